What follows belongs to an exercise in optimizing a design on an open flow for a short achievable clock period and few clock cycles; a production flow would make more cautious choices. At most, simulation tests tie the RTL to the original design; equivalence was not proved. Runs are listed by start time; runs that overlapped did not see each other's results, and the first one shown may already differ from the original design. Some runs may be left out. An edit can pass the tests and still lose a function that they never use. Only the layout flow was run in runs 5 to 7, 9, 15, 17, 18, 21, 22, 24 and 25; the RTL was not checked for function there. Power figures rest on the tool's default switching activity, not on a simulated workload.

<file path="flow/design.v">
package proc_pkg;
    typedef enum logic [5-1:0] {
        op_rtype = 5'b00000,
        op_j     = 5'b00001,
        op_bne   = 5'b00010,
        op_jal   = 5'b00011,
        op_jr    = 5'b00100,
        op_addi  = 5'b00101,
        op_blt   = 5'b00110,
        op_sw    = 5'b00111,
        op_lw    = 5'b01000
    } opcode_e;
    typedef enum logic [5-1:0] {
        alu_add = 5'd0,
        alu_sub = 5'd1,
        alu_and = 5'd2,
        alu_or  = 5'd3,
        alu_sll = 5'd4,
        alu_sra = 5'd5
    } alu_op_e;
    typedef struct packed {
        opcode_e                   opcode;
        logic [5-1:0] rd;
        logic [5-1:0] rs;
        logic [5-1:0] rt;
        logic [4:0]                shamt;
        alu_op_e                   alu_op;
        logic [1:0]                spare;
    } insn_t;
    typedef struct packed {
        logic [32-1:0] pc;
        insn_t                 insn;
    } if_id_t;
    typedef struct packed {
        logic [32-1:0] pc;
        logic [32-1:0] a;
        logic [32-1:0] b;
        insn_t                 insn;
    } id_ex_t;
    typedef struct packed {
        logic [32-1:0] result;
        logic [32-1:0] b;
        insn_t                 insn;
    } ex_mem_t;
    typedef struct packed {
        logic [32-1:0] result;
        logic [32-1:0] load_data;
        insn_t                 insn;
    } mem_wb_t;
    typedef struct packed {
        logic                      en;
        logic [5-1:0] idx;
        logic [32-1:0]     data;
    } rf_write_t;
    typedef struct packed {
        logic [32-1:0] addr;
        logic [32-1:0] data;
        logic                  wren;
    } dmem_req_t;
endpackage
    function automatic logic [5-1:0] dest_reg(proc_pkg::insn_t insn);
        dest_reg = (insn.opcode == op_jal) ? 5'd31 : insn.rd;
    endfunction
    function automatic logic writes_reg(proc_pkg::insn_t insn);
        logic kind;
        kind = (insn.opcode == op_rtype) || (insn.opcode == op_addi) ||
               (insn.opcode == op_lw) || (insn.opcode == op_jal);
        writes_reg = kind && (dest_reg(insn) != '0);
    endfunction
    function automatic logic [5-1:0] src_b_reg(proc_pkg::insn_t insn);
        if ((insn.opcode == op_bne) || (insn.opcode == op_blt) ||
            (insn.opcode == op_jr) || (insn.opcode == op_sw)) begin
            src_b_reg = insn.rd;
        end else begin
            src_b_reg = insn.rt;
        end
    endfunction
import proc_pkg::*;
module proc_alu
(
    input  logic [32-1:0] a,
    input  logic [32-1:0] b,
    input  proc_pkg::alu_op_e               op,
    input  logic [4:0]            shamt,
    output logic [32-1:0] result,
    output logic                  not_equal,
    output logic                  less_than
);
    logic [32-1:0] diff;
    logic                  ovf;
    assign diff = a - b;
    assign ovf = (a[32-1] ^ b[32-1]) & (diff[32-1] ^ a[32-1]);
    assign not_equal = |diff;
    assign less_than = diff[32-1] ^ ovf;
    always_comb begin
        case (op)
            alu_add: result = a + b;
            alu_sub: result = diff;
            alu_and: result = a & b;
            alu_or:  result = a | b;
            alu_sll: result = a << shamt;
            alu_sra: result = $signed(a) >>> shamt;
            default: result = a + b;
        endcase
    end
endmodule
import proc_pkg::*;
module proc_fetch
(
    input  logic                  clock,
    input  logic                  arst_n,
    input  logic                  load_stall,
    input  logic                  redirect,
    input  logic [32-1:0] redirect_pc,
    output logic [32-1:0] pc,
    input  proc_pkg::insn_t                 insn,
    output proc_pkg::if_id_t                if_id
);
    always_ff @(posedge clock or negedge arst_n) begin
        if (!arst_n) begin
            pc <= 32'h0000_0000;
        end else if (redirect) begin
            pc <= redirect_pc;
        end else if (!load_stall) begin
            pc <= pc + 32'd1;
        end
    end
    always_ff @(posedge clock or negedge arst_n) begin
        if (!arst_n) begin
            if_id <= '0;
        end else if (redirect) begin
            if_id <= '0;
        end else if (!load_stall) begin
            if_id <= {pc, insn};
        end
    end
endmodule
import proc_pkg::*;
module proc_decode
(
    input  logic                      clock,
    input  logic                      arst_n,
    input  proc_pkg::if_id_t                    if_id,
    input  logic                      redirect,
    output logic [5-1:0] read_a,
    output logic [5-1:0] read_b,
    input  logic [32-1:0]     data_a,
    input  logic [32-1:0]     data_b,
    output logic                      load_stall,
    output proc_pkg::id_ex_t                    id_ex
);
    function automatic logic [5-1:0] dest_reg(proc_pkg::insn_t insn);
        dest_reg = (insn.opcode == op_jal) ? 5'd31 : insn.rd;
    endfunction
    function automatic logic writes_reg(proc_pkg::insn_t insn);
        logic kind;
        kind = (insn.opcode == op_rtype) || (insn.opcode == op_addi) ||
               (insn.opcode == op_lw) || (insn.opcode == op_jal);
        writes_reg = kind && (dest_reg(insn) != '0);
    endfunction
    function automatic logic [5-1:0] src_b_reg(proc_pkg::insn_t insn);
        if ((insn.opcode == op_bne) || (insn.opcode == op_blt) ||
            (insn.opcode == op_jr) || (insn.opcode == op_sw)) begin
            src_b_reg = insn.rd;
        end else begin
            src_b_reg = insn.rt;
        end
    endfunction
    logic                      uses_a;
    logic                      uses_b;
    logic                      ex_is_load;
    logic [5-1:0] ex_dest;
    assign read_a = if_id.insn.rs;
    assign read_b = src_b_reg(if_id.insn);
    assign uses_a = (if_id.insn.opcode == op_rtype) || (if_id.insn.opcode == op_addi) ||
                    (if_id.insn.opcode == op_lw) || (if_id.insn.opcode == op_sw) ||
                    (if_id.insn.opcode == op_bne) || (if_id.insn.opcode == op_blt);
    assign uses_b = (if_id.insn.opcode == op_rtype) || (if_id.insn.opcode == op_bne) ||
                    (if_id.insn.opcode == op_blt) || (if_id.insn.opcode == op_jr);
    assign ex_is_load = (id_ex.insn.opcode == op_lw) && (id_ex.insn.rd != '0);
    assign ex_dest    = id_ex.insn.rd;
    assign load_stall = ex_is_load &&
                        ((uses_a && (read_a == ex_dest)) || (uses_b && (read_b == ex_dest)));
    always_ff @(posedge clock or negedge arst_n) begin
        if (!arst_n) begin
            id_ex <= '0;
        end else if (redirect || load_stall) begin
            id_ex <= '0;
        end else begin
            id_ex <= {if_id.pc, data_a, data_b, if_id.insn};
        end
    end
endmodule
import proc_pkg::*;
module proc_execute
(
    input  logic                  clock,
    input  logic                  arst_n,
    input  proc_pkg::id_ex_t                id_ex,
    input  proc_pkg::ex_mem_t               mem_fwd,
    input  proc_pkg::rf_write_t             wb_fwd,
    output logic                  redirect,
    output logic [32-1:0] redirect_pc,
    output proc_pkg::ex_mem_t               ex_mem
);
    function automatic logic [5-1:0] dest_reg(proc_pkg::insn_t insn);
        dest_reg = (insn.opcode == op_jal) ? 5'd31 : insn.rd;
    endfunction
    function automatic logic writes_reg(proc_pkg::insn_t insn);
        logic kind;
        kind = (insn.opcode == op_rtype) || (insn.opcode == op_addi) ||
               (insn.opcode == op_lw) || (insn.opcode == op_jal);
        writes_reg = kind && (dest_reg(insn) != '0);
    endfunction
    function automatic logic [5-1:0] src_b_reg(proc_pkg::insn_t insn);
        if ((insn.opcode == op_bne) || (insn.opcode == op_blt) ||
            (insn.opcode == op_jr) || (insn.opcode == op_sw)) begin
            src_b_reg = insn.rd;
        end else begin
            src_b_reg = insn.rt;
        end
    endfunction
    logic [32-1:0] insn_bits;
    logic [32-1:0] true_a;
    logic [32-1:0] true_b;
    logic [32-1:0] imm_ext;
    logic [32-1:0] jump_target;
    logic [32-1:0] pc_next;
    logic [32-1:0] alu_b;
    logic [32-1:0] alu_result;
    proc_pkg::alu_op_e               alu_sel;
    logic                  use_imm;
    logic                  not_equal;
    logic                  less_than;
    function automatic logic [32-1:0] bypass(
        input logic [5-1:0] idx,
        input logic [32-1:0]     rf_val,
        input proc_pkg::ex_mem_t                   mem_src,
        input proc_pkg::rf_write_t                 wb_src
    );
        logic mem_hit;
        logic wb_hit;
        mem_hit = writes_reg(mem_src.insn) && (mem_src.insn.opcode != op_lw) &&
                  (dest_reg(mem_src.insn) == idx);
        wb_hit  = wb_src.en && (wb_src.idx == idx);
        if (idx == '0) begin
            bypass = rf_val;
        end else if (mem_hit) begin
            bypass = mem_src.result;
        end else if (wb_hit) begin
            bypass = wb_src.data;
        end else begin
            bypass = rf_val;
        end
    endfunction
    assign insn_bits = id_ex.insn;
    assign true_a    = bypass(id_ex.insn.rs, id_ex.a, mem_fwd, wb_fwd);
    assign true_b    = bypass(src_b_reg(id_ex.insn), id_ex.b, mem_fwd, wb_fwd);
    assign imm_ext     = {{(32-17){insn_bits[16]}}, insn_bits[16:0]};
    assign jump_target = {{(32-27){insn_bits[26]}}, insn_bits[26:0]};
    assign pc_next     = id_ex.pc + 32'd1;
    assign use_imm = (id_ex.insn.opcode == op_addi) || (id_ex.insn.opcode == op_lw) ||
                     (id_ex.insn.opcode == op_sw);
    assign alu_b   = use_imm ? imm_ext : true_b;
    always_comb begin
        case (id_ex.insn.opcode)
            op_rtype:       alu_sel = id_ex.insn.alu_op;
            op_bne, op_blt: alu_sel = alu_sub;
            default:        alu_sel = alu_add;
        endcase
    end
    proc_alu i_alu (
        .a         (true_a),
        .b         (alu_b),
        .op        (alu_sel),
        .shamt     (id_ex.insn.shamt),
        .result    (alu_result),
        .not_equal (not_equal),
        .less_than (less_than)
    );
    always_comb begin
        redirect    = 1'b0;
        redirect_pc = pc_next + imm_ext;
        case (id_ex.insn.opcode)
            op_bne: redirect = not_equal;
            op_blt: redirect = not_equal && !less_than;
            op_j, op_jal: begin
                redirect    = 1'b1;
                redirect_pc = jump_target;
            end
            op_jr: begin
                redirect    = 1'b1;
                redirect_pc = true_b;
            end
            default: ;
        endcase
    end
    always_ff @(posedge clock or negedge arst_n) begin
        if (!arst_n) begin
            ex_mem <= '0;
        end else begin
            ex_mem.result <= (id_ex.insn.opcode == op_jal) ? pc_next : alu_result;
            ex_mem.b      <= true_b;
            ex_mem.insn   <= id_ex.insn;
        end
    end
endmodule
import proc_pkg::*;
module proc_mem_wb
(
    input  logic                  clock,
    input  logic                  arst_n,
    input  proc_pkg::ex_mem_t               ex_mem,
    input  logic [32-1:0] q_dmem,
    output proc_pkg::dmem_req_t             dmem_req,
    output proc_pkg::rf_write_t             rf_write
);
    function automatic logic [5-1:0] dest_reg(proc_pkg::insn_t insn);
        dest_reg = (insn.opcode == op_jal) ? 5'd31 : insn.rd;
    endfunction
    function automatic logic writes_reg(proc_pkg::insn_t insn);
        logic kind;
        kind = (insn.opcode == op_rtype) || (insn.opcode == op_addi) ||
               (insn.opcode == op_lw) || (insn.opcode == op_jal);
        writes_reg = kind && (dest_reg(insn) != '0);
    endfunction
    function automatic logic [5-1:0] src_b_reg(proc_pkg::insn_t insn);
        if ((insn.opcode == op_bne) || (insn.opcode == op_blt) ||
            (insn.opcode == op_jr) || (insn.opcode == op_sw)) begin
            src_b_reg = insn.rd;
        end else begin
            src_b_reg = insn.rt;
        end
    endfunction
    proc_pkg::mem_wb_t mem_wb;
    logic    is_store;
    logic    store_fwd;
    assign is_store      = ex_mem.insn.opcode == op_sw;
    assign dmem_req.addr = ex_mem.result;
    assign dmem_req.wren = is_store;
    assign store_fwd     = is_store && rf_write.en && (rf_write.idx == ex_mem.insn.rd);
    assign dmem_req.data = store_fwd ? rf_write.data : ex_mem.b;
    always_ff @(posedge clock or negedge arst_n) begin
        if (!arst_n) begin
            mem_wb <= '0;
        end else begin
            mem_wb <= {ex_mem.result, q_dmem, ex_mem.insn};
        end
    end
    assign rf_write.en   = writes_reg(mem_wb.insn);
    assign rf_write.idx  = dest_reg(mem_wb.insn);
    assign rf_write.data = (mem_wb.insn.opcode == op_lw) ? mem_wb.load_data : mem_wb.result;
endmodule
import proc_pkg::*;
module processor
(
    input  logic                      clock,
    input  logic                      arst_n,
    output logic [32-1:0]     address_imem,
    input  proc_pkg::insn_t            q_imem,
    output proc_pkg::dmem_req_t                 dmem_req,
    input  logic [32-1:0]     q_dmem,
    output logic [5-1:0] ctrl_read_reg_a,
    output logic [5-1:0] ctrl_read_reg_b,
    input  logic [32-1:0]     data_read_reg_a,
    input  logic [32-1:0]     data_read_reg_b,
    output proc_pkg::rf_write_t                 rf_write
);
    proc_pkg::if_id_t                if_id;
    proc_pkg::id_ex_t                id_ex;
    proc_pkg::ex_mem_t               ex_mem;
    logic                  load_stall;
    logic                  redirect;
    logic [32-1:0] redirect_pc;
    proc_fetch i_fetch (
        .clock       (clock),
        .arst_n      (arst_n),
        .load_stall  (load_stall),
        .redirect    (redirect),
        .redirect_pc (redirect_pc),
        .pc          (address_imem),
        .insn        (q_imem),
        .if_id       (if_id)
    );
    proc_decode i_decode (
        .clock      (clock),
        .arst_n     (arst_n),
        .if_id      (if_id),
        .redirect   (redirect),
        .read_a     (ctrl_read_reg_a),
        .read_b     (ctrl_read_reg_b),
        .data_a     (data_read_reg_a),
        .data_b     (data_read_reg_b),
        .load_stall (load_stall),
        .id_ex      (id_ex)
    );
    proc_execute i_execute (
        .clock       (clock),
        .arst_n      (arst_n),
        .id_ex       (id_ex),
        .mem_fwd     (ex_mem),
        .wb_fwd      (rf_write),
        .redirect    (redirect),
        .redirect_pc (redirect_pc),
        .ex_mem      (ex_mem)
    );
    proc_mem_wb i_mem_wb (
        .clock    (clock),
        .arst_n   (arst_n),
        .ex_mem   (ex_mem),
        .q_dmem   (q_dmem),
        .dmem_req (dmem_req),
        .rf_write (rf_write)
    );
endmodule
import proc_pkg::*;
module cpu_top (
    input  logic                      clock,
    input  logic                      arst_n,
    output logic [32-1:0]     imem_addr,
    input  logic [32-1:0]     imem_rdata,
    output logic [32-1:0]     dmem_addr,
    output logic [32-1:0]     dmem_wdata,
    output logic                      dmem_wren,
    input  logic [32-1:0]     dmem_rdata,
    output logic [5-1:0] rf_raddr_a,
    output logic [5-1:0] rf_raddr_b,
    input  logic [32-1:0]     rf_rdata_a,
    input  logic [32-1:0]     rf_rdata_b,
    output logic                      rf_wen,
    output logic [5-1:0] rf_widx,
    output logic [32-1:0]     rf_wdata
);
    proc_pkg::dmem_req_t dmem_req;
    proc_pkg::rf_write_t rf_write;
    processor i_proc (
        .clock           (clock),
        .arst_n          (arst_n),
        .address_imem    (imem_addr),
        .q_imem          (imem_rdata),
        .dmem_req        (dmem_req),
        .q_dmem          (dmem_rdata),
        .ctrl_read_reg_a (rf_raddr_a),
        .ctrl_read_reg_b (rf_raddr_b),
        .data_read_reg_a (rf_rdata_a),
        .data_read_reg_b (rf_rdata_b),
        .rf_write        (rf_write)
    );
    assign dmem_addr  = dmem_req.addr;
    assign dmem_wdata = dmem_req.data;
    assign dmem_wren  = dmem_req.wren;
    assign rf_wen     = rf_write.en;
    assign rf_widx    = rf_write.idx;
    assign rf_wdata   = rf_write.data;
endmodule
</file>
<file path="flow/run.sh">
#!/bin/bash
# synth_recipe.tcl (not shown) runs the flow's synth.tcl, then flattens the netlist and writes it again
# the make line also repeats each setting of config.mk as NAME=value (left out here)
make -C /OpenROAD-flow-scripts/flow DESIGN_CONFIG=/design/flow/config.mk WORK_HOME=/design/flow/orfs CLKGATE_MAP_FILE= SYNTH_SCRIPT=/design/flow/synth_recipe.tcl finish
</file>
<file path="flow/config.mk">
export PLATFORM = sky130hd
export DESIGN_NAME = cpu_top
export DESIGN_NICKNAME = cpu_top
export VERILOG_FILES = /design/flow/design.v
export SDC_FILE = /design/flow/constraint.sdc
export NUM_CORES = 4
export LEC_CHECK = 0
export CAP_MARGIN = 20
export CORE_MARGIN = 2
export CORE_UTILIZATION = 40
export SLEW_MARGIN = 20
</file>
<file path="flow/constraint.sdc">
create_clock -name core_clock -period 9.0 [get_ports {clock}]
set_input_delay 1.8000 -clock core_clock [delete_from_list [all_inputs] [get_ports {clock}]]
set_output_delay 1.8000 -clock core_clock [all_outputs]
set_load 0.01 [all_outputs]
</file>
==> impl_metrics.tcl, run 1 <==
set metrics [dict create \
    r2r_cells 39 \
    mappedNetlistNets 3595 \
    synth_ff_type "dfrtp_1" \
    ys_types 97 \
    overflow 0 \
    cts_made_buffers 41 \
    r2r-end "i_proc.i_fetch.pc[21]" \
    dp_hpwl_um 107100 \
    wirelength_um 138800 \
    crit_arrival_ns 9.06 \
    hold_end "i_proc.i_decode.id_ex[96]" \
    antenna_found_initial 11 \
    relSlewSlack_pct 18.83 \
    avgSynthCellArea_um2 8.465 \
    multi_input_area_um2 17430 \
    clk_latency_ns 0.60 \
    ys_ff_latch 372 \
    yosysSeqAreaShare_pct 32.99 \
    period_minus_slack_ns 8.592 \
    vias 29140 \
    drt_first_pass_iters 6 \
    tightestPinTransition_ns 1.218 \
    path_class "flop to flop" \
    min_delay_path_depth 1 \
    crit_path_start_kind "flop" \
    crit_slowest_cell "fa_2" \
    final_net_count 3961 \
    layout-drive-gt1-share_pct 16.51 \
    clk_pin_slew_ns 0.08 \
    fillers 6762 \
    grt_pass1_vias 27930 \
    cts_tree "done" \
    hold_violations 0 \
    clock-root-buffer "clkbuf_16" \
    drc_errors 0 \
    synth-async-reset-ratio_pct 100.0 \
    clockBufferDepth 3 \
    die_w_um 269.6 \
    status "no timing/DRC/antenna violations" \
    regToRegStartpoint "i_proc.i_decode.id_ex[30]" \
    synth_edf_count 0 \
    grt_pass1_wl_um 198500 \
    core_um2 69910 \
    grt_max_degree 144 \
    crit_family "simple AND/OR/NAND/NOR gates" \
    syn_to_final_growth_pct 24.56 \
    seq_area_um2 9313 \
    synthCells 3333 \
    synth_top_area_share_pct 32.99 \
    yosys_warnings 5 \
    netlist_area_um2 28210 \
    fin_worst_skew_ns 0.04019 \
    dieArea_um2 72670 \
    max_freq_mhz 116.4 \
    cts_num_sinks 372 \
    maxCapViolCount 0 \
    io_pins 275 \
    portBuffers 274 \
    r2r_slack_ns 0.41 \
    vias_per_cell 6.234 \
    crit_required_ns 9.47 \
    hp-class "flop to flop" \
    pre_cts_slack_ns 0.03178 \
    drt_iter0_drc 3764 \
    synth_area_leaders "dfrtp_1 (33%), ha_1 (5.7%), nand2_1 (5.2%)" \
    die_h_um 269.6 \
    wl_per_cell_um 29.69 \
    synth_area_leader_cell "dfrtp_1" \
    endpoint_kind "flop" \
    rows 97 \
    track_usage_pct 36.84 \
    worst_slack_ns 0.4085 \
    gp_congestion 1.127 \
    worstHoldStart "i_proc.i_fetch.if_id[32]" \
    worstPathMaxFanout 9 \
    drtAntennaViolNets 0 \
    htreeDepth 2 \
    max_stage_delay_ns 0.60 \
    final-max-slew-violation-count 0 \
    setup_viol 0 \
    post-route-period-util_pct 95.46 \
    cp_num_buf_inv 8 \
    start_util_pct 40.36 \
]
-- area by class of cell --
cell class | instances | share of cell area [%]
antenna | 4 | 0.02848
clock buffer | 53 | 3.279
clock inverter | 21 | 0.6729
inverter | 141 | 1.506
multi-input combinational | 2567 | 49.61
sequential | 372 | 26.50
tap | 940 | 3.347
timing repair buffer | 576 | 15.06
-- per-stage QoR --
stage               area [µm²]  hold WS (ns)  utilization, %  instances  setup TNS [ns]
floorplan                28210        0.3519               -       3333               0
global placement         33320        0.4530           47.67       4582               0
detailed placement       33320        0.4411           47.67       4582               0
CTS                      34730        0.4625           49.69       4658               0
global route             35130        0.4906           50.26       4670        -0.06266
finish                   35140        0.4513           50.27       4674               0
-- Yosys cell counts (80+ instances only) --
| library cell | n |
|---|---|
| clkbuf_1 | 158 |
| nor2_1 | 288 |
| xnor2_1 | 88 |
| mux2_2 | 84 |
| inv_1 | 130 |
| mux2i_1 | 91 |
| nand3_1 | 80 |
| a21oi_1 | 216 |
| nand2_1 | 388 |
| and2_1 | 148 |
| o21ai_0 | 219 |
| ha_1 | 128 |
| nor3_1 | 81 |
| dfrtp_1 | 372 |
-- worst max path at each step --
stage,start,end,slack (ns),cells past startpoint
6_report,i_proc.i_decode.id_ex[30],i_proc.i_fetch.pc[21],0.41,39
5_1_grt,i_proc.i_decode.id_ex[30],i_proc.i_fetch.pc[21],-0.02,40
4_1_cts,i_proc.i_decode.id_ex[29],i_proc.i_fetch.pc[13],0.03,41
3_5_place_dp,i_proc.i_decode.id_ex[29],i_proc.i_fetch.pc[13],0.03,39
3_3_place_gp,i_proc.i_decode.id_ex[29],i_proc.i_fetch.pc[7],0.16,39
2_1_floorplan,i_proc.i_decode.id_ex[30],i_proc.i_fetch.pc[23],0.64,39
-- layer usage --
layer	vias up	GRT usage (%)	share of wire [%]
met1	14220	49.20	40
met4	10	15.57	5.2
met2	1778	56.14	43
met5	-	0	0.057
met3	393	9.956	11
li1	12740	-	-
-- worst reg2reg max path, delay by kind of cell, from the launching register on --
family | cells | cell delay, ns
AO/OA/AOI/OAI | 11 | 2.02
adder cells (fa/ha/maj) | 2 | 1.06
buffers and inverters | 8 | 1.42
flip-flops | 1 | 0.37
multiplexers | 3 | 0.78
AND/OR/NAND/NOR | 15 | 2.84
-- what timing repair did --
item / 4_1_cts / 5_1_grt
endpoints found under the hold margin: 0 / 0
gates resized for setup: 2 / 62
setup buffers: 2 / 9
hold buffers: 0 / 0
pin swaps: 1 / 15
setup endpoints to repair: 23 / 224
gates cloned: 0 / 3
-- sequential cells by signal, summed over array words and instances (netlist names) --
| signal | cells |
|---|---|
| i_proc.i_fetch.pc | 32 |
| i_proc.i_mem_wb.mem_wb | 74 |
| i_proc.i_decode.id_ex | 128 |
| i_proc.i_execute.ex_mem | 74 |
| i_proc.i_fetch.if_id | 64 |
-- kinds of logic after synthesis --
kind of cell    share of synthesized area [%]
compound gates                          22.56
simple gates                            19.57
flops                                   32.99
mux                                     8.728
xor+xnor                                4.005
buf+inv                                 6.151
fa+ha+maj                               5.996
-- placed cells by master, fill, tap and decap left out, types with 80 or more instances in the layout --
master | netlist | routed
clkdlybuf4s50_1 | 0 | 273
dfrtp_1 | 372 | 369
mux2i_1 | 91 | 87
o21ai_0 | 219 | 215
nor2_1 | 288 | 279
buf_4 | 42 | 275
xnor2_1 | 88 | 88
and2_1 | 148 | 145
inv_1 | 130 | 129
nand2_1 | 388 | 386
a21oi_1 | 216 | 209
ha_1 | 128 | 126
mux2_2 | 84 | 84
nor3_1 | 81 | 80
nand3_1 | 80 | 80
Testbench counts, summed over its fixed seeds: cycles 64,907.
Power of run 1 is not shown: default switching activity piles up to over one toggle a cycle in this logic, so the estimate is an artifact.
==> run 2, diff against run 1 <==
==> flow/design.v (replaced) <==
package proc_pkg;
    typedef enum logic [5-1:0] {
        op_rtype = 5'b00000,
        op_j     = 5'b00001,
        op_bne   = 5'b00010,
        op_jal   = 5'b00011,
        op_jr    = 5'b00100,
        op_addi  = 5'b00101,
        op_blt   = 5'b00110,
        op_sw    = 5'b00111,
        op_lw    = 5'b01000
    } opcode_e;
    typedef enum logic [5-1:0] {
        alu_add = 5'd0,
        alu_sub = 5'd1,
        alu_and = 5'd2,
        alu_or  = 5'd3,
        alu_sll = 5'd4,
        alu_sra = 5'd5
    } alu_op_e;
    typedef struct packed {
        opcode_e                   opcode;
        logic [5-1:0] rd;
        logic [5-1:0] rs;
        logic [5-1:0] rt;
        logic [4:0]                shamt;
        alu_op_e                   alu_op;
        logic [1:0]                spare;
    } insn_t;
    typedef struct packed {
        logic [32-1:0] pc;
        insn_t                 insn;
    } if_id_t;
    typedef struct packed {
        logic [32-1:0] pc;
        logic [32-1:0] a;
        logic [32-1:0] b;
        insn_t                 insn;
    } id_ex_t;
    typedef struct packed {
        logic [32-1:0] result;
        logic [32-1:0] b;
        insn_t                 insn;
    } ex_mem_t;
    typedef struct packed {
        logic [32-1:0] result;
        logic [32-1:0] load_data;
        insn_t                 insn;
    } mem_wb_t;
    typedef struct packed {
        logic                      en;
        logic [5-1:0] idx;
        logic [32-1:0]     data;
    } rf_write_t;
    typedef struct packed {
        logic [32-1:0] addr;
        logic [32-1:0] data;
        logic                  wren;
    } dmem_req_t;
endpackage
module cpu_top (
    input  logic                      clock,
    input  logic                      arst_n,
    output logic [32-1:0]     imem_addr,
    input  logic [32-1:0]     imem_rdata,
    output logic [32-1:0]     dmem_addr,
    output logic [32-1:0]     dmem_wdata,
    output logic                      dmem_wren,
    input  logic [32-1:0]     dmem_rdata,
    output logic [5-1:0] rf_raddr_a,
    output logic [5-1:0] rf_raddr_b,
    input  logic [32-1:0]     rf_rdata_a,
    input  logic [32-1:0]     rf_rdata_b,
    output logic                      rf_wen,
    output logic [5-1:0] rf_widx,
    output logic [32-1:0]     rf_wdata
);
    localparam logic [4:0] OP_R    = 5'd0;
    localparam logic [4:0] OP_J    = 5'd1;
    localparam logic [4:0] OP_BNE  = 5'd2;
    localparam logic [4:0] OP_JAL  = 5'd3;
    localparam logic [4:0] OP_JR   = 5'd4;
    localparam logic [4:0] OP_ADDI = 5'd5;
    localparam logic [4:0] OP_BLT  = 5'd6;
    localparam logic [4:0] OP_SW   = 5'd7;
    localparam logic [4:0] OP_LW   = 5'd8;
    logic [31:0] pc;
    logic        wb_en;
    logic [4:0]  wb_idx;
    logic        wb_load;
    logic [31:0] wb_data;
    logic        st_en;
    logic [31:0] mem_addr;
    logic [31:0] st_data;
    logic [31:0] insn;
    logic [4:0]  opcode;
    logic [4:0]  rd;
    logic [4:0]  rs;
    logic [4:0]  rt;
    logic [4:0]  shamt;
    logic [4:0]  func;
    logic [31:0] imm;
    logic [31:0] target;
    assign insn   = imem_rdata;
    assign opcode = insn[31:27];
    assign rd     = insn[26:22];
    assign rs     = insn[21:17];
    assign rt     = insn[16:12];
    assign shamt  = insn[11:7];
    assign func   = insn[6:2];
    assign imm    = {{15{insn[16]}}, insn[16:0]};
    assign target = {{5{insn[26]}}, insn[26:0]};
    assign imem_addr  = pc;
    assign rf_raddr_a = rs;
    assign rf_raddr_b = (opcode[2:1] == 2'b00) ? rt : rd;
    logic [31:0] a;
    logic [31:0] b;
    assign a = rf_rdata_a;
    assign b = rf_rdata_b;
    logic [31:0] sum_ab;
    logic [31:0] diff_ab;
    logic [31:0] sum_ai;
    logic [31:0] sll_a;
    logic [31:0] sra_a;
    logic [31:0] pc_inc;
    logic [31:0] pc_br;
    logic [31:0] alu_r;
    logic [31:0] result;
    assign sum_ab  = a + b;
    assign diff_ab = a - b;
    assign sum_ai  = a + imm;
    assign sll_a   = a << shamt;
    assign sra_a   = $signed(a) >>> shamt;
    assign pc_inc  = pc + 32'd1;
    assign pc_br   = pc_inc + imm;
    always_comb begin
        case (func)
            5'd1:    alu_r = diff_ab;
            5'd2:    alu_r = a & b;
            5'd3:    alu_r = a | b;
            5'd4:    alu_r = sll_a;
            5'd5:    alu_r = sra_a;
            default: alu_r = sum_ab;
        endcase
    end
    always_comb begin
        case (opcode)
            OP_R:    result = alu_r;
            OP_JAL:  result = pc_inc;
            default: result = sum_ai;
        endcase
    end
    logic ne;
    logic lt;
    assign ne = b != a;
    assign lt = $signed(b) < $signed(a);
    logic [31:0] next_pc;
    always_comb begin
        case (opcode)
            OP_J, OP_JAL: next_pc = target;
            OP_JR:        next_pc = b;
            OP_BNE:       next_pc = ne ? pc_br : pc_inc;
            OP_BLT:       next_pc = lt ? pc_br : pc_inc;
            default:      next_pc = pc_inc;
        endcase
    end
    logic       writes;
    logic [4:0] dest;
    assign dest   = (opcode == OP_JAL) ? 5'd31 : rd;
    assign writes = ((opcode == OP_R) || (opcode == OP_ADDI) || (opcode == OP_LW) ||
                     (opcode == OP_JAL)) && (dest != 5'd0);
    always_ff @(posedge clock or negedge arst_n) begin
        if (!arst_n) begin
            pc       <= 32'h0000_0000;
            wb_en    <= 1'b0;
            wb_idx   <= '0;
            wb_load  <= 1'b0;
            wb_data  <= '0;
            st_en    <= 1'b0;
            mem_addr <= '0;
            st_data  <= '0;
        end else begin
            pc       <= next_pc;
            wb_en    <= writes;
            wb_idx   <= dest;
            wb_load  <= opcode == OP_LW;
            wb_data  <= result;
            st_en    <= opcode == OP_SW;
            mem_addr <= sum_ai;
            st_data  <= b;
        end
    end
    assign rf_wen     = wb_en;
    assign rf_widx    = wb_idx;
    assign rf_wdata   = wb_load ? dmem_rdata : wb_data;
    assign dmem_addr  = mem_addr;
    assign dmem_wren  = st_en;
    assign dmem_wdata = st_data;
endmodule
==> run 2 against run 1 <==
  * Still clean
  * Cell count fell by 39%
  * Register-to-register slack improved by 3.6 ns
  * Via count fell by 39%
  * Area after synthesis fell by 40%
  * Critical path depth fell by 24
  * Die area fell by 39%
  * Flip-flop and latch count fell by 236
  * Highest routed layer is now met4
==> impl_metrics.tcl, run 2 <==
set metrics [dict create \
    yosys_warnings 1 \
    start_util_pct 40.44 \
    worstSetupStartpoint "imem_rdata[3]" \
    vdd_drop_max_v 0.00009422 \
    path_class "input pin to flop" \
    track_usage_pct 33.87 \
    drt_first_pass_iters 6 \
    fin_cells 2841 \
    crit_chain "clkdlybuf4s50_1 > nor3_1 > nand3b_1 > mux2i_1 > ha_1 > nor2b_1 > o31ai_1 > a21oi_1 > a31o_2 > a31o_2 > a31oi_1 > a21bo_2 > xor2_1 > a221oi_1 > a221o_1" \
    max_freq_mhz 152.5 \
    mappedNetlistNets 2403 \
    synth_area_leaders "dfrtp_1 (20%), ha_1 (15%), o21ai_0 (5.8%)" \
    portBuffers 274 \
    synth_edf_count 0 \
    relSlewSlack_pct 34.55 \
    ys_ff_latch 136 \
    status "no timing/DRC/antenna violations" \
    cpMostUsedCell "a31o_2" \
    r2r_cells 18 \
    grt_max_degree 90 \
    r2r-end "pc[29]" \
    placed_area_um2 20160 \
    synth-compound-area-share_pct 25.91 \
    yosys.area_share.simple_pct 15.54 \
    endpoint "wb_data[19]" \
    hp-class "flop to flop" \
    diodes 0 \
    clk_latency_ns 0.45 \
    synth_common_cells "ha_1 (197), nor2_1 (197), o21ai_0 (197)" \
    layout_commonest_cell "clkdlybuf4s50_1" \
    top_layer "met4" \
    hold_violations 0 \
    post-route-period-util_pct 72.87 \
    grt_pass1_wl_um 111200 \
    worstHoldStart "pc[20]" \
    clock-root-buffer "clkbuf_16" \
    seqPwrFrac_pct 24.5 \
    cts_tree "done" \
    core_um2 41850 \
    cp.depth 15 \
    worstPathMaxFanout 12 \
    crit_arrival_ns 6.93 \
    clockBufferDepth 2 \
    clk_pin_slew_ns 0.06 \
    synth_comb_area_leader "compound AO/OA/AOI/OAI gates" \
    synth_ff_type "dfrtp_1" \
    wirelength_um 75600 \
    p_comb_share_pct 53.6 \
    gp_congestion 0.9851 \
    leakage_nw 8.932 \
    crit_required_ns 9.37 \
    layout-drive-gt1-share_pct 7.559 \
    fin_area_um2 20760 \
    vias 17810 \
    max_stage_delay_ns 0.61 \
    synth-async-reset-ratio_pct 100.0 \
    rsz0062_at_grt "false" \
    cts_made_buffers 17 \
    maxCapViolCount 0 \
    period_minus_slack_ns 6.558 \
    wl_met1_um 32910 \
    synth_top_area_share_pct 20.11 \
    regToRegStartpoint "pc[2]" \
    drc_errors 0 \
    drtAntennaViolNets 0 \
    final-max-slew-violation-count 0 \
    die_w_um 209.7 \
    netlist_area_um2 16920 \
    power.total_mw 3.340 \
    vias_per_cell 6.268 \
    cts_setup_buffers 0 \
    final_cell_mix "clkdlybuf4s50_1 (269), o21ai_0 (197), ha_1 (197), nor2_1 (196), a21oi_1 (140)" \
    grt_pass1_vias 17330 \
    worst_hold_slack_ns 0.7198 \
    dp_hpwl_um 61340 \
    routed-wl-met3_um 5738 \
    ys_types 76 \
    yosysSeqAreaShare_pct 20.11 \
    p_sw_mw 1.384 \
    synth_area_leader_cell "dfrtp_1" \
    tns_ns 0 \
    drt_iter0_drc 1626 \
    dieArea_um2 43970 \
    overflow 0 \
    final_net_count 2620 \
    hold_buffers 0 \
    synthMuxAreaShare_pct 10.98 \
    htreeDepth 4 \
    synth-adder-area-share_pct 14.92 \
    place_inst 2810 \
    intPower_mw 1.956 \
    cts_resized 0 \
    setup_viol 0 \
    cp_num_buf_inv 1 \
    syn_to_final_growth_pct 22.66 \
    io_pins 275 \
    synthCells 2073 \
    cts_num_sinks 136 \
    met2_wirelength_um 33830 \
    antenna_found_initial 2 \
    swShare_pct 41.42 \
    wl_per_cell_um 26.61 \
    tightestPinTransition_ns 0.9818 \
    rows 75 \
    crit_path_start_kind "input pin" \
    fin_worst_skew_ns 0.01110 \
    min_delay_path_depth 3 \
    crit_slowest_cell "o31ai_1" \
    clock_power_share_pct 21.9 \
    die_h_um 209.7 \
    avgSynthCellArea_um2 8.164 \
    crit_family "compound AO/OA/AOI/OAI gates" \
    r2r_slack_ns 3.96 \
    fillers 4070 \
    endpoint_kind "flop" \
    synth-xor-area-share_pct 7.141 \
    power_density_nw_per_um2 160.9 \
]
## run 2: metal layers
layer / global-route usage, % / up-vias
li1: - / 8129
met1: 46.32 / 8656
met2: 53.73 / 891
met3: 4.669 / 132
met4: 14.21 / 0
met5: 0 / -
## run 2: worst min path at each step
stage | to | slack [ns]
2_1_floorplan | wb_data[0] | 0.65
5_1_grt | pc[19] | 0.79
3_3_place_gp | pc[19] | 0.70
6_report | pc[20] | 0.72
3_5_place_dp | pc[20] | 0.69
4_1_cts | pc[20] | 0.70
## run 2: cell families (layout without fill, tap and decap cells)
logic type,count (synthesis),count (layout)
AO/OA/AOI/OAI,667,667
AND/OR/NAND/NOR,562,562
buffers and inverters,230,459
adder cells (fa/ha/maj),200,200
multiplexers,140,140
XOR/XNOR,138,138
flip-flops,136,136
## run 2: cell type report
| class | count | area, µm² | area share, % |
|---|---|---|---|
| Inverter | 119 | 446.7 | 2.152 |
| Clock buffer | 20 | 456.7 | 2.200 |
| Sequential cell | 136 | 3403 | 16.39 |
| Multi-Input combinational cell | 1707 | 12640 | 60.90 |
| Tap cell | 539 | 674.4 | 3.249 |
| Timing Repair Buffer | 309 | 2989 | 14.40 |
| Clock inverter | 11 | 147.6 | 0.7112 |
## run 2: worst reg2reg max path, delay by kind of cell (launching register included)
family | cells | cell delay, ns
buffers and inverters | 1 | 0.14
adder cells (fa/ha/maj) | 1 | 0.38
AND/OR/NAND/NOR | 9 | 2.51
AO/OA/AOI/OAI | 6 | 1.18
XOR/XNOR | 1 | 0.24
flip-flops | 1 | 0.45
## run 2: stage by stage
step                      worst slack, ns  util [%]
after global placement              2.057     48.16
final                               2.442     49.60
after floorplan                     3.093         -
after CTS                           2.545     49.60
after detailed placement            2.100     48.16
after global routing                2.134     49.60
## run 2: power groups by stage
stage / sequential [mW] / combinational, mW / clock (mW)
after floorplan: 0.840 / 1.01 / 0
after detailed placement: 0.829 / 1.75 / 0
final: 0.819 / 1.79 / 0.731
after global placement: 0.827 / 1.75 / 0
after global routing: 0.832 / 1.93 / 0.759
after CTS: 0.818 / 1.76 / 0.738
Testbench counts for the RTL of run 2, summed over its fixed seeds: cycles 44,387.
==> run 3, diff against run 2 <==
--- a/flow/config.mk
+++ b/flow/config.mk
@@ -6,6 +6,9 @@
 export NUM_CORES = 4
 export LEC_CHECK = 0
+export ABC_CLOCK_PERIOD_IN_PS = 1000
 export CAP_MARGIN = 20
 export CORE_MARGIN = 2
 export CORE_UTILIZATION = 40
+export SETUP_SLACK_MARGIN = 5
 export SLEW_MARGIN = 20
+export TNS_END_PERCENT = 100
==> run 3 against run 2 <==
  * Maximum frequency increased by 25%
  * Worst hold slack got worse by 0.022 ns
  * Still clean
  * First-iteration DRC count increased by 37%
  * Clock power decreased by 3%
  * Die area unchanged
  * Routed wire length increased by 14%
  * Combinational power increased by 25%
  * Synthesized cell count unchanged
  * Largest cell class unchanged
  * Critical path depth increased by 4
==> impl_metrics.tcl, run 3 <==
set metrics [dict create \
    synth-async-reset-ratio_pct 100.0 \
    tightestPinTransition_ns 1.077 \
    htreeDepth 4 \
    max_stage_delay_ns 0.55 \
    crit_chain "buf_8 > or4_4 > buf_4 > buf_6 > o41ai_4 > xnor2_2 > ha_4 > buf_4 > nand3_2 > a32oi_4 > a21o_1 > buf_4 > a211oi_2 > or2_4 > o21ai_4 > a2111oi_4 > or4_4 > nand3_2 > o21ai_1" \
    cts_tree "done" \
    synth_edf_count 0 \
    crit_path_start_kind "input pin" \
    p_comb_share_pct 59.4 \
    drt_iter0_drc 2234 \
    portBuffers 274 \
    core_um2 41850 \
    clk_pin_slew_ns 0.07 \
    drt_first_pass_iters 6 \
    yosys_warnings 1 \
    rsz0062_at_grt "true" \
    rows 75 \
    yosysSeqAreaShare_pct 20.11 \
    synth_area_leaders "dfrtp_1 (20%), ha_1 (15%), o21ai_0 (5.8%)" \
    vias_per_cell 6.445 \
    vias 19310 \
    clk_latency_ns 0.49 \
    crit_required_ns 9.37 \
    synthCells 2073 \
    track_usage_pct 38.31 \
    dp_hpwl_um 62670 \
    path_class "input pin to flop" \
    status "no timing/DRC/antenna violations" \
    drtAntennaViolNets 0 \
    mappedNetlistNets 2403 \
    post-route-period-util_pct 58.21 \
    intPower_mw 2.125 \
    final-max-slew-violation-count 0 \
    period_minus_slack_ns 5.239 \
    ys_types 76 \
    gp_congestion 0.9514 \
    hp-class "flop to flop" \
    vdd_drop_max_v 0.0001431 \
    grt_max_degree 71 \
    clock_power_share_pct 18.8 \
    wirelength_um 86420 \
    setup_viol 0 \
    swShare_pct 43.69 \
    fin_worst_skew_ns 0.009769 \
    clockBufferDepth 2 \
    grt_pass1_vias 18950 \
    power_density_nw_per_um2 154.9 \
    crit_arrival_ns 5.60 \
    tns_ns 0 \
    syn_to_final_growth_pct 43.91 \
    grt_pass1_wl_um 123700 \
    crit_slowest_cell "or4_4" \
    worst_hold_slack_ns 0.6974 \
    clock-root-buffer "clkbuf_16" \
    synth_top_area_share_pct 20.11 \
    ys_ff_latch 136 \
    worst_slack_ns 3.761 \
    cpMostUsedCell "buf_4" \
    worstPathMaxFanout 3 \
    relSlewSlack_pct 28.23 \
    wl_per_cell_um 28.85 \
    netlist_area_um2 16920 \
    cts_num_sinks 136 \
    hold_violations 0 \
    die_h_um 209.7 \
    die_w_um 209.7 \
    layout-drive-gt1-share_pct 30.36 \
    seqPwrFrac_pct 21.8 \
    synth_ff_type "dfrtp_1" \
    endpoint_kind "flop" \
    antenna_found_initial 3 \
    pre_cts_slack_ns 2.236 \
    synth_common_cells "ha_1 (197), nor2_1 (197), o21ai_0 (197)" \
    final_cell_mix "nor2_1 (189), ha_1 (164), buf_4 (150), o21ai_0 (138), dfrtp_1 (132)" \
    synth_area_leader_cell "dfrtp_1" \
    p_sw_mw 1.648 \
    layout_commonest_cell "nor2_1" \
    cts_made_buffers 17 \
    diodes 0 \
    start_util_pct 40.44 \
    hold_buffers 0 \
    avgSynthCellArea_um2 8.164 \
    maxCapViolCount 0 \
    overflow 0 \
    leakage_nw 10.61 \
    dieArea_um2 43970 \
    drc_errors 0 \
    max_freq_mhz 190.9 \
    final_net_count 2776 \
    io_pins 275 \
]
run 3: cell counts after synthesis:
Identical to the previous run, type by type.
run 3: path summary, 6_finish.rpt:
check	start	endpoint	slack, ns	cells past startpoint
max	rf_rdata_b[3]	wb_data[31]	3.76	19
min	pc[0]	wb_data[0]	0.70	1
max reg2reg	pc[3]	pc[31]	4.84	20
min reg2reg	pc[0]	wb_data[0]	0.70	1
max in group asynchronous	arst_n	pc[0]	6.00	3
min in group asynchronous	arst_n	st_data[21]	1.20	1
run 3: kinds of logic (layout without fill, tap and decap cells):
kind of cell	Yosys count	count (layout)	share of synthesized area [%]
AOI/OAI and AO/OA	667	668	25.91
xor gates and xnor gates	138	138	7.141
adders and majority gates	200	200	14.92
buffers and inverters	230	612	5.404
DFF	136	136	20.11
muxes	140	140	10.98
and+or+nand+nor	562	563	15.54
run 3: layer usage:
layer / GRT usage (%) / wire, µm / vias to the layer above
li1: - / - / 8445
met1: 50.83 / 35410 / 9379
met2: 59.71 / 37800 / 1212
met3: 7.871 / 8178 / 273
met4: 18.20 / 5027 / 0
met5: 0 / 0 / -
run 3: layout make-up:
cell class	count	area (µm²)
Inverter	119	493.0
Tap cell	539	674.4
Timing Repair Buffer	463	4641
Clock inverter	11	98.84
Clock buffer	19	452.9
Fill cell	3806	17500
Multi-Input combinational cell	1709	14590
Sequential cell	136	3408
run 3: metrics by stage:
step | std cells | cell area, µm² | total power, mW | util, %
after global routing | 2996 | 24360 | 3.938 | 58.19
after CTS | 2971 | 23690 | 3.642 | 56.60
after floorplan | 2073 | 17340 | 1.890 | -
final | 2996 | 24360 | 3.773 | 58.19
after global placement | 2804 | 20420 | 2.631 | 48.80
after detailed placement | 2804 | 20420 | 2.629 | 48.80
run 3: worst max-delay path, delay by kind of cell:
| family | cells | cell delay (ns) |
|---|---|---|
| simple gates | 5 | 1.53 |
| compound gates | 7 | 1.15 |
| buf+inv | 5 | 0.62 |
| fa+ha+maj | 1 | 0.32 |
| xor+xnor | 1 | 0.17 |
run 3: what timing repair did:
action / in CTS / in global routing
setup buffers: 127 / 24
setup endpoints to repair: 128 / 110
resized for setup: 1094 / 101
gates cloned: 10 / 1
pin swaps: 127 / 87
run 3: power by group through the flow:
stage	clock network [mW]	logic (mW)	registers, mW
after floorplan	0	1.05	0.840
after global placement	0	1.81	0.821
after detailed placement	0	1.81	0.824
after CTS	0.724	2.10	0.818
after global routing	0.744	2.36	0.836
final	0.711	2.24	0.821
==> run 4, diff against run 3 <==
--- a/flow/config.mk
+++ b/flow/config.mk
@@ -6,5 +6,5 @@
 export NUM_CORES = 4
 export LEC_CHECK = 0
-export ABC_CLOCK_PERIOD_IN_PS = 1000
+export ABC_CLOCK_PERIOD_IN_PS = 3000
 export CAP_MARGIN = 20
 export CORE_MARGIN = 2
==> run 4 against run 3 <==
  * Still clean on timing, DRC and antenna
  * Worst hold slack did not move
  * Final area stayed put
  * Cell count stayed put
  * First-iteration DRC count unchanged
  * Combinational power about the same
  * Area after synthesis is the same
  * Routed wire length unchanged
  * Global-route usage did not move
  * Via count unchanged
  * Maximum frequency stayed put
  * Flip-flop and latch count unchanged
  * Largest cell class unchanged
  * Highest routed layer unchanged
==> impl_metrics.tcl, run 4 <==
set metrics [dict create \
    start_util_pct 40.44 \
    vdd_drop_max_v 0.0001431 \
    synth_ff_type "dfrtp_1" \
    synth-compound-area-share_pct 25.91 \
    synth_area_leader_cell "dfrtp_1" \
    avgSynthCellArea_um2 8.164 \
    synth_top_area_share_pct 20.11 \
    syn_to_final_growth_pct 43.91 \
    die_w_um 209.7 \
    ys_types 76 \
    relSlewSlack_pct 28.23 \
    final-max-slew-violation-count 0 \
    crit_slowest_cell "or4_4" \
    rows 75 \
    synthCells 2073 \
    rsz0062_at_grt "true" \
    cpMostUsedCell "buf_4" \
    fillers 3806 \
    drc_errors 0 \
    clockBufferDepth 2 \
    cts_tree "done" \
    crit_required_ns 9.37 \
    worstPathMaxFanout 3 \
    synth-async-reset-ratio_pct 100.0 \
    hold_violations 0 \
    synthMuxAreaShare_pct 10.98 \
    layout-drive-gt1-share_pct 30.36 \
    endpoint_kind "flop" \
    drt_first_pass_iters 6 \
    portBuffers 274 \
    tightestPinTransition_ns 1.077 \
    max_stage_delay_ns 0.55 \
    seqPwrFrac_pct 21.8 \
    gp_congestion 0.9514 \
    yosysSeqAreaShare_pct 20.11 \
    worst_hold_slack_ns 0.6974 \
    yosys_warnings 1 \
    final_net_count 2776 \
    dp_hpwl_um 62670 \
    dieArea_um2 43970 \
    cts_made_buffers 17 \
    mappedNetlistNets 2403 \
    drt_iter0_drc 2234 \
    io_pins 275 \
    drtAntennaViolNets 0 \
    clk_pin_slew_ns 0.07 \
    synth-adder-area-share_pct 14.92 \
    fin_worst_skew_ns 0.009769 \
    grt_pass1_wl_um 123700 \
    synth-xor-area-share_pct 7.141 \
    post-route-period-util_pct 58.21 \
    power.total_mw 3.773 \
    max_freq_mhz 190.9 \
    synth_area_leaders "dfrtp_1 (20%), ha_1 (15%), o21ai_0 (5.8%)" \
    core_um2 41850 \
    synth_common_cells "ha_1 (197), nor2_1 (197), o21ai_0 (197)" \
    htreeDepth 4 \
    maxCapViolCount 0 \
    swShare_pct 43.69 \
    setup_viol 0 \
    hold_buffers 0 \
    status "no timing/DRC/antenna violations" \
    synth_edf_count 0 \
    crit_chain "buf_8 > or4_4 > buf_4 > buf_6 > o41ai_4 > xnor2_2 > ha_4 > buf_4 > nand3_2 > a32oi_4 > a21o_1 > buf_4 > a211oi_2 > or2_4 > o21ai_4 > a2111oi_4 > or4_4 > nand3_2 > o21ai_1" \
    synth_comb_area_leader "compound AO/OA/AOI/OAI gates" \
    intPower_mw 2.125 \
    leakage_nw 10.61 \
    path_class "input pin to flop" \
    antenna_found_initial 3 \
    grt_pass1_vias 18950 \
    yosys.area_share.simple_pct 15.54 \
    diodes 0 \
    track_usage_pct 38.31 \
    ys_ff_latch 136 \
    netlist_area_um2 16920 \
    crit_path_start_kind "input pin" \
    crit_arrival_ns 5.60 \
    cts_num_sinks 136 \
    hp-class "flop to flop" \
    p_comb_share_pct 59.4 \
    clk_latency_ns 0.49 \
    final_cell_mix "nor2_1 (189), ha_1 (164), buf_4 (150), o21ai_0 (138), dfrtp_1 (132)" \
    wirelength_um 86420 \
    vias_per_cell 6.445 \
    layout_commonest_cell "nor2_1" \
    die_h_um 209.7 \
    vias 19310 \
    p_sw_mw 1.648 \
    power_density_nw_per_um2 154.9 \
    clock_power_share_pct 18.8 \
    grt_max_degree 71 \
    period_minus_slack_ns 5.239 \
    wl_per_cell_um 28.85 \
    clock-root-buffer "clkbuf_16" \
    cp_num_buf_inv 5 \
    tns_ns 0 \
    overflow 0 \
    crit_family "simple AND/OR/NAND/NOR gates" \
]
==> run 4: path summary, 6_finish.rpt <==
path	from	slack (ns)	endpoint	cells past startpoint
min	pc[0]	0.70	wb_data[0]	1
min reg2reg	pc[0]	0.70	wb_data[0]	1
max reg2reg	pc[3]	4.84	pc[31]	20
min in group asynchronous	arst_n	1.20	st_data[21]	1
max in group asynchronous	arst_n	6.00	pc[0]	3
max	rf_rdata_b[3]	3.76	wb_data[31]	19
==> run 4: through the flow <==
| step | util [%] | worst slack [ns] | area (µm²) | cells |
|---|---|---|---|---|
| floorplan | - | 3.686 | 17340 | 2073 |
| detailed placement | 48.80 | 2.236 | 20420 | 2804 |
| global placement | 48.80 | 2.218 | 20420 | 2804 |
| finish | 58.19 | 3.761 | 24360 | 2996 |
| global route | 58.19 | 3.661 | 24360 | 2996 |
| CTS | 56.60 | 3.718 | 23690 | 2971 |
==> run 4: what timing repair did <==
| action | 4_1_cts | 5_1_grt |
|---|---|---|
| setup endpoints to repair | 128 | 110 |
| gates resized for setup | 1094 | 101 |
| cloned | 10 | 1 |
| setup buffers | 127 | 24 |
| pin swaps | 127 | 87 |
==> run 4: power groups by stage <==
stage	clock, mW	sequential [mW]	combinational [mW]
CTS	0.724	0.818	2.10
finish	0.711	0.821	2.24
global placement	0	0.821	1.81
global route	0.744	0.836	2.36
detailed placement	0	0.824	1.81
floorplan	0	0.840	1.05
==> run 4: cell families (layout without fill, tap and decap cells) <==
family | after synthesis | count (layout)
compound gates | 667 | 668
xor+xnor | 138 | 138
fa+ha+maj | 200 | 200
buf+inv | 230 | 612
flops | 136 | 136
mux | 140 | 140
simple gates | 562 | 563
==> run 4: layout make-up <==
cell class | count | area, µm² | share of cell area (%)
multi-input combinational | 1709 | 14590 | 59.89
timing repair buffer | 463 | 4641 | 19.05
sequential | 136 | 3408 | 13.99
tap | 539 | 674.4 | 2.769
inverter | 119 | 493.0 | 2.024
clock buffer | 19 | 452.9 | 1.860
clock inverter | 11 | 98.84 | 0.4058
==> run 4: per-layer routing <==
layer	track usage [%]	up-vias	wire, µm
met5	0	-	0
met4	18.20	0	5027
met3	7.871	273	8178
met2	59.71	1212	37800
met1	50.83	9379	35410
li1	-	8445	-
==> run 5, diff against run 4 <==
==> flow/design.v (replaced) <==
package proc_pkg;
    typedef enum logic [5-1:0] {
        op_rtype = 5'b00000,
        op_j     = 5'b00001,
        op_bne   = 5'b00010,
        op_jal   = 5'b00011,
        op_jr    = 5'b00100,
        op_addi  = 5'b00101,
        op_blt   = 5'b00110,
        op_sw    = 5'b00111,
        op_lw    = 5'b01000
    } opcode_e;
    typedef enum logic [5-1:0] {
        alu_add = 5'd0,
        alu_sub = 5'd1,
        alu_and = 5'd2,
        alu_or  = 5'd3,
        alu_sll = 5'd4,
        alu_sra = 5'd5
    } alu_op_e;
    typedef struct packed {
        opcode_e                   opcode;
        logic [5-1:0] rd;
        logic [5-1:0] rs;
        logic [5-1:0] rt;
        logic [4:0]                shamt;
        alu_op_e                   alu_op;
        logic [1:0]                spare;
    } insn_t;
    typedef struct packed {
        logic [32-1:0] pc;
        insn_t                 insn;
    } if_id_t;
    typedef struct packed {
        logic [32-1:0] pc;
        logic [32-1:0] a;
        logic [32-1:0] b;
        insn_t                 insn;
    } id_ex_t;
    typedef struct packed {
        logic [32-1:0] result;
        logic [32-1:0] b;
        insn_t                 insn;
    } ex_mem_t;
    typedef struct packed {
        logic [32-1:0] result;
        logic [32-1:0] load_data;
        insn_t                 insn;
    } mem_wb_t;
    typedef struct packed {
        logic                      en;
        logic [5-1:0] idx;
        logic [32-1:0]     data;
    } rf_write_t;
    typedef struct packed {
        logic [32-1:0] addr;
        logic [32-1:0] data;
        logic                  wren;
    } dmem_req_t;
endpackage
module cpu_top (
    input  logic                      clock,
    input  logic                      arst_n,
    output logic [32-1:0]     imem_addr,
    input  logic [32-1:0]     imem_rdata,
    output logic [32-1:0]     dmem_addr,
    output logic [32-1:0]     dmem_wdata,
    output logic                      dmem_wren,
    input  logic [32-1:0]     dmem_rdata,
    output logic [5-1:0] rf_raddr_a,
    output logic [5-1:0] rf_raddr_b,
    input  logic [32-1:0]     rf_rdata_a,
    input  logic [32-1:0]     rf_rdata_b,
    output logic                      rf_wen,
    output logic [5-1:0] rf_widx,
    output logic [32-1:0]     rf_wdata
);
    localparam logic [4:0] OP_R    = 5'd0;
    localparam logic [4:0] OP_J    = 5'd1;
    localparam logic [4:0] OP_BNE  = 5'd2;
    localparam logic [4:0] OP_JAL  = 5'd3;
    localparam logic [4:0] OP_JR   = 5'd4;
    localparam logic [4:0] OP_ADDI = 5'd5;
    localparam logic [4:0] OP_BLT  = 5'd6;
    localparam logic [4:0] OP_SW   = 5'd7;
    localparam logic [4:0] OP_LW   = 5'd8;
    logic [31:0] pc;
    logic [31:0] ras;
    logic        d_valid;
    logic [31:0] d_insn;
    logic [31:0] d_pc1;
    logic        d_pred_taken;
    logic [31:0] d_pred_npc;
    logic [4:0]  d_ra;
    logic [4:0]  d_rb;
    logic        e_valid;
    logic        e_writes;
    logic [4:0]  e_dest;
    logic        e_is_lw;
    logic        e_is_sw;
    logic        e_is_r;
    logic        e_is_jal;
    logic        e_is_bne;
    logic        e_is_blt;
    logic        e_is_jr;
    logic [4:0]  e_func;
    logic [4:0]  e_shamt;
    logic [31:0] e_imm;
    logic [31:0] e_a;
    logic [31:0] e_b;
    logic        e_fa;
    logic        e_fb;
    logic [31:0] e_pc1;
    logic [31:0] e_brtgt;
    logic        e_pred_taken;
    logic [31:0] e_pred_npc;
    logic        m_writes;
    logic [4:0]  m_dest;
    logic        m_is_lw;
    logic        m_wren;
    logic [31:0] m_result;
    logic [31:0] m_sdata;
    logic        w_en;
    logic [4:0]  w_idx;
    logic [31:0] w_data;
    logic [31:0] f_insn;
    logic [4:0]  f_op;
    logic [31:0] f_pc1;
    logic [31:0] f_imm;
    logic [31:0] f_target;
    logic [31:0] f_brtgt;
    logic        f_is_br;
    logic        f_pred_taken;
    logic [31:0] f_pred_npc;
    assign imem_addr = pc;
    assign f_insn    = imem_rdata;
    assign f_op      = f_insn[31:27];
    assign f_pc1     = pc + 32'd1;
    assign f_imm     = {{15{f_insn[16]}}, f_insn[16:0]};
    assign f_target  = {{5{f_insn[26]}}, f_insn[26:0]};
    assign f_brtgt   = f_pc1 + f_imm;
    assign f_is_br   = (f_op == OP_BNE) || (f_op == OP_BLT);
    assign f_pred_taken = f_is_br && f_insn[16];
    always_comb begin
        if ((f_op == OP_J) || (f_op == OP_JAL)) begin
            f_pred_npc = f_target;
        end else if (f_op == OP_JR) begin
            f_pred_npc = ras;
        end else if (f_pred_taken) begin
            f_pred_npc = f_brtgt;
        end else begin
            f_pred_npc = f_pc1;
        end
    end
    logic [4:0]  d_op;
    logic [4:0]  d_rd;
    logic [31:0] d_imm;
    logic        d_is_r;
    logic        d_is_addi;
    logic        d_is_lw;
    logic        d_is_sw;
    logic        d_is_bne;
    logic        d_is_blt;
    logic        d_is_jr;
    logic        d_is_jal;
    logic        d_uses_a;
    logic        d_uses_b;
    logic [4:0]  d_dest;
    logic        d_writes;
    logic        stall;
    logic        d_mhit_a;
    logic        d_mhit_b;
    logic [31:0] m_wdata;
    logic [31:0] d_a;
    logic [31:0] d_b;
    assign d_op      = d_insn[31:27];
    assign d_rd      = d_insn[26:22];
    assign d_imm     = {{15{d_insn[16]}}, d_insn[16:0]};
    assign d_is_r    = d_op == OP_R;
    assign d_is_addi = d_op == OP_ADDI;
    assign d_is_lw   = d_op == OP_LW;
    assign d_is_sw   = d_op == OP_SW;
    assign d_is_bne  = d_op == OP_BNE;
    assign d_is_blt  = d_op == OP_BLT;
    assign d_is_jr   = d_op == OP_JR;
    assign d_is_jal  = d_op == OP_JAL;
    assign d_uses_a  = d_is_r || d_is_addi || d_is_lw || d_is_sw || d_is_bne || d_is_blt;
    assign d_uses_b  = d_is_r || d_is_bne || d_is_blt || d_is_jr || d_is_sw;
    assign d_dest    = d_is_jal ? 5'd31 : d_rd;
    assign d_writes  = (d_is_r || d_is_addi || d_is_lw || d_is_jal) && (d_dest != 5'd0);
    assign rf_raddr_a = d_ra;
    assign rf_raddr_b = d_rb;
    assign stall = d_valid && e_valid && e_is_lw && e_writes &&
                   ((d_uses_a && (d_ra == e_dest)) || (d_uses_b && (d_rb == e_dest)));
    assign m_wdata  = m_is_lw ? dmem_rdata : m_result;
    assign d_mhit_a = m_writes && (m_dest == d_ra);
    assign d_mhit_b = m_writes && (m_dest == d_rb);
    assign d_a      = d_mhit_a ? m_wdata : rf_rdata_a;
    assign d_b      = d_mhit_b ? m_wdata : rf_rdata_b;
    logic [31:0] a;
    logic [31:0] b;
    logic [31:0] sum_ab;
    logic [31:0] diff_ab;
    logic [31:0] sum_ai;
    logic [31:0] alu_r;
    logic [31:0] result;
    logic        ne;
    logic        lt;
    logic        taken;
    logic        mispredict;
    logic [31:0] redirect_pc;
    assign a = e_fa ? m_result : e_a;
    assign b = e_fb ? m_result : e_b;
    assign sum_ab  = a + b;
    assign diff_ab = a - b;
    assign sum_ai  = a + e_imm;
    always_comb begin
        case (e_func)
            5'd1:    alu_r = diff_ab;
            5'd2:    alu_r = a & b;
            5'd3:    alu_r = a | b;
            5'd4:    alu_r = a << e_shamt;
            5'd5:    alu_r = $signed(a) >>> e_shamt;
            default: alu_r = sum_ab;
        endcase
    end
    always_comb begin
        if (e_is_r) begin
            result = alu_r;
        end else if (e_is_jal) begin
            result = e_pc1;
        end else begin
            result = sum_ai;
        end
    end
    assign ne    = b != a;
    assign lt    = $signed(b) < $signed(a);
    assign taken = (e_is_bne && ne) || (e_is_blt && lt);
    assign mispredict = e_valid &&
                        (((e_is_bne || e_is_blt) && (taken != e_pred_taken)) ||
                         (e_is_jr && (b != e_pred_npc)));
    always_comb begin
        if (e_is_jr) begin
            redirect_pc = b;
        end else if (taken) begin
            redirect_pc = e_brtgt;
        end else begin
            redirect_pc = e_pc1;
        end
    end
    assign dmem_addr  = m_result;
    assign dmem_wdata = m_sdata;
    assign dmem_wren  = m_wren;
    assign rf_wen   = w_en;
    assign rf_widx  = w_idx;
    assign rf_wdata = w_data;
    always_ff @(posedge clock or negedge arst_n) begin
        if (!arst_n) begin
            pc  <= 32'h0000_0000;
            ras <= '0;
        end else if (mispredict) begin
            pc <= redirect_pc;
        end else if (!stall) begin
            pc <= f_pred_npc;
            if (f_op == OP_JAL) begin
                ras <= f_pc1;
            end
        end
    end
    always_ff @(posedge clock or negedge arst_n) begin
        if (!arst_n) begin
            d_valid      <= 1'b0;
            d_insn       <= '0;
            d_pc1        <= '0;
            d_pred_taken <= 1'b0;
            d_pred_npc   <= '0;
            d_ra         <= '0;
            d_rb         <= '0;
        end else if (mispredict) begin
            d_valid <= 1'b0;
        end else if (!stall) begin
            d_valid      <= 1'b1;
            d_insn       <= f_insn;
            d_pc1        <= f_pc1;
            d_pred_taken <= f_pred_taken;
            d_pred_npc   <= ras;
            d_ra         <= f_insn[21:17];
            d_rb         <= (f_op[2:1] == 2'b00) ? f_insn[16:12] : f_insn[26:22];
        end
    end
    always_ff @(posedge clock or negedge arst_n) begin
        if (!arst_n) begin
            e_valid      <= 1'b0;
            e_writes     <= 1'b0;
            e_dest       <= '0;
            e_is_lw      <= 1'b0;
            e_is_sw      <= 1'b0;
            e_is_r       <= 1'b0;
            e_is_jal     <= 1'b0;
            e_is_bne     <= 1'b0;
            e_is_blt     <= 1'b0;
            e_is_jr      <= 1'b0;
            e_func       <= '0;
            e_shamt      <= '0;
            e_imm        <= '0;
            e_a          <= '0;
            e_b          <= '0;
            e_fa         <= 1'b0;
            e_fb         <= 1'b0;
            e_pc1        <= '0;
            e_brtgt      <= '0;
            e_pred_taken <= 1'b0;
            e_pred_npc   <= '0;
        end else begin
            e_valid      <= d_valid && !mispredict && !stall;
            e_writes     <= d_valid && !mispredict && !stall && d_writes;
            e_dest       <= d_dest;
            e_is_lw      <= d_is_lw;
            e_is_sw      <= d_is_sw;
            e_is_r       <= d_is_r;
            e_is_jal     <= d_is_jal;
            e_is_bne     <= d_is_bne;
            e_is_blt     <= d_is_blt;
            e_is_jr      <= d_is_jr;
            e_func       <= d_insn[6:2];
            e_shamt      <= d_insn[11:7];
            e_imm        <= d_imm;
            e_a          <= d_a;
            e_b          <= d_b;
            e_fa         <= e_writes && !e_is_lw && (e_dest == d_ra);
            e_fb         <= e_writes && !e_is_lw && (e_dest == d_rb);
            e_pc1        <= d_pc1;
            e_brtgt      <= d_pc1 + d_imm;
            e_pred_taken <= d_pred_taken;
            e_pred_npc   <= d_pred_npc;
        end
    end
    always_ff @(posedge clock or negedge arst_n) begin
        if (!arst_n) begin
            m_writes <= 1'b0;
            m_dest   <= '0;
            m_is_lw  <= 1'b0;
            m_wren   <= 1'b0;
            m_result <= '0;
            m_sdata  <= '0;
        end else begin
            m_writes <= e_writes;
            m_dest   <= e_dest;
            m_is_lw  <= e_is_lw;
            m_wren   <= e_valid && e_is_sw;
            m_result <= result;
            m_sdata  <= b;
        end
    end
    always_ff @(posedge clock or negedge arst_n) begin
        if (!arst_n) begin
            w_en   <= 1'b0;
            w_idx  <= '0;
            w_data <= '0;
        end else begin
            w_en   <= m_writes;
            w_idx  <= m_dest;
            w_data <= m_wdata;
        end
    end
endmodule
--- a/flow/config.mk
+++ b/flow/config.mk
@@ -6,5 +6,5 @@
 export NUM_CORES = 4
 export LEC_CHECK = 0
-export ABC_CLOCK_PERIOD_IN_PS = 3000
+export ABC_CLOCK_PERIOD_IN_PS = 2000
 export CAP_MARGIN = 20
 export CORE_MARGIN = 2
==> run 5 against run 4 <==
  * Largest cell class unchanged
  * Die area rose by 91%
  * Sequential share of layout area rose by 13 points
  * Sequential power rose to 4.2 times the previous value
  * Power rose to 2.6 times the previous value
  * Routed wire length rose by 59%
  * Highest routed layer unchanged
  * Flip-flop and latch count rose by 335
  * Final area rose by 79%
  * Critical endpoint is now m_result[30]
==> impl_metrics.tcl, run 5 <==
set metrics [dict create \
    status "no timing/DRC/antenna violations" \
    dp_hpwl_um 96410 \
    cts_num_sinks 471 \
    clk_latency_ns 0.67 \
    die_h_um 289.5 \
    clock-root-buffer "clkbuf_16" \
    synth_most_common_cell "dfrtp_1" \
    core_um2 80680 \
    track_usage_pct 31.32 \
    clockBufferDepth 3 \
    grt_max_degree 179 \
    syn_to_final_growth_pct 33.74 \
    power_density_nw_per_um2 224.3 \
    crit_path_start_kind "flop" \
    vdd_drop_max_v 0.0001796 \
    crit_required_ns 9.53 \
    relSlewSlack_pct 26.17 \
    overflow 0 \
    ys_types 85 \
    vias 30020 \
    grt_pass1_vias 28780 \
    leakage_nw 18.62 \
    endpoint_kind "flop" \
    cts_tree "done" \
    synthCells 3419 \
    antenna_found_initial 1 \
    final-max-slew-violation-count 0 \
    rsz0062_at_grt "true" \
    r2r_slack_ns 4.35 \
    period_minus_slack_ns 4.647 \
    max_freq_mhz 215.2 \
    io_pins 275 \
    tightestPinTransition_ns 1.092 \
    wirelength_um 137200 \
    netlist_area_um2 32610 \
    avgSynthCellArea_um2 9.538 \
    worstHoldStart "d_pred_npc[31]" \
    vias_per_cell 6.048 \
    min_delay_path_depth 0 \
    drt_iter0_drc 3475 \
    post-route-period-util_pct 51.64 \
    synth_area_leader_cell "dfrtp_1" \
    hold_violations 0 \
    final_cell_mix "dfrtp_1 (453), nor2_1 (270), nand2_1 (260), clkdlybuf4s50_1 (259), a21oi_1 (258)" \
    clk_pin_slew_ns 0.06 \
    fin_worst_skew_ns 0.06248 \
    pre_cts_slack_ns 3.071 \
    diodes 0 \
    synth_ff_type "dfrtp_1" \
    maxCapViolCount 0 \
    gp_congestion 0.9970 \
    yosysSeqAreaShare_pct 36.14 \
    setup_viol 0 \
    synth_area_leaders "dfrtp_1 (36%), ha_1 (8.5%), mux2i_1 (5.7%)" \
    drc_errors 0 \
    r2r-end "m_result[30]" \
    r2r_cells 20 \
    synth_edf_count 0 \
    final_net_count 4217 \
    rows 104 \
    yosys_warnings 1 \
    ys_ff_latch 471 \
    synth_top_area_share_pct 36.14 \
    drtAntennaViolNets 0 \
    hold_end "e_pred_npc[31]" \
    worstPathMaxFanout 5 \
    start_util_pct 40.42 \
    portBuffers 274 \
    wl_per_cell_um 27.64 \
    die_w_um 289.5 \
    grt_pass1_wl_um 194400 \
    drt_first_pass_iters 8 \
    fillers 7152 \
    tns_ns 0 \
    mappedNetlistNets 3775 \
    regToRegStartpoint "e_fb" \
    layout_commonest_cell "dfrtp_1" \
    htreeDepth 2 \
    path_class "flop to flop" \
    synth_common_cells "dfrtp_1 (471), a21oi_1 (281), nor2_1 (281)" \
    hp-class "flop to flop" \
    worst_slack_ns 4.353 \
    dieArea_um2 83830 \
    cts_made_buffers 53 \
    crit_arrival_ns 5.18 \
    synth-async-reset-ratio_pct 100.0 \
    layout-drive-gt1-share_pct 23.85 \
]
==> run 5: cell count changes in the layout (fill, tap and decap cells not counted), moves of 81 or more <==
cell             previous run  this run
a21oi_1                   113       258
clkdlybuf4s50_1           106       259
dfrtp_1                   132       453
mux2i_1                    61       156
nand2_1                   128       260
nor2_1                    189       270
==> run 5: layout make-up <==
class / count / area [µm²] / share of cell area, %
clock buffers: 76 / 1563 / 3.583
clock inverters: 22 / 266.5 / 0.6110
inverters: 155 / 603.1 / 1.383
multi-input cells: 2612 / 21950 / 50.33
flip-flops and latches: 471 / 11810 / 27.08
well taps: 1060 / 1326 / 3.041
repair buffers: 568 / 6093 / 13.97
==> run 5: timing repair <==
action	in CTS	in global routing
pin swaps	57	80
cloned	20	9
setup endpoints to repair	194	191
gates resized for setup	295	284
hold endpoints to repair	0	0
setup buffers	116	104
hold buffers	0	0
==> run 5: power by group <==
group	internal, mW	switching, mW
registers	2.72	0.716
logic	1.94	2.15
clock network	1.28	0.982
total	5.94	3.84
==> run 5: cells by family after synthesis <==
family | count (synthesis) | share of synthesized area, %
compound gates | 899 | 17.93
simple gates | 875 | 12.43
flops | 471 | 36.14
mux | 418 | 15.43
buf+inv | 339 | 4.174
fa+ha+maj | 226 | 8.763
xor+xnor | 191 | 5.130
==> run 5: worst max-delay path, cell delays in order, from the launching register on <==
cell and delay (ns):
dfrtp_2 0.37, buf_12 0.15, buf_16 0.15, mux2i_4 0.26, ha_2 0.23, o21ai_2 0.07
or2_4 0.28, nor3_4 0.17, inv_1 0.08, or3_4 0.39, o21ai_2 0.18, xnor2_1 0.10
ha_2 0.40, nand4_1 0.16, buf_4 0.18, nor4_4 0.26, a211oi_4 0.13, o21ai_1 0.17
o211ai_1 0.14, or4b_4 0.50, a32oi_2 0.17
==> run 5: how the worst max path moves through the flow <==
stage / start / endpoint / slack (ns) / cells past startpoint
floorplan: imem_rdata[0] / pc[24] / 4.71 / 11
global placement: e_fb / ras[31] / 3.09 / 15
detailed placement: e_fa / ras[31] / 3.07 / 14
CTS: e_fb / m_result[30] / 4.44 / 19
global route: e_fb / m_result[30] / 4.26 / 20
finish: e_fb / m_result[30] / 4.35 / 20
==> run 5: per-layer routing <==
layer  routed length [µm]  up-vias  global-route usage (%)
li1                     -    13380                       -
met3                 9815      307                   3.885
met4                 8282        0                   15.50
met1                58400    14860                   43.55
met5                    0        -                       0
met2                60690     1480                   48.31
==> run 5: metrics by stage <==
stage / hold slack, ns / instance area [µm²] / util, % / std cells / power, mW
6_report: 0.3686 / 43620 / 54.06 / 4964 / 9.782
5_1_grt: 0.3819 / 43620 / 54.06 / 4964 / 10.26
4_1_cts: 0.3693 / 41220 / 51.10 / 4850 / 9.424
3_5_place_dp: 0.3602 / 36610 / 45.37 / 4616 / 6.878
3_3_place_gp: 0.3575 / 36590 / 45.35 / 4615 / 6.867
2_1_floorplan: 0.3501 / 32980 / - / 3419 / 5.424
==> run 6, diff against run 5 <==
--- a/flow/design.v
+++ b/flow/design.v
@@ -59,4 +59,37 @@
     } dmem_req_t;
 endpackage
+module proc_ks_add #(
+    parameter int W = 32
+) (
+    input  logic [W-1:0] x,
+    input  logic [W-1:0] y,
+    input  logic         cin,
+    output logic [W-1:0] s,
+    output logic         cout
+);
+    localparam int L = $clog2(W);
+    logic [W-1:0] p0;
+    logic [W-1:0] g [0:L];
+    logic [W-1:0] p [0:L];
+    assign p0 = x ^ y;
+    always_comb begin
+        g[0] = x & y;
+        g[0][0] = (x[0] & y[0]) | (p0[0] & cin);
+        p[0] = p0;
+    end
+    for (genvar l = 0; l < L; l++) begin : g_lvl
+        for (genvar i = 0; i < W; i++) begin : g_bit
+            if (i >= (1 << l)) begin : g_comb
+                assign g[l+1][i] = g[l][i] | (p[l][i] & g[l][i-(1<<l)]);
+                assign p[l+1][i] = p[l][i] & p[l][i-(1<<l)];
+            end else begin : g_pass
+                assign g[l+1][i] = g[l][i];
+                assign p[l+1][i] = p[l][i];
+            end
+        end
+    end
+    assign s    = p0 ^ {g[L][W-2:0], cin};
+    assign cout = g[L][W-1];
+endmodule
 module cpu_top (
     input  logic                      clock,
@@ -136,8 +169,8 @@
     assign f_insn    = imem_rdata;
     assign f_op      = f_insn[31:27];
-    assign f_pc1     = pc + 32'd1;
+    proc_ks_add i_f_pc1 (.x(pc), .y(32'd0), .cin(1'b1), .s(f_pc1), .cout());
     assign f_imm     = {{15{f_insn[16]}}, f_insn[16:0]};
     assign f_target  = {{5{f_insn[26]}}, f_insn[26:0]};
-    assign f_brtgt   = f_pc1 + f_imm;
+    proc_ks_add i_f_brtgt (.x(pc), .y(f_imm), .cin(1'b1), .s(f_brtgt), .cout());
     assign f_is_br   = (f_op == OP_BNE) || (f_op == OP_BLT);
     assign f_pred_taken = f_is_br && f_insn[16];
@@ -197,4 +230,6 @@
     assign d_mhit_b = m_writes && (m_dest == d_rb);
     assign d_a      = d_mhit_a ? m_wdata : rf_rdata_a;
+    logic [31:0] d_brtgt;
+    proc_ks_add i_d_brtgt (.x(d_pc1), .y(d_imm), .cin(1'b0), .s(d_brtgt), .cout());
     assign d_b      = d_mhit_b ? m_wdata : rf_rdata_b;
     logic [31:0] a;
@@ -212,7 +247,9 @@
     assign a = e_fa ? m_result : e_a;
     assign b = e_fb ? m_result : e_b;
-    assign sum_ab  = a + b;
-    assign diff_ab = a - b;
-    assign sum_ai  = a + e_imm;
+    logic        ge_ba;
+    proc_ks_add i_sum_ab  (.x(a), .y(b), .cin(1'b0), .s(sum_ab), .cout());
+    proc_ks_add i_diff_ab (.x(a), .y(~b), .cin(1'b1), .s(diff_ab), .cout());
+    proc_ks_add i_sum_ai  (.x(a), .y(e_imm), .cin(1'b0), .s(sum_ai), .cout());
+    proc_ks_add i_cmp (.x({~b[31], b[30:0]}), .y(~{~a[31], a[30:0]}), .cin(1'b1), .s(), .cout(ge_ba));
     always_comb begin
         case (e_func)
@@ -235,5 +272,5 @@
     end
     assign ne    = b != a;
-    assign lt    = $signed(b) < $signed(a);
+    assign lt    = !ge_ba;
     assign taken = (e_is_bne && ne) || (e_is_blt && lt);
     assign mispredict = e_valid &&
@@ -331,5 +368,5 @@
             e_fb         <= e_writes && !e_is_lw && (e_dest == d_rb);
             e_pc1        <= d_pc1;
-            e_brtgt      <= d_pc1 + d_imm;
+            e_brtgt      <= d_brtgt;
             e_pred_taken <= d_pred_taken;
             e_pred_npc   <= d_pred_npc;
==> run 6 against run 5 <==
  * Maximum frequency is 6.9% higher
  * First-iteration DRC count up 4.5%
  * Clock skew is 0.033 ns lower
  * Worst hold slack improved by 0.0069 ns
  * Register-to-register slack improved by 0.30 ns
  * Critical path type unchanged
  * Synthesized cell count rose by 8.9%
  * Critical path depth is 2 lower
  * Routed wire length grew 16%
  * Cell count rose by 7.0%
  * Utilization is 0.083 points higher
  * Area after synthesis increased by 3.8%
  * Still clean
  * Sequential power grew 5%
==> impl_metrics.tcl, run 6 <==
set metrics [dict create \
    synth_most_common_cell "dfrtp_1" \
    wirelength_um 159700 \
    cts_made_buffers 54 \
    grt_pass1_vias 31290 \
    post-route-period-util_pct 48.32 \
    final_net_count 4488 \
    track_usage_pct 34.69 \
    leakage_nw 18.79 \
    wl_per_cell_um 30.09 \
    final_core_util_pct 54.14 \
    tightestPinTransition_ns 1.274 \
    clk_pin_slew_ns 0.06 \
    vias 32980 \
    synth_area_leader_cell "dfrtp_1" \
    avgSynthCellArea_um2 9.092 \
    rsz0062_at_grt "true" \
    fin_worst_skew_ns 0.02931 \
    dp_hpwl_um 112200 \
    die_h_um 294.9 \
    htreeDepth 2 \
    io_pins 275 \
    ys_types 92 \
    power.total_mw 10.49 \
    core_um2 83690 \
    final_cell_mix "dfrtp_1 (460), nor2_1 (356), a21oi_1 (308), nand2_1 (278), clkdlybuf4s50_1 (258)" \
    synth_common_cells "dfrtp_1 (471), a21oi_1 (375), nor2_1 (373)" \
    hold_violations 0 \
    gp_congestion 1.043 \
    tns_ns 0 \
    die_w_um 294.9 \
    vdd_drop_max_v 0.0001664 \
    path_class "flop to flop" \
    synthCells 3724 \
    synth_area_leaders "dfrtp_1 (35%), ha_1 (8.2%), a21oi_1 (5.5%)" \
    rows 106 \
    hold_buffers 0 \
    drt_first_pass_iters 8 \
    yosys_warnings 324 \
    ys_ff_latch 471 \
    grt_pass1_wl_um 221500 \
    hp-class "flop to flop" \
    relSlewSlack_pct 13.97 \
    drtAntennaViolNets 0 \
    netlist_area_um2 33860 \
    cts_tree "done" \
    cts_num_sinks 471 \
    layout-drive-gt1-share_pct 23.50 \
    overflow 0 \
    vias_per_cell 6.213 \
    portBuffers 274 \
    maxCapViolCount 0 \
    synth_edf_count 0 \
    power_density_nw_per_um2 231.6 \
    mappedNetlistNets 4080 \
    drc_errors 0 \
    dieArea_um2 86990 \
    crit_required_ns 9.51 \
    layout_commonest_cell "dfrtp_1" \
    status "no timing/DRC/antenna violations" \
    crit_arrival_ns 4.86 \
    yosysSeqAreaShare_pct 34.81 \
    endpoint_kind "flop" \
    crit_path_start_kind "flop" \
    start_util_pct 40.46 \
    synth_ff_type "dfrtp_1" \
    syn_to_final_growth_pct 33.83 \
    worstPathMaxFanout 6 \
    setup_viol 0 \
    period_minus_slack_ns 4.349 \
    synth_top_area_share_pct 34.81 \
    clk_latency_ns 0.65 \
    clockBufferDepth 3 \
    drt_iter0_drc 3631 \
    max_freq_mhz 229.9 \
    clock-root-buffer "clkbuf_16" \
    synth-async-reset-ratio_pct 100.0 \
    final-max-slew-violation-count 0 \
    antenna_found_initial 3 \
    grt_max_degree 174 \
]
## run 6: cell count changes in the layout (fill, tap and decap cells not counted), moves of 19 or more
cell     change
mux2i_1     -33
o21ai_0     +42
a21oi_1     +50
o21ai_1     +19
a21oi_2     +40
mux2_2      -20
o21ai_2     +25
mux2_4      -38
nor2_1      +86
ha_1        -20
## run 6: cell families (layout without fill, tap and decap cells)
logic type,count (synthesis),after routing,share of synthesized area [%]
adders and majority gates,226,226,8.462
buffers and inverters,405,855,5.003
other,0,1,0
and+or+nand+nor,996,996,13.26
xor gates and xnor gates,161,161,4.165
AOI/OAI and AO/OA,1109,1109,20.63
muxes,356,356,13.67
DFF,471,471,34.81
## run 6: per-stage QoR
| stage | area (µm²) | instances | setup slack [ns] | hold slack, ns |
|---|---|---|---|---|
| global placement | 37680 | 4970 | 2.811 | 0.3555 |
| floorplan | 34040 | 3724 | 4.436 | 0.3471 |
| global route | 45310 | 5308 | 4.584 | 0.3818 |
| detailed placement | 37680 | 4970 | 2.822 | 0.3580 |
| CTS | 43140 | 5218 | 4.748 | 0.3740 |
| finish | 45310 | 5309 | 4.651 | 0.3755 |
## run 6: worst paths after layout
kind / start / to / slack (ns) / cells past startpoint
setup reg to reg: e_fb / ras[17] / 4.65 / 18
hold reg to reg: d_pred_npc[3] / e_pred_npc[3] / 0.38 / 0
setup / recovery: e_fb / ras[17] / 4.65 / 18
hold / removal: d_pred_npc[3] / e_pred_npc[3] / 0.38 / 0
max in group asynchronous: arst_n / pc[0] / 6.03 / 3
min in group asynchronous: arst_n / e_b[31] / 1.24 / 1
## run 6: report_power, final
part           internal, mW  total, mW  switching, mW
clock network          1.30       2.29          0.995
logic                  2.10       4.58           2.48
registers              2.72       3.62          0.906
## run 6: worst max-delay path, stage by stage, from the launching register on
cell and delay, ns:
dfrtp_4 0.56, buf_12 0.17, buf_16 0.14, mux2i_4 0.30, ha_4 0.25, or3_4 0.36, or4_4 0.57, a21oi_2 0.13
o31a_1 0.20, nor4_4 0.08, mux2i_4 0.21, o31ai_4 0.28, buf_6 0.14, buf_16 0.12, nand3_4 0.16, buf_12 0.22
buf_12 0.15, nand2_2 0.07, o21ai_1 0.07
## run 6: repair_timing
item,4_1_cts,5_1_grt
pin swaps,96,90
gates cloned,18,31
setup endpoints to repair,202,190
gates resized for setup,450,279
setup buffers,132,59
## run 6: layer usage
layer / global-route usage [%] / wire (µm)
met3: 6.225 / 13750
met2: 53.67 / 71140
met1: 45.43 / 62290
met5: 0 / 0
met4: 20.67 / 12550
## run 6: cell type report
class,count,area (µm²)
Tap cell,1134,1419
Fill cell,7480,38380
Multi-Input combinational cell,2848,23110
Clock inverter,21,261.5
Timing Repair Buffer,577,6434
Inverter,180,724.4
Sequential cell,471,11810
Antenna cell,1,2.502
Clock buffer,77,1558
==> run 7, diff against run 6 <==
--- a/flow/design.v
+++ b/flow/design.v
@@ -137,11 +137,16 @@
     logic        e_is_blt;
     logic        e_is_jr;
-    logic [4:0]  e_func;
+    logic        e_s_add;
+    logic        e_s_sub;
+    logic        e_s_and;
+    logic        e_s_or;
+    logic        e_s_sll;
+    logic        e_s_sra;
+    logic        e_s_ai;
+    logic        e_s_pc1;
     logic [4:0]  e_shamt;
     logic [31:0] e_imm;
     logic [31:0] e_a;
     logic [31:0] e_b;
-    logic        e_fa;
-    logic        e_fb;
     logic [31:0] e_pc1;
     logic [31:0] e_brtgt;
@@ -221,4 +226,14 @@
     assign d_uses_b  = d_is_r || d_is_bne || d_is_blt || d_is_jr || d_is_sw;
     assign d_dest    = d_is_jal ? 5'd31 : d_rd;
+    logic d_func_sub;
+    logic d_func_and;
+    logic d_func_or;
+    logic d_func_sll;
+    logic d_func_sra;
+    assign d_func_sub = d_insn[6:2] == 5'd1;
+    assign d_func_and = d_insn[6:2] == 5'd2;
+    assign d_func_or  = d_insn[6:2] == 5'd3;
+    assign d_func_sll = d_insn[6:2] == 5'd4;
+    assign d_func_sra = d_insn[6:2] == 5'd5;
     assign d_writes  = (d_is_r || d_is_addi || d_is_lw || d_is_jal) && (d_dest != 5'd0);
     assign rf_raddr_a = d_ra;
@@ -233,4 +248,8 @@
     proc_ks_add i_d_brtgt (.x(d_pc1), .y(d_imm), .cin(1'b0), .s(d_brtgt), .cout());
     assign d_b      = d_mhit_b ? m_wdata : rf_rdata_b;
+    logic e_fwd_a;
+    logic e_fwd_b;
+    assign e_fwd_a = e_writes && !e_is_lw && (e_dest == d_ra);
+    assign e_fwd_b = e_writes && !e_is_lw && (e_dest == d_rb);
     logic [31:0] a;
     logic [31:0] b;
@@ -238,5 +257,4 @@
     logic [31:0] diff_ab;
     logic [31:0] sum_ai;
-    logic [31:0] alu_r;
     logic [31:0] result;
     logic        ne;
@@ -245,6 +263,6 @@
     logic        mispredict;
     logic [31:0] redirect_pc;
-    assign a = e_fa ? m_result : e_a;
-    assign b = e_fb ? m_result : e_b;
+    assign a = e_a;
+    assign b = e_b;
     logic        ge_ba;
     proc_ks_add i_sum_ab  (.x(a), .y(b), .cin(1'b0), .s(sum_ab), .cout());
@@ -252,23 +270,12 @@
     proc_ks_add i_sum_ai  (.x(a), .y(e_imm), .cin(1'b0), .s(sum_ai), .cout());
     proc_ks_add i_cmp (.x({~b[31], b[30:0]}), .y(~{~a[31], a[30:0]}), .cin(1'b1), .s(), .cout(ge_ba));
-    always_comb begin
-        case (e_func)
-            5'd1:    alu_r = diff_ab;
-            5'd2:    alu_r = a & b;
-            5'd3:    alu_r = a | b;
-            5'd4:    alu_r = a << e_shamt;
-            5'd5:    alu_r = $signed(a) >>> e_shamt;
-            default: alu_r = sum_ab;
-        endcase
-    end
-    always_comb begin
-        if (e_is_r) begin
-            result = alu_r;
-        end else if (e_is_jal) begin
-            result = e_pc1;
-        end else begin
-            result = sum_ai;
-        end
-    end
+    logic [31:0] sll_a;
+    logic [31:0] sra_a;
+    assign sll_a = a << e_shamt;
+    assign sra_a = $signed(a) >>> e_shamt;
+    assign result = ({32{e_s_add}} & sum_ab) | ({32{e_s_sub}} & diff_ab) |
+                    ({32{e_s_and}} & (a & b)) | ({32{e_s_or}} & (a | b)) |
+                    ({32{e_s_sll}} & sll_a) | ({32{e_s_sra}} & sra_a) |
+                    ({32{e_s_ai}} & sum_ai) | ({32{e_s_pc1}} & e_pc1);
     assign ne    = b != a;
     assign lt    = !ge_ba;
@@ -296,8 +303,10 @@
             pc  <= 32'h0000_0000;
             ras <= '0;
-        end else if (mispredict) begin
-            pc <= redirect_pc;
-        end else if (!stall) begin
-            pc <= f_pred_npc;
+        end else begin
+            if (mispredict) begin
+                pc <= redirect_pc;
+            end else if (!stall) begin
+                pc <= f_pred_npc;
+            end
             if (f_op == OP_JAL) begin
                 ras <= f_pc1;
@@ -314,8 +323,6 @@
             d_ra         <= '0;
             d_rb         <= '0;
-        end else if (mispredict) begin
-            d_valid <= 1'b0;
         end else if (!stall) begin
-            d_valid      <= 1'b1;
+            d_valid      <= !mispredict;
             d_insn       <= f_insn;
             d_pc1        <= f_pc1;
@@ -324,4 +331,6 @@
             d_ra         <= f_insn[21:17];
             d_rb         <= (f_op[2:1] == 2'b00) ? f_insn[16:12] : f_insn[26:22];
+        end else if (mispredict) begin
+            d_valid <= 1'b0;
         end
     end
@@ -338,11 +347,16 @@
             e_is_blt     <= 1'b0;
             e_is_jr      <= 1'b0;
-            e_func       <= '0;
+            e_s_add      <= 1'b0;
+            e_s_sub      <= 1'b0;
+            e_s_and      <= 1'b0;
+            e_s_or       <= 1'b0;
+            e_s_sll      <= 1'b0;
+            e_s_sra      <= 1'b0;
+            e_s_ai       <= 1'b0;
+            e_s_pc1      <= 1'b0;
             e_shamt      <= '0;
             e_imm        <= '0;
             e_a          <= '0;
             e_b          <= '0;
-            e_fa         <= 1'b0;
-            e_fb         <= 1'b0;
             e_pc1        <= '0;
             e_brtgt      <= '0;
@@ -360,11 +374,17 @@
             e_is_blt     <= d_is_blt;
             e_is_jr      <= d_is_jr;
-            e_func       <= d_insn[6:2];
+            e_s_add      <= d_is_r && !d_func_sub && !d_func_and && !d_func_or &&
+                            !d_func_sll && !d_func_sra;
+            e_s_sub      <= d_is_r && d_func_sub;
+            e_s_and      <= d_is_r && d_func_and;
+            e_s_or       <= d_is_r && d_func_or;
+            e_s_sll      <= d_is_r && d_func_sll;
+            e_s_sra      <= d_is_r && d_func_sra;
+            e_s_ai       <= !d_is_r && !d_is_jal;
+            e_s_pc1      <= d_is_jal;
             e_shamt      <= d_insn[11:7];
             e_imm        <= d_imm;
-            e_a          <= d_a;
-            e_b          <= d_b;
-            e_fa         <= e_writes && !e_is_lw && (e_dest == d_ra);
-            e_fb         <= e_writes && !e_is_lw && (e_dest == d_rb);
+            e_a          <= e_fwd_a ? result : d_a;
+            e_b          <= e_fwd_b ? result : d_b;
             e_pc1        <= d_pc1;
             e_brtgt      <= d_brtgt;
==> run 7 against run 6 <==
  * Still clean on timing, DRC and antenna
  * First-iteration DRC count fell by 15%
  * Routed wire length fell by 19%
  * Combinational power fell by 33%
==> impl_metrics.tcl, run 7 <==
set metrics [dict create \
    seqPwrFrac_pct 36.1 \
    htreeDepth 2 \
    intPower_mw 5.484 \
    leakage_nw 16.80 \
    max_freq_mhz 247.7 \
    hold_violations 0 \
    netlist_area_um2 32850 \
    final_net_count 4303 \
    grt_max_degree 171 \
    drc_errors 0 \
    clock-root-buffer "clkbuf_16" \
    start_util_pct 40.20 \
    swShare_pct 36.95 \
    relSlewSlack_pct 30.18 \
    synth-async-reset-ratio_pct 100.0 \
    antenna_found_initial 2 \
    crit_required_ns 9.56 \
    final_cell_mix "nand2_1 (520), dfrtp_1 (432), a21oi_1 (320), nor2_1 (274), clkdlybuf4s50_1 (258)" \
    hold_buffers 0 \
    gp_congestion 0.9992 \
    synth_most_common_cell "nand2_1" \
    grt_pass1_wl_um 193300 \
    drt_first_pass_iters 6 \
    p_sw_mw 3.214 \
    layout_commonest_cell "nand2_1" \
    die_h_um 290.6 \
    track_usage_pct 29.99 \
    setup_viol 0 \
    cts_made_buffers 55 \
    hold_end "e_pred_npc[26]" \
    crit_arrival_ns 4.60 \
    crit_slowest_cell "or4_4" \
    vias_per_cell 5.935 \
    seq_area_um2 11950 \
    fin_worst_skew_ns 0.04221 \
    crit_chain "inv_1 > ha_1 > nor4_4 > nand3_1 > or4_4 > o31ai_4 > buf_4 > o21ai_2 > a211oi_4 > buf_4 > and2_4 > o221ai_1 > o211ai_1" \
    ys_types 90 \
    final_core_util_pct 48.28 \
    cp_num_buf_inv 3 \
    die_w_um 290.6 \
    power_density_nw_per_um2 220.5 \
    drt_iter0_drc 3095 \
    synth_area_leader_cell "dfrtp_1" \
    clockBufferDepth 3 \
    regToRegStartpoint "e_a[24]" \
    maxCapViolCount 0 \
    clk_pin_slew_ns 0.07 \
    p_comb_share_pct 35.5 \
    portBuffers 274 \
    post-route-period-util_pct 44.86 \
    path_class "flop to flop" \
    mappedNetlistNets 4117 \
    fillers 7954 \
    avgSynthCellArea_um2 8.747 \
    r2r_cells 13 \
    min_delay_path_depth 0 \
    tns_ns 0 \
    drtAntennaViolNets 0 \
    endpoint_kind "flop" \
    r2r-end "pc[21]" \
    status "no timing/DRC/antenna violations" \
    yosys_warnings 324 \
    cts_num_sinks 475 \
    rows 105 \
    overflow 0 \
    cpMostUsedCell "buf_4" \
    synth_area_leaders "dfrtp_1 (36%), ha_1 (8.6%), nand2_1 (5.9%)" \
    core_um2 81720 \
    max_stage_delay_ns 0.53 \
    clock_power_share_pct 28.5 \
    multi_input_area_um2 20020 \
    layout-drive-gt1-share_pct 11.60 \
    grt_pass1_vias 29210 \
    crit_family "simple AND/OR/NAND/NOR gates" \
    synthCells 3755 \
    cts_tree "done" \
    crit_path_start_kind "flop" \
    dp_hpwl_um 97280 \
    clk_latency_ns 0.65 \
    worstHoldStart "d_pred_npc[26]" \
    synth_edf_count 0 \
    wl_per_cell_um 25.64 \
    period_minus_slack_ns 4.037 \
    final-max-slew-violation-count 0 \
    synth_ff_type "dfrtp_1" \
    r2r_slack_ns 4.96 \
    ys_ff_latch 475 \
    synth_common_cells "nand2_1 (520), dfrtp_1 (475), a21oi_1 (327)" \
    io_pins 275 \
    vias 30010 \
    syn_to_final_growth_pct 20.12 \
    tightestPinTransition_ns 1.047 \
    worstPathMaxFanout 18 \
    vdd_drop_max_v 0.0001474 \
    rsz0062_at_grt "true" \
    hp-class "flop to flop" \
    wirelength_um 129700 \
    dieArea_um2 84430 \
    yosysSeqAreaShare_pct 36.19 \
    synth_top_area_share_pct 36.19 \
    worstSetupStartpoint "e_a[24]" \
]
[run 7: changes by cell type in the layout (fill, tap and decap cells not counted), sizes merged, moves of 17 or more]
cell,before,now
nand2,298,521
buf,281,76
nor2,375,278
mux2i,184,110
o211ai,43,108
mux2,114,58
a21oi,375,327
o21ai,264,293
clkbuf,98,72
a21o,53,74
mux4,58,39
xor2,48,65
[run 7: power groups by stage]
stage	combinational [mW]	clock (mW)	sequential, mW
after global placement	2.93	0	3.15
after CTS	3.02	2.51	3.12
after detailed placement	2.92	0	3.15
final	3.08	2.48	3.14
after floorplan	1.86	0	3.01
after global routing	3.36	2.60	3.20
[run 7: cell families after synthesis]
kind of cell    after synthesis  share of synthesized area [%]
buf+inv                     401                          4.861
fa+ha+maj                   232                          8.952
mux                         207                          8.015
xor+xnor                    164                          4.373
flops                       475                          36.19
compound gates             1154                          22.47
simple gates               1122                          15.14
[run 7: worst max path at each step]
| stage | end | slack, ns | cells after the start |
|---|---|---|---|
| after floorplan | pc[30] | 4.97 | 14 |
| after global placement | pc[21] | 3.65 | 10 |
| after detailed placement | pc[21] | 3.47 | 10 |
| after CTS | pc[28] | 4.89 | 14 |
| after global routing | pc[19] | 4.86 | 13 |
| final | pc[21] | 4.96 | 13 |
[run 7: layout make-up]
cell class,count,area share [%]
repair buffers,350,8.752
clock inverters,30,1.183
multi-input cells,2879,50.75
flip-flops and latches,475,30.29
well taps,1070,3.393
diodes,3,0.01903
inverters,180,1.754
clock buffers,70,3.859
[run 7: through the flow]
stage / hold WS, ns / instances / cell area (µm²) / setup slack [ns] / power, mW
4_1_cts: 0.3712 / 5044 / 39090 / 4.891 / 8.650
3_3_place_gp: 0.3574 / 4928 / 36560 / 3.647 / 6.078
6_report: 0.3731 / 5057 / 39460 / 4.963 / 8.698
5_1_grt: 0.3838 / 5055 / 39450 / 4.855 / 9.165
3_5_place_dp: 0.3583 / 4928 / 36560 / 3.469 / 6.070
2_1_floorplan: 0.3535 / 3755 / 32940 / 4.965 / 4.862
[run 7: repair_timing]
item	CTS	global route
setup buffers	15	10
gates resized for setup	134	77
endpoints found under the setup margin	99	76
pin swaps	15	19
cloned	1	0
[run 7: metal layers]
layer / GRT usage, % / part of all wire, % / vias to the layer above
met5: 0 / 0 / -
met4: 11.29 / 4.1 / 0
met3: 5.430 / 8.0 / 220
met2: 44.43 / 43 / 1362
met1: 43.44 / 45 / 14610
li1: - / - / 13820
==> run 8, diff against run 7 <==
--- a/flow/design.v
+++ b/flow/design.v
@@ -68,5 +68,5 @@
     output logic         cout
 );
-    localparam int L = $clog2(W);
+    localparam int L = 5;
     logic [W-1:0] p0;
     logic [W-1:0] g [0:L];
@@ -137,16 +137,11 @@
     logic        e_is_blt;
     logic        e_is_jr;
-    logic        e_s_add;
-    logic        e_s_sub;
-    logic        e_s_and;
-    logic        e_s_or;
-    logic        e_s_sll;
-    logic        e_s_sra;
-    logic        e_s_ai;
-    logic        e_s_pc1;
+    logic [4:0]  e_func;
     logic [4:0]  e_shamt;
     logic [31:0] e_imm;
     logic [31:0] e_a;
     logic [31:0] e_b;
+    logic        e_fa;
+    logic        e_fb;
     logic [31:0] e_pc1;
     logic [31:0] e_brtgt;
@@ -226,14 +221,4 @@
     assign d_uses_b  = d_is_r || d_is_bne || d_is_blt || d_is_jr || d_is_sw;
     assign d_dest    = d_is_jal ? 5'd31 : d_rd;
-    logic d_func_sub;
-    logic d_func_and;
-    logic d_func_or;
-    logic d_func_sll;
-    logic d_func_sra;
-    assign d_func_sub = d_insn[6:2] == 5'd1;
-    assign d_func_and = d_insn[6:2] == 5'd2;
-    assign d_func_or  = d_insn[6:2] == 5'd3;
-    assign d_func_sll = d_insn[6:2] == 5'd4;
-    assign d_func_sra = d_insn[6:2] == 5'd5;
     assign d_writes  = (d_is_r || d_is_addi || d_is_lw || d_is_jal) && (d_dest != 5'd0);
     assign rf_raddr_a = d_ra;
@@ -248,8 +233,4 @@
     proc_ks_add i_d_brtgt (.x(d_pc1), .y(d_imm), .cin(1'b0), .s(d_brtgt), .cout());
     assign d_b      = d_mhit_b ? m_wdata : rf_rdata_b;
-    logic e_fwd_a;
-    logic e_fwd_b;
-    assign e_fwd_a = e_writes && !e_is_lw && (e_dest == d_ra);
-    assign e_fwd_b = e_writes && !e_is_lw && (e_dest == d_rb);
     logic [31:0] a;
     logic [31:0] b;
@@ -257,4 +238,5 @@
     logic [31:0] diff_ab;
     logic [31:0] sum_ai;
+    logic [31:0] alu_r;
     logic [31:0] result;
     logic        ne;
@@ -263,6 +245,6 @@
     logic        mispredict;
     logic [31:0] redirect_pc;
-    assign a = e_a;
-    assign b = e_b;
+    assign a = e_fa ? m_result : e_a;
+    assign b = e_fb ? m_result : e_b;
     logic        ge_ba;
     proc_ks_add i_sum_ab  (.x(a), .y(b), .cin(1'b0), .s(sum_ab), .cout());
@@ -270,12 +252,23 @@
     proc_ks_add i_sum_ai  (.x(a), .y(e_imm), .cin(1'b0), .s(sum_ai), .cout());
     proc_ks_add i_cmp (.x({~b[31], b[30:0]}), .y(~{~a[31], a[30:0]}), .cin(1'b1), .s(), .cout(ge_ba));
-    logic [31:0] sll_a;
-    logic [31:0] sra_a;
-    assign sll_a = a << e_shamt;
-    assign sra_a = $signed(a) >>> e_shamt;
-    assign result = ({32{e_s_add}} & sum_ab) | ({32{e_s_sub}} & diff_ab) |
-                    ({32{e_s_and}} & (a & b)) | ({32{e_s_or}} & (a | b)) |
-                    ({32{e_s_sll}} & sll_a) | ({32{e_s_sra}} & sra_a) |
-                    ({32{e_s_ai}} & sum_ai) | ({32{e_s_pc1}} & e_pc1);
+    always_comb begin
+        case (e_func)
+            5'd1:    alu_r = diff_ab;
+            5'd2:    alu_r = a & b;
+            5'd3:    alu_r = a | b;
+            5'd4:    alu_r = a << e_shamt;
+            5'd5:    alu_r = $signed(a) >>> e_shamt;
+            default: alu_r = sum_ab;
+        endcase
+    end
+    always_comb begin
+        if (e_is_r) begin
+            result = alu_r;
+        end else if (e_is_jal) begin
+            result = e_pc1;
+        end else begin
+            result = sum_ai;
+        end
+    end
     assign ne    = b != a;
     assign lt    = !ge_ba;
@@ -303,10 +296,8 @@
             pc  <= 32'h0000_0000;
             ras <= '0;
-        end else begin
-            if (mispredict) begin
-                pc <= redirect_pc;
-            end else if (!stall) begin
-                pc <= f_pred_npc;
-            end
+        end else if (mispredict) begin
+            pc <= redirect_pc;
+        end else if (!stall) begin
+            pc <= f_pred_npc;
             if (f_op == OP_JAL) begin
                 ras <= f_pc1;
@@ -323,6 +314,8 @@
             d_ra         <= '0;
             d_rb         <= '0;
+        end else if (mispredict) begin
+            d_valid <= 1'b0;
         end else if (!stall) begin
-            d_valid      <= !mispredict;
+            d_valid      <= 1'b1;
             d_insn       <= f_insn;
             d_pc1        <= f_pc1;
@@ -331,6 +324,4 @@
             d_ra         <= f_insn[21:17];
             d_rb         <= (f_op[2:1] == 2'b00) ? f_insn[16:12] : f_insn[26:22];
-        end else if (mispredict) begin
-            d_valid <= 1'b0;
         end
     end
@@ -347,16 +338,11 @@
             e_is_blt     <= 1'b0;
             e_is_jr      <= 1'b0;
-            e_s_add      <= 1'b0;
-            e_s_sub      <= 1'b0;
-            e_s_and      <= 1'b0;
-            e_s_or       <= 1'b0;
-            e_s_sll      <= 1'b0;
-            e_s_sra      <= 1'b0;
-            e_s_ai       <= 1'b0;
-            e_s_pc1      <= 1'b0;
+            e_func       <= '0;
             e_shamt      <= '0;
             e_imm        <= '0;
             e_a          <= '0;
             e_b          <= '0;
+            e_fa         <= 1'b0;
+            e_fb         <= 1'b0;
             e_pc1        <= '0;
             e_brtgt      <= '0;
@@ -374,17 +360,11 @@
             e_is_blt     <= d_is_blt;
             e_is_jr      <= d_is_jr;
-            e_s_add      <= d_is_r && !d_func_sub && !d_func_and && !d_func_or &&
-                            !d_func_sll && !d_func_sra;
-            e_s_sub      <= d_is_r && d_func_sub;
-            e_s_and      <= d_is_r && d_func_and;
-            e_s_or       <= d_is_r && d_func_or;
-            e_s_sll      <= d_is_r && d_func_sll;
-            e_s_sra      <= d_is_r && d_func_sra;
-            e_s_ai       <= !d_is_r && !d_is_jal;
-            e_s_pc1      <= d_is_jal;
+            e_func       <= d_insn[6:2];
             e_shamt      <= d_insn[11:7];
             e_imm        <= d_imm;
-            e_a          <= e_fwd_a ? result : d_a;
-            e_b          <= e_fwd_b ? result : d_b;
+            e_a          <= d_a;
+            e_b          <= d_b;
+            e_fa         <= e_writes && !e_is_lw && (e_dest == d_ra);
+            e_fb         <= e_writes && !e_is_lw && (e_dest == d_rb);
             e_pc1        <= d_pc1;
             e_brtgt      <= d_brtgt;
==> run 8 against run 7 <==
  * Critical path type unchanged
  * Maximum frequency fell by 7.2%
  * Register-to-register slack got worse by 0.31 ns
  * Clock skew fell by 0.013 ns
  * First-iteration DRC count rose by 17%
  * Highest routed layer unchanged
  * Clock power fell by 8%
  * Utilization rose by 5.9 points
  * Combinational power rose by 49%
  * Still clean on timing, DRC and antenna
  * Non-clock buffer count rose by 227
  * Critical endpoint is now ras[17]
==> impl_metrics.tcl, run 8 <==
set metrics [dict create \
    clockBufferDepth 3 \
    fin_worst_skew_ns 0.02931 \
    power_density_nw_per_um2 231.6 \
    hold_violations 0 \
    maxCapViolCount 0 \
    die_w_um 294.9 \
    antenna_found_initial 3 \
    grt_pass1_vias 31290 \
    max_freq_mhz 229.9 \
    drt_iter0_drc 3631 \
    yosys.area_share.simple_pct 13.26 \
    die_h_um 294.9 \
    grt_max_degree 174 \
    final_core_util_pct 54.14 \
    rsz0062_at_grt "true" \
    clk_pin_slew_ns 0.06 \
    r2r_slack_ns 4.65 \
    relSlewSlack_pct 13.97 \
    cts_tree "done" \
    io_pins 275 \
    dp_hpwl_um 112200 \
    worstHoldStart "d_pred_npc[3]" \
    hp-class "flop to flop" \
    core_um2 83690 \
    clock-root-buffer "clkbuf_16" \
    crit_required_ns 9.51 \
    cts_made_buffers 54 \
    vias_per_cell 6.213 \
    final_net_count 4488 \
    synth-compound-area-share_pct 20.63 \
    yosysSeqAreaShare_pct 34.81 \
    synth_area_leaders "dfrtp_1 (35%), ha_1 (8.2%), a21oi_1 (5.5%)" \
    synth_top_area_share_pct 34.81 \
    portBuffers 274 \
    ys_types 92 \
    dieArea_um2 86990 \
    wl_met1_um 62290 \
    synth-async-reset-ratio_pct 100.0 \
    r2r_cells 18 \
    wirelength_um 159700 \
    avgSynthCellArea_um2 9.092 \
    drtAntennaViolNets 0 \
    synth_edf_count 0 \
    crit_path_start_kind "flop" \
    layout-drive-gt1-share_pct 23.50 \
    r2r-end "ras[17]" \
    post-route-period-util_pct 48.32 \
    routed-wl-met3_um 13750 \
    vdd_drop_max_v 0.0001664 \
    vias 32980 \
    crit_arrival_ns 4.86 \
    synth-adder-area-share_pct 8.462 \
    synth_most_common_cell "dfrtp_1" \
    layout_commonest_cell "dfrtp_1" \
    gp_congestion 1.043 \
    leakage_nw 18.79 \
    worstPathMaxFanout 6 \
    cts_num_sinks 471 \
    path_class "flop to flop" \
    top_layer "met4" \
    mappedNetlistNets 4080 \
    wl_per_cell_um 30.09 \
    final_cell_mix "dfrtp_1 (460), nor2_1 (356), a21oi_1 (308), nand2_1 (278), clkdlybuf4s50_1 (258)" \
    ys_ff_latch 471 \
    htreeDepth 2 \
    setup_viol 0 \
    drt_first_pass_iters 8 \
    regToRegStartpoint "e_fb" \
    synth-xor-area-share_pct 4.165 \
    netlist_area_um2 33860 \
    min_delay_path_depth 0 \
    met2_wirelength_um 71140 \
    syn_to_final_growth_pct 33.83 \
    synth_comb_area_leader "compound AO/OA/AOI/OAI gates" \
    tns_ns 0 \
    synth_ff_type "dfrtp_1" \
    synth_common_cells "dfrtp_1 (471), a21oi_1 (375), nor2_1 (373)" \
    rows 106 \
    overflow 0 \
    fillers 7480 \
    synthCells 3724 \
    final-max-slew-violation-count 0 \
    drc_errors 0 \
    yosys_warnings 324 \
    synthMuxAreaShare_pct 13.67 \
    clk_latency_ns 0.65 \
    hold_buffers 0 \
    hold_end "e_pred_npc[3]" \
    start_util_pct 40.46 \
    tightestPinTransition_ns 1.274 \
    period_minus_slack_ns 4.349 \
    status "no timing/DRC/antenna violations" \
    grt_pass1_wl_um 221500 \
    endpoint_kind "flop" \
    synth_area_leader_cell "dfrtp_1" \
    track_usage_pct 34.69 \
    worst_hold_slack_ns 0.3755 \
]
==> run 8: cell types whose count changed after synthesis, moves of 48 or more <==
cell	before	now
nand2_1	520	298
mux2i_1	110	183
mux2_4	0	51
nor2_1	278	373
o211ai_1	108	43
a21oi_1	327	375
==> run 8: logic make-up (layout without fill, tap and decap cells) <==
group,count (synthesis),after routing
other,0,1
AO/OA/AOI/OAI,1109,1109
XOR/XNOR,161,161
buffers and inverters,405,855
adder cells (fa/ha/maj),226,226
flip-flops,471,471
multiplexers,356,356
AND/OR/NAND/NOR,996,996
==> run 8: metal layers <==
metal,track usage [%],vias up
li1,-,14340
met1,45.43,16200
met2,53.67,1938
met3,6.225,516
met4,20.67,0
met5,0,-
==> run 8: how the worst max path moves through the flow <==
| stage | endpoint | slack, ns | from | cells past startpoint |
|---|---|---|---|---|
| floorplan | pc[26] | 4.44 | imem_rdata[0] | 14 |
| global placement | m_result[31] | 2.81 | e_fa | 13 |
| detailed placement | m_result[31] | 2.82 | e_fa | 13 |
| CTS | ras[6] | 4.75 | e_fb | 17 |
| global route | ras[21] | 4.58 | e_fb | 18 |
| finish | ras[17] | 4.65 | e_fb | 18 |
==> run 8: worst max-delay path, stage by stage (launching register included) <==
cell and delay, ns:
dfrtp_4 0.56, buf_12 0.17, buf_16 0.14, mux2i_4 0.30
ha_4 0.25, or3_4 0.36, or4_4 0.57, a21oi_2 0.13
o31a_1 0.20, nor4_4 0.08, mux2i_4 0.21, o31ai_4 0.28
buf_6 0.14, buf_16 0.12, nand3_4 0.16, buf_12 0.22
buf_12 0.15, nand2_2 0.07, o21ai_1 0.07
==> run 8: final cells by class <==
type	instances	area, µm²	share of cell area, %
inverter	180	724.4	1.599
clock inverter	21	261.5	0.5771
antenna	1	2.502	0.005523
multi-input combinational	2848	23110	50.99
tap	1134	1419	3.131
clock buffer	77	1558	3.438
sequential	471	11810	26.06
timing repair buffer	577	6434	14.20
==> run 8: report_power, final <==
part	switching (mW)	internal, mW
sequential	0.906	2.72
clock	0.995	1.30
combinational	2.48	2.10
total	4.38	6.11
==> run 8: what timing repair did <==
action                     in CTS  in global routing
setup endpoints to repair     202                190
resized for setup             450                279
pin swaps                      96                 90
cloned                         18                 31
setup buffers                 132                 59
==> run 8: stage by stage <==
| stage | instance area, µm² | setup WS (ns) | power, mW | cells |
|---|---|---|---|---|
| after floorplan | 34040 | 4.436 | 5.693 | 3724 |
| after global placement | 37680 | 2.811 | 7.387 | 4970 |
| after detailed placement | 37680 | 2.822 | 7.397 | 4970 |
| after CTS | 43140 | 4.748 | 10.07 | 5218 |
| after global routing | 45310 | 4.584 | 10.96 | 5308 |
| final | 45310 | 4.651 | 10.49 | 5309 |
Testbench counts for the RTL of run 8, summed over its fixed seeds: cycles 50,615.
==> run 9, diff against run 8 <==
--- a/flow/design.v
+++ b/flow/design.v
@@ -120,7 +120,14 @@
     logic [31:0] pc;
     logic [31:0] ras;
+    logic [255:0] bp;
+    logic        u_valid;
+    logic [7:0]  u_idx;
+    logic        u_taken;
+    logic        r_redirect;
+    logic [31:0] r_redirect_pc;
     logic        d_valid;
     logic [31:0] d_insn;
     logic [31:0] d_pc1;
+    logic [7:0]  d_pcl;
     logic        d_pred_taken;
     logic [31:0] d_pred_npc;
@@ -137,12 +144,18 @@
     logic        e_is_blt;
     logic        e_is_jr;
-    logic [4:0]  e_func;
+    logic        e_s_add;
+    logic        e_s_sub;
+    logic        e_s_and;
+    logic        e_s_or;
+    logic        e_s_sll;
+    logic        e_s_sra;
+    logic        e_s_ai;
+    logic        e_s_pc1;
     logic [4:0]  e_shamt;
     logic [31:0] e_imm;
     logic [31:0] e_a;
     logic [31:0] e_b;
-    logic        e_fa;
-    logic        e_fb;
     logic [31:0] e_pc1;
+    logic [7:0]  e_pcl;
     logic [31:0] e_brtgt;
     logic        e_pred_taken;
@@ -174,5 +187,5 @@
     proc_ks_add i_f_brtgt (.x(pc), .y(f_imm), .cin(1'b1), .s(f_brtgt), .cout());
     assign f_is_br   = (f_op == OP_BNE) || (f_op == OP_BLT);
-    assign f_pred_taken = f_is_br && f_insn[16];
+    assign f_pred_taken = f_is_br && (f_insn[16] || bp[pc[7:0]]);
     always_comb begin
         if ((f_op == OP_J) || (f_op == OP_JAL)) begin
@@ -221,4 +234,14 @@
     assign d_uses_b  = d_is_r || d_is_bne || d_is_blt || d_is_jr || d_is_sw;
     assign d_dest    = d_is_jal ? 5'd31 : d_rd;
+    logic d_func_sub;
+    logic d_func_and;
+    logic d_func_or;
+    logic d_func_sll;
+    logic d_func_sra;
+    assign d_func_sub = d_insn[6:2] == 5'd1;
+    assign d_func_and = d_insn[6:2] == 5'd2;
+    assign d_func_or  = d_insn[6:2] == 5'd3;
+    assign d_func_sll = d_insn[6:2] == 5'd4;
+    assign d_func_sra = d_insn[6:2] == 5'd5;
     assign d_writes  = (d_is_r || d_is_addi || d_is_lw || d_is_jal) && (d_dest != 5'd0);
     assign rf_raddr_a = d_ra;
@@ -233,4 +256,8 @@
     proc_ks_add i_d_brtgt (.x(d_pc1), .y(d_imm), .cin(1'b0), .s(d_brtgt), .cout());
     assign d_b      = d_mhit_b ? m_wdata : rf_rdata_b;
+    logic e_fwd_a;
+    logic e_fwd_b;
+    assign e_fwd_a = e_writes && !e_is_lw && (e_dest == d_ra);
+    assign e_fwd_b = e_writes && !e_is_lw && (e_dest == d_rb);
     logic [31:0] a;
     logic [31:0] b;
@@ -238,5 +265,4 @@
     logic [31:0] diff_ab;
     logic [31:0] sum_ai;
-    logic [31:0] alu_r;
     logic [31:0] result;
     logic        ne;
@@ -245,6 +271,6 @@
     logic        mispredict;
     logic [31:0] redirect_pc;
-    assign a = e_fa ? m_result : e_a;
-    assign b = e_fb ? m_result : e_b;
+    assign a = e_a;
+    assign b = e_b;
     logic        ge_ba;
     proc_ks_add i_sum_ab  (.x(a), .y(b), .cin(1'b0), .s(sum_ab), .cout());
@@ -252,27 +278,18 @@
     proc_ks_add i_sum_ai  (.x(a), .y(e_imm), .cin(1'b0), .s(sum_ai), .cout());
     proc_ks_add i_cmp (.x({~b[31], b[30:0]}), .y(~{~a[31], a[30:0]}), .cin(1'b1), .s(), .cout(ge_ba));
-    always_comb begin
-        case (e_func)
-            5'd1:    alu_r = diff_ab;
-            5'd2:    alu_r = a & b;
-            5'd3:    alu_r = a | b;
-            5'd4:    alu_r = a << e_shamt;
-            5'd5:    alu_r = $signed(a) >>> e_shamt;
-            default: alu_r = sum_ab;
-        endcase
-    end
-    always_comb begin
-        if (e_is_r) begin
-            result = alu_r;
-        end else if (e_is_jal) begin
-            result = e_pc1;
-        end else begin
-            result = sum_ai;
-        end
-    end
+    logic [31:0] sll_a;
+    logic [31:0] sra_a;
+    assign sll_a = a << e_shamt;
+    assign sra_a = $signed(a) >>> e_shamt;
+    assign result = ({32{e_s_add}} & sum_ab) | ({32{e_s_sub}} & diff_ab) |
+                    ({32{e_s_and}} & (a & b)) | ({32{e_s_or}} & (a | b)) |
+                    ({32{e_s_sll}} & sll_a) | ({32{e_s_sra}} & sra_a) |
+                    ({32{e_s_ai}} & sum_ai) | ({32{e_s_pc1}} & e_pc1);
     assign ne    = b != a;
     assign lt    = !ge_ba;
     assign taken = (e_is_bne && ne) || (e_is_blt && lt);
-    assign mispredict = e_valid &&
+    logic e_live;
+    assign e_live = e_valid && !r_redirect;
+    assign mispredict = e_live &&
                         (((e_is_bne || e_is_blt) && (taken != e_pred_taken)) ||
                          (e_is_jr && (b != e_pred_npc)));
@@ -296,8 +313,10 @@
             pc  <= 32'h0000_0000;
             ras <= '0;
-        end else if (mispredict) begin
-            pc <= redirect_pc;
-        end else if (!stall) begin
-            pc <= f_pred_npc;
+        end else begin
+            if (r_redirect) begin
+                pc <= r_redirect_pc;
+            end else if (!stall) begin
+                pc <= f_pred_npc;
+            end
             if (f_op == OP_JAL) begin
                 ras <= f_pc1;
@@ -310,18 +329,20 @@
             d_insn       <= '0;
             d_pc1        <= '0;
+            d_pcl        <= '0;
             d_pred_taken <= 1'b0;
             d_pred_npc   <= '0;
             d_ra         <= '0;
             d_rb         <= '0;
-        end else if (mispredict) begin
-            d_valid <= 1'b0;
         end else if (!stall) begin
-            d_valid      <= 1'b1;
+            d_valid      <= !r_redirect;
             d_insn       <= f_insn;
             d_pc1        <= f_pc1;
+            d_pcl        <= pc[7:0];
             d_pred_taken <= f_pred_taken;
             d_pred_npc   <= ras;
             d_ra         <= f_insn[21:17];
             d_rb         <= (f_op[2:1] == 2'b00) ? f_insn[16:12] : f_insn[26:22];
+        end else if (r_redirect) begin
+            d_valid <= 1'b0;
         end
     end
@@ -338,18 +359,24 @@
             e_is_blt     <= 1'b0;
             e_is_jr      <= 1'b0;
-            e_func       <= '0;
+            e_s_add      <= 1'b0;
+            e_s_sub      <= 1'b0;
+            e_s_and      <= 1'b0;
+            e_s_or       <= 1'b0;
+            e_s_sll      <= 1'b0;
+            e_s_sra      <= 1'b0;
+            e_s_ai       <= 1'b0;
+            e_s_pc1      <= 1'b0;
             e_shamt      <= '0;
             e_imm        <= '0;
             e_a          <= '0;
             e_b          <= '0;
-            e_fa         <= 1'b0;
-            e_fb         <= 1'b0;
             e_pc1        <= '0;
+            e_pcl        <= '0;
             e_brtgt      <= '0;
             e_pred_taken <= 1'b0;
             e_pred_npc   <= '0;
         end else begin
-            e_valid      <= d_valid && !mispredict && !stall;
-            e_writes     <= d_valid && !mispredict && !stall && d_writes;
+            e_valid      <= d_valid && !r_redirect && !stall;
+            e_writes     <= d_valid && !r_redirect && !stall && d_writes;
             e_dest       <= d_dest;
             e_is_lw      <= d_is_lw;
@@ -360,12 +387,19 @@
             e_is_blt     <= d_is_blt;
             e_is_jr      <= d_is_jr;
-            e_func       <= d_insn[6:2];
+            e_s_add      <= d_is_r && !d_func_sub && !d_func_and && !d_func_or &&
+                            !d_func_sll && !d_func_sra;
+            e_s_sub      <= d_is_r && d_func_sub;
+            e_s_and      <= d_is_r && d_func_and;
+            e_s_or       <= d_is_r && d_func_or;
+            e_s_sll      <= d_is_r && d_func_sll;
+            e_s_sra      <= d_is_r && d_func_sra;
+            e_s_ai       <= !d_is_r && !d_is_jal;
+            e_s_pc1      <= d_is_jal;
             e_shamt      <= d_insn[11:7];
             e_imm        <= d_imm;
-            e_a          <= d_a;
-            e_b          <= d_b;
-            e_fa         <= e_writes && !e_is_lw && (e_dest == d_ra);
-            e_fb         <= e_writes && !e_is_lw && (e_dest == d_rb);
+            e_a          <= e_fwd_a ? result : d_a;
+            e_b          <= e_fwd_b ? result : d_b;
             e_pc1        <= d_pc1;
+            e_pcl        <= d_pcl;
             e_brtgt      <= d_brtgt;
             e_pred_taken <= d_pred_taken;
@@ -382,8 +416,8 @@
             m_sdata  <= '0;
         end else begin
-            m_writes <= e_writes;
+            m_writes <= e_writes && !r_redirect;
             m_dest   <= e_dest;
             m_is_lw  <= e_is_lw;
-            m_wren   <= e_valid && e_is_sw;
+            m_wren   <= e_live && e_is_sw;
             m_result <= result;
             m_sdata  <= b;
@@ -401,3 +435,22 @@
         end
     end
+    always_ff @(posedge clock or negedge arst_n) begin
+        if (!arst_n) begin
+            r_redirect    <= 1'b0;
+            r_redirect_pc <= '0;
+            u_valid       <= 1'b0;
+            u_idx         <= '0;
+            u_taken       <= 1'b0;
+            bp            <= '0;
+        end else begin
+            r_redirect    <= mispredict;
+            r_redirect_pc <= redirect_pc;
+            u_valid       <= e_live && (e_is_bne || e_is_blt);
+            u_idx         <= e_pcl;
+            u_taken       <= taken;
+            if (u_valid) begin
+                bp[u_idx] <= u_taken;
+            end
+        end
+    end
 endmodule
==> run 9 against run 8 <==
  * Clock skew is 0.026 ns higher
  * Highest routed layer unchanged
  * Maximum frequency increased by 7.6%
  * Critical endpoint is now e_b[26]
  * Via count is 20% higher
  * Global-route usage is 7.2 points lower
  * Still clean
  * Die area rose by 36%
  * Routed wire length increased by 3.9%
==> impl_metrics.tcl, run 9 <==
set metrics [dict create \
    cts_num_sinks 790 \
    final_net_count 5400 \
    power_density_nw_per_um2 241.0 \
    synth_edf_count 0 \
    hold_violations 0 \
    track_usage_pct 27.53 \
    grt_pass1_vias 37510 \
    synth_ff_type "dfrtp_1" \
    drtAntennaViolNets 0 \
    maxCapViolCount 0 \
    cp_num_buf_inv 0 \
    worstHoldStart "e_pcl[3]" \
    cts_made_buffers 88 \
    r2r-end "e_b[26]" \
    fin_worst_skew_ns 0.05488 \
    tightestPinTransition_ns 1.199 \
    portBuffers 274 \
    endpoint_kind "flop" \
    ys_types 94 \
    relSlewSlack_pct 19.77 \
    leakage_nw 23.03 \
    start_util_pct 40.45 \
    synth_common_cells "dfrtp_1 (790), o21ai_0 (643), nand2_1 (600)" \
    htreeDepth 3 \
    clk_latency_ns 0.70 \
    overflow 0 \
    period_minus_slack_ns 4.040 \
    wirelength_um 166000 \
    multi_input_area_um2 25170 \
    rsz0062_at_grt "true" \
    dp_hpwl_um 119600 \
    yosysSeqAreaShare_pct 42.62 \
    vdd_drop_max_v 0.0001477 \
    synth_most_common_cell "dfrtp_1" \
    drt_first_pass_iters 6 \
    rows 124 \
    grt_pass1_wl_um 247400 \
    setup_viol 0 \
    final_cell_mix "dfrtp_1 (749), o21ai_0 (633), nand2_1 (596), a21oi_1 (306), nor2_1 (302)" \
    synth-async-reset-ratio_pct 100.0 \
    wl_per_cell_um 25.08 \
    dieArea_um2 118700 \
    gp_congestion 0.9944 \
    r2r_slack_ns 4.96 \
    grt_max_degree 147 \
    ys_ff_latch 790 \
    die_h_um 344.5 \
    path_class "flop to flop" \
    regToRegStartpoint "e_a[0]" \
    vias 39610 \
    syn_to_final_growth_pct 17.32 \
    netlist_area_um2 46380 \
    crit_family "compound AO/OA/AOI/OAI gates" \
    hold_end "u_idx[3]" \
    largest_register_ffs 256 \
    worst_hold_slack_ns 0.3404 \
    mappedNetlistNets 5224 \
    clockBufferDepth 3 \
    crit_path_start_kind "flop" \
    synth_top_area_share_pct 42.62 \
    tns_ns 0 \
    status "no timing/DRC/antenna violations" \
    worst_slack_ns 4.960 \
    hold_buffers 0 \
    fillers 10810 \
    clock-root-buffer "clkbuf_16" \
    hp-class "flop to flop" \
    regMostFlops "bp" \
    r2r_cells 11 \
    crit_slowest_cell "dfrtp_2" \
    core_um2 114700 \
    max_freq_mhz 247.5 \
    worstPathMaxFanout 8 \
    vias_per_cell 5.983 \
    crit_chain "ha_1 > fa_1 > a211oi_1 > o21bai_1 > nand4bb_1 > a21oi_1 > o31ai_2 > xnor2_1 > a221o_1 > or3_1 > mux2_2" \
    cp.depth 11 \
    place_inst 6417 \
    min_delay_path_depth 0 \
    crit_arrival_ns 4.58 \
    drc_errors 0 \
    crit_required_ns 9.54 \
    drt_iter0_drc 4868 \
    antenna_found_initial 4 \
    clk_pin_slew_ns 0.06 \
    synth_area_leaders "dfrtp_1 (43%), o21ai_0 (6.9%), ha_1 (6.2%)" \
    synth_area_leader_cell "dfrtp_1" \
    layout_commonest_cell "dfrtp_1" \
    yosys_warnings 324 \
    io_pins 275 \
    cts_tree "done" \
    seq_area_um2 19830 \
    final-max-slew-violation-count 0 \
    avgSynthCellArea_um2 9.546 \
    post-route-period-util_pct 44.89 \
    pre_cts_slack_ns 3.966 \
    worstSetupStartpoint "e_a[0]" \
    synthCells 4859 \
    max_stage_delay_ns 0.50 \
    die_w_um 344.5 \
    fin_cells 6621 \
    layout-drive-gt1-share_pct 12.57 \
]
-- run 9: changes by cell type after synthesis, sizes merged, moves of 24 or more --
cell and change:
inv +24, a21oi -57, mux2i -43, o21ai +432, dfrtp +319, nor2 -72
mux2 -24, clkbuf +88, mux4 +68, o211ai +45, nand2 +302
-- run 9: report_power, final --
part           internal, mW  leakage (nW)  switching, mW
Sequential             4.25          9.82          0.805
Combinational          1.79          11.7           2.46
Clock                  2.22          1.50           1.59
Total                  8.26          23.0           4.85
-- run 9: what timing repair did --
action / 4_1_cts / 5_1_grt
resized for setup: 71 / 88
pin swaps: 6 / 22
endpoints found under the setup margin: 120 / 142
setup buffers: 8 / 32
-- run 9: area by class of cell --
| class | count | area share [%] |
|---|---|---|
| multi-input cells | 3573 | 46.26 |
| flip-flops and latches | 790 | 36.45 |
| clock inverters | 39 | 1.014 |
| well taps | 1512 | 3.476 |
| repair buffers | 379 | 6.718 |
| diodes | 2 | 0.009197 |
| inverters | 203 | 1.423 |
| clock buffers | 123 | 4.656 |
-- run 9: cells by family after synthesis --
logic type,synth area share [%]
AO/OA/AOI/OAI,19.47
multiplexers,11.35
buffers and inverters,4.330
XOR/XNOR,3.191
flip-flops,42.62
adder cells (fa/ha/maj),6.420
AND/OR/NAND/NOR,12.62
-- run 9: per-layer routing --
metal | vias up | part of all wire (%) | track usage, %
li1 | 17830 | - | -
met1 | 19690 | 45 | 41.62
met2 | 1856 | 43 | 40.42
met3 | 243 | 9.1 | 4.894
met4 | 0 | 2.5 | 7.156
met5 | - | 0 | 0
-- run 9: metrics by stage --
| stage | util (%) | instance area (µm²) | total power, mW |
|---|---|---|---|
| 2_1_floorplan | - | 46390 | 7.428 |
| 3_3_place_gp | 43.98 | 50430 | 9.062 |
| 3_5_place_dp | 43.98 | 50430 | 9.085 |
| 4_1_cts | 46.94 | 53820 | 13.01 |
| 5_1_grt | 47.46 | 54410 | 13.77 |
| 6_report | 47.46 | 54420 | 13.11 |
-- run 9: worst max-delay path by stage --
stage	endpoint	slack (ns)
3_5_place_dp	pc[28]	3.97
4_1_cts	pc[28]	4.86
5_1_grt	pc[30]	4.83
3_3_place_gp	pc[28]	4.02
2_1_floorplan	pc[30]	5.00
6_report	e_b[26]	4.96
==> run 10, diff against run 9 <==
--- a/flow/design.v
+++ b/flow/design.v
@@ -144,5 +144,5 @@
     logic        e_is_blt;
     logic        e_is_jr;
-    logic        e_s_add;
+    logic        e_s_sum;
     logic        e_s_sub;
     logic        e_s_and;
@@ -150,8 +150,7 @@
     logic        e_s_sll;
     logic        e_s_sra;
-    logic        e_s_ai;
     logic        e_s_pc1;
     logic [4:0]  e_shamt;
-    logic [31:0] e_imm;
+    logic [31:0] e_op2;
     logic [31:0] e_a;
     logic [31:0] e_b;
@@ -260,9 +259,12 @@
     assign e_fwd_a = e_writes && !e_is_lw && (e_dest == d_ra);
     assign e_fwd_b = e_writes && !e_is_lw && (e_dest == d_rb);
+    logic        d_use_imm;
+    logic [31:0] d_op2;
+    assign d_use_imm = d_is_addi || d_is_lw || d_is_sw;
+    assign d_op2     = d_use_imm ? d_imm : d_b;
     logic [31:0] a;
     logic [31:0] b;
-    logic [31:0] sum_ab;
+    logic [31:0] sum;
     logic [31:0] diff_ab;
-    logic [31:0] sum_ai;
     logic [31:0] result;
     logic        ne;
@@ -274,7 +276,6 @@
     assign b = e_b;
     logic        ge_ba;
-    proc_ks_add i_sum_ab  (.x(a), .y(b), .cin(1'b0), .s(sum_ab), .cout());
+    proc_ks_add i_sum     (.x(a), .y(e_op2), .cin(1'b0), .s(sum), .cout());
     proc_ks_add i_diff_ab (.x(a), .y(~b), .cin(1'b1), .s(diff_ab), .cout());
-    proc_ks_add i_sum_ai  (.x(a), .y(e_imm), .cin(1'b0), .s(sum_ai), .cout());
     proc_ks_add i_cmp (.x({~b[31], b[30:0]}), .y(~{~a[31], a[30:0]}), .cin(1'b1), .s(), .cout(ge_ba));
     logic [31:0] sll_a;
@@ -282,8 +283,8 @@
     assign sll_a = a << e_shamt;
     assign sra_a = $signed(a) >>> e_shamt;
-    assign result = ({32{e_s_add}} & sum_ab) | ({32{e_s_sub}} & diff_ab) |
+    assign result = ({32{e_s_sum}} & sum) | ({32{e_s_sub}} & diff_ab) |
                     ({32{e_s_and}} & (a & b)) | ({32{e_s_or}} & (a | b)) |
                     ({32{e_s_sll}} & sll_a) | ({32{e_s_sra}} & sra_a) |
-                    ({32{e_s_ai}} & sum_ai) | ({32{e_s_pc1}} & e_pc1);
+                    ({32{e_s_pc1}} & e_pc1);
     assign ne    = b != a;
     assign lt    = !ge_ba;
@@ -326,14 +327,13 @@
     always_ff @(posedge clock or negedge arst_n) begin
         if (!arst_n) begin
-            d_valid      <= 1'b0;
-            d_insn       <= '0;
-            d_pc1        <= '0;
-            d_pcl        <= '0;
-            d_pred_taken <= 1'b0;
-            d_pred_npc   <= '0;
-            d_ra         <= '0;
-            d_rb         <= '0;
+            d_valid <= 1'b0;
         end else if (!stall) begin
-            d_valid      <= !r_redirect;
+            d_valid <= !r_redirect;
+        end else if (r_redirect) begin
+            d_valid <= 1'b0;
+        end
+    end
+    always_ff @(posedge clock) begin
+        if (!stall) begin
             d_insn       <= f_insn;
             d_pc1        <= f_pc1;
@@ -343,6 +343,4 @@
             d_ra         <= f_insn[21:17];
             d_rb         <= (f_op[2:1] == 2'b00) ? f_insn[16:12] : f_insn[26:22];
-        end else if (r_redirect) begin
-            d_valid <= 1'b0;
         end
     end
@@ -351,102 +349,63 @@
             e_valid      <= 1'b0;
             e_writes     <= 1'b0;
-            e_dest       <= '0;
-            e_is_lw      <= 1'b0;
-            e_is_sw      <= 1'b0;
-            e_is_r       <= 1'b0;
-            e_is_jal     <= 1'b0;
-            e_is_bne     <= 1'b0;
-            e_is_blt     <= 1'b0;
-            e_is_jr      <= 1'b0;
-            e_s_add      <= 1'b0;
-            e_s_sub      <= 1'b0;
-            e_s_and      <= 1'b0;
-            e_s_or       <= 1'b0;
-            e_s_sll      <= 1'b0;
-            e_s_sra      <= 1'b0;
-            e_s_ai       <= 1'b0;
-            e_s_pc1      <= 1'b0;
-            e_shamt      <= '0;
-            e_imm        <= '0;
-            e_a          <= '0;
-            e_b          <= '0;
-            e_pc1        <= '0;
-            e_pcl        <= '0;
-            e_brtgt      <= '0;
-            e_pred_taken <= 1'b0;
-            e_pred_npc   <= '0;
         end else begin
             e_valid      <= d_valid && !r_redirect && !stall;
             e_writes     <= d_valid && !r_redirect && !stall && d_writes;
-            e_dest       <= d_dest;
-            e_is_lw      <= d_is_lw;
-            e_is_sw      <= d_is_sw;
-            e_is_r       <= d_is_r;
-            e_is_jal     <= d_is_jal;
-            e_is_bne     <= d_is_bne;
-            e_is_blt     <= d_is_blt;
-            e_is_jr      <= d_is_jr;
-            e_s_add      <= d_is_r && !d_func_sub && !d_func_and && !d_func_or &&
-                            !d_func_sll && !d_func_sra;
-            e_s_sub      <= d_is_r && d_func_sub;
-            e_s_and      <= d_is_r && d_func_and;
-            e_s_or       <= d_is_r && d_func_or;
-            e_s_sll      <= d_is_r && d_func_sll;
-            e_s_sra      <= d_is_r && d_func_sra;
-            e_s_ai       <= !d_is_r && !d_is_jal;
-            e_s_pc1      <= d_is_jal;
-            e_shamt      <= d_insn[11:7];
-            e_imm        <= d_imm;
-            e_a          <= e_fwd_a ? result : d_a;
-            e_b          <= e_fwd_b ? result : d_b;
-            e_pc1        <= d_pc1;
-            e_pcl        <= d_pcl;
-            e_brtgt      <= d_brtgt;
-            e_pred_taken <= d_pred_taken;
-            e_pred_npc   <= d_pred_npc;
         end
     end
+    always_ff @(posedge clock) begin
+        e_dest       <= d_dest;
+        e_is_lw      <= d_is_lw;
+        e_is_sw      <= d_is_sw;
+        e_is_r       <= d_is_r;
+        e_is_jal     <= d_is_jal;
+        e_is_bne     <= d_is_bne;
+        e_is_blt     <= d_is_blt;
+        e_is_jr      <= d_is_jr;
+        e_s_sum      <= d_use_imm || (d_is_r && !d_func_sub && !d_func_and && !d_func_or &&
+                                      !d_func_sll && !d_func_sra);
+        e_s_sub      <= d_is_r && d_func_sub;
+        e_s_and      <= d_is_r && d_func_and;
+        e_s_or       <= d_is_r && d_func_or;
+        e_s_sll      <= d_is_r && d_func_sll;
+        e_s_sra      <= d_is_r && d_func_sra;
+        e_s_pc1      <= d_is_jal;
+        e_shamt      <= d_insn[11:7];
+        e_a          <= e_fwd_a ? result : d_a;
+        e_b          <= e_fwd_b ? result : d_b;
+        e_op2        <= (e_fwd_b && !d_use_imm) ? result : d_op2;
+        e_pc1        <= d_pc1;
+        e_pcl        <= d_pcl;
+        e_brtgt      <= d_brtgt;
+        e_pred_taken <= d_pred_taken;
+        e_pred_npc   <= d_pred_npc;
+    end
     always_ff @(posedge clock or negedge arst_n) begin
         if (!arst_n) begin
             m_writes <= 1'b0;
-            m_dest   <= '0;
-            m_is_lw  <= 1'b0;
             m_wren   <= 1'b0;
-            m_result <= '0;
-            m_sdata  <= '0;
+            w_en     <= 1'b0;
         end else begin
             m_writes <= e_writes && !r_redirect;
-            m_dest   <= e_dest;
-            m_is_lw  <= e_is_lw;
             m_wren   <= e_live && e_is_sw;
-            m_result <= result;
-            m_sdata  <= b;
+            w_en     <= m_writes;
         end
     end
-    always_ff @(posedge clock or negedge arst_n) begin
-        if (!arst_n) begin
-            w_en   <= 1'b0;
-            w_idx  <= '0;
-            w_data <= '0;
-        end else begin
-            w_en   <= m_writes;
-            w_idx  <= m_dest;
-            w_data <= m_wdata;
-        end
+    always_ff @(posedge clock) begin
+        m_dest   <= e_dest;
+        m_is_lw  <= e_is_lw;
+        m_result <= result;
+        m_sdata  <= b;
+        w_idx    <= m_dest;
+        w_data   <= m_wdata;
     end
     always_ff @(posedge clock or negedge arst_n) begin
         if (!arst_n) begin
             r_redirect    <= 1'b0;
-            r_redirect_pc <= '0;
             u_valid       <= 1'b0;
-            u_idx         <= '0;
-            u_taken       <= 1'b0;
             bp            <= '0;
         end else begin
             r_redirect    <= mispredict;
-            r_redirect_pc <= redirect_pc;
             u_valid       <= e_live && (e_is_bne || e_is_blt);
-            u_idx         <= e_pcl;
-            u_taken       <= taken;
             if (u_valid) begin
                 bp[u_idx] <= u_taken;
@@ -454,3 +413,8 @@
         end
     end
+    always_ff @(posedge clock) begin
+        r_redirect_pc <= redirect_pc;
+        u_idx         <= e_pcl;
+        u_taken       <= taken;
+    end
 endmodule
--- a/flow/config.mk
+++ b/flow/config.mk
@@ -9,5 +9,5 @@
 export CAP_MARGIN = 20
 export CORE_MARGIN = 2
-export CORE_UTILIZATION = 40
+export CORE_UTILIZATION = 65
 export SETUP_SLACK_MARGIN = 5
 export SLEW_MARGIN = 20
==> run 10 against run 9 <==
  * Non-clock buffer count decreased by 19
  * Clock power down 3%
  * First-iteration DRC count is 6.1% higher
  * Setup slack worse by 0.0030 ns
  * Routed wire length down 5.2%
  * Combinational power about the same
  * Cell count fell by 18%
  * Synthesized cell count decreased by 11%
==> impl_metrics.tcl, run 10 <==
set metrics [dict create \
    rows 94 \
    avgSynthCellArea_um2 9.950 \
    power.total_mw 13.27 \
    vdd_drop_max_v 0.0002067 \
    track_usage_pct 45.79 \
    synth_common_cells "o21ai_0 (641), dfxtp_1 (371), dfrtp_1 (328)" \
    regMostFlops "bp" \
    max_freq_mhz 247.3 \
    clockBufferDepth 3 \
    drt_first_pass_iters 7 \
    status "no timing/DRC/antenna violations" \
    drtAntennaViolNets 0 \
    final-max-slew-violation-count 0 \
    crit_slowest_cell "dfxtp_2" \
    mappedNetlistNets 4694 \
    grt_max_degree 175 \
    endpoint_kind "flop" \
    met2_wirelength_um 69280 \
    grt_pass1_vias 35780 \
    place_inst 5278 \
    rsz0062_at_grt "true" \
    ys_ff_latch 809 \
    gp_congestion 1.040 \
    synth_area_leader_cell "dfrtp_1" \
    power_density_nw_per_um2 263.5 \
    crit_required_ns 9.56 \
    drt_iter0_drc 5166 \
    dp_hpwl_um 110500 \
    synth-async-reset-ratio_pct 40.54 \
    die_h_um 261.6 \
    fin_worst_skew_ns 0.03112 \
    crit_arrival_ns 4.60 \
    cpMostUsedCell "buf_4" \
    synth_ff_type "dfxtp_1" \
    syn_to_final_growth_pct 16.73 \
    yosysSeqAreaShare_pct 43.91 \
    core_um2 65750 \
    synth_top_area_share_pct 19.03 \
    antenna_found_initial 9 \
    routed-wl-met3_um 19450 \
    yosys_warnings 324 \
    synthCells 4335 \
    tns_ns 0 \
    wirelength_um 157300 \
    max_stage_delay_ns 0.46 \
    layout-drive-gt1-share_pct 13.74 \
    clock-root-buffer "clkbuf_16" \
    io_pins 275 \
    synth_most_common_cell "o21ai_0" \
    clk_pin_slew_ns 0.06 \
    worstPathMaxFanout 10 \
    crit_path_start_kind "flop" \
    dieArea_um2 68440 \
    final_net_count 4881 \
    top_layer "met5" \
    cts_made_buffers 84 \
    drc_errors 0 \
    maxCapViolCount 0 \
    netlist_area_um2 43130 \
    crit_chain "inv_1 > ha_1 > o21bai_1 > a221oi_2 > o211ai_1 > buf_4 > a211oi_2 > buf_4 > nor4_4 > buf_4 > o41ai_4 > xnor2_1 > a221o_1 > nand2_1 > o21ai_1 > o21ba_2" \
    cts_tree "done" \
    period_minus_slack_ns 4.043 \
    setup_viol 0 \
    synth_edf_count 110 \
    htreeDepth 3 \
    vias 37450 \
    grt_pass1_wl_um 230700 \
    ys_types 87 \
    cts_num_sinks 809 \
    overflow 0 \
    portBuffers 274 \
    wl_per_cell_um 28.82 \
    fin_cells 5460 \
    leakage_nw 21.05 \
    hp-class "flop to flop" \
    largest_register_ffs 256 \
    final_cell_mix "o21ai_0 (619), dfxtp_1 (346), dfrtp_1 (321), nand2_1 (310), nor2_1 (291)" \
    path_class "flop to flop" \
    relSlewSlack_pct 13.49 \
    tightestPinTransition_ns 1.298 \
    clk_latency_ns 0.67 \
    hold_violations 0 \
    start_util_pct 65.61 \
    vias_per_cell 6.859 \
    layout_commonest_cell "o21ai_0" \
    hold_buffers 0 \
    synth_area_leaders "dfrtp_1 (19%), dfxtp_1 (17%), edfxtp_1 (7.7%)" \
    post-route-period-util_pct 44.93 \
    wl_met1_um 56760 \
    die_w_um 261.6 \
]
run 10: changes by cell type after synthesis, sizes merged, moves of 31 or more:
cell / change
a21oi: -92
a222oi: +31
dfrtp: -462
dfxtp: +371
edfxtp: +110
mux2: +37
nand2: -289
o211ai: -38
o21ai: -44
xnor2: +31
run 10: worst paths after layout:
check	slack (ns)	startpoint	to	depth (start not counted)
hold reg to reg	0.33	e_pcl[2]	u_idx[2]	0
hold / removal	0.33	e_pcl[2]	u_idx[2]	0
setup reg to reg	4.96	e_a[1]	e_op2[23]	16
min in group asynchronous	1.10	arst_n	bp[87]	1
setup / recovery	4.96	e_a[1]	e_op2[23]	16
max in group asynchronous	6.43	arst_n	r_redirect	2
run 10: report_power, final:
group / total (mW) / switching [mW] / internal [mW]
sequential: 5.29 / 0.833 / 4.46
combinational: 4.28 / 2.53 / 1.75
clock: 3.70 / 1.57 / 2.13
total: 13.3 / 4.93 / 8.33
run 10: cells by family after synthesis:
kind of cell,synth area share [%]
compound gates,17.80
simple gates,9.865
flops,43.91
buf+inv,4.540
mux,13.34
fa+ha+maj,6.712
xor+xnor,3.838
run 10: worst max-delay path: cells and delay by family, from the launching register on:
kind	cells	cell delay, ns
AOI/OAI and AO/OA	8	2.13
DFF	1	0.46
buffers and inverters	4	0.67
and+or+nand+nor	2	0.16
adders and majority gates	1	0.34
xor gates and xnor gates	1	0.17
run 10: cell type report:
type	instances	area, µm²
Timing Repair Buffer	360	3613
Tap cell	864	1081
Clock buffer	113	2404
Clock inverter	43	530.5
Fill cell	4373	15400
Antenna cell	4	10.01
Multi-Input combinational cell	3042	22850
Sequential cell	809	18990
Inverter	225	865.8
run 10: what timing repair did:
item,4_1_cts,5_1_grt
resized for setup,75,87
endpoints found under the hold margin,0,0
pin swaps,4,9
setup buffers,12,7
gates cloned,1,0
setup endpoints to repair,137,86
run 10: metrics by stage:
| step | util [%] | hold WS [ns] | setup slack, ns | area [µm²] |
|---|---|---|---|---|
| floorplan | - | 0.3096 | 4.921 | 43240 |
| global placement | 70.75 | 0.3110 | 3.946 | 46520 |
| detailed placement | 70.75 | 0.3121 | 3.959 | 46520 |
| CTS | 75.89 | 0.3265 | 4.953 | 49900 |
| global route | 76.57 | 0.3306 | 4.866 | 50340 |
| finish | 76.58 | 0.3254 | 4.957 | 50350 |
run 10: metal layers:
layer	vias up	global-route usage, %
li1	16080	-
met1	18170	58.82
met2	2613	68.51
met3	586	13.22
met4	6	28.54
met5	-	0
Testbench counts for the RTL of run 10, summed over its fixed seeds: cycles 47,728.
==> run 11, diff against run 10 <==
--- a/flow/config.mk
+++ b/flow/config.mk
@@ -9,5 +9,5 @@
 export CAP_MARGIN = 20
 export CORE_MARGIN = 2
-export CORE_UTILIZATION = 65
+export CORE_UTILIZATION = 40
 export SETUP_SLACK_MARGIN = 5
 export SLEW_MARGIN = 20
==> run 11 against run 10 <==
  * Still clean
  * Worst hold slack improved by 0.0018 ns
  * Area after synthesis did not move
  * Utilization fell by 29 points
  * Highest routed layer unchanged
  * Final area rose by 1.8%
  * Largest power group unchanged
==> impl_metrics.tcl, run 11 <==
set metrics [dict create \
    hold_buffers 0 \
    seq_area_um2 19000 \
    dp_hpwl_um 110000 \
    synth_area_leaders "dfrtp_1 (19%), dfxtp_1 (17%), edfxtp_1 (7.7%)" \
    swShare_pct 35.92 \
    vias_per_cell 5.919 \
    dieArea_um2 110500 \
    synth_area_leader_cell "dfrtp_1" \
    wl_per_cell_um 25.85 \
    start_util_pct 40.29 \
    clock-root-buffer "clkbuf_16" \
    final_cell_mix "o21ai_0 (623), dfxtp_1 (346), dfrtp_1 (323), nand2_1 (310), nor2_1 (291)" \
    track_usage_pct 27.52 \
    pre_cts_slack_ns 3.974 \
    r2r_slack_ns 4.97 \
    worstHoldStart "e_pcl[0]" \
    fin_worst_skew_ns 0.03877 \
    crit_required_ns 9.58 \
    status "no timing/DRC/antenna violations" \
    regToRegStartpoint "e_b[0]" \
    period_minus_slack_ns 4.028 \
    synth_most_common_cell "o21ai_0" \
    seqPwrFrac_pct 38.8 \
    grt_max_degree 132 \
    r2r-end "e_op2[26]" \
    clk_pin_slew_ns 0.07 \
    tns_ns 0 \
    cp_num_buf_inv 2 \
    min_delay_path_depth 0 \
    multi_input_area_um2 22790 \
    yosysSeqAreaShare_pct 43.91 \
    gp_congestion 0.9912 \
    cts_num_sinks 809 \
    drt_iter0_drc 4205 \
    yosys_warnings 324 \
    relSlewSlack_pct 20.70 \
    layout_commonest_cell "o21ai_0" \
    drc_errors 0 \
    clk_latency_ns 0.70 \
    synth_edf_count 110 \
    synth-async-reset-ratio_pct 40.54 \
    synthCells 4335 \
    ys_ff_latch 809 \
    grt_pass1_wl_um 228900 \
    cp.depth 15 \
    wirelength_um 155500 \
    netlist_area_um2 43130 \
    worst_slack_ns 4.972 \
    yosys.area_share.simple_pct 9.865 \
    path_class "flop to flop" \
    worstSetupStartpoint "e_b[0]" \
    cts_tree "done" \
    regMostFlops "bp" \
    vdd_drop_max_v 0.0001821 \
    layout-drive-gt1-share_pct 13.71 \
    synthMuxAreaShare_pct 13.34 \
    cts_made_buffers 91 \
    rsz0062_at_grt "true" \
    max_stage_delay_ns 0.48 \
    core_um2 107100 \
    antenna_found_initial 5 \
    largest_register_ffs 256 \
    leakage_nw 21.16 \
    synth_top_area_share_pct 19.03 \
    htreeDepth 3 \
    drt_first_pass_iters 6 \
    drtAntennaViolNets 0 \
    synth-compound-area-share_pct 17.80 \
    portBuffers 274 \
    hold_end "u_idx[0]" \
    crit_family "compound AO/OA/AOI/OAI gates" \
    clock_power_share_pct 30.0 \
    crit_arrival_ns 4.61 \
    syn_to_final_growth_pct 18.79 \
    hp-class "flop to flop" \
    crit_chain "ha_1 > inv_1 > fa_1 > nor2b_1 > o21a_1 > o21ai_0 > a31oi_2 > buf_4 > nor3_4 > a21oi_1 > o22ai_1 > mux2i_1 > o21a_1 > o22ai_1 > o21ba_2" \
    crit_slowest_cell "dfxtp_2" \
    endpoint_kind "flop" \
    r2r_cells 15 \
    synth-adder-area-share_pct 6.712 \
    die_w_um 332.4 \
    grt_pass1_vias 33860 \
    die_h_um 332.4 \
    p_sw_mw 4.778 \
    p_comb_share_pct 31.2 \
    mappedNetlistNets 4694 \
    final_net_count 4894 \
    maxCapViolCount 0 \
    post-route-period-util_pct 44.76 \
    synth_ff_type "dfxtp_1" \
    worstPathMaxFanout 6 \
    clockBufferDepth 3 \
    rows 120 \
    synth_comb_area_leader "compound AO/OA/AOI/OAI gates" \
    power_density_nw_per_um2 259.6 \
    final-max-slew-violation-count 0 \
    fillers 9856 \
    vias 35600 \
    avgSynthCellArea_um2 9.950 \
    max_freq_mhz 248.3 \
    crit_path_start_kind "flop" \
    synth_common_cells "o21ai_0 (641), dfxtp_1 (371), dfrtp_1 (328)" \
    intPower_mw 8.524 \
    tightestPinTransition_ns 1.189 \
    synth-xor-area-share_pct 3.838 \
    overflow 0 \
    io_pins 275 \
    setup_viol 0 \
    ys_types 87 \
    hold_violations 0 \
]
==> run 11: cell counts after synthesis <==
Identical to the previous run, type by type.
==> run 11: metrics by stage <==
stage          cell area [µm²]  total power [mW]  hold WS, ns  instances  utilization (%)
6_report                 51240             13.30       0.3273       6014            47.86
5_1_grt                  51240             13.89       0.3277       6013            47.86
4_1_cts                  50820             13.18       0.3258       6002            47.47
3_5_place_dp             47240             9.051       0.3121       5823            44.13
3_3_place_gp             47240             9.028       0.3117       5823            44.13
2_1_floorplan            43240             7.523       0.3096       4335                -
==> run 11: final cells by class <==
| cell class | count | share of cell area (%) |
|---|---|---|
| inverters | 225 | 1.682 |
| flip-flops and latches | 809 | 37.07 |
| clock inverters | 51 | 1.470 |
| repair buffers | 366 | 7.076 |
| well taps | 1403 | 3.426 |
| multi-input cells | 3042 | 44.48 |
| diodes | 1 | 0.004884 |
| clock buffers | 117 | 4.793 |
==> run 11: how the worst max path moves through the flow <==
stage,endpoint,slack [ns]
CTS,e_op2[17],4.94
floorplan,pc[31],4.92
detailed placement,pc[28],3.97
global placement,pc[31],3.97
finish,e_op2[26],4.97
global route,e_op2[26],4.89
==> run 11: kinds of logic (layout without fill, tap and decap cells) <==
group           count (synthesis)  count (layout)
compound gates               1279            1279
other cells                     0               1
buf+inv                       484             759
simple gates                  941             941
fa+ha+maj                     229             229
flops                         809             809
xor+xnor                      189             189
mux                           404             404
==> run 11: routing by layer <==
metal | vias up | track usage [%] | wire length, µm
met1 | 17440 | 39.97 | 69190
met5 | - | 0 | 13
met3 | 326 | 5.306 | 13950
met2 | 1739 | 40.93 | 66620
met4 | 2 | 9.255 | 5698
li1 | 16100 | - | -
==> run 11: power groups by stage <==
stage,Sequential (mW),Clock [mW],Combinational [mW]
after floorplan,4.89,0,2.63
after global placement,5.27,0,3.76
after detailed placement,5.27,0,3.78
after CTS,5.13,4.05,4.00
after global routing,5.21,4.19,4.49
final,5.16,3.99,4.15
==> run 11: timing repair <==
item                       4_1_cts  5_1_grt
hold endpoints to repair         0        0
cloned                           1        0
setup endpoints to repair      174       93
setup buffers                   10        9
pin swaps                        5       14
resized for setup               66       81
==> run 12, diff against run 11 <==
--- a/flow/design.v
+++ b/flow/design.v
@@ -121,12 +121,13 @@
     logic [31:0] ras;
     logic [255:0] bp;
+    logic [7:0]  bp_idx_n;
     logic        u_valid;
     logic [7:0]  u_idx;
     logic        u_taken;
     logic        r_redirect;
-    logic [31:0] r_redirect_pc;
     logic        d_valid;
     logic [31:0] d_insn;
     logic [31:0] d_pc1;
+    logic [31:0] d_brtgt;
     logic [7:0]  d_pcl;
     logic        d_pred_taken;
@@ -186,5 +187,5 @@
     proc_ks_add i_f_brtgt (.x(pc), .y(f_imm), .cin(1'b1), .s(f_brtgt), .cout());
     assign f_is_br   = (f_op == OP_BNE) || (f_op == OP_BLT);
-    assign f_pred_taken = f_is_br && (f_insn[16] || bp[pc[7:0]]);
+    assign f_pred_taken = f_is_br && (f_insn[16] || bp[~bp_idx_n]);
     always_comb begin
         if ((f_op == OP_J) || (f_op == OP_JAL)) begin
@@ -252,6 +253,4 @@
     assign d_mhit_b = m_writes && (m_dest == d_rb);
     assign d_a      = d_mhit_a ? m_wdata : rf_rdata_a;
-    logic [31:0] d_brtgt;
-    proc_ks_add i_d_brtgt (.x(d_pc1), .y(d_imm), .cin(1'b0), .s(d_brtgt), .cout());
     assign d_b      = d_mhit_b ? m_wdata : rf_rdata_b;
     logic e_fwd_a;
@@ -295,11 +294,16 @@
                         (((e_is_bne || e_is_blt) && (taken != e_pred_taken)) ||
                          (e_is_jr && (b != e_pred_npc)));
+    logic        r_is_jr;
+    logic        r_taken;
+    logic [31:0] r_b;
+    logic [31:0] r_brtgt;
+    logic [31:0] r_pc1;
     always_comb begin
-        if (e_is_jr) begin
-            redirect_pc = b;
-        end else if (taken) begin
-            redirect_pc = e_brtgt;
+        if (r_is_jr) begin
+            redirect_pc = r_b;
+        end else if (r_taken) begin
+            redirect_pc = r_brtgt;
         end else begin
-            redirect_pc = e_pc1;
+            redirect_pc = r_pc1;
         end
     end
@@ -312,11 +316,14 @@
     always_ff @(posedge clock or negedge arst_n) begin
         if (!arst_n) begin
-            pc  <= 32'h0000_0000;
-            ras <= '0;
+            pc       <= 32'h0000_0000;
+            bp_idx_n <= 8'hff;   
+            ras      <= '0;
         end else begin
             if (r_redirect) begin
-                pc <= r_redirect_pc;
+                pc       <= redirect_pc;
+                bp_idx_n <= ~redirect_pc[7:0];
             end else if (!stall) begin
-                pc <= f_pred_npc;
+                pc       <= f_pred_npc;
+                bp_idx_n <= ~f_pred_npc[7:0];
             end
             if (f_op == OP_JAL) begin
@@ -338,4 +345,5 @@
             d_insn       <= f_insn;
             d_pc1        <= f_pc1;
+            d_brtgt      <= f_brtgt;
             d_pcl        <= pc[7:0];
             d_pred_taken <= f_pred_taken;
@@ -414,5 +422,9 @@
     end
     always_ff @(posedge clock) begin
-        r_redirect_pc <= redirect_pc;
+        r_is_jr       <= e_is_jr;
+        r_taken       <= taken;
+        r_b           <= b;
+        r_brtgt       <= e_brtgt;
+        r_pc1         <= e_pc1;
         u_idx         <= e_pcl;
         u_taken       <= taken;
==> run 12 against run 11 <==
  * Largest power group unchanged
  * Register-to-register slack better by 0.16 ns
  * Critical endpoint is now pc[31]
  * Die area is 1.8% higher
  * Non-clock buffer count is 22 lower
  * Area after synthesis is 1.8% higher
  * Setup slack better by 0.032 ns
  * First-iteration DRC count is 0.17% lower
  * Combinational power is about 20% lower
  * Final area is 1.8% higher
==> impl_metrics.tcl, run 12 <==
set metrics [dict create \
    ys_types 91 \
    maxCapViolCount 0 \
    placed_area_um2 48010 \
    fin_worst_skew_ns 0.06848 \
    regMostFlops "bp" \
    synth_edf_count 142 \
    max_freq_mhz 250.2 \
    overflow 0 \
    endpoint_kind "flop" \
    core_um2 108900 \
    tns_ns 0 \
    gp_congestion 1.025 \
    worstPathMaxFanout 11 \
    drt_first_pass_iters 6 \
    endpoint "pc[31]" \
    leakage_nw 21.44 \
    period_minus_slack_ns 3.996 \
    r2r_cells 12 \
    drtAntennaViolNets 0 \
    wl_per_cell_um 25.92 \
    cts_num_sinks 882 \
    rsz0062_at_grt "true" \
    drt_iter0_drc 4198 \
    antenna_found_initial 14 \
    synth_common_cells "o21ai_0 (602), dfxtp_1 (404), nor2_1 (330)" \
    avgSynthCellArea_um2 10.30 \
    relSlewSlack_pct 19.01 \
    cts_made_buffers 96 \
    regToRegStartpoint "e_a[12]" \
    syn_to_final_growth_pct 18.80 \
    synth_area_leaders "dfrtp_1 (19%), dfxtp_1 (18%), edfxtp_1 (9.7%)" \
    post-route-period-util_pct 44.40 \
    power_density_nw_per_um2 254.7 \
    dieArea_um2 112500 \
    final-max-slew-violation-count 0 \
    worst_hold_slack_ns 0.3119 \
    hp-class "flop to flop" \
    synth-async-reset-ratio_pct 38.10 \
    power.total_mw 13.29 \
    vdd_drop_max_v 0.0001663 \
    track_usage_pct 26.72 \
    synth_area_leader_cell "dfrtp_1" \
    grt_max_degree 179 \
    clk_pin_slew_ns 0.06 \
    wirelength_um 154500 \
    crit_required_ns 9.56 \
    layout_commonest_cell "o21ai_0" \
    clock-root-buffer "clkbuf_16" \
    start_util_pct 40.35 \
    setup_viol 0 \
    yosysSeqAreaShare_pct 47.28 \
    diodes 0 \
    vias 35070 \
    cts_tree "done" \
    crit_arrival_ns 4.56 \
    layout-drive-gt1-share_pct 13.78 \
    r2r_slack_ns 5.13 \
    mappedNetlistNets 4593 \
    vias_per_cell 5.880 \
    clockBufferDepth 3 \
    drc_errors 0 \
    hold_buffers 0 \
    die_h_um 335.4 \
    yosys_warnings 324 \
    synth_most_common_cell "o21ai_0" \
    synth_ff_type "dfxtp_1" \
    synthCells 4266 \
    final_net_count 4792 \
    hold_violations 0 \
    ys_ff_latch 882 \
    dp_hpwl_um 109900 \
    status "no timing/DRC/antenna violations" \
    synth_top_area_share_pct 18.69 \
    final_cell_mix "o21ai_0 (596), dfxtp_1 (374), nor2_1 (329), dfrtp_1 (327), nand2_1 (285)" \
    grt_pass1_wl_um 224300 \
    htreeDepth 3 \
    tightestPinTransition_ns 1.210 \
    path_class "input pin to flop" \
    r2r-end "e_op2[29]" \
    worstSetupStartpoint "imem_rdata[16]" \
    io_pins 275 \
    rows 121 \
    die_w_um 335.4 \
    crit_path_start_kind "input pin" \
    final_core_util_pct 47.94 \
    fin_area_um2 52190 \
    fillers 9922 \
    portBuffers 274 \
    largest_register_ffs 256 \
    netlist_area_um2 43930 \
    grt_pass1_vias 33350 \
    clk_latency_ns 0.71 \
]
run 12: worst max-delay path: stages:
cell and delay [ns]:
dlygate4sd2_1 0.33, buf_12 0.19, ha_1 0.35, a21o_1 0.20, a21o_1 0.17, a21o_1 0.19
a21oi_1 0.20, o21a_1 0.17, a21boi_2 0.08, a221o_1 0.32, xnor2_1 0.15, a221oi_1 0.28
o21ai_1 0.11
run 12: final cells by class:
class                      count  area, µm²  share of cell area [%]
clock buffer                 125       2653                   5.083
multi-input combinational   2934      21880                   41.93
sequential                   882      20830                   39.92
inverter                     207      794.5                   1.522
timing repair buffer         344       3492                   6.692
clock inverter                57      760.7                   1.458
tap                         1414       1769                   3.390
run 12: how the worst min path moves through the flow:
stage                        to   startpoint  slack [ns]  depth (start not counted)
floorplan            r_brtgt[0]   e_brtgt[0]        0.31                          0
global placement    r_brtgt[12]  e_brtgt[12]        0.31                          0
detailed placement  r_brtgt[28]  e_brtgt[28]        0.31                          0
CTS                 r_brtgt[31]  e_brtgt[31]        0.32                          0
global route         r_brtgt[9]   e_brtgt[9]        0.33                          0
finish              r_brtgt[16]  e_brtgt[16]        0.31                          0
run 12: report_power, final:
part           total, mW  internal (mW)  leakage [nW]  switching, mW
combinational       3.30           1.41          10.4           1.89
clock               4.20           2.46          1.66           1.75
sequential          5.79           4.98          9.42          0.808
run 12: metal layers:
layer  share of wire (%)  GRT usage (%)  routed length, µm
met1                  45          39.00              69240
met2                  42          38.61              65430
met3                 9.8          6.514              15150
met4                 3.0          8.701               4676
met5               0.025              0                 38
run 12: what timing repair did:
| action | 4_1_cts | 5_1_grt |
|---|---|---|
| gates cloned | 1 | 2 |
| pin swaps | 8 | 15 |
| setup buffers | 9 | 6 |
| setup endpoints to repair | 123 | 80 |
| gates resized for setup | 92 | 46 |
run 12: logic make-up after synthesis:
group,count (synthesis),synth area share [%]
AOI/OAI and AO/OA,1229,16.88
buffers and inverters,451,4.173
and+or+nand+nor,946,9.815
muxes,402,13.02
DFF,882,47.28
adders and majority gates,197,5.663
xor gates and xnor gates,159,3.170
run 12: through the flow:
step | setup WS [ns] | instances
2_1_floorplan | 4.907 | 4266
3_3_place_gp | 3.674 | 5758
3_5_place_dp | 3.638 | 5761
4_1_cts | 4.994 | 5953
5_1_grt | 4.892 | 5963
6_report | 5.004 | 5963
Testbench counts for the RTL of run 12, summed over its fixed seeds: cycles 47,728.
==> run 13, diff against run 12 <==
==> flow/flow/run.sh (new file) <==
#!/bin/bash
# The standard layout, with timing repair aiming somewhat below the clock
# period: repair_timing keeps working until the setup slack reaches
# SETUP_SLACK_MARGIN. Make's output goes to standard.log, ORFS's own logs to
# orfs/logs.
set -euo pipefail
bash standard.sh SETUP_SLACK_MARGIN=7.0 finish > standard.log 2>&1
==> flow/standard.sh (new file) <==
#!/bin/bash
# synth_recipe.tcl (not shown) runs the flow's synth.tcl, then flattens the netlist and writes it again
# the make line also repeats each setting of config.mk as NAME=value (left out here)
make -C /OpenROAD-flow-scripts/flow DESIGN_CONFIG=/design/flow/config.mk WORK_HOME=/design/flow/orfs CLKGATE_MAP_FILE= SYNTH_SCRIPT=/design/flow/synth_recipe.tcl "${@:-finish}"
removed: flow/run.sh
==> run 13 against run 12 <==
  * Global-route usage up 7.6 points
  * Count of clock-buffer cells in the layout up 3
  * Register-to-register slack worse by 0.31 ns
  * Final area up 31%
==> impl_metrics.tcl, run 13 <==
set metrics [dict create \
    synth-async-reset-ratio_pct 38.10 \
    dieArea_um2 112500 \
    grt_max_degree 73 \
    relSlewSlack_pct 16.53 \
    regToRegStartpoint "bp_idx_n[0]" \
    fin_area_um2 68430 \
    r2r_cells 14 \
    synth_edf_count 142 \
    crit_arrival_ns 4.79 \
    worstHoldStart "d_pc1[31]" \
    placed_area_um2 50430 \
    antenna_found_initial 17 \
    rsz0062_at_grt "true" \
    netlist_area_um2 43930 \
    final-max-slew-violation-count 0 \
    path_class "flop to flop" \
    yosys_warnings 324 \
    clk_latency_ns 0.74 \
    fin_cells 6637 \
    period_minus_slack_ns 4.179 \
    endpoint_kind "flop" \
    grt_pass1_wl_um 281100 \
    maxCapViolCount 0 \
    clockBufferDepth 3 \
    core_um2 108900 \
    r2r_slack_ns 4.82 \
    wirelength_um 212600 \
    drt_iter0_drc 5481 \
    layout_commonest_cell "buf_6" \
    tns_ns 0 \
    syn_to_final_growth_pct 55.78 \
    vias_per_cell 6.419 \
    avgSynthCellArea_um2 10.30 \
    start_util_pct 40.35 \
    synth_area_leader_cell "dfrtp_1" \
    min_delay_path_depth 0 \
    clock-root-buffer "clkbuf_16" \
    leakage_nw 27.84 \
    wl_per_cell_um 32.04 \
    worst_slack_ns 4.821 \
    final_cell_mix "buf_6 (334), buf_4 (329), dfrtp_1 (294), o21ai_2 (271), dfxtp_1 (232)" \
    yosysSeqAreaShare_pct 47.28 \
    place_inst 5763 \
    status "no timing/DRC/antenna violations" \
    vias 42600 \
    worstPathMaxFanout 16 \
    synth_most_common_cell "o21ai_0" \
    track_usage_pct 34.31 \
    r2r-end "bp_idx_n[0]" \
    gp_congestion 0.9598 \
    dp_hpwl_um 115600 \
    power_density_nw_per_um2 238.0 \
    crit_path_start_kind "flop" \
    die_w_um 335.4 \
    hold_end "e_pc1[31]" \
    hold_violations 0 \
    max_freq_mhz 239.3 \
    htreeDepth 3 \
    tightestPinTransition_ns 1.247 \
    cts_num_sinks 882 \
    fin_worst_skew_ns 0.06582 \
    mappedNetlistNets 4593 \
    post-route-period-util_pct 46.43 \
    ys_ff_latch 882 \
    die_h_um 335.4 \
    synth_area_leaders "dfrtp_1 (19%), dfxtp_1 (18%), edfxtp_1 (9.7%)" \
    synthCells 4266 \
    portBuffers 274 \
    crit_required_ns 9.61 \
    synth_ff_type "dfxtp_1" \
    ys_types 91 \
    cts_made_buffers 95 \
    largest_register_ffs 256 \
    setup_viol 0 \
    hp-class "flop to flop" \
    rows 121 \
    final_net_count 5463 \
    vdd_drop_max_v 0.0001887 \
    drt_first_pass_iters 8 \
    layout-drive-gt1-share_pct 49.24 \
    regMostFlops "bp" \
    overflow 0 \
    io_pins 275 \
    drtAntennaViolNets 0 \
    worst_hold_slack_ns 0.3032 \
    synth_common_cells "o21ai_0 (602), dfxtp_1 (404), nor2_1 (330)" \
    clk_pin_slew_ns 0.07 \
    synth_top_area_share_pct 18.69 \
    grt_pass1_vias 39490 \
    cts_tree "done" \
    drc_errors 0 \
    pre_cts_slack_ns 3.818 \
]
run 13: cell types whose count changed in the layout (fill, tap and decap cells not counted), moves of 111 or more:
cell and change:
buf_4 +276, o21ai_2 +267, clkdlybuf4s50_1 -155, o21ai_0 -461
o21ai_1 +144, buf_6 +332, nor2_1 -111, dfxtp_1 -142
run 13: where the power goes:
group	switching [mW]	leakage (nW)	internal, mW
Clock	1.86	1.61	2.41
Combinational	3.36	16.8	2.80
Sequential	0.864	9.45	5.00
Total	6.08	27.8	10.2
run 13: cell type report:
| type | instances | area [µm²] |
|---|---|---|
| clock buffers | 128 | 2684 |
| multi-input cells | 2942 | 29050 |
| repair inverters | 3 | 62.56 |
| diodes | 6 | 15.01 |
| well taps | 1414 | 1769 |
| flip-flops and latches | 882 | 21270 |
| inverters | 207 | 847.1 |
| fillers | 7871 | 40420 |
| clock inverters | 50 | 614.3 |
| repair buffers | 1005 | 12120 |
run 13: timing repair:
item / 4_1_cts / 5_1_grt
cloned: 75 / 10
setup buffers: 434 / 171
resized for setup: 2092 / 598
hold buffers: 0 / 0
pin swaps: 302 / 250
endpoints found under the setup margin: 1026 / 810
endpoints found under the hold margin: 0 / 0
run 13: per-layer routing:
layer	GRT usage (%)	wire length (µm)	part of all wire, %	vias to the layer above
met5	0.4342	184	0.087	-
met3	11.24	30060	14	996
met1	45.86	78580	37	20770
met4	16.95	14960	7.0	18
li1	-	-	-	17300
met2	49.70	88870	42	3514
run 13: how the worst max path moves through the flow:
stage,end,slack (ns),startpoint,depth (start not counted)
CTS,pc[25],5.32,imem_rdata[1],15
detailed placement,pc[15],3.82,bp_idx_n[0],12
finish,bp_idx_n[0],4.82,bp_idx_n[0],14
floorplan,pc[15],4.91,imem_rdata[1],11
global placement,pc[15],3.94,bp_idx_n[0],12
global route,pc[0],4.91,bp_idx_n[0],14
run 13: stage by stage:
stage               utilization [%]  power, mW
floorplan                         -      7.879
global placement              46.30      9.212
detailed placement            46.33      9.245
CTS                           58.90      15.08
global route                  62.85      16.66
finish                        62.87      16.29
run 13: worst max-delay path, cell delays in order (launching register included):
cell      delay [ns]
dfstp_4         0.73
buf_4           0.21
buf_16          0.18
mux4_2          0.59
a221oi_1        0.38
o21ai_1         0.33
a21oi_1         0.23
or3_4           0.16
a211oi_4        0.06
buf_12          0.18
buf_12          0.15
mux2i_1         0.12
nor2_1          0.22
o21ai_2         0.14
a221oi_2        0.34
run 13: logic make-up (layout without fill, tap and decap cells):
family	count (synthesis)	after routing	synth area share [%]
other cells	0	6	0
compound gates	1229	1229	16.88
buf+inv	451	1393	4.173
simple gates	946	955	9.815
xor+xnor	159	159	3.170
mux	402	402	13.02
fa+ha+maj	197	197	5.663
flops	882	882	47.28
==> run 14, diff against run 13 <==
--- a/flow/flow/run.sh
+++ b/flow/flow/run.sh
@@ -5,3 +5,3 @@
 # orfs/logs.
 set -euo pipefail
-bash standard.sh SETUP_SLACK_MARGIN=7.0 finish > standard.log 2>&1
+bash standard.sh SETUP_SLACK_MARGIN=6.2 finish > standard.log 2>&1
==> run 14 against run 13 <==
  * Critical endpoint is now pc[22]
  * Synthesized cell count stayed put
  * Non-clock buffer count decreased by 278
  * First-iteration DRC count down 28%
  * Sequential share of layout area up 4.6 points
  * Clock skew down 0.016 ns
  * Global-route usage down 5.1 points
  * Die area is the same
  * Combinational power shrank 22%
  * Flip-flop and latch count is the same
==> impl_metrics.tcl, run 14 <==
set metrics [dict create \
    status "no timing/DRC/antenna violations" \
    crit_chain "buf_12 > inv_12 > ha_4 > fa_2 > nor2b_2 > o21a_2 > o21ai_4 > a211oi_4 > o211ai_1 > buf_4 > a21oi_4 > buf_6 > xor2_2 > o211a_1 > a21oi_1 > o21ai_1" \
    leakage_nw 24.64 \
    tns_ns 0 \
    placed_area_um2 48650 \
    core_um2 108900 \
    intPower_mw 9.560 \
    worstHoldStart "e_brtgt[0]" \
    hp-class "flop to flop" \
    period_minus_slack_ns 3.804 \
    synth_area_leader_cell "dfrtp_1" \
    cts_tree "done" \
    gp_congestion 0.9858 \
    vdd_drop_max_v 0.0001815 \
    yosysSeqAreaShare_pct 47.28 \
    synth_edf_count 142 \
    grt_pass1_wl_um 244200 \
    regToRegStartpoint "bp_idx_n[0]" \
    wirelength_um 170200 \
    vias_per_cell 5.913 \
    ys_types 91 \
    post-route-period-util_pct 42.26 \
    overflow 0 \
    hold_end "r_brtgt[0]" \
    synth_common_cells "o21ai_0 (602), dfxtp_1 (404), nor2_1 (330)" \
    regMostFlops "bp" \
    max_stage_delay_ns 0.35 \
    ys_ff_latch 882 \
    largest_register_ffs 256 \
    seq_area_um2 21180 \
    relSlewSlack_pct 17.56 \
    drt_iter0_drc 3963 \
    clock-root-buffer "clkbuf_16" \
    wl_per_cell_um 26.80 \
    clock_power_share_pct 28.2 \
    grt_max_degree 122 \
    r2r_slack_ns 5.33 \
    synth_ff_type "dfxtp_1" \
    maxCapViolCount 0 \
    avgSynthCellArea_um2 10.30 \
    die_h_um 335.4 \
    mappedNetlistNets 4593 \
    vias 37530 \
    dieArea_um2 112500 \
    dp_hpwl_um 110900 \
    endpoint_kind "flop" \
    r2r_cells 14 \
    layout_commonest_cell "o21ai_0" \
    antenna_found_initial 12 \
    crit_path_start_kind "input pin" \
    hold_buffers 0 \
    p_comb_share_pct 33.0 \
    min_delay_path_depth 0 \
    multi_input_area_um2 24840 \
    portBuffers 274 \
    cts_num_sinks 882 \
    yosys_warnings 324 \
    path_class "input pin to flop" \
    clk_pin_slew_ns 0.06 \
    synth_top_area_share_pct 18.69 \
    fin_area_um2 59310 \
    clk_latency_ns 0.71 \
    synth_most_common_cell "o21ai_0" \
    fillers 9227 \
    worstPathMaxFanout 5 \
    grt_pass1_vias 36360 \
    crit_required_ns 9.55 \
    tightestPinTransition_ns 1.232 \
    final-max-slew-violation-count 0 \
    hold_violations 0 \
    crit_arrival_ns 4.36 \
    power_density_nw_per_um2 245.3 \
    htreeDepth 3 \
    crit_slowest_cell "fa_2" \
    synth-async-reset-ratio_pct 38.10 \
    track_usage_pct 29.24 \
    final_net_count 5174 \
    netlist_area_um2 43930 \
    synthCells 4266 \
    clockBufferDepth 3 \
    cts_made_buffers 95 \
    max_freq_mhz 262.9 \
    p_sw_mw 4.990 \
    r2r-end "pc[0]" \
    fin_worst_skew_ns 0.05025 \
    io_pins 275 \
    rows 121 \
    seqPwrFrac_pct 38.8 \
    swShare_pct 34.29 \
    rsz0062_at_grt "true" \
    final_cell_mix "o21ai_0 (509), nor2_1 (300), buf_4 (299), dfrtp_1 (297), dfxtp_1 (262)" \
    drtAntennaViolNets 0 \
    drt_first_pass_iters 6 \
    drc_errors 0 \
    die_w_um 335.4 \
    synth_area_leaders "dfrtp_1 (19%), dfxtp_1 (18%), edfxtp_1 (9.7%)" \
    start_util_pct 40.35 \
    setup_viol 0 \
    syn_to_final_growth_pct 35.01 \
    layout-drive-gt1-share_pct 34.90 \
]
[run 14: cells by family (layout without fill, tap and decap cells)]
group / after synthesis / in the layout / share of synthesized area, %
AOI/OAI and AO/OA: 1229 / 1229 / 16.88
xor gates and xnor gates: 159 / 159 / 3.170
adders and majority gates: 197 / 197 / 5.663
buffers and inverters: 451 / 1113 / 4.173
DFF: 882 / 882 / 47.28
muxes: 402 / 402 / 13.02
other: 0 / 5 / 0
and+or+nand+nor: 946 / 947 / 9.815
[run 14: final cells by class]
cell class,instances,area share [%]
antenna,5,0.02110
sequential,882,35.70
tap,1414,2.983
timing repair buffer,727,12.46
clock buffer,138,4.747
clock inverter,41,0.8270
multi-input combinational,2934,41.88
inverter,207,1.380
[run 14: routing by layer]
metal | track usage, % | vias to the layer above | share of wire [%]
met5 | 0 | - | 0.023
met4 | 13.55 | 6 | 5.6
met3 | 5.683 | 509 | 8.8
met2 | 47.61 | 1986 | 47
met1 | 37.52 | 18400 | 39
li1 | - | 16630 | -
[run 14: what timing repair did]
| item | CTS | global route |
|---|---|---|
| hold endpoints to repair | 0 | 0 |
| pin swaps | 186 | 146 |
| gates resized for setup | 1453 | 306 |
| gates cloned | 24 | 2 |
| endpoints found under the setup margin | 724 | 607 |
| setup buffers | 276 | 98 |
[run 14: worst max-delay path: cells and delay by family]
kind | cells | cell delay [ns]
AOI/OAI and AO/OA | 8 | 1.40
adders and majority gates | 2 | 0.51
buffers and inverters | 4 | 0.44
and+or+nand+nor | 1 | 0.12
xor gates and xnor gates | 1 | 0.06
[run 14: how the worst max path moves through the flow]
stage	endpoint	slack [ns]	start
finish	pc[22]	5.20	imem_rdata[0]
global route	pc[28]	5.12	imem_rdata[0]
CTS	pc[24]	5.28	imem_rdata[0]
detailed placement	pc[30]	3.83	imem_rdata[0]
global placement	pc[30]	3.84	imem_rdata[0]
floorplan	pc[15]	4.90	imem_rdata[1]
[run 14: power by group through the flow]
stage	sequential, mW	clock, mW	combinational (mW)
finish	5.65	4.10	4.81
global route	5.71	4.30	5.06
detailed placement	5.81	0	3.24
global placement	5.79	0	3.22
CTS	5.63	4.15	4.34
floorplan	5.42	0	2.26
[run 14: through the flow]
| step | setup slack [ns] | power [mW] | util, % | std cells | hold slack [ns] |
|---|---|---|---|---|---|
| detailed placement | 3.825 | 9.046 | 44.69 | 5764 | 0.3121 |
| global route | 5.120 | 15.08 | 54.47 | 6344 | 0.3314 |
| global placement | 3.840 | 9.019 | 44.69 | 5764 | 0.3108 |
| finish | 5.196 | 14.55 | 54.48 | 6348 | 0.3211 |
| CTS | 5.279 | 14.12 | 52.67 | 6243 | 0.3239 |
| floorplan | 4.905 | 7.677 | - | 4266 | 0.3096 |
==> run 15, diff against run 14 <==
--- a/flow/design.v
+++ b/flow/design.v
@@ -121,4 +121,10 @@
     logic [31:0] ras;
     logic [255:0] bp;
+    logic [63:0] btb_v;
+    logic [15:0] btb_t [0:63];
+    logic        t_valid;
+    logic [5:0]  t_idx;
+    logic [15:0] t_tgt;
+    logic        d_dir;
     logic [7:0]  bp_idx_n;
     logic        u_valid;
@@ -129,5 +135,4 @@
     logic [31:0] d_insn;
     logic [31:0] d_pc1;
-    logic [31:0] d_brtgt;
     logic [7:0]  d_pcl;
     logic        d_pred_taken;
@@ -185,7 +190,13 @@
     assign f_imm     = {{15{f_insn[16]}}, f_insn[16:0]};
     assign f_target  = {{5{f_insn[26]}}, f_insn[26:0]};
-    proc_ks_add i_f_brtgt (.x(pc), .y(f_imm), .cin(1'b1), .s(f_brtgt), .cout());
+    logic        f_dir;
+    logic        f_btb_hit;
+    logic [5:0]  f_bidx;
+    assign f_bidx    = ~bp_idx_n[5:0];
+    assign f_btb_hit = btb_v[f_bidx];
+    assign f_brtgt   = {pc[31:16], btb_t[f_bidx]};
     assign f_is_br   = (f_op == OP_BNE) || (f_op == OP_BLT);
-    assign f_pred_taken = f_is_br && (f_insn[16] || bp[~bp_idx_n]);
+    assign f_dir        = f_is_br && (f_insn[16] || bp[~bp_idx_n]);
+    assign f_pred_taken = f_dir && f_btb_hit;
     always_comb begin
         if ((f_op == OP_J) || (f_op == OP_JAL)) begin
@@ -262,4 +273,8 @@
     assign d_use_imm = d_is_addi || d_is_lw || d_is_sw;
     assign d_op2     = d_use_imm ? d_imm : d_b;
+    logic [31:0] d_brtgt;
+    logic        d_late;
+    proc_ks_add i_d_brtgt (.x(d_pc1), .y(d_imm), .cin(1'b0), .s(d_brtgt), .cout());
+    assign d_late = d_valid && d_dir && !d_pred_taken;
     logic [31:0] a;
     logic [31:0] b;
@@ -289,8 +304,11 @@
     assign lt    = !ge_ba;
     assign taken = (e_is_bne && ne) || (e_is_blt && lt);
+    logic tgt_ok;
+    assign tgt_ok = e_pred_npc == e_brtgt;
     logic e_live;
     assign e_live = e_valid && !r_redirect;
     assign mispredict = e_live &&
-                        (((e_is_bne || e_is_blt) && (taken != e_pred_taken)) ||
+                        (((e_is_bne || e_is_blt) &&
+                          (taken ? !(e_pred_taken && tgt_ok) : e_pred_taken)) ||
                          (e_is_jr && (b != e_pred_npc)));
     logic        r_is_jr;
@@ -323,4 +341,7 @@
                 pc       <= redirect_pc;
                 bp_idx_n <= ~redirect_pc[7:0];
+            end else if (d_late) begin
+                pc       <= d_brtgt;
+                bp_idx_n <= ~d_brtgt[7:0];
             end else if (!stall) begin
                 pc       <= f_pred_npc;
@@ -336,5 +357,5 @@
             d_valid <= 1'b0;
         end else if (!stall) begin
-            d_valid <= !r_redirect;
+            d_valid <= !r_redirect && !d_late;
         end else if (r_redirect) begin
             d_valid <= 1'b0;
@@ -345,10 +366,13 @@
             d_insn       <= f_insn;
             d_pc1        <= f_pc1;
-            d_brtgt      <= f_brtgt;
             d_pcl        <= pc[7:0];
+            d_dir        <= f_dir;
             d_pred_taken <= f_pred_taken;
-            d_pred_npc   <= ras;
+            d_pred_npc   <= f_pred_npc;
             d_ra         <= f_insn[21:17];
             d_rb         <= (f_op[2:1] == 2'b00) ? f_insn[16:12] : f_insn[26:22];
+        end else if (d_late) begin
+            d_pred_taken <= 1'b1;
+            d_pred_npc   <= d_brtgt;
         end
     end
@@ -386,6 +410,6 @@
         e_pcl        <= d_pcl;
         e_brtgt      <= d_brtgt;
-        e_pred_taken <= d_pred_taken;
-        e_pred_npc   <= d_pred_npc;
+        e_pred_taken <= d_pred_taken || d_late;
+        e_pred_npc   <= d_late ? d_brtgt : d_pred_npc;
     end
     always_ff @(posedge clock or negedge arst_n) begin
@@ -413,4 +437,6 @@
             u_valid       <= 1'b0;
             bp            <= '0;
+            t_valid       <= 1'b0;
+            btb_v         <= '0;
         end else begin
             r_redirect    <= mispredict;
@@ -419,4 +445,8 @@
                 bp[u_idx] <= u_taken;
             end
+            t_valid       <= e_live && (e_is_bne || e_is_blt) && taken;
+            if (t_valid) begin
+                btb_v[t_idx] <= 1'b1;
+            end
         end
     end
@@ -428,4 +458,9 @@
         r_pc1         <= e_pc1;
         u_idx         <= e_pcl;
+        t_idx         <= e_pcl[5:0];
+        t_tgt         <= e_brtgt[15:0];
+        if (t_valid) begin
+            btb_t[t_idx] <= t_tgt;
+        end
         u_taken       <= taken;
     end
--- a/flow/flow/run.sh
+++ b/flow/flow/run.sh
@@ -5,3 +5,3 @@
 # orfs/logs.
 set -euo pipefail
-bash standard.sh SETUP_SLACK_MARGIN=6.2 finish > standard.log 2>&1
+bash standard.sh SETUP_SLACK_MARGIN=5.8 finish > standard.log 2>&1
==> run 15 against run 14 <==
  * Worst hold slack got worse by 0.00063 ns
  * Global-route usage fell by 2.3 points
  * First-iteration DRC count rose by 83%
  * Combinational power rose by 130%
  * Critical endpoint is now pc[2]
==> impl_metrics.tcl, run 15 <==
set metrics [dict create \
    synth_most_common_cell "edfxtp_1" \
    clk_pin_slew_ns 0.06 \
    drc_errors 0 \
    max_freq_mhz 252.3 \
    yosys_warnings 324 \
    synth-async-reset-ratio_pct 20.67 \
    largest_register_ffs 1024 \
    leakage_nw 39.94 \
    clk_latency_ns 0.89 \
    synth_area_leader_cell "edfxtp_1" \
    intPower_mw 20.66 \
    antenna_found_initial 9 \
    met2_wirelength_um 141600 \
    ys_types 87 \
    placed_area_um2 92850 \
    drt_first_pass_iters 8 \
    tns_ns 0 \
    layout-drive-gt1-share_pct 30.98 \
    vdd_drop_max_v 0.0002530 \
    final-max-slew-violation-count 0 \
    regMostFlops "btb_t" \
    synth_edf_count 1103 \
    fin_worst_skew_ns 0.09955 \
    vias 59780 \
    overflow 0 \
    maxCapViolCount 0 \
    place_inst 9262 \
    crit_arrival_ns 4.71 \
    clockBufferDepth 3 \
    p_sw_mw 11.09 \
    io_pins 275 \
    fin_area_um2 106900 \
    period_minus_slack_ns 3.964 \
    synth_area_leaders "edfxtp_1 (38%), mux4_2 (12%), dfrtp_1 (11%)" \
    worst_slack_ns 5.036 \
    die_h_um 469.0 \
    grt_max_degree 173 \
    rsz0062_at_grt "true" \
    synth_top_area_share_pct 38.29 \
    final_net_count 7311 \
    tightestPinTransition_ns 1.182 \
    cts_num_sinks 1940 \
    vias_per_cell 5.981 \
    hp-class "flop to flop" \
    fillers 18070 \
    p_comb_share_pct 35.2 \
    dieArea_um2 220000 \
    netlist_area_um2 86490 \
    mappedNetlistNets 6677 \
    hold_violations 0 \
    yosysSeqAreaShare_pct 60.00 \
    portBuffers 274 \
    power.total_mw 31.75 \
    clock_power_share_pct 27.0 \
    endpoint_kind "flop" \
    top_layer "met5" \
    dp_hpwl_um 191300 \
    synth_common_cells "edfxtp_1 (1103), o21ai_0 (633), nand2_1 (483)" \
    cts_tree "done" \
    power_density_nw_per_um2 297.0 \
    syn_to_final_growth_pct 23.63 \
    start_util_pct 40.26 \
    routed-wl-met3_um 26280 \
    gp_congestion 0.9663 \
    worstPathMaxFanout 8 \
    clock-root-buffer "clkbuf_16" \
    wirelength_um 302200 \
    wl_per_cell_um 30.24 \
    fin_cells 9995 \
    track_usage_pct 26.96 \
    die_w_um 469.0 \
    final_cell_mix "edfxtp_1 (1103), o21ai_0 (563), mux4_2 (454), nand2_1 (440), buf_4 (376)" \
    status "no timing/DRC/antenna violations" \
    crit_required_ns 9.74 \
    htreeDepth 4 \
    drt_iter0_drc 7241 \
    crit_path_start_kind "flop" \
    layout_commonest_cell "edfxtp_1" \
    core_um2 214800 \
    worst_hold_slack_ns 0.3205 \
    path_class "flop to flop" \
    wl_met1_um 118700 \
    post-route-period-util_pct 44.05 \
    setup_viol 0 \
    seqPwrFrac_pct 37.8 \
    final_core_util_pct 49.77 \
    avgSynthCellArea_um2 13.62 \
    pre_cts_slack_ns 3.536 \
    grt_pass1_wl_um 428400 \
    grt_pass1_vias 58620 \
    drtAntennaViolNets 0 \
    synth_ff_type "edfxtp_1" \
    biggestRegsByFlops "btb_t: 1024 flops, bp: 256 flops, btb_v: 64 flops" \
    rows 170 \
    cts_made_buffers 199 \
    synthCells 6350 \
    ys_ff_latch 1940 \
    swShare_pct 34.94 \
    relSlewSlack_pct 20.53 \
]
==> run 15: cell count changes after synthesis, moves of 32 or more <==
cell	previous run	this run
xor2_1	47	102
dfrtp_1	328	393
nand2_1	285	483
a31oi_1	14	47
dfxtp_1	404	436
mux4_2	123	454
o21bai_1	20	73
clkbuf_1	182	270
mux2_2	124	158
edfxtp_1	142	1103
==> run 15: layout make-up <==
| cell class | instances | area, µm² | share of cell area, % |
|---|---|---|---|
| flip-flops and latches | 1940 | 52230 | 48.85 |
| multi-input cells | 3831 | 35020 | 32.75 |
| repair buffers | 820 | 8541 | 7.987 |
| clock buffers | 260 | 5480 | 5.125 |
| well taps | 2838 | 3551 | 3.321 |
| clock inverters | 110 | 1351 | 1.264 |
| inverters | 192 | 742.0 | 0.6939 |
| diodes | 4 | 10.01 | 0.009361 |
==> run 15: repair_timing <==
action                                  CTS  global route
setup endpoints to repair               716           456
hold buffers                              0             0
cloned                                   34             9
pin swaps                               148           139
gates resized for setup                1312           272
setup buffers                           223            91
endpoints found under the hold margin     0             0
==> run 15: power by group through the flow <==
stage / sequential, mW / clock [mW] / combinational (mW)
global route: 12.1 / 9.04 / 11.7
floorplan: 12.0 / 0 / 5.40
global placement: 12.3 / 0 / 8.56
finish: 12.0 / 8.58 / 11.2
detailed placement: 12.3 / 0 / 8.65
CTS: 12.0 / 8.68 / 10.6
==> run 15: final timing paths <==
path                             start  cells after the start  slack (ns)   endpoint
setup / recovery           bp_idx_n[0]                     12        5.04      pc[2]
setup reg to reg           bp_idx_n[0]                     12        5.04      pc[2]
min in group asynchronous       arst_n                      1        0.90   m_writes
hold reg to reg              e_pc1[12]                      0        0.32  r_pc1[12]
max in group asynchronous       arst_n                      2        6.38     pc[11]
hold / removal               e_pc1[12]                      0        0.32  r_pc1[12]
==> run 15: critical path, cell delays in order, from the launching register on <==
cell      delay (ns)
dfstp_4         0.64
buf_12          0.16
buf_12          0.12
buf_16          0.12
buf_16          0.18
buf_16          0.17
mux4_2          0.51
mux4_2          0.49
mux4_2          0.59
mux2_4          0.32
o211ai_1        0.16
o21ai_1         0.13
a21o_1          0.17
==> run 15: routing by layer <==
| layer | GRT usage, % | vias up |
|---|---|---|
| li1 | - | 25370 |
| met1 | 35.35 | 30550 |
| met2 | 43.62 | 3188 |
| met3 | 5.271 | 666 |
| met4 | 11.70 | 6 |
| met5 | 0 | - |
==> run 15: cell families after synthesis <==
family	Yosys count	share of synthesized area [%]
AOI/OAI and AO/OA	1369	9.713
xor gates and xnor gates	206	2.086
adders and majority gates	197	2.876
buffers and inverters	580	2.757
DFF	1940	60.00
muxes	796	16.01
and+or+nand+nor	1262	6.560
==> run 16, diff against run 15 <==
==> flow/design.v: back to that of run 12 <==
==> run 16 against run 15 <==
  * Critical path depth grew 3
  * Final area shrank 47%
  * Die area shrank 49%
  * Synthesized cell count shrank 33%
  * Still clean
  * Register-to-register slack gained 0.31 ns
  * Flip-flop and latch count shrank 1058
  * Non-clock buffer count shrank 230
  * First-iteration DRC count shrank 45%
  * Clock skew shrank 0.039 ns
  * Area after synthesis shrank 49%
  * Critical path type is now input pin to flop
  * Count of clock-buffer cells in the layout shrank 121
  * Power shrank 55%
==> impl_metrics.tcl, run 16 <==
set metrics [dict create \
    start_util_pct 40.35 \
    status "no timing/DRC/antenna violations" \
    synthMuxAreaShare_pct 13.02 \
    worstHoldStart "e_pcl[3]" \
    syn_to_final_growth_pct 28.48 \
    placed_area_um2 48190 \
    synth-xor-area-share_pct 3.170 \
    regToRegStartpoint "bp_idx_n[0]" \
    grt_max_degree 147 \
    path_class "input pin to flop" \
    crit_family "compound AO/OA/AOI/OAI gates" \
    regMostFlops "bp" \
    synth_area_leaders "dfrtp_1 (19%), dfxtp_1 (18%), edfxtp_1 (9.7%)" \
    swShare_pct 33.73 \
    synth_most_common_cell "o21ai_0" \
    die_w_um 335.4 \
    ys_ff_latch 882 \
    netlist_area_um2 43930 \
    htreeDepth 3 \
    dp_hpwl_um 110800 \
    grt_pass1_wl_um 236700 \
    cpMostUsedCell "a211oi_2" \
    drc_errors 0 \
    max_stage_delay_ns 0.35 \
    clock-root-buffer "clkbuf_16" \
    final_cell_mix "o21ai_0 (543), nor2_1 (319), dfxtp_1 (318), dfrtp_1 (295), nand2_1 (269)" \
    maxCapViolCount 0 \
    vdd_drop_max_v 0.0001934 \
    rsz0062_at_grt "true" \
    avgSynthCellArea_um2 10.30 \
    drt_first_pass_iters 6 \
    layout_commonest_cell "o21ai_0" \
    seqPwrFrac_pct 40.2 \
    final-max-slew-violation-count 0 \
    wl_per_cell_um 26.33 \
    antenna_found_initial 12 \
    io_pins 275 \
    crit_slowest_cell "fa_2" \
    p_comb_share_pct 30.3 \
    fin_area_um2 56440 \
    tightestPinTransition_ns 1.154 \
    yosys.area_share.simple_pct 9.815 \
    vias_per_cell 5.909 \
    hold_violations 0 \
    cts_tree "done" \
    synth_comb_area_leader "compound AO/OA/AOI/OAI gates" \
    rows 121 \
    multi_input_area_um2 23640 \
    cts_num_sinks 882 \
    clock_power_share_pct 29.4 \
    gp_congestion 0.9565 \
    portBuffers 274 \
    intPower_mw 9.368 \
    setup_viol 0 \
    crit_arrival_ns 4.35 \
    synthCells 4266 \
    synth_ff_type "dfxtp_1" \
    leakage_nw 23.56 \
    fin_cells 6210 \
    clockBufferDepth 3 \
    relSlewSlack_pct 23.00 \
    synth-async-reset-ratio_pct 38.10 \
    tns_ns 0 \
    mappedNetlistNets 4593 \
    synth-compound-area-share_pct 16.88 \
    die_h_um 335.4 \
    synth_edf_count 142 \
    hold_end "u_idx[3]" \
    drtAntennaViolNets 0 \
    fillers 9547 \
    yosys_warnings 324 \
    synth_common_cells "o21ai_0 (602), dfxtp_1 (404), nor2_1 (330)" \
    wirelength_um 163500 \
    synth-adder-area-share_pct 5.663 \
    place_inst 5758 \
    overflow 0 \
    ys_types 91 \
    vias 36690 \
    crit_chain "buf_12 > inv_12 > ha_4 > fa_2 > nor2b_1 > o21a_1 > o21ai_2 > a211oi_2 > o211ai_1 > a21oi_2 > buf_4 > a211oi_2 > xnor2_1 > a21oi_1 > a211oi_1" \
    core_um2 108900 \
    final_net_count 5037 \
    hp-class "flop to flop" \
    synth_top_area_share_pct 18.69 \
    fin_worst_skew_ns 0.06043 \
    r2r_cells 11 \
    synth_area_leader_cell "dfrtp_1" \
    clk_pin_slew_ns 0.06 \
    drt_iter0_drc 3972 \
    seq_area_um2 21050 \
    crit_path_start_kind "input pin" \
    grt_pass1_vias 35300 \
    cts_made_buffers 96 \
    p_sw_mw 4.768 \
    yosysSeqAreaShare_pct 47.28 \
    dieArea_um2 112500 \
    track_usage_pct 28.16 \
    largest_register_ffs 256 \
    r2r_slack_ns 5.35 \
    post-route-period-util_pct 41.56 \
    layout-drive-gt1-share_pct 26.39 \
    hold_buffers 0 \
    max_freq_mhz 267.3 \
    min_delay_path_depth 0 \
    r2r-end "pc[29]" \
    power_density_nw_per_um2 250.5 \
    worstPathMaxFanout 3 \
    endpoint_kind "flop" \
    crit_required_ns 9.61 \
    period_minus_slack_ns 3.741 \
    clk_latency_ns 0.72 \
    cp_num_buf_inv 3 \
]
==> run 16: cell types whose count changed after synthesis, sizes merged, moves of 34 or more <==
cell / before / now
clkbuf: 270 / 183
buf: 118 / 61
mux2: 158 / 124
o21bai: 73 / 20
xor2: 102 / 47
mux4: 454 / 123
nand2: 483 / 285
dfrtp: 393 / 328
edfxtp: 1103 / 142
==> run 16: power groups by stage <==
| stage | clock network (mW) | registers, mW | logic [mW] |
|---|---|---|---|
| after floorplan | 0 | 5.42 | 2.20 |
| after global placement | 0 | 5.83 | 3.08 |
| after detailed placement | 0 | 5.85 | 3.10 |
| after CTS | 4.22 | 5.66 | 3.90 |
| after global routing | 4.37 | 5.75 | 4.55 |
| final | 4.16 | 5.68 | 4.29 |
==> run 16: layout make-up <==
cell class | instances | area share (%)
multi-input cells | 2933 | 41.89
flip-flops and latches | 882 | 37.30
repair buffers | 590 | 10.23
clock buffers | 139 | 5.083
well taps | 1414 | 3.135
inverters | 207 | 1.439
clock inverters | 43 | 0.9222
diodes | 2 | 0.008868
==> run 16: timing repair <==
| action | in CTS | in global routing |
|---|---|---|
| endpoints found under the setup margin | 480 | 382 |
| endpoints found under the hold margin | 0 | 0 |
| cloned | 14 | 2 |
| setup buffers | 182 | 69 |
| resized for setup | 796 | 219 |
| pin swaps | 102 | 126 |
==> run 16: metrics by stage <==
| stage | worst slack [ns] | total power [mW] | hold WS (ns) | util, % |
|---|---|---|---|---|
| 4_1_cts | 5.308 | 13.78 | 0.3053 | 50.48 |
| 6_report | 5.259 | 14.14 | 0.3108 | 51.85 |
| 3_3_place_gp | 3.848 | 8.915 | 0.3102 | 44.27 |
| 3_5_place_dp | 3.815 | 8.949 | 0.3121 | 44.27 |
| 5_1_grt | 5.198 | 14.66 | 0.3042 | 51.84 |
| 2_1_floorplan | 4.905 | 7.618 | 0.3096 | - |
==> run 16: worst max-delay path by stage <==
stage                        start  endpoint  slack (ns)  cells after the start
floorplan            imem_rdata[1]    pc[15]        4.90                     11
global placement     imem_rdata[1]    pc[15]        3.85                     12
detailed placement   imem_rdata[1]    pc[15]        3.82                     12
CTS                  imem_rdata[1]    pc[15]        5.31                     13
global route        imem_rdata[13]    pc[28]        5.20                     13
finish               imem_rdata[0]    pc[28]        5.26                     15
==> run 16: logic make-up after synthesis <==
family	count (synthesis)
flops	882
fa+ha+maj	197
compound gates	1229
mux	402
xor+xnor	159
simple gates	946
buf+inv	451
==> run 16: layer usage <==
metal | vias up | routed length [µm] | GRT usage [%]
met5 | - | 44 | 0
met4 | 8 | 6108 | 10.25
met3 | 346 | 15150 | 5.169
met2 | 1865 | 74030 | 43.85
met1 | 18140 | 68170 | 39.08
li1 | 16340 | - | -
Testbench counts for the RTL of run 16, summed over its fixed seeds: cycles 47,728.
==> run 17, diff against run 16 <==
--- a/flow/design.v
+++ b/flow/design.v
@@ -129,5 +129,4 @@
     logic [31:0] d_insn;
     logic [31:0] d_pc1;
-    logic [31:0] d_brtgt;
     logic [7:0]  d_pcl;
     logic        d_pred_taken;
@@ -185,5 +184,20 @@
     assign f_imm     = {{15{f_insn[16]}}, f_insn[16:0]};
     assign f_target  = {{5{f_insn[26]}}, f_insn[26:0]};
-    proc_ks_add i_f_brtgt (.x(pc), .y(f_imm), .cin(1'b1), .s(f_brtgt), .cout());
+    logic [15:0] f_lo;
+    logic        f_c16;
+    logic [15:0] f_hi_p1;
+    logic [15:0] f_hi_m1;
+    proc_ks_add #(.W(16)) i_f_lo (.x(pc[15:0]), .y(f_insn[15:0]), .cin(1'b1), .s(f_lo), .cout(f_c16));
+    proc_ks_add #(.W(16)) i_f_hi_p1 (.x(pc[31:16]), .y(16'd0), .cin(1'b1), .s(f_hi_p1), .cout());
+    proc_ks_add #(.W(16)) i_f_hi_m1 (.x(pc[31:16]), .y(16'hffff), .cin(1'b0), .s(f_hi_m1), .cout());
+    always_comb begin
+        if (f_c16 == f_insn[16]) begin
+            f_brtgt = {pc[31:16], f_lo};
+        end else if (f_c16) begin
+            f_brtgt = {f_hi_p1, f_lo};
+        end else begin
+            f_brtgt = {f_hi_m1, f_lo};
+        end
+    end
     assign f_is_br   = (f_op == OP_BNE) || (f_op == OP_BLT);
     assign f_pred_taken = f_is_br && (f_insn[16] || bp[~bp_idx_n]);
@@ -254,4 +268,6 @@
     assign d_a      = d_mhit_a ? m_wdata : rf_rdata_a;
     assign d_b      = d_mhit_b ? m_wdata : rf_rdata_b;
+    logic [31:0] d_brtgt;
+    proc_ks_add i_d_brtgt (.x(d_pc1), .y(d_imm), .cin(1'b0), .s(d_brtgt), .cout());
     logic e_fwd_a;
     logic e_fwd_b;
@@ -345,5 +361,4 @@
             d_insn       <= f_insn;
             d_pc1        <= f_pc1;
-            d_brtgt      <= f_brtgt;
             d_pcl        <= pc[7:0];
             d_pred_taken <= f_pred_taken;
==> run 17 against run 16 <==
  * Still clean
  * Utilization is 0.43 points lower
  * Combinational power increased by 2%
  * Non-clock buffer count fell by 15
  * Maximum frequency down 12%
  * Die area decreased by 0.74%
  * Synthesized cell count up 5.0%
  * Routed wire length decreased by 0.93%
  * Clock skew is 0.0074 ns lower
  * Setup slack lost 0.50 ns
  * Area after synthesis decreased by 0.75%
  * Sequential share of layout area down 1.5 points
==> impl_metrics.tcl, run 17 <==
set metrics [dict create \
    period_minus_slack_ns 4.240 \
    io_pins 275 \
    synth_ff_type "dfxtp_1" \
    yosys_warnings 487 \
    seqPwrFrac_pct 38.6 \
    dp_hpwl_um 111100 \
    layout_commonest_cell "o21ai_0" \
    overflow 0 \
    p_comb_share_pct 31.8 \
    die_w_um 334.1 \
    setup_viol 0 \
    yosysSeqAreaShare_pct 45.44 \
    clock_power_share_pct 29.6 \
    synth_most_common_cell "o21ai_0" \
    power_density_nw_per_um2 246.6 \
    synth_top_area_share_pct 18.83 \
    cts_num_sinks 850 \
    gp_congestion 0.9679 \
    worstPathMaxFanout 5 \
    syn_to_final_growth_pct 28.03 \
    regMostFlops "bp" \
    seq_area_um2 20000 \
    rows 121 \
    endpoint_kind "flop" \
    track_usage_pct 28.07 \
    grt_pass1_wl_um 235400 \
    start_util_pct 40.16 \
    r2r_slack_ns 4.84 \
    hold_violations 0 \
    final_cell_mix "o21ai_0 (582), nand2_1 (411), dfxtp_1 (342), nor2_1 (315), dfrtp_1 (297)" \
    max_freq_mhz 235.9 \
    clk_latency_ns 0.71 \
    final_net_count 5239 \
    die_h_um 334.1 \
    synth_area_leaders "dfrtp_1 (19%), dfxtp_1 (19%), o21ai_0 (7.6%)" \
    crit_arrival_ns 4.82 \
    vdd_drop_max_v 0.0001877 \
    post-route-period-util_pct 47.11 \
    status "no timing/DRC/antenna violations" \
    hp-class "flop to flop" \
    synthCells 4481 \
    fin_cells 6389 \
    drt_first_pass_iters 5 \
    synth_common_cells "o21ai_0 (664), nand2_1 (434), dfxtp_1 (404)" \
    largest_register_ffs 256 \
    cts_tree "done" \
    tightestPinTransition_ns 1.186 \
    grt_pass1_vias 35990 \
    p_sw_mw 4.781 \
    fin_worst_skew_ns 0.05304 \
    ys_types 88 \
    core_um2 108600 \
    htreeDepth 3 \
    portBuffers 274 \
    avgSynthCellArea_um2 9.729 \
    rsz0062_at_grt "true" \
    wl_per_cell_um 25.35 \
    drc_errors 0 \
    vias 37010 \
    antenna_found_initial 12 \
    place_inst 5960 \
    dieArea_um2 111600 \
    clockBufferDepth 3 \
    crit_required_ns 9.58 \
    ys_ff_latch 850 \
    crit_path_start_kind "input pin" \
    intPower_mw 8.983 \
    drtAntennaViolNets 0 \
    netlist_area_um2 43600 \
    relSlewSlack_pct 20.22 \
    layout-drive-gt1-share_pct 23.88 \
    synth_edf_count 110 \
    r2r_cells 15 \
    swShare_pct 34.74 \
    wirelength_um 162000 \
    vias_per_cell 5.793 \
    mappedNetlistNets 4827 \
    grt_max_degree 121 \
    cts_made_buffers 92 \
    synth_area_leader_cell "dfrtp_1" \
    maxCapViolCount 0 \
    final-max-slew-violation-count 0 \
    min_delay_path_depth 0 \
    tns_ns 0 \
    path_class "input pin to flop" \
    clock-root-buffer "clkbuf_16" \
    clk_pin_slew_ns 0.06 \
    drt_iter0_drc 2992 \
    multi_input_area_um2 24420 \
    synth-async-reset-ratio_pct 39.53 \
    leakage_nw 23.67 \
    fillers 9722 \
]
-- run 17: changes by cell type after synthesis, sizes merged, moves of 9 or more --
cell,before,now
a211oi,37,15
clkbuf,183,202
edfxtp,142,110
ha,194,212
mux2i,155,185
mux4,123,76
nand2,285,434
nand2b,28,41
nand3,69,48
o2111ai,8,17
o211ai,62,86
o21ai,606,666
xnor2,112,125
-- run 17: worst max-delay path, cell delays in order --
cell             delay, ns
clkdlybuf4s50_1       0.54
ha_4                  0.24
and2_1                0.17
o21ai_1               0.15
o211ai_1              0.11
buf_4                 0.17
a41o_4                0.25
or3_4                 0.36
or2_4                 0.25
or3_4                 0.34
nand2_1               0.07
o31ai_1               0.06
a221o_1               0.31
-- run 17: through the flow --
step	total power, mW	utilization, %	worst slack (ns)	cell area (µm²)	hold WS (ns)
after floorplan	7.372	-	4.297	43860	0.3096
after global placement	8.674	43.91	2.985	47670	0.3102
after detailed placement	8.715	43.91	2.957	47670	0.3121
after CTS	13.43	50.00	4.628	54270	0.2785
after global routing	14.31	51.41	4.671	55810	0.2821
final	13.76	51.42	4.760	55810	0.2809
-- run 17: path summary, 6_finish.rpt --
| check | startpoint | endpoint |
|---|---|---|
| setup / recovery | imem_rdata[8] | pc[20] |
| hold / removal | e_brtgt[6] | r_brtgt[6] |
| setup reg to reg | bp_idx_n[0] | pc[20] |
| hold reg to reg | e_brtgt[6] | r_brtgt[6] |
| max in group asynchronous | arst_n | pc[28] |
| min in group asynchronous | arst_n | bp[199] |
-- run 17: logic make-up (layout without fill, tap and decap cells) --
group | Yosys count | count (layout) | synth area share (%)
compound gates | 1296 | 1297 | 17.80
simple gates | 1094 | 1095 | 11.14
flops | 850 | 850 | 45.44
buf+inv | 460 | 948 | 4.273
mux | 389 | 389 | 11.54
fa+ha+maj | 216 | 216 | 6.268
xor+xnor | 176 | 176 | 3.536
other cells | 0 | 4 | 0
-- run 17: cell type report --
cell class	count	share of cell area [%]
multi-input cells	3173	43.75
clock inverters	47	1.231
repair buffers	575	9.953
clock buffers	125	4.618
inverters	199	1.408
repair inverters	2	0.02242
diodes	4	0.01793
well taps	1414	3.170
flip-flops and latches	850	35.83
-- run 17: routing by layer --
| metal | vias to the layer above | wire [µm] | share of wire (%) | track usage, % |
|---|---|---|---|---|
| li1 | 16870 | - | - | - |
| met1 | 18090 | 65470 | 40 | 35.91 |
| met2 | 1613 | 74900 | 46 | 45.44 |
| met3 | 434 | 11770 | 7.3 | 4.819 |
| met4 | 12 | 9766 | 6.0 | 14.91 |
| met5 | - | 79 | 0.049 | 0 |
-- run 17: power by group through the flow --
stage                     sequential (mW)  clock, mW  combinational (mW)
after detailed placement             5.50          0                3.21
after CTS                            5.31       4.13                4.00
after global placement               5.49          0                3.18
after global routing                 5.39       4.26                4.66
final                                5.32       4.07                4.38
after floorplan                      5.08          0                2.29
-- run 17: timing repair --
item / in CTS / in global routing
gates resized for setup: 806 / 234
setup buffers: 167 / 70
setup endpoints to repair: 575 / 398
hold buffers: 0 / 0
pin swaps: 139 / 142
cloned: 15 / 1
==> run 18, diff against run 17 <==
--- a/flow/design.v
+++ b/flow/design.v
@@ -178,8 +178,13 @@
     logic        f_pred_taken;
     logic [31:0] f_pred_npc;
-    assign imem_addr = pc;
+    logic [31:0] fa;
+    logic [7:0]  fa_idx;
+    assign fa = ({32{!r_redirect}} & pc) | ({32{s_alt}} & r_alt) | ({32{s_pc1}} & r_pc1);
+    assign fa_idx = ({8{!r_redirect}} & ~bp_idx_n) | ({8{s_alt}} & r_alt[7:0]) |
+                    ({8{s_pc1}} & r_pc1[7:0]);
+    assign imem_addr = fa;
     assign f_insn    = imem_rdata;
     assign f_op      = f_insn[31:27];
-    proc_ks_add i_f_pc1 (.x(pc), .y(32'd0), .cin(1'b1), .s(f_pc1), .cout());
+    proc_ks_add i_f_pc1 (.x(fa), .y(32'd0), .cin(1'b1), .s(f_pc1), .cout());
     assign f_imm     = {{15{f_insn[16]}}, f_insn[16:0]};
     assign f_target  = {{5{f_insn[26]}}, f_insn[26:0]};
@@ -188,10 +193,10 @@
     logic [15:0] f_hi_p1;
     logic [15:0] f_hi_m1;
-    proc_ks_add #(.W(16)) i_f_lo (.x(pc[15:0]), .y(f_insn[15:0]), .cin(1'b1), .s(f_lo), .cout(f_c16));
-    proc_ks_add #(.W(16)) i_f_hi_p1 (.x(pc[31:16]), .y(16'd0), .cin(1'b1), .s(f_hi_p1), .cout());
-    proc_ks_add #(.W(16)) i_f_hi_m1 (.x(pc[31:16]), .y(16'hffff), .cin(1'b0), .s(f_hi_m1), .cout());
+    proc_ks_add #(.W(16)) i_f_lo (.x(fa[15:0]), .y(f_insn[15:0]), .cin(1'b1), .s(f_lo), .cout(f_c16));
+    proc_ks_add #(.W(16)) i_f_hi_p1 (.x(fa[31:16]), .y(16'd0), .cin(1'b1), .s(f_hi_p1), .cout());
+    proc_ks_add #(.W(16)) i_f_hi_m1 (.x(fa[31:16]), .y(16'hffff), .cin(1'b0), .s(f_hi_m1), .cout());
     always_comb begin
         if (f_c16 == f_insn[16]) begin
-            f_brtgt = {pc[31:16], f_lo};
+            f_brtgt = {fa[31:16], f_lo};
         end else if (f_c16) begin
             f_brtgt = {f_hi_p1, f_lo};
@@ -201,5 +206,5 @@
     end
     assign f_is_br   = (f_op == OP_BNE) || (f_op == OP_BLT);
-    assign f_pred_taken = f_is_br && (f_insn[16] || bp[~bp_idx_n]);
+    assign f_pred_taken = f_is_br && (f_insn[16] || bp[fa_idx]);
     always_comb begin
         if ((f_op == OP_J) || (f_op == OP_JAL)) begin
@@ -287,5 +292,4 @@
     logic        taken;
     logic        mispredict;
-    logic [31:0] redirect_pc;
     assign a = e_a;
     assign b = e_b;
@@ -310,18 +314,10 @@
                         (((e_is_bne || e_is_blt) && (taken != e_pred_taken)) ||
                          (e_is_jr && (b != e_pred_npc)));
-    logic        r_is_jr;
-    logic        r_taken;
-    logic [31:0] r_b;
-    logic [31:0] r_brtgt;
+    logic        s_alt;
+    logic        s_pc1;
+    logic [31:0] r_alt;
     logic [31:0] r_pc1;
-    always_comb begin
-        if (r_is_jr) begin
-            redirect_pc = r_b;
-        end else if (r_taken) begin
-            redirect_pc = r_brtgt;
-        end else begin
-            redirect_pc = r_pc1;
-        end
-    end
+    logic        stall_f;
+    assign stall_f = stall && !r_redirect;
     assign dmem_addr  = m_result;
     assign dmem_wdata = m_sdata;
@@ -336,8 +332,5 @@
             ras      <= '0;
         end else begin
-            if (r_redirect) begin
-                pc       <= redirect_pc;
-                bp_idx_n <= ~redirect_pc[7:0];
-            end else if (!stall) begin
+            if (!stall_f) begin
                 pc       <= f_pred_npc;
                 bp_idx_n <= ~f_pred_npc[7:0];
@@ -351,15 +344,13 @@
         if (!arst_n) begin
             d_valid <= 1'b0;
-        end else if (!stall) begin
-            d_valid <= !r_redirect;
-        end else if (r_redirect) begin
-            d_valid <= 1'b0;
+        end else if (!stall_f) begin
+            d_valid <= 1'b1;
         end
     end
     always_ff @(posedge clock) begin
-        if (!stall) begin
+        if (!stall_f) begin
             d_insn       <= f_insn;
             d_pc1        <= f_pc1;
-            d_pcl        <= pc[7:0];
+            d_pcl        <= fa[7:0];
             d_pred_taken <= f_pred_taken;
             d_pred_npc   <= ras;
@@ -426,8 +417,12 @@
         if (!arst_n) begin
             r_redirect    <= 1'b0;
+            s_alt         <= 1'b0;
+            s_pc1         <= 1'b0;
             u_valid       <= 1'b0;
             bp            <= '0;
         end else begin
             r_redirect    <= mispredict;
+            s_alt         <= mispredict && (e_is_jr || taken);
+            s_pc1         <= mispredict && !(e_is_jr || taken);
             u_valid       <= e_live && (e_is_bne || e_is_blt);
             if (u_valid) begin
@@ -437,8 +432,5 @@
     end
     always_ff @(posedge clock) begin
-        r_is_jr       <= e_is_jr;
-        r_taken       <= taken;
-        r_b           <= b;
-        r_brtgt       <= e_brtgt;
+        r_alt         <= e_is_jr ? b : e_brtgt;
         r_pc1         <= e_pc1;
         u_idx         <= e_pcl;
==> run 18 against run 17 <==
  * Still clean
  * Global-route usage rose by 1.5 points
  * Sequential share of layout area down 2.7 points
  * Die area up 3.4%
  * Via count up 13%
  * Final area is 8.0% higher
  * Flip-flop and latch count grew 1
  * Area after synthesis up 3.5%
  * Register-to-register slack improved by 0.20 ns
  * Utilization is 2.3 points higher
  * Clock skew is 0.0023 ns lower
  * Critical endpoint is now imem_addr[16]
  * Largest power group is now combinational logic
==> impl_metrics.tcl, run 18 <==
set metrics [dict create \
    status "no timing/DRC/antenna violations" \
    synth_common_cells "o21ai_0 (603), nand2_1 (416), dfxtp_1 (403)" \
    die_h_um 339.8 \
    grt_max_degree 165 \
    gp_congestion 0.9939 \
    start_util_pct 40.21 \
    multi_input_area_um2 26710 \
    drc_errors 0 \
    synth-async-reset-ratio_pct 39.72 \
    hold_buffers 0 \
    ys_types 106 \
    top_usage_layer "met2" \
    drt_iter0_drc 4982 \
    yosysSeqAreaShare_pct 43.97 \
    dieArea_um2 115500 \
    period_minus_slack_ns 3.992 \
    vias 41650 \
    power_density_nw_per_um2 259.6 \
    cts_made_buffers 92 \
    seq_area_um2 19960 \
    synth_area_leader_cell "dfrtp_1" \
    clk_latency_ns 0.72 \
    vias_per_cell 6.069 \
    clock-root-buffer "clkbuf_16" \
    synth_most_common_cell "o21ai_0" \
    max_freq_mhz 250.5 \
    drt_first_pass_iters 6 \
    place_inst 6314 \
    gr-usage-met2_pct 43.99 \
    core_um2 112200 \
    clockBufferDepth 3 \
    grt_use_met1_pct 42.58 \
    wl_per_cell_um 26.32 \
    io_pins 275 \
    overflow 0 \
    grt_pass1_vias 38930 \
    regMostFlops "bp" \
    cts_num_sinks 851 \
    hp-class "flop to flop" \
    tns_ns 0 \
    fillers 9812 \
    regToRegStartpoint "s_alt" \
    cts_tree "done" \
    wirelength_um 180600 \
    track_usage_pct 29.53 \
    yosys_warnings 487 \
    tightestPinTransition_ns 0.9691 \
    post-route-period-util_pct 44.35 \
    vdd_drop_max_v 0.0002239 \
    rows 123 \
    worstHoldStart "d_pred_npc[12]" \
    worstSetupStartpoint "s_alt" \
    portBuffers 274 \
    crit_arrival_ns 2.19 \
    fin_worst_skew_ns 0.05074 \
    crit_path_start_kind "flop" \
    fin_cells 6862 \
    final_cell_mix "o21ai_0 (547), nand2_1 (397), dfxtp_1 (350), nor2_1 (341), dfrtp_1 (327)" \
    final_net_count 5626 \
    path_class "flop to output pin" \
    dp_hpwl_um 118000 \
    grt_use_met3_pct 6.747 \
    htreeDepth 3 \
    endpoint_kind "output pin" \
    netlist_area_um2 45110 \
    synth_area_leaders "dfrtp_1 (18%), dfxtp_1 (18%), edfxtp_1 (7.3%)" \
    synth_top_area_share_pct 18.30 \
    die_w_um 339.8 \
    maxCapViolCount 0 \
    largest_register_ffs 256 \
    relSlewSlack_pct 35.31 \
    final-max-slew-violation-count 0 \
    worstPathMaxFanout 5 \
    hold_violations 0 \
    crit_required_ns 7.20 \
    setup_viol 0 \
    synth_ff_type "dfxtp_1" \
    layout_commonest_cell "o21ai_0" \
    synth_edf_count 110 \
    clk_pin_slew_ns 0.06 \
    drtAntennaViolNets 0 \
    layout-drive-gt1-share_pct 26.89 \
    rsz0062_at_grt "true" \
    synthCells 4745 \
    syn_to_final_growth_pct 33.59 \
    grt_pass1_wl_um 258900 \
    leakage_nw 25.15 \
    antenna_found_initial 3 \
    mappedNetlistNets 5091 \
    ys_ff_latch 851 \
    avgSynthCellArea_um2 9.508 \
]
[run 18: cell types whose count changed after synthesis, moves of 32 or more]
cell / delta
a311oi_1: +43
a211oi_1: +49
mux2_2: +39
mux2i_1: -95
nand3_1: +59
and3_1: +41
o21ai_0: -61
nor3_1: +32
[run 18: power breakdown]
| part | internal (mW) | switching (mW) |
|---|---|---|
| sequential | 4.73 | 0.570 |
| clock | 2.32 | 1.73 |
| combinational | 2.79 | 3.50 |
[run 18: area by class of cell]
type	count	area share (%)
inverters	223	1.472
clock inverters	48	1.127
repair buffers	727	12.59
clock buffers	124	4.235
flip-flops and latches	851	33.13
diodes	4	0.01661
well taps	1500	3.114
multi-input cells	3385	44.32
[run 18: worst max-delay path, cell delays in order, from the launching register on]
cell and delay [ns]:
dfrtp_4 0.55, buf_4 0.18, buf_16 0.13, a22oi_2 0.37, o21ai_4 0.13, buf_6 0.15
[run 18: cell families after synthesis]
family / Yosys count / share of synthesized area [%]
compound gates: 1407 / 19.84
simple gates: 1258 / 12.92
flops: 851 / 43.97
buf+inv: 516 / 4.706
mux: 312 / 8.911
fa+ha+maj: 218 / 6.101
xor+xnor: 182 / 3.533
other cells: 1 / 0.008312
[run 18: final timing paths]
path,end,slack [ns],cells past startpoint
max,imem_addr[16],5.01,5
min reg2reg,e_pred_npc[12],0.31,0
max reg2reg,pc[22],5.04,19
min,e_pred_npc[12],0.31,0
max in group asynchronous,s_alt,6.11,2
min in group asynchronous,bp[230],1.14,1
[run 18: metrics by stage]
step	area, µm²	power [mW]	worst slack [ns]	hold WS (ns)	util [%]
2_1_floorplan	45420	7.920	4.780	0.3096	-
4_1_cts	57570	14.80	4.983	0.3026	51.31
6_report	60270	15.64	5.008	0.3123	53.72
5_1_grt	60260	16.18	4.934	0.3213	53.71
3_5_place_dp	49450	9.477	3.753	0.3121	44.08
3_3_place_gp	49450	9.425	3.770	0.3113	44.08
[run 18: timing repair]
action / 4_1_cts / 5_1_grt
gates resized for setup: 876 / 342
pin swaps: 159 / 198
setup buffers: 210 / 127
endpoints found under the setup margin: 473 / 331
gates cloned: 28 / 7
[run 18: routing by layer]
layer	vias to the layer above	share of wire, %	wire length, µm
met2	2605	43	76880
met1	20240	42	76740
met5	-	0.0078	14
met3	490	11	20300
met4	2	3.7	6692
li1	18310	-	-
==> run 19, diff against run 18 <==
--- a/flow/design.v
+++ b/flow/design.v
@@ -178,33 +178,15 @@
     logic        f_pred_taken;
     logic [31:0] f_pred_npc;
-    logic [31:0] fa;
-    logic [7:0]  fa_idx;
-    assign fa = ({32{!r_redirect}} & pc) | ({32{s_alt}} & r_alt) | ({32{s_pc1}} & r_pc1);
-    assign fa_idx = ({8{!r_redirect}} & ~bp_idx_n) | ({8{s_alt}} & r_alt[7:0]) |
-                    ({8{s_pc1}} & r_pc1[7:0]);
-    assign imem_addr = fa;
+    assign imem_addr = pc;
     assign f_insn    = imem_rdata;
     assign f_op      = f_insn[31:27];
-    proc_ks_add i_f_pc1 (.x(fa), .y(32'd0), .cin(1'b1), .s(f_pc1), .cout());
+    proc_ks_add i_f_pc1 (.x(pc), .y(32'd0), .cin(1'b1), .s(f_pc1), .cout());
     assign f_imm     = {{15{f_insn[16]}}, f_insn[16:0]};
     assign f_target  = {{5{f_insn[26]}}, f_insn[26:0]};
-    logic [15:0] f_lo;
-    logic        f_c16;
-    logic [15:0] f_hi_p1;
-    logic [15:0] f_hi_m1;
-    proc_ks_add #(.W(16)) i_f_lo (.x(fa[15:0]), .y(f_insn[15:0]), .cin(1'b1), .s(f_lo), .cout(f_c16));
-    proc_ks_add #(.W(16)) i_f_hi_p1 (.x(fa[31:16]), .y(16'd0), .cin(1'b1), .s(f_hi_p1), .cout());
-    proc_ks_add #(.W(16)) i_f_hi_m1 (.x(fa[31:16]), .y(16'hffff), .cin(1'b0), .s(f_hi_m1), .cout());
-    always_comb begin
-        if (f_c16 == f_insn[16]) begin
-            f_brtgt = {fa[31:16], f_lo};
-        end else if (f_c16) begin
-            f_brtgt = {f_hi_p1, f_lo};
-        end else begin
-            f_brtgt = {f_hi_m1, f_lo};
-        end
-    end
+    logic [9:0] f_brtgt_lo;
+    proc_ks_add #(.W(10)) i_f_brtgt (.x(f_pc1[9:0]), .y(f_insn[9:0]), .cin(1'b0), .s(f_brtgt_lo), .cout());
+    assign f_brtgt = {f_pc1[31:10], f_brtgt_lo};
     assign f_is_br   = (f_op == OP_BNE) || (f_op == OP_BLT);
-    assign f_pred_taken = f_is_br && (f_insn[16] || bp[fa_idx]);
+    assign f_pred_taken = f_is_br && (f_insn[16] || bp[~bp_idx_n]);
     always_comb begin
         if ((f_op == OP_J) || (f_op == OP_JAL)) begin
@@ -292,4 +274,5 @@
     logic        taken;
     logic        mispredict;
+    logic [31:0] redirect_pc;
     assign a = e_a;
     assign b = e_b;
@@ -309,15 +292,26 @@
     assign lt    = !ge_ba;
     assign taken = (e_is_bne && ne) || (e_is_blt && lt);
+    logic tgt_ok;
+    assign tgt_ok = e_pred_npc == e_brtgt;
     logic e_live;
     assign e_live = e_valid && !r_redirect;
     assign mispredict = e_live &&
-                        (((e_is_bne || e_is_blt) && (taken != e_pred_taken)) ||
+                        (((e_is_bne || e_is_blt) &&
+                          (taken ? !(e_pred_taken && tgt_ok) : e_pred_taken)) ||
                          (e_is_jr && (b != e_pred_npc)));
-    logic        s_alt;
-    logic        s_pc1;
-    logic [31:0] r_alt;
+    logic        r_is_jr;
+    logic        r_taken;
+    logic [31:0] r_b;
+    logic [31:0] r_brtgt;
     logic [31:0] r_pc1;
-    logic        stall_f;
-    assign stall_f = stall && !r_redirect;
+    always_comb begin
+        if (r_is_jr) begin
+            redirect_pc = r_b;
+        end else if (r_taken) begin
+            redirect_pc = r_brtgt;
+        end else begin
+            redirect_pc = r_pc1;
+        end
+    end
     assign dmem_addr  = m_result;
     assign dmem_wdata = m_sdata;
@@ -332,5 +326,8 @@
             ras      <= '0;
         end else begin
-            if (!stall_f) begin
+            if (r_redirect) begin
+                pc       <= redirect_pc;
+                bp_idx_n <= ~redirect_pc[7:0];
+            end else if (!stall) begin
                 pc       <= f_pred_npc;
                 bp_idx_n <= ~f_pred_npc[7:0];
@@ -344,15 +341,17 @@
         if (!arst_n) begin
             d_valid <= 1'b0;
-        end else if (!stall_f) begin
-            d_valid <= 1'b1;
+        end else if (!stall) begin
+            d_valid <= !r_redirect;
+        end else if (r_redirect) begin
+            d_valid <= 1'b0;
         end
     end
     always_ff @(posedge clock) begin
-        if (!stall_f) begin
+        if (!stall) begin
             d_insn       <= f_insn;
             d_pc1        <= f_pc1;
-            d_pcl        <= fa[7:0];
+            d_pcl        <= pc[7:0];
             d_pred_taken <= f_pred_taken;
-            d_pred_npc   <= ras;
+            d_pred_npc   <= f_pred_npc;
             d_ra         <= f_insn[21:17];
             d_rb         <= (f_op[2:1] == 2'b00) ? f_insn[16:12] : f_insn[26:22];
@@ -417,12 +416,8 @@
         if (!arst_n) begin
             r_redirect    <= 1'b0;
-            s_alt         <= 1'b0;
-            s_pc1         <= 1'b0;
             u_valid       <= 1'b0;
             bp            <= '0;
         end else begin
             r_redirect    <= mispredict;
-            s_alt         <= mispredict && (e_is_jr || taken);
-            s_pc1         <= mispredict && !(e_is_jr || taken);
             u_valid       <= e_live && (e_is_bne || e_is_blt);
             if (u_valid) begin
@@ -432,5 +427,8 @@
     end
     always_ff @(posedge clock) begin
-        r_alt         <= e_is_jr ? b : e_brtgt;
+        r_is_jr       <= e_is_jr;
+        r_taken       <= taken;
+        r_b           <= b;
+        r_brtgt       <= e_brtgt;
         r_pc1         <= e_pc1;
         u_idx         <= e_pcl;
--- a/flow/flow/run.sh
+++ b/flow/flow/run.sh
@@ -5,3 +5,3 @@
 # orfs/logs.
 set -euo pipefail
-bash standard.sh SETUP_SLACK_MARGIN=5.8 finish > standard.log 2>&1
+bash standard.sh SETUP_SLACK_MARGIN=6.0 finish > standard.log 2>&1
==> run 19 against run 18 <==
  * Clock skew shrank 0.0075 ns
  * Sequential share of layout area is 1.4 points higher
  * Flip-flop and latch count down 1
  * Worst hold slack gained 0.012 ns
  * Non-clock buffer count decreased by 95
  * Via count is 7.0% lower
  * Utilization shrank 1.6 points
  * Count of clock-buffer cells in the layout grew 14
  * First-iteration DRC count is 9.3% lower
  * Area after synthesis decreased by 0.27%
  * Critical path type is now flop to flop
  * Critical endpoint is now pc[2]
  * Largest power group is now sequential cells
  * Highest routed layer unchanged
==> impl_metrics.tcl, run 19 <==
set metrics [dict create \
    r2r_cells 12 \
    worstPathMaxFanout 5 \
    overflow 0 \
    synth-async-reset-ratio_pct 39.53 \
    synth_ff_type "dfxtp_1" \
    yosysSeqAreaShare_pct 44.03 \
    yosys.area_share.simple_pct 13.17 \
    setup_viol 0 \
    hold_violations 0 \
    clock-root-buffer "clkbuf_16" \
    clockBufferDepth 3 \
    cpMostUsedCell "buf_6" \
    gp_congestion 0.9774 \
    maxCapViolCount 0 \
    clk_pin_slew_ns 0.06 \
    grt_pass1_wl_um 246200 \
    power.total_mw 14.18 \
    vias_per_cell 5.883 \
    wirelength_um 169900 \
    synth_common_cells "nand2_1 (614), dfxtp_1 (404), o21ai_0 (337)" \
    track_usage_pct 28.26 \
    ys_ff_latch 850 \
    fillers 9938 \
    final_core_util_pct 52.15 \
    max_freq_mhz 288.2 \
    mappedNetlistNets 4868 \
    ys_types 92 \
    hp-class "flop to flop" \
    period_minus_slack_ns 3.470 \
    relSlewSlack_pct 21.70 \
    largest_register_ffs 256 \
    syn_to_final_growth_pct 29.86 \
    synth-adder-area-share_pct 5.823 \
    synthMuxAreaShare_pct 13.88 \
    final_cell_mix "nand2_1 (603), dfrtp_1 (302), dfxtp_1 (293), nor2_1 (281), buf_4 (260)" \
    grt_pass1_vias 36520 \
    tightestPinTransition_ns 1.170 \
    path_class "flop to flop" \
    min_delay_path_depth 0 \
    netlist_area_um2 44990 \
    start_util_pct 40.16 \
    synth-xor-area-share_pct 3.582 \
    endpoint_kind "flop" \
    clk_latency_ns 0.71 \
    core_um2 112000 \
    grt_max_degree 134 \
    synth_comb_area_leader "compound AO/OA/AOI/OAI gates" \
    layout-drive-gt1-share_pct 29.75 \
    die_h_um 339.4 \
    crit_required_ns 9.55 \
    status "no timing/DRC/antenna violations" \
    synth_most_common_cell "nand2_1" \
    cts_tree "done" \
    vias 38750 \
    cts_num_sinks 850 \
    regMostFlops "bp" \
    final-max-slew-violation-count 0 \
    power_density_nw_per_um2 242.7 \
    die_w_um 339.4 \
    drc_errors 0 \
    crit_family "multiplexers" \
    vdd_drop_max_v 0.0001654 \
    synth_top_area_share_pct 18.24 \
    portBuffers 274 \
    synth_edf_count 110 \
    rows 123 \
    leakage_nw 24.33 \
    synthCells 4531 \
    r2r_slack_ns 5.53 \
    synth_area_leaders "dfrtp_1 (18%), dfxtp_1 (18%), edfxtp_1 (7.3%)" \
    crit_chain "buf_6 > buf_12 > mux4_2 > mux4_2 > a311oi_4 > buf_6 > a211oi_4 > buf_6 > buf_6 > mux2i_4 > nor3_2 > o31ai_1" \
    cp.depth 12 \
    drt_iter0_drc 4517 \
    wl_per_cell_um 25.79 \
    hold_buffers 0 \
    antenna_found_initial 3 \
    crit_arrival_ns 4.02 \
    fin_worst_skew_ns 0.04329 \
    tns_ns 0 \
    cp_num_buf_inv 5 \
    dp_hpwl_um 114500 \
    io_pins 275 \
    post-route-period-util_pct 38.56 \
    drt_first_pass_iters 6 \
    rsz0062_at_grt "true" \
    yosys_warnings 427 \
    layout_commonest_cell "nand2_1" \
    synth_area_leader_cell "dfrtp_1" \
    htreeDepth 3 \
    cts_made_buffers 94 \
    crit_slowest_cell "dfstp_4" \
    dieArea_um2 115200 \
    synth-compound-area-share_pct 15.37 \
    crit_path_start_kind "flop" \
    drtAntennaViolNets 0 \
    final_net_count 5345 \
    max_stage_delay_ns 0.68 \
    avgSynthCellArea_um2 9.930 \
]
-- run 19: final timing paths --
kind                        startpoint  endpoint
hold / removal                e_pcl[0]  u_idx[0]
setup reg to reg           bp_idx_n[0]     pc[2]
hold reg to reg               e_pcl[0]  u_idx[0]
setup / recovery           bp_idx_n[0]     pc[2]
min in group asynchronous       arst_n   bp[142]
max in group asynchronous       arst_n    pc[21]
-- run 19: timing repair --
| action | in CTS | in global routing |
|---|---|---|
| setup endpoints to repair | 654 | 429 |
| setup buffers | 185 | 104 |
| cloned | 13 | 4 |
| pin swaps | 113 | 136 |
| gates resized for setup | 1226 | 298 |
-- run 19: where the power goes --
group	internal, mW	switching, mW
Sequential	4.64	0.725
Clock	2.39	1.70
Combinational	2.11	2.62
Total	9.14	5.04
-- run 19: metal layers --
layer	vias to the layer above	global-route usage [%]	share of wire (%)	routed length, µm
li1	17210	-	-	-
met2	2053	39.93	41	69850
met5	-	0	0.0071	12
met3	319	7.975	11	18940
met4	2	8.416	3.3	5582
met1	19170	41.66	44	75520
-- run 19: through the flow --
stage | instance area [µm²] | hold slack (ns) | setup WS [ns] | cells
after CTS | 56220 | 0.3257 | 5.668 | 6477
after floorplan | 45530 | 0.3096 | 5.448 | 4531
after global routing | 58420 | 0.3299 | 5.505 | 6586
final | 58420 | 0.3245 | 5.530 | 6587
after detailed placement | 49390 | 0.3121 | 4.369 | 6105
after global placement | 49390 | 0.3103 | 4.379 | 6105
-- run 19: logic make-up (layout without fill, tap and decap cells) --
kind of cell             count (synthesis)  after routing
AND/OR/NAND/NOR                       1336           1337
AO/OA/AOI/OAI                         1053           1054
buffers and inverters                  457           1010
multiplexers                           444            444
flip-flops                             850            850
XOR/XNOR                               184            184
adder cells (fa/ha/maj)                207            207
other                                    0              1
-- run 19: final cells by class --
class	instances	area, µm²	share of cell area, %
inverters	204	792.0	1.356
well taps	1500	1877	3.212
repair buffers	632	5912	10.12
diodes	1	2.502	0.004283
clock inverters	36	474.2	0.8117
clock buffers	138	2824	4.834
multi-input cells	3226	26390	45.17
flip-flops and latches	850	20150	34.49
Testbench counts for the RTL of run 19, summed over its fixed seeds: cycles 47,728.
==> run 20, diff against run 19 <==
--- a/flow/flow/run.sh
+++ b/flow/flow/run.sh
@@ -5,3 +5,3 @@
 # orfs/logs.
 set -euo pipefail
-bash standard.sh SETUP_SLACK_MARGIN=6.0 finish > standard.log 2>&1
+bash standard.sh SETUP_SLACK_MARGIN=5.8 finish > standard.log 2>&1
==> run 20 against run 19 <==
  * Routed wire length increased by 4.3%
  * Setup slack got worse by 0.0081 ns
  * Synthesized cell count unchanged
  * Largest power group unchanged
==> impl_metrics.tcl, run 20 <==
set metrics [dict create \
    status "no timing/DRC/antenna violations" \
    r2r-end "d_pred_npc[5]" \
    hp-class "flop to flop" \
    regToRegStartpoint "bp_idx_n[0]" \
    p_comb_share_pct 31.3 \
    dp_hpwl_um 123600 \
    cp_num_buf_inv 4 \
    tightestPinTransition_ns 1.147 \
    fin_worst_skew_ns 0.06471 \
    drc_errors 0 \
    final_net_count 5265 \
    hold_violations 0 \
    vias 38720 \
    r2r_slack_ns 5.52 \
    period_minus_slack_ns 3.478 \
    gp_congestion 0.9828 \
    ys_types 92 \
    max_freq_mhz 287.5 \
    layout-drive-gt1-share_pct 22.78 \
    final-max-slew-violation-count 0 \
    drt_iter0_drc 4409 \
    rows 123 \
    avgSynthCellArea_um2 9.930 \
    cts_made_buffers 94 \
    clk_pin_slew_ns 0.06 \
    relSlewSlack_pct 23.22 \
    clock-root-buffer "clkbuf_16" \
    rsz0062_at_grt "true" \
    grt_pass1_wl_um 253200 \
    power_density_nw_per_um2 242.8 \
    mappedNetlistNets 4868 \
    cts_num_sinks 850 \
    synth_ff_type "dfxtp_1" \
    core_um2 112000 \
    netlist_area_um2 44990 \
    synthCells 4531 \
    worstPathMaxFanout 7 \
    clock_power_share_pct 29.4 \
    vias_per_cell 5.951 \
    min_delay_path_depth 0 \
    clockBufferDepth 3 \
    p_sw_mw 4.906 \
    crit_arrival_ns 3.92 \
    die_w_um 339.4 \
    grt_pass1_vias 36720 \
    swShare_pct 35.85 \
    post-route-period-util_pct 38.65 \
    max_stage_delay_ns 0.74 \
    wirelength_um 177200 \
    final_core_util_pct 50.31 \
    endpoint_kind "flop" \
    overflow 0 \
    final_cell_mix "nand2_1 (608), dfxtp_1 (330), o21ai_0 (309), dfrtp_1 (304), nor2_1 (292)" \
    track_usage_pct 29.53 \
    hold_buffers 0 \
    intPower_mw 8.780 \
    cts_tree "done" \
    tns_ns 0 \
    path_class "flop to flop" \
    portBuffers 274 \
    grt_max_degree 133 \
    drt_first_pass_iters 6 \
    synth_edf_count 110 \
    layout_commonest_cell "nand2_1" \
    leakage_nw 23.53 \
    synth_top_area_share_pct 18.24 \
    synth_common_cells "nand2_1 (614), dfxtp_1 (404), o21ai_0 (337)" \
    synth_most_common_cell "nand2_1" \
    largest_register_ffs 256 \
    drtAntennaViolNets 0 \
    maxCapViolCount 0 \
    crit_path_start_kind "flop" \
    vdd_drop_max_v 0.0001727 \
    setup_viol 0 \
    synth_area_leader_cell "dfrtp_1" \
    ys_ff_latch 850 \
    synth_area_leaders "dfrtp_1 (18%), dfxtp_1 (18%), edfxtp_1 (7.3%)" \
    start_util_pct 40.16 \
    crit_slowest_cell "dfstp_4" \
    io_pins 275 \
    clk_latency_ns 0.71 \
    seqPwrFrac_pct 39.3 \
    antenna_found_initial 8 \
    wl_per_cell_um 27.24 \
    hold_end "u_idx[3]" \
    worstHoldStart "e_pcl[3]" \
    fillers 10270 \
    yosysSeqAreaShare_pct 44.03 \
    dieArea_um2 115200 \
    crit_family "multiplexers" \
    yosys_warnings 427 \
    r2r_cells 10 \
    crit_chain "buf_12 > buf_16 > mux4_2 > mux4_2 > a311oi_4 > buf_4 > a211oi_4 > buf_4 > mux2i_4 > or2_4" \
    die_h_um 339.4 \
    syn_to_final_growth_pct 25.29 \
    regMostFlops "bp" \
    htreeDepth 3 \
    synth-async-reset-ratio_pct 39.53 \
    crit_required_ns 9.45 \
]
run 20: cell types whose count changed in the layout (fill, tap and decap cells not counted), sizes merged:
| cell | change |
|---|---|
| clkinv | +1 |
| o21ai | +1 |
| bufinv | -1 |
| diode | +1 |
| clkinvlp | +3 |
| buf | -205 |
| dlymetal6s2s | -1 |
| clkbuf | +5 |
| dlygate4sd2 | +96 |
| bufbuf | -2 |
| clkdlybuf4s15 | +22 |
run 20: cell type report:
class | instances | area, µm² | area share, %
diodes | 2 | 5.005 | 0.008878
clock buffers | 134 | 2738 | 4.857
clock inverters | 39 | 511.7 | 0.9078
inverters | 204 | 798.3 | 1.416
multi-input cells | 3227 | 25270 | 44.83
flip-flops and latches | 850 | 20040 | 35.56
well taps | 1500 | 1877 | 3.329
repair buffers | 551 | 5129 | 9.098
run 20: what timing repair did:
| item | in CTS | in global routing |
|---|---|---|
| resized for setup | 572 | 254 |
| setup buffers | 113 | 80 |
| endpoints found under the setup margin | 534 | 240 |
| pin swaps | 33 | 87 |
| cloned | 10 | 4 |
run 20: kinds of logic (layout without fill, tap and decap cells):
group	after synthesis	count (layout)	synth area share, %
DFF	850	850	44.03
buffers and inverters	457	928	4.138
muxes	444	444	13.88
AOI/OAI and AO/OA	1053	1055	15.37
other	0	2	0
adders and majority gates	207	207	5.823
and+or+nand+nor	1336	1337	13.17
xor gates and xnor gates	184	184	3.582
run 20: how the worst max path moves through the flow:
stage,endpoint,cells past startpoint,from
floorplan,d_pred_npc[9],10,imem_rdata[1]
global placement,pc[0],8,imem_rdata[16]
detailed placement,pc[0],8,imem_rdata[16]
CTS,pc[0],10,bp_idx_n[0]
global route,d_pred_npc[5],11,bp_idx_n[0]
finish,d_pred_npc[5],10,bp_idx_n[0]
run 20: through the flow:
| step | power (mW) | cells | area, µm² | hold WS, ns | setup slack, ns |
|---|---|---|---|---|---|
| CTS | 13.37 | 6421 | 54720 | 0.3257 | 5.559 |
| floorplan | 7.407 | 4531 | 45150 | 0.3096 | 5.447 |
| finish | 13.69 | 6507 | 56370 | 0.3228 | 5.522 |
| detailed placement | 8.924 | 6125 | 49310 | 0.3121 | 4.194 |
| global route | 14.20 | 6507 | 56370 | 0.3317 | 5.492 |
| global placement | 8.896 | 6125 | 49310 | 0.3106 | 4.288 |
run 20: per-layer routing:
| layer | up-vias | part of all wire (%) | track usage (%) |
|---|---|---|---|
| met5 | - | 0.019 | 0 |
| met2 | 2151 | 44 | 45.29 |
| met1 | 19050 | 41 | 39.92 |
| met4 | 6 | 5.8 | 13.84 |
| li1 | 17070 | - | - |
| met3 | 446 | 9.9 | 6.188 |
run 20: power by group through the flow:
| stage | Combinational, mW | Clock [mW] | Sequential [mW] |
|---|---|---|---|
| final | 4.28 | 4.02 | 5.38 |
| after CTS | 3.93 | 4.08 | 5.36 |
| after floorplan | 2.37 | 0 | 5.04 |
| after detailed placement | 3.43 | 0 | 5.49 |
| after global routing | 4.54 | 4.23 | 5.43 |
| after global placement | 3.42 | 0 | 5.48 |
==> run 21, diff against run 20 <==
--- a/flow/design.v
+++ b/flow/design.v
@@ -120,8 +120,8 @@
     logic [31:0] pc;
     logic [31:0] ras;
-    logic [255:0] bp;
-    logic [7:0]  bp_idx_n;
+    logic [31:0] bp;
+    logic [4:0]  bp_idx_n;
     logic        u_valid;
-    logic [7:0]  u_idx;
+    logic [4:0]  u_idx;
     logic        u_taken;
     logic        r_redirect;
@@ -129,5 +129,5 @@
     logic [31:0] d_insn;
     logic [31:0] d_pc1;
-    logic [7:0]  d_pcl;
+    logic [4:0]  d_pcl;
     logic        d_pred_taken;
     logic [31:0] d_pred_npc;
@@ -156,5 +156,5 @@
     logic [31:0] e_b;
     logic [31:0] e_pc1;
-    logic [7:0]  e_pcl;
+    logic [4:0]  e_pcl;
     logic [31:0] e_brtgt;
     logic        e_pred_taken;
@@ -323,13 +323,13 @@
         if (!arst_n) begin
             pc       <= 32'h0000_0000;
-            bp_idx_n <= 8'hff;   
+            bp_idx_n <= 5'h1f;   
             ras      <= '0;
         end else begin
             if (r_redirect) begin
                 pc       <= redirect_pc;
-                bp_idx_n <= ~redirect_pc[7:0];
+                bp_idx_n <= ~redirect_pc[4:0];
             end else if (!stall) begin
                 pc       <= f_pred_npc;
-                bp_idx_n <= ~f_pred_npc[7:0];
+                bp_idx_n <= ~f_pred_npc[4:0];
             end
             if (f_op == OP_JAL) begin
@@ -351,5 +351,5 @@
             d_insn       <= f_insn;
             d_pc1        <= f_pc1;
-            d_pcl        <= pc[7:0];
+            d_pcl        <= pc[4:0];
             d_pred_taken <= f_pred_taken;
             d_pred_npc   <= f_pred_npc;
==> run 21 against run 20 <==
  * Sequential share of layout area decreased by 2.0 points
  * Critical path depth increased by 4
  * Largest cell class unchanged
  * Non-clock buffer count decreased by 93
  * Combinational power decreased by 27%
  * Setup slack improved by 0.0073 ns
  * Utilization increased by 0.76 points
  * Final area decreased by 26%
  * Clock skew decreased by 0.0094 ns
==> impl_metrics.tcl, run 21 <==
set metrics [dict create \
    gp_congestion 1.016 \
    clk_pin_slew_ns 0.06 \
    yosysSeqAreaShare_pct 41.95 \
    grt_pass1_vias 27760 \
    multi_input_area_um2 19190 \
    synth-adder-area-share_pct 7.861 \
    clock_power_share_pct 28.8 \
    max_freq_mhz 288.1 \
    fin_worst_skew_ns 0.05533 \
    antenna_found_initial 2 \
    fillers 7489 \
    wl_per_cell_um 27.63 \
    track_usage_pct 31.00 \
    cts_made_buffers 69 \
    clockBufferDepth 3 \
    rsz0062_at_grt "true" \
    yosys.area_share.simple_pct 12.48 \
    seq_area_um2 14070 \
    vdd_drop_max_v 0.0002094 \
    layout-drive-gt1-share_pct 20.07 \
    synth_edf_count 107 \
    final-max-slew-violation-count 0 \
    vias 28950 \
    dp_hpwl_um 101600 \
    fin_area_um2 41940 \
    crit_required_ns 9.48 \
    maxCapViolCount 0 \
    start_util_pct 40.40 \
    portBuffers 274 \
    synth-compound-area-share_pct 16.63 \
    hp-class "flop to flop" \
    power.total_mw 10.11 \
    io_pins 275 \
    placed_area_um2 37130 \
    synth_top_area_share_pct 24.02 \
    core_um2 82110 \
    synth-async-reset-ratio_pct 17.75 \
    synth_common_cells "dfxtp_1 (398), nand2_1 (275), o21ai_0 (267)" \
    cts_tree "done" \
    grt_max_degree 74 \
    hold_buffers 0 \
    hold_violations 0 \
    die_w_um 292.0 \
    period_minus_slack_ns 3.471 \
    drt_first_pass_iters 6 \
    power_density_nw_per_um2 241.0 \
    avgSynthCellArea_um2 9.685 \
    vias_per_cell 5.895 \
    worstPathMaxFanout 5 \
    final_core_util_pct 51.08 \
    tightestPinTransition_ns 0.9508 \
    syn_to_final_growth_pct 26.43 \
    rows 105 \
    grt_pass1_wl_um 194600 \
    drc_errors 0 \
    cts_num_sinks 614 \
    synth_area_leader_cell "dfxtp_1" \
    post-route-period-util_pct 38.57 \
    synthMuxAreaShare_pct 11.72 \
    p_comb_share_pct 30.8 \
    p_sw_mw 3.553 \
    layout_commonest_cell "dfxtp_1" \
    ys_types 89 \
    setup_viol 0 \
    mappedNetlistNets 3761 \
    synth_area_leaders "dfxtp_1 (24%), edfxtp_1 (9.7%), dfrtp_1 (7.8%)" \
    synth_most_common_cell "dfxtp_1" \
    yosys_warnings 427 \
    path_class "flop to flop" \
    clock-root-buffer "clkbuf_16" \
    synth-xor-area-share_pct 5.122 \
    final_net_count 4116 \
    crit_path_start_kind "flop" \
    die_h_um 292.0 \
    synthCells 3425 \
    tns_ns 0 \
    synth_ff_type "dfxtp_1" \
    netlist_area_um2 33170 \
    endpoint_kind "flop" \
    htreeDepth 3 \
    relSlewSlack_pct 36.61 \
    clk_latency_ns 0.64 \
    leakage_nw 17.73 \
    worst_hold_slack_ns 0.3265 \
    drt_iter0_drc 2651 \
    intPower_mw 6.554 \
    wirelength_um 135700 \
    seqPwrFrac_pct 40.4 \
    swShare_pct 35.16 \
    drtAntennaViolNets 0 \
    dieArea_um2 85250 \
    synth_comb_area_leader "compound AO/OA/AOI/OAI gates" \
    ys_ff_latch 614 \
    status "no timing/DRC/antenna violations" \
    overflow 0 \
    crit_arrival_ns 3.96 \
    final_cell_mix "dfxtp_1 (335), nand2_1 (275), nor2_1 (256), o21ai_0 (235), a21oi_1 (198)" \
]
-- run 21: cell count changes in the layout (fill, tap and decap cells not counted), moves of 35 or more --
| cell | before | now |
|---|---|---|
| dfrtp_1 | 304 | 78 |
| nand2_1 | 608 | 275 |
| a22o_1 | 107 | 12 |
| mux2i_1 | 166 | 131 |
| mux2_2 | 136 | 93 |
| buf_4 | 213 | 153 |
| xor2_1 | 43 | 95 |
| mux4_2 | 112 | 65 |
| xnor2_1 | 131 | 83 |
| o21ai_0 | 309 | 235 |
| nor2_1 | 292 | 256 |
-- run 21: repair_timing --
action | CTS | global route
setup endpoints to repair | 367 | 127
gates resized for setup | 453 | 120
pin swaps | 57 | 59
gates cloned | 2 | 2
setup buffers | 88 | 40
-- run 21: stage by stage --
step,setup WS [ns],std cells
finish,5.529,4910
global route,5.471,4906
CTS,5.533,4864
detailed placement,4.390,4647
global placement,4.354,4647
floorplan,5.531,3425
-- run 21: cell families (layout without fill, tap and decap cells) --
| logic type | Yosys count | in the layout |
|---|---|---|
| simple gates | 887 | 889 |
| mux | 295 | 295 |
| xor+xnor | 194 | 194 |
| fa+ha+maj | 206 | 206 |
| compound gates | 870 | 870 |
| flops | 614 | 614 |
| buf+inv | 359 | 768 |
| other cells | 0 | 4 |
-- run 21: layer usage --
| layer | vias to the layer above | wire length (µm) | GRT usage, % |
|---|---|---|---|
| met5 | - | 10 | 0 |
| li1 | 13110 | - | - |
| met2 | 1266 | 63450 | 50.89 |
| met3 | 310 | 8729 | 4.361 |
| met4 | 2 | 8608 | 16.51 |
| met1 | 14260 | 54850 | 39.60 |
-- run 21: critical path, stage by stage, from the launching register on --
cell and delay (ns):
dfxtp_4 0.36, inv_4 0.04, ha_4 0.16, fa_2 0.36, o21ba_4 0.20, or4_4 0.43
and3_4 0.22, o41a_4 0.48, o21ai_4 0.24, buf_6 0.14, a2111oi_4 0.07, xnor2_2 0.18
a221oi_2 0.22, buf_4 0.18, o211ai_1 0.09
-- run 21: area by class of cell --
type                            count  area share [%]
Clock inverter                     29          0.7906
Clock buffer                       98           4.866
Inverter                          183           1.686
Timing Repair Buffer              458           10.12
Multi-Input combinational cell   2454           45.76
Sequential cell                   614           33.56
Antenna cell                        4         0.02387
Tap cell                         1070           3.192
-- run 21: worst paths after layout --
kind / start / endpoint / slack (ns) / depth (start not counted)
max: e_a[0] / e_op2[28] / 5.53 / 14
min: e_pcl[1] / u_idx[1] / 0.33 / 0
max reg2reg: e_a[0] / e_op2[28] / 5.53 / 14
min reg2reg: e_pcl[1] / u_idx[1] / 0.33 / 0
max in group asynchronous: arst_n / pc[4] / 6.36 / 2
min in group asynchronous: arst_n / pc[27] / 1.18 / 1
-- run 21: power groups by stage --
stage / sequential, mW / combinational [mW] / clock, mW
global placement: 4.17 / 2.63 / 0
global route: 4.15 / 3.32 / 3.04
detailed placement: 4.18 / 2.63 / 0
floorplan: 3.90 / 1.70 / 0
finish: 4.09 / 3.11 / 2.91
CTS: 4.09 / 2.86 / 2.94
==> run 22, diff against run 21 <==
--- a/flow/flow/run.sh
+++ b/flow/flow/run.sh
@@ -5,3 +5,3 @@
 # orfs/logs.
 set -euo pipefail
-bash standard.sh SETUP_SLACK_MARGIN=5.8 finish > standard.log 2>&1
+bash standard.sh SETUP_SLACK_MARGIN=6.2 finish > standard.log 2>&1
==> run 22 against run 21 <==
  * Maximum frequency down 0.24%
  * Die area is the same
  * Combinational power up 21%
  * Register-to-register slack about the same
  * Synthesized cell count stayed put
  * Via count rose by 4.3%
  * Clock power grew 3%
  * Utilization rose by 4.6 points
  * Largest cell class unchanged
  * Largest power group unchanged
==> impl_metrics.tcl, run 22 <==
set metrics [dict create \
    hold_buffers 0 \
    max_stage_delay_ns 0.44 \
    maxCapViolCount 0 \
    cts_tree "done" \
    synth_ff_type "dfxtp_1" \
    worst_slack_ns 5.520 \
    synth_common_cells "dfxtp_1 (398), nand2_1 (275), o21ai_0 (267)" \
    clock_power_share_pct 27.7 \
    crit_required_ns 9.51 \
    track_usage_pct 31.83 \
    drt_iter0_drc 2684 \
    drtAntennaViolNets 0 \
    grt_pass1_vias 28820 \
    endpoint_kind "flop" \
    power_density_nw_per_um2 237.4 \
    fin_area_um2 45730 \
    clockBufferDepth 3 \
    wl_per_cell_um 27.91 \
    worst_hold_slack_ns 0.3249 \
    crit_arrival_ns 3.99 \
    tightestPinTransition_ns 0.9927 \
    cp.depth 12 \
    rows 105 \
    netlist_area_um2 33170 \
    hp-class "flop to flop" \
    final_cell_mix "dfxtp_1 (275), buf_4 (266), nand2_1 (264), nor2_1 (242), o21ai_0 (179)" \
    portBuffers 274 \
    crit_path_start_kind "flop" \
    synth_edf_count 107 \
    synthCells 3425 \
    relSlewSlack_pct 33.82 \
    final_core_util_pct 55.69 \
    avgSynthCellArea_um2 9.685 \
    start_util_pct 40.40 \
    synth_area_leaders "dfxtp_1 (24%), edfxtp_1 (9.7%), dfrtp_1 (7.8%)" \
    core_um2 82110 \
    dp_hpwl_um 101500 \
    htreeDepth 3 \
    seqPwrFrac_pct 37.8 \
    synth-async-reset-ratio_pct 17.75 \
    fin_worst_skew_ns 0.03675 \
    layout-drive-gt1-share_pct 33.56 \
    wirelength_um 142200 \
    cp_num_buf_inv 2 \
    period_minus_slack_ns 3.480 \
    fillers 7040 \
    place_inst 4648 \
    ys_ff_latch 614 \
    clk_latency_ns 0.64 \
    vdd_drop_max_v 0.0002603 \
    hold_violations 0 \
    io_pins 275 \
    max_freq_mhz 287.4 \
    synth_area_leader_cell "dfxtp_1" \
    crit_family "simple AND/OR/NAND/NOR gates" \
    post-route-period-util_pct 38.66 \
    die_w_um 292.0 \
    crit_chain "inv_4 > ha_4 > fa_2 > o21ba_4 > or4_4 > and3_4 > or3_4 > a22oi_2 > buf_4 > xnor2_2 > a221o_1 > mux2_2" \
    mappedNetlistNets 3761 \
    fin_cells 5095 \
    power.total_mw 10.86 \
    leakage_nw 19.06 \
    seq_area_um2 14240 \
    placed_area_um2 37580 \
    antenna_found_initial 4 \
    layout_commonest_cell "dfxtp_1" \
    vias 30180 \
    yosysSeqAreaShare_pct 41.95 \
    intPower_mw 7.032 \
    status "no timing/DRC/antenna violations" \
    clk_pin_slew_ns 0.06 \
    gp_congestion 1.029 \
    p_sw_mw 3.824 \
    path_class "flop to flop" \
    vias_per_cell 5.924 \
    ys_types 89 \
    pre_cts_slack_ns 4.622 \
    min_delay_path_depth 0 \
    crit_slowest_cell "a221o_1" \
    swShare_pct 35.22 \
    overflow 0 \
    cts_num_sinks 614 \
    die_h_um 292.0 \
    r2r_cells 12 \
    drt_first_pass_iters 6 \
    p_comb_share_pct 34.6 \
    final_net_count 4301 \
    synth_top_area_share_pct 24.02 \
    drc_errors 0 \
    grt_max_degree 90 \
    rsz0062_at_grt "true" \
    final-max-slew-violation-count 0 \
    synth_most_common_cell "dfxtp_1" \
    grt_pass1_wl_um 200400 \
    yosys_warnings 427 \
    dieArea_um2 85250 \
    worstPathMaxFanout 5 \
    setup_viol 0 \
    syn_to_final_growth_pct 37.85 \
    clock-root-buffer "clkbuf_16" \
    tns_ns 0 \
    multi_input_area_um2 20750 \
    r2r_slack_ns 5.52 \
    cts_made_buffers 70 \
]
-- run 22: what timing repair did --
action	4_1_cts	5_1_grt
resized for setup	1278	270
setup endpoints to repair	442	363
gates cloned	6	7
setup buffers	197	105
hold endpoints to repair	0	0
pin swaps	122	151
-- run 22: path summary, 6_finish.rpt --
kind                                from  endpoint
worst max-delay path              e_a[0]   e_a[22]
worst min-delay path            e_pcl[1]  u_idx[1]
worst max register to register    e_a[0]   e_a[22]
worst min register to register  e_pcl[1]  u_idx[1]
max in group asynchronous         arst_n     pc[5]
min in group asynchronous         arst_n     bp[9]
-- run 22: kinds of logic (layout without fill, tap and decap cells) --
| group | after synthesis | after routing | share of synthesized area [%] |
|---|---|---|---|
| adders and majority gates | 206 | 206 | 7.861 |
| buffers and inverters | 359 | 955 | 4.236 |
| and+or+nand+nor | 887 | 889 | 12.48 |
| muxes | 295 | 295 | 11.72 |
| xor gates and xnor gates | 194 | 194 | 5.122 |
| other | 0 | 2 | 0 |
| DFF | 614 | 614 | 41.95 |
| AOI/OAI and AO/OA | 870 | 870 | 16.63 |
-- run 22: per-layer routing --
layer	vias to the layer above	GRT usage (%)	wire length, µm
met5	-	0	22
met4	4	18.87	10540
met3	387	4.224	9634
met2	1475	51.23	64950
met1	14850	40.93	57060
li1	13470	-	-
-- run 22: power groups by stage --
stage	clock network (mW)	registers, mW	logic (mW)
floorplan	0	3.91	1.77
global placement	0	4.17	2.71
detailed placement	0	4.18	2.72
CTS	3.03	4.08	3.33
global route	3.15	4.15	3.97
finish	3.00	4.10	3.75
-- run 22: layout make-up --
class                           instances  share of cell area [%]
Timing Repair inverter                  2                 0.04925
Clock inverter                         29                  0.8565
Multi-Input combinational cell       2454                   45.38
Clock buffer                          101                   4.468
Tap cell                             1070                   2.928
Sequential cell                       614                   31.14
Antenna cell                            2                 0.01095
Inverter                              183                   1.595
Timing Repair Buffer                  640                   13.57
-- run 22: worst reg2reg max path: stages (launching register included) --
cell and delay [ns]:
dfxtp_4 0.36, inv_4 0.04, ha_4 0.15, fa_2 0.35, o21ba_4 0.21, or4_4 0.42, and3_4 0.22, or3_4 0.38
a22oi_2 0.26, buf_4 0.17, xnor2_2 0.07, a221o_1 0.44, mux2_2 0.29
==> run 23, diff against run 22 <==
--- a/flow/design.v
+++ b/flow/design.v
@@ -155,4 +155,6 @@
     logic [31:0] e_a;
     logic [31:0] e_b;
+    logic [31:0] e_cb;
+    logic [31:0] e_ca;
     logic [31:0] e_pc1;
     logic [4:0]  e_pcl;
@@ -280,5 +282,5 @@
     proc_ks_add i_sum     (.x(a), .y(e_op2), .cin(1'b0), .s(sum), .cout());
     proc_ks_add i_diff_ab (.x(a), .y(~b), .cin(1'b1), .s(diff_ab), .cout());
-    proc_ks_add i_cmp (.x({~b[31], b[30:0]}), .y(~{~a[31], a[30:0]}), .cin(1'b1), .s(), .cout(ge_ba));
+    proc_ks_add i_cmp (.x(e_cb), .y(e_ca), .cin(1'b1), .s(), .cout(ge_ba));
     logic [31:0] sll_a;
     logic [31:0] sra_a;
@@ -289,5 +291,5 @@
                     ({32{e_s_sll}} & sll_a) | ({32{e_s_sra}} & sra_a) |
                     ({32{e_s_pc1}} & e_pc1);
-    assign ne    = b != a;
+    assign ne    = !(&(e_cb ^ e_ca));
     assign lt    = !ge_ba;
     assign taken = (e_is_bne && ne) || (e_is_blt && lt);
@@ -387,4 +389,6 @@
         e_a          <= e_fwd_a ? result : d_a;
         e_b          <= e_fwd_b ? result : d_b;
+        e_cb         <= e_fwd_b ? {~result[31], result[30:0]} : {~d_b[31], d_b[30:0]};
+        e_ca         <= e_fwd_a ? {result[31], ~result[30:0]} : {d_a[31], ~d_a[30:0]};
         e_op2        <= (e_fwd_b && !d_use_imm) ? result : d_op2;
         e_pc1        <= d_pc1;
--- a/flow/flow/run.sh
+++ b/flow/flow/run.sh
@@ -5,3 +5,3 @@
 # orfs/logs.
 set -euo pipefail
-bash standard.sh SETUP_SLACK_MARGIN=6.2 finish > standard.log 2>&1
+bash standard.sh SETUP_SLACK_MARGIN=5.8 finish > standard.log 2>&1
==> run 23 against run 22 <==
  * Die area increased by 3.0%
  * Utilization decreased by 4.6 points
  * Power decreased by 6.7%
  * Synthesized cell count increased by 0.73%
  * Final area decreased by 5.2%
  * Critical endpoint is now e_ca[30]
  * Clock power increased by 4%
  * Area after synthesis increased by 3.0%
  * Worst hold slack improved by 0.0010 ns
  * Cell count decreased by 1.4%
  * Register-to-register slack improved by 0.13 ns
  * Sequential share of layout area increased by 2.8 points
  * Combinational power decreased by 23%
==> impl_metrics.tcl, run 23 <==
set metrics [dict create \
    synth_top_area_share_pct 25.18 \
    multi_input_area_um2 19470 \
    worstHoldStart "e_pcl[0]" \
    rsz0062_at_grt "true" \
    cts_made_buffers 74 \
    max_stage_delay_ns 0.51 \
    final-max-slew-violation-count 0 \
    path_class "flop to flop" \
    cts_tree "done" \
    hold_violations 0 \
    crit_chain "inv_4 > ha_4 > inv_2 > fa_2 > nor2b_4 > o211ai_1 > a2111o_1 > a211oi_4 > buf_6 > a2111oi_4 > buf_4 > o41ai_4 > xnor2_1 > a221oi_2 > buf_4 > mux2_2" \
    maxCapViolCount 0 \
    layout_commonest_cell "dfxtp_1" \
    syn_to_final_growth_pct 26.88 \
    dieArea_um2 87810 \
    hp-class "flop to flop" \
    setup_viol 0 \
    r2r_cells 16 \
    track_usage_pct 28.49 \
    cts_num_sinks 646 \
    ys_ff_latch 646 \
    tightestPinTransition_ns 1.111 \
    fillers 7789 \
    synth_ff_type "dfxtp_1" \
    die_h_um 296.3 \
    worstPathMaxFanout 5 \
    power.total_mw 10.13 \
    crit_arrival_ns 3.86 \
    htreeDepth 3 \
    drc_errors 0 \
    avgSynthCellArea_um2 9.908 \
    portBuffers 274 \
    ys_types 88 \
    regToRegStartpoint "e_a[0]" \
    cpMostUsedCell "buf_4" \
    overflow 0 \
    crit_path_start_kind "flop" \
    clockBufferDepth 3 \
    r2r_slack_ns 5.65 \
    worst_slack_ns 5.651 \
    synth_edf_count 107 \
    crit_required_ns 9.51 \
    final_core_util_pct 51.10 \
    yosysSeqAreaShare_pct 42.58 \
    status "no timing/DRC/antenna violations" \
    tns_ns 0 \
    max_freq_mhz 298.6 \
    clk_latency_ns 0.65 \
    drtAntennaViolNets 0 \
    power_density_nw_per_um2 233.5 \
    drt_first_pass_iters 6 \
    gp_congestion 0.9887 \
    mappedNetlistNets 3787 \
    hold_end "u_idx[0]" \
    synth-async-reset-ratio_pct 16.87 \
    worstSetupStartpoint "e_a[0]" \
    dp_hpwl_um 92880 \
    clock-root-buffer "clkbuf_16" \
    r2r-end "e_ca[30]" \
    grt_pass1_vias 27930 \
    wirelength_um 128300 \
    clk_pin_slew_ns 0.06 \
    final_net_count 4154 \
    post-route-period-util_pct 37.21 \
    fin_worst_skew_ns 0.03929 \
    netlist_area_um2 34180 \
    min_delay_path_depth 0 \
    final_cell_mix "dfxtp_1 (364), nor2_1 (244), o21ai_0 (244), nand2_1 (238), a21oi_1 (195)" \
    drt_iter0_drc 3182 \
    endpoint_kind "flop" \
    die_w_um 296.3 \
    vias_per_cell 5.751 \
    synth_area_leader_cell "dfxtp_1" \
    synth_area_leaders "dfxtp_1 (25%), edfxtp_1 (9.4%), dfrtp_1 (7.6%)" \
    grt_pass1_wl_um 184400 \
    period_minus_slack_ns 3.349 \
    vias 28890 \
    hold_buffers 0 \
    leakage_nw 18.37 \
    synthCells 3450 \
    wl_per_cell_um 25.54 \
    seq_area_um2 14740 \
    crit_family "compound AO/OA/AOI/OAI gates" \
    io_pins 275 \
    antenna_found_initial 3 \
    core_um2 84880 \
    rows 107 \
    grt_max_degree 79 \
    vdd_drop_max_v 0.0001463 \
    start_util_pct 40.27 \
    crit_slowest_cell "a2111o_1" \
    synth_most_common_cell "dfxtp_1" \
    yosys_warnings 427 \
    pre_cts_slack_ns 4.707 \
    cp_num_buf_inv 5 \
    synth_common_cells "dfxtp_1 (430), o21ai_0 (271), nor2_1 (251)" \
    layout-drive-gt1-share_pct 21.05 \
    relSlewSlack_pct 25.64 \
]
==> run 23: changes by cell type after synthesis, sizes merged, moves of 13 or more <==
cell | previous run | this run
mux2i | 132 | 165
inv | 180 | 205
xnor2 | 95 | 113
dfxtp | 398 | 430
mux2 | 98 | 85
xor2 | 99 | 80
o21bai | 10 | 32
clkbuf | 130 | 144
o22ai | 27 | 12
o21a | 15 | 31
nand2 | 275 | 240
o211ai | 59 | 38
mux4 | 65 | 87
==> run 23: logic make-up after synthesis <==
kind of cell,share of synthesized area [%]
and+or+nand+nor,11.14
buffers and inverters,4.480
muxes,13.36
AOI/OAI and AO/OA,15.83
xor gates and xnor gates,4.945
DFF,42.58
adders and majority gates,7.665
==> run 23: timing repair <==
item / in CTS / in global routing
cloned: 3 / 1
resized for setup: 429 / 171
setup buffers: 106 / 48
pin swaps: 62 / 76
setup endpoints to repair: 377 / 151
==> run 23: power breakdown <==
| part | switching (mW) | internal [mW] | leakage (nW) |
|---|---|---|---|
| clock network | 1.30 | 1.83 | 1.25 |
| logic | 1.61 | 1.27 | 11.0 |
| registers | 0.474 | 3.64 | 6.09 |
| total | 3.38 | 6.74 | 18.4 |
==> run 23: cell type report <==
cell class	count	share of cell area, %
timing repair buffer	474	10.08
clock inverter	34	0.9405
sequential	646	33.99
inverter	207	1.861
multi-input combinational	2414	44.88
clock buffer	101	4.927
tap	1144	3.300
antenna	3	0.01731
==> run 23: how the worst max path moves through the flow <==
| stage | to | slack, ns | depth (start not counted) |
|---|---|---|---|
| after floorplan | d_pred_npc[8] | 5.49 | 12 |
| after global placement | d_pred_npc[8] | 4.76 | 13 |
| after detailed placement | d_pred_npc[8] | 4.71 | 12 |
| after CTS | m_result[24] | 5.58 | 13 |
| after global routing | e_op2[30] | 5.59 | 16 |
| final | e_ca[30] | 5.65 | 16 |
==> run 23: worst register-to-register path, stage by stage, from the launching register on <==
cell and delay [ns]:
dfxtp_4 0.37, inv_4 0.05, ha_4 0.16, inv_2 0.05, fa_2 0.19, nor2b_4 0.15
o211ai_1 0.13, a2111o_1 0.51, a211oi_4 0.29, buf_6 0.16, a2111oi_4 0.07, buf_4 0.18
o41ai_4 0.22, xnor2_1 0.17, a221oi_2 0.09, buf_4 0.20, mux2_2 0.25
==> run 23: routing by layer <==
metal	global-route usage [%]	wire length (µm)	vias to the layer above
met5	0	11	-
met4	11.01	6011	2
met3	7.487	12430	315
met2	43.89	56030	1372
met1	38.24	53790	14040
li1	-	-	13160
==> run 23: per-stage QoR <==
step	instance area (µm²)	hold WS [ns]	std cells
2_1_floorplan	34330	0.3096	3450
3_3_place_gp	38060	0.3103	4727
3_5_place_dp	38060	0.3121	4727
4_1_cts	42340	0.3245	4971
5_1_grt	43370	0.3286	5021
6_report	43370	0.3259	5023
Testbench counts for the RTL of run 23, summed over its fixed seeds: cycles 47,641.
==> run 24, diff against run 23 <==
--- a/flow/design.v
+++ b/flow/design.v
@@ -121,5 +121,5 @@
     logic [31:0] ras;
     logic [31:0] bp;
-    logic [4:0]  bp_idx_n;
+    logic [4:0]  bp_idx;
     logic        u_valid;
     logic [4:0]  u_idx;
@@ -190,5 +190,5 @@
     assign f_brtgt = {f_pc1[31:10], f_brtgt_lo};
     assign f_is_br   = (f_op == OP_BNE) || (f_op == OP_BLT);
-    assign f_pred_taken = f_is_br && (f_insn[16] || bp[~bp_idx_n]);
+    assign f_pred_taken = f_is_br && (f_insn[16] || bp[bp_idx]);
     always_comb begin
         if ((f_op == OP_J) || (f_op == OP_JAL)) begin
@@ -325,13 +325,10 @@
         if (!arst_n) begin
             pc       <= 32'h0000_0000;
-            bp_idx_n <= 5'h1f;   
             ras      <= '0;
         end else begin
             if (r_redirect) begin
                 pc       <= redirect_pc;
-                bp_idx_n <= ~redirect_pc[4:0];
             end else if (!stall) begin
                 pc       <= f_pred_npc;
-                bp_idx_n <= ~f_pred_npc[4:0];
             end
             if (f_op == OP_JAL) begin
@@ -340,4 +337,11 @@
         end
     end
+    always_ff @(posedge clock) begin
+        if (r_redirect) begin
+            bp_idx <= redirect_pc[4:0];
+        end else if (!stall) begin
+            bp_idx <= f_pred_npc[4:0];
+        end
+    end
     always_ff @(posedge clock or negedge arst_n) begin
         if (!arst_n) begin
==> run 24 against run 23 <==
  * Still clean on timing, DRC and antenna
  * Die area up 1.5%
  * Worst hold slack about the same
  * Cell count up 1.1%
  * Largest cell class unchanged
  * Largest power group unchanged
==> impl_metrics.tcl, run 24 <==
set metrics [dict create \
    multi_input_area_um2 19950 \
    synth_ff_type "dfxtp_1" \
    overflow 0 \
    synth_area_leader_cell "dfxtp_1" \
    synth_common_cells "dfxtp_1 (430), o21ai_0 (262), nor2_1 (257)" \
    clockBufferDepth 3 \
    status "no timing/DRC/antenna violations" \
    vdd_drop_max_v 0.0001649 \
    cts_num_sinks 646 \
    synth_top_area_share_pct 24.82 \
    yosysSeqAreaShare_pct 42.02 \
    clk_latency_ns 0.64 \
    fin_cells 5076 \
    drt_first_pass_iters 8 \
    fin_worst_skew_ns 0.03583 \
    cts_tree "done" \
    vias_per_cell 5.842 \
    layout-drive-gt1-share_pct 21.69 \
    leakage_nw 18.43 \
    final-max-slew-violation-count 0 \
    power_density_nw_per_um2 240.1 \
    crit_required_ns 9.49 \
    period_minus_slack_ns 3.364 \
    ys_types 98 \
    avgSynthCellArea_um2 9.930 \
    start_util_pct 40.17 \
    synth_area_leaders "dfxtp_1 (25%), edfxtp_1 (9.7%), dfrtp_1 (7.5%)" \
    dp_hpwl_um 99250 \
    dieArea_um2 89090 \
    synth-async-reset-ratio_pct 16.10 \
    gp_congestion 1.015 \
    setup_viol 0 \
    antenna_found_initial 3 \
    synth_edf_count 112 \
    relSlewSlack_pct 32.24 \
    die_w_um 298.5 \
    path_class "flop to flop" \
    hold_violations 0 \
    core_um2 86350 \
    rsz0062_at_grt "true" \
    wl_per_cell_um 27.09 \
    synth_most_common_cell "dfxtp_1" \
    rows 108 \
    portBuffers 274 \
    seq_area_um2 14760 \
    worstPathMaxFanout 45 \
    clk_pin_slew_ns 0.06 \
    cts_made_buffers 74 \
    mappedNetlistNets 3829 \
    ys_ff_latch 646 \
    max_freq_mhz 297.3 \
    maxCapViolCount 0 \
    grt_pass1_wl_um 196100 \
    yosys_warnings 427 \
    crit_arrival_ns 3.86 \
    drt_iter0_drc 3044 \
    endpoint_kind "flop" \
    wirelength_um 137500 \
    netlist_area_um2 34690 \
    layout_commonest_cell "dfxtp_1" \
    final_cell_mix "dfxtp_1 (365), nand2_1 (253), nor2_1 (251), o21ai_0 (239), inv_1 (191)" \
    tightestPinTransition_ns 1.015 \
    tns_ns 0 \
    grt_max_degree 89 \
    synthCells 3493 \
    die_h_um 298.5 \
    grt_pass1_vias 28580 \
    place_inst 4788 \
    post-route-period-util_pct 37.37 \
    crit_path_start_kind "flop" \
    drtAntennaViolNets 0 \
    htreeDepth 3 \
    fillers 7901 \
    io_pins 275 \
    final_net_count 4199 \
    syn_to_final_growth_pct 26.14 \
    drc_errors 0 \
    hp-class "flop to flop" \
    vias 29650 \
    clock-root-buffer "clkbuf_16" \
    track_usage_pct 29.78 \
]
-- run 24: cell types whose count changed in the layout (fill, tap and decap cells not counted), sizes merged, moves of 9 or more --
cell    delta
nand2     +15
mux2      +30
a21oi     -17
xor2      -31
a221oi    -15
mux4      -15
mux2i     +12
a211o      +9
xnor2     +22
nand4     +13
o22ai     +11
o211ai    +11
-- run 24: critical path, stage by stage, from the launching register on --
cell       delay, ns
dfxtp_4         0.55
buf_8           0.33
mux4_2          0.36
nand2_1         0.08
o21ai_0         0.23
a21oi_1         0.31
o2111ai_1       0.38
a311oi_2        0.39
o21ai_2         0.16
a211o_1         0.41
-- run 24: layer usage --
| metal | vias up | track usage [%] | routed length (µm) |
|---|---|---|---|
| met4 | 2 | 10.91 | 5301 |
| li1 | 13390 | - | - |
| met5 | - | 0 | 13 |
| met2 | 1396 | 47.07 | 62030 |
| met1 | 14600 | 39.54 | 57510 |
| met3 | 263 | 7.256 | 12660 |
-- run 24: metrics by stage --
step                      instance area [µm²]  power [mW]  hold WS (ns)  setup WS, ns  util, %
after floorplan                         34820       5.864        0.3096         5.393        -
after global placement                  38520       6.973        0.3098         4.415    44.61
after detailed placement                38520       6.990        0.3121         4.378    44.61
after CTS                               42910       10.29        0.3267         5.673    49.69
after global routing                    43750       10.92        0.3378         5.638    50.67
final                                   43750       10.50        0.3256         5.636    50.67
-- run 24: cell families (layout without fill, tap and decap cells) --
logic type               after synthesis  count (layout)  share of synthesized area (%)
AO/OA/AOI/OAI                        868             868                          16.28
flip-flops                           646             646                          42.02
AND/OR/NAND/NOR                      846             848                          11.45
adder cells (fa/ha/maj)              206             206                          7.517
multiplexers                         364             364                          13.52
other                                  0               2                              0
buffers and inverters                379             803                          4.574
XOR/XNOR                             184             184                          4.646
-- run 24: final cells by class --
type	count	share of cell area, %
sequential	646	33.74
clock inverter	34	0.9208
timing repair buffer	473	9.966
tap	1155	3.303
multi-input combinational	2470	45.59
antenna	2	0.01144
inverter	198	1.750
clock buffer	98	4.718
-- run 24: worst paths after layout --
path / slack, ns / start / cells past startpoint / end
min in group asynchronous: 1.21 / arst_n / 1 / ras[0]
hold reg to reg: 0.33 / e_pcl[1] / 0 / u_idx[1]
max in group asynchronous: 6.40 / arst_n / 2 / pc[19]
setup / recovery: 5.64 / e_shamt[2] / 9 / e_op2[20]
setup reg to reg: 5.64 / e_shamt[2] / 9 / e_op2[20]
hold / removal: 0.33 / e_pcl[1] / 0 / u_idx[1]
-- run 24: power breakdown --
part / internal, mW / switching, mW / total [mW]
registers: 3.69 / 0.563 / 4.25
clock network: 1.76 / 1.33 / 3.09
logic: 1.41 / 1.76 / 3.17
total: 6.86 / 3.65 / 10.5
-- run 24: what timing repair did --
item	4_1_cts	5_1_grt
gates cloned	4	0
setup endpoints to repair	461	113
pin swaps	64	66
hold buffers	0	0
resized for setup	470	140
setup buffers	110	40
==> run 25, diff against run 24 <==
--- a/flow/config.mk
+++ b/flow/config.mk
@@ -9,5 +9,5 @@
 export CAP_MARGIN = 20
 export CORE_MARGIN = 2
-export CORE_UTILIZATION = 40
+export CORE_UTILIZATION = 50
 export SETUP_SLACK_MARGIN = 5
 export SLEW_MARGIN = 20
==> run 25 against run 24 <==
  * Synthesized cell count unchanged
  * Global-route usage rose by 7.5 points
  * Combinational power barely moved
  * Utilization increased by 13 points
  * Sequential power about the same
  * Power is 1.4% lower
  * Final area is 0.50% lower
  * Cell count fell by 4.3%
  * Area after synthesis unchanged
  * Non-clock buffer count is 11 higher
  * Flip-flop and latch count unchanged
  * Largest power group unchanged
  * Setup slack better by 0.037 ns
  * Critical endpoint is now e_op2[28]
==> impl_metrics.tcl, run 25 <==
set metrics [dict create \
    status "no timing/DRC/antenna violations" \
    cts_num_sinks 646 \
    swShare_pct 34.78 \
    final-max-slew-violation-count 0 \
    drc_errors 0 \
    ys_types 98 \
    wl_per_cell_um 28.15 \
    leakage_nw 18.43 \
    vias 30330 \
    crit_family "compound AO/OA/AOI/OAI gates" \
    relSlewSlack_pct 23.21 \
    tns_ns 0 \
    crit_slowest_cell "dfxtp_4" \
    r2r_slack_ns 5.67 \
    antenna_found_initial 8 \
    yosysSeqAreaShare_pct 42.02 \
    crit_chain "buf_8 > nor2_1 > a21boi_0 > nor3b_1 > a31oi_1 > nand4_1 > a2111oi_4 > o211ai_4 > a211o_1" \
    p_comb_share_pct 30.3 \
    final_core_util_pct 63.48 \
    cts_made_buffers 70 \
    layout-drive-gt1-share_pct 22.04 \
    vdd_drop_max_v 0.0002094 \
    hold_end "u_idx[0]" \
    cts_tree "done" \
    min_delay_path_depth 0 \
    clock_power_share_pct 28.4 \
    rsz0062_at_grt "true" \
    dieArea_um2 71500 \
    r2r_cells 9 \
    grt_pass1_wl_um 194600 \
    crit_path_start_kind "flop" \
    hold_buffers 0 \
    worstPathMaxFanout 50 \
    synth_top_area_share_pct 24.82 \
    power_density_nw_per_um2 237.8 \
    yosys_warnings 427 \
    synth_most_common_cell "dfxtp_1" \
    mappedNetlistNets 3829 \
    r2r-end "e_op2[28]" \
    synth_common_cells "dfxtp_1 (430), o21ai_0 (262), nor2_1 (257)" \
    core_um2 68590 \
    max_stage_delay_ns 0.65 \
    grt_pass1_vias 29440 \
    netlist_area_um2 34690 \
    drt_first_pass_iters 6 \
    crit_required_ns 9.51 \
    final_cell_mix "dfxtp_1 (366), nand2_1 (255), nor2_1 (248), o21ai_0 (230), inv_1 (189)" \
    worstHoldStart "e_pcl[0]" \
    clk_latency_ns 0.63 \
    htreeDepth 3 \
    power.total_mw 10.35 \
    wirelength_um 136800 \
    drt_iter0_drc 3363 \
    synth-async-reset-ratio_pct 16.10 \
    synth_area_leader_cell "dfxtp_1" \
    pre_cts_slack_ns 4.480 \
    clock-root-buffer "clkbuf_16" \
    setup_viol 0 \
    period_minus_slack_ns 3.326 \
    endpoint_kind "flop" \
    vias_per_cell 6.243 \
    fin_worst_skew_ns 0.04200 \
    tightestPinTransition_ns 1.151 \
    final_net_count 4206 \
    fillers 5585 \
    layout_commonest_cell "dfxtp_1" \
    hp-class "flop to flop" \
    worst_slack_ns 5.674 \
    overflow 0 \
    synth_edf_count 112 \
    die_h_um 267.4 \
    gp_congestion 1.025 \
    rows 96 \
    start_util_pct 50.57 \
    grt_max_degree 80 \
    portBuffers 274 \
    hold_violations 0 \
    seqPwrFrac_pct 41.3 \
    crit_arrival_ns 3.83 \
    path_class "flop to flop" \
    ys_ff_latch 646 \
    worst_hold_slack_ns 0.3223 \
    track_usage_pct 37.23 \
    regToRegStartpoint "e_shamt[2]" \
    synth_ff_type "dfxtp_1" \
    maxCapViolCount 0 \
    max_freq_mhz 300.6 \
    clockBufferDepth 3 \
    cp_num_buf_inv 1 \
    post-route-period-util_pct 36.96 \
    dp_hpwl_um 100200 \
    synth_area_leaders "dfxtp_1 (25%), edfxtp_1 (9.7%), dfrtp_1 (7.5%)" \
    die_w_um 267.4 \
    clk_pin_slew_ns 0.07 \
    drtAntennaViolNets 0 \
    p_sw_mw 3.601 \
    synthCells 3493 \
    syn_to_final_growth_pct 25.51 \
    avgSynthCellArea_um2 9.930 \
    io_pins 275 \
    intPower_mw 6.753 \
]
-- run 25: worst register-to-register path, stage by stage (launching register included) --
cell and delay, ns:
dfxtp_4 0.65, buf_8 0.41, nor2_1 0.19, a21boi_0 0.46, nor3b_1 0.15, a31oi_1 0.16, nand4_1 0.17, a2111oi_4 0.38
o211ai_4 0.24, a211o_1 0.39
-- run 25: how the worst max path moves through the flow --
| stage | startpoint | endpoint | slack (ns) | cells after the start |
|---|---|---|---|---|
| after floorplan | imem_rdata[0] | pc[6] | 5.39 | 11 |
| after global placement | imem_rdata[1] | pc[9] | 4.56 | 11 |
| after detailed placement | imem_rdata[1] | pc[9] | 4.48 | 11 |
| after CTS | pc[0] | pc[9] | 5.62 | 14 |
| after global routing | e_shamt[2] | e_op2[28] | 5.64 | 9 |
| final | e_shamt[2] | e_op2[28] | 5.67 | 9 |
-- run 25: cell type report --
| class | instances | area [µm²] | share of cell area [%] |
|---|---|---|---|
| multi-input combinational | 2470 | 20030 | 46.00 |
| antenna | 3 | 7.507 | 0.01724 |
| inverter | 198 | 769.5 | 1.767 |
| clock inverter | 30 | 340.3 | 0.7817 |
| timing repair buffer | 484 | 4451 | 10.22 |
| clock buffer | 97 | 2024 | 4.650 |
| sequential | 646 | 14750 | 33.88 |
| tap | 931 | 1165 | 2.676 |
-- run 25: power groups by stage --
stage | clock, mW | combinational, mW | sequential, mW
3_3_place_gp | 0 | 2.61 | 4.33
6_report | 2.94 | 3.14 | 4.27
4_1_cts | 2.97 | 2.91 | 4.25
5_1_grt | 3.09 | 3.35 | 4.33
3_5_place_dp | 0 | 2.66 | 4.35
2_1_floorplan | 0 | 1.79 | 4.07
-- run 25: per-layer routing --
metal  vias up  GRT usage, %  share of wire, %
met2      1653         60.16                46
met4         6         22.03               6.7
met5         -             0             0.029
met3       398         6.151               7.9
li1      13400             -                 -
met1     14870         47.04                39
-- run 25: what timing repair did --
| item | 4_1_cts | 5_1_grt |
|---|---|---|
| setup buffers | 100 | 56 |
| gates resized for setup | 449 | 183 |
| endpoints found under the setup margin | 458 | 147 |
| pin swaps | 69 | 75 |
| cloned | 5 | 1 |
-- run 25: logic make-up after synthesis --
| group | synth area share (%) |
|---|---|
| muxes | 13.52 |
| buffers and inverters | 4.574 |
| AOI/OAI and AO/OA | 16.28 |
| adders and majority gates | 7.517 |
| and+or+nand+nor | 11.45 |
| DFF | 42.02 |
| xor gates and xnor gates | 4.646 |
-- run 25: metrics by stage --
stage | instance area, µm² | std cells
final | 43540 | 4859
after global routing | 43530 | 4858
after CTS | 42380 | 4799
after detailed placement | 38270 | 4567
after global placement | 38260 | 4567
after floorplan | 34820 | 3493
==> run 26, diff against run 25 <==
--- a/flow/design.v
+++ b/flow/design.v
@@ -287,8 +287,13 @@
     assign sll_a = a << e_shamt;
     assign sra_a = $signed(a) >>> e_shamt;
-    assign result = ({32{e_s_sum}} & sum) | ({32{e_s_sub}} & diff_ab) |
-                    ({32{e_s_and}} & (a & b)) | ({32{e_s_or}} & (a | b)) |
+    logic        s_fast;
+    logic [31:0] fast;
+    logic [31:0] other;
+    assign s_fast = e_s_sum || e_s_sub;
+    assign fast   = e_s_sub ? diff_ab : sum;
+    assign other  = ({32{e_s_and}} & (a & b)) | ({32{e_s_or}} & (a | b)) |
                     ({32{e_s_sll}} & sll_a) | ({32{e_s_sra}} & sra_a) |
                     ({32{e_s_pc1}} & e_pc1);
+    assign result = s_fast ? fast : other;
     assign ne    = !(&(e_cb ^ e_ca));
     assign lt    = !ge_ba;
@@ -391,9 +396,12 @@
         e_s_pc1      <= d_is_jal;
         e_shamt      <= d_insn[11:7];
-        e_a          <= e_fwd_a ? result : d_a;
-        e_b          <= e_fwd_b ? result : d_b;
-        e_cb         <= e_fwd_b ? {~result[31], result[30:0]} : {~d_b[31], d_b[30:0]};
-        e_ca         <= e_fwd_a ? {result[31], ~result[30:0]} : {d_a[31], ~d_a[30:0]};
-        e_op2        <= (e_fwd_b && !d_use_imm) ? result : d_op2;
+        e_a          <= (e_fwd_a && s_fast) ? fast : (e_fwd_a ? other : d_a);
+        e_b          <= (e_fwd_b && s_fast) ? fast : (e_fwd_b ? other : d_b);
+        e_cb         <= (e_fwd_b && s_fast) ? {~fast[31], fast[30:0]} :
+                        (e_fwd_b ? {~other[31], other[30:0]} : {~d_b[31], d_b[30:0]});
+        e_ca         <= (e_fwd_a && s_fast) ? {fast[31], ~fast[30:0]} :
+                        (e_fwd_a ? {other[31], ~other[30:0]} : {d_a[31], ~d_a[30:0]});
+        e_op2        <= (e_fwd_b && !d_use_imm && s_fast) ? fast :
+                        ((e_fwd_b && !d_use_imm) ? other : d_op2);
         e_pc1        <= d_pc1;
         e_pcl        <= d_pcl;
--- a/flow/config.mk
+++ b/flow/config.mk
@@ -9,5 +9,5 @@
 export CAP_MARGIN = 20
 export CORE_MARGIN = 2
-export CORE_UTILIZATION = 50
+export CORE_UTILIZATION = 40
 export SETUP_SLACK_MARGIN = 5
 export SLEW_MARGIN = 20
==> run 26 against run 25 <==
  * Critical endpoint is now e_ca[29]
  * Worst hold slack better by 0.0032 ns
  * Combinational power about the same
  * Non-clock buffer count is 23 lower
  * Die area rose by 25%
  * Sequential share of layout area shrank 0.066 points
  * Final area rose by 0.43%
  * First-iteration DRC count fell by 9.4%
  * Flip-flop and latch count stayed put
  * Synthesized cell count increased by 1.3%
  * Critical path type unchanged
  * Setup slack better by 0.072 ns
  * Global-route usage fell by 7.5 points
  * Largest power group unchanged
  * Power increased by 1.0%
==> impl_metrics.tcl, run 26 <==
set metrics [dict create \
    synth_top_area_share_pct 24.77 \
    overflow 0 \
    fin_cells 5117 \
    portBuffers 274 \
    synth_most_common_cell "dfxtp_1" \
    gp_congestion 1.046 \
    worst_hold_slack_ns 0.3256 \
    tightestPinTransition_ns 1.145 \
    io_pins 275 \
    netlist_area_um2 34750 \
    hold_violations 0 \
    endpoint_kind "flop" \
    syn_to_final_growth_pct 25.81 \
    crit_path_start_kind "flop" \
    pre_cts_slack_ns 4.066 \
    power_density_nw_per_um2 239.3 \
    core_um2 86480 \
    rows 108 \
    crit_arrival_ns 3.76 \
    regToRegStartpoint "e_shamt[0]" \
    hold_end "u_idx[4]" \
    crit_required_ns 9.51 \
    setup_viol 0 \
    antenna_found_initial 6 \
    clk_pin_slew_ns 0.07 \
    maxCapViolCount 0 \
    layout_commonest_cell "dfxtp_1" \
    synth_edf_count 112 \
    leakage_nw 18.32 \
    synthCells 3537 \
    final_net_count 4235 \
    die_w_um 298.8 \
    clock-root-buffer "clkbuf_16" \
    wirelength_um 137000 \
    yosysSeqAreaShare_pct 41.94 \
    period_minus_slack_ns 3.255 \
    cts_tree "done" \
    vdd_drop_max_v 0.0001869 \
    htreeDepth 3 \
    fin_worst_skew_ns 0.04880 \
    cts_made_buffers 74 \
    r2r_cells 9 \
    cts_num_sinks 646 \
    wl_per_cell_um 26.77 \
    worstHoldStart "e_pcl[4]" \
    r2r-end "e_ca[29]" \
    max_freq_mhz 307.2 \
    yosys_warnings 427 \
    synth_area_leaders "dfxtp_1 (25%), edfxtp_1 (9.7%), dfrtp_1 (7.5%)" \
    drt_iter0_drc 3048 \
    tns_ns 0 \
    drt_first_pass_iters 7 \
    min_delay_path_depth 0 \
    layout-drive-gt1-share_pct 20.36 \
    die_h_um 298.8 \
    grt_max_degree 78 \
    post-route-period-util_pct 36.16 \
    power.total_mw 10.46 \
    start_util_pct 40.19 \
    synth_common_cells "dfxtp_1 (430), nand2_1 (284), o21ai_0 (271)" \
    path_class "flop to flop" \
    r2r_slack_ns 5.75 \
    hold_buffers 0 \
    worst_slack_ns 5.745 \
    status "no timing/DRC/antenna violations" \
    drtAntennaViolNets 0 \
    grt_pass1_vias 28250 \
    final-max-slew-violation-count 0 \
    vias 29950 \
    track_usage_pct 29.68 \
    place_inst 4841 \
    clk_latency_ns 0.66 \
    drc_errors 0 \
    dp_hpwl_um 99130 \
    synth_area_leader_cell "dfxtp_1" \
    synth_ff_type "dfxtp_1" \
    ys_ff_latch 646 \
    mappedNetlistNets 3873 \
    synth-async-reset-ratio_pct 16.10 \
    hp-class "flop to flop" \
    final_cell_mix "dfxtp_1 (358), nand2_1 (278), nor2_1 (250), o21ai_0 (248), inv_1 (200)" \
    worstPathMaxFanout 9 \
    vias_per_cell 5.852 \
    clockBufferDepth 3 \
    relSlewSlack_pct 23.38 \
    grt_pass1_wl_um 195500 \
    rsz0062_at_grt "true" \
    dieArea_um2 89260 \
    ys_types 103 \
    avgSynthCellArea_um2 9.826 \
]
-- run 26: cell types whose count changed after synthesis, moves of 10 or more --
cell,change
a21oi_1,+11
nand2_1,+29
nand4_1,-18
mux2_2,-22
xor2_1,+43
mux4_1,+14
a211oi_1,+12
mux4_2,-12
buf_1,+12
xnor2_1,-23
mux2i_1,-19
a211o_1,-10
-- run 26: critical path, cell delays in order (launching register included) --
cell       delay, ns
dfxtp_4         0.47
buf_4           0.15
mux2i_1         0.06
nor2_1          0.42
a21oi_1         0.26
a222oi_1        0.77
a311oi_2        0.31
a21oi_1         0.24
o2bb2ai_1       0.16
mux2_2          0.29
-- run 26: routing by layer --
metal | GRT usage, % | share of wire, % | up-vias
met5 | 0 | 0.053 | -
met4 | 12.79 | 5.5 | 6
met3 | 6.521 | 9.5 | 335
met2 | 45.65 | 44 | 1533
met1 | 40.22 | 41 | 14530
li1 | - | - | 13540
-- run 26: final cells by class --
| class | instances | area [µm²] |
|---|---|---|
| well taps | 1155 | 1445 |
| diodes | 4 | 10.01 |
| repair buffers | 461 | 4224 |
| multi-input cells | 2508 | 19920 |
| clock buffers | 100 | 2092 |
| flip-flops and latches | 646 | 14790 |
| inverters | 208 | 794.5 |
| clock inverters | 35 | 452.9 |
| fillers | 7965 | 42760 |
-- run 26: worst max path at each step --
| stage | slack [ns] | startpoint | end | cells past startpoint |
|---|---|---|---|---|
| after floorplan | 5.31 | imem_rdata[0] | pc[8] | 11 |
| after global placement | 4.06 | imem_rdata[31] | pc[4] | 8 |
| after detailed placement | 4.07 | imem_rdata[31] | pc[4] | 8 |
| after CTS | 5.71 | e_cb[12] | e_op2[18] | 13 |
| after global routing | 5.66 | e_a[12] | e_op2[18] | 14 |
| final | 5.75 | e_shamt[0] | e_ca[29] | 9 |
-- run 26: repair_timing --
action,4_1_cts,5_1_grt
resized for setup,473,177
pin swaps,54,52
endpoints found under the setup margin,416,160
setup buffers,88,46
cloned,2,1
endpoints found under the hold margin,0,0
-- run 26: through the flow --
stage / utilization (%) / cell area [µm²]
2_1_floorplan: - / 34870
3_3_place_gp: 44.74 / 38690
3_5_place_dp: 44.74 / 38690
4_1_cts: 49.39 / 42710
5_1_grt: 50.55 / 43720
6_report: 50.56 / 43720
-- run 26: cell families (layout without fill, tap and decap cells) --
kind of cell	count (synthesis)	in the layout	share of synthesized area, %
compound gates	909	909	16.95
simple gates	862	863	11.45
flops	646	646	41.94
buf+inv	384	804	4.468
mux	326	326	12.55
fa+ha+maj	206	206	7.503
xor+xnor	204	204	5.141
other cells	0	4	0
-- run 26: power breakdown --
part	internal, mW	leakage (nW)	switching [mW]
Combinational	1.38	11.0	1.77
Sequential	3.66	6.11	0.523
Clock	1.79	1.22	1.35
Testbench counts for the RTL of run 26, summed over its fixed seeds: cycles 47,641.
==> run 27, diff against run 26 <==
--- a/flow/config.mk
+++ b/flow/config.mk
@@ -10,4 +10,5 @@
 export CORE_MARGIN = 2
 export CORE_UTILIZATION = 40
+export PLACE_DENSITY = 0.7
 export SETUP_SLACK_MARGIN = 5
 export SLEW_MARGIN = 20
==> run 27 against run 26 <==
  * Power is 0.42% lower
  * Global-route usage shrank 0.77 points
  * Sequential share of layout area is 0.21 points higher
  * Routed wire length fell by 2.3%
  * Maximum frequency shrank 0.35%
  * Final area shrank 0.51%
  * Worst hold slack worse by 0.0033 ns
  * Non-clock buffer count decreased by 18
  * Area after synthesis did not move
  * Register-to-register slack is essentially flat
  * Critical endpoint is now pc[8]
  * Count of clock-buffer cells in the layout increased by 1
==> impl_metrics.tcl, run 27 <==
set metrics [dict create \
    status "no timing/DRC/antenna violations" \
    final_net_count 4216 \
    io_pins 275 \
    synth-async-reset-ratio_pct 16.10 \
    synth_ff_type "dfxtp_1" \
    worst_hold_slack_ns 0.3223 \
    clk_latency_ns 0.64 \
    avgSynthCellArea_um2 9.826 \
    yosys_warnings 427 \
    power_density_nw_per_um2 239.5 \
    path_class "input pin to flop" \
    power.total_mw 10.42 \
    yosysSeqAreaShare_pct 41.94 \
    hold_buffers 0 \
    tightestPinTransition_ns 1.072 \
    grt_pass1_vias 28540 \
    final_cell_mix "dfxtp_1 (355), nand2_1 (280), nor2_1 (253), o21ai_0 (250), inv_1 (201)" \
    vdd_drop_max_v 0.0002378 \
    r2r-end "e_op2[15]" \
    cp_num_buf_inv 1 \
    synth_area_leader_cell "dfxtp_1" \
    rows 108 \
    hold_violations 0 \
    cts_made_buffers 72 \
    die_w_um 298.8 \
    gp_congestion 1.071 \
    drt_iter0_drc 3583 \
    synthCells 3537 \
    grt_max_degree 94 \
    period_minus_slack_ns 3.266 \
    mappedNetlistNets 3873 \
    crit_slowest_cell "fa_2" \
    grt_pass1_wl_um 192600 \
    crit_chain "buf_8 > ha_4 > fa_2 > a21o_1 > a21oi_2 > o21ai_2 > o41ai_2 > xnor2_1 > o211ai_1 > nand2_1 > mux2i_1 > o21ai_1" \
    endpoint_kind "flop" \
    post-route-period-util_pct 36.29 \
    core_um2 86480 \
    crit_required_ns 9.48 \
    worstSetupStartpoint "imem_rdata[0]" \
    crit_arrival_ns 3.74 \
    track_usage_pct 28.92 \
    max_stage_delay_ns 0.36 \
    antenna_found_initial 5 \
    cp.depth 12 \
    netlist_area_um2 34750 \
    layout_commonest_cell "dfxtp_1" \
    worstPathMaxFanout 2 \
    fillers 7908 \
    drtAntennaViolNets 0 \
    dp_hpwl_um 96420 \
    vias_per_cell 5.930 \
    hp-class "flop to flop" \
    drc_errors 0 \
    seq_area_um2 14800 \
    ys_types 103 \
    clock-root-buffer "clkbuf_16" \
    start_util_pct 40.19 \
    multi_input_area_um2 19870 \
    vias 30230 \
    overflow 0 \
    endpoint "pc[8]" \
    leakage_nw 18.24 \
    setup_viol 0 \
    synth_most_common_cell "dfxtp_1" \
    layout-drive-gt1-share_pct 19.59 \
    r2r_cells 10 \
    htreeDepth 3 \
    cts_tree "done" \
    synth_top_area_share_pct 24.77 \
    regToRegStartpoint "e_shamt[1]" \
    maxCapViolCount 0 \
    synth_edf_count 112 \
    synth_common_cells "dfxtp_1 (430), nand2_1 (284), o21ai_0 (271)" \
    syn_to_final_growth_pct 25.18 \
    die_h_um 298.8 \
    crit_path_start_kind "input pin" \
    tns_ns 0 \
    fin_cells 5097 \
    synth_area_leaders "dfxtp_1 (25%), edfxtp_1 (9.7%), dfrtp_1 (7.5%)" \
    r2r_slack_ns 5.76 \
    wirelength_um 133800 \
    place_inst 4834 \
    final-max-slew-violation-count 0 \
    cts_num_sinks 646 \
    fin_worst_skew_ns 0.03346 \
    clk_pin_slew_ns 0.06 \
    clockBufferDepth 3 \
    rsz0062_at_grt "true" \
    relSlewSlack_pct 27.79 \
    wl_per_cell_um 26.25 \
    crit_family "compound AO/OA/AOI/OAI gates" \
    portBuffers 274 \
    ys_ff_latch 646 \
    drt_first_pass_iters 7 \
    dieArea_um2 89260 \
    max_freq_mhz 306.2 \
]
[run 27: worst register-to-register path: stages, from the launching register on]
cell,delay [ns]
dfxtp_2,0.45
buf_16,0.27
mux2_2,0.42
mux2_2,0.37
mux2_2,0.39
a21oi_2,0.27
o221ai_1,0.23
nor2_1,0.16
a211oi_1,0.06
a21oi_1,0.27
a21oi_1,0.16
[run 27: worst min-delay path by stage]
stage,from,end,slack (ns),depth (start not counted)
after global placement,e_pcl[3],u_idx[3],0.31,0
after global routing,e_pcl[0],u_idx[0],0.33,0
after detailed placement,e_pcl[3],u_idx[3],0.31,0
after CTS,e_pcl[3],u_idx[3],0.32,0
after floorplan,e_pcl[0],u_idx[0],0.31,0
final,e_pcl[0],u_idx[0],0.32,0
[run 27: layout make-up]
cell class / instances / share of cell area [%]
diodes: 2 / 0.01150
clock buffers: 101 / 4.794
clock inverters: 33 / 1.171
inverters: 208 / 1.838
multi-input cells: 2509 / 45.68
flip-flops and latches: 646 / 34.03
well taps: 1155 / 3.322
repair buffers: 443 / 9.160
[run 27: through the flow]
| step | utilization, % | setup WS, ns | cell area [µm²] |
|---|---|---|---|
| final | 50.30 | 5.734 | 43500 |
| after global routing | 50.30 | 5.601 | 43500 |
| after CTS | 49.15 | 5.707 | 42500 |
| after detailed placement | 44.68 | 4.116 | 38640 |
| after global placement | 44.68 | 4.163 | 38640 |
| after floorplan | - | 5.307 | 34870 |
[run 27: what timing repair did]
| action | 4_1_cts | 5_1_grt |
|---|---|---|
| endpoints found under the setup margin | 416 | 145 |
| pin swaps | 49 | 54 |
| resized for setup | 440 | 156 |
| gates cloned | 2 | 2 |
| setup buffers | 78 | 45 |
[run 27: kinds of logic after synthesis]
logic type / count (synthesis) / synth area share [%]
AOI/OAI and AO/OA: 909 / 16.95
and+or+nand+nor: 862 / 11.45
DFF: 646 / 41.94
buffers and inverters: 384 / 4.468
muxes: 326 / 12.55
adders and majority gates: 206 / 7.503
xor gates and xnor gates: 204 / 5.141
[run 27: report_power, final]
part	total (mW)	leakage (nW)	internal, mW	switching (mW)
clock	3.20	1.27	1.91	1.30
sequential	4.19	6.11	3.66	0.529
combinational	3.03	10.9	1.33	1.70
total	10.4	18.2	6.89	3.53
[run 27: per-layer routing]
layer	up-vias	wire [µm]	track usage, %
met5	-	0	0
met4	0	7264	13.56
met3	354	14090	7.365
met2	1733	58870	44.70
met1	14640	53590	37.91
li1	13500	-	-
==> run 28, diff against run 27 <==
--- a/flow/config.mk
+++ b/flow/config.mk
@@ -6,9 +6,8 @@
 export NUM_CORES = 4
 export LEC_CHECK = 0
-export ABC_CLOCK_PERIOD_IN_PS = 2000
+export ABC_CLOCK_PERIOD_IN_PS = 1200
 export CAP_MARGIN = 20
 export CORE_MARGIN = 2
 export CORE_UTILIZATION = 40
-export PLACE_DENSITY = 0.7
 export SETUP_SLACK_MARGIN = 5
 export SLEW_MARGIN = 20
==> run 28 against run 27 <==
  * Worst hold slack better by 0.0033 ns
  * Power is 0.42% higher
  * First-iteration DRC count is 15% lower
  * Maximum frequency is 0.35% higher
  * Utilization is 0.26 points higher
  * Via count is 0.93% lower
  * Clock power is 2% lower
  * Critical path depth is 3 lower
  * Routed wire length is 2.4% higher
  * Still clean
==> impl_metrics.tcl, run 28 <==
set metrics [dict create \
    power_density_nw_per_um2 239.3 \
    drtAntennaViolNets 0 \
    cts_tree "done" \
    gp_congestion 1.046 \
    drt_iter0_drc 3048 \
    cts_num_sinks 646 \
    synth_edf_count 112 \
    overflow 0 \
    mappedNetlistNets 3873 \
    rows 108 \
    clk_latency_ns 0.66 \
    final_net_count 4235 \
    synthCells 3537 \
    core_um2 86480 \
    grt_use_met1_pct 40.22 \
    relSlewSlack_pct 23.38 \
    vias 29950 \
    seq_area_um2 14790 \
    drc_errors 0 \
    p_sw_mw 3.636 \
    drt_first_pass_iters 7 \
    fin_worst_skew_ns 0.04880 \
    crit_path_start_kind "flop" \
    crit_required_ns 9.51 \
    synth_area_leaders "dfxtp_1 (25%), edfxtp_1 (9.7%), dfrtp_1 (7.5%)" \
    ys_ff_latch 646 \
    maxCapViolCount 0 \
    r2r_slack_ns 5.75 \
    post-route-period-util_pct 36.16 \
    worstPathMaxFanout 9 \
    swShare_pct 34.76 \
    clockBufferDepth 3 \
    dieArea_um2 89260 \
    final-max-slew-violation-count 0 \
    synth_common_cells "dfxtp_1 (430), nand2_1 (284), o21ai_0 (271)" \
    portBuffers 274 \
    max_freq_mhz 307.2 \
    synth-async-reset-ratio_pct 16.10 \
    netlist_area_um2 34750 \
    hold_violations 0 \
    status "no timing/DRC/antenna violations" \
    final_cell_mix "dfxtp_1 (358), nand2_1 (278), nor2_1 (250), o21ai_0 (248), inv_1 (200)" \
    grt_pass1_vias 28250 \
    hold_end "u_idx[4]" \
    grt_pass1_wl_um 195500 \
    avgSynthCellArea_um2 9.826 \
    path_class "flop to flop" \
    yosys_warnings 427 \
    p_comb_share_pct 30.1 \
    multi_input_area_um2 19920 \
    setup_viol 0 \
    grt_use_met3_pct 6.521 \
    wl_per_cell_um 26.77 \
    regToRegStartpoint "e_shamt[0]" \
    synth_ff_type "dfxtp_1" \
    period_minus_slack_ns 3.255 \
    clock-root-buffer "clkbuf_16" \
    crit_arrival_ns 3.76 \
    placed_area_um2 38690 \
    rsz0062_at_grt "true" \
    io_pins 275 \
    min_delay_path_depth 0 \
    layout-drive-gt1-share_pct 20.36 \
    leakage_nw 18.32 \
    vias_per_cell 5.852 \
    dp_hpwl_um 99130 \
    clock_power_share_pct 29.9 \
    grt_max_degree 78 \
    endpoint_kind "flop" \
    start_util_pct 40.19 \
    r2r-end "e_ca[29]" \
    tns_ns 0 \
    final_core_util_pct 50.56 \
    worstHoldStart "e_pcl[4]" \
    die_w_um 298.8 \
    fillers 7965 \
    tightestPinTransition_ns 1.145 \
    yosysSeqAreaShare_pct 41.94 \
    synth_area_leader_cell "dfxtp_1" \
    syn_to_final_growth_pct 25.81 \
    wirelength_um 137000 \
    htreeDepth 3 \
    hp-class "flop to flop" \
    layout_commonest_cell "dfxtp_1" \
    synth_most_common_cell "dfxtp_1" \
    clk_pin_slew_ns 0.07 \
    synth_top_area_share_pct 24.77 \
    cts_made_buffers 74 \
    gr-usage-met2_pct 45.65 \
    ys_types 103 \
    seqPwrFrac_pct 40.0 \
    die_h_um 298.8 \
    vdd_drop_max_v 0.0001869 \
    fin_area_um2 43720 \
    track_usage_pct 29.68 \
    top_usage_layer "met2" \
    r2r_cells 9 \
    intPower_mw 6.825 \
    antenna_found_initial 6 \
]
-- run 28: cell types whose count changed in the layout (fill, tap and decap cells not counted), moves of 6 or more --
cell / previous run / this run
a21oi_2: 17 / 11
buf_6: 9 / 16
buf_4: 150 / 156
a21oi_1: 187 / 193
clkdlybuf4s15_1: 11 / 26
dlygate4sd2_1: 136 / 116
-- run 28: worst max-delay path by stage --
stage | from | endpoint | slack, ns | cells after the start
after CTS | e_cb[12] | e_op2[18] | 5.71 | 13
after global routing | e_a[12] | e_op2[18] | 5.66 | 14
after detailed placement | imem_rdata[31] | pc[4] | 4.07 | 8
after global placement | imem_rdata[31] | pc[4] | 4.06 | 8
final | e_shamt[0] | e_ca[29] | 5.75 | 9
after floorplan | imem_rdata[0] | pc[8] | 5.31 | 11
-- run 28: kinds of logic (layout without fill, tap and decap cells) --
| logic type | count (synthesis) | count (layout) | share of synthesized area [%] |
|---|---|---|---|
| buf+inv | 384 | 804 | 4.468 |
| compound gates | 909 | 909 | 16.95 |
| flops | 646 | 646 | 41.94 |
| other cells | 0 | 4 | 0 |
| fa+ha+maj | 206 | 206 | 7.503 |
| xor+xnor | 204 | 204 | 5.141 |
| simple gates | 862 | 863 | 11.45 |
| mux | 326 | 326 | 12.55 |
-- run 28: per-stage QoR --
| stage | hold slack, ns | setup WS (ns) | total power, mW | std cells |
|---|---|---|---|---|
| final | 0.3256 | 5.745 | 10.46 | 5117 |
| after global routing | 0.3360 | 5.664 | 10.92 | 5114 |
| after CTS | 0.3263 | 5.709 | 10.27 | 5066 |
| after detailed placement | 0.3121 | 4.066 | 6.909 | 4841 |
| after global placement | 0.3113 | 4.061 | 6.895 | 4841 |
| after floorplan | 0.3096 | 5.307 | 5.779 | 3537 |
-- run 28: power groups by stage --
stage	Sequential, mW	Clock [mW]	Combinational, mW
after floorplan	4.03	0	1.74
after global placement	4.27	0	2.63
after detailed placement	4.27	0	2.64
after CTS	4.18	3.18	2.91
after global routing	4.24	3.30	3.37
final	4.18	3.13	3.15
-- run 28: critical path, cell delays in order (launching register included) --
cell and delay, ns:
dfxtp_4 0.47, buf_4 0.15, mux2i_1 0.06, nor2_1 0.42, a21oi_1 0.26, a222oi_1 0.77, a311oi_2 0.31, a21oi_1 0.24
o2bb2ai_1 0.16, mux2_2 0.29
-- run 28: cell type report --
cell class | count | area share (%)
antenna | 4 | 0.02289
tap | 1155 | 3.305
inverter | 208 | 1.817
clock inverter | 35 | 1.036
timing repair buffer | 461 | 9.661
sequential | 646 | 33.81
multi-input combinational | 2508 | 45.56
clock buffer | 100 | 4.785
-- run 28: what timing repair did --
item	in CTS	in global routing
setup endpoints to repair	416	160
gates resized for setup	473	177
hold buffers	0	0
pin swaps	54	52
gates cloned	2	1
setup buffers	88	46
-- run 28: metal layers --
metal | vias up | share of wire [%]
li1 | 13540 | -
met1 | 14530 | 41
met2 | 1533 | 44
met3 | 335 | 9.5
met4 | 6 | 5.5
met5 | - | 0.053
==> run 29, diff against run 28 <==
--- a/flow/config.mk
+++ b/flow/config.mk
@@ -6,5 +6,5 @@
 export NUM_CORES = 4
 export LEC_CHECK = 0
-export ABC_CLOCK_PERIOD_IN_PS = 1200
+export ABC_CLOCK_PERIOD_IN_PS = 3300
 export CAP_MARGIN = 20
 export CORE_MARGIN = 2
==> run 29 against run 28 <==
  * Routed wire length did not move
  * Cell count did not move
  * Setup slack did not move
  * Combinational power barely moved
  * Sequential share of layout area unchanged
  * Synthesized cell count did not move
  * Worst hold slack unchanged
  * Critical path depth did not move
  * Flip-flop and latch count is the same
  * Largest cell class unchanged
==> impl_metrics.tcl, run 29 <==
set metrics [dict create \
    dieArea_um2 89260 \
    regToRegStartpoint "e_shamt[0]" \
    yosys_warnings 427 \
    vias 29950 \
    avgSynthCellArea_um2 9.826 \
    relSlewSlack_pct 23.38 \
    synth_ff_type "dfxtp_1" \
    worstPathMaxFanout 9 \
    setup_viol 0 \
    vias_per_cell 5.852 \
    drtAntennaViolNets 0 \
    ys_types 103 \
    fillers 7965 \
    r2r_slack_ns 5.75 \
    status "no timing/DRC/antenna violations" \
    core_um2 86480 \
    portBuffers 274 \
    vdd_drop_max_v 0.0001869 \
    antenna_found_initial 6 \
    fin_worst_skew_ns 0.04880 \
    synth_edf_count 112 \
    crit_required_ns 9.51 \
    io_pins 275 \
    worstSetupStartpoint "e_shamt[0]" \
    die_h_um 298.8 \
    final-max-slew-violation-count 0 \
    cts_tree "done" \
    clk_pin_slew_ns 0.07 \
    synth_area_leaders "dfxtp_1 (25%), edfxtp_1 (9.7%), dfrtp_1 (7.5%)" \
    drc_errors 0 \
    grt_pass1_wl_um 195500 \
    grt_max_degree 78 \
    layout_commonest_cell "dfxtp_1" \
    endpoint_kind "flop" \
    synth_area_leader_cell "dfxtp_1" \
    synthCells 3537 \
    leakage_nw 18.32 \
    overflow 0 \
    wirelength_um 137000 \
    rows 108 \
    layout-drive-gt1-share_pct 20.36 \
    die_w_um 298.8 \
    track_usage_pct 29.68 \
    final_cell_mix "dfxtp_1 (358), nand2_1 (278), nor2_1 (250), o21ai_0 (248), inv_1 (200)" \
    clockBufferDepth 3 \
    max_freq_mhz 307.2 \
    wl_per_cell_um 26.77 \
    multi_input_area_um2 19920 \
    maxCapViolCount 0 \
    crit_arrival_ns 3.76 \
    synth-async-reset-ratio_pct 16.10 \
    rsz0062_at_grt "true" \
    r2r-end "e_ca[29]" \
    htreeDepth 3 \
    netlist_area_um2 34750 \
    clock-root-buffer "clkbuf_16" \
    r2r_cells 9 \
    worstHoldStart "e_pcl[4]" \
    final_net_count 4235 \
    synth_common_cells "dfxtp_1 (430), nand2_1 (284), o21ai_0 (271)" \
    power_density_nw_per_um2 239.3 \
    crit_path_start_kind "flop" \
    hp-class "flop to flop" \
    drt_iter0_drc 3048 \
    seq_area_um2 14790 \
    grt_pass1_vias 28250 \
    mappedNetlistNets 3873 \
    start_util_pct 40.19 \
    ys_ff_latch 646 \
    cts_num_sinks 646 \
    path_class "flop to flop" \
    synth_top_area_share_pct 24.77 \
    syn_to_final_growth_pct 25.81 \
    endpoint "e_ca[29]" \
    synth_most_common_cell "dfxtp_1" \
    tightestPinTransition_ns 1.145 \
    tns_ns 0 \
    cts_made_buffers 74 \
    post-route-period-util_pct 36.16 \
    hold_violations 0 \
    power.total_mw 10.46 \
    dp_hpwl_um 99130 \
    drt_first_pass_iters 7 \
    clk_latency_ns 0.66 \
    yosysSeqAreaShare_pct 41.94 \
    gp_congestion 1.046 \
    period_minus_slack_ns 3.255 \
]
run 29: worst max-delay path: stages (launching register included):
cell and delay (ns):
dfxtp_4 0.47, buf_4 0.15, mux2i_1 0.06, nor2_1 0.42, a21oi_1 0.26, a222oi_1 0.77
a311oi_2 0.31, a21oi_1 0.24, o2bb2ai_1 0.16, mux2_2 0.29
run 29: how the worst min path moves through the flow:
stage                           to  slack, ns  depth (start not counted)
final                     u_idx[4]       0.33                          0
after global routing      u_idx[4]       0.34                          0
after CTS                 u_idx[4]       0.33                          0
after detailed placement  u_idx[4]       0.31                          0
after global placement    u_idx[1]       0.31                          0
after floorplan           u_idx[0]       0.31                          0
run 29: cell families after synthesis:
logic type / share of synthesized area [%]
fa+ha+maj: 7.503
mux: 12.55
xor+xnor: 5.141
flops: 41.94
compound gates: 16.95
buf+inv: 4.468
simple gates: 11.45
run 29: report_power, final:
| part | switching [mW] | total (mW) | internal (mW) |
|---|---|---|---|
| Clock | 1.35 | 3.13 | 1.79 |
| Combinational | 1.77 | 3.15 | 1.38 |
| Sequential | 0.523 | 4.18 | 3.66 |
run 29: per-layer routing:
metal  vias to the layer above  global-route usage [%]  part of all wire, %
li1                      13540                       -                    -
met4                         6                   12.79                  5.5
met5                         -                       0                0.053
met2                      1533                   45.65                   44
met3                       335                   6.521                  9.5
met1                     14530                   40.22                   41
run 29: repair_timing:
action,in CTS,in global routing
hold buffers,0,0
setup endpoints to repair,416,160
setup buffers,88,46
pin swaps,54,52
resized for setup,473,177
gates cloned,2,1
run 29: final cells by class:
cell class	count	share of cell area, %
Inverter	208	1.817
Clock buffer	100	4.785
Sequential cell	646	33.81
Antenna cell	4	0.02289
Clock inverter	35	1.036
Timing Repair Buffer	461	9.661
Tap cell	1155	3.305
Multi-Input combinational cell	2508	45.56
run 29: metrics by stage:
step	utilization [%]	cells	area [µm²]	setup WS, ns	hold slack, ns
2_1_floorplan	-	3537	34870	5.307	0.3096
3_3_place_gp	44.74	4841	38690	4.061	0.3113
3_5_place_dp	44.74	4841	38690	4.066	0.3121
4_1_cts	49.39	5066	42710	5.709	0.3263
5_1_grt	50.55	5114	43720	5.664	0.3360
6_report	50.56	5117	43720	5.745	0.3256
==> run 30, diff against run 29 <==
--- a/flow/flow/run.sh
+++ b/flow/flow/run.sh
@@ -5,3 +5,3 @@
 # orfs/logs.
 set -euo pipefail
-bash standard.sh SETUP_SLACK_MARGIN=5.8 finish > standard.log 2>&1
+bash standard.sh SETUP_SLACK_MARGIN=5.5 finish > standard.log 2>&1
--- a/flow/config.mk
+++ b/flow/config.mk
@@ -6,5 +6,5 @@
 export NUM_CORES = 4
 export LEC_CHECK = 0
-export ABC_CLOCK_PERIOD_IN_PS = 3300
+export ABC_CLOCK_PERIOD_IN_PS = 2000
 export CAP_MARGIN = 20
 export CORE_MARGIN = 2
==> run 30 against run 29 <==
  * Setup slack worse by 0.23 ns
  * Critical path depth did not move
  * Clock skew fell by 0.012 ns
  * Flip-flop and latch count did not move
  * Global-route usage fell by 0.39 points
  * Die area unchanged
  * Maximum frequency fell by 6.6%
  * First-iteration DRC count fell by 5.3%
  * Power down 2.5%
  * Routed wire length shrank 1.8%
  * Cell count down 2.0%
  * Sequential share of layout area increased by 1.1 points
  * Largest power group unchanged
  * Highest routed layer is now met4
==> impl_metrics.tcl, run 30 <==
set metrics [dict create \
    drt_iter0_drc 2885 \
    grt_use_met3_pct 5.242 \
    dieArea_um2 89260 \
    clk_latency_ns 0.65 \
    synth_area_leaders "dfxtp_1 (25%), edfxtp_1 (9.7%), dfrtp_1 (7.5%)" \
    track_usage_pct 29.30 \
    mappedNetlistNets 3873 \
    crit_chain "ha_1 > a2111o_1 > o21a_1 > o41ai_1 > a21oi_1 > xor2_1 > or2_2 > o211ai_2 > mux2_2" \
    period_minus_slack_ns 3.483 \
    r2r_cells 9 \
    synth_edf_count 112 \
    drtAntennaViolNets 0 \
    die_h_um 298.8 \
    clk_pin_slew_ns 0.06 \
    synth_top_area_share_pct 24.77 \
    place_inst 4840 \
    drt_first_pass_iters 10 \
    setup_viol 0 \
    swShare_pct 34.26 \
    cts_num_sinks 646 \
    vias_per_cell 5.811 \
    p_comb_share_pct 27.8 \
    vdd_drop_max_v 0.0002373 \
    rsz0062_at_grt "true" \
    antenna_found_initial 3 \
    worst_hold_slack_ns 0.3259 \
    wl_per_cell_um 26.81 \
    maxCapViolCount 0 \
    clockBufferDepth 3 \
    htreeDepth 3 \
    final_cell_mix "dfxtp_1 (381), nand2_1 (282), o21ai_0 (266), nor2_1 (258), clkdlybuf4s50_1 (254)" \
    grt_max_degree 101 \
    grt_pass1_vias 28010 \
    gr-usage-met2_pct 46.34 \
    r2r-end "e_ca[17]" \
    synth_ff_type "dfxtp_1" \
    layout-drive-gt1-share_pct 14.52 \
    overflow 0 \
    start_util_pct 40.19 \
    syn_to_final_growth_pct 21.09 \
    max_stage_delay_ns 0.61 \
    seqPwrFrac_pct 41.6 \
    post-route-period-util_pct 38.70 \
    rows 108 \
    hold_buffers 0 \
    grt_use_met1_pct 40.24 \
    min_delay_path_depth 0 \
    top_usage_layer "met2" \
    p_sw_mw 3.496 \
    tns_ns 0 \
    layout_commonest_cell "dfxtp_1" \
    r2r_slack_ns 5.52 \
    intPower_mw 6.708 \
    gp_congestion 1.011 \
    avgSynthCellArea_um2 9.826 \
    final_net_count 4134 \
    synth-async-reset-ratio_pct 16.10 \
    tightestPinTransition_ns 1.074 \
    cp_num_buf_inv 0 \
    cts_made_buffers 74 \
    seq_area_um2 14690 \
    ys_types 103 \
    hold_end "u_idx[1]" \
    yosys_warnings 427 \
    wirelength_um 134500 \
    synth_area_leader_cell "dfxtp_1" \
    max_freq_mhz 287.1 \
    regToRegStartpoint "e_a[6]" \
    relSlewSlack_pct 28.13 \
    clock_power_share_pct 30.5 \
    final-max-slew-violation-count 0 \
    fillers 8125 \
    path_class "flop to flop" \
    dp_hpwl_um 100900 \
    power_density_nw_per_um2 242.5 \
    die_w_um 298.8 \
    io_pins 275 \
    fin_cells 5017 \
    crit_slowest_cell "o41ai_1" \
    endpoint_kind "flop" \
    synth_most_common_cell "dfxtp_1" \
    fin_worst_skew_ns 0.03655 \
    leakage_nw 17.34 \
    crit_path_start_kind "flop" \
    worstPathMaxFanout 11 \
    netlist_area_um2 34750 \
    portBuffers 274 \
    crit_required_ns 9.52 \
    core_um2 86480 \
    hp-class "flop to flop" \
    grt_pass1_wl_um 193600 \
    ys_ff_latch 646 \
    synth_common_cells "dfxtp_1 (430), nand2_1 (284), o21ai_0 (271)" \
    drc_errors 0 \
    vias 29150 \
    status "no timing/DRC/antenna violations" \
    multi_input_area_um2 19150 \
    clock-root-buffer "clkbuf_16" \
    worstHoldStart "e_pcl[1]" \
    cts_tree "done" \
    crit_arrival_ns 4.00 \
    hold_violations 0 \
    yosysSeqAreaShare_pct 41.94 \
    final_core_util_pct 48.66 \
    synthCells 3537 \
    crit_family "compound AO/OA/AOI/OAI gates" \
]
run 30: power groups by stage:
stage          Combinational, mW  Sequential [mW]  Clock [mW]
2_1_floorplan               1.75             4.04           0
3_3_place_gp                2.64             4.28           0
3_5_place_dp                2.65             4.29           0
4_1_cts                     2.71             4.24        3.16
5_1_grt                     3.06             4.31        3.27
6_report                    2.84             4.25        3.12
run 30: worst reg2reg max path: stages, from the launching register on:
cell and delay, ns:
dfxtp_4 0.40, ha_1 0.39, a2111o_1 0.45, o21a_1 0.29, o41ai_1 0.61, a21oi_1 0.17, xor2_1 0.40, or2_2 0.20
o211ai_2 0.16, mux2_2 0.30
run 30: metal layers:
layer  share of wire, %  up-vias  wire, µm
met1                 43    14250     57500
met2                 45     1323     60790
met3                8.2      242     11050
met5                  0        -         0
met4                3.8        0      5153
li1                   -    13340         -
run 30: timing repair:
action | 4_1_cts | 5_1_grt
pin swaps | 11 | 15
resized for setup | 116 | 84
setup endpoints to repair | 262 | 106
cloned | 0 | 1
setup buffers | 13 | 23
run 30: through the flow:
stage	setup slack, ns	power (mW)	cell area (µm²)
6_report	5.517	10.20	42080
5_1_grt	5.370	10.63	42080
4_1_cts	5.494	10.10	41620
3_5_place_dp	3.860	6.940	38690
3_3_place_gp	3.878	6.922	38690
2_1_floorplan	5.268	5.787	34860
run 30: layout make-up:
cell class | count | area share [%]
Sequential cell | 646 | 34.91
Multi-Input combinational cell | 2508 | 45.51
Antenna cell | 4 | 0.02378
Timing Repair Buffer | 360 | 8.298
Clock buffer | 93 | 4.837
Inverter | 208 | 1.876
Tap cell | 1155 | 3.434
Clock inverter | 43 | 1.115
run 30: logic make-up (layout without fill, tap and decap cells):
kind of cell / count (synthesis) / after routing / synth area share [%]
mux: 326 / 326 / 12.55
fa+ha+maj: 206 / 206 / 7.503
compound gates: 909 / 909 / 16.95
xor+xnor: 204 / 204 / 5.141
buf+inv: 384 / 704 / 4.468
simple gates: 862 / 863 / 11.45
flops: 646 / 646 / 41.94
other cells: 0 / 4 / 0
run 30: how the worst max path moves through the flow:
stage,startpoint,to,slack (ns),cells after the start
floorplan,imem_rdata[1],pc[9],5.27,10
global placement,imem_rdata[31],pc[3],3.88,8
detailed placement,imem_rdata[31],pc[3],3.86,8
CTS,e_shamt[0],e_op2[5],5.49,10
global route,e_a[0],e_op2[10],5.37,14
finish,e_a[6],e_ca[17],5.52,9
==> run 31, diff against run 30 <==
==> flow/run.sh (new file) <==
#!/bin/bash
# synth_recipe.tcl (not shown) runs the flow's synth.tcl, then flattens the netlist and writes it again
# the make line also repeats each setting of config.mk as NAME=value (left out here)
make -C /OpenROAD-flow-scripts/flow DESIGN_CONFIG=/design/flow/config.mk WORK_HOME=/design/flow/orfs CLKGATE_MAP_FILE= SYNTH_SCRIPT=/design/flow/synth_recipe.tcl finish
removed: flow/flow/run.sh
removed: flow/standard.sh
==> run 31 against run 30 <==
  * Global-route usage down 0.59 points
  * Still clean on timing, DRC and antenna
  * Final area down 1.8%
  * Non-clock buffer count down 34
  * Utilization down 0.88 points
  * Combinational power down 5%
  * Clock power up 2%
==> impl_metrics.tcl, run 31 <==
set metrics [dict create \
    cts_tree "done" \
    start_util_pct 40.19 \
    clk_pin_slew_ns 0.06 \
    synth_top_area_share_pct 24.77 \
    max_freq_mhz 249.4 \
    cts_made_buffers 74 \
    crit_path_start_kind "flop" \
    tns_ns 0 \
    yosys_warnings 427 \
    regToRegStartpoint "e_cb[29]" \
    avgSynthCellArea_um2 9.826 \
    worstPathMaxFanout 5 \
    worstSetupStartpoint "e_cb[29]" \
    synthCells 3537 \
    layout-drive-gt1-share_pct 10.64 \
    relSlewSlack_pct 26.46 \
    drt_iter0_drc 2952 \
    clockBufferDepth 3 \
    vias 28950 \
    grt_pass1_wl_um 189600 \
    endpoint_kind "flop" \
    layout_commonest_cell "dfxtp_1" \
    worstHoldStart "e_pcl[0]" \
    mappedNetlistNets 3873 \
    vias_per_cell 5.812 \
    drc_errors 0 \
    hold_violations 0 \
    yosysSeqAreaShare_pct 41.94 \
    period_minus_slack_ns 4.009 \
    netlist_area_um2 34750 \
    final_net_count 4099 \
    grt_max_degree 80 \
    clock-root-buffer "clkbuf_16" \
    status "no timing/DRC/antenna violations" \
    gp_congestion 1.085 \
    r2r_slack_ns 4.99 \
    clk_latency_ns 0.65 \
    antenna_found_initial 0 \
    overflow 0 \
    leakage_nw 17.07 \
    syn_to_final_growth_pct 18.89 \
    grt_pass1_vias 27740 \
    power_density_nw_per_um2 244.2 \
    hp-class "flop to flop" \
    crit_required_ns 9.48 \
    fillers 8152 \
    final_cell_mix "dfxtp_1 (420), nand2_1 (283), clkdlybuf4s50_1 (270), o21ai_0 (269), nor2_1 (262)" \
    fin_area_um2 41320 \
    synth_common_cells "dfxtp_1 (430), nand2_1 (284), o21ai_0 (271)" \
    synth_most_common_cell "dfxtp_1" \
    cts_num_sinks 646 \
    drtAntennaViolNets 0 \
    crit_arrival_ns 4.49 \
    dp_hpwl_um 98900 \
    dieArea_um2 89260 \
    fin_worst_skew_ns 0.03133 \
    drt_first_pass_iters 6 \
    io_pins 275 \
    wl_per_cell_um 26.47 \
    post-route-period-util_pct 44.55 \
    core_um2 86480 \
    synth_ff_type "dfxtp_1" \
    rsz0062_at_grt "true" \
    synth_edf_count 112 \
    tightestPinTransition_ns 1.102 \
    power.total_mw 10.09 \
    hold_end "u_idx[0]" \
    die_w_um 298.8 \
    portBuffers 274 \
    path_class "flop to flop" \
    htreeDepth 3 \
    synth-async-reset-ratio_pct 16.10 \
    r2r-end "r_redirect" \
    r2r_cells 8 \
    synth_area_leaders "dfxtp_1 (25%), edfxtp_1 (9.7%), dfrtp_1 (7.5%)" \
    track_usage_pct 28.71 \
    ys_ff_latch 646 \
    wirelength_um 131800 \
    die_h_um 298.8 \
    placed_area_um2 38580 \
    rows 108 \
    ys_types 103 \
    vdd_drop_max_v 0.0001851 \
    setup_viol 0 \
    hold_buffers 0 \
    synth_area_leader_cell "dfxtp_1" \
    final-max-slew-violation-count 0 \
    min_delay_path_depth 0 \
    maxCapViolCount 0 \
]
-- run 31: cell counts after synthesis --
Identical to the previous run, type by type.
-- run 31: critical path: stages (launching register included) --
cell and delay [ns]:
dfxtp_1 0.75, ha_1 0.26, nand4_1 0.23, nor3_1 0.66
nand4_1 0.44, a221oi_1 0.60, o31ai_1 0.28, mux2i_1 0.51
o21ai_0 0.14
-- run 31: kinds of logic (layout without fill, tap and decap cells) --
family / Yosys count / in the layout / synth area share (%)
AO/OA/AOI/OAI: 909 / 909 / 16.95
AND/OR/NAND/NOR: 862 / 862 / 11.45
flip-flops: 646 / 646 / 41.94
buffers and inverters: 384 / 671 / 4.468
multiplexers: 326 / 326 / 12.55
adder cells (fa/ha/maj): 206 / 206 / 7.503
XOR/XNOR: 204 / 204 / 5.141
other: 0 / 2 / 0
-- run 31: where the power goes --
group	internal (mW)	total (mW)	switching, mW
Clock	1.86	3.17	1.31
Sequential	3.65	4.24	0.583
Combinational	1.16	2.69	1.53
Total	6.67	10.1	3.42
-- run 31: metal layers --
layer  share of wire [%]  global-route usage [%]  wire length [µm]
met4                 4.9                   12.40              6489
met2                  44                   44.60             58180
met1                  43                   39.15             56580
met5                   0                       0                 0
met3                 8.0                   5.278             10580
-- run 31: cell type report --
class / count / area, µm² / area share, %
multi-input cells: 2507 / 18760 / 45.41
flip-flops and latches: 646 / 14590 / 35.32
repair buffers: 326 / 3153 / 7.631
clock buffers: 103 / 2133 / 5.163
well taps: 1155 / 1445 / 3.497
inverters: 208 / 785.8 / 1.902
clock inverters: 34 / 441.7 / 1.069
diodes: 2 / 5.005 / 0.01211
-- run 31: how the worst max path moves through the flow --
stage | end | slack [ns]
after floorplan | pc[8] | 5.16
after global placement | pc[4] | 3.92
after detailed placement | bp_idx[4] | 3.94
after CTS | e_ca[21] | 5.00
after global routing | pc[9] | 4.99
final | r_redirect | 4.99
-- run 31: repair_timing --
action,in CTS,in global routing
setup buffers,0,2
cloned,0,0
pin swaps,0,3
resized for setup,8,24
endpoints found under the setup margin,25,52
endpoints found under the hold margin,0,0
-- run 31: per-stage QoR --
stage          hold WS (ns)  instances  util (%)  setup WS (ns)
6_report             0.3249       4981     47.78          4.991
5_1_grt              0.3382       4979     47.77          4.990
4_1_cts              0.3267       4977     47.64          5.003
3_5_place_dp         0.3132       4840     44.61          3.942
3_3_place_gp         0.3100       4840     44.61          3.925
2_1_floorplan        0.3096       3537         -          5.158

[what the ideal ports hide]
No port has a modelled driver above. Below, the same layouts with a new extraction and two added sets of constraints.
Step 1, drivers: a clkbuf_16 drives clock and a buf_2 each remaining input, both assumed.
Step 2 also shifts input and output timing later by t, the mid clock arrival at the registers, as if the neighbouring blocks saw the same clock.
a / b / c = no drivers / after step 1 / after step 2; a / b = the first two.
| run | t (ns) | setup WS [ns] | worst register clock-pin slew, ns | worst data-port slew with drivers (ns) | pins driven straight from the clock port |
|---|---|---|---|---|---|
| run 1 | 0.639 | 0.408 / 0.408 / 0.408 | 0.08 / 0.08 | 0.10 | 1 |
| run 2 | 0.492 | 2.442 / 2.467 / 1.975 | 0.07 / 0.07 | 0.04 | 1 |
| run 3 | 0.547 | 3.761 / 3.776 / 3.229 | 0.07 / 0.07 | 0.09 | 1 |
| run 4 | 0.547 | 3.761 / 3.776 / 3.229 | 0.07 / 0.07 | 0.09 | 1 |
| run 5 | 0.712 | 4.353 / 4.353 / 4.038 | 0.07 / 0.07 | 0.05 | 1 |
| run 6 | 0.707 | 4.651 / 4.651 / 4.139 | 0.07 / 0.07 | 0.08 | 1 |
| run 7 | 0.697 | 4.963 / 4.963 / 4.339 | 0.07 / 0.07 | 0.05 | 1 |
| run 8 | 0.707 | 4.651 / 4.651 / 4.139 | 0.07 / 0.07 | 0.08 | 1 |
| run 9 | 0.740 | 4.960 / 4.960 / 4.299 | 0.07 / 0.07 | 0.07 | 1 |
| run 10 | 0.718 | 4.957 / 4.957 / 4.423 | 0.07 / 0.07 | 0.09 | 1 |
| run 11 | 0.748 | 4.972 / 4.972 / 4.345 | 0.07 / 0.07 | 0.11 | 1 |
| run 12 | 0.744 | 5.004 / 5.049 / 4.306 | 0.07 / 0.07 | 0.19 | 1 |
| run 13 | 0.780 | 4.821 / 4.821 / 4.469 | 0.08 / 0.08 | 0.18 | 1 |
| run 14 | 0.758 | 5.196 / 5.186 / 4.428 | 0.07 / 0.07 | 0.18 | 1 |
| run 15 | 0.938 | 5.036 / 5.036 / 4.220 | 0.07 / 0.07 | 0.19 | 1 |
| run 16 | 0.766 | 5.259 / 5.235 / 4.469 | 0.07 / 0.07 | 0.16 | 1 |
| run 17 | 0.748 | 4.760 / 4.720 / 3.972 | 0.07 / 0.07 | 0.13 | 1 |
| run 18 | 0.772 | 5.008 / 4.927 / 4.247 | 0.07 / 0.07 | 0.17 | 1 |
| run 19 | 0.760 | 5.530 / 5.530 / 5.061 | 0.07 / 0.07 | 0.06 | 1 |
| run 20 | 0.744 | 5.522 / 5.522 / 4.926 | 0.07 / 0.07 | 0.17 | 1 |
| run 21 | 0.679 | 5.529 / 5.529 / 5.150 | 0.07 / 0.07 | 0.09 | 1 |
| run 22 | 0.689 | 5.520 / 5.520 / 5.127 | 0.07 / 0.07 | 0.08 | 1 |
| run 23 | 0.698 | 5.651 / 5.651 / 5.114 | 0.07 / 0.07 | 0.08 | 1 |
| run 24 | 0.697 | 5.636 / 5.636 / 5.142 | 0.08 / 0.08 | 0.07 | 1 |
| run 25 | 0.672 | 5.674 / 5.674 / 5.090 | 0.07 / 0.07 | 0.10 | 1 |
| run 26 | 0.702 | 5.745 / 5.745 / 5.072 | 0.07 / 0.07 | 0.09 | 1 |
| run 27 | 0.694 | 5.734 / 5.744 / 5.062 | 0.07 / 0.07 | 0.09 | 1 |
| run 28 | 0.702 | 5.745 / 5.745 / 5.072 | 0.07 / 0.07 | 0.09 | 1 |
| run 29 | 0.702 | 5.745 / 5.745 / 5.072 | 0.07 / 0.07 | 0.09 | 1 |
| run 30 | 0.693 | 5.517 / 5.468 / 4.997 | 0.07 / 0.07 | 0.07 | 1 |
| run 31 | 0.699 | 4.991 / 4.991 / 4.428 | 0.07 / 0.07 | 0.07 | 1 |
After both steps every run listed still meets setup and hold. The setup slack of run 15, which loses most, moves by 0.000 ns with the drivers and by -0.816 ns with both steps.
